Source: an optimization exercise on an open RTL-to-GDS flow (aim: small area, a short achievable clock period and few clock cycles per item). Production flows keep margins and buffers that such runs may drop.
At most, simulation tests tie the RTL to the original design; equivalence was not proved.
Runs are listed by start time; runs that overlapped did not see each other's results, and the first one shown may already differ from the original design.
Some runs may be left out. An edit can pass the tests and still lose a function that they never use.
The RTL of runs 3 to 8 and 18 to 22 was laid out without a check of its function.
Power is estimated from default activity; no workload was simulated.

[design.v]
`timescale 1ns / 1ps
`default_nettype none
package rasr_pkg;
    localparam int IN_W   = 32;
    localparam int NUM_W  = 64;
    localparam int DEN_W  = 62;
    localparam int MAG_W  = 65;    
    localparam int CNT_W  = 7;
    localparam logic [NUM_W-1:0] NUM_MAX = {1'b0, {(NUM_W-1){1'b1}}};
    localparam logic [DEN_W-1:0] DEN_MAX = {DEN_W{1'b1}};
    typedef struct packed {
        logic                    action;
        logic signed [IN_W-1:0]  a_num;
        logic signed [IN_W-1:0]  a_den;
        logic signed [IN_W-1:0]  b_num;
        logic signed [IN_W-1:0]  b_den;
    } in_item_t;
    typedef struct packed {
        logic signed [NUM_W-1:0] res_num;
        logic [DEN_W-1:0]        res_den;
        logic                    den_error;
    } out_item_t;
    typedef enum logic [3:0] {
        CMD_NONE,
        CMD_LOAD,       
        CMD_MUL,        
        CMD_SUM,        
        CMD_GINIT,      
        CMD_GSTEP,      
        CMD_DINIT,      
        CMD_DSTEP,      
        CMD_DNEXT,      
        CMD_FINAL       
    } cmd_t;
    typedef struct packed {
        logic zero_den;    
        logic zero_num;    
        logic gcd_done;    
        logic div_done;    
    } status_t;
endpackage
`default_nettype wire
`timescale 1ns / 1ps
`default_nettype none
module rasr_datapath
(
    input  wire logic      aclk,
    input  wire rasr_pkg::cmd_t      cmd,
    input  wire rasr_pkg::in_item_t  req,
    output rasr_pkg::status_t        status,
    output rasr_pkg::out_item_t      result
);
    rasr_pkg::in_item_t                 req_reg;
    logic signed [rasr_pkg::NUM_W-1:0]  p1_reg, q2_reg, d_reg;
    logic [rasr_pkg::MAG_W-1:0]         nmag_reg, dmag_reg;
    logic                     neg_reg;
    logic [rasr_pkg::MAG_W-1:0]         ga_reg, gb_reg;
    logic [rasr_pkg::CNT_W-1:0]         gk_reg;
    logic [rasr_pkg::MAG_W-1:0]         rem_reg, quo_reg, dvd_reg;
    logic [rasr_pkg::CNT_W-1:0]         cnt_reg;
    logic [rasr_pkg::MAG_W-1:0]         nq_reg;
    rasr_pkg::out_item_t                res_reg;
    logic signed [rasr_pkg::NUM_W-1:0]  prod_ab, prod_ba, prod_dd;
    logic signed [rasr_pkg::NUM_W:0]    p1x, q2x, sum;
    logic [rasr_pkg::MAG_W-1:0]         nmag_c, dmag_c, gcd_val, rem_sh, ga_n, gb_n, dsub;
    logic                     gcd_zero_case;
    always_comb begin
        prod_ab = req_reg.a_num * req_reg.b_den;
        prod_ba = req_reg.b_num * req_reg.a_den;
        prod_dd = req_reg.a_den * req_reg.b_den;
        p1x  = {p1_reg[rasr_pkg::NUM_W-1], p1_reg};
        q2x  = req_reg.action ? -{q2_reg[rasr_pkg::NUM_W-1], q2_reg} : {q2_reg[rasr_pkg::NUM_W-1], q2_reg};
        sum  = p1x + q2x;
        nmag_c = sum[rasr_pkg::NUM_W] ? rasr_pkg::MAG_W'(-sum) : rasr_pkg::MAG_W'(sum);
        dmag_c = d_reg[rasr_pkg::NUM_W-1] ? rasr_pkg::MAG_W'(-{1'b1, d_reg}) : rasr_pkg::MAG_W'({1'b0, d_reg});
        ga_n = ga_reg;
        gb_n = gb_reg;
        if (!ga_reg[0] && !gb_reg[0]) begin
            ga_n = ga_reg >> 1;
            gb_n = gb_reg >> 1;
        end else if (!ga_reg[0]) begin
            ga_n = ga_reg >> 1;
        end else if (!gb_reg[0]) begin
            gb_n = gb_reg >> 1;
        end else if (ga_reg > gb_reg) begin
            ga_n = gb_reg;
            gb_n = ga_reg - gb_reg;
        end else begin
            gb_n = gb_reg - ga_reg;
        end
        gcd_zero_case = (ga_reg == '0);
        gcd_val = gcd_zero_case ? gb_reg : (ga_reg << gk_reg);
        rem_sh  = {rem_reg[rasr_pkg::MAG_W-2:0], dvd_reg[rasr_pkg::MAG_W-1]};
        dsub    = rem_sh - gcd_val;
    end
    always_ff @(posedge aclk) begin
        unique case (cmd)
            rasr_pkg::CMD_LOAD: req_reg <= req;
            rasr_pkg::CMD_MUL: begin
                p1_reg <= prod_ab;
                q2_reg <= prod_ba;
                d_reg  <= prod_dd;
            end
            rasr_pkg::CMD_SUM: begin
                nmag_reg <= nmag_c;
                dmag_reg <= dmag_c;
                neg_reg  <= sum[rasr_pkg::NUM_W] ^ d_reg[rasr_pkg::NUM_W-1];
            end
            rasr_pkg::CMD_GINIT: begin
                ga_reg <= nmag_reg;
                gb_reg <= dmag_reg;
                gk_reg <= '0;
            end
            rasr_pkg::CMD_GSTEP: begin
                ga_reg <= ga_n;
                gb_reg <= gb_n;
                if (!ga_reg[0] && !gb_reg[0]) gk_reg <= gk_reg + 1'b1;
            end
            rasr_pkg::CMD_DINIT: begin
                dvd_reg <= nmag_reg;
                rem_reg <= '0;
                quo_reg <= '0;
                cnt_reg <= rasr_pkg::CNT_W'(rasr_pkg::MAG_W);
            end
            rasr_pkg::CMD_DSTEP: begin
                dvd_reg <= dvd_reg << 1;
                cnt_reg <= cnt_reg - 1'b1;
                if (rem_sh >= gcd_val) begin
                    rem_reg <= dsub;
                    quo_reg <= {quo_reg[rasr_pkg::MAG_W-2:0], 1'b1};
                end else begin
                    rem_reg <= rem_sh;
                    quo_reg <= {quo_reg[rasr_pkg::MAG_W-2:0], 1'b0};
                end
            end
            rasr_pkg::CMD_DNEXT: begin
                nq_reg  <= quo_reg;
                dvd_reg <= dmag_reg;
                rem_reg <= '0;
                quo_reg <= '0;
                cnt_reg <= rasr_pkg::CNT_W'(rasr_pkg::MAG_W);
            end
            rasr_pkg::CMD_FINAL: begin
                res_reg.den_error <= 1'b0;
                if (req_reg.a_den == '0 || req_reg.b_den == '0 || nmag_reg == '0) begin
                    res_reg.res_num   <= '0;
                    res_reg.res_den   <= rasr_pkg::DEN_W'(1);
                    res_reg.den_error <= (req_reg.a_den == '0 || req_reg.b_den == '0);
                end else begin
                    if (neg_reg)
                        res_reg.res_num <= rasr_pkg::NUM_W'(-nq_reg);
                    else if (nq_reg > rasr_pkg::MAG_W'(rasr_pkg::NUM_MAX))
                        res_reg.res_num <= rasr_pkg::NUM_MAX;
                    else
                        res_reg.res_num <= rasr_pkg::NUM_W'(nq_reg);
                    res_reg.res_den <= (quo_reg > rasr_pkg::MAG_W'(rasr_pkg::DEN_MAX)) ? rasr_pkg::DEN_MAX
                                                                   : rasr_pkg::DEN_W'(quo_reg);
                end
            end
            default: ;
        endcase
    end
    assign status.zero_den = (req_reg.a_den == '0) || (req_reg.b_den == '0);
    assign status.zero_num = (nmag_reg == '0);
    assign status.gcd_done = (gb_reg == '0) || (ga_reg == '0);
    assign status.div_done = (cnt_reg == '0);
    assign result = res_reg;
endmodule
`default_nettype wire
`timescale 1ns / 1ps
`default_nettype none
module rasr_ctrl
(
    input  wire logic    aclk,
    input  wire logic    aresetn,
    input  wire logic    s_valid,
    output logic         s_ready,
    output logic         m_valid,
    input  wire logic    m_ready,
    input  wire rasr_pkg::status_t status,
    output rasr_pkg::cmd_t         cmd
);
    typedef enum logic [3:0] {
        ST_IDLE, ST_MUL, ST_SUM, ST_CHK, ST_GCD, ST_DIVN, ST_DIVD, ST_FIN, ST_OUT
    } state_t;
    state_t state_reg, state_next;
    logic   m_valid_reg, m_valid_next;
    always_comb begin
        state_next   = state_reg;
        m_valid_next = m_valid_reg;
        cmd          = rasr_pkg::CMD_NONE;
        unique case (state_reg)
            ST_IDLE: if (s_valid) begin
                cmd = rasr_pkg::CMD_LOAD; state_next = ST_MUL;
            end
            ST_MUL: begin cmd = rasr_pkg::CMD_MUL; state_next = ST_SUM; end
            ST_SUM: begin cmd = rasr_pkg::CMD_SUM; state_next = ST_CHK; end
            ST_CHK: begin
                if (status.zero_den || status.zero_num) begin
                    state_next = ST_FIN;
                end else begin
                    cmd = rasr_pkg::CMD_GINIT; state_next = ST_GCD;
                end
            end
            ST_GCD: begin
                if (status.gcd_done) begin
                    cmd = rasr_pkg::CMD_DINIT; state_next = ST_DIVN;
                end else begin
                    cmd = rasr_pkg::CMD_GSTEP;
                end
            end
            ST_DIVN: begin
                if (status.div_done) begin
                    cmd = rasr_pkg::CMD_DNEXT; state_next = ST_DIVD;
                end else begin
                    cmd = rasr_pkg::CMD_DSTEP;
                end
            end
            ST_DIVD: begin
                if (status.div_done) state_next = ST_FIN;
                else cmd = rasr_pkg::CMD_DSTEP;
            end
            ST_FIN: begin
                cmd = rasr_pkg::CMD_FINAL; state_next = ST_OUT; m_valid_next = 1'b1;
            end
            ST_OUT: if (m_ready) begin
                m_valid_next = 1'b0; state_next = ST_IDLE;
            end
            default: state_next = ST_IDLE;
        endcase
    end
    always_ff @(posedge aclk) begin
        if (!aresetn) begin
            state_reg   <= ST_IDLE;
            m_valid_reg <= 1'b0;
        end else begin
            state_reg   <= state_next;
            m_valid_reg <= m_valid_next;
        end
    end
    assign s_ready = (state_reg == ST_IDLE);
    assign m_valid = m_valid_reg;
endmodule
`default_nettype wire
`timescale 1ns / 1ps
`default_nettype none
module rational_add_sub_reduce_top
(
    input  wire logic      aclk,
    input  wire logic      aresetn,
    input  wire logic      s_valid,
    output logic           s_ready,
    input  wire logic [128:0] s_data,    
    output logic           m_valid,
    input  wire logic      m_ready,
    output logic [126:0]   m_data       
);
    rasr_pkg::in_item_t  req_in;
    rasr_pkg::out_item_t res_out;
    assign req_in = rasr_pkg::in_item_t'(s_data);
    assign m_data = res_out;
    rasr_pkg::cmd_t    cmd;
    rasr_pkg::status_t status;
    rasr_ctrl u_ctrl (
        .aclk    (aclk),
        .aresetn (aresetn),
        .s_valid (s_valid),
        .s_ready (s_ready),
        .m_valid (m_valid),
        .m_ready (m_ready),
        .status  (status),
        .cmd     (cmd)
    );
    rasr_datapath u_dp (
        .aclk   (aclk),
        .cmd    (cmd),
        .req    (req_in),
        .status (status),
        .result (res_out)
    );
endmodule
`default_nettype wire
[run.sh]
#!/bin/bash
# synth_recipe.tcl (not shown) runs the flow's synth.tcl, then flattens the netlist and writes it again
# the make line also repeats each setting of config.mk as NAME=value (left out here)
make -C /OpenROAD-flow-scripts/flow DESIGN_CONFIG=/design/flow/config.mk WORK_HOME=/design/flow/orfs CLKGATE_MAP_FILE= SYNTH_SCRIPT=/design/flow/synth_recipe.tcl finish
[config.mk]
export PLATFORM = sky130hd
export DESIGN_NAME = rational_add_sub_reduce_top
export DESIGN_NICKNAME = rational_add_sub_reduce_top
export VERILOG_FILES = /design/flow/design.v
export SDC_FILE = /design/flow/constraint.sdc
export NUM_CORES = 4
export LEC_CHECK = 0
export CAP_MARGIN = 20
export CORE_MARGIN = 2
export CORE_UTILIZATION = 40
export PLACE_DENSITY = 0.6
export SLEW_MARGIN = 20
[constraint.sdc]
create_clock -name core_clock -period 10.0 [get_ports {aclk}]
set_input_delay 2.0000 -clock core_clock [delete_from_list [all_inputs] [get_ports {aclk}]]
set_output_delay 2.0000 -clock core_clock [all_outputs]
set_load 0.01 [all_outputs]
==> results of run 1 <==
[final timing paths]
check | from | endpoint | slack [ns]
setup / recovery | u_dp.req_reg[72] | u_dp.q2_reg[62] | 0.44
hold / removal | u_dp.quo_reg[64] | u_dp.nq_reg[64] | 0.46
setup reg to reg | u_dp.req_reg[72] | u_dp.q2_reg[62] | 0.44
hold reg to reg | u_dp.quo_reg[64] | u_dp.nq_reg[64] | 0.46
[per-layer routing]
metal	wire (um)	up-vias	global-route usage [%]
li1	-	55100	-
met1	226000	65000	34.4
met2	260000	3803	43.0
met3	30800	834	2.74
met4	29600	4	11.5
met5	31	-	0
[cells by family (layout without fill, tap and decap cells)]
family / count (synthesis) / in the layout
AO/OA/AOI/OAI: 2296 / 2296
XOR/XNOR: 615 / 615
adder cells (fa/ha/maj): 4069 / 4069
buffers and inverters: 4034 / 3958
flip-flops: 987 / 987
multiplexers: 199 / 199
other: 1 / 9
AND/OR/NAND/NOR: 5452 / 5452
[placed cells by master (no fill, tap or decap), types with 20 or more instances in the layout]
cell,Yosys,layout
nor2_1,764,761
a21oi_1,730,730
or2_2,28,28
nand3_1,113,112
buf_12,0,56
or4_1,42,42
clkdlybuf4s50_1,0,261
nor2b_1,59,59
nor4_1,98,94
fa_1,3250,3250
nand2_1,2213,2213
inv_1,3047,3046
o211ai_1,55,55
buf_4,2,351
o21a_1,66,65
a22oi_1,88,88
nor3_1,115,115
o41ai_1,27,27
clkbuf_16,0,138
and3_1,60,58
nand4_1,119,119
a21o_1,256,256
nand2b_1,95,93
and2_1,1641,1637
o21bai_1,97,97
a211oi_1,83,83
xnor2_1,438,438
ha_1,819,819
o21ai_0,518,517
o31ai_1,83,83
or3_1,51,48
edfxtp_1,982,982
a311oi_1,21,21
clkbuf_1,948,20
xor2_1,176,175
o22ai_1,25,24
a31oi_1,56,56
mux4_2,44,44
mux2i_1,148,148
[worst max-delay path: cells and delay by family, from the launching register on]
| family | cells | cell delay (ns) |
|---|---|---|
| flops | 1 | 0.37 |
| buf+inv | 8 | 1.47 |
| compound gates | 8 | 1.87 |
| xor+xnor | 1 | 0.10 |
| fa+ha+maj | 9 | 4.38 |
| simple gates | 5 | 0.97 |
[final cells by class]
| type | count | area share, % |
|---|---|---|
| Multi-Input combinational cell | 12600 | 67.8 |
| Sequential cell | 987 | 16.1 |
| Inverter | 3050 | 6.24 |
| Tap cell | 5640 | 3.85 |
| Timing Repair Buffer | 669 | 3.48 |
| Clock buffer | 158 | 1.92 |
| Clock inverter | 81 | 0.524 |
| Antenna cell | 8 | 0.0109 |
[metrics by stage]
stage / utilization, % / hold slack (ns)
after global placement: 42.5 / 0.425
after floorplan: - / 0.419
after global routing: 43.6 / 0.468
final: 43.6 / 0.456
after detailed placement: 42.5 / 0.439
after CTS: 43.6 / 0.455
==> results.toml, run 1 <==
[run_status]
status = "timing/DRC/antenna clean"

[final_layout]
final_cells = 23200
multi_input_area_mm2 = 0.124
ff_latch_area_mm2 = 0.0296
synthToLayoutAreaGrowth_pct = 8.51
fillers = 40900
largest_register_ffs = 129
fin_area_mm2 = 0.183
layout-drive-gt1-share_pct = 4.35
layout.nets = 21700

[clocking]
clk_latency_ns = 0.91
cts_max_path_buffers = 4
path_clk_slew_ns = 0.06
cts_buffers = 138
cts_hold_buf = 0
post_cts_buffers = 0
numClockSinks = 987
ctsResizeCount = 0
cts_tree = "done"
cts_root_buffer = "clkbuf_16"
htree_levels = 4

[worst_hold_path]
holdPathStages = 0
hold_path_class = "reg -> reg"

[yosys]
synthXorXnorAreaFrac_pct = 3.19
yosys_warnings = 2
synth_fp_nets = 21900
synth_area_per_cell_um2 = 9.57
synth_most_common_cell = "fa_1"
synth.largest_area_cell = "fa_1"
ys_types = 104
async_flop_share_pct = 0
ys_seq_area_share_pct = 17.5
synth.top_cell.area_share_pct = 38.5
synth_common_cells = "3250 x fa_1, 3047 x inv_1, 2213 x nand2_1"
muxShareOfSynthArea_pct = 1.51
yosys.area_share.simple_pct = 15.7
synth_seq_cells = 987
synth_area_leaders = "fa_1 38%, edfxtp_1 17%, inv_1 6.8%, and2_1 6.1%, ha_1 6.1%"
synth_edf_count = 982
synth_comb_area_leader = "adder cells"
synthesis.area_mm2 = 0.169
yosys.area_share.adder_pct = 44.6
synth_compound_area_share_pct = 8.53
syn_inst = 17700
synthFlopType = "edfxtp_1"

[setup_path]
rr_worst_depth = 31
cp.arrival_ns = 10.15
slowest_delay_ns = 0.61
path_class = "reg -> reg"
crit_top_cell = "fa_1"
start_kind = "flop"
crit_required_ns = 10.59
slowest_stage = "fa_1"
end_kind = "flop"
crit_path_max_fanout = 45

[routing]
dr.pass1.iters = 6
via_per_inst = 5.37
wl_per_cell_um = 23.5
drc = 0
drt-initial-drc-count = 9807
vias = 125000
ant_nets = 0
finalWirelength_um = 546000

[timing]
worst_slew_pin_slew_ns = 1.19
fin_crit_sh_pct = 95.6
fmax_mhz = 105
fin_skew_ns = 0.116
tns_ns = 0
min_period_ns = 9.56
report.final.slew_viol_count = 0
fin_ws_ns = 0.444
rsz0062_at_grt = "false"
setup_violations = 0
hold_violations = 0
slew_headroom_pct = 21.0

[placed_design]
port_buffers = 261
place_ws_ns = 0.587
dpl_cell_area_mm2 = 0.179
gp_congestion = 0.984
place_hpwl_um = 443000
dp.cells = 23000

[global_route]
grt_pass1_vias = 132000
grt_pass1_wl_um = 836000
antenna_found_initial = 14
track_usage_pct = 25.9
overflow = 0
grt_max_degree = 154

[floorplan]
row_count = 238
dieArea_mm2 = 0.428
die_x_um = 654
start_util_pct = 40.2
ios = 262
core-area_mm2 = 0.420
die_y_um = 654

[job]
maxCapViolations = 0
Testbench counts, summed over its fixed seeds: cycles 765,267, items 3,200.
Power of run 1 is left out: the tool's default activity adds up to more than one toggle a clock period on the data nets, which glitch-free logic cannot reach.
==> inputs of run 2 (changes only) <==
==> design.v (replaced) <==
`timescale 1ns / 1ps
`default_nettype none
package rasr_pkg;
    localparam int IN_W   = 32;
    localparam int NUM_W  = 64;
    localparam int DEN_W  = 62;
    localparam int MAG_W  = 65;    
    localparam int CNT_W  = 7;
    localparam logic [NUM_W-1:0] NUM_MAX = {1'b0, {(NUM_W-1){1'b1}}};
    localparam logic [DEN_W-1:0] DEN_MAX = {DEN_W{1'b1}};
    typedef struct packed {
        logic                    action;
        logic signed [IN_W-1:0]  a_num;
        logic signed [IN_W-1:0]  a_den;
        logic signed [IN_W-1:0]  b_num;
        logic signed [IN_W-1:0]  b_den;
    } in_item_t;
    typedef struct packed {
        logic signed [NUM_W-1:0] res_num;
        logic [DEN_W-1:0]        res_den;
        logic                    den_error;
    } out_item_t;
    typedef enum logic [3:0] {
        CMD_NONE,
        CMD_LOAD,       
        CMD_MUL,        
        CMD_SUM,        
        CMD_GINIT,      
        CMD_GSTEP,      
        CMD_DINIT,      
        CMD_DSTEP,      
        CMD_DNEXT,      
        CMD_FINAL       
    } cmd_t;
    typedef struct packed {
        logic zero_den;    
        logic zero_num;    
        logic gcd_done;    
        logic div_done;    
    } status_t;
endpackage
`default_nettype wire
`timescale 1ns / 1ps
`default_nettype none
module rational_add_sub_reduce_top
(
    input  wire logic      aclk,
    input  wire logic      aresetn,
    input  wire logic      s_valid,
    output logic           s_ready,
    input  wire logic [128:0] s_data,    
    output logic           m_valid,
    input  wire logic      m_ready,
    output logic [126:0]   m_data       
);
    localparam logic [2:0] ST_IDLE = 3'd0, ST_MUL = 3'd1, ST_INIT = 3'd2,
                           ST_LOOP = 3'd3, ST_HALF2 = 3'd4;
    logic [2:0]  state;
    logic [3:0]  cnt;
    logic [63:0] a, b;           
    logic [1:0]  nx, dx;         
    logic [63:0] ca1, cb1;       
    logic [61:0] ca2, cb2;       
    logic        pb, pa;         
    logic        f1, f2, f3;     
    logic        zden;           
    logic [1:0]  hs;             
    wire        nsign = nx[1];   
    wire [31:0] x_an = cb1[63:32];
    wire [31:0] x_bn = cb1[31:0];
    wire [31:0] x_ad = cb2[31:0];
    function automatic logic [35:0] booth_pp(input logic [31:0] x, input logic y1,
                                             input logic y0, input logic yp, input logic flip);
        logic one, two, neg;
        logic [35:0] m;
        one = y0 ^ yp;
        two = (y1 & ~y0 & ~yp) | (~y1 & y0 & yp);
        neg = y1 ^ flip;
        m = one ? {{4{x[31]}}, x} : (two ? {{3{x[31]}}, x, 1'b0} : 36'd0);
        booth_pp = neg ? ~m : m;
    endfunction
    wire        n1 = b[1] ^ f1;
    wire        n2 = a[1] ^ f2;
    wire        n3 = b[1] ^ f3;
    wire [35:0] pp1 = booth_pp(x_an, b[1], b[0], pb, f1);
    wire [35:0] pp2 = booth_pp(x_bn, a[1], a[0], pa, f2);
    wire [35:0] pp3 = booth_pp(x_ad, b[1], b[0], pb, f3);
    wire [35:0] acc_n = {{2{nx[1]}}, nx, b[63:32]};
    wire [35:0] acc_d = {{2{dx[1]}}, dx, a[63:32]};
    wire [35:0] cs_s = acc_n ^ pp1 ^ pp2;
    wire [35:0] cs_c = {(acc_n[34:0] & pp1[34:0]) | (acc_n[34:0] & pp2[34:0]) | (pp1[34:0] & pp2[34:0]), n2};
    wire [35:0] sum_n = cs_s + cs_c + {35'd0, n1};
    wire [35:0] sum_d = acc_d + pp3 + {35'd0, n3};
    wire [64:0] s1 = {1'b0, b} - {1'b0, a};    
    wire [63:0] s2 = a - b;                    
    wire        b_lt_a = s1[64];
    wire        bz = (b == 64'd0);
    function automatic logic [1:0] tz3(input logic [2:0] v);
        tz3 = v[0] ? 2'd0 : v[1] ? 2'd1 : v[2] ? 2'd2 : 2'd3;
    endfunction
    wire in_loop = (state == ST_LOOP) && !bz;
    wire k_half  = in_loop && !a[0] && !b[0];
    wire k_swap  = in_loop && !a[0] &&  b[0];
    wire k_shb   = in_loop &&  a[0] && !b[0];
    wire k_sub   = in_loop &&  a[0] &&  b[0];
    wire k_half2 = (state == ST_HALF2);
    wire k_ineg  = (state == ST_INIT) && !zden && nsign;
    logic [1:0]  sh;
    logic [63:0] xsrc;
    always_comb begin
        sh   = 2'd0;
        xsrc = b;
        if (k_sub) begin
            sh   = tz3(s1[2:0]);
            xsrc = b_lt_a ? s2 : s1[63:0];
        end else if (k_shb) begin
            sh   = tz3(b[2:0]);
            xsrc = b;
        end else if (k_swap) begin
            sh   = tz3(a[2:0]);
            xsrc = a;
        end else if (k_half) begin
            sh   = tz3(a[2:0] | b[2:0]);
            xsrc = a;
        end else if (k_half2) begin
            sh   = hs;
            xsrc = a;
        end else if (k_ineg) begin
            sh   = 2'd0;
            xsrc = s2;
        end
    end
    wire [63:0] bsh = xsrc >> sh;
    wire [63:0] ysrc1 = (k_sub && b_lt_a) || k_swap ? ca1 : cb1;
    wire [61:0] ysrc2 = (k_sub && b_lt_a) || k_swap ? ca2 : cb2;
    wire [63:0] cbsh1 = ysrc1 << sh;
    wire [61:0] cbsh2 = ysrc2 << sh;
    wire [63:0] csum1 = ca1 + cb1;
    wire [61:0] csum2 = ca2 + cb2;
    always_ff @(posedge aclk) begin
        if (!aresetn) begin
            state <= ST_IDLE;
        end else begin
            case (state)
                ST_IDLE:  if (s_valid) state <= ST_MUL;
                ST_MUL:   if (cnt == 4'd15) state <= ST_INIT;
                ST_INIT:  state <= ST_LOOP;
                ST_LOOP:  if (bz) begin
                              if (m_ready) state <= ST_IDLE;
                          end else if (k_half) state <= ST_HALF2;
                ST_HALF2: state <= ST_LOOP;
                default:  state <= ST_IDLE;
            endcase
        end
    end
    always_ff @(posedge aclk) begin
        case (state)
            ST_IDLE: begin
                cnt  <= 4'd0;
                b    <= {32'd0, s_data[31:0]};      
                a    <= {32'd0, s_data[95:64]};     
                nx   <= 2'd0;
                dx   <= 2'd0;
                pb   <= 1'b0;
                pa   <= 1'b0;
                cb1  <= {s_data[127:96], s_data[63:32]};   
                cb2[31:0] <= s_data[95:64];                
                f1   <= s_data[95] ^ s_data[31];
                f2   <= s_data[95] ^ s_data[31] ^ s_data[128];
                f3   <= s_data[95] ^ s_data[31];
                zden <= (s_data[95:64] == 32'd0) || (s_data[31:0] == 32'd0);
            end
            ST_MUL: begin
                cnt <= cnt + 4'd1;
                {nx, b[63:32]} <= sum_n[35:2];
                b[31:0]        <= {sum_n[1:0], b[31:2]};
                pb             <= b[1];
                {dx, a[63:32]} <= sum_d[35:2];
                a[31:0]        <= {sum_d[1:0], a[31:2]};
                pa             <= a[1];
            end
            ST_INIT: begin
                if (zden) begin
                    b   <= 64'd0;
                    ca1 <= 64'd0;
                    ca2 <= 62'd1;
                end else if (nsign) begin
                    b   <= bsh;
                    ca1 <= 64'd1;
                    ca2 <= 62'd1;
                    cb1 <= {64{1'b1}};
                    cb2 <= 62'd0;
                end else begin
                    ca1 <= 64'd0;
                    ca2 <= 62'd1;
                    cb1 <= 64'd1;
                    cb2 <= 62'd0;
                end
            end
            ST_LOOP: begin
                if (k_sub) begin
                    b   <= bsh;
                    if (b_lt_a) a <= b;
                    ca1 <= csum1;
                    ca2 <= csum2;
                    cb1 <= cbsh1;
                    cb2 <= cbsh2;
                end else if (k_shb) begin
                    b   <= bsh;
                    cb1 <= cbsh1;
                    cb2 <= cbsh2;
                end else if (k_swap) begin
                    a   <= b;
                    b   <= bsh;
                    ca1 <= nsign ? {64{1'b1}} : 64'd1;    
                    ca2 <= 62'd0;
                    cb1 <= cbsh1;
                    cb2 <= cbsh2;
                end else if (k_half) begin
                    a   <= b;
                    b   <= bsh;
                    hs  <= sh;
                end
            end
            ST_HALF2: begin
                a <= b;
                b <= bsh;
            end
            default: ;
        endcase
    end
    assign s_ready = (state == ST_IDLE);
    assign m_valid = (state == ST_LOOP) && bz;
    assign m_data  = {ca1, ca2, zden};
endmodule
`default_nettype wire
==> run 2 against run 1 <==
Still clean on timing, DRC and antenna; critical endpoint is now cb1[63]; via count down 63%; maximum frequency grew 44%; die area shrank 73%; non-clock buffer count fell by 322; core utilization up 1.9 points; sequential share of layout area rose by 7.5 points; highest routed layer is now met4; sequential cell count down 589; hold slack better by 0.15 ns; wire length down 65%.
==> results.toml, run 2 <==
[yosys]
synth_edf_count = 395
ys_seq_area_share_pct = 26.6
synth_fp_nets = 5965
synth.largest_area_cell = "edfxtp_1"
synth_seq_cells = 398
synthFlopType = "edfxtp_1"
synth_area_per_cell_um2 = 8.19
synthesis.area_mm2 = 0.0448
syn_inst = 5468
async_flop_share_pct = 0
synth.top_cell.area_share_pct = 26.5
yosys_warnings = 1
synth_area_leaders = "edfxtp_1 27%, ha_1 9.0%, a21oi_1 6.5%, nand2_1 6.4%, mux2i_1 5.6%"
synth_common_cells = "760 x nand2_1, 579 x a21oi_1, 395 x edfxtp_1"
synth_most_common_cell = "nand2_1"
ys_types = 107

[final_layout]
layout-drive-gt1-share_pct = 4.89
fin_area_mm2 = 0.0505
ff_latch_area_mm2 = 0.0119
multi_input_area_mm2 = 0.0308
layout.nets = 6019
synthToLayoutAreaGrowth_pct = 12.8
final_common_cell = "nand2_1"
fillers = 11100
final_cell_mix = "754 x nand2_1, 576 x a21oi_1, 395 x edfxtp_1, 366 x nor2_1, 323 x ha_1"

[setup_path]
end_kind = "flop"
crit_required_ns = 10.42
start_kind = "flop"
slowest_delay_ns = 0.59
slowest_stage = "buf_4"
cp.arrival_ns = 7.07
crit_chain = "buf_4 -> inv_1 -> ha_1 -> inv_1 -> fa_1 -> nand2b_1 -> a21oi_2 -> o21ai_1 -> a311o_1 -> a211o_1 -> a211o_4 -> nand2_4 -> a21o_4 -> buf_12 -> mux2i_1 -> mux2i_1 -> a221o_1 -> a31o_2"
path_class = "reg -> reg"
crit_path_max_fanout = 103

[timing]
hold_violations = 0
min_period_ns = 6.64
worst_slew_pin_slew_ns = 1.26
rsz0062_at_grt = "false"
tns_ns = 0
fmax_mhz = 151
setup_violations = 0
report.final.slew_viol_count = 0
fin_crit_sh_pct = 66.4
slew_headroom_pct = 15.9
fin_skew_ns = 0.0409
fin_ws_ns = 3.36

[clocking]
path_clk_slew_ns = 0.06
clk_latency_ns = 0.69
post_cts_buffers = 0
cts_tree = "done"
htree_levels = 2
cts_buffers = 53
numClockSinks = 398
cts_root_buffer = "clkbuf_16"
cts_max_path_buffers = 3
ctsResizeCount = 0
cts_hold_buf = 0

[placed_design]
dpl_cell_area_mm2 = 0.0487
place_ws_ns = 3.55
gp_congestion = 1.04
port_buffers = 261
place_hpwl_um = 145000

[global_route]
overflow = 0
grt_pass1_vias = 43500
track_usage_pct = 32.3
busiest_layer = "met2"
gr-usage-met1_pct = 43.0
grt_pass1_wl_um = 284000
use_met2_pct = 49.0
antenna_found_initial = 3
grtUsageMet3_pct = 6.78
grt_max_degree = 104

[routing]
wl_per_cell_um = 27.4
vias = 45800
drc = 0
via_per_inst = 6.48
dr.pass1.iters = 7
drt-initial-drc-count = 5667
finalWirelength_um = 193000
ant_nets = 0

[floorplan]
die_x_um = 339
die_y_um = 339
dieArea_mm2 = 0.115
start_util_pct = 40.4
ios = 262
row_count = 122
core-area_mm2 = 0.111

[run_status]
status = "timing/DRC/antenna clean"

[worst_hold_path]
hold_path_class = "reg -> reg"

[job]
maxCapViolations = 0
[run 2: layout make-up]
type,count,area share (%)
antenna,5,0.0248
clock buffer,58,2.67
clock inverter,42,0.798
inverter,211,1.58
multi-input combinational,4511,61.1
sequential,398,23.6
tap,1488,3.69
timing repair buffer,347,6.53
[run 2: metal layers]
metal	vias to the layer above	routed length (um)
met3	474	20200
met1	22100	79300
met2	2626	82400
li1	20600	-
met5	-	0
met4	0	11200
[run 2: worst paths after layout]
check        slack (ns)  depth (start not counted)    from      end
max reg2reg        3.36                         18    b[0]  cb1[63]
min reg2reg        0.61                          1  cnt[0]   cnt[0]
min                0.61                          1  cnt[0]   cnt[0]
max                3.36                         18    b[0]  cb1[63]
[run 2: cells by family after synthesis]
logic type | after synthesis | share of synthesized area (%)
compound gates | 1861 | 27.7
xor+xnor | 352 | 6.90
fa+ha+maj | 367 | 10.9
buf+inv | 559 | 5.10
flops | 398 | 26.6
mux | 263 | 5.91
simple gates | 1668 | 16.9
[run 2: per-stage QoR]
stage | std cells | hold WS [ns] | util [%]
CTS | 7054 | 0.614 | 45.5
global route | 7055 | 0.645 | 45.5
finish | 7060 | 0.608 | 45.5
detailed placement | 6954 | 0.608 | 43.9
floorplan | 5468 | 0.563 | -
global placement | 6954 | 0.592 | 43.9
[run 2: worst max-delay path: cells and delay by family (launching register included)]
kind / cells / cell delay, ns
buf+inv: 4 / 1.28
flops: 1 / 0.32
compound gates: 8 / 2.93
fa+ha+maj: 2 / 0.47
simple gates: 2 / 0.51
mux: 2 / 0.47
Testbench counts for the RTL of run 2, summed over its fixed seeds: cycles 189,446, items 3,200.
Power of run 2 is not shown: the default activity estimate is doubtful for this run.
==> inputs of run 3 (changes only) <==
--- a/design.v
+++ b/design.v
@@ -61,30 +61,31 @@
     logic [1:0]  nx, dx;         
     logic [63:0] ca1, cb1;       
     logic [61:0] ca2, cb2;       
-    logic        pb, pa;         
-    logic        f1, f2, f3;     
+    logic        f1, f2;         
     logic        zden;           
     logic [1:0]  hs;             
     wire        nsign = nx[1];   
     wire [31:0] x_an = cb1[63:32];
     wire [31:0] x_bn = cb1[31:0];
     wire [31:0] x_ad = cb2[31:0];
-    function automatic logic [35:0] booth_pp(input logic [31:0] x, input logic y1,
-                                             input logic y0, input logic yp, input logic flip);
-        logic one, two, neg;
+    function automatic logic [2:0] booth_dec(input logic y1, input logic y0,
+                                             input logic yp, input logic flip);
+        booth_dec[0] = y0 ^ yp;
+        booth_dec[1] = (y1 & ~y0 & ~yp) | (~y1 & y0 & yp);
+        booth_dec[2] = y1 ^ flip;
+    endfunction
+    function automatic logic [35:0] booth_pp(input logic [31:0] x, input logic [2:0] d);
         logic [35:0] m;
-        one = y0 ^ yp;
-        two = (y1 & ~y0 & ~yp) | (~y1 & y0 & yp);
-        neg = y1 ^ flip;
-        m = one ? {{4{x[31]}}, x} : (two ? {{3{x[31]}}, x, 1'b0} : 36'd0);
-        booth_pp = neg ? ~m : m;
+        m = d[0] ? {{4{x[31]}}, x} : (d[1] ? {{3{x[31]}}, x, 1'b0} : 36'd0);
+        booth_pp = d[2] ? ~m : m;
     endfunction
-    wire        n1 = b[1] ^ f1;
-    wire        n2 = a[1] ^ f2;
-    wire        n3 = b[1] ^ f3;
-    wire [35:0] pp1 = booth_pp(x_an, b[1], b[0], pb, f1);
-    wire [35:0] pp2 = booth_pp(x_bn, a[1], a[0], pa, f2);
-    wire [35:0] pp3 = booth_pp(x_ad, b[1], b[0], pb, f3);
+    logic [2:0] dbd, dad;        
+    wire        n1 = dbd[2];
+    wire        n2 = dad[2];
+    wire        n3 = dbd[2];
+    wire [35:0] pp1 = booth_pp(x_an, dbd);
+    wire [35:0] pp2 = booth_pp(x_bn, dad);
+    wire [35:0] pp3 = booth_pp(x_ad, dbd);
     wire [35:0] acc_n = {{2{nx[1]}}, nx, b[63:32]};
     wire [35:0] acc_d = {{2{dx[1]}}, dx, a[63:32]};
     wire [35:0] cs_s = acc_n ^ pp1 ^ pp2;
@@ -161,23 +162,22 @@
                 a    <= {32'd0, s_data[95:64]};     
                 nx   <= 2'd0;
                 dx   <= 2'd0;
-                pb   <= 1'b0;
-                pa   <= 1'b0;
+                dbd  <= booth_dec(s_data[1], s_data[0], 1'b0, s_data[95] ^ s_data[31]);
+                dad  <= booth_dec(s_data[65], s_data[64], 1'b0, s_data[95] ^ s_data[31] ^ s_data[128]);
                 cb1  <= {s_data[127:96], s_data[63:32]};   
                 cb2[31:0] <= s_data[95:64];                
                 f1   <= s_data[95] ^ s_data[31];
                 f2   <= s_data[95] ^ s_data[31] ^ s_data[128];
-                f3   <= s_data[95] ^ s_data[31];
                 zden <= (s_data[95:64] == 32'd0) || (s_data[31:0] == 32'd0);
             end
             ST_MUL: begin
                 cnt <= cnt + 4'd1;
                 {nx, b[63:32]} <= sum_n[35:2];
                 b[31:0]        <= {sum_n[1:0], b[31:2]};
-                pb             <= b[1];
+                dbd            <= booth_dec(b[3], b[2], b[1], f1);
                 {dx, a[63:32]} <= sum_d[35:2];
                 a[31:0]        <= {sum_d[1:0], a[31:2]};
-                pa             <= a[1];
+                dad            <= booth_dec(a[3], a[2], a[1], f2);
             end
             ST_INIT: begin
                 if (zden) begin
==> run 3 against run 2 <==
Sequential share of layout area is 0.68 points higher; cell count decreased by 5.8%; non-clock buffer count decreased by 13; largest cell class unchanged; critical path type unchanged; synthesized area fell by 2.1%.
==> results.toml, run 3 <==
[yosys]
ys_types = 88
yosys_warnings = 1
synthesis.area_mm2 = 0.0438
synth_area_leaders = "edfxtp_1 27%, ha_1 9.3%, mux2i_1 5.9%, a21oi_1 5.9%, xnor2_1 4.8%"
synth_most_common_cell = "a21oi_1"
synth.top_cell.area_share_pct = 27.4
async_flop_share_pct = 0
synth_common_cells = "515 x a21oi_1, 411 x nand2_1, 399 x edfxtp_1"
synth_seq_cells = 402
synth.largest_area_cell = "edfxtp_1"
ys_seq_area_share_pct = 27.5
synthFlopType = "edfxtp_1"
synth_area_per_cell_um2 = 8.53
synth_edf_count = 399
syn_inst = 5134
synth_fp_nets = 5633

[global_route]
grt_pass1_vias = 41900
overflow = 0
grt_pass1_wl_um = 275000
antenna_found_initial = 9
grt_max_degree = 127
track_usage_pct = 32.1

[placed_design]
port_buffers = 261
place_hpwl_um = 141000
gp_congestion = 1.05

[clocking]
htree_levels = 2
cts_tree = "done"
cts_max_path_buffers = 3
cts_root_buffer = "clkbuf_16"
ctsResizeCount = 0
cts_buffers = 53
clk_latency_ns = 0.69
numClockSinks = 402
cts_hold_buf = 0
path_clk_slew_ns = 0.06
post_cts_buffers = 0

[routing]
ant_nets = 0
vias = 44100
drt-initial-drc-count = 6001
finalWirelength_um = 188000
wl_per_cell_um = 28.2
via_per_inst = 6.63
dr.pass1.iters = 8
drc = 0

[floorplan]
start_util_pct = 40.3
core-area_mm2 = 0.109
row_count = 121
dieArea_mm2 = 0.112
die_y_um = 335
ios = 262
die_x_um = 335

[final_layout]
synthToLayoutAreaGrowth_pct = 13.1
layout-drive-gt1-share_pct = 5.83
final_cell_mix = "510 x a21oi_1, 404 x nand2_1, 399 x edfxtp_1, 378 x nor2_1, 325 x ha_1"
fillers = 10700
final_common_cell = "a21oi_1"
layout.nets = 5691

[run_status]
status = "timing/DRC/antenna clean"

[setup_path]
end_kind = "flop"
crit_path_max_fanout = 36
path_class = "reg -> reg"
start_kind = "flop"
cp.arrival_ns = 7.57
setup.worst_path.start = "dad[0]"
crit_required_ns = 10.42
r2r_start = "dad[0]"

[worst_hold_path]
hold_path_class = "reg -> reg"
hold_start = "cnt[0]"

[job]
maxCapViolations = 0

[timing]
setup_violations = 0
tns_ns = 0
min_period_ns = 7.15
fin_skew_ns = 0.0519
worst_slew_pin_slew_ns = 1.22
report.final.slew_viol_count = 0
hold_violations = 0
rsz0062_at_grt = "false"
slew_headroom_pct = 18.1
fmax_mhz = 140
fin_crit_sh_pct = 71.5
[run 3: cell types whose count changed after synthesis, sizes merged, moves of 14 or more]
cell	previous run	this run
nor2	374	388
clkbuf	259	230
nand2	762	412
nand2b	46	32
inv	209	226
mux2	11	51
a21oi	585	519
a22oi	34	110
a21o	149	174
[run 3: cell type report]
class | count | area, um2 | share of cell area, %
Timing Repair Buffer | 334 | 3190 | 6.43
Antenna cell | 4 | 10.0 | 0.0202
Clock buffer | 59 | 1350 | 2.72
Tap cell | 1414 | 1770 | 3.57
Sequential cell | 402 | 12000 | 24.3
Inverter | 228 | 863 | 1.74
Clock inverter | 39 | 454 | 0.917
Multi-Input combinational cell | 4173 | 29900 | 60.3
[run 3: through the flow]
| step | instances | setup WS, ns | hold slack, ns | area (um2) | util (%) |
|---|---|---|---|---|---|
| final | 6653 | 2.85 | 0.589 | 49500 | 45.6 |
| after CTS | 6649 | 3.01 | 0.590 | 49500 | 45.6 |
| after global placement | 6551 | 3.09 | 0.584 | 47700 | 43.9 |
| after global routing | 6649 | 2.39 | 0.625 | 49500 | 45.6 |
| after detailed placement | 6551 | 3.04 | 0.581 | 47700 | 43.9 |
| after floorplan | 5134 | 1.86 | 0.563 | 43800 | - |
[run 3: critical path, cell delays in order (launching register included)]
cell and delay [ns]:
edfxtp_1 0.83, nor2b_2 1.07, a22oi_1 0.20, xnor2_1 0.20
fa_1 0.56, inv_1 0.07, fa_1 0.43, nor2b_1 0.16
o31ai_1 0.12, a22o_1 0.28, o211ai_1 0.31, a21oi_1 0.18
a2111oi_0 0.66, nor3_1 0.17, o41ai_1 0.80, a311o_1 0.34
nand2_1 0.10, a31oi_1 0.17, xnor2_1 0.14, nor2_1 0.06
[run 3: path summary, 6_finish.rpt]
check / to / slack (ns) / depth (start not counted)
setup reg to reg: nx[0] / 2.85 / 19
hold reg to reg: cnt[0] / 0.59 / 1
setup / recovery: nx[0] / 2.85 / 19
hold / removal: cnt[0] / 0.59 / 1
[run 3: kinds of logic after synthesis]
group	after synthesis	share of synthesized area, %
AOI/OAI and AO/OA	1920	29.5
xor gates and xnor gates	341	6.82
and+or+nand+nor	1236	12.8
buffers and inverters	559	5.00
muxes	310	7.23
DFF	402	27.5
adders and majority gates	366	11.2
[run 3: metal layers]
metal | vias to the layer above | wire, um | GRT usage (%)
li1 | 19700 | - | -
met2 | 2528 | 81800 | 49.6
met1 | 21400 | 76700 | 42.6
met4 | 12 | 8810 | 13.5
met3 | 512 | 20300 | 8.15
met5 | - | 76 | 0
Power of run 3 is not shown: the default activity estimate is doubtful for this run.
==> inputs of run 4 (changes only) <==
--- a/config.mk
+++ b/config.mk
@@ -5,8 +5,10 @@
 export SDC_FILE = /design/flow/constraint.sdc
 export NUM_CORES = 4
 export LEC_CHECK = 0
+export ABC_CLOCK_PERIOD_IN_PS = 4000
 export CAP_MARGIN = 20
 export CORE_MARGIN = 2
 export CORE_UTILIZATION = 40
 export PLACE_DENSITY = 0.6
+export SETUP_SLACK_MARGIN = 5
 export SLEW_MARGIN = 20
==> run 4 against run 3 <==
Clock skew increased by 0.0082 ns; wire length increased by 6.0%; global-route usage increased by 1.6 points; via count increased by 3.6%; critical path depth increased by 3; first-iteration DRC count increased by 3.8%; non-clock buffer count increased by 153; critical path type unchanged.
==> results.toml, run 4 <==
[global_route]
antenna_found_initial = 4
grt_max_degree = 130
grt_pass1_wl_um = 285000
track_usage_pct = 33.7
overflow = 0
grt_pass1_vias = 42600

[setup_path]
r2r_start = "dbd[0]"
path_class = "reg -> reg"
setup.worst_path.start = "dbd[0]"
start_kind = "flop"
crit_path_max_fanout = 15
end_kind = "flop"
crit_required_ns = 10.35
cp.arrival_ns = 5.50

[clocking]
cts_buffers = 51
cts_tree = "done"
clk_latency_ns = 0.68
path_clk_slew_ns = 0.06
htree_levels = 2
numClockSinks = 402
cts_root_buffer = "clkbuf_16"
cts_hold_buf = 0
cts_max_path_buffers = 3

[yosys]
synth_area_leaders = "edfxtp_1 27%, ha_1 9.3%, mux2i_1 5.9%, a21oi_1 5.9%, xnor2_1 4.8%"
synthFlopType = "edfxtp_1"
syn_inst = 5134
synth_area_per_cell_um2 = 8.53
synth_edf_count = 399
yosys_warnings = 1
synth_seq_cells = 402
ys_types = 88
synth.largest_area_cell = "edfxtp_1"
ys_seq_area_share_pct = 27.5
synth_common_cells = "515 x a21oi_1, 411 x nand2_1, 399 x edfxtp_1"
synth_most_common_cell = "a21oi_1"
async_flop_share_pct = 0
synth_fp_nets = 5633
synth.top_cell.area_share_pct = 27.4
synthesis.area_mm2 = 0.0438

[floorplan]
die_y_um = 335
start_util_pct = 40.3
row_count = 121
core-area_mm2 = 0.109
ios = 262
dieArea_mm2 = 0.112
die_x_um = 335

[placed_design]
place_hpwl_um = 142000
dpl_cell_area_mm2 = 0.0477
port_buffers = 261
gp_congestion = 1.04
place_ws_ns = 3.52

[worst_hold_path]
hold_start = "cnt[0]"
hold_path_class = "reg -> reg"

[final_layout]
layout-drive-gt1-share_pct = 11.9
synthToLayoutAreaGrowth_pct = 19.8
fillers = 10500
layout.nets = 5849
fin_area_mm2 = 0.0525
final_cell_mix = "501 x a21oi_1, 399 x nand2_1, 399 x edfxtp_1, 370 x nor2_1, 306 x o21ai_0"
final_common_cell = "a21oi_1"
final_util_pct = 48.3

[timing]
fin_skew_ns = 0.0601
fmax_mhz = 194
setup_violations = 0
fin_crit_sh_pct = 51.5
rsz0062_at_grt = "true"
hold_violations = 0
tns_ns = 0
report.final.slew_viol_count = 0
fin_ws_ns = 4.85
min_period_ns = 5.15
slew_headroom_pct = 17.9
worst_slew_pin_slew_ns = 1.22

[routing]
ant_nets = 0
via_per_inst = 6.71
drt-initial-drc-count = 6232
wl_per_cell_um = 29.2
drc = 0
vias = 45700
dr.pass1.iters = 9
finalWirelength_um = 199000

[run_status]
status = "timing/DRC/antenna clean"

[job]
maxCapViolations = 0
==> run 4: path summary, 6_finish.rpt <==
kind | end | slack [ns] | cells past startpoint
min | cnt[0] | 0.60 | 1
max | b[58] | 4.85 | 22
max reg2reg | b[58] | 4.85 | 22
min reg2reg | cnt[0] | 0.60 | 1
==> run 4: cell type report <==
cell class | count | area, um2 | area share [%]
clock inverters | 41 | 460 | 0.877
multi-input cells | 4180 | 31100 | 59.3
clock buffers | 55 | 1290 | 2.46
inverters | 228 | 911 | 1.74
flip-flops and latches | 402 | 12000 | 22.9
repair buffers | 487 | 4870 | 9.28
well taps | 1414 | 1770 | 3.37
diodes | 2 | 5.00 | 0.00954
==> run 4: timing repair <==
item | in CTS | in global routing
pin swaps | 40 | 42
resized for setup | 155 | 139
cloned | 16 | 2
setup buffers | 77 | 64
endpoints found under the setup margin | 338 | 220
==> run 4: worst max-delay path, stage by stage (launching register included) <==
cell and delay, ns:
edfxtp_1 0.48, nor2b_4 0.21, buf_12 0.18, a22oi_2 0.09, xnor2_2 0.35, fa_1 0.53
ha_4 0.31, o21a_1 0.17, o31ai_4 0.09, a22o_1 0.29, o211ai_1 0.38, a21oi_2 0.16
a2111oi_4 0.38, nor3_2 0.11, o41ai_2 0.20, buf_4 0.17, buf_4 0.10, buf_6 0.11
a21oi_4 0.06, o21ai_2 0.13, o31ai_2 0.08, nand2_1 0.11, o211ai_1 0.11
==> run 4: through the flow <==
step / hold WS [ns] / cells
floorplan: 0.563 / 5134
global route: 0.648 / 6807
global placement: 0.586 / 6548
detailed placement: 0.596 / 6550
CTS: 0.602 / 6739
finish: 0.600 / 6809
==> run 4: metal layers <==
metal	part of all wire, %	GRT usage (%)	vias up
met5	0.040	0.521	-
met4	5.6	14.6	2
met3	12	8.80	609
met2	42	51.2	3036
met1	40	45.1	22100
li1	-	-	20000
==> run 4: logic make-up (layout without fill, tap and decap cells) <==
family                   count (synthesis)  after routing  share of synthesized area (%)
AO/OA/AOI/OAI                         1920           1921                           29.5
XOR/XNOR                               341            341                           6.82
adder cells (fa/ha/maj)                366            366                           11.2
buffers and inverters                  559            811                           5.00
flip-flops                             402            402                           27.5
multiplexers                           310            310                           7.23
other                                    0              2                              0
AND/OR/NAND/NOR                       1236           1242                           12.8
Power of run 4 is not shown: the default activity estimate is doubtful for this run.
==> inputs of run 5 (changes only) <==
==> design.v (replaced) <==
`timescale 1ns / 1ps
`default_nettype none
package rasr_pkg;
    localparam int IN_W   = 32;
    localparam int NUM_W  = 64;
    localparam int DEN_W  = 62;
    localparam int MAG_W  = 65;    
    localparam int CNT_W  = 7;
    localparam logic [NUM_W-1:0] NUM_MAX = {1'b0, {(NUM_W-1){1'b1}}};
    localparam logic [DEN_W-1:0] DEN_MAX = {DEN_W{1'b1}};
    typedef struct packed {
        logic                    action;
        logic signed [IN_W-1:0]  a_num;
        logic signed [IN_W-1:0]  a_den;
        logic signed [IN_W-1:0]  b_num;
        logic signed [IN_W-1:0]  b_den;
    } in_item_t;
    typedef struct packed {
        logic signed [NUM_W-1:0] res_num;
        logic [DEN_W-1:0]        res_den;
        logic                    den_error;
    } out_item_t;
    typedef enum logic [3:0] {
        CMD_NONE,
        CMD_LOAD,       
        CMD_MUL,        
        CMD_SUM,        
        CMD_GINIT,      
        CMD_GSTEP,      
        CMD_DINIT,      
        CMD_DSTEP,      
        CMD_DNEXT,      
        CMD_FINAL       
    } cmd_t;
    typedef struct packed {
        logic zero_den;    
        logic zero_num;    
        logic gcd_done;    
        logic div_done;    
    } status_t;
endpackage
`default_nettype wire
`timescale 1ns / 1ps
`default_nettype none
module rational_add_sub_reduce_top
(
    input  wire logic      aclk,
    input  wire logic      aresetn,
    input  wire logic      s_valid,
    output logic           s_ready,
    input  wire logic [128:0] s_data,    
    output logic           m_valid,
    input  wire logic      m_ready,
    output logic [126:0]   m_data       
);
    localparam logic [1:0] M_IDLE = 2'd0, M_RUN = 2'd1, M_DONE = 2'd2;
    logic [1:0]  mstate;
    logic [3:0]  mcnt;
    logic [33:0] mn_hi, md_hi;   
    logic [31:0] mn_lo, md_lo;   
    logic [31:0] x_an, x_bn, x_ad;
    logic [2:0]  dbd, dad;       
    logic        f1, f2;         
    logic        mzden;          
    function automatic logic [2:0] booth_dec(input logic y1, input logic y0,
                                             input logic yp, input logic flip);
        booth_dec[0] = y0 ^ yp;
        booth_dec[1] = (y1 & ~y0 & ~yp) | (~y1 & y0 & yp);
        booth_dec[2] = y1 ^ flip;
    endfunction
    function automatic logic [35:0] booth_pp(input logic [31:0] x, input logic [2:0] d);
        logic [35:0] m;
        m = d[0] ? {{4{x[31]}}, x} : (d[1] ? {{3{x[31]}}, x, 1'b0} : 36'd0);
        booth_pp = d[2] ? ~m : m;
    endfunction
    wire [35:0] pp1 = booth_pp(x_an, dbd);
    wire [35:0] pp2 = booth_pp(x_bn, dad);
    wire [35:0] pp3 = booth_pp(x_ad, dbd);
    wire [35:0] acc_n = {{2{mn_hi[33]}}, mn_hi};
    wire [35:0] acc_d = {{2{md_hi[33]}}, md_hi};
    wire [35:0] cs_s = acc_n ^ pp1 ^ pp2;
    wire [35:0] cs_c = {(acc_n[34:0] & pp1[34:0]) | (acc_n[34:0] & pp2[34:0]) | (pp1[34:0] & pp2[34:0]), dad[2]};
    wire [35:0] sum_n = cs_s + cs_c + {35'd0, dbd[2]};
    wire [35:0] sum_d = acc_d + pp3 + {35'd0, dbd[2]};
    wire ld;     
    always_ff @(posedge aclk) begin
        if (!aresetn) begin
            mstate <= M_IDLE;
        end else begin
            case (mstate)
                M_IDLE: if (s_valid) mstate <= M_RUN;
                M_RUN:  if (mcnt == 4'd15) mstate <= M_DONE;
                M_DONE: if (ld) mstate <= M_IDLE;
                default: mstate <= M_IDLE;
            endcase
        end
    end
    always_ff @(posedge aclk) begin
        case (mstate)
            M_IDLE: begin
                mcnt  <= 4'd0;
                mn_hi <= 34'd0;
                md_hi <= 34'd0;
                mn_lo <= s_data[31:0];       
                md_lo <= s_data[95:64];      
                x_an  <= s_data[127:96];
                x_bn  <= s_data[63:32];
                x_ad  <= s_data[95:64];
                f1    <= s_data[95] ^ s_data[31];
                f2    <= s_data[95] ^ s_data[31] ^ s_data[128];
                dbd   <= booth_dec(s_data[1], s_data[0], 1'b0, s_data[95] ^ s_data[31]);
                dad   <= booth_dec(s_data[65], s_data[64], 1'b0, s_data[95] ^ s_data[31] ^ s_data[128]);
                mzden <= (s_data[95:64] == 32'd0) || (s_data[31:0] == 32'd0);
            end
            M_RUN: begin
                mcnt  <= mcnt + 4'd1;
                mn_hi <= sum_n[35:2];
                mn_lo <= {sum_n[1:0], mn_lo[31:2]};
                md_hi <= sum_d[35:2];
                md_lo <= {sum_d[1:0], md_lo[31:2]};
                dbd   <= booth_dec(mn_lo[3], mn_lo[2], mn_lo[1], f1);
                dad   <= booth_dec(md_lo[3], md_lo[2], md_lo[1], f2);
            end
            default: ;
        endcase
    end
    localparam logic [1:0] L_IDLE = 2'd0, L_INIT = 2'd1, L_LOOP = 2'd2, L_HALF2 = 2'd3;
    logic [1:0]  lstate;
    logic [63:0] a, b;           
    logic [63:0] ca1, cb1;       
    logic [61:0] ca2, cb2;       
    logic        nsign;          
    logic        zden;           
    logic [1:0]  hs;             
    wire        new_neg = mn_hi[33] && !mzden;
    wire [64:0] s1 = {1'b0, b} - {1'b0, a};    
    wire [63:0] s2 = a - b;                    
    wire        b_lt_a = s1[64];
    wire        bz = (b == 64'd0);
    function automatic logic [1:0] tz3(input logic [2:0] v);
        tz3 = v[0] ? 2'd0 : v[1] ? 2'd1 : v[2] ? 2'd2 : 2'd3;
    endfunction
    wire in_loop = (lstate == L_LOOP) && !bz;
    wire k_half  = in_loop && !a[0] && !b[0];
    wire k_swap  = in_loop && !a[0] &&  b[0];
    wire k_shb   = in_loop &&  a[0] && !b[0];
    wire k_sub   = in_loop &&  a[0] &&  b[0];
    wire k_half2 = (lstate == L_HALF2);
    wire k_ineg  = (lstate == L_INIT);
    logic [1:0]  sh;
    logic [63:0] xsrc;
    always_comb begin
        sh   = 2'd0;
        xsrc = b;
        if (k_sub) begin
            sh   = tz3(s1[2:0]);
            xsrc = b_lt_a ? s2 : s1[63:0];
        end else if (k_shb) begin
            sh   = tz3(b[2:0]);
            xsrc = b;
        end else if (k_swap) begin
            sh   = tz3(a[2:0]);
            xsrc = a;
        end else if (k_half) begin
            sh   = tz3(a[2:0] | b[2:0]);
            xsrc = a;
        end else if (k_half2) begin
            sh   = hs;
            xsrc = a;
        end else if (k_ineg) begin
            sh   = 2'd0;
            xsrc = s2;
        end
    end
    wire [63:0] bsh = xsrc >> sh;
    wire        take_ca = (k_sub && b_lt_a) || k_swap;
    wire [63:0] ysrc1 = take_ca ? ca1 : cb1;
    wire [61:0] ysrc2 = take_ca ? ca2 : cb2;
    wire [63:0] cbsh1 = ysrc1 << sh;
    wire [61:0] cbsh2 = ysrc2 << sh;
    wire [63:0] csum1 = ca1 + cb1;
    wire [61:0] csum2 = ca2 + cb2;
    wire done_out = (lstate == L_LOOP) && bz;    
    assign ld = (mstate == M_DONE) && ((lstate == L_IDLE) || (done_out && m_ready));
    always_ff @(posedge aclk) begin
        if (!aresetn) begin
            lstate <= L_IDLE;
        end else if (ld) begin
            lstate <= new_neg ? L_INIT : L_LOOP;
        end else begin
            case (lstate)
                L_INIT:  lstate <= L_LOOP;
                L_LOOP:  if (bz) begin
                             if (m_ready) lstate <= L_IDLE;
                         end else if (k_half) lstate <= L_HALF2;
                L_HALF2: lstate <= L_LOOP;
                default: lstate <= L_IDLE;
            endcase
        end
    end
    always_ff @(posedge aclk) begin
        if (ld) begin
            a     <= {md_hi[31:0], md_lo};
            b     <= mzden ? 64'd0 : {mn_hi[31:0], mn_lo};
            nsign <= new_neg;
            zden  <= mzden;
            ca1   <= new_neg ? 64'd1 : 64'd0;
            ca2   <= 62'd1;
            cb1   <= new_neg ? {64{1'b1}} : 64'd1;
            cb2   <= 62'd0;
        end else if (k_ineg) begin
            b <= bsh;
        end else if (k_sub) begin
            b   <= bsh;
            if (b_lt_a) a <= b;
            ca1 <= csum1;
            ca2 <= csum2;
            cb1 <= cbsh1;
            cb2 <= cbsh2;
        end else if (k_shb) begin
            b   <= bsh;
            cb1 <= cbsh1;
            cb2 <= cbsh2;
        end else if (k_swap) begin
            a   <= b;
            b   <= bsh;
            ca1 <= nsign ? {64{1'b1}} : 64'd1;    
            ca2 <= 62'd0;
            cb1 <= cbsh1;
            cb2 <= cbsh2;
        end else if (k_half) begin
            a   <= b;
            b   <= bsh;
            hs  <= sh;
        end else if (k_half2) begin
            a <= b;
            b <= bsh;
        end
    end
    assign s_ready = (mstate == M_IDLE);
    assign m_valid = done_out;
    assign m_data  = {ca1, ca2, zden};
endmodule
`default_nettype wire
--- a/config.mk
+++ b/config.mk
@@ -5,7 +5,7 @@
 export SDC_FILE = /design/flow/constraint.sdc
 export NUM_CORES = 4
 export LEC_CHECK = 0
-export ABC_CLOCK_PERIOD_IN_PS = 4000
+export ABC_CLOCK_PERIOD_IN_PS = 3000
 export CAP_MARGIN = 20
 export CORE_MARGIN = 2
 export CORE_UTILIZATION = 40
==> run 5 against run 4 <==
Sequential share of layout area is 6.4 points higher; critical path depth is 9 lower; critical endpoint is now b[28]; non-clock buffer count is 84 lower; synthesized area is 18% higher; highest routed layer unchanged.
==> results.toml, run 5 <==
[run_status]
status = "timing/DRC/antenna clean"

[yosys]
synth_fp_nets = 6469
synth_area_leaders = "edfxtp_1 29%, ha_1 7.8%, dfxtp_1 5.0%, nand2_1 4.9%, o21ai_0 4.7%"
syn_inst = 5972
synth_edf_count = 501
synthesis.area_mm2 = 0.0516
ys_seq_area_share_pct = 34.1
synth.largest_area_cell = "edfxtp_1"
yosys_warnings = 1
synth_most_common_cell = "nand2_1"
synthFlopType = "edfxtp_1"
ys_types = 99
synth.top_cell.area_share_pct = 29.2
synth_area_per_cell_um2 = 8.64
async_flop_share_pct = 0
synth_seq_cells = 629
synth_common_cells = "670 x nand2_1, 501 x edfxtp_1, 484 x o21ai_0"

[timing]
tns_ns = 0
min_period_ns = 5.10
fin_crit_sh_pct = 51.0
fin_skew_ns = 0.0291
whs_ns = 0.498
rsz0062_at_grt = "true"
setup_violations = 0
fmax_mhz = 196
fin_ws_ns = 4.90
hold_violations = 0
worst_slew_pin_slew_ns = 1.18
report.final.slew_viol_count = 0
slew_headroom_pct = 20.5

[routing]
wl_per_cell_um = 29.1
via_per_inst = 6.42
dr.pass1.iters = 6
ant_nets = 0
drc = 0
vias = 50200
drt-initial-drc-count = 5935
finalWirelength_um = 227000

[global_route]
overflow = 0
grt_pass1_vias = 48000
track_usage_pct = 33.4
grt_max_degree = 78
grt_pass1_wl_um = 328000
antenna_found_initial = 12

[clocking]
htree_levels = 3
path_clk_slew_ns = 0.06
clk_latency_ns = 0.72
cts_root_buffer = "clkbuf_16"
cts_tree = "done"
cts_max_path_buffers = 3
cts_buffers = 80
numClockSinks = 629

[setup_path]
crit_top_cell = "a21oi_1"
crit_chain = "nor4_2 -> nand4_1 -> nor4_4 -> nor2_1 -> buf_4 -> nand2_1 -> nand2_2 -> a21oi_1 -> a21oi_1 -> a21oi_1 -> o21ai_1 -> a211oi_1 -> o21ai_0"
cp.arrival_ns = 5.49
start_kind = "flop"
slowest_delay_ns = 0.77
end_kind = "flop"
path_class = "reg -> reg"
crit_required_ns = 10.40
slowest_stage = "nand2_1"
crit_path_max_fanout = 12

[final_layout]
layout-drive-gt1-share_pct = 8.11
final_common_cell = "nand2_1"
layout.nets = 6585
final_cell_mix = "653 x nand2_1, 501 x edfxtp_1, 478 x o21ai_0, 455 x a21oi_1, 430 x nor2_1"
synthToLayoutAreaGrowth_pct = 16.2

[floorplan]
die_y_um = 363
die_x_um = 363
row_count = 131
ios = 262
core-area_mm2 = 0.128
dieArea_mm2 = 0.132
start_util_pct = 40.4

[worst_hold_path]
hold_path_class = "reg -> reg"

[power_and_ir_drop]
p_int_mw = 7.36
swShare_pct = 39.1
max-vdd-ir-drop_v = 0.000150
p_seq_share_pct = 32.4
totalPowerFinal_mw = 12.1
combinationalPowerShare_pct = 41.6
power_switching_mw = 4.72
p_leak_nw = 23.0
pwr-share-clk_pct = 26.0
power_density_mw_per_mm2 = 202

[placed_design]
place_ws_ns = 3.66
place_hpwl_um = 166000
port_buffers = 261
gp_congestion = 1.06

[job]
maxCapViolations = 0
-- run 5: cell count changes after synthesis, sizes merged, moves of 43 or more --
cell    before  now
a21oi      519  464
mux2i      259  188
edfxtp     399  501
o21ai      336  588
a22oi      110  157
clkbuf     230  274
nand2      412  672
nor2       388  448
o22ai       42   85
dfxtp        3  128
-- run 5: layer usage --
layer	vias to the layer above	share of wire, %	track usage, %
met2	2585	43	51.8
met3	594	9.6	7.71
li1	22600	-	-
met5	-	0.023	0
met4	8	6.1	17.4
met1	24400	41	43.2
-- run 5: metrics by stage --
step | utilization [%] | instances | area [um2]
global route | 46.9 | 7816 | 60000
detailed placement | 43.6 | 7611 | 55700
CTS | 46.4 | 7792 | 59400
floorplan | - | 5972 | 51700
finish | 46.9 | 7822 | 60000
global placement | 43.6 | 7611 | 55700
-- run 5: cell families after synthesis --
| group | synth area share [%] |
|---|---|
| simple gates | 14.7 |
| mux | 4.87 |
| xor+xnor | 5.94 |
| compound gates | 26.4 |
| flops | 34.1 |
| buf+inv | 4.57 |
| fa+ha+maj | 9.42 |
-- run 5: area by class of cell --
| cell class | instances | area (um2) |
|---|---|---|
| repair buffers | 403 | 4090 |
| fillers | 12400 | 67900 |
| flip-flops and latches | 629 | 17600 |
| clock inverters | 48 | 597 |
| clock buffers | 100 | 2180 |
| well taps | 1662 | 2080 |
| inverters | 226 | 875 |
| diodes | 6 | 15.0 |
| multi-input cells | 4748 | 32500 |
-- run 5: power groups by stage --
stage | clock network [mW] | logic [mW] | registers (mW)
6_report | 3.14 | 5.02 | 3.92
5_1_grt | 3.27 | 5.60 | 3.94
4_1_cts | 3.18 | 4.91 | 3.90
3_5_place_dp | 0 | 4.82 | 3.95
3_3_place_gp | 0 | 4.78 | 3.95
2_1_floorplan | 0 | 3.73 | 3.62
-- run 5: worst max-delay path, delay by kind of cell (launching register included) --
kind            cells  cell delay (ns)
simple gates        6             2.70
flops               1             0.49
buf+inv             1             0.22
compound gates      6             1.37
-- run 5: what timing repair did --
item                                   in CTS  in global routing
hold buffers                                0                  0
endpoints found under the hold margin       0                  0
pin swaps                                  17                 18
setup endpoints to repair                 419                189
cloned                                      6                  2
resized for setup                         111                 69
setup buffers                              27                 22
-- run 5: worst paths after layout --
kind / depth (start not counted) / to / slack, ns / from
worst min-delay path: 2 / cb2[60] / 0.50 / cb2[60]
worst max register to register: 13 / b[28] / 4.90 / b[17]
worst max-delay path: 13 / b[28] / 4.90 / b[17]
worst min register to register: 2 / cb2[60] / 0.50 / cb2[60]
==> inputs of run 6 (changes only) <==
--- a/config.mk
+++ b/config.mk
@@ -5,7 +5,7 @@
 export SDC_FILE = /design/flow/constraint.sdc
 export NUM_CORES = 4
 export LEC_CHECK = 0
-export ABC_CLOCK_PERIOD_IN_PS = 3000
+export ABC_CLOCK_PERIOD_IN_PS = 2000
 export CAP_MARGIN = 20
 export CORE_MARGIN = 2
 export CORE_UTILIZATION = 40
==> run 6 against run 5 <==
Clock-buffer cell count unchanged; largest power group unchanged; design area unchanged; global-route usage unchanged; die area unchanged; critical endpoint unchanged; highest routed layer unchanged; synthesized cell count unchanged; clock skew unchanged; still clean; total power unchanged.
==> results.toml, run 6 <==
[setup_path]
setup.worst_path.start = "b[17]"
crit_path_max_fanout = 12
start_kind = "flop"
r2r-end = "b[28]"
r2r_slack_ns = 4.90
rr_worst_depth = 13
crit_top_cell = "a21oi_1"
end_kind = "flop"
r2r_start = "b[17]"
path_class = "reg -> reg"
crit_cells = 13
endpoint = "b[28]"
slowest_stage = "nand2_1"
cp.arrival_ns = 5.49
crit_chain = "nor4_2 -> nand4_1 -> nor4_4 -> nor2_1 -> buf_4 -> nand2_1 -> nand2_2 -> a21oi_1 -> a21oi_1 -> a21oi_1 -> o21ai_1 -> a211oi_1 -> o21ai_0"
cp_top_family = "simple AND/OR/NAND/NOR gates"
crit_required_ns = 10.40
worst-path-buf-inv = 1
slowest_delay_ns = 0.77

[yosys]
synth_seq_cells = 629
syn_inst = 5972
synthFlopType = "edfxtp_1"
synth_area_per_cell_um2 = 8.64
ys_types = 99
synth.top_cell.area_share_pct = 29.2
yosys_warnings = 1
ys_seq_area_share_pct = 34.1
synth_most_common_cell = "nand2_1"
synthesis.area_mm2 = 0.0516
synth_area_leaders = "edfxtp_1 29%, ha_1 7.8%, dfxtp_1 5.0%, nand2_1 4.9%, o21ai_0 4.7%"
async_flop_share_pct = 0
synth_fp_nets = 6469
synth_edf_count = 501
synth.largest_area_cell = "edfxtp_1"
synth_common_cells = "670 x nand2_1, 501 x edfxtp_1, 484 x o21ai_0"

[final_layout]
layout-drive-gt1-share_pct = 8.11
synthToLayoutAreaGrowth_pct = 16.2
final_util_pct = 46.9
final_cell_mix = "653 x nand2_1, 501 x edfxtp_1, 478 x o21ai_0, 455 x a21oi_1, 430 x nor2_1"
final_common_cell = "nand2_1"
layout.nets = 6585
fin_area_mm2 = 0.0600
final_cells = 7822

[timing]
report.final.slew_viol_count = 0
slew_headroom_pct = 20.5
fin_skew_ns = 0.0291
rsz0062_at_grt = "true"
worst_slew_pin_slew_ns = 1.18
setup_violations = 0
whs_ns = 0.498
fin_ws_ns = 4.90
tns_ns = 0
min_period_ns = 5.10
fin_crit_sh_pct = 51.0
fmax_mhz = 196
hold_violations = 0

[global_route]
grt_max_degree = 78
overflow = 0
grt_pass1_vias = 48000
track_usage_pct = 33.4
antenna_found_initial = 12
grt_pass1_wl_um = 328000

[job]
maxCapViolations = 0

[routing]
ant_nets = 0
via_per_inst = 6.42
vias = 50200
drt-initial-drc-count = 5935
dr.pass1.iters = 6
finalWirelength_um = 227000
wl_per_cell_um = 29.1
drc = 0

[power_and_ir_drop]
power_density_mw_per_mm2 = 202
p_leak_nw = 23.0
totalPowerFinal_mw = 12.1
max-vdd-ir-drop_v = 0.000150

[floorplan]
die_x_um = 363
core-area_mm2 = 0.128
start_util_pct = 40.4
dieArea_mm2 = 0.132
ios = 262
die_y_um = 363
row_count = 131

[placed_design]
port_buffers = 261
place_hpwl_um = 166000
gp_congestion = 1.06
place_ws_ns = 3.66
dp.cells = 7611
dpl_cell_area_mm2 = 0.0557

[clocking]
htree_levels = 3
cts_max_path_buffers = 3
cts_tree = "done"
cts_hold_buf = 0
cts_buffers = 80
cts_root_buffer = "clkbuf_16"
path_clk_slew_ns = 0.06
clk_latency_ns = 0.72
numClockSinks = 629

[run_status]
status = "timing/DRC/antenna clean"

[worst_hold_path]
holdPathStages = 2
hold_path_class = "reg -> reg"
## run 6: cell counts in the layout (fill, tap and decap cells not counted)
No cell type changed its count.
## run 6: metal layers
metal  track usage, %  share of wire [%]  vias up
li1                 -                  -    22600
met1             43.2                 41    24400
met2             51.8                 43     2585
met3             7.71                9.6      594
met4             17.4                6.1        8
met5                0              0.023        -
## run 6: worst reg2reg max path, delay by kind of cell, from the launching register on
kind,cells,cell delay (ns)
buffers and inverters,1,0.22
DFF,1,0.49
and+or+nand+nor,6,2.71
AOI/OAI and AO/OA,6,1.38
## run 6: worst min path at each step
stage | from | slack [ns] | to
2_1_floorplan | cb2[60] | 0.45 | cb2[60]
3_3_place_gp | cb2[60] | 0.48 | cb2[60]
3_5_place_dp | cb2[60] | 0.49 | cb2[60]
4_1_cts | cb2[60] | 0.50 | cb2[60]
5_1_grt | cb2[60] | 0.51 | cb2[60]
6_report | cb2[60] | 0.50 | cb2[60]
## run 6: logic make-up (layout without fill, tap and decap cells)
| kind of cell | count (synthesis) | after routing | share of synthesized area (%) |
|---|---|---|---|
| other | 0 | 6 | 0 |
| AND/OR/NAND/NOR | 1683 | 1684 | 14.7 |
| multiplexers | 244 | 244 | 4.87 |
| buffers and inverters | 596 | 777 | 4.57 |
| flip-flops | 629 | 629 | 34.1 |
| AO/OA/AOI/OAI | 2106 | 2106 | 26.4 |
| XOR/XNOR | 350 | 350 | 5.94 |
| adder cells (fa/ha/maj) | 364 | 364 | 9.42 |
## run 6: cell type report
class	count	area, um2
multi-input combinational	4748	32500
tap	1662	2080
sequential	629	17600
inverter	226	875
clock buffer	100	2180
antenna	6	15.0
fill	12400	67900
timing repair buffer	403	4090
clock inverter	48	597
## run 6: where the power goes
group	internal (mW)	switching, mW
Clock	1.84	1.30
Combinational	2.25	2.77
Sequential	3.27	0.647
Total	7.36	4.72
## run 6: repair_timing
action,CTS,global route
setup endpoints to repair,419,189
gates resized for setup,111,69
gates cloned,6,2
setup buffers,27,22
pin swaps,17,18
==> inputs of run 7 (changes only) <==
--- a/design.v
+++ b/design.v
@@ -53,43 +53,56 @@
     input  wire logic      m_ready,
     output logic [126:0]   m_data       
 );
-    localparam logic [1:0] M_IDLE = 2'd0, M_RUN = 2'd1, M_DONE = 2'd2;
-    logic [1:0]  mstate;
+    localparam logic [2:0] M_IDLE = 3'd0, M_PREP = 3'd1, M_RUN = 3'd2,
+                           M_FIN = 3'd3, M_DONE = 3'd4;
+    localparam logic [33:0] KN = 34'd11453246124;    
+    localparam logic [33:0] KD = 34'd14316557654;    
+    logic [2:0]  mstate;
     logic [3:0]  mcnt;
-    logic [33:0] mn_hi, md_hi;   
-    logic [31:0] mn_lo, md_lo;   
+    logic [33:0] ns, nc, ds, dc;     
+    logic        ncy, dcy;           
+    logic [31:0] mn_lo, md_lo;       
     logic [31:0] x_an, x_bn, x_ad;
-    logic [2:0]  dbd, dad;       
-    logic        f1, f2;         
-    logic        mzden;          
+    logic        act;
+    logic [2:0]  dbd, dad;           
+    logic        f1, f2;             
+    logic        mzden;              
+    logic        mnz;                
     function automatic logic [2:0] booth_dec(input logic y1, input logic y0,
                                              input logic yp, input logic flip);
         booth_dec[0] = y0 ^ yp;
         booth_dec[1] = (y1 & ~y0 & ~yp) | (~y1 & y0 & yp);
         booth_dec[2] = y1 ^ flip;
     endfunction
-    function automatic logic [35:0] booth_pp(input logic [31:0] x, input logic [2:0] d);
-        logic [35:0] m;
-        m = d[0] ? {{4{x[31]}}, x} : (d[1] ? {{3{x[31]}}, x, 1'b0} : 36'd0);
-        booth_pp = d[2] ? ~m : m;
+    function automatic logic [33:0] booth_ppu(input logic [31:0] x, input logic [2:0] d);
+        logic [33:0] m, p;
+        m = d[0] ? {{2{x[31]}}, x} : (d[1] ? {x[31], x, 1'b0} : 34'd0);
+        p = d[2] ? ~m : m;
+        booth_ppu = {~p[33], p[32:0]};
     endfunction
-    wire [35:0] pp1 = booth_pp(x_an, dbd);
-    wire [35:0] pp2 = booth_pp(x_bn, dad);
-    wire [35:0] pp3 = booth_pp(x_ad, dbd);
-    wire [35:0] acc_n = {{2{mn_hi[33]}}, mn_hi};
-    wire [35:0] acc_d = {{2{md_hi[33]}}, md_hi};
-    wire [35:0] cs_s = acc_n ^ pp1 ^ pp2;
-    wire [35:0] cs_c = {(acc_n[34:0] & pp1[34:0]) | (acc_n[34:0] & pp2[34:0]) | (pp1[34:0] & pp2[34:0]), dad[2]};
-    wire [35:0] sum_n = cs_s + cs_c + {35'd0, dbd[2]};
-    wire [35:0] sum_d = acc_d + pp3 + {35'd0, dbd[2]};
+    wire [33:0] ppu1 = booth_ppu(x_an, dbd);
+    wire [33:0] ppu2 = booth_ppu(x_bn, dad);
+    wire [33:0] ppu3 = booth_ppu(x_ad, dbd);
+    wire [34:0] n_s1 = {1'b0, ns ^ nc ^ ppu1};
+    wire [34:0] n_c1 = {(ns & nc) | (ns & ppu1) | (nc & ppu1), dbd[2]};
+    wire [35:0] n_s2 = {1'b0, n_s1 ^ n_c1 ^ {1'b0, ppu2}};
+    wire [35:0] n_c2 = {(n_s1 & n_c1) | (n_s1 & {1'b0, ppu2}) | (n_c1 & {1'b0, ppu2}), dad[2]};
+    wire [2:0]  n_lo = {1'b0, n_s2[1:0]} + {1'b0, n_c2[1:0]} + {2'd0, ncy};
+    wire [34:0] d_s1 = {1'b0, ds ^ dc ^ ppu3};
+    wire [34:0] d_c1 = {(ds & dc) | (ds & ppu3) | (dc & ppu3), dbd[2]};
+    wire [2:0]  d_lo = {1'b0, d_s1[1:0]} + {1'b0, d_c1[1:0]} + {2'd0, dcy};
+    wire [33:0] n_fin = ns + nc + {33'd0, ncy} + KN;
+    wire [33:0] d_fin = ds + dc + {33'd0, dcy} + KD;
     wire ld;     
     always_ff @(posedge aclk) begin
         if (!aresetn) begin
             mstate <= M_IDLE;
         end else begin
             case (mstate)
-                M_IDLE: if (s_valid) mstate <= M_RUN;
-                M_RUN:  if (mcnt == 4'd15) mstate <= M_DONE;
+                M_IDLE: if (s_valid) mstate <= M_PREP;
+                M_PREP: mstate <= M_RUN;
+                M_RUN:  if (mcnt == 4'd15) mstate <= M_FIN;
+                M_FIN:  mstate <= M_DONE;
                 M_DONE: if (ld) mstate <= M_IDLE;
                 default: mstate <= M_IDLE;
             endcase
@@ -98,29 +111,45 @@
     always_ff @(posedge aclk) begin
         case (mstate)
             M_IDLE: begin
-                mcnt  <= 4'd0;
-                mn_hi <= 34'd0;
-                md_hi <= 34'd0;
                 mn_lo <= s_data[31:0];       
                 md_lo <= s_data[95:64];      
                 x_an  <= s_data[127:96];
                 x_bn  <= s_data[63:32];
                 x_ad  <= s_data[95:64];
-                f1    <= s_data[95] ^ s_data[31];
-                f2    <= s_data[95] ^ s_data[31] ^ s_data[128];
-                dbd   <= booth_dec(s_data[1], s_data[0], 1'b0, s_data[95] ^ s_data[31]);
-                dad   <= booth_dec(s_data[65], s_data[64], 1'b0, s_data[95] ^ s_data[31] ^ s_data[128]);
-                mzden <= (s_data[95:64] == 32'd0) || (s_data[31:0] == 32'd0);
+                act   <= s_data[128];
+            end
+            M_PREP: begin
+                mcnt  <= 4'd0;
+                ns    <= 34'd0;
+                nc    <= 34'd0;
+                ncy   <= 1'b0;
+                ds    <= 34'd0;
+                dc    <= 34'd0;
+                dcy   <= 1'b0;
+                f1    <= x_ad[31] ^ mn_lo[31];
+                f2    <= x_ad[31] ^ mn_lo[31] ^ act;
+                dbd   <= booth_dec(mn_lo[1], mn_lo[0], 1'b0, x_ad[31] ^ mn_lo[31]);
+                dad   <= booth_dec(md_lo[1], md_lo[0], 1'b0, x_ad[31] ^ mn_lo[31] ^ act);
+                mzden <= (x_ad == 32'd0) || (mn_lo == 32'd0);
             end
             M_RUN: begin
                 mcnt  <= mcnt + 4'd1;
-                mn_hi <= sum_n[35:2];
-                mn_lo <= {sum_n[1:0], mn_lo[31:2]};
-                md_hi <= sum_d[35:2];
-                md_lo <= {sum_d[1:0], md_lo[31:2]};
+                ns    <= {1'b0, n_s2[34:2]};
+                nc    <= n_c2[35:2];
+                ncy   <= n_lo[2];
+                mn_lo <= {n_lo[1:0], mn_lo[31:2]};
+                ds    <= d_s1[33:0] >> 2;
+                dc    <= d_c1[34:2];
+                dcy   <= d_lo[2];
+                md_lo <= {d_lo[1:0], md_lo[31:2]};
                 dbd   <= booth_dec(mn_lo[3], mn_lo[2], mn_lo[1], f1);
                 dad   <= booth_dec(md_lo[3], md_lo[2], md_lo[1], f2);
             end
+            M_FIN: begin
+                ns  <= n_fin;
+                ds  <= d_fin;
+            end
+            M_DONE: ;
             default: ;
         endcase
     end
@@ -132,11 +161,13 @@
     logic        nsign;          
     logic        zden;           
     logic [1:0]  hs;             
-    wire        new_neg = mn_hi[33] && !mzden;
+    wire        new_neg = ns[33] && !mzden;
+    wire        new_bz  = mzden || ((ns == 34'd0) && (mn_lo == 32'd0));
     wire [64:0] s1 = {1'b0, b} - {1'b0, a};    
     wire [63:0] s2 = a - b;                    
     wire        b_lt_a = s1[64];
-    wire        bz = (b == 64'd0);
+    logic       bz;              
+    wire        ab_eq = (a == b);
     function automatic logic [1:0] tz3(input logic [2:0] v);
         tz3 = v[0] ? 2'd0 : v[1] ? 2'd1 : v[2] ? 2'd2 : 2'd3;
     endfunction
@@ -200,8 +231,9 @@
     end
     always_ff @(posedge aclk) begin
         if (ld) begin
-            a     <= {md_hi[31:0], md_lo};
-            b     <= mzden ? 64'd0 : {mn_hi[31:0], mn_lo};
+            a     <= {ds[31:0], md_lo};
+            b     <= mzden ? 64'd0 : {ns[31:0], mn_lo};
+            bz    <= new_bz;
             nsign <= new_neg;
             zden  <= mzden;
             ca1   <= new_neg ? 64'd1 : 64'd0;
@@ -212,6 +244,7 @@
             b <= bsh;
         end else if (k_sub) begin
             b   <= bsh;
+            bz  <= ab_eq;
             if (b_lt_a) a <= b;
             ca1 <= csum1;
             ca2 <= csum2;
--- a/config.mk
+++ b/config.mk
@@ -5,7 +5,7 @@
 export SDC_FILE = /design/flow/constraint.sdc
 export NUM_CORES = 4
 export LEC_CHECK = 0
-export ABC_CLOCK_PERIOD_IN_PS = 2000
+export ABC_CLOCK_PERIOD_IN_PS = 4000
 export CAP_MARGIN = 20
 export CORE_MARGIN = 2
 export CORE_UTILIZATION = 40
==> run 7 against run 6 <==
Synthesized cell count increased by 9.8%; sequential share of layout area increased by 0.78 points; maximum frequency increased by 0.11%; clock-buffer cell count increased by 3; global-route usage decreased by 4.7 points; hold slack got worse by 0.0069 ns; combinational power decreased by 21%; core utilization decreased by 1.2 points; total power decreased by 6.0%; first-iteration DRC count increased by 8.9%; die area increased by 12%; highest routed layer unchanged.
==> results.toml, run 7 <==
[power_and_ir_drop]
power_density_mw_per_mm2 = 174
p_seq_share_pct = 35.7
pwr-share-clk_pct = 29.4
power_switching_mw = 4.20
totalPowerFinal_mw = 11.4
p_leak_nw = 26.7
combinationalPowerShare_pct = 34.9
swShare_pct = 37.0
max-vdd-ir-drop_v = 0.000155
p_int_mw = 7.16

[setup_path]
crit_required_ns = 10.45
cp.arrival_ns = 5.54
crit_path_max_fanout = 11
r2r_slack_ns = 4.91
path_class = "reg -> reg"
end_kind = "flop"
r2r-end = "b[52]"
start_kind = "flop"
r2r_start = "b[33]"
endpoint = "b[52]"
setup.worst_path.start = "b[33]"
rr_worst_depth = 13

[global_route]
grt_pass1_vias = 50200
grt_max_degree = 122
grt_pass1_wl_um = 324000
antenna_found_initial = 2
track_usage_pct = 28.7
overflow = 0

[yosys]
ys_types = 99
synthFlopType = "edfxtp_1"
synth_fp_nets = 7187
synth_area_leaders = "edfxtp_1 30%, ha_1 8.4%, nand2_1 5.1%, o21ai_0 4.9%, dfxtp_1 4.5%"
synth.top_cell.area_share_pct = 29.8
synth_edf_count = 571
synth_area_per_cell_um2 = 8.79
synth.largest_area_cell = "edfxtp_1"
syn_inst = 6556
synthesis.area_mm2 = 0.0576
synth_common_cells = "781 x nand2_1, 571 x edfxtp_1, 564 x o21ai_0"
synth_most_common_cell = "nand2_1"
ys_seq_area_share_pct = 34.3
synth_seq_cells = 700
yosys_warnings = 1
async_flop_share_pct = 0

[floorplan]
start_util_pct = 40.2
core-area_mm2 = 0.143
die_x_um = 383
ios = 262
dieArea_mm2 = 0.147
die_y_um = 383
row_count = 139

[routing]
finalWirelength_um = 220000
drc = 0
dr.pass1.iters = 9
ant_nets = 0
wl_per_cell_um = 25.6
vias = 53600
drt-initial-drc-count = 6465
via_per_inst = 6.25

[placed_design]
dpl_cell_area_mm2 = 0.0619
place_hpwl_um = 160000
place_ws_ns = 3.90
gp_congestion = 1.03
port_buffers = 261
dp.cells = 8399

[clocking]
cts_max_path_buffers = 3
cts_tree = "done"
cts_buffers = 89
htree_levels = 3
cts_hold_buf = 0
numClockSinks = 700
cts_root_buffer = "clkbuf_16"
clk_latency_ns = 0.75
path_clk_slew_ns = 0.07

[final_layout]
synthToLayoutAreaGrowth_pct = 13.6
fin_area_mm2 = 0.0655
final_cells = 8585
final_common_cell = "nand2_1"
final_util_pct = 45.7
final_cell_mix = "770 x nand2_1, 571 x edfxtp_1, 560 x o21ai_0, 474 x a21oi_1, 432 x inv_1"
layout.nets = 7241
layout-drive-gt1-share_pct = 6.51

[timing]
worst_slew_pin_slew_ns = 1.20
hold_violations = 0
slew_headroom_pct = 19.8
whs_ns = 0.491
fmax_mhz = 196
fin_crit_sh_pct = 50.9
fin_ws_ns = 4.91
report.final.slew_viol_count = 0
fin_skew_ns = 0.0696
rsz0062_at_grt = "true"
tns_ns = 0
min_period_ns = 5.09
setup_violations = 0

[job]
maxCapViolations = 0

[run_status]
status = "timing/DRC/antenna clean"

[worst_hold_path]
hold_path_class = "reg -> reg"
## run 7: area by class of cell
type                            count  area (um2)
Tap cell                         1903        2380
Inverter                          439        1680
Clock inverter                     59         627
Multi-Input combinational cell   5013       35200
Fill cell                       14000       77800
Antenna cell                        1        2.50
Clock buffer                      103        2320
Sequential cell                   700       19700
Timing Repair Buffer              367        3540
## run 7: power by group through the flow
stage	Sequential (mW)	Combinational, mW	Clock (mW)
floorplan	3.91	2.77	0
global placement	4.10	3.83	0
detailed placement	4.10	3.89	0
CTS	4.04	3.92	3.39
global route	4.09	4.44	3.49
finish	4.06	3.96	3.34
## run 7: worst max-delay path, cell delays in order, from the launching register on
cell      delay [ns]
edfxtp_1        0.45
ha_1            0.62
and4_1          0.44
nand2b_1        0.15
nor3_1          0.53
nand2_1         0.10
o32a_1          0.48
a21oi_2         0.47
a21oi_1         0.18
a221o_1         0.38
a222oi_1        0.31
buf_4           0.20
a21oi_1         0.08
o21ai_0         0.38
## run 7: worst min-delay path by stage
| stage | startpoint | to | slack [ns] | depth (start not counted) |
|---|---|---|---|---|
| after floorplan | cb2[0] | cb2[0] | 0.45 | 2 |
| after global placement | cb2[61] | cb2[61] | 0.47 | 2 |
| after detailed placement | cb2[61] | cb2[61] | 0.48 | 2 |
| after CTS | cb2[61] | cb2[61] | 0.49 | 2 |
| after global routing | cb2[61] | cb2[61] | 0.53 | 2 |
| final | cb2[61] | cb2[61] | 0.49 | 2 |
## run 7: logic make-up (layout without fill, tap and decap cells)
| family | after synthesis | in the layout | synth area share [%] |
|---|---|---|---|
| flops | 700 | 700 | 34.3 |
| buf+inv | 845 | 968 | 5.71 |
| simple gates | 1821 | 1822 | 14.6 |
| fa+ha+maj | 498 | 498 | 12.3 |
| xor+xnor | 335 | 335 | 5.09 |
| other cells | 0 | 1 | 0 |
| mux | 233 | 233 | 4.18 |
| compound gates | 2124 | 2125 | 23.9 |
## run 7: routing by layer
| metal | vias to the layer above | part of all wire [%] | global-route usage, % |
|---|---|---|---|
| met5 | - | 0.0045 | 0 |
| met4 | 2 | 4.6 | 11.5 |
| met3 | 507 | 11 | 6.18 |
| met2 | 3047 | 42 | 42.3 |
| met1 | 25800 | 43 | 40.7 |
| li1 | 24300 | - | - |
## run 7: repair_timing
item	in CTS	in global routing
setup buffers	7	12
setup endpoints to repair	206	138
gates resized for setup	36	65
pin swaps	7	6
cloned	1	2
==> inputs of run 8 (changes only) <==
==> flow/run.sh (new file) <==
#!/bin/bash
# Standard layout, with timing repair aimed below the clock period.
set -euo pipefail
bash standard.sh SETUP_SLACK_MARGIN=7 finish > standard_flow.log 2>&1
==> standard.sh (new file) <==
#!/bin/bash
# synth_recipe.tcl (not shown) runs the flow's synth.tcl, then flattens the netlist and writes it again
# the make line also repeats each setting of config.mk as NAME=value (left out here)
make -C /OpenROAD-flow-scripts/flow DESIGN_CONFIG=/design/flow/config.mk WORK_HOME=/design/flow/orfs CLKGATE_MAP_FILE= SYNTH_SCRIPT=/design/flow/synth_recipe.tcl "${@:-finish}"
--- a/config.mk
+++ b/config.mk
@@ -5,10 +5,9 @@
 export SDC_FILE = /design/flow/constraint.sdc
 export NUM_CORES = 4
 export LEC_CHECK = 0
-export ABC_CLOCK_PERIOD_IN_PS = 4000
+export ABC_CLOCK_PERIOD_IN_PS = 3000
 export CAP_MARGIN = 20
 export CORE_MARGIN = 2
 export CORE_UTILIZATION = 40
 export PLACE_DENSITY = 0.6
-export SETUP_SLACK_MARGIN = 5
 export SLEW_MARGIN = 20
removed: run.sh
==> run 8 against run 7 <==
Now fails the layout checks on max-slew violations; cell count rose by 9.3%; sequential power barely moved; critical path depth rose by 4; design area rose by 25%; critical path type unchanged; critical endpoint is now b[57].
==> results.toml, run 8 <==
[placed_design]
gp_congestion = 0.994
port_buffers = 261
place_ws_ns = 4.07
dpl_cell_area_mm2 = 0.0633
dp.cells = 8406
place_hpwl_um = 167000

[timing]
tns_ns = 0
fin_crit_sh_pct = 41.8
fin_ws_ns = 5.82
slew_headroom_pct = -4.24
rsz0062_at_grt = "true"
report.final.slew_viol_count = 60
setup_violations = 0
min_period_ns = 4.18
worst_slew_pin_slew_ns = 1.56
hold_violations = 0
fin_skew_ns = 0.0343
fmax_mhz = 239

[routing]
finalWirelength_um = 272000
wl_per_cell_um = 28.9
via_per_inst = 6.37
ant_nets = 0
vias = 59800
drc = 0
dr.pass1.iters = 8
drt-initial-drc-count = 6893

[setup_path]
setup.worst_path.start = "b[57]"
endpoint = "b[57]"
r2r_start = "b[57]"
path_class = "reg -> reg"
start_kind = "flop"
r2r_slack_ns = 5.82
crit_path_max_fanout = 6
cp.arrival_ns = 4.65
rr_worst_depth = 17
r2r-end = "b[57]"
end_kind = "flop"
crit_required_ns = 10.47

[yosys]
ys_types = 99
synth_comb_area_leader = "compound AO/OA/AOI/OAI gates"
synth_seq_cells = 700
synth_area_per_cell_um2 = 8.79
synthesis.area_mm2 = 0.0576
yosys.area_share.adder_pct = 12.3
muxShareOfSynthArea_pct = 4.18
syn_inst = 6556
synth_edf_count = 571
synthXorXnorAreaFrac_pct = 5.09
synth_fp_nets = 7187
async_flop_share_pct = 0
synth.largest_area_cell = "edfxtp_1"
ys_seq_area_share_pct = 34.3
synth_compound_area_share_pct = 23.9
synth_area_leaders = "edfxtp_1 30%, ha_1 8.4%, nand2_1 5.1%, o21ai_0 4.9%, dfxtp_1 4.5%"
synth_most_common_cell = "nand2_1"
synthFlopType = "edfxtp_1"
synth_common_cells = "781 x nand2_1, 571 x edfxtp_1, 564 x o21ai_0"
yosys.area_share.simple_pct = 14.6
synth.top_cell.area_share_pct = 29.8
yosys_warnings = 1

[floorplan]
dieArea_mm2 = 0.147
die_x_um = 383
row_count = 139
die_y_um = 383
ios = 262
start_util_pct = 40.2
core-area_mm2 = 0.143

[final_layout]
final_common_cell = "nand2_1"
synthToLayoutAreaGrowth_pct = 42.4
fin_area_mm2 = 0.0820
final_cells = 9385
layout.nets = 8038
final_cell_mix = "693 x nand2_1, 571 x edfxtp_1, 569 x buf_4, 416 x inv_1, 320 x a21oi_1"
final_util_pct = 57.2
layout-drive-gt1-share_pct = 32.6

[run_status]
check-failures = "max-slew violations"
status = "complete, but fails checks"

[global_route]
grt_max_degree = 121
grt_pass1_vias = 56500
grtUsageMet3_pct = 9.14
antenna_found_initial = 17
busiest_layer = "met2"
use_met2_pct = 51.8
grt_pass1_wl_um = 378000
track_usage_pct = 34.2
overflow = 0
gr-usage-met1_pct = 45.7

[clocking]
cts_buffers = 90
cts_tree = "done"
numClockSinks = 700
cts_max_path_buffers = 3
cts_root_buffer = "clkbuf_16"
path_clk_slew_ns = 0.06
clk_latency_ns = 0.74
htree_levels = 3

[worst_hold_path]
holdPathStages = 2
hold_path_class = "reg -> reg"

[power_and_ir_drop]
p_leak_nw = 32.8
power_density_mw_per_mm2 = 163
max-vdd-ir-drop_v = 0.000143

[job]
maxCapViolations = 0
## run 8: worst max-delay path: stages, from the launching register on
cell and delay (ns):
edfxtp_1 0.49, ha_4 0.35, nand4_4 0.15, nor4_4 0.41
nand4_1 0.18, buf_6 0.17, nor3_4 0.27, a21o_4 0.29
o31ai_4 0.09, buf_12 0.19, buf_6 0.12, buf_12 0.13
buf_12 0.12, buf_6 0.11, a221o_1 0.32, o21ai_2 0.09
mux2i_1 0.12, a221o_1 0.31
## run 8: report_power, final
part           switching, mW  internal (mW)  leakage, nW
clock                   1.48           2.04         1.50
sequential             0.458           3.63         6.54
combinational           3.04           2.70         24.8
## run 8: cell type report
cell class / instances / area [um2]
fill: 12300 / 61300
multi-input combinational: 5018 / 42600
sequential: 700 / 20000
timing repair buffer: 1154 / 12100
clock buffer: 106 / 2400
tap: 1903 / 2380
inverter: 439 / 1750
clock inverter: 58 / 687
timing repair inverter: 4 / 35.0
antenna: 3 / 7.51
## run 8: worst min path at each step
stage             from  endpoint  slack (ns)
5_1_grt        cb2[61]   cb2[61]        0.52
3_3_place_gp    cb2[0]    cb2[0]        0.48
6_report        cb2[1]    cb2[1]        0.51
2_1_floorplan   cb2[0]    cb2[0]        0.46
3_5_place_dp    cb2[0]    cb2[0]        0.47
4_1_cts        cb2[61]   cb2[61]        0.49
## run 8: cell families after synthesis
| kind of cell | after synthesis |
|---|---|
| xor+xnor | 335 |
| fa+ha+maj | 498 |
| compound gates | 2124 |
| mux | 233 |
| buf+inv | 845 |
| simple gates | 1821 |
| flops | 700 |
## run 8: routing by layer
layer  vias up  wire length (um)
met5         -               167
met4        18             15000
met3       851             31700
met2      3630            116000
met1     29300            108000
li1      26000                 -
## run 8: stage by stage
step,power [mW],hold slack [ns]
after floorplan,6.87,0.456
after global placement,8.16,0.476
after detailed placement,8.20,0.474
after CTS,12.6,0.490
after global routing,14.0,0.519
final,13.3,0.513
## run 8: repair_timing
item	CTS	global route
setup endpoints to repair	906	672
gates resized for setup	1740	755
cloned	49	22
setup buffers	540	201
pin swaps	321	462
hold buffers	0	0
==> inputs of run 9 (changes only) <==
--- a/design.v
+++ b/design.v
@@ -53,56 +53,43 @@
     input  wire logic      m_ready,
     output logic [126:0]   m_data       
 );
-    localparam logic [2:0] M_IDLE = 3'd0, M_PREP = 3'd1, M_RUN = 3'd2,
-                           M_FIN = 3'd3, M_DONE = 3'd4;
-    localparam logic [33:0] KN = 34'd11453246124;    
-    localparam logic [33:0] KD = 34'd14316557654;    
-    logic [2:0]  mstate;
+    localparam logic [1:0] M_IDLE = 2'd0, M_RUN = 2'd1, M_DONE = 2'd2;
+    logic [1:0]  mstate;
     logic [3:0]  mcnt;
-    logic [33:0] ns, nc, ds, dc;     
-    logic        ncy, dcy;           
-    logic [31:0] mn_lo, md_lo;       
+    logic [33:0] mn_hi, md_hi;   
+    logic [31:0] mn_lo, md_lo;   
     logic [31:0] x_an, x_bn, x_ad;
-    logic        act;
-    logic [2:0]  dbd, dad;           
-    logic        f1, f2;             
-    logic        mzden;              
-    logic        mnz;                
+    logic [2:0]  dbd, dad;       
+    logic        f1, f2;         
+    logic        mzden;          
     function automatic logic [2:0] booth_dec(input logic y1, input logic y0,
                                              input logic yp, input logic flip);
         booth_dec[0] = y0 ^ yp;
         booth_dec[1] = (y1 & ~y0 & ~yp) | (~y1 & y0 & yp);
         booth_dec[2] = y1 ^ flip;
     endfunction
-    function automatic logic [33:0] booth_ppu(input logic [31:0] x, input logic [2:0] d);
-        logic [33:0] m, p;
-        m = d[0] ? {{2{x[31]}}, x} : (d[1] ? {x[31], x, 1'b0} : 34'd0);
-        p = d[2] ? ~m : m;
-        booth_ppu = {~p[33], p[32:0]};
+    function automatic logic [35:0] booth_pp(input logic [31:0] x, input logic [2:0] d);
+        logic [35:0] m;
+        m = d[0] ? {{4{x[31]}}, x} : (d[1] ? {{3{x[31]}}, x, 1'b0} : 36'd0);
+        booth_pp = d[2] ? ~m : m;
     endfunction
-    wire [33:0] ppu1 = booth_ppu(x_an, dbd);
-    wire [33:0] ppu2 = booth_ppu(x_bn, dad);
-    wire [33:0] ppu3 = booth_ppu(x_ad, dbd);
-    wire [34:0] n_s1 = {1'b0, ns ^ nc ^ ppu1};
-    wire [34:0] n_c1 = {(ns & nc) | (ns & ppu1) | (nc & ppu1), dbd[2]};
-    wire [35:0] n_s2 = {1'b0, n_s1 ^ n_c1 ^ {1'b0, ppu2}};
-    wire [35:0] n_c2 = {(n_s1 & n_c1) | (n_s1 & {1'b0, ppu2}) | (n_c1 & {1'b0, ppu2}), dad[2]};
-    wire [2:0]  n_lo = {1'b0, n_s2[1:0]} + {1'b0, n_c2[1:0]} + {2'd0, ncy};
-    wire [34:0] d_s1 = {1'b0, ds ^ dc ^ ppu3};
-    wire [34:0] d_c1 = {(ds & dc) | (ds & ppu3) | (dc & ppu3), dbd[2]};
-    wire [2:0]  d_lo = {1'b0, d_s1[1:0]} + {1'b0, d_c1[1:0]} + {2'd0, dcy};
-    wire [33:0] n_fin = ns + nc + {33'd0, ncy} + KN;
-    wire [33:0] d_fin = ds + dc + {33'd0, dcy} + KD;
+    wire [35:0] pp1 = booth_pp(x_an, dbd);
+    wire [35:0] pp2 = booth_pp(x_bn, dad);
+    wire [35:0] pp3 = booth_pp(x_ad, dbd);
+    wire [35:0] acc_n = {{2{mn_hi[33]}}, mn_hi};
+    wire [35:0] acc_d = {{2{md_hi[33]}}, md_hi};
+    wire [35:0] cs_s = acc_n ^ pp1 ^ pp2;
+    wire [35:0] cs_c = {(acc_n[34:0] & pp1[34:0]) | (acc_n[34:0] & pp2[34:0]) | (pp1[34:0] & pp2[34:0]), dad[2]};
+    wire [35:0] sum_n = cs_s + cs_c + {35'd0, dbd[2]};
+    wire [35:0] sum_d = acc_d + pp3 + {35'd0, dbd[2]};
     wire ld;     
     always_ff @(posedge aclk) begin
         if (!aresetn) begin
             mstate <= M_IDLE;
         end else begin
             case (mstate)
-                M_IDLE: if (s_valid) mstate <= M_PREP;
-                M_PREP: mstate <= M_RUN;
-                M_RUN:  if (mcnt == 4'd15) mstate <= M_FIN;
-                M_FIN:  mstate <= M_DONE;
+                M_IDLE: if (s_valid) mstate <= M_RUN;
+                M_RUN:  if (mcnt == 4'd15) mstate <= M_DONE;
                 M_DONE: if (ld) mstate <= M_IDLE;
                 default: mstate <= M_IDLE;
             endcase
@@ -111,45 +98,29 @@
     always_ff @(posedge aclk) begin
         case (mstate)
             M_IDLE: begin
+                mcnt  <= 4'd0;
+                mn_hi <= 34'd0;
+                md_hi <= 34'd0;
                 mn_lo <= s_data[31:0];       
                 md_lo <= s_data[95:64];      
                 x_an  <= s_data[127:96];
                 x_bn  <= s_data[63:32];
                 x_ad  <= s_data[95:64];
-                act   <= s_data[128];
-            end
-            M_PREP: begin
-                mcnt  <= 4'd0;
-                ns    <= 34'd0;
-                nc    <= 34'd0;
-                ncy   <= 1'b0;
-                ds    <= 34'd0;
-                dc    <= 34'd0;
-                dcy   <= 1'b0;
-                f1    <= x_ad[31] ^ mn_lo[31];
-                f2    <= x_ad[31] ^ mn_lo[31] ^ act;
-                dbd   <= booth_dec(mn_lo[1], mn_lo[0], 1'b0, x_ad[31] ^ mn_lo[31]);
-                dad   <= booth_dec(md_lo[1], md_lo[0], 1'b0, x_ad[31] ^ mn_lo[31] ^ act);
-                mzden <= (x_ad == 32'd0) || (mn_lo == 32'd0);
+                f1    <= s_data[95] ^ s_data[31];
+                f2    <= s_data[95] ^ s_data[31] ^ s_data[128];
+                dbd   <= booth_dec(s_data[1], s_data[0], 1'b0, s_data[95] ^ s_data[31]);
+                dad   <= booth_dec(s_data[65], s_data[64], 1'b0, s_data[95] ^ s_data[31] ^ s_data[128]);
+                mzden <= (s_data[95:64] == 32'd0) || (s_data[31:0] == 32'd0);
             end
             M_RUN: begin
                 mcnt  <= mcnt + 4'd1;
-                ns    <= {1'b0, n_s2[34:2]};
-                nc    <= n_c2[35:2];
-                ncy   <= n_lo[2];
-                mn_lo <= {n_lo[1:0], mn_lo[31:2]};
-                ds    <= d_s1[33:0] >> 2;
-                dc    <= d_c1[34:2];
-                dcy   <= d_lo[2];
-                md_lo <= {d_lo[1:0], md_lo[31:2]};
+                mn_hi <= sum_n[35:2];
+                mn_lo <= {sum_n[1:0], mn_lo[31:2]};
+                md_hi <= sum_d[35:2];
+                md_lo <= {sum_d[1:0], md_lo[31:2]};
                 dbd   <= booth_dec(mn_lo[3], mn_lo[2], mn_lo[1], f1);
                 dad   <= booth_dec(md_lo[3], md_lo[2], md_lo[1], f2);
             end
-            M_FIN: begin
-                ns  <= n_fin;
-                ds  <= d_fin;
-            end
-            M_DONE: ;
             default: ;
         endcase
     end
@@ -160,16 +131,17 @@
     logic [61:0] ca2, cb2;       
     logic        nsign;          
     logic        zden;           
-    logic [1:0]  hs;             
-    wire        new_neg = ns[33] && !mzden;
-    wire        new_bz  = mzden || ((ns == 34'd0) && (mn_lo == 32'd0));
+    logic [2:0]  hs;             
+    wire        new_neg = mn_hi[33] && !mzden;
+    wire        new_bz  = mzden || ({mn_hi, mn_lo} == 66'd0);
     wire [64:0] s1 = {1'b0, b} - {1'b0, a};    
     wire [63:0] s2 = a - b;                    
     wire        b_lt_a = s1[64];
     logic       bz;              
     wire        ab_eq = (a == b);
-    function automatic logic [1:0] tz3(input logic [2:0] v);
-        tz3 = v[0] ? 2'd0 : v[1] ? 2'd1 : v[2] ? 2'd2 : 2'd3;
+    function automatic logic [2:0] tz7(input logic [6:0] v);
+        tz7 = v[0] ? 3'd0 : v[1] ? 3'd1 : v[2] ? 3'd2 : v[3] ? 3'd3 :
+              v[4] ? 3'd4 : v[5] ? 3'd5 : v[6] ? 3'd6 : 3'd7;
     endfunction
     wire in_loop = (lstate == L_LOOP) && !bz;
     wire k_half  = in_loop && !a[0] && !b[0];
@@ -178,28 +150,28 @@
     wire k_sub   = in_loop &&  a[0] &&  b[0];
     wire k_half2 = (lstate == L_HALF2);
     wire k_ineg  = (lstate == L_INIT);
-    logic [1:0]  sh;
+    logic [2:0]  sh;
     logic [63:0] xsrc;
     always_comb begin
-        sh   = 2'd0;
+        sh   = 3'd0;
         xsrc = b;
         if (k_sub) begin
-            sh   = tz3(s1[2:0]);
+            sh   = tz7(s1[6:0]);
             xsrc = b_lt_a ? s2 : s1[63:0];
         end else if (k_shb) begin
-            sh   = tz3(b[2:0]);
+            sh   = tz7(b[6:0]);
             xsrc = b;
         end else if (k_swap) begin
-            sh   = tz3(a[2:0]);
+            sh   = tz7(a[6:0]);
             xsrc = a;
         end else if (k_half) begin
-            sh   = tz3(a[2:0] | b[2:0]);
+            sh   = tz7(a[6:0] | b[6:0]);
             xsrc = a;
         end else if (k_half2) begin
             sh   = hs;
             xsrc = a;
         end else if (k_ineg) begin
-            sh   = 2'd0;
+            sh   = 3'd0;
             xsrc = s2;
         end
     end
@@ -231,8 +203,8 @@
     end
     always_ff @(posedge aclk) begin
         if (ld) begin
-            a     <= {ds[31:0], md_lo};
-            b     <= mzden ? 64'd0 : {ns[31:0], mn_lo};
+            a     <= {md_hi[31:0], md_lo};
+            b     <= mzden ? 64'd0 : {mn_hi[31:0], mn_lo};
             bz    <= new_bz;
             nsign <= new_neg;
             zden  <= mzden;
==> run.sh (new file) <==
#!/bin/bash
# synth_recipe.tcl (not shown) runs the flow's synth.tcl, then flattens the netlist and writes it again
# the make line also repeats each setting of config.mk as NAME=value (left out here)
make -C /OpenROAD-flow-scripts/flow DESIGN_CONFIG=/design/flow/config.mk WORK_HOME=/design/flow/orfs CLKGATE_MAP_FILE= SYNTH_SCRIPT=/design/flow/synth_recipe.tcl finish
--- a/config.mk
+++ b/config.mk
@@ -5,9 +5,10 @@
 export SDC_FILE = /design/flow/constraint.sdc
 export NUM_CORES = 4
 export LEC_CHECK = 0
-export ABC_CLOCK_PERIOD_IN_PS = 3000
+export ABC_CLOCK_PERIOD_IN_PS = 4000
 export CAP_MARGIN = 20
 export CORE_MARGIN = 2
 export CORE_UTILIZATION = 40
 export PLACE_DENSITY = 0.6
+export SETUP_SLACK_MARGIN = 5
 export SLEW_MARGIN = 20
removed: flow/run.sh
removed: standard.sh
==> run 9 against run 8 <==
First-iteration DRC count increased by 24%; clock-buffer cell count fell by 16; design area is 24% lower; cell count down 13%; critical path type unchanged; the run now finishes clean; wire length decreased by 15%; critical path depth is 1 lower; combinational power shrank 22%; maximum frequency down 16%; hold slack got worse by 0.013 ns; global-route usage decreased by 2.0 points; clock power shrank 17%.
==> results.toml, run 9 <==
[run_status]
status = "timing/DRC/antenna clean"

[floorplan]
ios = 262
row_count = 134
start_util_pct = 40.3
core-area_mm2 = 0.134
dieArea_mm2 = 0.138
die_x_um = 371
die_y_um = 371

[timing]
fmax_mhz = 201
rsz0062_at_grt = "false"
setup_violations = 0
worst_slew_pin_slew_ns = 1.12
tns_ns = 0
report.final.slew_viol_count = 0
hold_violations = 0
slew_headroom_pct = 24.6
fin_skew_ns = 0.0427
min_period_ns = 4.99
fin_crit_sh_pct = 49.9

[worst_hold_path]
hold_start = "ca2[34]"
hold_path_class = "reg -> reg"

[clocking]
htree_levels = 3
path_clk_slew_ns = 0.06
cts_root_buffer = "clkbuf_16"
cts_hold_buf = 0
cts_max_path_buffers = 3
cts_buffers = 75
cts_tree = "done"
clk_latency_ns = 0.70
numClockSinks = 631

[global_route]
antenna_found_initial = 10
track_usage_pct = 32.2
grt_max_degree = 88
grt_pass1_vias = 49600
grt_pass1_wl_um = 335000
overflow = 0

[final_layout]
layout-drive-gt1-share_pct = 7.57
layout.nets = 6859
final_common_cell = "nand2_1"
final_cell_mix = "697 x nand2_1, 507 x o21ai_0, 503 x edfxtp_1, 423 x a21oi_1, 350 x nor2_1"
synthToLayoutAreaGrowth_pct = 15.4

[setup_path]
end_kind = "flop"
path_class = "reg -> reg"
r2r_start = "b[0]"
crit_chain = "buf_8 -> inv_1 -> buf_8 -> ha_4 -> fa_2 -> o21bai_4 -> nand3_2 -> a31oi_2 -> o2111ai_1 -> nor2b_4 -> a21oi_4 -> o21ai_4 -> clkbuf_16 -> nand2_4 -> nand4b_1 -> buf_4"
cp.arrival_ns = 5.27
setup.worst_path.start = "b[0]"
crit_required_ns = 10.28
slowest_stage = "buf_4"
start_kind = "flop"
crit_top_cell = "buf_8"
slowest_delay_ns = 0.79
crit_path_max_fanout = 64

[power_and_ir_drop]
p_seq_share_pct = 33.6
pwr-share-clk_pct = 26.2
p_int_mw = 6.95
totalPowerFinal_mw = 11.2
power_switching_mw = 4.21
power_density_mw_per_mm2 = 180
combinationalPowerShare_pct = 40.2
max-vdd-ir-drop_v = 0.000195
swShare_pct = 37.7
p_leak_nw = 24.5

[routing]
vias = 54200
ant_nets = 0
finalWirelength_um = 232000
drc = 0
dr.pass1.iters = 9
via_per_inst = 6.62
wl_per_cell_um = 28.3
drt-initial-drc-count = 8552

[yosys]
async_flop_share_pct = 0
synthFlopType = "edfxtp_1"
synth_area_per_cell_um2 = 8.57
synth_edf_count = 503
syn_inst = 6288
ys_types = 112
synth_area_leaders = "edfxtp_1 28%, ha_1 7.6%, nand2_1 4.9%, o21ai_0 4.8%, dfxtp_1 4.8%"
ys_seq_area_share_pct = 32.8
yosys_warnings = 1
synth_most_common_cell = "nand2_1"
synth_common_cells = "707 x nand2_1, 518 x o21ai_0, 503 x edfxtp_1"
synth_fp_nets = 6788
synth.top_cell.area_share_pct = 28.0
synthesis.area_mm2 = 0.0539
synth_seq_cells = 631
synth.largest_area_cell = "edfxtp_1"

[placed_design]
port_buffers = 261
place_hpwl_um = 171000
gp_congestion = 1.05

[job]
maxCapViolations = 0
-- run 9: area by class of cell --
cell class	count	area, um2
diodes	4	10.0
clock buffers	90	1990
clock inverters	47	536
fillers	13000	71500
inverters	209	826
multi-input cells	5047	34800
flip-flops and latches	631	17700
well taps	1768	2210
repair buffers	395	4130
-- run 9: cells by family after synthesis --
logic type               after synthesis  share of synthesized area, %
AO/OA/AOI/OAI                       2275                          28.2
AND/OR/NAND/NOR                     1877                          16.4
flip-flops                           631                          32.8
buffers and inverters                616                          4.60
adder cells (fa/ha/maj)              367                          9.09
XOR/XNOR                             320                          5.20
multiplexers                         202                          3.77
-- run 9: repair_timing --
action,in CTS,in global routing
endpoints found under the setup margin,325,320
pin swaps,9,25
gates cloned,6,7
resized for setup,99,153
endpoints found under the hold margin,0,0
setup buffers,17,22
-- run 9: path summary, 6_finish.rpt --
check	end	slack (ns)	depth (start not counted)
min	ca2[34]	0.50	2
min reg2reg	ca2[34]	0.50	2
max	a[46]	5.01	16
max reg2reg	a[46]	5.01	16
-- run 9: worst max-delay path, delay by kind of cell, from the launching register on --
family | cells | cell delay, ns
buf+inv | 5 | 1.68
simple gates | 4 | 0.94
compound gates | 5 | 0.84
fa+ha+maj | 2 | 0.44
flops | 1 | 0.39
-- run 9: per-layer routing --
layer / track usage [%] / share of wire (%) / up-vias
met5: 0 / 0.018 / -
met4: 9.80 / 3.3 / 6
met3: 8.00 / 12 / 460
met2: 45.9 / 41 / 3505
met1: 47.3 / 43 / 26100
li1: - / - / 24100
-- run 9: per-stage QoR --
step / cell area, um2 / hold WS, ns / worst slack (ns) / instances / util [%]
final: 62200 / 0.500 / 5.01 / 8191 / 46.5
after global routing: 62200 / 0.523 / 4.97 / 8187 / 46.5
after CTS: 61100 / 0.500 / 4.98 / 8158 / 45.8
after detailed placement: 57900 / 0.492 / 3.90 / 7998 / 43.4
after global placement: 57900 / 0.481 / 2.99 / 7996 / 43.3
after floorplan: 54000 / 0.451 / 4.25 / 6288 / -
-- run 9: power by group through the flow --
stage / Combinational [mW] / Clock [mW] / Sequential [mW]
2_1_floorplan: 3.32 / 0 / 3.54
3_3_place_gp: 4.21 / 0 / 3.79
3_5_place_dp: 4.26 / 0 / 3.79
4_1_cts: 4.34 / 2.95 / 3.74
5_1_grt: 4.98 / 3.04 / 3.78
6_report: 4.49 / 2.92 / 3.75
Testbench counts for the RTL of run 9, summed over its fixed seeds: cycles 119,682, items 3,200.
==> inputs of run 10 (changes only) <==
--- a/config.mk
+++ b/config.mk
@@ -5,10 +5,10 @@
 export SDC_FILE = /design/flow/constraint.sdc
 export NUM_CORES = 4
 export LEC_CHECK = 0
-export ABC_CLOCK_PERIOD_IN_PS = 4000
+export ABC_CLOCK_PERIOD_IN_PS = 5000
 export CAP_MARGIN = 20
 export CORE_MARGIN = 2
 export CORE_UTILIZATION = 40
 export PLACE_DENSITY = 0.6
-export SETUP_SLACK_MARGIN = 5
+export SETUP_SLACK_MARGIN = 4
 export SLEW_MARGIN = 20
==> run 10 against run 9 <==
Critical path type unchanged; clock power shrank 4%; sequential power grew 1%; cell count shrank 0.59%; largest cell class unchanged; synthesized cell count is the same; hold slack lost 0.0052 ns; core utilization shrank 1.2 points; critical endpoint is now b[57].
==> results.toml, run 10 <==
[clocking]
path_clk_slew_ns = 0.06
htree_levels = 3
numClockSinks = 631
cts_root_buffer = "clkbuf_16"
cts_tree = "done"
cts_max_path_buffers = 3
cts_buffers = 73
clk_latency_ns = 0.67

[yosys]
synth_most_common_cell = "nand2_1"
synth_common_cells = "707 x nand2_1, 518 x o21ai_0, 503 x edfxtp_1"
ys_seq_area_share_pct = 32.8
synth_fp_nets = 6788
synth.top_cell.area_share_pct = 28.0
synth_seq_cells = 631
async_flop_share_pct = 0
synth_edf_count = 503
synth_area_per_cell_um2 = 8.57
synth_area_leaders = "edfxtp_1 28%, ha_1 7.6%, nand2_1 4.9%, o21ai_0 4.8%, dfxtp_1 4.8%"
syn_inst = 6288
synthesis.area_mm2 = 0.0539
ys_types = 112
synth.largest_area_cell = "edfxtp_1"
synthFlopType = "edfxtp_1"
yosys_warnings = 1

[setup_path]
crit_required_ns = 10.34
start_kind = "flop"
end_kind = "flop"
crit_path_max_fanout = 87
r2r_start = "b[0]"
path_class = "reg -> reg"
setup.worst_path.start = "b[0]"
cp.arrival_ns = 6.27

[routing]
drt-initial-drc-count = 7604
ant_nets = 0
finalWirelength_um = 229000
via_per_inst = 6.58
wl_per_cell_um = 28.1
dr.pass1.iters = 9
drc = 0
vias = 53600

[worst_hold_path]
hold_path_class = "reg -> reg"
hold_start = "cb2[3]"

[timing]
tns_ns = 0
worst_slew_pin_slew_ns = 1.19
fmax_mhz = 169
fin_crit_sh_pct = 59.3
hold_violations = 0
report.final.slew_viol_count = 0
min_period_ns = 5.93
fin_skew_ns = 0.0165
rsz0062_at_grt = "true"
setup_violations = 0
slew_headroom_pct = 20.0

[power_and_ir_drop]
max-vdd-ir-drop_v = 0.000152
power_density_mw_per_mm2 = 181
p_leak_nw = 23.9

[placed_design]
gp_congestion = 1.01
port_buffers = 261
place_hpwl_um = 172000
dp.cells = 7995

[job]
maxCapViolations = 0

[floorplan]
die_y_um = 371
ios = 262
start_util_pct = 40.3
die_x_um = 371
row_count = 134
dieArea_mm2 = 0.138
core-area_mm2 = 0.134

[global_route]
overflow = 0
grt_pass1_wl_um = 334000
grt_max_degree = 162
grt_pass1_vias = 49100
antenna_found_initial = 8
track_usage_pct = 32.0

[final_layout]
layout.nets = 6813
synthToLayoutAreaGrowth_pct = 12.3
final_common_cell = "nand2_1"
layout-drive-gt1-share_pct = 5.12
final_cells = 8143
final_cell_mix = "700 x nand2_1, 516 x o21ai_0, 503 x edfxtp_1, 436 x a21oi_1, 352 x nor2_1"

[run_status]
status = "timing/DRC/antenna clean"
==> run 10: report_power, final <==
part	internal, mW	total (mW)	switching (mW)
Clock	1.58	2.81	1.22
Combinational	1.95	4.35	2.39
Sequential	3.24	3.80	0.563
==> run 10: routing by layer <==
layer  track usage (%)  wire (um)
met4              9.37       7360
met3              7.61      26000
met2              45.9      93700
met5             0.455        184
met1              47.2     101000
==> run 10: worst paths after layout <==
check | to | cells past startpoint | slack (ns)
max | b[57] | 19 | 4.07
min | cb2[3] | 2 | 0.49
max reg2reg | b[57] | 19 | 4.07
min reg2reg | cb2[3] | 2 | 0.49
==> run 10: critical path, stage by stage, from the launching register on <==
cell and delay (ns):
edfxtp_1 0.35, buf_4 0.23, inv_1 0.16, buf_4 0.34, ha_1 0.27, fa_1 0.27
o21bai_1 0.15, a211oi_1 0.31, a211oi_1 0.09, a311oi_1 0.25, a21oi_1 0.09, o21ai_2 0.47
nand2_4 0.18, inv_6 0.31, buf_8 0.52, o21ai_0 0.20, a211oi_1 0.43, a21oi_1 0.22
a221oi_1 0.39, o211ai_1 0.23
==> run 10: logic make-up after synthesis <==
family	after synthesis	synth area share, %
and+or+nand+nor	1877	16.4
DFF	631	32.8
adders and majority gates	367	9.09
xor gates and xnor gates	320	5.20
AOI/OAI and AO/OA	2275	28.2
muxes	202	3.77
buffers and inverters	616	4.60
==> run 10: area by class of cell <==
class                   count  area [um2]
multi-input cells        5042       34000
flip-flops and latches    631       17700
fillers                 13200       73100
well taps                1768        2210
clock inverters            43         487
diodes                      3        7.51
repair buffers            356        3410
inverters                 209         806
clock buffers              91        1910
==> run 10: through the flow <==
step	power [mW]	setup WS [ns]	instance area [um2]	hold WS (ns)	utilization [%]
3_3_place_gp	8.04	3.22	57900	0.478	43.3
4_1_cts	10.9	4.00	60300	0.492	45.2
2_1_floorplan	6.86	4.03	53900	0.451	-
5_1_grt	11.6	3.89	60500	0.526	45.3
6_report	10.9	4.07	60500	0.495	45.3
3_5_place_dp	8.10	3.41	57900	0.484	43.3
==> run 10: timing repair <==
action,4_1_cts,5_1_grt
endpoints found under the setup margin,206,223
pin swaps,2,3
gates resized for setup,8,17
setup buffers,1,9
cloned,1,0
hold buffers,0,0
==> inputs of run 11 (changes only) <==
==> flow/run.sh (new file) <==
#!/bin/bash
# Standard layout, with timing repair aimed below the clock period.
set -euo pipefail
bash standard.sh SETUP_SLACK_MARGIN=6 finish > standard_flow.log 2>&1
==> standard.sh (new file) <==
#!/bin/bash
# synth_recipe.tcl (not shown) runs the flow's synth.tcl, then flattens the netlist and writes it again
# the make line also repeats each setting of config.mk as NAME=value (left out here)
make -C /OpenROAD-flow-scripts/flow DESIGN_CONFIG=/design/flow/config.mk WORK_HOME=/design/flow/orfs CLKGATE_MAP_FILE= SYNTH_SCRIPT=/design/flow/synth_recipe.tcl "${@:-finish}"
--- a/config.mk
+++ b/config.mk
@@ -5,10 +5,9 @@
 export SDC_FILE = /design/flow/constraint.sdc
 export NUM_CORES = 4
 export LEC_CHECK = 0
-export ABC_CLOCK_PERIOD_IN_PS = 5000
+export ABC_CLOCK_PERIOD_IN_PS = 4000
 export CAP_MARGIN = 20
 export CORE_MARGIN = 2
 export CORE_UTILIZATION = 40
 export PLACE_DENSITY = 0.6
-export SETUP_SLACK_MARGIN = 4
 export SLEW_MARGIN = 20
removed: run.sh
==> run 11 against run 10 <==
Still clean on timing, DRC and antenna; synthesized cell count unchanged; wire length increased by 18%; core utilization is 11 points higher; total power is 13% higher; via count is 9.9% higher; cell count increased by 5.8%; clock skew up 0.033 ns; maximum frequency rose by 29%; combinational power increased by 28%; synthesized area unchanged; critical endpoint is now mn_hi[30].
==> results.toml, run 11 <==
[setup_path]
slowest_delay_ns = 0.50
start_kind = "flop"
worst-path-buf-inv = 2
path_class = "reg -> reg"
cp_top_family = "compound AO/OA/AOI/OAI gates"
crit_top_cell = "fa_2"
crit_path_max_fanout = 3
cp.arrival_ns = 4.99
crit_required_ns = 10.40
end_kind = "flop"
crit_chain = "buf_12 -> buf_16 -> xnor2_4 -> fa_1 -> fa_2 -> fa_2 -> a21o_1 -> a21oi_4 -> o21ai_4 -> a211oi_4 -> o31ai_4 -> a31oi_4 -> o22ai_2 -> o41a_1 -> o2bb2ai_4 -> o21a_1 -> nor3_2 -> nor3_1"
slowest_stage = "fa_1"

[clocking]
cts_tree = "done"
cts_max_path_buffers = 3
numClockSinks = 631
path_clk_slew_ns = 0.06
clk_latency_ns = 0.71
cts_root_buffer = "clkbuf_16"
htree_levels = 3
cts_buffers = 74

[timing]
setup_violations = 0
rsz0062_at_grt = "true"
fin_skew_ns = 0.0499
fin_crit_sh_pct = 45.9
tns_ns = 0
hold_violations = 0
min_period_ns = 4.59
slew_headroom_pct = 22.4
worst_slew_pin_slew_ns = 1.16
fin_ws_ns = 5.41
report.final.slew_viol_count = 0
fmax_mhz = 218

[routing]
drc = 0
ant_nets = 0
dr.pass1.iters = 13
vias = 58900
finalWirelength_um = 269000
wl_per_cell_um = 31.3
via_per_inst = 6.83
drt-initial-drc-count = 9243

[global_route]
grt_max_degree = 92
antenna_found_initial = 20
track_usage_pct = 37.0
grt_pass1_vias = 54400
grt_pass1_wl_um = 379000
overflow = 0

[yosys]
ys_types = 112
yosys_warnings = 1
async_flop_share_pct = 0
synth_common_cells = "707 x nand2_1, 518 x o21ai_0, 503 x edfxtp_1"
synth_edf_count = 503
synth_area_per_cell_um2 = 8.57
synth_area_leaders = "edfxtp_1 28%, ha_1 7.6%, nand2_1 4.9%, o21ai_0 4.8%, dfxtp_1 4.8%"
ys_seq_area_share_pct = 32.8
synth_fp_nets = 6788
synth_seq_cells = 631
syn_inst = 6288
synth.top_cell.area_share_pct = 28.0
synthesis.area_mm2 = 0.0539
synth_most_common_cell = "nand2_1"
synth.largest_area_cell = "edfxtp_1"
synthFlopType = "edfxtp_1"

[floorplan]
dieArea_mm2 = 0.138
start_util_pct = 40.3
die_y_um = 371
core-area_mm2 = 0.134
ios = 262
row_count = 134
die_x_um = 371

[final_layout]
final_util_pct = 56.2
synthToLayoutAreaGrowth_pct = 39.5
final_cells = 8615
final_cell_mix = "674 x nand2_1, 503 x edfxtp_1, 352 x a21oi_1, 331 x nor2_1, 319 x o21ai_0"
final_common_cell = "nand2_1"
layout.nets = 7284
layout-drive-gt1-share_pct = 26.6

[placed_design]
port_buffers = 261
gp_congestion = 0.990
place_ws_ns = 3.76
place_hpwl_um = 174000
dp.cells = 8006

[power_and_ir_drop]
power_density_mw_per_mm2 = 165
max-vdd-ir-drop_v = 0.000175
p_leak_nw = 28.1

[job]
maxCapViolations = 0

[worst_hold_path]
hold_path_class = "reg -> reg"

[run_status]
status = "timing/DRC/antenna clean"
==> run 11: changes by cell type in the layout (fill, tap and decap cells not counted), moves of 83 or more <==
cell      before  now
mux2i_4        0  128
a21oi_1      436  352
a211oi_4       1   84
a211oi_1     163   34
o21ai_1       51  205
nor3_1       194   75
buf_4         81  306
o21ai_0      516  319
mux2i_1      195   34
nor3_2         2  112
==> run 11: through the flow <==
stage          instance area (um2)  power, mW  hold slack, ns
4_1_cts                      72000       11.7           0.509
3_5_place_dp                 58200       8.14           0.499
2_1_floorplan                54300       6.94           0.451
5_1_grt                      75200       13.0           0.518
6_report                     75200       12.4           0.509
3_3_place_gp                 58200       8.08           0.486
==> run 11: metal layers <==
metal / track usage, % / part of all wire (%) / vias up
met4: 17.5 / 6.1 / 18
met2: 53.7 / 41 / 4327
met5: 0 / 0.060 / -
met3: 9.34 / 13 / 883
li1: - / - / 25000
met1: 51.2 / 39 / 28700
==> run 11: layout make-up <==
type / instances / area, um2
Clock inverter: 42 / 492
Timing Repair inverter: 3 / 26.3
Fill cell: 11500 / 58500
Clock buffer: 94 / 2020
Antenna cell: 3 / 7.51
Tap cell: 1768 / 2210
Timing Repair Buffer: 802 / 9310
Multi-Input combinational cell: 5063 / 42600
Sequential cell: 631 / 17700
Inverter: 209 / 848
==> run 11: path summary, 6_finish.rpt <==
| check | slack [ns] | start | depth (start not counted) | to |
|---|---|---|---|---|
| setup / recovery | 5.41 | dbd[2] | 18 | mn_hi[30] |
| hold / removal | 0.51 | ca2[28] | 2 | ca2[28] |
| setup reg to reg | 5.41 | dbd[2] | 18 | mn_hi[30] |
| hold reg to reg | 0.51 | ca2[28] | 2 | ca2[28] |
==> run 11: logic make-up (layout without fill, tap and decap cells) <==
group / after synthesis / after routing / synth area share [%]
xor gates and xnor gates: 320 / 320 / 5.20
buffers and inverters: 616 / 1150 / 4.60
muxes: 202 / 202 / 3.77
AOI/OAI and AO/OA: 2275 / 2275 / 28.2
other: 0 / 3 / 0
DFF: 631 / 631 / 32.8
and+or+nand+nor: 1877 / 1899 / 16.4
adders and majority gates: 367 / 367 / 9.09
==> run 11: timing repair <==
action,4_1_cts,5_1_grt
setup buffers,267,123
pin swaps,434,356
hold buffers,0,0
cloned,72,8
resized for setup,1529,403
endpoints found under the setup margin,624,410
endpoints found under the hold margin,0,0
==> run 11: worst reg2reg max path, delay by kind of cell, from the launching register on <==
kind	cells	cell delay (ns)
flip-flops	1	0.44
AND/OR/NAND/NOR	2	0.19
adder cells (fa/ha/maj)	3	1.22
XOR/XNOR	1	0.12
AO/OA/AOI/OAI	10	2.06
buffers and inverters	2	0.28
==> run 11: power breakdown <==
part	total (mW)	switching [mW]	internal, mW
Combinational	5.57	2.92	2.65
Sequential	3.86	0.626	3.24
Clock	2.95	1.25	1.69
Total	12.4	4.80	7.58
==> inputs of run 12 (changes only) <==
==> flow/run.sh (replaced) <==
#!/bin/bash
# Standard layout, with timing repair aimed below the clock period.
set -euo pipefail
bash standard.sh SETUP_SLACK_MARGIN=5.5 finish > standard_flow.log 2>&1
==> run 12 against run 11 <==
Still clean on timing, DRC and antenna; clock skew is 0.017 ns lower; total power is 4.9% lower; global-route usage is 3.8 points lower; via count is 5.4% lower; clock power hardly changed; sequential cell count stayed put; critical endpoint is now b[41]; largest power group unchanged.
==> results.toml, run 12 <==
[run_status]
status = "timing/DRC/antenna clean"

[setup_path]
path_class = "reg -> reg"
crit_top_cell = "buf_4"
crit_required_ns = 10.49
slowest_delay_ns = 0.68
end_kind = "flop"
slowest_stage = "a311oi_2"
crit_path_max_fanout = 26
start_kind = "flop"
cp.arrival_ns = 5.09
crit_chain = "buf_4 -> buf_4 -> buf_4 -> or4b_4 -> nand2_2 -> buf_4 -> a221oi_4 -> buf_4 -> a211oi_1 -> nor3_2 -> a311oi_2 -> nand2_1 -> o21ai_4 -> mux2i_1 -> o221ai_1"

[routing]
drc = 0
vias = 55700
dr.pass1.iters = 10
drt-initial-drc-count = 8152
ant_nets = 0
via_per_inst = 6.66
finalWirelength_um = 242000
wl_per_cell_um = 29.0

[timing]
fmax_mhz = 218
min_period_ns = 4.59
worst_slew_pin_slew_ns = 1.15
report.final.slew_viol_count = 0
fin_skew_ns = 0.0331
rsz0062_at_grt = "true"
hold_violations = 0
setup_violations = 0
fin_crit_sh_pct = 45.9
tns_ns = 0
slew_headroom_pct = 22.9

[clocking]
clk_latency_ns = 0.69
cts_tree = "done"
cts_root_buffer = "clkbuf_16"
cts_max_path_buffers = 3
path_clk_slew_ns = 0.06
cts_buffers = 77
htree_levels = 3
numClockSinks = 631

[yosys]
synth_edf_count = 503
ys_seq_area_share_pct = 32.8
synth_area_per_cell_um2 = 8.57
synthFlopType = "edfxtp_1"
muxShareOfSynthArea_pct = 3.77
synth_area_leaders = "edfxtp_1 28%, ha_1 7.6%, nand2_1 4.9%, o21ai_0 4.8%, dfxtp_1 4.8%"
synth_common_cells = "707 x nand2_1, 518 x o21ai_0, 503 x edfxtp_1"
syn_inst = 6288
ys_types = 112
yosys_warnings = 1
synthXorXnorAreaFrac_pct = 5.20
synth_compound_area_share_pct = 28.2
synth_fp_nets = 6788
yosys.area_share.adder_pct = 9.09
yosys.area_share.simple_pct = 16.4
synth.largest_area_cell = "edfxtp_1"
synth.top_cell.area_share_pct = 28.0
synth_seq_cells = 631
synth_comb_area_leader = "compound AO/OA/AOI/OAI gates"
synthesis.area_mm2 = 0.0539
async_flop_share_pct = 0
synth_most_common_cell = "nand2_1"

[global_route]
grt_pass1_wl_um = 344000
grt_max_degree = 121
antenna_found_initial = 12
grt_pass1_vias = 50800
track_usage_pct = 33.2
overflow = 0

[floorplan]
start_util_pct = 40.3
core-area_mm2 = 0.134
die_x_um = 371
dieArea_mm2 = 0.138
die_y_um = 371
ios = 262
row_count = 134

[final_layout]
ff_latch_area_mm2 = 0.0177
synthToLayoutAreaGrowth_pct = 22.3
final_util_pct = 49.3
layout.nets = 7022
fillers = 12600
final_cell_mix = "691 x nand2_1, 503 x edfxtp_1, 496 x o21ai_0, 399 x a21oi_1, 348 x nor2_1"
layout-drive-gt1-share_pct = 13.5
multi_input_area_mm2 = 0.0367
final_common_cell = "nand2_1"

[power_and_ir_drop]
max-vdd-ir-drop_v = 0.000182
power_density_mw_per_mm2 = 179
p_leak_nw = 25.6

[job]
maxCapViolations = 0

[placed_design]
port_buffers = 261
gp_congestion = 1.03
place_hpwl_um = 170000

[worst_hold_path]
hold_path_class = "reg -> reg"
[run 12: final timing paths]
| check | to | slack [ns] | depth (start not counted) | startpoint |
|---|---|---|---|---|
| max | b[41] | 5.41 | 15 | a[0] |
| min | cb2[59] | 0.50 | 2 | cb2[59] |
| max reg2reg | b[41] | 5.41 | 15 | a[0] |
| min reg2reg | cb2[59] | 0.50 | 2 | cb2[59] |
[run 12: critical path: cells and delay by family (launching register included)]
family | cells | cell delay (ns)
and+or+nand+nor | 4 | 1.07
AOI/OAI and AO/OA | 5 | 1.74
buffers and inverters | 5 | 1.05
muxes | 1 | 0.11
DFF | 1 | 0.40
[run 12: final cells by class]
class	instances	area share [%]
diodes	2	0.00760
clock buffers	95	3.18
clock inverters	48	0.703
inverters	209	1.29
multi-input cells	5045	55.7
flip-flops and latches	631	26.8
well taps	1768	3.36
repair buffers	556	8.87
repair inverters	2	0.0266
[run 12: repair_timing]
action,CTS,global route
pin swaps,62,131
setup buffers,71,115
setup endpoints to repair,507,350
resized for setup,334,321
endpoints found under the hold margin,0,0
gates cloned,21,7
hold buffers,0,0
[run 12: where the power goes]
part | internal (mW) | switching [mW] | total [mW]
sequential | 3.24 | 0.508 | 3.74
clock | 1.70 | 1.27 | 2.97
combinational | 2.37 | 2.68 | 5.05
total | 7.31 | 4.46 | 11.8
[run 12: stage by stage]
step	cell area (um2)	cells	hold WS, ns	power, mW	worst slack, ns
after CTS	63200	8232	0.501	11.3	5.42
final	65900	8356	0.497	11.8	5.41
after floorplan	54100	6288	0.451	6.89	4.25
after global routing	65900	8354	0.528	12.4	5.27
after detailed placement	58000	7997	0.494	8.08	4.04
after global placement	58000	7994	0.482	8.02	3.02
[run 12: per-layer routing]
layer,routed length [um],global-route usage [%]
met5,211,0
met4,9730,11.5
met3,31100,8.85
met2,98400,46.7
met1,103000,48.3
[run 12: cells by family (layout without fill, tap and decap cells)]
| kind of cell | after synthesis | in the layout |
|---|---|---|
| AO/OA/AOI/OAI | 2275 | 2275 |
| AND/OR/NAND/NOR | 1877 | 1881 |
| flip-flops | 631 | 631 |
| buffers and inverters | 616 | 910 |
| adder cells (fa/ha/maj) | 367 | 367 |
| XOR/XNOR | 320 | 320 |
| multiplexers | 202 | 202 |
| other | 0 | 2 |
==> inputs of run 13 (changes only) <==
--- a/design.v
+++ b/design.v
@@ -124,126 +124,174 @@
             default: ;
         endcase
     end
-    localparam logic [1:0] L_IDLE = 2'd0, L_INIT = 2'd1, L_LOOP = 2'd2, L_HALF2 = 2'd3;
+    localparam logic [1:0] L_IDLE = 2'd0, L_LOOP = 2'd1, L_HALF2 = 2'd2;
+    localparam logic [2:0] C_NONE = 3'd0, C_SUBP = 3'd1, C_SUBN = 3'd2,
+                           C_SHB = 3'd3, C_SWAP = 3'd4;
     logic [1:0]  lstate;
     logic [63:0] a, b;           
+    logic        bp;             
+    logic        bz;             
+    logic        ineg;           
     logic [63:0] ca1, cb1;       
     logic [61:0] ca2, cb2;       
+    logic [2:0]  cop;            
+    logic [2:0]  csh;            
     logic        nsign;          
+    logic        zden_v;         
     logic        zden;           
+    logic        res;            
+    logic        cinit;          
     logic [2:0]  hs;             
     wire        new_neg = mn_hi[33] && !mzden;
     wire        new_bz  = mzden || ({mn_hi, mn_lo} == 66'd0);
-    wire [64:0] s1 = {1'b0, b} - {1'b0, a};    
-    wire [63:0] s2 = a - b;                    
-    wire        b_lt_a = s1[64];
-    logic       bz;              
-    wire        ab_eq = (a == b);
+    wire [64:0] d    = {ineg, b} - {1'b0, a};
+    wire        dneg = d[64];
+    wire        bpar = b[0] ^ bp;      
     function automatic logic [2:0] tz7(input logic [6:0] v);
         tz7 = v[0] ? 3'd0 : v[1] ? 3'd1 : v[2] ? 3'd2 : v[3] ? 3'd3 :
               v[4] ? 3'd4 : v[5] ? 3'd5 : v[6] ? 3'd6 : 3'd7;
     endfunction
-    wire in_loop = (lstate == L_LOOP) && !bz;
-    wire k_half  = in_loop && !a[0] && !b[0];
-    wire k_swap  = in_loop && !a[0] &&  b[0];
-    wire k_shb   = in_loop &&  a[0] && !b[0];
-    wire k_sub   = in_loop &&  a[0] &&  b[0];
-    wire k_half2 = (lstate == L_HALF2);
-    wire k_ineg  = (lstate == L_INIT);
+    wire take    = res && m_ready;
+    wire run     = !cinit || take;   
+    wire in_loop = (lstate == L_LOOP) && !bz && run;
+    wire k_half  = in_loop && !a[0] && !bpar;
+    wire k_init  = in_loop && ineg && !(!a[0] && !bpar);
+    wire k_swap  = in_loop && !ineg && !a[0] &&  bpar;
+    wire k_shb   = in_loop && !ineg &&  a[0] && !bpar;
+    wire k_sub   = in_loop && !ineg &&  a[0] &&  bpar;
+    wire k_half2 = (lstate == L_HALF2) && run;
     logic [2:0]  sh;
-    logic [63:0] xsrc;
+    logic        exact;          
+    logic [64:0] xsrc;
     always_comb begin
-        sh   = 3'd0;
-        xsrc = b;
+        sh    = 3'd0;
+        exact = 1'b1;
+        xsrc  = {1'b0, b};
         if (k_sub) begin
-            sh   = tz7(s1[6:0]);
-            xsrc = b_lt_a ? s2 : s1[63:0];
+            sh    = tz7(d[6:0]);
+            exact = (d[7:0] != 8'd0);
+            xsrc  = d;
+        end else if (k_init) begin
+            sh    = 3'd0;
+            exact = d[0];
+            xsrc  = d;
         end else if (k_shb) begin
-            sh   = tz7(b[6:0]);
-            xsrc = b;
+            sh    = tz7(b[6:0] ^ {7{bp}});
+            exact = ((b[7:0] ^ {8{bp}}) != 8'd0);
+            xsrc  = {1'b0, b};
         end else if (k_swap) begin
-            sh   = tz7(a[6:0]);
-            xsrc = a;
+            sh    = tz7(a[6:0]);
+            xsrc  = {1'b0, a};
         end else if (k_half) begin
-            sh   = tz7(a[6:0] | b[6:0]);
-            xsrc = a;
+            sh    = tz7(a[6:0] | b[6:0]);
+            xsrc  = {1'b0, a};
         end else if (k_half2) begin
-            sh   = hs;
-            xsrc = a;
-        end else if (k_ineg) begin
-            sh   = 3'd0;
-            xsrc = s2;
-        end
-    end
-    wire [63:0] bsh = xsrc >> sh;
-    wire        take_ca = (k_sub && b_lt_a) || k_swap;
-    wire [63:0] ysrc1 = take_ca ? ca1 : cb1;
-    wire [61:0] ysrc2 = take_ca ? ca2 : cb2;
-    wire [63:0] cbsh1 = ysrc1 << sh;
-    wire [61:0] cbsh2 = ysrc2 << sh;
+            sh    = hs;
+            xsrc  = {ineg, a};           
+        end
+    end
+    wire [128:0] xsx  = {{64{xsrc[64]}}, xsrc} >> sh;    
+    wire [64:0] xsh  = xsx[64:0];
+    wire        inv  = (k_sub || k_init) && dneg;
+    wire [63:0] bnew = (xsh[63:0] ^ {64{inv}}) | {63'd0, (inv || (k_shb && bp)) && exact};
+    wire        bpnew = (inv || (k_shb && bp)) && !exact;
+    wire        c_take_ca = (cop == C_SUBN) || (cop == C_SWAP);
+    wire [63:0] ysrc1 = c_take_ca ? ca1 : cb1;
+    wire [61:0] ysrc2 = c_take_ca ? ca2 : cb2;
+    wire [63:0] cbsh1 = ysrc1 << csh;
+    wire [61:0] cbsh2 = ysrc2 << csh;
     wire [63:0] csum1 = ca1 + cb1;
     wire [61:0] csum2 = ca2 + cb2;
-    wire done_out = (lstate == L_LOOP) && bz;    
-    assign ld = (mstate == M_DONE) && ((lstate == L_IDLE) || (done_out && m_ready));
+    wire vfin = (lstate == L_LOOP) && bz && !cinit;     
+    assign ld = (mstate == M_DONE) && ((lstate == L_IDLE) || vfin);
+    wire cof_init = (ld && !vfin && (!res || take)) || (cinit && take);
     always_ff @(posedge aclk) begin
         if (!aresetn) begin
             lstate <= L_IDLE;
-        end else if (ld) begin
-            lstate <= new_neg ? L_INIT : L_LOOP;
-        end else begin
-            case (lstate)
-                L_INIT:  lstate <= L_LOOP;
-                L_LOOP:  if (bz) begin
-                             if (m_ready) lstate <= L_IDLE;
-                         end else if (k_half) lstate <= L_HALF2;
-                L_HALF2: lstate <= L_LOOP;
-                default: lstate <= L_IDLE;
-            endcase
+            res    <= 1'b0;
+            cinit  <= 1'b0;
+        end else begin
+            if (ld) begin
+                lstate <= L_LOOP;
+            end else begin
+                case (lstate)
+                    L_LOOP:  if (vfin) lstate <= L_IDLE;
+                             else if (k_half) lstate <= L_HALF2;
+                    L_HALF2: if (k_half2) lstate <= L_LOOP;
+                    default: lstate <= L_IDLE;
+                endcase
+            end
+            res   <= vfin || (res && !m_ready);
+            cinit <= ld ? !cof_init : (cinit && !take);
         end
     end
     always_ff @(posedge aclk) begin
         if (ld) begin
             a     <= {md_hi[31:0], md_lo};
             b     <= mzden ? 64'd0 : {mn_hi[31:0], mn_lo};
+            bp    <= 1'b0;
             bz    <= new_bz;
+            ineg  <= new_neg && !new_bz;
             nsign <= new_neg;
-            zden  <= mzden;
-            ca1   <= new_neg ? 64'd1 : 64'd0;
-            ca2   <= 62'd1;
-            cb1   <= new_neg ? {64{1'b1}} : 64'd1;
-            cb2   <= 62'd0;
-        end else if (k_ineg) begin
-            b <= bsh;
+            zden_v <= mzden;
+        end else if (k_init) begin
+            b    <= bnew;
+            bp   <= bpnew;
+            ineg <= 1'b0;
         end else if (k_sub) begin
-            b   <= bsh;
-            bz  <= ab_eq;
-            if (b_lt_a) a <= b;
-            ca1 <= csum1;
-            ca2 <= csum2;
-            cb1 <= cbsh1;
-            cb2 <= cbsh2;
+            b   <= bnew;
+            bp  <= bpnew;
+            bz  <= (d[63:0] == 64'd0);
+            if (dneg) a <= b;
         end else if (k_shb) begin
-            b   <= bsh;
-            cb1 <= cbsh1;
-            cb2 <= cbsh2;
-        end else if (k_swap) begin
+            b   <= bnew;
+            bp  <= bpnew;
+        end else if (k_swap || k_half || k_half2) begin
             a   <= b;
-            b   <= bsh;
-            ca1 <= nsign ? {64{1'b1}} : 64'd1;    
-            ca2 <= 62'd0;
-            cb1 <= cbsh1;
-            cb2 <= cbsh2;
-        end else if (k_half) begin
-            a   <= b;
-            b   <= bsh;
-            hs  <= sh;
-        end else if (k_half2) begin
-            a <= b;
-            b <= bsh;
+            b   <= bnew;
+        end
+        if (k_half) hs <= sh;
+        if (vfin) zden <= zden_v;
+    end
+    always_ff @(posedge aclk) begin
+        if (!in_loop) begin
+            cop <= C_NONE;
+        end else begin
+            cop <= k_sub ? (dneg ? C_SUBN : C_SUBP) :
+                   k_shb ? C_SHB : k_swap ? C_SWAP : C_NONE;
+        end
+        csh <= sh;
+    end
+    always_ff @(posedge aclk) begin
+        if (cof_init) begin
+            ca1 <= ld ? (new_neg ? 64'd1 : 64'd0) : (nsign ? 64'd1 : 64'd0);
+            ca2 <= 62'd1;
+            cb1 <= (ld ? new_neg : nsign) ? {64{1'b1}} : 64'd1;
+            cb2 <= 62'd0;
+        end else begin
+            case (cop)
+                C_SUBP, C_SUBN: begin
+                    ca1 <= csum1;
+                    ca2 <= csum2;
+                    cb1 <= cbsh1;
+                    cb2 <= cbsh2;
+                end
+                C_SHB: begin
+                    cb1 <= cbsh1;
+                    cb2 <= cbsh2;
+                end
+                C_SWAP: begin
+                    ca1 <= nsign ? {64{1'b1}} : 64'd1;    
+                    ca2 <= 62'd0;
+                    cb1 <= cbsh1;
+                    cb2 <= cbsh2;
+                end
+                default: ;
+            endcase
         end
     end
     assign s_ready = (mstate == M_IDLE);
-    assign m_valid = done_out;
+    assign m_valid = res;
     assign m_data  = {ca1, ca2, zden};
 endmodule
 `default_nettype wire
==> run.sh (new file) <==
#!/bin/bash
# synth_recipe.tcl (not shown) runs the flow's synth.tcl, then flattens the netlist and writes it again
# the make line also repeats each setting of config.mk as NAME=value (left out here)
make -C /OpenROAD-flow-scripts/flow DESIGN_CONFIG=/design/flow/config.mk WORK_HOME=/design/flow/orfs CLKGATE_MAP_FILE= SYNTH_SCRIPT=/design/flow/synth_recipe.tcl finish
--- a/config.mk
+++ b/config.mk
@@ -10,4 +10,5 @@
 export CORE_MARGIN = 2
 export CORE_UTILIZATION = 40
 export PLACE_DENSITY = 0.6
+export SETUP_SLACK_MARGIN = 5
 export SLEW_MARGIN = 20
removed: flow/run.sh
removed: standard.sh
==> run 13 against run 12 <==
Still clean; total power shrank 22%; global-route usage fell by 5.9 points; die area decreased by 3.3%; sequential share of layout area is 2.9 points higher; critical path depth is the same; hold slack worse by 0.026 ns; non-clock buffer count is 181 lower; clock power up 3%; wire length fell by 23%; core utilization decreased by 2.7 points; via count is 17% lower; critical path type unchanged; largest cell class unchanged.
==> results.toml, run 13 <==
[run_status]
status = "timing/DRC/antenna clean"

[yosys]
synth_fp_nets = 6371
synth_common_cells = "972 x nand2_1, 504 x edfxtp_1, 495 x mux2i_1"
ys_types = 109
yosys_warnings = 1
synthFlopType = "edfxtp_1"
syn_inst = 5935
async_flop_share_pct = 0
synth.top_cell.area_share_pct = 29.1
ys_seq_area_share_pct = 34.4
synth_seq_cells = 642
synth.largest_area_cell = "edfxtp_1"
synth_most_common_cell = "nand2_1"
synthesis.area_mm2 = 0.0521
synth_area_per_cell_um2 = 8.78
synth_area_leaders = "edfxtp_1 29%, mux2i_1 9.5%, nand2_1 7.0%, ha_1 6.3%, dfxtp_1 5.3%"
synth_edf_count = 504

[timing]
setup_violations = 0
fmax_mhz = 202
rsz0062_at_grt = "true"
slew_headroom_pct = 26.6
hold_violations = 0
tns_ns = 0
worst_slew_pin_slew_ns = 1.10
min_period_ns = 4.96
fin_crit_sh_pct = 49.6
report.final.slew_viol_count = 0
fin_skew_ns = 0.0355

[setup_path]
path_class = "reg -> reg"
start_kind = "flop"
r2r-end = "bz"
setup.worst_path.start = "a[1]"
r2r_slack_ns = 5.04
crit_path_max_fanout = 6
rr_worst_depth = 15
crit_required_ns = 10.52
r2r_start = "a[1]"
cp.arrival_ns = 5.48
end_kind = "flop"

[global_route]
grt_max_degree = 127
grt_pass1_vias = 43600
grt_pass1_wl_um = 278000
track_usage_pct = 27.2
overflow = 0
antenna_found_initial = 6

[routing]
ant_nets = 0
via_per_inst = 5.89
finalWirelength_um = 187000
wl_per_cell_um = 23.8
drc = 0
dr.pass1.iters = 6
vias = 46200
drt-initial-drc-count = 4650

[placed_design]
port_buffers = 261
dp.cells = 7630
gp_congestion = 0.981
place_hpwl_um = 139000

[final_layout]
final_common_cell = "nand2_1"
layout.nets = 6470
synthToLayoutAreaGrowth_pct = 15.7
layout-drive-gt1-share_pct = 7.92
final_cell_mix = "967 x nand2_1, 504 x edfxtp_1, 494 x mux2i_1, 457 x a21oi_1, 381 x nor2_1"
final_cells = 7845

[worst_hold_path]
min_to = "cb2[8]"
holdPathStages = 2
hold_start = "cb2[8]"
hold_path_class = "reg -> reg"

[floorplan]
die_y_um = 365
ios = 262
dieArea_mm2 = 0.133
core-area_mm2 = 0.129
start_util_pct = 40.3
row_count = 132
die_x_um = 365

[clocking]
cts_hold_buf = 0
cts_tree = "done"
path_clk_slew_ns = 0.06
numClockSinks = 642
cts_buffers = 83
clk_latency_ns = 0.71
htree_levels = 3
cts_max_path_buffers = 3
cts_root_buffer = "clkbuf_16"

[power_and_ir_drop]
p_leak_nw = 23.7
totalPowerFinal_mw = 9.16
max-vdd-ir-drop_v = 0.000170
power_density_mw_per_mm2 = 152

[job]
maxCapViolations = 0
## run 13: cell types whose count changed after synthesis, sizes merged, moves of 39 or more
cell    before  now
a221oi      92   10
nand2      707  972
ha         326  263
nor3       196   72
nand3      140   89
xor2       109  148
a211oi     170   65
and3       103   41
o21ai      571  401
a22oi      231  107
mux2i      196  496
## run 13: what timing repair did
action / 4_1_cts / 5_1_grt
setup endpoints to repair: 142 / 129
resized for setup: 95 / 86
gates cloned: 8 / 5
setup buffers: 17 / 30
pin swaps: 13 / 34
## run 13: critical path: stages, from the launching register on
cell      delay, ns
edfxtp_1       0.45
inv_1          0.11
ha_1           0.29
or2_2          0.34
a211oi_1       0.49
o31ai_2        0.20
a31o_2         0.30
a21o_2         0.33
nand3_1        0.23
mux2i_1        0.24
a21oi_1        0.09
a21oi_1        0.30
nand4b_1       0.27
a211o_1        0.33
or4_4          0.57
o31ai_4        0.22
## run 13: metal layers
metal | track usage [%] | wire, um
met2 | 43.3 | 83700
met5 | 0 | 44
met1 | 37.3 | 81800
met3 | 3.95 | 12700
met4 | 10.6 | 8250
## run 13: area by class of cell
| class | instances | area, um2 |
|---|---|---|
| repair buffers | 375 | 3920 |
| clock inverters | 43 | 475 |
| inverters | 181 | 718 |
| flip-flops and latches | 642 | 17900 |
| fillers | 12500 | 69100 |
| diodes | 1 | 2.50 |
| clock buffers | 110 | 2260 |
| repair inverters | 3 | 22.5 |
| multi-input cells | 4748 | 32700 |
| well taps | 1742 | 2180 |
## run 13: cell families (layout without fill, tap and decap cells)
family          count (synthesis)  count (layout)  synth area share (%)
xor+xnor                      390             390                  6.57
fa+ha+maj                     304             304                  7.88
other cells                     0               1                     0
simple gates                 1904            1904                  16.3
buf+inv                       545             712                  4.10
mux                           559             559                  11.4
compound gates               1591            1591                  19.4
flops                         642             642                  34.4
## run 13: worst max-delay path by stage
stage	endpoint	depth (start not counted)
final	bz	15
after CTS	b[30]	15
after global routing	mn_hi[30]	19
after detailed placement	b[30]	15
after floorplan	s_ready	1
after global placement	b[47]	13
## run 13: metrics by stage
stage / hold WS (ns) / worst slack [ns] / utilization (%) / instance area, um2
2_1_floorplan: 0.400 / 5.03 / - / 52100
3_3_place_gp: 0.460 / 3.04 / 43.3 / 56000
3_5_place_dp: 0.465 / 2.98 / 43.3 / 56000
4_1_cts: 0.471 / 4.97 / 46.0 / 59500
5_1_grt: 0.491 / 4.92 / 46.6 / 60200
6_report: 0.472 / 5.04 / 46.6 / 60200
## run 13: report_power, final
part | switching, mW | internal, mW | total, mW
sequential | 0.232 | 3.10 | 3.33
clock | 1.28 | 1.78 | 3.07
combinational | 1.48 | 1.27 | 2.76
Testbench counts for the RTL of run 13, summed over its fixed seeds: cycles 119,690, items 3,200.
==> inputs of run 14 (changes only) <==
--- a/design.v
+++ b/design.v
@@ -58,8 +58,8 @@
     logic [3:0]  mcnt;
     logic [33:0] mn_hi, md_hi;   
     logic [31:0] mn_lo, md_lo;   
-    logic [31:0] x_an, x_bn, x_ad;
-    logic [2:0]  dbd, dad;       
+    logic [31:0] x_an, x_ad;
+    logic [2:0]  dbd, dbn;       
     logic        f1, f2;         
     logic        mzden;          
     function automatic logic [2:0] booth_dec(input logic y1, input logic y0,
@@ -74,12 +74,12 @@
         booth_pp = d[2] ? ~m : m;
     endfunction
     wire [35:0] pp1 = booth_pp(x_an, dbd);
-    wire [35:0] pp2 = booth_pp(x_bn, dad);
+    wire [35:0] pp2 = booth_pp(x_ad, dbn);
     wire [35:0] pp3 = booth_pp(x_ad, dbd);
     wire [35:0] acc_n = {{2{mn_hi[33]}}, mn_hi};
     wire [35:0] acc_d = {{2{md_hi[33]}}, md_hi};
     wire [35:0] cs_s = acc_n ^ pp1 ^ pp2;
-    wire [35:0] cs_c = {(acc_n[34:0] & pp1[34:0]) | (acc_n[34:0] & pp2[34:0]) | (pp1[34:0] & pp2[34:0]), dad[2]};
+    wire [35:0] cs_c = {(acc_n[34:0] & pp1[34:0]) | (acc_n[34:0] & pp2[34:0]) | (pp1[34:0] & pp2[34:0]), dbn[2]};
     wire [35:0] sum_n = cs_s + cs_c + {35'd0, dbd[2]};
     wire [35:0] sum_d = acc_d + pp3 + {35'd0, dbd[2]};
     wire ld;     
@@ -102,14 +102,13 @@
                 mn_hi <= 34'd0;
                 md_hi <= 34'd0;
                 mn_lo <= s_data[31:0];       
-                md_lo <= s_data[95:64];      
+                md_lo <= s_data[63:32];      
                 x_an  <= s_data[127:96];
-                x_bn  <= s_data[63:32];
                 x_ad  <= s_data[95:64];
                 f1    <= s_data[95] ^ s_data[31];
                 f2    <= s_data[95] ^ s_data[31] ^ s_data[128];
                 dbd   <= booth_dec(s_data[1], s_data[0], 1'b0, s_data[95] ^ s_data[31]);
-                dad   <= booth_dec(s_data[65], s_data[64], 1'b0, s_data[95] ^ s_data[31] ^ s_data[128]);
+                dbn   <= booth_dec(s_data[33], s_data[32], 1'b0, s_data[95] ^ s_data[31] ^ s_data[128]);
                 mzden <= (s_data[95:64] == 32'd0) || (s_data[31:0] == 32'd0);
             end
             M_RUN: begin
@@ -119,7 +118,7 @@
                 md_hi <= sum_d[35:2];
                 md_lo <= {sum_d[1:0], md_lo[31:2]};
                 dbd   <= booth_dec(mn_lo[3], mn_lo[2], mn_lo[1], f1);
-                dad   <= booth_dec(md_lo[3], md_lo[2], md_lo[1], f2);
+                dbn   <= booth_dec(md_lo[3], md_lo[2], md_lo[1], f2);
             end
             default: ;
         endcase
==> flow/run.sh (new file) <==
#!/bin/bash
# Standard layout, with timing repair aimed below the clock period.
set -euo pipefail
bash standard.sh SETUP_SLACK_MARGIN=5.5 finish > standard_flow.log 2>&1
==> standard.sh (new file) <==
#!/bin/bash
# synth_recipe.tcl (not shown) runs the flow's synth.tcl, then flattens the netlist and writes it again
# the make line also repeats each setting of config.mk as NAME=value (left out here)
make -C /OpenROAD-flow-scripts/flow DESIGN_CONFIG=/design/flow/config.mk WORK_HOME=/design/flow/orfs CLKGATE_MAP_FILE= SYNTH_SCRIPT=/design/flow/synth_recipe.tcl "${@:-finish}"
--- a/config.mk
+++ b/config.mk
@@ -10,5 +10,4 @@
 export CORE_MARGIN = 2
 export CORE_UTILIZATION = 40
 export PLACE_DENSITY = 0.6
-export SETUP_SLACK_MARGIN = 5
 export SLEW_MARGIN = 20
removed: run.sh
==> run 14 against run 13 <==
Clock skew fell by 0.0072 ns; sequential share of layout area down 2.3 points; die area decreased by 1.3%; hold slack got worse by 0.038 ns; synthesized area is 1.3% lower; design area grew 2.7%; via count is 2.7% higher; critical endpoint is now mn_hi[32]; sequential power is 5% lower; global-route usage is 0.062 points lower; wire length is 0.43% higher.
==> results.toml, run 14 <==
[routing]
vias = 47400
met2WireLength_um = 86700
top_layer = "met5"
wl_per_cell_um = 23.7
drc = 0
finalWirelength_um = 187000
dr.pass1.iters = 6
via_per_inst = 6.01
wirelength_met1_um = 79300
dr_wl_met3_um = 12300
drt-initial-drc-count = 4381
ant_nets = 0

[clocking]
path_clk_slew_ns = 0.06
cts_hold_buf = 0
cts_max_path_buffers = 3
numClockSinks = 610
clk_latency_ns = 0.71
cts_buffers = 78
htree_levels = 3
cts_root_buffer = "clkbuf_16"
cts_tree = "done"

[placed_design]
dp.cells = 7579
place_ws_ns = 2.89
gp_congestion = 0.972
port_buffers = 261
place_hpwl_um = 134000

[timing]
hold_violations = 0
setup_violations = 0
report.final.slew_viol_count = 0
tns_ns = 0
whs_ns = 0.434
fin_ws_ns = 5.22
rsz0062_at_grt = "true"
fmax_mhz = 209
slew_headroom_pct = 25.1
worst_slew_pin_slew_ns = 1.12
fin_crit_sh_pct = 47.8
min_period_ns = 4.78
fin_skew_ns = 0.0284

[setup_path]
r2r_start = "dbd[0]"
setup.worst_path.start = "dbd[0]"
start_kind = "flop"
path_class = "reg -> reg"
end_kind = "flop"
crit_required_ns = 10.44
crit_path_max_fanout = 6
cp.arrival_ns = 5.21

[global_route]
antenna_found_initial = 3
grt_pass1_vias = 45100
grt_max_degree = 93
overflow = 0
grt_pass1_wl_um = 277000
track_usage_pct = 27.2

[final_layout]
synthToLayoutAreaGrowth_pct = 20.4
final_common_cell = "nand2_1"
layout-drive-gt1-share_pct = 12.5
final_cell_mix = "964 x nand2_1, 480 x mux2i_1, 472 x edfxtp_1, 422 x a21oi_1, 373 x nor2_1"
final_cells = 7890
layout.nets = 6600

[worst_hold_path]
hold_path_class = "reg -> reg"
hold_start = "zden_v"

[yosys]
synthFlopType = "edfxtp_1"
async_flop_share_pct = 0
synth_area_leaders = "edfxtp_1 28%, mux2i_1 10%, nand2_1 7.2%, ha_1 6.4%, dfxtp_1 5.4%"
synth_edf_count = 472
syn_inst = 5949
synth_common_cells = "980 x nand2_1, 513 x mux2i_1, 472 x edfxtp_1"
synth_most_common_cell = "nand2_1"
ys_seq_area_share_pct = 32.9
ys_types = 102
synthesis.area_mm2 = 0.0514
synth_fp_nets = 6385
synth.largest_area_cell = "edfxtp_1"
synth_area_per_cell_um2 = 8.64
synth.top_cell.area_share_pct = 27.6
synth_seq_cells = 610
yosys_warnings = 1

[run_status]
status = "timing/DRC/antenna clean"

[floorplan]
core-area_mm2 = 0.128
start_util_pct = 40.3
die_x_um = 363
ios = 262
dieArea_mm2 = 0.131
row_count = 131
die_y_um = 363

[job]
maxCapViolations = 0

[power_and_ir_drop]
p_leak_nw = 24.1
power_density_mw_per_mm2 = 150
max-vdd-ir-drop_v = 0.000160
totalPowerFinal_mw = 9.30
run 14: cell types whose count changed after synthesis, sizes merged, moves of 17 or more:
cell,change
a21o,+17
a221o,+20
and4,-17
edfxtp,-32
mux2i,+17
o21a,-20
or3,+18
xnor2,-41
run 14: layout make-up:
type	instances	area [um2]
Fill cell	12200	65600
Inverter	190	759
Timing Repair inverter	1	7.51
Clock inverter	42	477
Sequential cell	610	16900
Tap cell	1662	2080
Clock buffer	100	2160
Antenna cell	2	5.00
Multi-Input combinational cell	4797	34300
Timing Repair Buffer	486	5130
run 14: through the flow:
step,cell area [um2],util (%)
final,61900,48.5
after global routing,61900,48.5
after CTS,59500,46.7
after detailed placement,55400,43.4
after global placement,55400,43.4
after floorplan,51500,-
run 14: power by group:
group / internal, mW / leakage, nW / switching, mW
combinational: 1.45 / 17.0 / 1.71
clock: 1.74 / 1.29 / 1.23
sequential: 2.95 / 5.77 / 0.226
total: 6.13 / 24.1 / 3.16
run 14: critical path: stages, from the launching register on:
cell      delay (ns)
edfxtp_1        0.47
buf_12          0.19
nor2b_4         0.16
buf_12          0.15
buf_12          0.13
a22oi_2         0.06
xor2_1          0.16
fa_1            0.50
inv_2           0.05
fa_2            0.38
a21oi_2         0.19
o21bai_4        0.09
a31oi_4         0.25
o221ai_2        0.16
a221oi_2        0.34
nand4b_1        0.17
a31o_2          0.31
a221o_1         0.35
nand2_2         0.10
a21oi_1         0.09
xnor2_1         0.15
nor2_1          0.05
run 14: final timing paths:
kind	to	slack, ns	depth (start not counted)
min	zden	0.43	0
max reg2reg	mn_hi[32]	5.22	21
max	mn_hi[32]	5.22	21
min reg2reg	zden	0.43	0
run 14: routing by layer:
metal / GRT usage, % / vias up
met1: 35.9 / 23000
met2: 44.2 / 1760
met3: 4.24 / 400
li1: - / 22300
met5: 0 / -
met4: 11.4 / 2
run 14: timing repair:
item,in CTS,in global routing
cloned,14,6
pin swaps,36,76
setup buffers,61,86
setup endpoints to repair,316,195
gates resized for setup,163,335
run 14: cell families (layout without fill, tap and decap cells):
| family | Yosys count | in the layout | share of synthesized area [%] |
|---|---|---|---|
| AND/OR/NAND/NOR | 1947 | 1952 | 16.9 |
| XOR/XNOR | 333 | 333 | 5.67 |
| AO/OA/AOI/OAI | 1632 | 1632 | 20.5 |
| other | 0 | 2 | 0 |
| multiplexers | 576 | 576 | 11.9 |
| flip-flops | 610 | 610 | 32.9 |
| buffers and inverters | 547 | 819 | 4.17 |
| adder cells (fa/ha/maj) | 304 | 304 | 7.98 |
Testbench counts for the RTL of run 14, summed over its fixed seeds: cycles 119,690, items 3,200.
==> inputs of run 15 (changes only) <==
--- a/design.v
+++ b/design.v
@@ -125,7 +125,7 @@
     end
     localparam logic [1:0] L_IDLE = 2'd0, L_LOOP = 2'd1, L_HALF2 = 2'd2;
     localparam logic [2:0] C_NONE = 3'd0, C_SUBP = 3'd1, C_SUBN = 3'd2,
-                           C_SHB = 3'd3, C_SWAP = 3'd4;
+                           C_SHB = 3'd3, C_SWAP = 3'd4, C_ADDP = 3'd5, C_ADDN = 3'd6;
     logic [1:0]  lstate;
     logic [63:0] a, b;           
     logic        bp;             
@@ -143,8 +143,10 @@
     logic [2:0]  hs;             
     wire        new_neg = mn_hi[33] && !mzden;
     wire        new_bz  = mzden || ({mn_hi, mn_lo} == 66'd0);
-    wire [64:0] d    = {ineg, b} - {1'b0, a};
-    wire        dneg = d[64];
+    wire        dsub = (a[1] == b[1]) || ineg;
+    wire [64:0] d    = {ineg, b} + {dsub, a ^ {64{dsub}}} + {64'd0, dsub};
+    wire        dneg = dsub && d[64];
+    wire        b_lt_a = (b < a);
     wire        bpar = b[0] ^ bp;      
     function automatic logic [2:0] tz7(input logic [6:0] v);
         tz7 = v[0] ? 3'd0 : v[1] ? 3'd1 : v[2] ? 3'd2 : v[3] ? 3'd3 :
@@ -189,18 +191,22 @@
             xsrc  = {ineg, a};           
         end
     end
-    wire [128:0] xsx  = {{64{xsrc[64]}}, xsrc} >> sh;    
+    wire        xfill = ((k_sub || k_init) && dneg) || (k_half2 && ineg);
+    wire [71:0] xsx  = {{7{xfill}}, xsrc} >> sh;
     wire [64:0] xsh  = xsx[64:0];
     wire        inv  = (k_sub || k_init) && dneg;
     wire [63:0] bnew = (xsh[63:0] ^ {64{inv}}) | {63'd0, (inv || (k_shb && bp)) && exact};
     wire        bpnew = (inv || (k_shb && bp)) && !exact;
-    wire        c_take_ca = (cop == C_SUBN) || (cop == C_SWAP);
+    wire        c_take_ca = (cop == C_SUBN) || (cop == C_SWAP) || (cop == C_ADDN);
     wire [63:0] ysrc1 = c_take_ca ? ca1 : cb1;
     wire [61:0] ysrc2 = c_take_ca ? ca2 : cb2;
     wire [63:0] cbsh1 = ysrc1 << csh;
     wire [61:0] cbsh2 = ysrc2 << csh;
-    wire [63:0] csum1 = ca1 + cb1;
-    wire [61:0] csum2 = ca2 + cb2;
+    wire        c_nega = (cop == C_ADDN);
+    wire        c_negb = (cop == C_ADDP);
+    wire        c_cin  = c_nega || c_negb;
+    wire [63:0] csum1 = (ca1 ^ {64{c_nega}}) + (cb1 ^ {64{c_negb}}) + {63'd0, c_cin};
+    wire [61:0] csum2 = (ca2 ^ {62{c_nega}}) + (cb2 ^ {62{c_negb}}) + {61'd0, c_cin};
     wire vfin = (lstate == L_LOOP) && bz && !cinit;     
     assign ld = (mstate == M_DONE) && ((lstate == L_IDLE) || vfin);
     wire cof_init = (ld && !vfin && (!res || take)) || (cinit && take);
@@ -240,8 +246,8 @@
         end else if (k_sub) begin
             b   <= bnew;
             bp  <= bpnew;
-            bz  <= (d[63:0] == 64'd0);
-            if (dneg) a <= b;
+            bz  <= dsub && (d[63:0] == 64'd0);
+            if (b_lt_a) a <= b;
         end else if (k_shb) begin
             b   <= bnew;
             bp  <= bpnew;
@@ -256,7 +262,7 @@
         if (!in_loop) begin
             cop <= C_NONE;
         end else begin
-            cop <= k_sub ? (dneg ? C_SUBN : C_SUBP) :
+            cop <= k_sub ? (dsub ? (b_lt_a ? C_SUBN : C_SUBP) : (b_lt_a ? C_ADDN : C_ADDP)) :
                    k_shb ? C_SHB : k_swap ? C_SWAP : C_NONE;
         end
         csh <= sh;
@@ -269,7 +275,7 @@
             cb2 <= 62'd0;
         end else begin
             case (cop)
-                C_SUBP, C_SUBN: begin
+                C_SUBP, C_SUBN, C_ADDP, C_ADDN: begin
                     ca1 <= csum1;
                     ca2 <= csum2;
                     cb1 <= cbsh1;
==> run.sh (new file) <==
#!/bin/bash
# synth_recipe.tcl (not shown) runs the flow's synth.tcl, then flattens the netlist and writes it again
# the make line also repeats each setting of config.mk as NAME=value (left out here)
make -C /OpenROAD-flow-scripts/flow DESIGN_CONFIG=/design/flow/config.mk WORK_HOME=/design/flow/orfs CLKGATE_MAP_FILE= SYNTH_SCRIPT=/design/flow/synth_recipe.tcl finish
--- a/config.mk
+++ b/config.mk
@@ -10,4 +10,5 @@
 export CORE_MARGIN = 2
 export CORE_UTILIZATION = 40
 export PLACE_DENSITY = 0.6
+export SETUP_SLACK_MARGIN = 5
 export SLEW_MARGIN = 20
removed: flow/run.sh
removed: standard.sh
==> run 15 against run 14 <==
Clock power fell by 2%; setup slack got worse by 0.41 ns; largest cell class unchanged; synthesized cell count rose by 6.1%; cell count rose by 7.1%; critical path depth rose by 1; critical path type unchanged.
==> results.toml, run 15 <==
[run_status]
status = "timing/DRC/antenna clean"

[clocking]
htree_levels = 3
cts_root_buffer = "clkbuf_16"
cts_hold_buf = 0
clk_latency_ns = 0.71
cts_max_path_buffers = 3
cts_buffers = 78
numClockSinks = 610
cts_tree = "done"
path_clk_slew_ns = 0.07

[final_layout]
synthToLayoutAreaGrowth_pct = 22.9
multi_input_area_mm2 = 0.0389
final_common_cell = "nand2_1"
fillers = 12700
layout.nets = 7112
layout-drive-gt1-share_pct = 14.9
ff_latch_area_mm2 = 0.0170
final_cell_mix = "1021 x nand2_1, 515 x mux2i_1, 511 x xnor2_1, 472 x edfxtp_1, 408 x nor2_1"
final_util_pct = 49.6

[yosys]
ys_seq_area_share_pct = 30.9
synth_fp_nets = 6819
yosys_warnings = 1
synth_edf_count = 472
synth.top_cell.area_share_pct = 25.8
synthFlopType = "edfxtp_1"
synth_area_leaders = "edfxtp_1 26%, mux2i_1 9.8%, xnor2_1 8.8%, ha_1 7.6%, nand2_1 7.1%"
synth.largest_area_cell = "edfxtp_1"
synth_seq_cells = 610
async_flop_share_pct = 0
ys_types = 104
synth_most_common_cell = "nand2_1"
syn_inst = 6310
synthesis.area_mm2 = 0.0548
synth_common_cells = "1040 x nand2_1, 548 x xnor2_1, 537 x mux2i_1"
synth_area_per_cell_um2 = 8.69

[timing]
fin_skew_ns = 0.0289
hold_violations = 0
report.final.slew_viol_count = 0
worst_slew_pin_slew_ns = 1.11
rsz0062_at_grt = "true"
fin_crit_sh_pct = 51.9
slew_headroom_pct = 26.3
setup_violations = 0
min_period_ns = 5.19
fmax_mhz = 193
tns_ns = 0

[global_route]
grt_pass1_wl_um = 277000
overflow = 0
grt_pass1_vias = 47000
grt_max_degree = 81
track_usage_pct = 24.9
antenna_found_initial = 3

[setup_path]
end_kind = "flop"
path_class = "reg -> reg"
crit_path_max_fanout = 6
cp.arrival_ns = 5.65
crit_required_ns = 10.46
start_kind = "flop"

[worst_hold_path]
hold_path_class = "reg -> reg"

[floorplan]
row_count = 135
die_x_um = 374
ios = 262
core-area_mm2 = 0.136
die_y_um = 374
dieArea_mm2 = 0.140
start_util_pct = 40.4

[job]
maxCapViolations = 0

[power_and_ir_drop]
power_density_mw_per_mm2 = 129
p_leak_nw = 27.3
max-vdd-ir-drop_v = 0.000177

[placed_design]
place_hpwl_um = 128000
gp_congestion = 0.979
port_buffers = 261

[routing]
via_per_inst = 5.81
drt-initial-drc-count = 4078
wl_per_cell_um = 21.9
ant_nets = 0
vias = 49100
finalWirelength_um = 185000
drc = 0
dr.pass1.iters = 8
-- run 15: cell types whose count changed in the layout (fill, tap and decap cells not counted), moves of 32 or more --
cell	previous run	this run
nor2_1	373	408
o21ai_0	329	294
xnor2_1	197	511
inv_1	179	144
buf_4	156	254
ha_4	4	40
mux2i_1	480	515
a21oi_1	422	390
ha_1	234	270
nand2_1	964	1021
-- run 15: path summary, 6_finish.rpt --
check	start	end	slack (ns)	cells past startpoint
max	b[1]	b[58]	4.81	22
max reg2reg	b[1]	b[58]	4.81	22
min reg2reg	zden_v	zden	0.43	0
min	zden_v	zden	0.43	0
-- run 15: kinds of logic (layout without fill, tap and decap cells) --
kind of cell               after synthesis  after routing  share of synthesized area (%)
and+or+nand+nor                       1992           1999                           15.9
AOI/OAI and AO/OA                     1498           1499                           17.3
xor gates and xnor gates               692            692                           11.1
DFF                                    610            610                           30.9
muxes                                  600            600                           11.8
buffers and inverters                  542            892                           3.89
adders and majority gates              376            376                           9.15
other                                    0              3                              0
-- run 15: worst max-delay path, stage by stage (launching register included) --
cell and delay, ns:
edfxtp_1 0.41, inv_2 0.08, ha_4 0.30, clkinvlp_4 0.14, nor2_4 0.20, buf_12 0.18
buf_12 0.12, buf_16 0.14, xnor2_4 0.16, ha_4 0.26, a21oi_4 0.17, o21ai_2 0.09
a221oi_2 0.33, nor2_2 0.09, o21ai_2 0.30, nand4_1 0.21, and3_1 0.22, a311o_1 0.31
a221o_1 0.38, mux2_4 0.30, mux2i_2 0.19, nor3_1 0.06, a221o_1 0.26
-- run 15: area by class of cell --
type | instances | area share [%]
timing repair inverter | 1 | 0.0167
sequential | 610 | 25.2
timing repair buffer | 590 | 8.95
inverter | 156 | 0.928
clock buffer | 91 | 3.06
tap | 1781 | 3.31
clock inverter | 54 | 0.782
antenna | 3 | 0.0111
multi-input combinational | 5166 | 57.8
-- run 15: per-layer routing --
| layer | track usage [%] | up-vias | share of wire (%) | routed length (um) |
|---|---|---|---|---|
| met5 | 0 | - | 0.012 | 23 |
| met3 | 3.46 | 384 | 6.4 | 11900 |
| li1 | - | 23300 | - | - |
| met4 | 9.03 | 4 | 4.2 | 7710 |
| met1 | 33.3 | 23600 | 43 | 80500 |
| met2 | 40.8 | 1756 | 46 | 85200 |
-- run 15: power by group --
| part | internal, mW | switching (mW) |
|---|---|---|
| Sequential | 2.94 | 0.209 |
| Clock | 1.67 | 1.25 |
| Combinational | 1.19 | 1.45 |
| Total | 5.81 | 2.91 |
-- run 15: what timing repair did --
item                       CTS  global route
gates cloned                19            11
setup buffers              104           134
setup endpoints to repair  245           170
pin swaps                   84           137
gates resized for setup    311           371
-- run 15: through the flow --
step	area [um2]	std cells	setup WS, ns	total power [mW]	hold slack [ns]
floorplan	54900	6310	3.81	5.07	0.400
global placement	58900	8036	3.00	5.64	0.411
detailed placement	58900	8036	2.89	5.68	0.412
CTS	64000	8304	4.95	8.69	0.437
global route	67400	8449	4.69	9.19	0.441
finish	67400	8452	4.81	8.72	0.435
Testbench counts for the RTL of run 15, summed over its fixed seeds: cycles 104,752, items 3,200.
==> inputs of run 16 (changes only) <==
--- a/design.v
+++ b/design.v
@@ -124,8 +124,6 @@
         endcase
     end
     localparam logic [1:0] L_IDLE = 2'd0, L_LOOP = 2'd1, L_HALF2 = 2'd2;
-    localparam logic [2:0] C_NONE = 3'd0, C_SUBP = 3'd1, C_SUBN = 3'd2,
-                           C_SHB = 3'd3, C_SWAP = 3'd4, C_ADDP = 3'd5, C_ADDN = 3'd6;
     logic [1:0]  lstate;
     logic [63:0] a, b;           
     logic        bp;             
@@ -133,8 +131,12 @@
     logic        ineg;           
     logic [63:0] ca1, cb1;       
     logic [61:0] ca2, cb2;       
-    logic [2:0]  cop;            
+    logic        c_sum;          
+    logic        c_shf;          
+    logic        c_one;          
+    logic        c_tca, c_nega, c_negb;
     logic [2:0]  csh;            
+    logic        dsub_r;         
     logic        nsign;          
     logic        zden_v;         
     logic        zden;           
@@ -143,7 +145,7 @@
     logic [2:0]  hs;             
     wire        new_neg = mn_hi[33] && !mzden;
     wire        new_bz  = mzden || ({mn_hi, mn_lo} == 66'd0);
-    wire        dsub = (a[1] == b[1]) || ineg;
+    wire        dsub = dsub_r || ineg;
     wire [64:0] d    = {ineg, b} + {dsub, a ^ {64{dsub}}} + {64'd0, dsub};
     wire        dneg = dsub && d[64];
     wire        b_lt_a = (b < a);
@@ -197,13 +199,10 @@
     wire        inv  = (k_sub || k_init) && dneg;
     wire [63:0] bnew = (xsh[63:0] ^ {64{inv}}) | {63'd0, (inv || (k_shb && bp)) && exact};
     wire        bpnew = (inv || (k_shb && bp)) && !exact;
-    wire        c_take_ca = (cop == C_SUBN) || (cop == C_SWAP) || (cop == C_ADDN);
-    wire [63:0] ysrc1 = c_take_ca ? ca1 : cb1;
-    wire [61:0] ysrc2 = c_take_ca ? ca2 : cb2;
+    wire [63:0] ysrc1 = c_tca ? ca1 : cb1;
+    wire [61:0] ysrc2 = c_tca ? ca2 : cb2;
     wire [63:0] cbsh1 = ysrc1 << csh;
     wire [61:0] cbsh2 = ysrc2 << csh;
-    wire        c_nega = (cop == C_ADDN);
-    wire        c_negb = (cop == C_ADDP);
     wire        c_cin  = c_nega || c_negb;
     wire [63:0] csum1 = (ca1 ^ {64{c_nega}}) + (cb1 ^ {64{c_negb}}) + {63'd0, c_cin};
     wire [61:0] csum2 = (ca2 ^ {62{c_nega}}) + (cb2 ^ {62{c_negb}}) + {61'd0, c_cin};
@@ -230,42 +229,53 @@
             cinit <= ld ? !cof_init : (cinit && !take);
         end
     end
+    logic [63:0] a_d, b_d;
+    always_comb begin
+        a_d = a;
+        b_d = b;
+        if (ld) begin
+            a_d = {md_hi[31:0], md_lo};
+            b_d = mzden ? 64'd0 : {mn_hi[31:0], mn_lo};
+        end else if (k_init || k_shb) begin
+            b_d = bnew;
+        end else if (k_sub) begin
+            b_d = bnew;
+            if (b_lt_a) a_d = b;
+        end else if (k_swap || k_half || k_half2) begin
+            a_d = b;
+            b_d = bnew;
+        end
+    end
     always_ff @(posedge aclk) begin
+        a      <= a_d;
+        b      <= b_d;
+        dsub_r <= (a_d[1] == b_d[1]);
         if (ld) begin
-            a     <= {md_hi[31:0], md_lo};
-            b     <= mzden ? 64'd0 : {mn_hi[31:0], mn_lo};
             bp    <= 1'b0;
             bz    <= new_bz;
             ineg  <= new_neg && !new_bz;
             nsign <= new_neg;
             zden_v <= mzden;
         end else if (k_init) begin
-            b    <= bnew;
             bp   <= bpnew;
             ineg <= 1'b0;
         end else if (k_sub) begin
-            b   <= bnew;
             bp  <= bpnew;
             bz  <= dsub && (d[63:0] == 64'd0);
-            if (b_lt_a) a <= b;
         end else if (k_shb) begin
-            b   <= bnew;
             bp  <= bpnew;
-        end else if (k_swap || k_half || k_half2) begin
-            a   <= b;
-            b   <= bnew;
         end
         if (k_half) hs <= sh;
         if (vfin) zden <= zden_v;
     end
     always_ff @(posedge aclk) begin
-        if (!in_loop) begin
-            cop <= C_NONE;
-        end else begin
-            cop <= k_sub ? (dsub ? (b_lt_a ? C_SUBN : C_SUBP) : (b_lt_a ? C_ADDN : C_ADDP)) :
-                   k_shb ? C_SHB : k_swap ? C_SWAP : C_NONE;
-        end
-        csh <= sh;
+        c_sum  <= k_sub;
+        c_shf  <= k_sub || k_shb || k_swap;
+        c_one  <= k_swap;
+        c_tca  <= (k_sub && b_lt_a) || k_swap;
+        c_nega <= k_sub && !dsub && b_lt_a;
+        c_negb <= k_sub && !dsub && !b_lt_a;
+        csh    <= sh;
     end
     always_ff @(posedge aclk) begin
         if (cof_init) begin
@@ -274,25 +284,17 @@
             cb1 <= (ld ? new_neg : nsign) ? {64{1'b1}} : 64'd1;
             cb2 <= 62'd0;
         end else begin
-            case (cop)
-                C_SUBP, C_SUBN, C_ADDP, C_ADDN: begin
-                    ca1 <= csum1;
-                    ca2 <= csum2;
-                    cb1 <= cbsh1;
-                    cb2 <= cbsh2;
-                end
-                C_SHB: begin
-                    cb1 <= cbsh1;
-                    cb2 <= cbsh2;
-                end
-                C_SWAP: begin
-                    ca1 <= nsign ? {64{1'b1}} : 64'd1;    
-                    ca2 <= 62'd0;
-                    cb1 <= cbsh1;
-                    cb2 <= cbsh2;
-                end
-                default: ;
-            endcase
+            if (c_sum) begin
+                ca1 <= csum1;
+                ca2 <= csum2;
+            end else if (c_one) begin
+                ca1 <= nsign ? {64{1'b1}} : 64'd1;    
+                ca2 <= 62'd0;
+            end
+            if (c_shf) begin
+                cb1 <= cbsh1;
+                cb2 <= cbsh2;
+            end
         end
     end
     assign s_ready = (mstate == M_IDLE);
==> run 16 against run 15 <==
Still clean; clock power is 4% higher; via count is 0.35% higher; clock skew increased by 0.00074 ns; sequential share of layout area rose by 1.2 points; design area fell by 4.0%; clock-buffer cell count grew 10; first-iteration DRC count increased by 4.5%; non-clock buffer count is 171 lower; hold slack lost 0.0050 ns; sequential power about the same; register-to-register slack better by 0.15 ns.
==> results.toml, run 16 <==
[setup_path]
start_kind = "flop"
crit_path_max_fanout = 22
end_kind = "flop"
crit_chain = "nor2_4 -> buf_12 -> buf_12 -> xnor2_1 -> ha_4 -> a21oi_2 -> o21ai_0 -> a211oi_1 -> o21bai_1 -> o31a_1 -> o31ai_1 -> a31oi_1 -> a21o_1 -> and2_1 -> a211o_1 -> a32o_1 -> a21o_1"
slowest_stage = "o31ai_1"
path_class = "reg -> reg"
slowest_delay_ns = 0.55
cp_top_family = "compound AO/OA/AOI/OAI gates"
worst-path-buf-inv = 2
crit_required_ns = 10.47
cp.arrival_ns = 5.51

[timing]
fin_ws_ns = 4.96
fin_crit_sh_pct = 50.4
slew_headroom_pct = 23.6
hold_violations = 0
fin_skew_ns = 0.0297
report.final.slew_viol_count = 0
tns_ns = 0
worst_slew_pin_slew_ns = 1.13
rsz0062_at_grt = "true"
setup_violations = 0
fmax_mhz = 198
whs_ns = 0.430
min_period_ns = 5.04

[global_route]
overflow = 0
grt_pass1_wl_um = 292000
grt_max_degree = 88
grt_pass1_vias = 47400
track_usage_pct = 26.5
antenna_found_initial = 3

[yosys]
async_flop_share_pct = 0
synth_edf_count = 470
yosys_warnings = 1
syn_inst = 6091
synth_fp_nets = 6590
synth.largest_area_cell = "edfxtp_1"
synthFlopType = "edfxtp_1"
synth_most_common_cell = "nand2_1"
synth_common_cells = "704 x nand2_1, 470 x edfxtp_1, 453 x o21ai_0"
synth_area_per_cell_um2 = 9.10
synth.top_cell.area_share_pct = 25.5
synthesis.area_mm2 = 0.0554
synth_seq_cells = 614
ys_seq_area_share_pct = 30.7
synth_area_leaders = "edfxtp_1 25%, ha_1 7.3%, mux4_2 6.1%, xor2_1 6.1%, mux2i_1 5.8%"
ys_types = 102

[floorplan]
row_count = 136
die_x_um = 376
die_y_um = 376
start_util_pct = 40.3
ios = 262
dieArea_mm2 = 0.142
core-area_mm2 = 0.137

[routing]
drt-initial-drc-count = 4260
via_per_inst = 6.10
vias = 49300
dr.pass1.iters = 5
drc = 0
finalWirelength_um = 194000
wl_per_cell_um = 24.1
ant_nets = 0

[final_layout]
fin_area_mm2 = 0.0647
final_common_cell = "nand2_1"
layout-drive-gt1-share_pct = 12.2
final_cell_mix = "693 x nand2_1, 470 x edfxtp_1, 419 x o21ai_0, 386 x nor2_1, 383 x xor2_1"
final_util_pct = 47.0
final_cells = 8076
synthToLayoutAreaGrowth_pct = 16.7
layout.nets = 6714

[run_status]
status = "timing/DRC/antenna clean"

[placed_design]
dp.cells = 7828
port_buffers = 261
place_hpwl_um = 141000
dpl_cell_area_mm2 = 0.0594
gp_congestion = 0.974
place_ws_ns = 2.98

[clocking]
cts_root_buffer = "clkbuf_16"
numClockSinks = 614
cts_max_path_buffers = 3
clk_latency_ns = 0.71
cts_buffers = 80
htree_levels = 3
cts_tree = "done"
path_clk_slew_ns = 0.07

[power_and_ir_drop]
p_leak_nw = 26.5
power_density_mw_per_mm2 = 137
max-vdd-ir-drop_v = 0.000159
totalPowerFinal_mw = 8.87

[job]
maxCapViolations = 0

[worst_hold_path]
hold_path_class = "reg -> reg"
run 16: layout make-up:
type / instances / area, um2
Sequential cell: 614 / 17000
Clock inverter: 46 / 561
Clock buffer: 101 / 2130
Inverter: 207 / 800
Tap cell: 1794 / 2240
Multi-Input combinational cell: 4892 / 37600
Fill cell: 13100 / 72800
Timing Repair Buffer: 419 / 4330
Antenna cell: 2 / 5.00
Timing Repair inverter: 1 / 5.00
run 16: power breakdown:
part           internal [mW]  switching (mW)
Clock                   1.80            1.25
Sequential              2.96           0.212
Combinational           1.17            1.48
run 16: worst paths after layout:
check	start	endpoint	slack, ns	depth (start not counted)
worst min register to register	zden_v	zden	0.43	0
worst max-delay path	ineg	b[47]	4.96	17
worst min-delay path	zden_v	zden	0.43	0
worst max register to register	ineg	b[47]	4.96	17
run 16: layer usage:
| layer | track usage, % | up-vias | routed length (um) |
|---|---|---|---|
| met5 | 0 | - | 0 |
| met4 | 9.67 | 0 | 7570 |
| met3 | 3.61 | 350 | 13200 |
| met2 | 43.0 | 1920 | 90000 |
| met1 | 35.9 | 24200 | 83600 |
| li1 | - | 22800 | - |
run 16: logic make-up after synthesis:
logic type / after synthesis / synth area share [%]
xor+xnor: 657 / 10.4
simple gates: 1686 / 13.8
buf+inv: 587 / 4.10
fa+ha+maj: 367 / 8.85
mux: 498 / 12.5
compound gates: 1682 / 19.7
flops: 614 / 30.7
run 16: worst reg2reg max path: cells and delay by family (launching register included):
family	cells	cell delay [ns]
adder cells (fa/ha/maj)	1	0.28
XOR/XNOR	1	0.22
AO/OA/AOI/OAI	11	2.98
AND/OR/NAND/NOR	2	0.47
flip-flops	1	0.52
buffers and inverters	2	0.34
run 16: timing repair:
item,4_1_cts,5_1_grt
resized for setup,169,218
endpoints found under the setup margin,263,185
gates cloned,8,3
pin swaps,31,60
hold buffers,0,0
setup buffers,42,45
Testbench counts for the RTL of run 16, summed over its fixed seeds: cycles 104,752, items 3,200.
==> inputs of run 17 (changes only) <==
==> design.v: back to that of run 14 <==
==> run 17 against run 16 <==
Still clean; clock skew rose by 0.0052 ns; core utilization fell by 0.83 points; register-to-register slack improved by 0.03 ns; critical path depth decreased by 4; maximum frequency is 0.61% higher; critical endpoint is now bz; largest power group unchanged.
==> results.toml, run 17 <==
[run_status]
status = "timing/DRC/antenna clean"

[timing]
fin_ws_ns = 4.99
setup_violations = 0
fin_crit_sh_pct = 50.1
fin_skew_ns = 0.0349
slew_headroom_pct = 20.0
tns_ns = 0
report.final.slew_viol_count = 0
worst_slew_pin_slew_ns = 1.19
min_period_ns = 5.01
rsz0062_at_grt = "true"
fmax_mhz = 200
hold_violations = 0

[power_and_ir_drop]
p_int_mw = 5.92
combinationalPowerShare_pct = 31.1
power_switching_mw = 3.02
swShare_pct = 33.8
totalPowerFinal_mw = 8.94
max-vdd-ir-drop_v = 0.000156
p_seq_share_pct = 35.4
pwr-share-clk_pct = 33.4
power_density_mw_per_mm2 = 152
p_leak_nw = 23.1

[yosys]
synth_area_per_cell_um2 = 8.64
yosys_warnings = 1
synth_edf_count = 472
synth_fp_nets = 6385
synth.largest_area_cell = "edfxtp_1"
synthFlopType = "edfxtp_1"
async_flop_share_pct = 0
syn_inst = 5949
synthesis.area_mm2 = 0.0514
synth_seq_cells = 610
ys_seq_area_share_pct = 32.9
ys_types = 102
synth_common_cells = "980 x nand2_1, 513 x mux2i_1, 472 x edfxtp_1"
synth_area_leaders = "edfxtp_1 28%, mux2i_1 10%, nand2_1 7.2%, ha_1 6.4%, dfxtp_1 5.4%"
synth_most_common_cell = "nand2_1"
synth.top_cell.area_share_pct = 27.6

[setup_path]
crit_required_ns = 10.50
path_class = "reg -> reg"
cp.arrival_ns = 5.51
start_kind = "flop"
cp_top_family = "compound AO/OA/AOI/OAI gates"
slowest_delay_ns = 0.54
slowest_stage = "edfxtp_1"
end_kind = "flop"
crit_path_max_fanout = 6
worst-path-buf-inv = 0
crit_chain = "ha_2 -> fa_2 -> or2_4 -> a211oi_2 -> o31a_1 -> o2111a_1 -> nor2_1 -> xor2_2 -> a21bo_2 -> a2111o_1 -> nor4_2 -> nand4b_1 -> o21ai_1"

[final_layout]
layout-drive-gt1-share_pct = 6.96
synthToLayoutAreaGrowth_pct = 14.6
final_common_cell = "nand2_1"
final_cells = 7766
final_cell_mix = "973 x nand2_1, 511 x mux2i_1, 472 x edfxtp_1, 445 x a21oi_1, 382 x nor2_1"
layout.nets = 6470
fin_area_mm2 = 0.0589

[placed_design]
port_buffers = 261
dpl_cell_area_mm2 = 0.0554
gp_congestion = 0.980
place_ws_ns = 2.76
place_hpwl_um = 133000
dp.cells = 7581

[clocking]
cts_root_buffer = "clkbuf_16"
path_clk_slew_ns = 0.06
htree_levels = 3
cts_tree = "done"
cts_buffers = 81
cts_max_path_buffers = 3
clk_latency_ns = 0.72
numClockSinks = 610
cts_hold_buf = 0

[floorplan]
die_y_um = 363
die_x_um = 363
ios = 262
start_util_pct = 40.3
dieArea_mm2 = 0.131
core-area_mm2 = 0.128
row_count = 131

[routing]
drt-initial-drc-count = 4380
vias = 46500
via_per_inst = 5.99
wl_per_cell_um = 23.1
drc = 0
ant_nets = 0
finalWirelength_um = 179000
dr.pass1.iters = 5

[job]
maxCapViolations = 0

[global_route]
overflow = 0
antenna_found_initial = 3
grt_max_degree = 98
track_usage_pct = 26.2
grt_pass1_wl_um = 270000
grt_pass1_vias = 44600

[worst_hold_path]
hold_path_class = "reg -> reg"
## run 17: cell types whose count changed in the layout (fill, tap and decap cells not counted), moves of 45 or more
cell | before | now
a22o_1 | 67 | 9
xor2_1 | 383 | 129
nand2_1 | 693 | 973
buf_4 | 113 | 68
xnor2_1 | 269 | 200
a21oi_1 | 347 | 445
mux4_2 | 151 | 23
o21ai_0 | 419 | 370
mux2i_1 | 317 | 511
## run 17: timing repair
action / in CTS / in global routing
pin swaps: 6 / 9
gates resized for setup: 56 / 53
gates cloned: 4 / 8
endpoints found under the setup margin: 189 / 131
setup buffers: 7 / 13
## run 17: logic make-up (layout without fill, tap and decap cells)
group,after synthesis,count (layout),share of synthesized area (%)
AOI/OAI and AO/OA,1632,1632,20.5
DFF,610,610,32.9
buffers and inverters,547,697,4.17
other,0,1,0
muxes,576,576,11.9
and+or+nand+nor,1947,1951,16.9
xor gates and xnor gates,333,333,5.67
adders and majority gates,304,304,7.98
## run 17: through the flow
step | utilization [%] | hold slack (ns)
floorplan | - | 0.400
global placement | 43.4 | 0.405
detailed placement | 43.4 | 0.421
CTS | 45.8 | 0.435
global route | 46.2 | 0.437
finish | 46.2 | 0.429
## run 17: metal layers
layer | share of wire (%) | routed length, um | track usage, % | vias to the layer above
met4 | 4.0 | 7220 | 9.73 | 0
met1 | 43 | 77500 | 35.4 | 22400
met3 | 6.5 | 11700 | 3.47 | 306
li1 | - | - | - | 22000
met2 | 46 | 82900 | 42.8 | 1730
met5 | 0 | 0 | 0 | -
## run 17: final timing paths
kind                              to   start  slack, ns  cells past startpoint
worst max-delay path              bz    a[0]       4.99                     13
worst min-delay path            zden  zden_v       0.43                      0
worst max register to register    bz    a[0]       4.99                     13
worst min register to register  zden  zden_v       0.43                      0
## run 17: layout make-up
type	instances	area [um2]
fill	12500	68600
multi-input combinational	4796	32900
sequential	610	16900
timing repair buffer	355	3630
clock buffer	101	2130
tap	1662	2080
inverter	190	724
clock inverter	51	562
antenna	1	2.50
## run 17: power groups by stage
stage	combinational (mW)	sequential [mW]	clock, mW
finish	2.78	3.17	2.99
global route	3.11	3.18	3.15
CTS	2.70	3.16	3.05
detailed placement	2.63	3.21	0
global placement	2.60	3.21	0
floorplan	2.09	3.08	0
Testbench counts for the RTL of run 17, summed over its fixed seeds: cycles 119,690, items 3,200.
==> inputs of run 18 (changes only) <==
--- a/design.v
+++ b/design.v
@@ -124,8 +124,6 @@
         endcase
     end
     localparam logic [1:0] L_IDLE = 2'd0, L_LOOP = 2'd1, L_HALF2 = 2'd2;
-    localparam logic [2:0] C_NONE = 3'd0, C_SUBP = 3'd1, C_SUBN = 3'd2,
-                           C_SHB = 3'd3, C_SWAP = 3'd4;
     logic [1:0]  lstate;
     logic [63:0] a, b;           
     logic        bp;             
@@ -133,8 +131,12 @@
     logic        ineg;           
     logic [63:0] ca1, cb1;       
     logic [61:0] ca2, cb2;       
-    logic [2:0]  cop;            
+    logic        c_sum;          
+    logic        c_shf;          
+    logic        c_one;          
+    logic        c_tca, c_nega, c_negb;
     logic [2:0]  csh;            
+    logic        dsub_r;         
     logic        nsign;          
     logic        zden_v;         
     logic        zden;           
@@ -143,8 +145,10 @@
     logic [2:0]  hs;             
     wire        new_neg = mn_hi[33] && !mzden;
     wire        new_bz  = mzden || ({mn_hi, mn_lo} == 66'd0);
-    wire [64:0] d    = {ineg, b} - {1'b0, a};
-    wire        dneg = d[64];
+    wire        dsub = dsub_r;
+    wire [64:0] d    = {ineg, b} + {dsub, a ^ {64{dsub}}} + {64'd0, dsub};
+    wire        dneg = dsub && d[64];
+    wire        b_lt_a = (b < a);
     wire        bpar = b[0] ^ bp;      
     function automatic logic [2:0] tz7(input logic [6:0] v);
         tz7 = v[0] ? 3'd0 : v[1] ? 3'd1 : v[2] ? 3'd2 : v[3] ? 3'd3 :
@@ -189,18 +193,19 @@
             xsrc  = {ineg, a};           
         end
     end
-    wire [128:0] xsx  = {{64{xsrc[64]}}, xsrc} >> sh;    
+    wire        xfill = ((k_sub || k_init) && dneg) || (k_half2 && ineg);
+    wire [71:0] xsx  = {{7{xfill}}, xsrc} >> sh;
     wire [64:0] xsh  = xsx[64:0];
     wire        inv  = (k_sub || k_init) && dneg;
     wire [63:0] bnew = (xsh[63:0] ^ {64{inv}}) | {63'd0, (inv || (k_shb && bp)) && exact};
     wire        bpnew = (inv || (k_shb && bp)) && !exact;
-    wire        c_take_ca = (cop == C_SUBN) || (cop == C_SWAP);
-    wire [63:0] ysrc1 = c_take_ca ? ca1 : cb1;
-    wire [61:0] ysrc2 = c_take_ca ? ca2 : cb2;
+    wire [63:0] ysrc1 = c_tca ? ca1 : cb1;
+    wire [61:0] ysrc2 = c_tca ? ca2 : cb2;
     wire [63:0] cbsh1 = ysrc1 << csh;
     wire [61:0] cbsh2 = ysrc2 << csh;
-    wire [63:0] csum1 = ca1 + cb1;
-    wire [61:0] csum2 = ca2 + cb2;
+    wire        c_cin  = c_nega || c_negb;
+    wire [63:0] csum1 = (ca1 ^ {64{c_nega}}) + (cb1 ^ {64{c_negb}}) + {63'd0, c_cin};
+    wire [61:0] csum2 = (ca2 ^ {62{c_nega}}) + (cb2 ^ {62{c_negb}}) + {61'd0, c_cin};
     wire vfin = (lstate == L_LOOP) && bz && !cinit;     
     assign ld = (mstate == M_DONE) && ((lstate == L_IDLE) || vfin);
     wire cof_init = (ld && !vfin && (!res || take)) || (cinit && take);
@@ -224,42 +229,56 @@
             cinit <= ld ? !cof_init : (cinit && !take);
         end
     end
+    logic [63:0] a_d, b_d;
+    logic        ineg_d;
+    always_comb begin
+        a_d = a;
+        b_d = b;
+        ineg_d = ineg && !k_init;
+        if (ld) ineg_d = new_neg && !new_bz;
+        if (ld) begin
+            a_d = {md_hi[31:0], md_lo};
+            b_d = mzden ? 64'd0 : {mn_hi[31:0], mn_lo};
+        end else if (k_init || k_shb) begin
+            b_d = bnew;
+        end else if (k_sub) begin
+            b_d = bnew;
+            if (b_lt_a) a_d = b;
+        end else if (k_swap || k_half || k_half2) begin
+            a_d = b;
+            b_d = bnew;
+        end
+    end
     always_ff @(posedge aclk) begin
+        a      <= a_d;
+        b      <= b_d;
+        dsub_r <= (a_d[1] == b_d[1]) || ineg_d;
         if (ld) begin
-            a     <= {md_hi[31:0], md_lo};
-            b     <= mzden ? 64'd0 : {mn_hi[31:0], mn_lo};
             bp    <= 1'b0;
             bz    <= new_bz;
             ineg  <= new_neg && !new_bz;
             nsign <= new_neg;
             zden_v <= mzden;
         end else if (k_init) begin
-            b    <= bnew;
             bp   <= bpnew;
             ineg <= 1'b0;
         end else if (k_sub) begin
-            b   <= bnew;
             bp  <= bpnew;
-            bz  <= (d[63:0] == 64'd0);
-            if (dneg) a <= b;
+            bz  <= dsub && (d[63:0] == 64'd0);
         end else if (k_shb) begin
-            b   <= bnew;
             bp  <= bpnew;
-        end else if (k_swap || k_half || k_half2) begin
-            a   <= b;
-            b   <= bnew;
         end
         if (k_half) hs <= sh;
         if (vfin) zden <= zden_v;
     end
     always_ff @(posedge aclk) begin
-        if (!in_loop) begin
-            cop <= C_NONE;
-        end else begin
-            cop <= k_sub ? (dneg ? C_SUBN : C_SUBP) :
-                   k_shb ? C_SHB : k_swap ? C_SWAP : C_NONE;
-        end
-        csh <= sh;
+        c_sum  <= k_sub;
+        c_shf  <= k_sub || k_shb || k_swap;
+        c_one  <= k_swap;
+        c_tca  <= (k_sub && b_lt_a) || k_swap;
+        c_nega <= k_sub && !dsub && b_lt_a;
+        c_negb <= k_sub && !dsub && !b_lt_a;
+        csh    <= sh;
     end
     always_ff @(posedge aclk) begin
         if (cof_init) begin
@@ -268,25 +287,17 @@
             cb1 <= (ld ? new_neg : nsign) ? {64{1'b1}} : 64'd1;
             cb2 <= 62'd0;
         end else begin
-            case (cop)
-                C_SUBP, C_SUBN: begin
-                    ca1 <= csum1;
-                    ca2 <= csum2;
-                    cb1 <= cbsh1;
-                    cb2 <= cbsh2;
-                end
-                C_SHB: begin
-                    cb1 <= cbsh1;
-                    cb2 <= cbsh2;
-                end
-                C_SWAP: begin
-                    ca1 <= nsign ? {64{1'b1}} : 64'd1;    
-                    ca2 <= 62'd0;
-                    cb1 <= cbsh1;
-                    cb2 <= cbsh2;
-                end
-                default: ;
-            endcase
+            if (c_sum) begin
+                ca1 <= csum1;
+                ca2 <= csum2;
+            end else if (c_one) begin
+                ca1 <= nsign ? {64{1'b1}} : 64'd1;    
+                ca2 <= 62'd0;
+            end
+            if (c_shf) begin
+                cb1 <= cbsh1;
+                cb2 <= cbsh2;
+            end
         end
     end
     assign s_ready = (mstate == M_IDLE);
--- a/config.mk
+++ b/config.mk
@@ -8,7 +8,7 @@
 export ABC_CLOCK_PERIOD_IN_PS = 4000
 export CAP_MARGIN = 20
 export CORE_MARGIN = 2
-export CORE_UTILIZATION = 40
-export PLACE_DENSITY = 0.6
+export CORE_UTILIZATION = 60
+export PLACE_DENSITY = 0.7
 export SETUP_SLACK_MARGIN = 5
 export SLEW_MARGIN = 20
==> run 18 against run 17 <==
Largest cell class unchanged; cell count decreased by 2.6%; first-iteration DRC count is 41% higher; still clean; hold slack better by 0.0093 ns; register-to-register slack hardly changed; sequential power about the same; synthesized area increased by 8.3%; sequential cell count up 4; maximum frequency about the same; via count grew 8.6%; combinational power shrank 3%; sequential share of layout area down 1.9 points.
==> results.toml, run 18 <==
[run_status]
status = "timing/DRC/antenna clean"

[setup_path]
r2r-end = "mn_hi[32]"
rr_worst_depth = 20
end_kind = "flop"
crit_required_ns = 10.37
start_kind = "flop"
slowest_delay_ns = 0.45
path_class = "reg -> reg"
r2r_start = "dbd[0]"
slowest_stage = "edfxtp_1"
crit_chain = "buf_4 -> nor2b_4 -> buf_12 -> buf_12 -> a22oi_1 -> xnor2_1 -> fa_1 -> ha_1 -> a21o_1 -> a21o_1 -> a2111oi_4 -> a21bo_2 -> a21oi_4 -> o31ai_4 -> a221oi_2 -> o31ai_2 -> or4_1 -> a31oi_1 -> xor2_1 -> nor2_1"
r2r_slack_ns = 4.99
crit_path_max_fanout = 6
cp.arrival_ns = 5.38

[floorplan]
core-area_mm2 = 0.0918
dieArea_mm2 = 0.0952
row_count = 111
die_y_um = 309
start_util_pct = 60.6
ios = 262
die_x_um = 309

[yosys]
synth_edf_count = 470
synth_fp_nets = 6649
synthFlopType = "edfxtp_1"
synth.largest_area_cell = "edfxtp_1"
synthesis.area_mm2 = 0.0557
synth_area_per_cell_um2 = 9.05
synth_seq_cells = 614
synth.top_cell.area_share_pct = 25.4
syn_inst = 6150
yosys_warnings = 1
ys_seq_area_share_pct = 30.5
ys_types = 99
synth_common_cells = "681 x nand2_1, 470 x edfxtp_1, 463 x o21ai_0"
synth_most_common_cell = "nand2_1"
async_flop_share_pct = 0
synth_area_leaders = "edfxtp_1 25%, ha_1 7.3%, xor2_1 6.9%, mux4_2 6.2%, dfxtp_1 5.2%"

[power_and_ir_drop]
p_leak_nw = 24.6
max-vdd-ir-drop_v = 0.000267
power_density_mw_per_mm2 = 137

[final_layout]
synthToLayoutAreaGrowth_pct = 14.0
fillers = 7403
final_cell_mix = "674 x nand2_1, 470 x edfxtp_1, 440 x xor2_1, 437 x o21ai_0, 436 x nor2_1"
layout.nets = 6756
final_common_cell = "nand2_1"
multi_input_area_mm2 = 0.0372
layout-drive-gt1-share_pct = 10.0
ff_latch_area_mm2 = 0.0170

[timing]
fin_skew_ns = 0.0278
worst_slew_pin_slew_ns = 1.24
setup_violations = 0
report.final.slew_viol_count = 0
min_period_ns = 5.01
fin_ws_ns = 4.99
rsz0062_at_grt = "true"
tns_ns = 0
hold_violations = 0
slew_headroom_pct = 17.0
fin_crit_sh_pct = 50.1
fmax_mhz = 200

[clocking]
cts_max_path_buffers = 3
cts_buffers = 75
cts_root_buffer = "clkbuf_16"
htree_levels = 3
numClockSinks = 614
clk_latency_ns = 0.67
path_clk_slew_ns = 0.06
cts_hold_buf = 0
cts_tree = "done"

[routing]
drt-initial-drc-count = 6163
drc = 0
wl_per_cell_um = 24.8
via_per_inst = 6.67
ant_nets = 0
finalWirelength_um = 188000
vias = 50500
dr.pass1.iters = 6

[global_route]
grt_pass1_wl_um = 284000
track_usage_pct = 38.4
grt_pass1_vias = 48300
overflow = 0
antenna_found_initial = 1
grt_max_degree = 96

[placed_design]
port_buffers = 261
place_hpwl_um = 132000
gp_congestion = 1.02
place_ws_ns = 3.10

[worst_hold_path]
holdPathStages = 0
hold_start = "zden_v"
hold_path_class = "reg -> reg"
min_to = "zden"

[job]
maxCapViolations = 0
-- run 18: worst max-delay path: cells and delay by family (launching register included) --
kind,cells,cell delay (ns)
compound gates,10,2.09
fa+ha+maj,2,0.69
simple gates,3,0.65
flops,1,0.45
buf+inv,3,0.43
xor+xnor,2,0.41
-- run 18: metrics by stage --
stage               instance area (um2)  util [%]  total power [mW]  std cells  hold slack [ns]
floorplan                         55700         -              5.07       6150            0.400
global placement                  59000      64.2              5.63       7327            0.406
detailed placement                59000      64.2              5.67       7327            0.421
CTS                               62800      68.4              8.63       7529            0.430
global route                      63500      69.1              9.11       7562            0.442
finish                            63500      69.1              8.69       7565            0.438
-- run 18: how the worst max path moves through the flow --
stage	from	to	cells past startpoint
2_1_floorplan	m_ready	b[19]	12
3_3_place_gp	m_ready	b[44]	14
3_5_place_dp	m_ready	b[40]	15
4_1_cts	dsub_r	b[58]	17
5_1_grt	dbd[0]	mn_hi[32]	20
6_report	dbd[0]	mn_hi[32]	20
-- run 18: cell type report --
type / instances / share of cell area [%]
Timing Repair inverter: 1 / 0.0118
Multi-Input combinational cell: 4938 / 58.5
Clock inverter: 44 / 0.664
Clock buffer: 95 / 3.21
Timing Repair Buffer: 415 / 7.01
Tap cell: 1243 / 2.45
Sequential cell: 614 / 26.8
Inverter: 212 / 1.27
Antenna cell: 3 / 0.0118
-- run 18: per-layer routing --
layer  GRT usage, %  up-vias  part of all wire (%)
li1               -    23000                     -
met1           49.9    24400                    40
met2           61.4     2504                    46
met3           6.46      582                   8.6
met4           20.5        0                   6.1
met5              0        -                     0
-- run 18: power by group --
| part | internal [mW] | switching, mW |
|---|---|---|
| registers | 2.96 | 0.211 |
| clock network | 1.63 | 1.19 |
| logic | 1.21 | 1.50 |
-- run 18: logic make-up after synthesis --
| kind of cell | share of synthesized area [%] |
|---|---|
| AO/OA/AOI/OAI | 20.4 |
| AND/OR/NAND/NOR | 13.7 |
| flip-flops | 30.5 |
| multiplexers | 11.9 |
| buffers and inverters | 4.20 |
| adder cells (fa/ha/maj) | 8.79 |
| XOR/XNOR | 10.5 |
-- run 18: what timing repair did --
| item | in CTS | in global routing |
|---|---|---|
| setup buffers | 47 | 30 |
| resized for setup | 142 | 72 |
| gates cloned | 16 | 3 |
| endpoints found under the setup margin | 173 | 123 |
| endpoints found under the hold margin | 0 | 0 |
| pin swaps | 23 | 18 |
==> inputs of run 19 (changes only) <==
--- a/config.mk
+++ b/config.mk
@@ -9,6 +9,8 @@
 export CAP_MARGIN = 20
 export CORE_MARGIN = 2
 export CORE_UTILIZATION = 60
+export CTS_BUF_LIST = sky130_fd_sc_hd__clkbuf_8
+export CTS_CLUSTER_SIZE = 24
 export PLACE_DENSITY = 0.7
 export SETUP_SLACK_MARGIN = 5
 export SLEW_MARGIN = 20
==> run 19 against run 18 <==
Still clean; total power decreased by 2.0%; sequential cell count unchanged; clock skew rose by 0.036 ns; die area did not move; wire length is 0.10% higher; register-to-register slack improved by 0.04 ns; non-clock buffer count stayed put; core utilization shrank 0.15 points; sequential power hardly changed; hold slack got worse by 0.0099 ns; combinational power increased by 4%; first-iteration DRC count is 2.9% lower; critical endpoint is now b[56]; largest cell class unchanged.
==> results.toml, run 19 <==
[routing]
drc = 0
wl_per_cell_um = 24.6
via_per_inst = 6.64
vias = 50700
dr.pass1.iters = 6
ant_nets = 0
finalWirelength_um = 188000
drt-initial-drc-count = 5985

[yosys]
synth.largest_area_cell = "edfxtp_1"
synth_area_leaders = "edfxtp_1 25%, ha_1 7.3%, xor2_1 6.9%, mux4_2 6.2%, dfxtp_1 5.2%"
syn_inst = 6150
ys_types = 99
yosys_warnings = 1
ys_seq_area_share_pct = 30.5
synth_area_per_cell_um2 = 9.05
synth_edf_count = 470
synth_most_common_cell = "nand2_1"
synth_seq_cells = 614
synthesis.area_mm2 = 0.0557
synth_common_cells = "681 x nand2_1, 470 x edfxtp_1, 463 x o21ai_0"
synth_fp_nets = 6649
synthFlopType = "edfxtp_1"
synth.top_cell.area_share_pct = 25.4
async_flop_share_pct = 0

[clocking]
cts_root_buffer = "clkbuf_8"
cts_buffers = 116
cts_max_path_buffers = 3
clk_latency_ns = 0.83
cts_tree = "done"
numClockSinks = 614
htree_levels = 3
path_clk_slew_ns = 0.06

[floorplan]
die_x_um = 309
die_y_um = 309
start_util_pct = 60.6
dieArea_mm2 = 0.0952
ios = 262
core-area_mm2 = 0.0918
row_count = 111

[timing]
fin_crit_sh_pct = 49.7
tns_ns = 0
hold_violations = 0
min_period_ns = 4.97
worst_slew_pin_slew_ns = 1.05
setup_violations = 0
rsz0062_at_grt = "true"
fmax_mhz = 201
slew_headroom_pct = 29.6
report.final.slew_viol_count = 0
fin_skew_ns = 0.0642

[global_route]
grt_pass1_vias = 48300
grt_pass1_wl_um = 284000
grt_max_degree = 96
overflow = 0
track_usage_pct = 38.4
antenna_found_initial = 5

[job]
maxCapViolations = 0

[run_status]
status = "timing/DRC/antenna clean"

[final_layout]
final_common_cell = "nand2_1"
final_cell_mix = "674 x nand2_1, 470 x edfxtp_1, 442 x o21ai_0, 440 x xor2_1, 438 x nor2_1"
fin_area_mm2 = 0.0633
layout.nets = 6797
synthToLayoutAreaGrowth_pct = 13.8
layout-drive-gt1-share_pct = 10.5

[power_and_ir_drop]
max-vdd-ir-drop_v = 0.000286
power_switching_mw = 2.95
combinationalPowerShare_pct = 33.1
p_seq_share_pct = 37.2
p_int_mw = 5.56
power_density_mw_per_mm2 = 134
swShare_pct = 34.6
p_leak_nw = 24.8
pwr-share-clk_pct = 29.7

[worst_hold_path]
min_to = "zden"
hold_path_class = "reg -> reg"
holdPathStages = 0
hold_start = "zden_v"

[setup_path]
cp.arrival_ns = 5.53
r2r-end = "b[56]"
rr_worst_depth = 16
path_class = "reg -> reg"
crit_required_ns = 10.56
r2r_slack_ns = 5.03
start_kind = "flop"
r2r_start = "dsub_r"
crit_path_max_fanout = 21
end_kind = "flop"

[placed_design]
place_hpwl_um = 132000
dpl_cell_area_mm2 = 0.0590
gp_congestion = 1.02
port_buffers = 261
run 19: changes by cell type in the layout (fill, tap and decap cells not counted), moves of 8 or more:
cell and change:
clkbuf_16 -78, inv_1 +32, clkbuf_8 +126, clkinv_1 +14
clkbuf_1 -15, ha_1 -8
run 19: power by group through the flow:
| stage | clock [mW] | combinational, mW | sequential, mW |
|---|---|---|---|
| after floorplan | 0 | 1.97 | 3.10 |
| after global placement | 0 | 2.41 | 3.22 |
| after detailed placement | 0 | 2.45 | 3.22 |
| after CTS | 2.55 | 2.62 | 3.17 |
| after global routing | 2.65 | 3.10 | 3.18 |
| final | 2.53 | 2.82 | 3.17 |
run 19: how the worst max path moves through the flow:
stage / from / to / slack, ns / cells after the start
2_1_floorplan: m_ready / b[19] / 5.01 / 12
3_3_place_gp: m_ready / b[44] / 3.21 / 14
3_5_place_dp: m_ready / b[40] / 3.10 / 15
4_1_cts: m_ready / b[16] / 4.93 / 14
5_1_grt: dbd[0] / mn_hi[33] / 4.91 / 20
6_report: dsub_r / b[56] / 5.03 / 16
run 19: per-stage QoR:
stage | hold WS (ns) | power [mW] | setup WS [ns] | std cells | util, %
after floorplan | 0.400 | 5.07 | 5.01 | 6150 | -
after global placement | 0.406 | 5.63 | 3.21 | 7327 | 64.2
after detailed placement | 0.421 | 5.67 | 3.10 | 7327 | 64.2
after CTS | 0.430 | 8.34 | 4.93 | 7596 | 68.1
after global routing | 0.441 | 8.93 | 4.91 | 7637 | 69.0
final | 0.429 | 8.51 | 5.03 | 7643 | 69.0
run 19: metal layers:
metal | vias up | track usage, % | wire length (um)
met5 | - | 0 | 62
met4 | 6 | 18.8 | 11000
met3 | 592 | 7.58 | 17300
met2 | 2607 | 61.6 | 85700
met1 | 24400 | 49.8 | 74100
li1 | 23100 | - | -
run 19: cells by family after synthesis:
family / Yosys count / synth area share (%)
AO/OA/AOI/OAI: 1747 / 20.4
XOR/XNOR: 668 / 10.5
adder cells (fa/ha/maj): 366 / 8.79
buffers and inverters: 605 / 4.20
flip-flops: 614 / 30.5
multiplexers: 465 / 11.9
AND/OR/NAND/NOR: 1685 / 13.7
run 19: repair_timing:
item	4_1_cts	5_1_grt
pin swaps	17	38
hold buffers	0	0
cloned	16	3
resized for setup	109	96
setup buffers	40	37
endpoints found under the setup margin	172	143
run 19: worst max-delay path: stages (launching register included):
cell and delay [ns]:
dfxtp_4 0.44, buf_12 0.22, xor2_1 0.18, ha_1 0.35, a21oi_1 0.34, o21ai_0 0.18
a211oi_1 0.50, o21ai_1 0.27, a221oi_2 0.48, buf_4 0.21, a2111o_1 0.20, a21o_1 0.27
a21oi_1 0.13, a211oi_2 0.39, mux2_2 0.26, mux2i_1 0.18, nand3_1 0.11
run 19: cell type report:
cell class	instances	area, um2
inverter	212	808
tap	1243	1560
clock inverter	86	537
clock buffer	127	1750
antenna	7	17.5
fill	7469	28500
multi-input combinational	4938	37100
timing repair buffer	415	4520
timing repair inverter	1	5.00
sequential	614	17000
==> inputs of run 20 (changes only) <==
--- a/design.v
+++ b/design.v
@@ -206,9 +206,12 @@
     wire        c_cin  = c_nega || c_negb;
     wire [63:0] csum1 = (ca1 ^ {64{c_nega}}) + (cb1 ^ {64{c_negb}}) + {63'd0, c_cin};
     wire [61:0] csum2 = (ca2 ^ {62{c_nega}}) + (cb2 ^ {62{c_negb}}) + {61'd0, c_cin};
+    wire ab_eq = (a == b);
+    wire last = k_sub && ab_eq;
     wire vfin = (lstate == L_LOOP) && bz && !cinit;     
-    assign ld = (mstate == M_DONE) && ((lstate == L_IDLE) || vfin);
-    wire cof_init = (ld && !vfin && (!res || take)) || (cinit && take);
+    wire vend = vfin || last;                           
+    assign ld = (mstate == M_DONE) && ((lstate == L_IDLE) || vend);
+    wire cof_init = (ld && !vend && (!res || take)) || (cinit && take);
     always_ff @(posedge aclk) begin
         if (!aresetn) begin
             lstate <= L_IDLE;
@@ -219,13 +222,13 @@
                 lstate <= L_LOOP;
             end else begin
                 case (lstate)
-                    L_LOOP:  if (vfin) lstate <= L_IDLE;
+                    L_LOOP:  if (vend) lstate <= L_IDLE;
                              else if (k_half) lstate <= L_HALF2;
                     L_HALF2: if (k_half2) lstate <= L_LOOP;
                     default: lstate <= L_IDLE;
                 endcase
             end
-            res   <= vfin || (res && !m_ready);
+            res   <= vend || (res && !m_ready);
             cinit <= ld ? !cof_init : (cinit && !take);
         end
     end
@@ -269,11 +272,11 @@
             bp  <= bpnew;
         end
         if (k_half) hs <= sh;
-        if (vfin) zden <= zden_v;
+        if (vend) zden <= zden_v;
     end
     always_ff @(posedge aclk) begin
-        c_sum  <= k_sub;
-        c_shf  <= k_sub || k_shb || k_swap;
+        c_sum  <= k_sub && !last;
+        c_shf  <= (k_sub && !last) || k_shb || k_swap;
         c_one  <= k_swap;
         c_tca  <= (k_sub && b_lt_a) || k_swap;
         c_nega <= k_sub && !dsub && b_lt_a;
@@ -284,7 +287,7 @@
         if (cof_init) begin
             ca1 <= ld ? (new_neg ? 64'd1 : 64'd0) : (nsign ? 64'd1 : 64'd0);
             ca2 <= 62'd1;
-            cb1 <= (ld ? new_neg : nsign) ? {64{1'b1}} : 64'd1;
+            cb1 <= (ld ? new_bz : bz) ? 64'd0 : (ld ? new_neg : nsign) ? {64{1'b1}} : 64'd1;
             cb2 <= 62'd0;
         end else begin
             if (c_sum) begin
@@ -302,6 +305,6 @@
     end
     assign s_ready = (mstate == M_IDLE);
     assign m_valid = res;
-    assign m_data  = {ca1, ca2, zden};
+    assign m_data  = {csum1, csum2, zden};
 endmodule
 `default_nettype wire
--- a/config.mk
+++ b/config.mk
@@ -9,8 +9,6 @@
 export CAP_MARGIN = 20
 export CORE_MARGIN = 2
 export CORE_UTILIZATION = 60
-export CTS_BUF_LIST = sky130_fd_sc_hd__clkbuf_8
-export CTS_CLUSTER_SIZE = 24
 export PLACE_DENSITY = 0.7
 export SETUP_SLACK_MARGIN = 5
 export SLEW_MARGIN = 20
==> run 20 against run 19 <==
Highest routed layer unchanged; sequential cell count did not move; first-iteration DRC count increased by 16%; cell count rose by 6.9%; critical endpoint is now m_data[87]; setup slack worse by 1.8 ns; total power up 8.5%; wire length up 15%; still clean on timing, DRC and antenna; clock skew shrank 0.020 ns; sequential share of layout area shrank 2.7 points; clock power is 11% higher; register-to-register slack worse by 0.07 ns; hold slack improved by 0.030 ns.
==> results.toml, run 20 <==
[run_status]
status = "timing/DRC/antenna clean"

[final_layout]
final_cell_mix = "803 x nand2_1, 470 x edfxtp_1, 419 x nor2_1, 402 x a21oi_1, 380 x xor2_1"
multi_input_area_mm2 = 0.0419
ff_latch_area_mm2 = 0.0170
fillers = 6896
synthToLayoutAreaGrowth_pct = 21.7
final_common_cell = "nand2_1"
layout-drive-gt1-share_pct = 20.6
layout.nets = 7338

[yosys]
synthFlopType = "edfxtp_1"
synth_area_leaders = "edfxtp_1 24%, ha_1 7.0%, xor2_1 6.5%, mux4_2 6.0%, mux2i_1 5.4%"
synth_fp_nets = 6980
synth.top_cell.area_share_pct = 24.4
yosys_warnings = 1
synth.largest_area_cell = "edfxtp_1"
synth_seq_cells = 614
synth_edf_count = 470
async_flop_share_pct = 0
ys_types = 118
synthesis.area_mm2 = 0.0578
synth_common_cells = "825 x nand2_1, 470 x edfxtp_1, 466 x a21oi_1"
syn_inst = 6481
synth_area_per_cell_um2 = 8.91
ys_seq_area_share_pct = 29.4
synth_most_common_cell = "nand2_1"

[clocking]
cts_tree = "done"
numClockSinks = 614
cts_root_buffer = "clkbuf_16"
cts_buffers = 73
cts_max_path_buffers = 3
htree_levels = 3
path_clk_slew_ns = 0.07
clk_latency_ns = 0.70

[setup_path]
start_kind = "flop"
r2r-end = "dsub_r"
rr_worst_depth = 15
cp.arrival_ns = 4.81
end_kind = "primary output"
crit_required_ns = 8.00
r2r_slack_ns = 4.96
crit_path_max_fanout = 5
path_class = "reg -> out"
r2r_start = "a[25]"

[routing]
vias = 56200
wl_per_cell_um = 26.5
ant_nets = 0
via_per_inst = 6.88
drc = 0
drt-initial-drc-count = 6940
finalWirelength_um = 216000
dr.pass1.iters = 9

[worst_hold_path]
min_to = "zden"
holdPathStages = 0
hold_start = "zden_v"
hold_path_class = "reg -> reg"

[global_route]
busiest_layer = "met2"
gr-usage-met1_pct = 51.1
use_met2_pct = 66.1
grt_max_degree = 228
grt_pass1_wl_um = 313000
overflow = 0
grt_pass1_vias = 52900
antenna_found_initial = 5
grtUsageMet3_pct = 6.98
track_usage_pct = 40.8

[power_and_ir_drop]
swShare_pct = 35.5
max-vdd-ir-drop_v = 0.000252
combinationalPowerShare_pct = 35.3
p_leak_nw = 29.8
p_seq_share_pct = 34.4
power_density_mw_per_mm2 = 131
power_switching_mw = 3.28
pwr-share-clk_pct = 30.3
p_int_mw = 5.96

[floorplan]
core-area_mm2 = 0.0952
die_y_um = 314
row_count = 113
start_util_pct = 60.7
dieArea_mm2 = 0.0988
die_x_um = 314
ios = 262

[timing]
worst_slew_pin_slew_ns = 1.13
rsz0062_at_grt = "true"
fmax_mhz = 147
report.final.slew_viol_count = 0
fin_crit_sh_pct = 68.1
slew_headroom_pct = 24.5
fin_skew_ns = 0.0447
whs_ns = 0.459
tns_ns = 0
hold_violations = 0
fin_ws_ns = 3.19
min_period_ns = 6.81
setup_violations = 0

[placed_design]
place_hpwl_um = 143000
port_buffers = 261
place_ws_ns = 2.59
gp_congestion = 1.03

[job]
maxCapViolations = 0
-- run 20: changes by cell type after synthesis, sizes merged, moves of 19 or more --
| cell | delta |
|---|---|
| clkbuf | +28 |
| nand2 | +145 |
| a22o | -42 |
| a21oi | +46 |
| mux2i | +29 |
| o2bb2ai | +19 |
| nand3 | +43 |
| nor3b | +41 |
| o21a | -23 |
| o21ai | -46 |
| and2 | +24 |
-- run 20: final cells by class --
type                       count  share of cell area (%)
tap                         1265                    2.25
antenna                        4                  0.0142
clock inverter                38                   0.573
multi-input combinational   5235                    59.6
timing repair buffer         698                    9.29
timing repair inverter         2                  0.0249
inverter                     215                    1.19
clock buffer                  96                    2.88
sequential                   614                    24.2
-- run 20: how the worst max path moves through the flow --
stage,startpoint,endpoint,depth (start not counted)
floorplan,c_nega,m_data[125],16
global placement,c_negb,m_data[61],16
detailed placement,c_negb,m_data[61],16
CTS,c_nega,m_data[125],16
global route,c_negb,m_data[59],18
finish,c_negb,m_data[87],19
-- run 20: cell families after synthesis --
logic type | count (synthesis) | synth area share, %
XOR/XNOR | 668 | 10.1
AO/OA/AOI/OAI | 1736 | 19.7
AND/OR/NAND/NOR | 1965 | 15.8
flip-flops | 614 | 29.4
multiplexers | 499 | 12.1
adder cells (fa/ha/maj) | 366 | 8.47
buffers and inverters | 633 | 4.34
-- run 20: worst max-delay path, cell delays in order, from the launching register on --
cell,delay (ns)
dfxtp_4,0.39
buf_12,0.15
or2_4,0.24
fa_2,0.39
fa_2,0.38
a21o_1,0.19
nand4_1,0.13
a2111o_1,0.24
a21oi_2,0.11
a32o_2,0.32
buf_6,0.13
buf_6,0.10
buf_6,0.10
buf_6,0.10
o21a_1,0.21
o21a_1,0.24
o21a_1,0.21
nor2_2,0.15
xnor2_2,0.15
buf_2,0.18
-- run 20: layer usage --
layer | vias up | part of all wire (%) | routed length [um]
li1 | 24600 | - | -
met1 | 27100 | 37 | 79600
met2 | 3595 | 46 | 99100
met3 | 933 | 9.7 | 20900
met4 | 2 | 7.7 | 16600
met5 | - | 0.0065 | 14
-- run 20: metrics by stage --
stage          cell area [um2]  util (%)  cells  power, mW
6_report                 70300      73.9   8167       9.24
5_1_grt                  70300      73.9   8163       9.65
4_1_cts                  67600      71.1   8034       9.05
3_5_place_dp             61200      64.3   7656       6.19
3_3_place_gp             61200      64.3   7656       6.13
2_1_floorplan            58300         -   6481       5.45
-- run 20: power groups by stage --
stage	sequential, mW	combinational (mW)	clock [mW]
after CTS	3.18	3.08	2.80
after global routing	3.19	3.57	2.90
after global placement	3.23	2.90	0
final	3.18	3.26	2.80
after detailed placement	3.24	2.95	0
after floorplan	3.11	2.35	0
-- run 20: timing repair --
action                                  4_1_cts  5_1_grt
pin swaps                                   198      184
setup buffers                               234      122
gates cloned                                 10        7
endpoints found under the setup margin      374      251
hold buffers                                  0        0
resized for setup                           885      383
==> inputs of run 21 (changes only) <==
==> design.v: back to that of run 18 <==
--- a/config.mk
+++ b/config.mk
@@ -5,6 +5,7 @@
 export SDC_FILE = /design/flow/constraint.sdc
 export NUM_CORES = 4
 export LEC_CHECK = 0
+export ABC_AREA = 1
 export ABC_CLOCK_PERIOD_IN_PS = 4000
 export CAP_MARGIN = 20
 export CORE_MARGIN = 2
==> run 21 against run 20 <==
Still clean on timing, DRC and antenna; total power is 8.4% higher; synthesized cell count is 30% higher; global-route usage down 0.27 points; maximum frequency is 39% higher; sequential share of layout area rose by 2.7 points; clock-buffer cell count down 3; critical endpoint is now mn_hi[21]; largest cell class unchanged; largest power group unchanged.
==> results.toml, run 21 <==
[yosys]
ys_types = 63
yosys_warnings = 1
synth_common_cells = "2263 x nand2_1, 938 x inv_1, 849 x nand3_1"
synth_fp_nets = 8949
synth.top_cell.area_share_pct = 24.6
synth_edf_count = 470
async_flop_share_pct = 0
synth.largest_area_cell = "edfxtp_1"
ys_seq_area_share_pct = 29.7
syn_inst = 8450
synthFlopType = "edfxtp_1"
synthesis.area_mm2 = 0.0573
synth_most_common_cell = "nand2_1"
synth_area_per_cell_um2 = 6.78
synth_seq_cells = 614
synth_area_leaders = "edfxtp_1 25%, nand2_1 15%, nand3_1 7.4%, o21ai_0 7.2%, ha_1 7.1%"

[timing]
fin_skew_ns = 0.0297
report.final.slew_viol_count = 0
tns_ns = 0
slew_headroom_pct = 23.6
rsz0062_at_grt = "true"
fmax_mhz = 204
worst_slew_pin_slew_ns = 1.15
min_period_ns = 4.91
hold_violations = 0
fin_crit_sh_pct = 49.1
setup_violations = 0

[final_layout]
final_cells = 9820
fin_area_mm2 = 0.0632
synthToLayoutAreaGrowth_pct = 10.4
layout-drive-gt1-share_pct = 3.02
final_common_cell = "nand2_1"
layout.nets = 8992
final_cell_mix = "2255 x nand2_1, 933 x inv_1, 848 x nand3_1, 821 x o21ai_0, 530 x nor2_1"

[setup_path]
crit_top_cell = "a21oi_1"
worst-path-buf-inv = 2
slowest_stage = "edfxtp_1"
cp_top_family = "compound AO/OA/AOI/OAI gates"
end_kind = "flop"
crit_required_ns = 10.44
cp.arrival_ns = 5.34
crit_path_max_fanout = 61
start_kind = "flop"
slowest_delay_ns = 0.54
crit_chain = "inv_2 -> buf_6 -> o22ai_1 -> xor2_1 -> fa_1 -> ha_1 -> a21oi_1 -> nand2_1 -> a21oi_1 -> o21ai_0 -> a31oi_1 -> o21ai_1 -> a21oi_1 -> o21ai_0 -> nand2_1 -> nand2_1 -> a21oi_1 -> o21a_1"
path_class = "reg -> reg"

[global_route]
antenna_found_initial = 1
grt_pass1_vias = 55700
grt_pass1_wl_um = 315000
overflow = 0
grt_max_degree = 98
track_usage_pct = 40.5

[placed_design]
port_buffers = 261
dp.cells = 9673
dpl_cell_area_mm2 = 0.0605
place_hpwl_um = 154000
gp_congestion = 1.03

[floorplan]
ios = 262
die_x_um = 313
dieArea_mm2 = 0.0979
row_count = 113
start_util_pct = 60.5
core-area_mm2 = 0.0947
die_y_um = 313

[clocking]
cts_buffers = 75
clk_latency_ns = 0.68
cts_tree = "done"
htree_levels = 3
cts_root_buffer = "clkbuf_16"
cts_max_path_buffers = 3
numClockSinks = 614
path_clk_slew_ns = 0.06

[power_and_ir_drop]
power_density_mw_per_mm2 = 158
p_leak_nw = 29.9
max-vdd-ir-drop_v = 0.000211

[routing]
dr.pass1.iters = 7
vias = 60600
drt-initial-drc-count = 8810
ant_nets = 0
via_per_inst = 6.18
finalWirelength_um = 206000
wl_per_cell_um = 21.0
drc = 0

[run_status]
status = "timing/DRC/antenna clean"

[job]
maxCapViolations = 0

[worst_hold_path]
hold_path_class = "reg -> reg"
==> run 21: cell types whose count changed in the layout (fill, tap and decap cells not counted), moves of 124 or more <==
cell             before   now
nand2_1             803  2255
nand3_1             107   848
inv_1               200   933
o21ai_0             346   821
mux2i_1             304     6
buf_4               296    40
mux4_2              155     0
a21o_1              171    26
xnor2_1             171    29
clkdlybuf4s50_1     137   261
==> run 21: power breakdown <==
| group | switching [mW] | internal [mW] | total, mW |
|---|---|---|---|
| combinational | 2.69 | 1.35 | 4.04 |
| clock | 1.22 | 1.57 | 2.79 |
| sequential | 0.225 | 2.95 | 3.18 |
==> run 21: cell type report <==
class / instances / area (um2)
multi-input cells: 6519 / 35300
fillers: 8545 / 31500
flip-flops and latches: 614 / 17000
inverters: 960 / 3660
repair buffers: 322 / 3250
clock buffers: 93 / 2020
well taps: 1265 / 1580
clock inverters: 45 / 434
repair inverters: 1 / 5.00
diodes: 1 / 2.50
==> run 21: timing repair <==
item	CTS	global route
pin swaps	0	1
hold buffers	0	0
setup buffers	1	4
gates resized for setup	19	36
endpoints found under the setup margin	202	161
cloned	0	2
==> run 21: metrics by stage <==
stage / hold WS (ns) / power [mW] / setup slack (ns) / utilization (%)
finish: 0.448 / 10.0 / 5.09 / 66.8
global route: 0.440 / 10.5 / 4.83 / 66.8
CTS: 0.442 / 9.88 / 5.00 / 66.5
detailed placement: 0.428 / 7.08 / 3.98 / 63.9
global placement: 0.407 / 7.01 / 4.05 / 63.9
floorplan: 0.400 / 5.89 / 5.25 / -
==> run 21: cell families after synthesis <==
group	after synthesis	share of synthesized area, %
compound gates	1828	17.5
simple gates	3856	28.2
buf+inv	1318	8.94
mux	6	0.105
flops	614	29.7
xor+xnor	462	7.10
fa+ha+maj	366	8.55
==> run 21: worst paths after layout <==
kind | endpoint | slack, ns | startpoint | cells after the start
setup / recovery | mn_hi[21] | 5.09 | dbd[0] | 18
hold / removal | zden | 0.45 | zden_v | 0
setup reg to reg | mn_hi[21] | 5.09 | dbd[0] | 18
hold reg to reg | zden | 0.45 | zden_v | 0
==> run 21: routing by layer <==
metal  global-route usage [%]  part of all wire, %  vias to the layer above  wire length (um)
met3                     7.35                   12                      540             24100
met2                     62.6                   43                     3751             88800
met1                     56.1                   40                    27800             83300
li1                         -                    -                    28600                 -
met5                        0                    0                        -                 0
met4                     16.3                  4.7                        0              9570
==> inputs of run 22 (changes only) <==
==> flow/run.sh (new file) <==
#!/bin/bash
# Standard layout, with timing repair aimed below the clock period.
set -euo pipefail
bash standard.sh SETUP_SLACK_MARGIN=5.5 finish > standard_flow.log 2>&1
==> standard.sh (new file) <==
#!/bin/bash
# synth_recipe.tcl (not shown) runs the flow's synth.tcl, then flattens the netlist and writes it again
# the make line also repeats each setting of config.mk as NAME=value (left out here)
make -C /OpenROAD-flow-scripts/flow DESIGN_CONFIG=/design/flow/config.mk WORK_HOME=/design/flow/orfs CLKGATE_MAP_FILE= SYNTH_SCRIPT=/design/flow/synth_recipe.tcl "${@:-finish}"
--- a/config.mk
+++ b/config.mk
@@ -5,11 +5,9 @@
 export SDC_FILE = /design/flow/constraint.sdc
 export NUM_CORES = 4
 export LEC_CHECK = 0
-export ABC_AREA = 1
 export ABC_CLOCK_PERIOD_IN_PS = 4000
 export CAP_MARGIN = 20
 export CORE_MARGIN = 2
 export CORE_UTILIZATION = 60
 export PLACE_DENSITY = 0.7
-export SETUP_SLACK_MARGIN = 5
 export SLEW_MARGIN = 20
removed: run.sh
==> run 22 against run 21 <==
Cell count shrank 21%; critical endpoint is now mn_hi[32]; clock skew grew 0.0089 ns; still clean on timing, DRC and antenna; synthesized cell count shrank 27%; synthesized area shrank 2.8%.
==> results.toml, run 22 <==
[setup_path]
start_kind = "flop"
crit_path_max_fanout = 5
end_kind = "flop"
crit_required_ns = 10.41
path_class = "reg -> reg"
cp.arrival_ns = 5.28
worst-path-buf-inv = 2
crit_top_cell = "a21o_1"
cp_top_family = "compound AO/OA/AOI/OAI gates"
crit_chain = "buf_6 -> nor2b_4 -> buf_12 -> a22oi_2 -> xnor2_2 -> fa_1 -> ha_4 -> a21o_1 -> a21o_1 -> a2111oi_4 -> a21bo_2 -> a21oi_4 -> o31ai_4 -> a221oi_2 -> o31ai_2 -> or4_4 -> a31oi_4 -> xor2_1 -> nor2_1"
slowest_stage = "fa_1"
slowest_delay_ns = 0.55

[power_and_ir_drop]
p_leak_nw = 26.2
combinationalPowerShare_pct = 34.3
power_switching_mw = 3.07
pwr-share-clk_pct = 30.6
power_density_mw_per_mm2 = 133
max-vdd-ir-drop_v = 0.000282
swShare_pct = 34.1
p_seq_share_pct = 35.2
p_int_mw = 5.94

[yosys]
synth.largest_area_cell = "edfxtp_1"
synthFlopType = "edfxtp_1"
synthesis.area_mm2 = 0.0557
synth_common_cells = "681 x nand2_1, 470 x edfxtp_1, 463 x o21ai_0"
async_flop_share_pct = 0
yosys_warnings = 1
synth_area_leaders = "edfxtp_1 25%, ha_1 7.3%, xor2_1 6.9%, mux4_2 6.2%, dfxtp_1 5.2%"
synth_most_common_cell = "nand2_1"
synth_area_per_cell_um2 = 9.05
synth_edf_count = 470
ys_types = 99
syn_inst = 6150
synth.top_cell.area_share_pct = 25.4
synth_fp_nets = 6649
synth_seq_cells = 614
ys_seq_area_share_pct = 30.5

[final_layout]
layout-drive-gt1-share_pct = 17.2
final_common_cell = "nand2_1"
final_util_pct = 73.9
final_cell_mix = "660 x nand2_1, 470 x edfxtp_1, 429 x nor2_1, 419 x xor2_1, 380 x o21ai_0"
synthToLayoutAreaGrowth_pct = 21.8
layout.nets = 6959

[timing]
tns_ns = 0
worst_slew_pin_slew_ns = 1.16
hold_violations = 0
fin_skew_ns = 0.0386
fmax_mhz = 205
whs_ns = 0.426
fin_crit_sh_pct = 48.8
rsz0062_at_grt = "true"
setup_violations = 0
slew_headroom_pct = 21.9
min_period_ns = 4.88
fin_ws_ns = 5.12
report.final.slew_viol_count = 0

[global_route]
overflow = 0
grt_max_degree = 85
antenna_found_initial = 2
track_usage_pct = 40.0
grt_pass1_vias = 49100
grt_pass1_wl_um = 295000

[worst_hold_path]
hold_path_class = "reg -> reg"

[clocking]
cts_root_buffer = "clkbuf_16"
cts_tree = "done"
cts_buffers = 76
path_clk_slew_ns = 0.06
cts_max_path_buffers = 3
htree_levels = 3
clk_latency_ns = 0.69
numClockSinks = 614

[placed_design]
place_ws_ns = 3.15
gp_congestion = 1.04
port_buffers = 261
place_hpwl_um = 132000

[routing]
wl_per_cell_um = 25.9
drt-initial-drc-count = 6757
via_per_inst = 6.77
dr.pass1.iters = 7
vias = 52500
ant_nets = 0
finalWirelength_um = 201000
drc = 0

[floorplan]
core-area_mm2 = 0.0918
row_count = 111
ios = 262
start_util_pct = 60.6
dieArea_mm2 = 0.0952
die_x_um = 309
die_y_um = 309

[run_status]
status = "timing/DRC/antenna clean"

[job]
maxCapViolations = 0
## run 22: cell types whose count changed after synthesis, moves of 100 or more
cell / delta
nand2_1: -1582
nand3_1: -776
inv_1: -728
o21ai_0: -364
mux2i_1: +278
xnor2_1: +197
mux4_2: +153
a21o_1: +140
a21oi_1: -100
## run 22: worst paths after layout
check        depth (start not counted)   endpoint  slack, ns    from
max                                 19  mn_hi[32]       5.12  dbd[0]
min                                  0       zden       0.43  zden_v
max reg2reg                         19  mn_hi[32]       5.12  dbd[0]
min reg2reg                          0       zden       0.43  zden_v
## run 22: layout make-up
cell class,count,area (um2)
diodes,1,2.50
clock buffers,95,2030
clock inverters,41,378
fillers,6826,24000
inverters,212,847
multi-input cells,4944,39200
flip-flops and latches,614,17000
well taps,1243,1560
repair buffers,609,6720
repair inverters,3,35.0
## run 22: power by group through the flow
stage / Sequential, mW / Combinational, mW / Clock (mW)
after global placement: 3.22 / 2.46 / 0
after floorplan: 3.10 / 2.02 / 0
after global routing: 3.18 / 3.38 / 2.87
after CTS: 3.17 / 2.78 / 2.77
after detailed placement: 3.22 / 2.52 / 0
final: 3.17 / 3.09 / 2.75
## run 22: what timing repair did
action,4_1_cts,5_1_grt
resized for setup,276,421
setup endpoints to repair,300,205
pin swaps,61,165
gates cloned,33,13
hold buffers,0,0
setup buffers,107,150
## run 22: logic make-up after synthesis
kind of cell / synth area share, %
AO/OA/AOI/OAI: 20.4
AND/OR/NAND/NOR: 13.7
XOR/XNOR: 10.5
flip-flops: 30.5
buffers and inverters: 4.20
multiplexers: 11.9
adder cells (fa/ha/maj): 8.79
## run 22: through the flow
step / total power [mW] / instance area [um2] / cells
after global routing: 9.42 / 67800 / 7761
final: 9.01 / 67800 / 7762
after detailed placement: 5.74 / 59200 / 7322
after CTS: 8.71 / 64500 / 7598
after floorplan: 5.12 / 56100 / 6150
after global placement: 5.68 / 59200 / 7322
## run 22: layer usage
layer	global-route usage (%)	up-vias	wire [um]
met4	22.4	2	13900
met5	0	-	10
met1	51.6	25200	76200
met2	62.5	3123	89400
met3	8.63	791	21400
li1	-	23400	-
==> inputs of run 23 (changes only) <==
--- a/design.v
+++ b/design.v
@@ -42,6 +42,36 @@
 `default_nettype wire
 `timescale 1ns / 1ps
 `default_nettype none
+module rasr_add #(parameter int W = 64, parameter int LW = 6)
+(
+    input  wire logic [W-1:0] x,
+    input  wire logic [W-1:0] y,
+    input  wire logic         ci,
+    output logic      [W-1:0] s,
+    output logic              co
+);
+    logic [W-1:0] p, g, pp, gg;
+    always_comb begin
+        p  = x ^ y;
+        g  = x & y;
+        pp = p;
+        gg = g;
+        gg[0] = g[0] | (p[0] & ci);
+        for (int i = 0; i < LW; i++) begin
+            for (int j = W - 1; j >= 0; j--) begin
+                if ((j >> i) & 1) begin
+                    gg[j] = gg[j] | (pp[j] & gg[((j >> i) << i) - 1]);
+                    pp[j] = pp[j] & pp[((j >> i) << i) - 1];
+                end
+            end
+        end
+        s  = p ^ {gg[W-2:0], ci};
+        co = gg[W-1];
+    end
+endmodule
+`default_nettype wire
+`timescale 1ns / 1ps
+`default_nettype none
 module rational_add_sub_reduce_top
 (
     input  wire logic      aclk,
@@ -80,8 +110,10 @@
     wire [35:0] acc_d = {{2{md_hi[33]}}, md_hi};
     wire [35:0] cs_s = acc_n ^ pp1 ^ pp2;
     wire [35:0] cs_c = {(acc_n[34:0] & pp1[34:0]) | (acc_n[34:0] & pp2[34:0]) | (pp1[34:0] & pp2[34:0]), dbn[2]};
-    wire [35:0] sum_n = cs_s + cs_c + {35'd0, dbd[2]};
-    wire [35:0] sum_d = acc_d + pp3 + {35'd0, dbd[2]};
+    wire [35:0] sum_n, sum_d;
+    wire        sum_n_co, sum_d_co;
+    rasr_add #(.W(36), .LW(6)) u_add_n (.x(cs_s), .y(cs_c), .ci(dbd[2]), .s(sum_n), .co(sum_n_co));
+    rasr_add #(.W(36), .LW(6)) u_add_d (.x(acc_d), .y(pp3), .ci(dbd[2]), .s(sum_d), .co(sum_d_co));
     wire ld;     
     always_ff @(posedge aclk) begin
         if (!aresetn) begin
@@ -146,9 +178,13 @@
     wire        new_neg = mn_hi[33] && !mzden;
     wire        new_bz  = mzden || ({mn_hi, mn_lo} == 66'd0);
     wire        dsub = dsub_r;
-    wire [64:0] d    = {ineg, b} + {dsub, a ^ {64{dsub}}} + {64'd0, dsub};
+    wire [64:0] d;
+    wire        d_co, ge_co;
+    rasr_add #(.W(65), .LW(7)) u_add_v (.x({ineg, b}), .y({dsub, a ^ {64{dsub}}}), .ci(dsub), .s(d), .co(d_co));
     wire        dneg = dsub && d[64];
-    wire        b_lt_a = (b < a);
+    wire [63:0] ge_s;
+    rasr_add #(.W(64), .LW(6)) u_cmp (.x(b), .y(~a), .ci(1'b1), .s(ge_s), .co(ge_co));
+    wire        b_lt_a = !ge_co;
     wire        bpar = b[0] ^ bp;      
     function automatic logic [2:0] tz7(input logic [6:0] v);
         tz7 = v[0] ? 3'd0 : v[1] ? 3'd1 : v[2] ? 3'd2 : v[3] ? 3'd3 :
@@ -204,8 +240,11 @@
     wire [63:0] cbsh1 = ysrc1 << csh;
     wire [61:0] cbsh2 = ysrc2 << csh;
     wire        c_cin  = c_nega || c_negb;
-    wire [63:0] csum1 = (ca1 ^ {64{c_nega}}) + (cb1 ^ {64{c_negb}}) + {63'd0, c_cin};
-    wire [61:0] csum2 = (ca2 ^ {62{c_nega}}) + (cb2 ^ {62{c_negb}}) + {61'd0, c_cin};
+    wire [63:0] csum1;
+    wire [61:0] csum2;
+    wire        csum1_co, csum2_co;
+    rasr_add #(.W(64), .LW(6)) u_add_c1 (.x(ca1 ^ {64{c_nega}}), .y(cb1 ^ {64{c_negb}}), .ci(c_cin), .s(csum1), .co(csum1_co));
+    rasr_add #(.W(62), .LW(6)) u_add_c2 (.x(ca2 ^ {62{c_nega}}), .y(cb2 ^ {62{c_negb}}), .ci(c_cin), .s(csum2), .co(csum2_co));
     wire vfin = (lstate == L_LOOP) && bz && !cinit;     
     assign ld = (mstate == M_DONE) && ((lstate == L_IDLE) || vfin);
     wire cof_init = (ld && !vfin && (!res || take)) || (cinit && take);
==> run.sh (new file) <==
#!/bin/bash
# synth_recipe.tcl (not shown) runs the flow's synth.tcl, then flattens the netlist and writes it again
# the make line also repeats each setting of config.mk as NAME=value (left out here)
make -C /OpenROAD-flow-scripts/flow DESIGN_CONFIG=/design/flow/config.mk WORK_HOME=/design/flow/orfs CLKGATE_MAP_FILE= SYNTH_SCRIPT=/design/flow/synth_recipe.tcl finish
--- a/config.mk
+++ b/config.mk
@@ -10,4 +10,5 @@
 export CORE_MARGIN = 2
 export CORE_UTILIZATION = 60
 export PLACE_DENSITY = 0.7
+export SETUP_SLACK_MARGIN = 5
 export SLEW_MARGIN = 20
removed: flow/run.sh
removed: standard.sh
==> run 23 against run 22 <==
Still clean on timing, DRC and antenna; non-clock buffer count down 159; total power is 8.9% higher; global-route usage fell by 5.5 points; die area is 7.2% lower; core utilization fell by 3.3 points; sequential share of layout area rose by 3.2 points; hold slack better by 0.032 ns; critical endpoint is now bz.
==> results.toml, run 23 <==
[run_status]
status = "timing/DRC/antenna clean"

[routing]
wl_per_cell_um = 23.1
drt-initial-drc-count = 4062
ant_nets = 0
finalWirelength_um = 159000
via_per_inst = 6.38
vias = 43800
drc = 0
dr.pass1.iters = 8

[final_layout]
final_common_cell = "nand2_1"
fillers = 6644
layout.nets = 6179
diodes = 0
final_cell_mix = "759 x nand2_1, 470 x edfxtp_1, 444 x xor2_1, 381 x o21ai_0, 372 x nor2_1"
layout-drive-gt1-share_pct = 12.2
final_util_pct = 70.6
final_cells = 6862
synthToLayoutAreaGrowth_pct = 16.5
fin_area_mm2 = 0.0601

[setup_path]
end_kind = "flop"
cp_top_family = "simple AND/OR/NAND/NOR gates"
cp.arrival_ns = 5.92
crit_required_ns = 10.50
crit_chain = "buf_6 -> buf_16 -> mux2_4 -> fa_2 -> a211oi_2 -> o211ai_1 -> buf_4 -> a221oi_4 -> a21oi_2 -> o21ai_2 -> and2_4 -> fa_2 -> xnor2_4 -> nor4_1 -> nand2_1 -> nor4_2 -> nand2_1 -> or4_4 -> a2111oi_4 -> nand4_1 -> or4_4 -> o22ai_2"
worst-path-buf-inv = 3
r2r_slack_ns = 4.58
path_class = "reg -> reg"
crit_path_max_fanout = 7
start_kind = "flop"
slowest_delay_ns = 0.50
slowest_stage = "or4_4"

[timing]
worst_slew_pin_slew_ns = 1.06
report.final.slew_viol_count = 0
rsz0062_at_grt = "true"
fin_ws_ns = 4.58
hold_violations = 0
fin_crit_sh_pct = 54.2
setup_violations = 0
slew_headroom_pct = 29.4
fmax_mhz = 184
tns_ns = 0
whs_ns = 0.458
fin_skew_ns = 0.0165
min_period_ns = 5.42

[floorplan]
row_count = 107
core-area_mm2 = 0.0851
die_y_um = 297
die_x_um = 297
start_util_pct = 60.6
dieArea_mm2 = 0.0884
ios = 262

[yosys]
synth.largest_area_cell = "edfxtp_1"
ys_seq_area_share_pct = 32.9
ys_types = 102
synth_common_cells = "769 x nand2_1, 470 x edfxtp_1, 452 x xor2_1"
synthFlopType = "edfxtp_1"
synth_seq_cells = 614
synthesis.area_mm2 = 0.0516
async_flop_share_pct = 0
synth.top_cell.area_share_pct = 27.3
synth_fp_nets = 5988
synth_area_per_cell_um2 = 9.44
synth_most_common_cell = "nand2_1"
syn_inst = 5467
synth_area_leaders = "edfxtp_1 27%, ha_1 7.8%, xor2_1 7.7%, mux4_2 6.6%, nand2_1 5.6%"
synth_edf_count = 470
yosys_warnings = 5

[global_route]
grt_pass1_vias = 42200
antenna_found_initial = 1
track_usage_pct = 34.5
overflow = 0
grt_pass1_wl_um = 242000
grt_max_degree = 110

[job]
maxCapViolations = 0

[placed_design]
dpl_cell_area_mm2 = 0.0550
port_buffers = 261
gp_congestion = 0.979
dp.cells = 6587
place_hpwl_um = 108000
place_ws_ns = 2.81

[clocking]
htree_levels = 3
path_clk_slew_ns = 0.06
cts_buffers = 75
cts_tree = "done"
cts_hold_buf = 0
clk_latency_ns = 0.65
numClockSinks = 614
cts_max_path_buffers = 3
cts_root_buffer = "clkbuf_16"

[power_and_ir_drop]
power_density_mw_per_mm2 = 163
totalPowerFinal_mw = 9.82
p_leak_nw = 25.1
max-vdd-ir-drop_v = 0.000256

[worst_hold_path]
hold_path_class = "reg -> reg"
-- run 23: final cells by class --
class	instances	area [um2]	area share [%]
Timing Repair inverter	2	15.0	0.0250
Tap cell	1144	1430	2.38
Inverter	149	573	0.953
Sequential cell	614	17000	28.3
Timing Repair Buffer	450	4730	7.88
Multi-Input combinational cell	4366	33900	56.4
Clock buffer	110	2160	3.59
Clock inverter	27	267	0.443
-- run 23: final timing paths --
kind,startpoint,depth (start not counted),end
worst max-delay path,dsub_r,22,bz
worst min register to register,zden_v,0,zden
worst max register to register,dsub_r,22,bz
worst min-delay path,zden_v,0,zden
-- run 23: where the power goes --
| group | leakage, nW | internal, mW | switching, mW |
|---|---|---|---|
| clock network | 1.18 | 1.62 | 1.16 |
| registers | 5.92 | 2.97 | 0.246 |
| logic | 18.0 | 1.74 | 2.09 |
-- run 23: layer usage --
layer | vias to the layer above | part of all wire (%) | track usage (%)
met5 | - | 0 | 0
li1 | 20200 | - | -
met2 | 1881 | 47 | 57.2
met3 | 427 | 7.6 | 5.55
met1 | 21300 | 40 | 44.7
met4 | 0 | 5.1 | 14.7
-- run 23: repair_timing --
item	in CTS	in global routing
endpoints found under the setup margin	204	125
pin swaps	30	50
setup buffers	63	57
gates cloned	10	8
resized for setup	139	115
-- run 23: cell families (layout without fill, tap and decap cells) --
kind of cell / Yosys count / count (layout) / synth area share [%]
adders and majority gates: 388 / 388 / 10.4
muxes: 451 / 451 / 12.5
AOI/OAI and AO/OA: 1274 / 1274 / 15.6
and+or+nand+nor: 1573 / 1573 / 13.4
xor gates and xnor gates: 680 / 680 / 11.6
buffers and inverters: 487 / 738 / 3.61
DFF: 614 / 614 / 32.9
Testbench counts for the RTL of run 23, summed over its fixed seeds: cycles 104,752, items 3,200.
==> inputs of run 24 (changes only) <==
--- a/design.v
+++ b/design.v
@@ -48,7 +48,8 @@
     input  wire logic [W-1:0] y,
     input  wire logic         ci,
     output logic      [W-1:0] s,
-    output logic              co
+    output logic              co,
+    output logic              pall     
 );
     logic [W-1:0] p, g, pp, gg;
     always_comb begin
@@ -67,6 +68,7 @@
         end
         s  = p ^ {gg[W-2:0], ci};
         co = gg[W-1];
+        pall = pp[W-1];
     end
 endmodule
 `default_nettype wire
@@ -112,8 +114,8 @@
     wire [35:0] cs_c = {(acc_n[34:0] & pp1[34:0]) | (acc_n[34:0] & pp2[34:0]) | (pp1[34:0] & pp2[34:0]), dbn[2]};
     wire [35:0] sum_n, sum_d;
     wire        sum_n_co, sum_d_co;
-    rasr_add #(.W(36), .LW(6)) u_add_n (.x(cs_s), .y(cs_c), .ci(dbd[2]), .s(sum_n), .co(sum_n_co));
-    rasr_add #(.W(36), .LW(6)) u_add_d (.x(acc_d), .y(pp3), .ci(dbd[2]), .s(sum_d), .co(sum_d_co));
+    rasr_add #(.W(36), .LW(6)) u_add_n (.x(cs_s), .y(cs_c), .ci(dbd[2]), .s(sum_n), .co(sum_n_co), .pall());
+    rasr_add #(.W(36), .LW(6)) u_add_d (.x(acc_d), .y(pp3), .ci(dbd[2]), .s(sum_d), .co(sum_d_co), .pall());
     wire ld;     
     always_ff @(posedge aclk) begin
         if (!aresetn) begin
@@ -179,11 +181,11 @@
     wire        new_bz  = mzden || ({mn_hi, mn_lo} == 66'd0);
     wire        dsub = dsub_r;
     wire [64:0] d;
-    wire        d_co, ge_co;
-    rasr_add #(.W(65), .LW(7)) u_add_v (.x({ineg, b}), .y({dsub, a ^ {64{dsub}}}), .ci(dsub), .s(d), .co(d_co));
+    wire        d_co, ge_co, ab_ne_unused, ab_eq;
+    rasr_add #(.W(65), .LW(7)) u_add_v (.x({ineg, b}), .y({dsub, a ^ {64{dsub}}}), .ci(dsub), .s(d), .co(d_co), .pall(ab_ne_unused));
     wire        dneg = dsub && d[64];
     wire [63:0] ge_s;
-    rasr_add #(.W(64), .LW(6)) u_cmp (.x(b), .y(~a), .ci(1'b1), .s(ge_s), .co(ge_co));
+    rasr_add #(.W(64), .LW(6)) u_cmp (.x(b), .y(~a), .ci(1'b1), .s(ge_s), .co(ge_co), .pall(ab_eq));   
     wire        b_lt_a = !ge_co;
     wire        bpar = b[0] ^ bp;      
     function automatic logic [2:0] tz7(input logic [6:0] v);
@@ -243,8 +245,8 @@
     wire [63:0] csum1;
     wire [61:0] csum2;
     wire        csum1_co, csum2_co;
-    rasr_add #(.W(64), .LW(6)) u_add_c1 (.x(ca1 ^ {64{c_nega}}), .y(cb1 ^ {64{c_negb}}), .ci(c_cin), .s(csum1), .co(csum1_co));
-    rasr_add #(.W(62), .LW(6)) u_add_c2 (.x(ca2 ^ {62{c_nega}}), .y(cb2 ^ {62{c_negb}}), .ci(c_cin), .s(csum2), .co(csum2_co));
+    rasr_add #(.W(64), .LW(6)) u_add_c1 (.x(ca1 ^ {64{c_nega}}), .y(cb1 ^ {64{c_negb}}), .ci(c_cin), .s(csum1), .co(csum1_co), .pall());
+    rasr_add #(.W(62), .LW(6)) u_add_c2 (.x(ca2 ^ {62{c_nega}}), .y(cb2 ^ {62{c_negb}}), .ci(c_cin), .s(csum2), .co(csum2_co), .pall());
     wire vfin = (lstate == L_LOOP) && bz && !cinit;     
     assign ld = (mstate == M_DONE) && ((lstate == L_IDLE) || vfin);
     wire cof_init = (ld && !vfin && (!res || take)) || (cinit && take);
@@ -303,7 +305,7 @@
             ineg <= 1'b0;
         end else if (k_sub) begin
             bp  <= bpnew;
-            bz  <= dsub && (d[63:0] == 64'd0);
+            bz  <= dsub && ab_eq;
         end else if (k_shb) begin
             bp  <= bpnew;
         end
==> run 24 against run 23 <==
Design area is 0.88% lower; clock skew up 0.025 ns; synthesized area rose by 0.41%; synthesized cell count decreased by 0.26%; total power is 7.5% lower; setup slack improved by 0.52 ns; wire length is 2.0% lower; first-iteration DRC count increased by 3.3%; largest power group is now sequential cells; highest routed layer is now met5.
==> results.toml, run 24 <==
[setup_path]
cp.arrival_ns = 5.44
start_kind = "flop"
crit_cells = 17
r2r_slack_ns = 5.10
cp_top_family = "compound AO/OA/AOI/OAI gates"
end_kind = "flop"
crit_top_cell = "buf_4"
crit_path_max_fanout = 18
slowest_stage = "nor2_4"
setup.worst_path.start = "dsub_r"
path_class = "reg -> reg"
rr_worst_depth = 17
crit_chain = "buf_4 -> buf_16 -> xor2_1 -> ha_1 -> and2_1 -> and3_1 -> nand2_1 -> a211oi_4 -> o2111ai_4 -> a2111oi_2 -> a311oi_4 -> buf_4 -> and3_4 -> nor2_4 -> o21ai_1 -> mux2i_1 -> a211o_1"
crit_required_ns = 10.53
worst-path-buf-inv = 3
r2r-end = "b[57]"
r2r_start = "dsub_r"
slowest_delay_ns = 0.55

[timing]
fmax_mhz = 204
fin_ws_ns = 5.10
hold_violations = 0
fin_crit_sh_pct = 49.0
report.final.slew_viol_count = 0
fin_skew_ns = 0.0410
slew_headroom_pct = 22.7
worst_slew_pin_slew_ns = 1.15
setup_violations = 0
tns_ns = 0
min_period_ns = 4.90
whs_ns = 0.440
rsz0062_at_grt = "true"

[clocking]
htree_levels = 3
clk_latency_ns = 0.67
path_clk_slew_ns = 0.06
cts_max_path_buffers = 3
cts_tree = "done"
cts_root_buffer = "clkbuf_16"
cts_hold_buf = 0
numClockSinks = 614
cts_buffers = 75

[floorplan]
die_x_um = 298
start_util_pct = 60.7
dieArea_mm2 = 0.0887
core-area_mm2 = 0.0854
row_count = 107
ios = 262
die_y_um = 298

[routing]
via_per_inst = 6.43
wl_per_cell_um = 22.8
dr_wl_met3_um = 12000
top_layer = "met5"
dr.pass1.iters = 6
drc = 0
finalWirelength_um = 155000
ant_nets = 0
wirelength_met1_um = 62500
drt-initial-drc-count = 4198
vias = 43800
met2WireLength_um = 73600

[yosys]
synth_area_per_cell_um2 = 9.50
synth.largest_area_cell = "edfxtp_1"
synthesis.area_mm2 = 0.0518
yosys_warnings = 5
synth_area_leaders = "edfxtp_1 27%, ha_1 7.8%, xor2_1 7.4%, mux4_2 6.6%, mux2i_1 5.8%"
synth_common_cells = "768 x nand2_1, 470 x edfxtp_1, 435 x xor2_1"
synth_most_common_cell = "nand2_1"
synth_seq_cells = 614
synth.top_cell.area_share_pct = 27.2
synthFlopType = "edfxtp_1"
ys_seq_area_share_pct = 32.8
syn_inst = 5453
synth_edf_count = 470
ys_types = 99
synth_fp_nets = 5976
async_flop_share_pct = 0

[final_layout]
ff_latch_area_mm2 = 0.0170
multi_input_area_mm2 = 0.0336
final_common_cell = "nand2_1"
fillers = 6770
final_cells = 6806
layout-drive-gt1-share_pct = 10.8
final_util_pct = 69.7
layout.nets = 6123
final_cell_mix = "756 x nand2_1, 470 x edfxtp_1, 435 x xor2_1, 352 x o21ai_0, 347 x nor2_1"
fin_area_mm2 = 0.0596
synthToLayoutAreaGrowth_pct = 14.9

[placed_design]
place_hpwl_um = 105000
dpl_cell_area_mm2 = 0.0551
gp_congestion = 0.968
dp.cells = 6576
place_ws_ns = 2.96
port_buffers = 261

[run_status]
status = "timing/DRC/antenna clean"

[worst_hold_path]
hold_start = "zden_v"
min_to = "zden"
holdPathStages = 0
hold_path_class = "reg -> reg"

[global_route]
grt_pass1_wl_um = 239000
overflow = 0
grt_pass1_vias = 41800
grt_max_degree = 91
antenna_found_initial = 3
track_usage_pct = 33.8

[power_and_ir_drop]
totalPowerFinal_mw = 9.08
max-vdd-ir-drop_v = 0.000245
p_leak_nw = 24.7
power_density_mw_per_mm2 = 152

[job]
maxCapViolations = 0
run 24: changes by cell type in the layout (fill, tap and decap cells not counted), moves of 11 or more:
| cell | before | now |
|---|---|---|
| a221o_1 | 21 | 33 |
| o21ai_0 | 381 | 352 |
| a211oi_1 | 28 | 47 |
| clkbuf_1 | 27 | 14 |
| mux2i_1 | 275 | 297 |
| buf_4 | 138 | 94 |
| ha_1 | 311 | 323 |
| nor2_1 | 372 | 347 |
| nor3_1 | 52 | 77 |
| xnor2_1 | 223 | 184 |
| a31oi_1 | 30 | 42 |
| a21oi_1 | 291 | 237 |
| nand3_1 | 54 | 70 |
| o211ai_1 | 25 | 36 |
run 24: what timing repair did:
action,in CTS,in global routing
pin swaps,16,45
resized for setup,96,77
setup buffers,29,40
endpoints found under the hold margin,0,0
setup endpoints to repair,167,92
cloned,16,5
run 24: final cells by class:
cell class                 count  share of cell area [%]
multi-input combinational   4350                    56.4
sequential                   614                    28.6
timing repair buffer         402                    7.38
clock buffer                  99                    3.55
tap                         1144                    2.40
inverter                     156                    1.02
clock inverter                37                   0.611
timing repair inverter         1                  0.0147
antenna                        3                  0.0126
run 24: worst max path at each step:
stage                         end
after CTS                   b[46]
final                       b[57]
after global routing        b[52]
after global placement      b[47]
after detailed placement    b[47]
after floorplan           ca1[57]
run 24: power breakdown:
part           internal [mW]  switching (mW)  total (mW)  leakage [nW]
sequential              2.97           0.240        3.21          5.93
clock                   1.66            1.16        2.82          1.22
combinational           1.37            1.68        3.05          17.5
total                   6.00            3.08        9.08          24.7
run 24: per-layer routing:
metal	track usage, %	up-vias
li1	-	20200
met1	44.4	21200
met2	56.2	1944
met3	4.94	405
met4	13.8	4
met5	0	-
run 24: cells by family after synthesis:
group | count (synthesis) | share of synthesized area, %
muxes | 482 | 13.1
xor gates and xnor gates | 625 | 10.6
buffers and inverters | 493 | 3.69
DFF | 614 | 32.8
and+or+nand+nor | 1598 | 13.7
AOI/OAI and AO/OA | 1250 | 15.8
adders and majority gates | 391 | 10.4
Testbench counts for the RTL of run 24, summed over its fixed seeds: cycles 104,752, items 3,200.
==> inputs of run 25 (changes only) <==
==> flow/run.sh (new file) <==
#!/bin/bash
# Standard layout, with timing repair aimed below the clock period.
set -euo pipefail
bash standard.sh SETUP_SLACK_MARGIN=6 finish > standard_flow.log 2>&1
==> standard.sh (new file) <==
#!/bin/bash
# synth_recipe.tcl (not shown) runs the flow's synth.tcl, then flattens the netlist and writes it again
# the make line also repeats each setting of config.mk as NAME=value (left out here)
make -C /OpenROAD-flow-scripts/flow DESIGN_CONFIG=/design/flow/config.mk WORK_HOME=/design/flow/orfs CLKGATE_MAP_FILE= SYNTH_SCRIPT=/design/flow/synth_recipe.tcl "${@:-finish}"
--- a/config.mk
+++ b/config.mk
@@ -10,5 +10,4 @@
 export CORE_MARGIN = 2
 export CORE_UTILIZATION = 60
 export PLACE_DENSITY = 0.7
-export SETUP_SLACK_MARGIN = 5
 export SLEW_MARGIN = 20
removed: run.sh
==> run 25 against run 24 <==
Global-route usage rose by 2.7 points; largest cell class unchanged; largest power group is now combinational cells; non-clock buffer count rose by 299; hold slack got worse by 0.016 ns.
==> results.toml, run 25 <==
[yosys]
synth_edf_count = 470
synth_fp_nets = 5976
synth_seq_cells = 614
synth_area_leaders = "edfxtp_1 27%, ha_1 7.8%, xor2_1 7.4%, mux4_2 6.6%, mux2i_1 5.8%"
synth_most_common_cell = "nand2_1"
ys_seq_area_share_pct = 32.8
yosys_warnings = 5
synthFlopType = "edfxtp_1"
synth_area_per_cell_um2 = 9.50
synthesis.area_mm2 = 0.0518
synth.top_cell.area_share_pct = 27.2
synth.largest_area_cell = "edfxtp_1"
synth_common_cells = "768 x nand2_1, 470 x edfxtp_1, 435 x xor2_1"
ys_types = 99
async_flop_share_pct = 0
syn_inst = 5453

[worst_hold_path]
hold_path_class = "reg -> reg"
holdPathStages = 0
hold_start = "zden_v"
min_to = "zden"

[placed_design]
dpl_cell_area_mm2 = 0.0558
port_buffers = 261
gp_congestion = 0.949
place_ws_ns = 3.31
place_hpwl_um = 106000

[final_layout]
fin_area_mm2 = 0.0662
synthToLayoutAreaGrowth_pct = 27.8
layout.nets = 6431
layout-drive-gt1-share_pct = 22.0
final_common_cell = "nand2_1"
final_cell_mix = "744 x nand2_1, 470 x edfxtp_1, 419 x xor2_1, 317 x nor2_1, 307 x ha_1"

[global_route]
track_usage_pct = 36.5
antenna_found_initial = 8
grt_pass1_wl_um = 256000
overflow = 0
grt_pass1_vias = 44500
grt_max_degree = 87

[timing]
fin_ws_ns = 5.05
min_period_ns = 4.95
whs_ns = 0.424
worst_slew_pin_slew_ns = 1.12
setup_violations = 0
fmax_mhz = 202
rsz0062_at_grt = "true"
hold_violations = 0
fin_skew_ns = 0.0409
tns_ns = 0
report.final.slew_viol_count = 0
slew_headroom_pct = 25.3
fin_crit_sh_pct = 49.5

[clocking]
cts_max_path_buffers = 3
cts_root_buffer = "clkbuf_16"
cts_hold_buf = 0
cts_tree = "done"
path_clk_slew_ns = 0.06
clk_latency_ns = 0.67
numClockSinks = 614
htree_levels = 3
cts_buffers = 75

[routing]
ant_nets = 0
dr.pass1.iters = 9
top_layer = "met5"
drc = 0
met2WireLength_um = 81900
drt-initial-drc-count = 5545
dr_wl_met3_um = 17200
vias = 47400
via_per_inst = 6.66
finalWirelength_um = 178000
wirelength_met1_um = 65800
wl_per_cell_um = 25.0

[floorplan]
row_count = 107
ios = 262
die_x_um = 298
dieArea_mm2 = 0.0887
start_util_pct = 60.7
die_y_um = 298
core-area_mm2 = 0.0854

[power_and_ir_drop]
pwr-share-clk_pct = 28.1
max-vdd-ir-drop_v = 0.000232
p_int_mw = 6.52
power_switching_mw = 3.45
p_leak_nw = 27.2
combinationalPowerShare_pct = 39.6
swShare_pct = 34.6
power_density_mw_per_mm2 = 151
p_seq_share_pct = 32.3

[setup_path]
cp.arrival_ns = 5.38
start_kind = "flop"
cp_top_family = "compound AO/OA/AOI/OAI gates"
path_class = "reg -> reg"
crit_cells = 19
slowest_delay_ns = 0.54
crit_top_cell = "buf_6"
crit_required_ns = 10.42
rr_worst_depth = 19
crit_chain = "buf_4 -> buf_6 -> xor2_2 -> ha_2 -> or4_4 -> o2111ai_2 -> o21ai_4 -> o2111ai_4 -> buf_12 -> a211oi_4 -> buf_6 -> o2111a_2 -> o211ai_1 -> a21boi_1 -> o31ai_2 -> o22ai_1 -> a221o_1 -> xnor2_1 -> o311ai_1"
end_kind = "flop"
crit_path_max_fanout = 7
r2r_start = "dsub_r"
slowest_stage = "or4_4"
worst-path-buf-inv = 4
r2r-end = "b[58]"
r2r_slack_ns = 5.05

[run_status]
status = "timing/DRC/antenna clean"

[job]
maxCapViolations = 0
## run 25: cell families after synthesis
kind of cell,count (synthesis),synth area share [%]
compound gates,1250,15.8
buf+inv,493,3.69
mux,482,13.1
fa+ha+maj,391,10.4
xor+xnor,625,10.6
simple gates,1598,13.7
flops,614,32.8
## run 25: per-layer routing
metal	track usage [%]	vias up
li1	-	20900
met1	46.3	22800
met2	59.7	2816
met3	6.05	876
met4	20.4	6
met5	0	-
## run 25: power groups by stage
stage | sequential (mW) | clock [mW] | combinational, mW
finish | 3.22 | 2.80 | 3.95
global route | 3.22 | 2.91 | 4.26
CTS | 3.21 | 2.81 | 3.39
detailed placement | 3.27 | 0 | 2.81
global placement | 3.27 | 0 | 2.75
floorplan | 3.11 | 0 | 2.27
## run 25: repair_timing
item / 4_1_cts / 5_1_grt
gates cloned: 38 / 14
setup endpoints to repair: 558 / 435
pin swaps: 210 / 280
gates resized for setup: 432 / 399
setup buffers: 207 / 141
## run 25: through the flow
stage | power (mW) | utilization (%) | cells
4_1_cts | 9.41 | 73.7 | 6955
3_3_place_gp | 6.02 | 65.3 | 6573
5_1_grt | 10.4 | 77.5 | 7111
3_5_place_dp | 6.08 | 65.3 | 6574
6_report | 9.97 | 77.5 | 7115
2_1_floorplan | 5.39 | - | 5453
## run 25: how the worst max path moves through the flow
stage | start | slack (ns) | end
2_1_floorplan | dsub_r | 5.38 | b[42]
4_1_cts | dbd[0] | 5.29 | mn_hi[31]
5_1_grt | dsub_r | 4.99 | b[58]
3_5_place_dp | m_ready | 3.31 | b[53]
6_report | dsub_r | 5.05 | b[58]
3_3_place_gp | m_ready | 3.33 | b[53]
## run 25: cell type report
class                   count  area (um2)
fillers                  5777       19200
inverters                 156         638
clock inverters            34         319
well taps                1144        1430
flip-flops and latches    614       17000
repair buffers            701        7800
diodes                      4        10.0
repair inverters            7         141
clock buffers             102        2130
multi-input cells        4353       36700
==> inputs of run 26 (changes only) <==
==> run.sh (new file) <==
#!/bin/bash
# synth_recipe.tcl (not shown) runs the flow's synth.tcl, then flattens the netlist and writes it again
# the make line also repeats each setting of config.mk as NAME=value (left out here)
make -C /OpenROAD-flow-scripts/flow DESIGN_CONFIG=/design/flow/config.mk WORK_HOME=/design/flow/orfs CLKGATE_MAP_FILE= SYNTH_SCRIPT=/design/flow/synth_recipe.tcl finish
--- a/config.mk
+++ b/config.mk
@@ -8,6 +8,7 @@
 export ABC_CLOCK_PERIOD_IN_PS = 4000
 export CAP_MARGIN = 20
 export CORE_MARGIN = 2
-export CORE_UTILIZATION = 60
-export PLACE_DENSITY = 0.7
+export CORE_UTILIZATION = 70
+export PLACE_DENSITY = 0.8
+export SETUP_SLACK_MARGIN = 5
 export SLEW_MARGIN = 20
removed: flow/run.sh
removed: standard.sh
==> run 26 against run 25 <==
Core utilization up 3.9 points; wire length fell by 9.7%; synthesized area is the same; cell count decreased by 6.9%; setup slack got worse by 0.067 ns; critical path type unchanged; largest cell class unchanged; highest routed layer is now met4.
==> results.toml, run 26 <==
[run_status]
status = "timing/DRC/antenna clean"

[final_layout]
final_common_cell = "nand2_1"
layout.nets = 6138
synthToLayoutAreaGrowth_pct = 14.9
ff_latch_area_mm2 = 0.0170
final_cells = 6627
fillers = 4572
final_cell_mix = "757 x nand2_1, 470 x edfxtp_1, 435 x xor2_1, 354 x o21ai_0, 347 x nor2_1"
layout-drive-gt1-share_pct = 10.8
multi_input_area_mm2 = 0.0336

[routing]
ant_nets = 0
wl_per_cell_um = 24.2
vias = 45500
dr.pass1.iters = 19
drc = 0
via_per_inst = 6.87
finalWirelength_um = 161000
drt-initial-drc-count = 6001

[yosys]
synth_comb_area_leader = "compound AO/OA/AOI/OAI gates"
synth.top_cell.area_share_pct = 27.2
synth_area_leaders = "edfxtp_1 27%, ha_1 7.8%, xor2_1 7.4%, mux4_2 6.6%, mux2i_1 5.8%"
yosys.area_share.simple_pct = 13.7
synth_area_per_cell_um2 = 9.50
syn_inst = 5453
ys_seq_area_share_pct = 32.8
muxShareOfSynthArea_pct = 13.1
synthFlopType = "edfxtp_1"
synth_common_cells = "768 x nand2_1, 470 x edfxtp_1, 435 x xor2_1"
synth_most_common_cell = "nand2_1"
synth.largest_area_cell = "edfxtp_1"
synthXorXnorAreaFrac_pct = 10.6
synth_compound_area_share_pct = 15.8
synthesis.area_mm2 = 0.0518
synth_seq_cells = 614
synth_edf_count = 470
ys_types = 99
yosys.area_share.adder_pct = 10.4
yosys_warnings = 5
synth_fp_nets = 5976
async_flop_share_pct = 0

[power_and_ir_drop]
max-vdd-ir-drop_v = 0.000281
swShare_pct = 34.5
p_int_mw = 6.01
power_density_mw_per_mm2 = 154
p_seq_share_pct = 35.0
combinationalPowerShare_pct = 34.4
power_switching_mw = 3.16
p_leak_nw = 24.8
pwr-share-clk_pct = 30.6

[placed_design]
place_hpwl_um = 103000
dp.cells = 6387
port_buffers = 261
gp_congestion = 0.974

[floorplan]
start_util_pct = 70.9
row_count = 99
dieArea_mm2 = 0.0762
core-area_mm2 = 0.0731
ios = 262
die_y_um = 276
die_x_um = 276

[setup_path]
crit_path_max_fanout = 6
slowest_delay_ns = 0.49
end_kind = "flop"
slowest_stage = "fa_1"
crit_required_ns = 10.36
crit_chain = "buf_12 -> nor2b_4 -> buf_12 -> a22oi_2 -> xnor2_1 -> fa_1 -> fa_2 -> a21o_1 -> a21o_1 -> a211oi_2 -> o211ai_1 -> a21oi_2 -> o21ai_4 -> a41oi_1 -> nor2b_1 -> o21a_1 -> or2_2 -> a21oi_1 -> xor2_1 -> nor2_1"
start_kind = "flop"
path_class = "reg -> reg"
cp.arrival_ns = 5.37

[timing]
report.final.slew_viol_count = 0
fin_skew_ns = 0.0217
hold_violations = 0
setup_violations = 0
slew_headroom_pct = 23.8
fin_crit_sh_pct = 50.2
min_period_ns = 5.02
worst_slew_pin_slew_ns = 1.14
rsz0062_at_grt = "true"
fmax_mhz = 199
tns_ns = 0

[global_route]
grt_max_degree = 116
grt_pass1_vias = 43800
overflow = 0
track_usage_pct = 39.7
antenna_found_initial = 2
grt_pass1_wl_um = 243000

[worst_hold_path]
hold_path_class = "reg -> reg"

[clocking]
cts_buffers = 71
numClockSinks = 614
path_clk_slew_ns = 0.06
cts_max_path_buffers = 3
cts_hold_buf = 0
cts_root_buffer = "clkbuf_16"
cts_tree = "done"
htree_levels = 3
clk_latency_ns = 0.64

[job]
maxCapViolations = 0
==> run 26: changes by cell type in the layout (fill, tap and decap cells not counted), sizes merged, moves of 2 or more <==
| cell | previous run | this run |
|---|---|---|
| buf | 414 | 141 |
| clkbuf | 117 | 89 |
| clkinv | 33 | 26 |
| bufinv | 6 | 12 |
| inv | 153 | 158 |
| nand2 | 773 | 770 |
| bufbuf | 12 | 10 |
| diode | 4 | 2 |
==> run 26: path summary, 6_finish.rpt <==
| path | startpoint | depth (start not counted) | slack [ns] | endpoint |
|---|---|---|---|---|
| setup / recovery | dbd[0] | 20 | 4.98 | mn_hi[24] |
| setup reg to reg | dbd[0] | 20 | 4.98 | mn_hi[24] |
| hold reg to reg | zden_v | 0 | 0.44 | zden |
| hold / removal | zden_v | 0 | 0.44 | zden |
==> run 26: routing by layer <==
metal  vias to the layer above  share of wire, %  track usage [%]
li1                      20300                 -                -
met1                     21700                37             50.5
met2                      2811                47             64.9
met3                       699               9.8             6.12
met4                         0               6.5             23.1
met5                         -                 0                0
==> run 26: worst max-delay path, delay by kind of cell, from the launching register on <==
| family | cells | cell delay [ns] |
|---|---|---|
| xor+xnor | 2 | 0.37 |
| compound gates | 10 | 1.99 |
| buf+inv | 2 | 0.34 |
| flops | 1 | 0.44 |
| simple gates | 4 | 0.67 |
| fa+ha+maj | 2 | 0.92 |
==> run 26: timing repair <==
action,CTS,global route
gates resized for setup,98,84
setup buffers,38,49
setup endpoints to repair,167,223
gates cloned,15,9
pin swaps,18,41
==> run 26: power groups by stage <==
| stage | registers [mW] | clock network [mW] | logic, mW |
|---|---|---|---|
| after floorplan | 3.11 | 0 | 2.16 |
| after global placement | 3.27 | 0 | 2.60 |
| after detailed placement | 3.27 | 0 | 2.70 |
| after CTS | 3.20 | 2.80 | 2.87 |
| after global routing | 3.21 | 2.88 | 3.43 |
| final | 3.21 | 2.80 | 3.15 |
==> run 26: cell families after synthesis <==
family | Yosys count
AOI/OAI and AO/OA | 1250
xor gates and xnor gates | 625
adders and majority gates | 391
buffers and inverters | 493
DFF | 614
muxes | 482
and+or+nand+nor | 1598
==> run 26: final cells by class <==
cell class | count | share of cell area [%]
timing repair buffer | 420 | 7.83
timing repair inverter | 1 | 0.00841
multi-input combinational | 4351 | 56.5
clock buffer | 81 | 3.12
inverter | 156 | 1.02
clock inverter | 43 | 0.952
sequential | 614 | 28.6
antenna | 2 | 0.00841
tap | 959 | 2.02
==> run 26: per-stage QoR <==
stage                     power (mW)  hold slack, ns  cell area, um2  utilization, %  setup slack [ns]
after global routing            9.52           0.440           59500            81.5              4.83
after global placement          5.86           0.429           54900            75.1              3.11
after floorplan                 5.27           0.400           51900               -              4.91
final                           9.16           0.442           59500            81.5              4.98
after detailed placement        5.97           0.432           54900            75.1              2.96
after CTS                       8.87           0.445           58400            80.0              5.00
==> inputs of run 27 (changes only) <==
--- a/config.mk
+++ b/config.mk
@@ -5,10 +5,11 @@
 export SDC_FILE = /design/flow/constraint.sdc
 export NUM_CORES = 4
 export LEC_CHECK = 0
+export ABC_AREA = 1
 export ABC_CLOCK_PERIOD_IN_PS = 4000
 export CAP_MARGIN = 20
 export CORE_MARGIN = 2
-export CORE_UTILIZATION = 70
-export PLACE_DENSITY = 0.8
+export CORE_UTILIZATION = 60
+export PLACE_DENSITY = 0.7
 export SETUP_SLACK_MARGIN = 5
 export SLEW_MARGIN = 20
==> run 27 against run 26 <==
Global-route usage decreased by 5.6 points; first-iteration DRC count decreased by 19%; design area decreased by 1.9%; die area increased by 17%; via count increased by 11%; critical path depth decreased by 8; maximum frequency increased by 4.6%; largest power group is now combinational cells; highest routed layer unchanged.
==> results.toml, run 27 <==
[run_status]
status = "timing/DRC/antenna clean"

[timing]
fin_ws_ns = 5.20
tns_ns = 0
rsz0062_at_grt = "false"
slew_headroom_pct = 22.4
report.final.slew_viol_count = 0
fmax_mhz = 208
fin_crit_sh_pct = 48.0
setup_violations = 0
worst_slew_pin_slew_ns = 1.15
min_period_ns = 4.80
fin_skew_ns = 0.0198
hold_violations = 0

[yosys]
synth.largest_area_cell = "edfxtp_1"
syn_inst = 7219
synthFlopType = "edfxtp_1"
synth_most_common_cell = "nand2_1"
async_flop_share_pct = 0
synth_fp_nets = 7742
ys_seq_area_share_pct = 32.6
synth_seq_cells = 614
synth_area_leaders = "edfxtp_1 27%, nand2_1 14%, nand3_1 8.8%, ha_1 7.8%, xor2_1 7.0%"
synth_common_cells = "1881 x nand2_1, 912 x nand3_1, 683 x inv_1"
synthesis.area_mm2 = 0.0521
synth_edf_count = 470
synth_area_per_cell_um2 = 7.21
ys_types = 67
synth.top_cell.area_share_pct = 27.1
yosys_warnings = 5

[setup_path]
end_kind = "flop"
setup.worst_path.start = "m_ready"
crit_required_ns = 10.48
start_kind = "primary input"
cp.arrival_ns = 5.28
r2r_start = "dsub_r"
crit_path_max_fanout = 33
path_class = "in -> reg"

[worst_hold_path]
hold_start = "cb2[61]"
hold_path_class = "reg -> reg"

[floorplan]
die_x_um = 299
core-area_mm2 = 0.0863
ios = 262
start_util_pct = 60.3
die_y_um = 299
row_count = 108
dieArea_mm2 = 0.0891

[final_layout]
layout.nets = 7806
diodes = 0
final_common_cell = "nand2_1"
synthToLayoutAreaGrowth_pct = 12.2
final_cell_mix = "1872 x nand2_1, 909 x nand3_1, 674 x inv_1, 594 x o21ai_0, 470 x edfxtp_1"
layout-drive-gt1-share_pct = 3.98
final_util_pct = 67.6

[placed_design]
port_buffers = 261
gp_congestion = 0.957
place_ws_ns = 3.29
place_hpwl_um = 108000

[clocking]
path_clk_slew_ns = 0.05
cts_max_path_buffers = 3
cts_root_buffer = "clkbuf_16"
cts_tree = "done"
numClockSinks = 614
clk_latency_ns = 0.66
htree_levels = 3
cts_hold_buf = 0
cts_buffers = 76

[global_route]
track_usage_pct = 34.1
antenna_found_initial = 1
grt_pass1_wl_um = 248000
grt_max_degree = 100
overflow = 0
grt_pass1_vias = 47000

[routing]
via_per_inst = 5.92
vias = 50300
finalWirelength_um = 159000
ant_nets = 0
drt-initial-drc-count = 4849
drc = 0
dr.pass1.iters = 6
wl_per_cell_um = 18.7

[power_and_ir_drop]
p_leak_nw = 27.2
power_density_mw_per_mm2 = 190
max-vdd-ir-drop_v = 0.000236

[job]
maxCapViolations = 0
[run 27: cell types whose count changed in the layout (fill, tap and decap cells not counted), sizes merged, moves of 54 or more]
cell / before / now
o22ai: 16 / 102
nand3: 77 / 916
nand2: 770 / 1892
inv: 158 / 690
nor2: 354 / 408
a22oi: 72 / 2
mux2i: 303 / 6
o21ai: 374 / 656
mux4: 152 / 0
buf: 141 / 76
a21o: 130 / 14
a21oi: 252 / 382
xnor2: 189 / 34
[run 27: layer usage]
| layer | global-route usage [%] | up-vias | routed length, um |
|---|---|---|---|
| li1 | - | 24500 | - |
| met1 | 44.3 | 23300 | 65600 |
| met2 | 56.7 | 2166 | 73300 |
| met3 | 5.31 | 386 | 13000 |
| met4 | 14.5 | 0 | 7130 |
| met5 | 0 | - | 0 |
[run 27: critical path, stage by stage]
cell and delay [ns]:
clkdlybuf4s50_1 0.49, nand2_1 0.07, nand2_2 0.10, nand2_2 0.10, nor2_4 0.24, inv_2 0.13
nand3_2 0.33, o211ai_1 0.18, inv_1 0.14, nand3_2 0.68, buf_4 0.56, o22ai_1 0.19
[run 27: per-stage QoR]
step	hold WS [ns]	power (mW)	instance area (um2)	std cells
floorplan	0.400	6.92	52100	7219
global placement	0.468	7.98	55100	8323
detailed placement	0.475	8.10	55100	8323
CTS	0.483	11.0	57900	8471
global route	0.510	11.9	58400	8497
finish	0.478	11.1	58400	8497
[run 27: final cells by class]
cell class | instances | area [um2]
Inverter | 701 | 2710
Timing Repair Buffer | 347 | 3680
Tap cell | 1155 | 1450
Clock buffer | 94 | 2040
Multi-Input combinational cell | 5542 | 31100
Fill cell | 7592 | 28000
Timing Repair inverter | 1 | 7.51
Sequential cell | 614 | 17000
Clock inverter | 43 | 393
[run 27: cell families after synthesis]
| logic type | after synthesis | share of synthesized area (%) |
|---|---|---|
| AND/OR/NAND/NOR | 3374 | 27.4 |
| buffers and inverters | 1066 | 8.03 |
| XOR/XNOR | 454 | 7.65 |
| flip-flops | 614 | 32.6 |
| adder cells (fa/ha/maj) | 390 | 10.3 |
| AO/OA/AOI/OAI | 1315 | 13.8 |
| multiplexers | 6 | 0.115 |
[run 27: what timing repair did]
| action | in CTS | in global routing |
|---|---|---|
| gates cloned | 2 | 12 |
| endpoints found under the setup margin | 168 | 102 |
| pin swaps | 0 | 5 |
| resized for setup | 49 | 49 |
| setup buffers | 9 | 14 |
[run 27: worst paths after layout]
kind / depth (start not counted) / to / slack [ns]
worst min register to register: 2 / cb2[61] / 0.48
worst max register to register: 19 / b[23] / 5.22
worst min-delay path: 2 / cb2[61] / 0.48
worst max-delay path: 12 / a[27] / 5.20
[run 27: where the power goes]
part	total (mW)	switching [mW]	leakage [nW]	internal [mW]
logic	4.91	3.08	20.2	1.83
registers	3.41	0.281	5.86	3.13
clock network	2.78	1.17	1.18	1.61
total	11.1	4.54	27.2	6.56
==> inputs of run 28 (changes only) <==
--- a/design.v
+++ b/design.v
@@ -194,13 +194,14 @@
     endfunction
     wire take    = res && m_ready;
     wire run     = !cinit || take;   
-    wire in_loop = (lstate == L_LOOP) && !bz && run;
-    wire k_half  = in_loop && !a[0] && !bpar;
-    wire k_init  = in_loop && ineg && !(!a[0] && !bpar);
+    wire in_loop_nc = (lstate == L_LOOP) && !bz;      
+    wire in_loop = in_loop_nc && run;
+    wire k_half  = in_loop_nc && !a[0] && !bpar;
+    wire k_init  = in_loop_nc && ineg && !(!a[0] && !bpar);
     wire k_swap  = in_loop && !ineg && !a[0] &&  bpar;
     wire k_shb   = in_loop && !ineg &&  a[0] && !bpar;
     wire k_sub   = in_loop && !ineg &&  a[0] &&  bpar;
-    wire k_half2 = (lstate == L_HALF2) && run;
+    wire k_half2 = (lstate == L_HALF2);
     logic [2:0]  sh;
     logic        exact;          
     logic [64:0] xsrc;
@@ -247,14 +248,19 @@
     wire        csum1_co, csum2_co;
     rasr_add #(.W(64), .LW(6)) u_add_c1 (.x(ca1 ^ {64{c_nega}}), .y(cb1 ^ {64{c_negb}}), .ci(c_cin), .s(csum1), .co(csum1_co), .pall());
     rasr_add #(.W(62), .LW(6)) u_add_c2 (.x(ca2 ^ {62{c_nega}}), .y(cb2 ^ {62{c_negb}}), .ci(c_cin), .s(csum2), .co(csum2_co), .pall());
-    wire vfin = (lstate == L_LOOP) && bz && !cinit;     
-    assign ld = (mstate == M_DONE) && ((lstate == L_IDLE) || vfin);
-    wire cof_init = (ld && !vfin && (!res || take)) || (cinit && take);
+    wire last  = k_sub && ab_eq;
+    wire vfin  = (lstate == L_LOOP) && bz && !cinit;    
+    wire vend  = vfin || last;
+    assign ld  = (mstate == M_DONE) && ((lstate == L_IDLE) || vend);
+    wire early = last && ld;
+    wire cof_init = (ld && !vend && (!res || take)) || (cinit && take);
+    logic pf;    
     always_ff @(posedge aclk) begin
         if (!aresetn) begin
             lstate <= L_IDLE;
             res    <= 1'b0;
             cinit  <= 1'b0;
+            pf     <= 1'b0;
         end else begin
             if (ld) begin
                 lstate <= L_LOOP;
@@ -266,7 +272,8 @@
                     default: lstate <= L_IDLE;
                 endcase
             end
-            res   <= vfin || (res && !m_ready);
+            res   <= vfin || pf || (res && !m_ready);
+            pf    <= early;
             cinit <= ld ? !cof_init : (cinit && !take);
         end
     end
@@ -310,7 +317,7 @@
             bp  <= bpnew;
         end
         if (k_half) hs <= sh;
-        if (vfin) zden <= zden_v;
+        if (vend) zden <= zden_v;
     end
     always_ff @(posedge aclk) begin
         c_sum  <= k_sub;
==> run 28 against run 27 <==
Largest power group is now sequential cells; combinational power fell by 39%; clock power about the same; critical path depth rose by 7; highest routed layer is now met5; sequential cell count up 1; sequential power decreased by 7.3%; cell count grew 0.18%; synthesized cell count up 0.42%; wire length is 0.21% higher; register-to-register slack hardly changed; hold slack worse by 0.028 ns.
==> results.toml, run 28 <==
[clocking]
htree_levels = 3
cts_root_buffer = "clkbuf_16"
cts_buffers = 75
clk_latency_ns = 0.68
cts_tree = "done"
cts_hold_buf = 0
path_clk_slew_ns = 0.06
numClockSinks = 615
cts_max_path_buffers = 3

[yosys]
synth.largest_area_cell = "edfxtp_1"
synth_fp_nets = 7772
ys_types = 64
synthesis.area_mm2 = 0.0527
synthFlopType = "edfxtp_1"
ys_seq_area_share_pct = 32.3
synth_comb_area_leader = "simple AND/OR/NAND/NOR gates"
synth_compound_area_share_pct = 14.7
synthXorXnorAreaFrac_pct = 7.60
synth_edf_count = 470
synth_seq_cells = 615
yosys.area_share.adder_pct = 10.2
synth_common_cells = "1744 x nand2_1, 780 x nand3_1, 687 x inv_1"
synth_area_per_cell_um2 = 7.26
yosys_warnings = 5
syn_inst = 7249
yosys.area_share.simple_pct = 26.4
synth.top_cell.area_share_pct = 26.8
synth_most_common_cell = "nand2_1"
async_flop_share_pct = 0
synth_area_leaders = "edfxtp_1 27%, nand2_1 12%, ha_1 7.7%, nand3_1 7.4%, xor2_1 7.0%"
muxShareOfSynthArea_pct = 0.665

[setup_path]
slowest_delay_ns = 0.50
r2r_slack_ns = 5.23
worst-path-buf-inv = 6
crit_required_ns = 10.42
rr_worst_depth = 19
crit_top_cell = "nand2_1"
crit_chain = "clkdlybuf4s50_1 -> nand2_1 -> nand2_1 -> nand3_4 -> nor2_8 -> inv_4 -> nand2_8 -> inv_2 -> buf_8 -> o21ai_0 -> a31o_2 -> nand2_2 -> inv_4 -> buf_12 -> nand3_1 -> nand2_1 -> nand2_1 -> nand3_1 -> nand2_1"
path_class = "in -> reg"
start_kind = "primary input"
cp_top_family = "simple AND/OR/NAND/NOR gates"
end_kind = "flop"
crit_path_max_fanout = 48
r2r-end = "mn_hi[31]"
r2r_start = "dbd[0]"
cp.arrival_ns = 5.23
slowest_stage = "clkdlybuf4s50_1"

[timing]
worst_slew_pin_slew_ns = 1.07
fin_crit_sh_pct = 48.0
hold_violations = 0
min_period_ns = 4.80
fmax_mhz = 208
fin_skew_ns = 0.0257
slew_headroom_pct = 28.2
setup_violations = 0
report.final.slew_viol_count = 0
tns_ns = 0
rsz0062_at_grt = "true"
fin_ws_ns = 5.20

[final_layout]
fillers = 7681
layout.nets = 7817
synthToLayoutAreaGrowth_pct = 11.4
layout-drive-gt1-share_pct = 3.96
final_cell_mix = "1737 x nand2_1, 778 x nand3_1, 684 x inv_1, 578 x o21ai_0, 532 x nor2_1"
final_cells = 8512
final_common_cell = "nand2_1"
diodes = 0

[floorplan]
die_x_um = 300
ios = 262
die_y_um = 300
core-area_mm2 = 0.0869
dieArea_mm2 = 0.0901
row_count = 108
start_util_pct = 60.6

[routing]
via_per_inst = 5.93
finalWirelength_um = 159000
drc = 0
wl_per_cell_um = 18.7
dr.pass1.iters = 8
ant_nets = 0
drt-initial-drc-count = 5364
vias = 50500

[power_and_ir_drop]
max-vdd-ir-drop_v = 0.000191
p_leak_nw = 26.3
totalPowerFinal_mw = 8.95
power_density_mw_per_mm2 = 153

[run_status]
status = "timing/DRC/antenna clean"

[job]
maxCapViolations = 0

[worst_hold_path]
min_to = "zden"
hold_path_class = "reg -> reg"
hold_start = "zden_v"
holdPathStages = 0

[global_route]
antenna_found_initial = 2
grt_pass1_vias = 46800
grt_max_degree = 127
grt_pass1_wl_um = 249000
track_usage_pct = 34.1
overflow = 0

[placed_design]
dp.cells = 8352
port_buffers = 261
gp_congestion = 0.950
place_ws_ns = 3.16
place_hpwl_um = 110000
[run 28: cell count changes after synthesis, moves of 19 or more]
cell,previous run,this run
nand2_1,1881,1744
nor2_1,403,537
nand3_1,912,780
buf_2,50,92
o31ai_1,13,54
a221oi_1,0,38
clkbuf_1,236,198
mux2i_1,6,35
o21ai_1,56,83
a21oi_1,380,399
[run 28: per-stage QoR]
| step | instance area [um2] | hold WS [ns] | utilization [%] |
|---|---|---|---|
| after floorplan | 52700 | 0.400 | - |
| after global placement | 55700 | 0.403 | 64.1 |
| after detailed placement | 55700 | 0.437 | 64.1 |
| after CTS | 58300 | 0.447 | 67.1 |
| after global routing | 58700 | 0.453 | 67.5 |
| final | 58700 | 0.450 | 67.5 |
[run 28: logic make-up after synthesis]
logic type | Yosys count
multiplexers | 35
buffers and inverters | 1087
XOR/XNOR | 457
adder cells (fa/ha/maj) | 390
flip-flops | 615
AO/OA/AOI/OAI | 1392
AND/OR/NAND/NOR | 3273
[run 28: worst max-delay path by stage]
stage	startpoint	endpoint	depth (start not counted)
after detailed placement	m_ready	cb1[37]	14
after global routing	dbd[0]	mn_hi[31]	19
after CTS	m_ready	b[41]	19
after floorplan	m_ready	b[0]	10
final	m_ready	b[38]	19
after global placement	m_ready	cb1[36]	14
[run 28: area by class of cell]
class / count / area (um2) / share of cell area, %
sequential: 615 / 17000 / 29.1
timing repair buffer: 337 / 3460 / 5.90
clock buffer: 92 / 1980 / 3.38
multi-input combinational: 5551 / 31500 / 53.8
tap: 1155 / 1450 / 2.46
clock inverter: 48 / 459 / 0.783
inverter: 714 / 2720 / 4.64
[run 28: what timing repair did]
action | 4_1_cts | 5_1_grt
gates resized for setup | 31 | 50
gates cloned | 1 | 6
endpoints found under the setup margin | 465 | 294
setup buffers | 4 | 9
pin swaps | 2 | 3
[run 28: worst register-to-register path, cell delays in order (launching register included)]
cell and delay, ns:
edfxtp_1 0.52, inv_2 0.19, buf_12 0.23, nand2_8 0.18, buf_6 0.26, o22ai_1 0.22
xor2_1 0.20, fa_1 0.44, ha_1 0.35, a21oi_1 0.24, o21bai_1 0.14, a21oi_2 0.19
o21bai_1 0.11, a21oi_2 0.18, o21bai_1 0.11, a21oi_1 0.14, nand3_1 0.16, fa_1 0.46
xnor2_1 0.16, nor2_1 0.05
[run 28: power breakdown]
part / internal, mW / total [mW] / switching [mW]
Clock: 1.60 / 2.79 / 1.19
Combinational: 1.16 / 3.00 / 1.83
Sequential: 2.96 / 3.16 / 0.194
[run 28: metal layers]
metal / global-route usage (%) / wire length (um) / vias to the layer above
li1: - / - / 24600
met1: 48.0 / 68900 / 23400
met2: 54.6 / 71800 / 2192
met3: 4.69 / 14100 / 283
met4: 10.5 / 4570 / 2
met5: 0 / 13 / -
Testbench counts for the RTL of run 28, summed over its fixed seeds: cycles 102,509, items 3,200.
==> inputs of run 29 (changes only) <==
--- a/design.v
+++ b/design.v
@@ -248,7 +248,7 @@
     wire        csum1_co, csum2_co;
     rasr_add #(.W(64), .LW(6)) u_add_c1 (.x(ca1 ^ {64{c_nega}}), .y(cb1 ^ {64{c_negb}}), .ci(c_cin), .s(csum1), .co(csum1_co), .pall());
     rasr_add #(.W(62), .LW(6)) u_add_c2 (.x(ca2 ^ {62{c_nega}}), .y(cb2 ^ {62{c_negb}}), .ci(c_cin), .s(csum2), .co(csum2_co), .pall());
-    wire last  = k_sub && ab_eq;
+    wire last  = k_sub && ab_eq && !cinit;
     wire vfin  = (lstate == L_LOOP) && bz && !cinit;    
     wire vend  = vfin || last;
     assign ld  = (mstate == M_DONE) && ((lstate == L_IDLE) || vend);
==> run 29 against run 28 <==
Still clean on timing, DRC and antenna; design area rose by 1.5%; total power is 30% higher; register-to-register slack improved by 0.06 ns; synthesized cell count rose by 1.7%; sequential share of layout area fell by 0.43 points; critical path type unchanged; highest routed layer is now met4.
==> results.toml, run 29 <==
[timing]
fmax_mhz = 206
fin_crit_sh_pct = 48.6
slew_headroom_pct = 26.2
worst_slew_pin_slew_ns = 1.11
hold_violations = 0
min_period_ns = 4.86
setup_violations = 0
whs_ns = 0.487
fin_skew_ns = 0.0321
rsz0062_at_grt = "true"
fin_ws_ns = 5.14
report.final.slew_viol_count = 0
tns_ns = 0

[worst_hold_path]
hold_path_class = "reg -> reg"
hold_start = "zden_v"
holdPathStages = 0

[floorplan]
ios = 262
die_x_um = 302
dieArea_mm2 = 0.0912
core-area_mm2 = 0.0882
die_y_um = 302
row_count = 109
start_util_pct = 60.4

[yosys]
synthesis.area_mm2 = 0.0533
ys_types = 65
async_flop_share_pct = 0
yosys_warnings = 5
synth_most_common_cell = "nand2_1"
synthFlopType = "edfxtp_1"
synth_edf_count = 470
synth_seq_cells = 615
ys_seq_area_share_pct = 31.9
synth.top_cell.area_share_pct = 26.5
synth_area_per_cell_um2 = 7.22
synth_area_leaders = "edfxtp_1 26%, nand2_1 14%, nand3_1 7.9%, ha_1 7.6%, xor2_1 6.9%"
syn_inst = 7374
synth_fp_nets = 7897
synth.largest_area_cell = "edfxtp_1"
synth_common_cells = "1932 x nand2_1, 841 x nand3_1, 643 x inv_1"

[setup_path]
end_kind = "flop"
slowest_stage = "clkdlybuf4s50_1"
slowest_delay_ns = 0.50
crit_required_ns = 10.42
rr_worst_depth = 20
start_kind = "primary input"
cp_top_family = "simple AND/OR/NAND/NOR gates"
crit_top_cell = "nand2_1"
worst-path-buf-inv = 3
setup.worst_path.start = "m_ready"
r2r_start = "dbn[0]"
r2r_slack_ns = 5.29
path_class = "in -> reg"
crit_chain = "clkdlybuf4s50_1 -> nand2_1 -> nand2_1 -> nand3_4 -> nor2_8 -> inv_4 -> nand2_4 -> buf_16 -> a21oi_2 -> nand2_4 -> nand3_4 -> nand2_4 -> nand3_1 -> nand3_1 -> nand3_1 -> nand2_1 -> nand2_1 -> nand3_1 -> nand2_1"
crit_path_max_fanout = 18
cp.arrival_ns = 5.28
crit_cells = 19

[final_layout]
layout-drive-gt1-share_pct = 4.34
final_cells = 8636
layout.nets = 7934
final_common_cell = "nand2_1"
fin_area_mm2 = 0.0595
diodes = 0
synthToLayoutAreaGrowth_pct = 11.8
fillers = 7749
final_cell_mix = "1921 x nand2_1, 840 x nand3_1, 634 x inv_1, 504 x nor2_1, 474 x o21ai_0"

[clocking]
cts_root_buffer = "clkbuf_16"
cts_tree = "done"
cts_max_path_buffers = 3
numClockSinks = 615
path_clk_slew_ns = 0.05
htree_levels = 3
clk_latency_ns = 0.67
cts_buffers = 76

[placed_design]
place_ws_ns = 3.12
port_buffers = 261
dp.cells = 8469
dpl_cell_area_mm2 = 0.0562
place_hpwl_um = 110000
gp_congestion = 0.953

[global_route]
antenna_found_initial = 0
track_usage_pct = 34.4
grt_max_degree = 127
grt_pass1_wl_um = 253000
grt_pass1_vias = 48300
overflow = 0

[power_and_ir_drop]
max-vdd-ir-drop_v = 0.000300
power_density_mw_per_mm2 = 195
p_leak_nw = 27.3

[run_status]
status = "timing/DRC/antenna clean"

[routing]
ant_nets = 0
drc = 0
vias = 51500
dr.pass1.iters = 6
wl_per_cell_um = 18.9
via_per_inst = 5.96
finalWirelength_um = 163000
drt-initial-drc-count = 5308

[job]
maxCapViolations = 0
## run 29: cell count changes after synthesis, sizes merged, moves of 19 or more
cell | previous run | this run
o31ai | 55 | 74
o21ai | 664 | 532
clkbuf | 198 | 231
nand3 | 787 | 859
nand2 | 1756 | 1944
a21oi | 401 | 440
inv | 705 | 661
nor2 | 543 | 518
## run 29: power breakdown
group          internal [mW]  switching [mW]  total (mW)
Clock                   1.65            1.18        2.82
Combinational           1.99            3.29        5.28
Sequential              3.17           0.357        3.53
## run 29: worst paths after layout
check                                  to
worst max-delay path                b[57]
worst min-delay path                 zden
worst max register to register  mn_hi[31]
worst min register to register       zden
## run 29: area by class of cell
| class | instances | area [um2] | share of cell area, % |
|---|---|---|---|
| Clock inverter | 37 | 375 | 0.630 |
| Sequential cell | 615 | 17000 | 28.6 |
| Timing Repair Buffer | 346 | 3740 | 6.29 |
| Clock buffer | 101 | 2090 | 3.51 |
| Multi-Input combinational cell | 5708 | 32300 | 54.2 |
| Tap cell | 1165 | 1460 | 2.45 |
| Inverter | 664 | 2570 | 4.31 |
## run 29: cell families after synthesis
logic type	synth area share, %
and+or+nand+nor	27.9
AOI/OAI and AO/OA	14.1
buffers and inverters	7.94
DFF	31.9
xor gates and xnor gates	7.60
adders and majority gates	10.1
muxes	0.413
## run 29: through the flow
step | power (mW) | utilization (%)
floorplan | 7.30 | -
global placement | 8.42 | 63.7
detailed placement | 8.56 | 63.7
CTS | 11.4 | 66.8
global route | 12.5 | 67.5
finish | 11.6 | 67.5
## run 29: repair_timing
| action | 4_1_cts | 5_1_grt |
|---|---|---|
| gates cloned | 2 | 12 |
| pin swaps | 2 | 4 |
| hold buffers | 0 | 0 |
| gates resized for setup | 44 | 71 |
| setup endpoints to repair | 523 | 424 |
| setup buffers | 4 | 10 |
## run 29: layer usage
metal,up-vias,track usage (%),share of wire (%)
li1,25000,-,-
met1,23900,44.8,41
met2,2186,58.1,47
met3,407,4.12,7.3
met4,0,14.1,4.2
met5,-,0,0
Testbench counts for the RTL of run 29, summed over its fixed seeds: cycles 102,509, items 3,200.
==> inputs of run 30 (changes only) <==
--- a/config.mk
+++ b/config.mk
@@ -10,6 +10,8 @@
 export CAP_MARGIN = 20
 export CORE_MARGIN = 2
 export CORE_UTILIZATION = 60
+export CTS_CLUSTER_DIAMETER = 150
+export CTS_CLUSTER_SIZE = 16
 export PLACE_DENSITY = 0.7
 export SETUP_SLACK_MARGIN = 5
 export SLEW_MARGIN = 20
==> run 30 against run 29 <==
Still clean on timing, DRC and antenna; clock skew increased by 0.0076 ns; cell count decreased by 0.79%; total power decreased by 8.9%; critical path depth unchanged; critical path type unchanged; highest routed layer is now met5.
==> results.toml, run 30 <==
[setup_path]
crit_required_ns = 10.38
cp.arrival_ns = 5.28
cp_top_family = "simple AND/OR/NAND/NOR gates"
slowest_stage = "clkdlybuf4s50_1"
crit_top_cell = "nand2_1"
start_kind = "primary input"
worst-path-buf-inv = 3
end_kind = "flop"
path_class = "in -> reg"
crit_path_max_fanout = 35
crit_chain = "clkdlybuf4s50_1 -> nand2_1 -> nand2_1 -> nand3_4 -> nor2_8 -> inv_4 -> nand2_4 -> buf_16 -> a21oi_2 -> nand2_4 -> nand3_4 -> nand2_4 -> nand3_2 -> nand3_1 -> nand3_1 -> nand2_1 -> nand2_1 -> nand3_1 -> nand2_1"
slowest_delay_ns = 0.51

[final_layout]
final_util_pct = 66.1
layout.nets = 7904
synthToLayoutAreaGrowth_pct = 9.53
final_common_cell = "nand2_1"
diodes = 0
fillers = 7873
final_cell_mix = "1921 x nand2_1, 839 x nand3_1, 634 x inv_1, 504 x nor2_1, 474 x o21ai_0"
layout-drive-gt1-share_pct = 3.54

[timing]
fmax_mhz = 204
hold_violations = 0
tns_ns = 0
setup_violations = 0
report.final.slew_viol_count = 0
fin_skew_ns = 0.0398
slew_headroom_pct = 25.6
rsz0062_at_grt = "true"
min_period_ns = 4.90
fin_crit_sh_pct = 49.0
worst_slew_pin_slew_ns = 1.12

[routing]
finalWirelength_um = 163000
via_per_inst = 5.99
dr.pass1.iters = 6
drt-initial-drc-count = 5073
vias = 51300
wl_per_cell_um = 19.0
drc = 0
ant_nets = 0

[global_route]
grt_pass1_wl_um = 252000
track_usage_pct = 34.1
antenna_found_initial = 1
grt_max_degree = 102
grt_pass1_vias = 47900
overflow = 0

[yosys]
ys_seq_area_share_pct = 31.9
synth_area_per_cell_um2 = 7.22
synth.largest_area_cell = "edfxtp_1"
synth_comb_area_leader = "simple AND/OR/NAND/NOR gates"
synth_edf_count = 470
synthesis.area_mm2 = 0.0533
synth.top_cell.area_share_pct = 26.5
muxShareOfSynthArea_pct = 0.413
synth_seq_cells = 615
yosys.area_share.adder_pct = 10.1
synth_common_cells = "1932 x nand2_1, 841 x nand3_1, 643 x inv_1"
synthXorXnorAreaFrac_pct = 7.60
yosys.area_share.simple_pct = 27.9
syn_inst = 7374
synthFlopType = "edfxtp_1"
async_flop_share_pct = 0
synth_compound_area_share_pct = 14.1
ys_types = 65
synth_fp_nets = 7897
synth_area_leaders = "edfxtp_1 26%, nand2_1 14%, nand3_1 7.9%, ha_1 7.6%, xor2_1 6.9%"
yosys_warnings = 5
synth_most_common_cell = "nand2_1"

[floorplan]
row_count = 109
dieArea_mm2 = 0.0912
die_x_um = 302
ios = 262
die_y_um = 302
start_util_pct = 60.4
core-area_mm2 = 0.0882

[clocking]
cts_buffers = 44
cts_hold_buf = 0
cts_tree = "done"
cts_max_path_buffers = 3
htree_levels = 2
numClockSinks = 615
path_clk_slew_ns = 0.07
cts_root_buffer = "clkbuf_16"
clk_latency_ns = 0.65

[placed_design]
gp_congestion = 0.953
port_buffers = 261
place_hpwl_um = 110000

[power_and_ir_drop]
power_density_mw_per_mm2 = 182
max-vdd-ir-drop_v = 0.000347
p_leak_nw = 26.7

[worst_hold_path]
hold_path_class = "reg -> reg"

[run_status]
status = "timing/DRC/antenna clean"

[job]
maxCapViolations = 0
[run 30: cell counts after synthesis]
No cell type changed its count.
[run 30: cell type report]
class | count | area, um2 | share of cell area (%)
Tap cell | 1165 | 1460 | 2.50
Sequential cell | 615 | 17000 | 29.2
Clock buffer | 67 | 1210 | 2.07
Inverter | 664 | 2570 | 4.40
Timing Repair Buffer | 348 | 3780 | 6.49
Multi-Input combinational cell | 5708 | 32300 | 55.3
Clock inverter | 1 | 11.3 | 0.0193
[run 30: power breakdown]
group | internal (mW) | total, mW | switching, mW
sequential | 3.16 | 3.52 | 0.357
clock | 0.833 | 1.81 | 0.978
combinational | 1.98 | 5.26 | 3.29
total | 5.97 | 10.6 | 4.62
[run 30: repair_timing]
| item | 4_1_cts | 5_1_grt |
|---|---|---|
| gates cloned | 3 | 13 |
| endpoints found under the hold margin | 0 | 0 |
| setup buffers | 4 | 9 |
| resized for setup | 46 | 65 |
| pin swaps | 2 | 4 |
| endpoints found under the setup margin | 523 | 416 |
[run 30: worst reg2reg max path: stages (launching register included)]
cell and delay, ns:
edfxtp_1 0.51, buf_4 0.20, nand2_1 0.07, xor2_1 0.14
inv_1 0.07, fa_1 0.47, fa_1 0.41, fa_1 0.49
nand3_1 0.09, nand2_1 0.11, nand2_1 0.12, a21boi_0 0.16
o21a_1 0.24, nor2_2 0.15, o21bai_2 0.12, a21o_1 0.24
nand3_1 0.11, nand3_2 0.11, fa_1 0.45, xnor2_1 0.16
nor2_1 0.05
[run 30: cells by family (layout without fill, tap and decap cells)]
group,count (synthesis),count (layout)
AND/OR/NAND/NOR,3495,3501
multiplexers,22,22
XOR/XNOR,462,462
buffers and inverters,1057,1080
adder cells (fa/ha/maj),390,390
AO/OA/AOI/OAI,1333,1333
flip-flops,615,615
[run 30: per-layer routing]
metal	vias to the layer above	GRT usage, %	part of all wire, %
met5	-	0	0.0062
met4	2	12.6	4.0
met3	372	3.63	7.5
met2	2176	58.0	47
met1	23900	45.0	41
li1	24900	-	-
[run 30: path summary, 6_finish.rpt]
kind | startpoint | to | slack [ns] | cells after the start
worst max-delay path | m_ready | b[51] | 5.10 | 19
worst min-delay path | zden_v | zden | 0.48 | 0
worst max register to register | dbn[0] | mn_hi[31] | 5.27 | 20
worst min register to register | zden_v | zden | 0.48 | 0
[run 30: metrics by stage]
step                setup WS [ns]  total power, mW  instances  cell area, um2  hold slack (ns)
floorplan                    5.12             7.30       7374           53300            0.400
global placement             3.15             8.42       8468           56200            0.452
detailed placement           3.12             8.56       8469           56200            0.455
CTS                          5.00             10.4       8544           57700            0.473
global route                 4.94             11.4       8568           58300            0.474
finish                       5.10             10.6       8568           58300            0.477
==> inputs of run 31 (changes only) <==
--- a/config.mk
+++ b/config.mk
@@ -10,8 +10,9 @@
 export CAP_MARGIN = 20
 export CORE_MARGIN = 2
 export CORE_UTILIZATION = 60
-export CTS_CLUSTER_DIAMETER = 150
-export CTS_CLUSTER_SIZE = 16
+export CTS_CLUSTER_DIAMETER = 120
+export CTS_CLUSTER_SIZE = 20
 export PLACE_DENSITY = 0.7
 export SETUP_SLACK_MARGIN = 5
 export SLEW_MARGIN = 20
+export TNS_END_PERCENT = 0
==> run 31 against run 30 <==
Cell count is essentially flat; sequential cell count unchanged; clock skew decreased by 0.015 ns; first-iteration DRC count decreased by 6.9%; synthesized area unchanged; hold slack better by 0.014 ns; combinational power is 0.8% lower; synthesized cell count stayed put; die area is the same; non-clock buffer count unchanged; wire length is 0.10% higher.
==> results.toml, run 31 <==
[final_layout]
final_cell_mix = "1920 x nand2_1, 840 x nand3_1, 634 x inv_1, 505 x nor2_1, 477 x o21ai_0"
final_common_cell = "nand2_1"
layout.nets = 7895
synthToLayoutAreaGrowth_pct = 9.26
layout-drive-gt1-share_pct = 3.48
ff_latch_area_mm2 = 0.0170
fillers = 7961
multi_input_area_mm2 = 0.0322
final_util_pct = 66.0
fin_area_mm2 = 0.0582
final_cells = 8560
diodes = 0

[timing]
report.final.slew_viol_count = 0
tns_ns = 0
hold_violations = 0
fin_crit_sh_pct = 49.4
fin_ws_ns = 5.06
setup_violations = 0
fin_skew_ns = 0.0249
whs_ns = 0.491
slew_headroom_pct = 25.6
worst_slew_pin_slew_ns = 1.12
fmax_mhz = 202
min_period_ns = 4.94
rsz0062_at_grt = "true"

[placed_design]
place_hpwl_um = 110000
dpl_cell_area_mm2 = 0.0562
place_ws_ns = 2.41
dp.cells = 8467
port_buffers = 261
gp_congestion = 0.938

[routing]
drc = 0
drt-initial-drc-count = 4723
dr.pass1.iters = 10
via_per_inst = 5.94
finalWirelength_um = 163000
vias = 50900
wl_per_cell_um = 19.0
ant_nets = 0

[yosys]
synth.top_cell.area_share_pct = 26.5
syn_inst = 7374
synth_area_leaders = "edfxtp_1 26%, nand2_1 14%, nand3_1 7.9%, ha_1 7.6%, xor2_1 6.9%"
synth_most_common_cell = "nand2_1"
ys_seq_area_share_pct = 31.9
synth.largest_area_cell = "edfxtp_1"
synthFlopType = "edfxtp_1"
synthesis.area_mm2 = 0.0533
ys_types = 65
async_flop_share_pct = 0
synth_fp_nets = 7897
synth_common_cells = "1932 x nand2_1, 841 x nand3_1, 643 x inv_1"
synth_area_per_cell_um2 = 7.22
synth_seq_cells = 615
synth_edf_count = 470
yosys_warnings = 5

[setup_path]
cp.arrival_ns = 5.22
crit_path_max_fanout = 65
slowest_delay_ns = 0.51
end_kind = "flop"
start_kind = "primary input"
crit_required_ns = 10.28
crit_top_cell = "nand2_1"
path_class = "in -> reg"
crit_chain = "clkdlybuf4s50_1 -> nand2_1 -> nand2_2 -> nand3_4 -> nor2_8 -> nand3_2 -> nand2_1 -> nor2_1 -> inv_2 -> nand2_4 -> buf_16 -> clkinv_8 -> buf_12 -> nor2_2 -> inv_6 -> clkbuf_8"
slowest_stage = "clkdlybuf4s50_1"

[power_and_ir_drop]
power_density_mw_per_mm2 = 180
max-vdd-ir-drop_v = 0.000263
p_seq_share_pct = 33.6
totalPowerFinal_mw = 10.5
p_leak_nw = 26.7
pwr-share-clk_pct = 16.5
p_int_mw = 5.90
swShare_pct = 43.7
combinationalPowerShare_pct = 49.8
power_switching_mw = 4.57

[global_route]
grt_pass1_wl_um = 250000
overflow = 0
track_usage_pct = 33.9
grt_pass1_vias = 47400
grt_max_degree = 101
antenna_found_initial = 1

[floorplan]
ios = 262
dieArea_mm2 = 0.0912
start_util_pct = 60.4
row_count = 109
die_y_um = 302
die_x_um = 302
core-area_mm2 = 0.0882

[clocking]
cts_tree = "done"
clk_latency_ns = 0.62
cts_buffers = 37
cts_max_path_buffers = 3
htree_levels = 2
numClockSinks = 615
cts_hold_buf = 0
cts_root_buffer = "clkbuf_16"
path_clk_slew_ns = 0.09

[job]
maxCapViolations = 0

[run_status]
status = "timing/DRC/antenna clean"

[worst_hold_path]
hold_path_class = "reg -> reg"
-- run 31: logic make-up after synthesis --
group / share of synthesized area [%]
mux: 0.413
simple gates: 27.9
compound gates: 14.1
flops: 31.9
buf+inv: 7.94
fa+ha+maj: 10.1
xor+xnor: 7.60
-- run 31: power groups by stage --
stage | clock network (mW) | registers, mW | logic, mW
after global routing | 1.82 | 3.55 | 5.91
final | 1.73 | 3.52 | 5.22
after global placement | 0 | 3.59 | 4.84
after floorplan | 0 | 3.42 | 3.88
after CTS | 1.74 | 3.53 | 5.05
after detailed placement | 0 | 3.59 | 4.99
-- run 31: path summary, 6_finish.rpt --
kind | slack [ns] | startpoint | depth (start not counted) | endpoint
min | 0.49 | cb2[61] | 2 | cb2[61]
max reg2reg | 5.16 | c_negb | 17 | ca1[33]
max | 5.06 | m_ready | 16 | a[51]
min reg2reg | 0.49 | cb2[61] | 2 | cb2[61]
-- run 31: cell type report --
class	instances	share of cell area, %
sequential	615	29.3
timing repair inverter	1	0.00860
tap	1165	2.50
clock buffer	57	1.83
multi-input combinational	5705	55.3
inverter	664	4.41
clock inverter	5	0.103
timing repair buffer	348	6.54
-- run 31: repair_timing --
item                       CTS  global route
gates cloned                 1            14
gates resized for setup     51            59
setup endpoints to repair  593           399
setup buffers                4            10
pin swaps                    2             2
-- run 31: per-layer routing --
metal | global-route usage [%] | up-vias | share of wire (%)
met1 | 43.9 | 23500 | 42
met3 | 3.53 | 338 | 7.2
met5 | 0 | - | 0.0049
met4 | 12.4 | 2 | 4.1
li1 | - | 24900 | -
met2 | 58.6 | 2109 | 47
-- run 31: worst max-delay path: cells and delay by family --
kind / cells / cell delay, ns
buffers and inverters: 7 / 2.04
and+or+nand+nor: 9 / 1.13
==> inputs of run 32 (changes only) <==
--- a/config.mk
+++ b/config.mk
@@ -15,4 +15,4 @@
 export PLACE_DENSITY = 0.7
 export SETUP_SLACK_MARGIN = 5
 export SLEW_MARGIN = 20
-export TNS_END_PERCENT = 0
+export TNS_END_PERCENT = 10
==> run 32 against run 31 <==
Non-clock buffer count is 4 lower; hold slack worse by 0.036 ns; clock power about the same; synthesized cell count did not move; critical path type unchanged; cell count about the same; highest routed layer unchanged; combinational power about the same; clock skew is 0.013 ns higher.
==> results.toml, run 32 <==
[clocking]
cts_tree = "done"
clk_latency_ns = 0.63
path_clk_slew_ns = 0.10
cts_buffers = 37
numClockSinks = 615
cts_root_buffer = "clkbuf_16"
cts_max_path_buffers = 3
htree_levels = 2

[setup_path]
crit_path_max_fanout = 51
slowest_delay_ns = 0.50
crit_top_cell = "nand2_1"
crit_required_ns = 10.30
start_kind = "primary input"
path_class = "in -> reg"
cp_top_family = "buffers and inverters"
crit_chain = "clkdlybuf4s50_1 -> nand2_1 -> nand2_1 -> nand3_4 -> nor2_8 -> inv_4 -> nand2_1 -> nand2_1 -> nand2_1 -> buf_4 -> clkinvlp_4 -> nor2_2 -> buf_6 -> inv_2 -> buf_8"
cp.arrival_ns = 5.26
worst-path-buf-inv = 7
r2r_slack_ns = 5.24
slowest_stage = "clkdlybuf4s50_1"
end_kind = "flop"

[final_layout]
layout.nets = 7890
layout-drive-gt1-share_pct = 3.38
final_cell_mix = "1922 x nand2_1, 840 x nand3_1, 633 x inv_1, 505 x nor2_1, 475 x o21ai_0"
fillers = 7938
synthToLayoutAreaGrowth_pct = 8.77
final_common_cell = "nand2_1"
final_cells = 8561

[power_and_ir_drop]
combinationalPowerShare_pct = 49.8
p_leak_nw = 26.5
p_seq_share_pct = 33.7
totalPowerFinal_mw = 10.4
p_int_mw = 5.87
pwr-share-clk_pct = 16.5
swShare_pct = 43.7
max-vdd-ir-drop_v = 0.000286
power_density_mw_per_mm2 = 180
power_switching_mw = 4.55

[yosys]
syn_inst = 7374
async_flop_share_pct = 0
synth_area_per_cell_um2 = 7.22
synth_seq_cells = 615
synth.largest_area_cell = "edfxtp_1"
synth_common_cells = "1932 x nand2_1, 841 x nand3_1, 643 x inv_1"
synth_most_common_cell = "nand2_1"
ys_seq_area_share_pct = 31.9
synth.top_cell.area_share_pct = 26.5
synth_area_leaders = "edfxtp_1 26%, nand2_1 14%, nand3_1 7.9%, ha_1 7.6%, xor2_1 6.9%"
synth_edf_count = 470
synthesis.area_mm2 = 0.0533
synthFlopType = "edfxtp_1"
yosys_warnings = 5
synth_fp_nets = 7897
ys_types = 65

[worst_hold_path]
hold_path_class = "reg -> reg"

[placed_design]
place_ws_ns = 3.45
dp.cells = 8468
port_buffers = 261
place_hpwl_um = 110000
gp_congestion = 0.939

[timing]
worst_slew_pin_slew_ns = 1.12
setup_violations = 0
rsz0062_at_grt = "true"
fmax_mhz = 202
hold_violations = 0
fin_skew_ns = 0.0380
slew_headroom_pct = 25.5
fin_ws_ns = 5.04
tns_ns = 0
min_period_ns = 4.96
fin_crit_sh_pct = 49.6
report.final.slew_viol_count = 0

[run_status]
status = "timing/DRC/antenna clean"

[routing]
dr.pass1.iters = 6
vias = 50800
drc = 0
finalWirelength_um = 159000
via_per_inst = 5.93
wl_per_cell_um = 18.5
ant_nets = 0
drt-initial-drc-count = 4670

[global_route]
use_met2_pct = 57.2
grt_pass1_wl_um = 249000
grt_pass1_vias = 47200
gr-usage-met1_pct = 44.7
overflow = 0
grtUsageMet3_pct = 3.65
track_usage_pct = 33.8
busiest_layer = "met2"
grt_max_degree = 102
antenna_found_initial = 2

[job]
maxCapViolations = 0

[floorplan]
die_x_um = 302
row_count = 109
core-area_mm2 = 0.0882
dieArea_mm2 = 0.0912
start_util_pct = 60.4
ios = 262
die_y_um = 302
==> run 32: cell counts after synthesis <==
Identical to the previous run, type by type.
==> run 32: layout make-up <==
cell class / count / area (um2) / share of cell area [%]
clock inverters: 5 / 41.3 / 0.0713
diodes: 1 / 2.50 / 0.00432
well taps: 1165 / 1460 / 2.52
flip-flops and latches: 615 / 17000 / 29.4
repair inverters: 1 / 5.00 / 0.00864
inverters: 664 / 2560 / 4.42
clock buffers: 62 / 1070 / 1.85
multi-input cells: 5704 / 32200 / 55.6
repair buffers: 344 / 3570 / 6.16
==> run 32: what timing repair did <==
| item | CTS | global route |
|---|---|---|
| setup buffers | 4 | 13 |
| cloned | 1 | 5 |
| hold buffers | 0 | 0 |
| resized for setup | 29 | 63 |
| pin swaps | 2 | 2 |
| endpoints found under the setup margin | 574 | 397 |
==> run 32: kinds of logic (layout without fill, tap and decap cells) <==
group,count (synthesis),in the layout,share of synthesized area [%]
simple gates,3495,3497,27.9
buf+inv,1057,1076,7.94
mux,22,22,0.413
xor+xnor,462,462,7.60
other cells,0,1,0
compound gates,1333,1333,14.1
fa+ha+maj,390,390,10.1
flops,615,615,31.9
==> run 32: power by group through the flow <==
stage          registers [mW]  clock network, mW  logic [mW]
3_5_place_dp             3.58                  0        4.98
4_1_cts                  3.52               1.74        5.05
2_1_floorplan            3.42                  0        3.88
5_1_grt                  3.54               1.80        5.90
6_report                 3.51               1.72        5.19
3_3_place_gp             3.57                  0        4.84
==> run 32: path summary, 6_finish.rpt <==
| path | endpoint | cells past startpoint | start |
|---|---|---|---|
| worst min-delay path | zden | 0 | zden_v |
| worst max register to register | mn_hi[31] | 20 | dbn[0] |
| worst max-delay path | a[18] | 15 | m_ready |
| worst min register to register | zden | 0 | zden_v |
==> run 32: worst reg2reg max path: cells and delay by family, from the launching register on <==
| family | cells | cell delay (ns) |
|---|---|---|
| DFF | 1 | 0.56 |
| adders and majority gates | 3 | 1.27 |
| AOI/OAI and AO/OA | 9 | 1.43 |
| buffers and inverters | 4 | 0.65 |
| xor gates and xnor gates | 2 | 0.35 |
| and+or+nand+nor | 2 | 0.23 |
==> run 32: per-layer routing <==
metal | vias to the layer above | wire (um)
met1 | 23600 | 66900
met5 | - | 13
li1 | 24900 | -
met3 | 300 | 11600
met2 | 1979 | 74700
met4 | 2 | 5620
==> run 32: metrics by stage <==
stage	hold slack [ns]	utilization, %	cell area [um2]
CTS	0.462	65.2	57500
finish	0.455	65.7	57900
detailed placement	0.438	63.7	56200
global route	0.454	65.7	57900
floorplan	0.400	-	53300
global placement	0.420	63.7	56200
==> inputs of run 33 (changes only) <==
--- a/config.mk
+++ b/config.mk
@@ -15,4 +15,3 @@
 export PLACE_DENSITY = 0.7
 export SETUP_SLACK_MARGIN = 5
 export SLEW_MARGIN = 20
-export TNS_END_PERCENT = 10
==> run 33 against run 32 <==
Die area did not move; non-clock buffer count increased by 12; clock power decreased by 4%; sequential power about the same; synthesized cell count unchanged; core utilization up 0.36 points; synthesized area unchanged; sequential share of layout area is 0.16 points lower; largest cell class unchanged.
==> results.toml, run 33 <==
[run_status]
status = "timing/DRC/antenna clean"

[final_layout]
layout.nets = 7904
fillers = 7920
synthToLayoutAreaGrowth_pct = 9.36
final_common_cell = "nand2_1"
final_cell_mix = "1921 x nand2_1, 839 x nand3_1, 634 x inv_1, 504 x nor2_1, 473 x o21ai_0"
multi_input_area_mm2 = 0.0323
final_util_pct = 66.0
layout-drive-gt1-share_pct = 3.56
ff_latch_area_mm2 = 0.0170

[yosys]
synth_area_leaders = "edfxtp_1 26%, nand2_1 14%, nand3_1 7.9%, ha_1 7.6%, xor2_1 6.9%"
syn_inst = 7374
synth_fp_nets = 7897
synth_seq_cells = 615
synth.largest_area_cell = "edfxtp_1"
yosys_warnings = 5
synth.top_cell.area_share_pct = 26.5
synth_most_common_cell = "nand2_1"
async_flop_share_pct = 0
synthFlopType = "edfxtp_1"
ys_types = 65
synthesis.area_mm2 = 0.0533
synth_common_cells = "1932 x nand2_1, 841 x nand3_1, 643 x inv_1"
ys_seq_area_share_pct = 31.9
synth_area_per_cell_um2 = 7.22
synth_edf_count = 470

[worst_hold_path]
hold_path_class = "reg -> reg"
hold_start = "zden_v"
holdPathStages = 0
min_to = "zden"

[floorplan]
die_y_um = 302
die_x_um = 302
row_count = 109
dieArea_mm2 = 0.0912
core-area_mm2 = 0.0882
start_util_pct = 60.4
ios = 262

[timing]
fin_crit_sh_pct = 48.5
fmax_mhz = 206
rsz0062_at_grt = "true"
report.final.slew_viol_count = 0
tns_ns = 0
worst_slew_pin_slew_ns = 1.10
slew_headroom_pct = 26.8
hold_violations = 0
min_period_ns = 4.85
setup_violations = 0
fin_skew_ns = 0.0278

[setup_path]
end_kind = "flop"
r2r_slack_ns = 5.29
r2r_start = "dbn[0]"
crit_required_ns = 10.36
cp.arrival_ns = 5.21
rr_worst_depth = 20
r2r-end = "mn_hi[31]"
path_class = "in -> reg"
crit_path_max_fanout = 33
start_kind = "primary input"

[routing]
vias = 51300
drt-initial-drc-count = 5264
finalWirelength_um = 163000
via_per_inst = 5.99
ant_nets = 0
dr.pass1.iters = 6
wl_per_cell_um = 19.0
drc = 0

[power_and_ir_drop]
p_leak_nw = 26.7
power_density_mw_per_mm2 = 181
max-vdd-ir-drop_v = 0.000307

[placed_design]
place_hpwl_um = 110000
port_buffers = 261
gp_congestion = 0.953

[clocking]
cts_max_path_buffers = 3
cts_buffers = 36
path_clk_slew_ns = 0.10
cts_tree = "done"
cts_root_buffer = "clkbuf_16"
numClockSinks = 615
htree_levels = 2
clk_latency_ns = 0.63

[global_route]
overflow = 0
grt_pass1_wl_um = 251000
grt_max_degree = 102
track_usage_pct = 34.0
antenna_found_initial = 1
grt_pass1_vias = 47700

[job]
maxCapViolations = 0
==> run 33: kinds of logic after synthesis <==
logic type	count (synthesis)	synth area share, %
muxes	22	0.413
buffers and inverters	1057	7.94
and+or+nand+nor	3495	27.9
DFF	615	31.9
AOI/OAI and AO/OA	1333	14.1
xor gates and xnor gates	462	7.60
adders and majority gates	390	10.1
==> run 33: report_power, final <==
part	internal (mW)	total (mW)	switching, mW	leakage, nW
sequential	3.16	3.52	0.357	5.87
combinational	2.04	5.36	3.32	20.3
clock	0.704	1.65	0.942	0.489
==> run 33: layout make-up <==
class                   instances  share of cell area, %
multi-input cells            5708                   55.4
repair buffers                356                   6.67
inverters                     664                   4.41
clock buffers                  55                   1.74
diodes                          1                0.00430
flip-flops and latches        615                   29.3
well taps                    1165                   2.50
==> run 33: worst max path at each step <==
stage | start | slack, ns | end
3_5_place_dp | m_ready | 3.12 | cb1[40]
2_1_floorplan | dbn[2] | 5.12 | mn_hi[31]
6_report | m_ready | 5.15 | ca1[20]
4_1_cts | dsub_r | 5.00 | b[37]
3_3_place_gp | m_ready | 3.15 | cb1[38]
5_1_grt | m_ready | 4.94 | ca1[20]
==> run 33: routing by layer <==
layer / vias to the layer above / GRT usage, % / wire length [um]
met1: 23900 / 45.1 / 67200
met4: 0 / 12.0 / 5870
met2: 2217 / 57.9 / 77200
li1: 24900 / - / -
met5: - / 0 / 0
met3: 331 / 3.41 / 12800
==> run 33: critical path, cell delays in order <==
cell and delay [ns]:
clkdlybuf4s50_1 0.50, nand2_1 0.06, nand2_1 0.17, nand3_4 0.18
nor2_8 0.22, nand3_2 0.12, nand2_1 0.12, nor2_1 0.06
inv_2 0.05, nand2_2 0.10, clkinv_8 0.17, nand4_1 0.12
buf_4 0.20, nand2_8 0.21, inv_8 0.14, buf_12 0.21
nand2_1 0.12, buf_12 0.21, nor2_1 0.06, nand2_1 0.06
o21ai_0 0.08
==> run 33: timing repair <==
item                       CTS  global route
setup endpoints to repair  522           433
hold endpoints to repair     0             0
setup buffers                4            16
gates resized for setup     44            71
hold buffers                 0             0
pin swaps                    2             5
cloned                       3            15
==> run 33: metrics by stage <==
stage	instance area [um2]	std cells	hold WS (ns)	worst slack, ns	total power [mW]
floorplan	53300	7374	0.400	5.12	7.30
global placement	56200	8468	0.452	3.15	8.42
detailed placement	56200	8469	0.455	3.12	8.56
CTS	57500	8531	0.477	5.00	10.2
global route	58300	8563	0.479	4.94	11.4
finish	58300	8564	0.480	5.15	10.5
==> inputs of run 34 (changes only) <==
--- a/config.mk
+++ b/config.mk
@@ -10,8 +10,8 @@
 export CAP_MARGIN = 20
 export CORE_MARGIN = 2
 export CORE_UTILIZATION = 60
-export CTS_CLUSTER_DIAMETER = 120
-export CTS_CLUSTER_SIZE = 20
+export CTS_CLUSTER_DIAMETER = 100
+export CTS_CLUSTER_SIZE = 24
 export PLACE_DENSITY = 0.7
 export SETUP_SLACK_MARGIN = 5
 export SLEW_MARGIN = 20
==> run 34 against run 33 <==
Synthesized cell count unchanged; maximum frequency down 0.79%; cell count is essentially flat; register-to-register slack is essentially flat; hold slack improved by 0.0065 ns; core utilization up 0.23 points; non-clock buffer count down 6; clock-buffer cell count decreased by 11; die area unchanged; combinational power down 1%; global-route usage decreased by 0.064 points; largest cell class unchanged.
==> results.toml, run 34 <==
[clocking]
clk_latency_ns = 0.63
cts_buffers = 38
cts_tree = "done"
cts_hold_buf = 0
htree_levels = 2
cts_max_path_buffers = 3
path_clk_slew_ns = 0.11
cts_root_buffer = "clkbuf_16"
numClockSinks = 615

[routing]
drt-initial-drc-count = 5020
dr.pass1.iters = 8
wl_per_cell_um = 18.9
finalWirelength_um = 162000
via_per_inst = 5.99
drc = 0
vias = 51400
ant_nets = 0

[yosys]
synth_common_cells = "1932 x nand2_1, 841 x nand3_1, 643 x inv_1"
synth.top_cell.area_share_pct = 26.5
syn_inst = 7374
synth_fp_nets = 7897
synth_area_per_cell_um2 = 7.22
synth_edf_count = 470
synth_area_leaders = "edfxtp_1 26%, nand2_1 14%, nand3_1 7.9%, ha_1 7.6%, xor2_1 6.9%"
synthesis.area_mm2 = 0.0533
ys_types = 65
synth_most_common_cell = "nand2_1"
async_flop_share_pct = 0
synthFlopType = "edfxtp_1"
yosys_warnings = 5
synth_seq_cells = 615
synth.largest_area_cell = "edfxtp_1"
ys_seq_area_share_pct = 31.9

[power_and_ir_drop]
pwr-share-clk_pct = 17.3
power_density_mw_per_mm2 = 182
max-vdd-ir-drop_v = 0.000311
combinationalPowerShare_pct = 49.6
totalPowerFinal_mw = 10.6
power_switching_mw = 4.67
p_int_mw = 5.97
p_leak_nw = 26.8
p_seq_share_pct = 33.1
swShare_pct = 43.9

[setup_path]
r2r-end = "mn_hi[31]"
crit_required_ns = 10.36
start_kind = "primary input"
end_kind = "flop"
crit_path_max_fanout = 33
r2r_start = "dbn[0]"
r2r_slack_ns = 5.30
cp.arrival_ns = 5.25
rr_worst_depth = 20
path_class = "in -> reg"

[global_route]
busiest_layer = "met2"
overflow = 0
grt_max_degree = 127
grt_pass1_wl_um = 251000
use_met2_pct = 57.9
grt_pass1_vias = 47900
antenna_found_initial = 0
grtUsageMet3_pct = 3.14
gr-usage-met1_pct = 44.9
track_usage_pct = 33.9

[worst_hold_path]
hold_start = "cb2[61]"
min_to = "cb2[61]"
holdPathStages = 2
hold_path_class = "reg -> reg"

[final_layout]
final_util_pct = 66.2
fillers = 7866
layout.nets = 7899
final_common_cell = "nand2_1"
layout-drive-gt1-share_pct = 3.80
final_cell_mix = "1921 x nand2_1, 839 x nand3_1, 634 x inv_1, 504 x nor2_1, 474 x o21ai_0"
fin_area_mm2 = 0.0585
final_cells = 8569
synthToLayoutAreaGrowth_pct = 9.74

[placed_design]
place_hpwl_um = 110000
port_buffers = 261
dpl_cell_area_mm2 = 0.0562
dp.cells = 8469
gp_congestion = 0.953
place_ws_ns = 3.12

[timing]
hold_violations = 0
report.final.slew_viol_count = 0
tns_ns = 0
fmax_mhz = 204
setup_violations = 0
worst_slew_pin_slew_ns = 1.10
rsz0062_at_grt = "true"
fin_crit_sh_pct = 48.9
fin_ws_ns = 5.11
slew_headroom_pct = 26.5
whs_ns = 0.487
min_period_ns = 4.89
fin_skew_ns = 0.0364

[floorplan]
die_x_um = 302
row_count = 109
core-area_mm2 = 0.0882
ios = 262
die_y_um = 302
dieArea_mm2 = 0.0912
start_util_pct = 60.4

[run_status]
status = "timing/DRC/antenna clean"

[job]
maxCapViolations = 0
[run 34: changes by cell type in the layout (fill, tap and decap cells not counted), sizes merged]
cell      delta
buf          -4
bufinv       +1
bufbuf       -1
nand2        -1
clkbuf      -12
clkinvlp     +1
clkinv      +10
inv         +11
[run 34: worst max path at each step]
stage                     slack, ns   endpoint    start  cells past startpoint
after floorplan                5.12  mn_hi[31]   dbn[2]                     20
after global placement         3.15    cb1[38]  m_ready                     17
after detailed placement       3.12    cb1[40]  m_ready                     17
after CTS                      4.96    cb1[54]  m_ready                     18
after global routing           4.93    ca1[20]  m_ready                     21
final                          5.11    ca1[20]  m_ready                     21
[run 34: kinds of logic after synthesis]
group                    Yosys count  synth area share (%)
AND/OR/NAND/NOR                 3495                  27.9
XOR/XNOR                         462                  7.60
AO/OA/AOI/OAI                   1333                  14.1
flip-flops                       615                  31.9
buffers and inverters           1057                  7.94
multiplexers                      22                 0.413
adder cells (fa/ha/maj)          390                  10.1
[run 34: what timing repair did]
item / 4_1_cts / 5_1_grt
setup buffers: 4 / 12
hold endpoints to repair: 0 / 0
gates cloned: 2 / 12
endpoints found under the setup margin: 523 / 429
resized for setup: 47 / 72
pin swaps: 2 / 2
[run 34: layer usage]
layer,vias to the layer above,share of wire [%]
li1,24800,-
met1,24000,41
met2,2187,47
met3,369,7.5
met4,0,3.8
met5,-,0
[run 34: cell type report]
type	instances	area [um2]	share of cell area [%]
clock buffer	44	1040	1.77
clock inverter	23	254	0.434
multi-input combinational	5707	32300	55.2
tap	1165	1460	2.49
sequential	615	17000	29.2
timing repair buffer	350	3820	6.54
antenna	1	2.50	0.00428
inverter	664	2570	4.39
[run 34: critical path, cell delays in order]
cell             delay, ns
clkdlybuf4s50_1       0.50
nand2_1               0.06
nand2_1               0.18
nand3_4               0.18
nor2_8                0.21
nand3_2               0.12
nand2_1               0.12
nor2_1                0.07
inv_2                 0.05
nand2_2               0.10
clkinv_8              0.17
nand4_1               0.12
buf_4                 0.20
nand2_8               0.22
inv_8                 0.14
buf_12                0.21
nand2_1               0.14
buf_12                0.21
nor2_1                0.06
nand2_1               0.06
o21ai_0               0.08
[run 34: power by group through the flow]
stage	logic, mW	clock network [mW]	registers, mW
2_1_floorplan	3.88	0	3.42
3_3_place_gp	4.84	0	3.57
3_5_place_dp	4.99	0	3.58
4_1_cts	5.06	1.87	3.52
5_1_grt	5.99	1.94	3.55
6_report	5.28	1.85	3.52
==> inputs of run 35 (changes only) <==
--- a/config.mk
+++ b/config.mk
@@ -6,12 +6,12 @@
 export NUM_CORES = 4
 export LEC_CHECK = 0
 export ABC_AREA = 1
-export ABC_CLOCK_PERIOD_IN_PS = 4000
+export ABC_CLOCK_PERIOD_IN_PS = 5500
 export CAP_MARGIN = 20
 export CORE_MARGIN = 2
 export CORE_UTILIZATION = 60
-export CTS_CLUSTER_DIAMETER = 100
-export CTS_CLUSTER_SIZE = 24
+export CTS_CLUSTER_DIAMETER = 120
+export CTS_CLUSTER_SIZE = 20
 export PLACE_DENSITY = 0.7
 export SETUP_SLACK_MARGIN = 5
 export SLEW_MARGIN = 20
==> run 35 against run 34 <==
Clock power is 11% lower; non-clock buffer count rose by 6; critical endpoint unchanged; sequential cell count unchanged; still clean on timing, DRC and antenna; largest cell class unchanged; largest power group unchanged; combinational power grew 2%; first-iteration DRC count rose by 4.9%; hold slack worse by 0.0065 ns; critical path depth is the same; sequential share of layout area grew 0.10 points.
==> results.toml, run 35 <==
[global_route]
grt_max_degree = 102
track_usage_pct = 34.0
grt_pass1_vias = 47700
overflow = 0
grt_pass1_wl_um = 251000
antenna_found_initial = 1

[clocking]
numClockSinks = 615
cts_tree = "done"
htree_levels = 2
cts_max_path_buffers = 3
cts_hold_buf = 0
path_clk_slew_ns = 0.10
cts_root_buffer = "clkbuf_16"
clk_latency_ns = 0.63
cts_buffers = 36

[yosys]
synth_fp_nets = 7897
synth_area_per_cell_um2 = 7.22
ys_types = 65
yosys_warnings = 5
async_flop_share_pct = 0
ys_seq_area_share_pct = 31.9
synth.largest_area_cell = "edfxtp_1"
synth_common_cells = "1932 x nand2_1, 841 x nand3_1, 643 x inv_1"
synth_seq_cells = 615
synth_edf_count = 470
synthesis.area_mm2 = 0.0533
synthFlopType = "edfxtp_1"
synth_most_common_cell = "nand2_1"
syn_inst = 7374
synth.top_cell.area_share_pct = 26.5
synth_area_leaders = "edfxtp_1 26%, nand2_1 14%, nand3_1 7.9%, ha_1 7.6%, xor2_1 6.9%"

[routing]
wl_per_cell_um = 19.0
ant_nets = 0
via_per_inst = 5.99
finalWirelength_um = 163000
drt-initial-drc-count = 5264
vias = 51300
dr.pass1.iters = 6
drc = 0

[floorplan]
dieArea_mm2 = 0.0912
row_count = 109
ios = 262
die_x_um = 302
die_y_um = 302
core-area_mm2 = 0.0882
start_util_pct = 60.4

[power_and_ir_drop]
totalPowerFinal_mw = 10.5
max-vdd-ir-drop_v = 0.000307
power_density_mw_per_mm2 = 181
p_leak_nw = 26.7

[timing]
slew_headroom_pct = 26.8
hold_violations = 0
fmax_mhz = 206
fin_skew_ns = 0.0278
fin_crit_sh_pct = 48.5
tns_ns = 0
report.final.slew_viol_count = 0
min_period_ns = 4.85
whs_ns = 0.480
rsz0062_at_grt = "true"
fin_ws_ns = 5.15
setup_violations = 0
worst_slew_pin_slew_ns = 1.10

[setup_path]
slowest_stage = "clkdlybuf4s50_1"
crit_path_max_fanout = 33
crit_chain = "clkdlybuf4s50_1 -> nand2_1 -> nand2_1 -> nand3_4 -> nor2_8 -> nand3_2 -> nand2_1 -> nor2_1 -> inv_2 -> nand2_2 -> clkinv_8 -> nand4_1 -> buf_4 -> nand2_8 -> inv_8 -> buf_12 -> nand2_1 -> buf_12 -> nor2_1 -> nand2_1 -> o21ai_0"
crit_required_ns = 10.36
crit_top_cell = "nand2_1"
path_class = "in -> reg"
start_kind = "primary input"
end_kind = "flop"
cp.arrival_ns = 5.21
slowest_delay_ns = 0.50

[final_layout]
synthToLayoutAreaGrowth_pct = 9.36
fillers = 7920
final_cell_mix = "1921 x nand2_1, 839 x nand3_1, 634 x inv_1, 504 x nor2_1, 473 x o21ai_0"
layout-drive-gt1-share_pct = 3.56
layout.nets = 7904
final_common_cell = "nand2_1"

[placed_design]
gp_congestion = 0.953
place_ws_ns = 3.12
port_buffers = 261
place_hpwl_um = 110000

[run_status]
status = "timing/DRC/antenna clean"

[job]
maxCapViolations = 0

[worst_hold_path]
hold_path_class = "reg -> reg"
[run 35: metrics by stage]
step                      instance area (um2)  util (%)  std cells
after detailed placement                56200      63.7       8469
after global placement                  56200      63.7       8468
after global routing                    58300      66.0       8563
after floorplan                         53300         -       7374
final                                   58300      66.0       8564
after CTS                               57500      65.2       8531
[run 35: cells by family after synthesis]
kind of cell               Yosys count  synth area share, %
and+or+nand+nor                   3495                 27.9
AOI/OAI and AO/OA                 1333                 14.1
buffers and inverters             1057                 7.94
DFF                                615                 31.9
xor gates and xnor gates           462                 7.60
adders and majority gates          390                 10.1
muxes                               22                0.413
[run 35: path summary, 6_finish.rpt]
path              startpoint         to  slack, ns  cells after the start
setup / recovery     m_ready    ca1[20]       5.15                     21
hold / removal        zden_v       zden       0.48                      0
setup reg to reg      dbn[0]  mn_hi[31]       5.29                     20
hold reg to reg       zden_v       zden       0.48                      0
[run 35: cell type report]
cell class                      count  area, um2  share of cell area, %
Multi-Input combinational cell   5708      32300                   55.4
Sequential cell                   615      17000                   29.3
Timing Repair Buffer              356       3880                   6.67
Inverter                          664       2570                   4.41
Tap cell                         1165       1460                   2.50
Clock buffer                       55       1010                   1.74
Antenna cell                        1       2.50                0.00430
[run 35: worst max-delay path: cells and delay by family]
| kind | cells | cell delay (ns) |
|---|---|---|
| buffers and inverters | 7 | 1.48 |
| AO/OA/AOI/OAI | 1 | 0.08 |
| AND/OR/NAND/NOR | 13 | 1.60 |
[run 35: routing by layer]
metal	global-route usage, %	share of wire (%)
met4	12.0	3.6
met5	0	0
met1	45.1	41
met2	57.9	47
met3	3.41	7.9
[run 35: timing repair]
| action | 4_1_cts | 5_1_grt |
|---|---|---|
| endpoints found under the setup margin | 522 | 433 |
| pin swaps | 2 | 5 |
| setup buffers | 4 | 16 |
| resized for setup | 44 | 71 |
| gates cloned | 3 | 15 |
[run 35: power breakdown]
| part | internal (mW) | switching (mW) | total, mW |
|---|---|---|---|
| clock | 0.704 | 0.942 | 1.65 |
| combinational | 2.04 | 3.32 | 5.36 |
| sequential | 3.16 | 0.357 | 3.52 |
| total | 5.91 | 4.62 | 10.5 |
==> inputs of run 36 (changes only) <==
--- a/config.mk
+++ b/config.mk
@@ -6,7 +6,7 @@
 export NUM_CORES = 4
 export LEC_CHECK = 0
 export ABC_AREA = 1
-export ABC_CLOCK_PERIOD_IN_PS = 5500
+export ABC_CLOCK_PERIOD_IN_PS = 3000
 export CAP_MARGIN = 20
 export CORE_MARGIN = 2
 export CORE_UTILIZATION = 60
==> run 36 against run 35 <==
Sequential share of layout area stayed put; critical path type unchanged; still clean; via count unchanged; clock-buffer cell count did not move; sequential power barely moved; largest cell class unchanged.
==> results.toml, run 36 <==
[run_status]
status = "timing/DRC/antenna clean"

[setup_path]
crit_required_ns = 10.36
worst-path-buf-inv = 7
crit_chain = "clkdlybuf4s50_1 -> nand2_1 -> nand2_1 -> nand3_4 -> nor2_8 -> nand3_2 -> nand2_1 -> nor2_1 -> inv_2 -> nand2_2 -> clkinv_8 -> nand4_1 -> buf_4 -> nand2_8 -> inv_8 -> buf_12 -> nand2_1 -> buf_12 -> nor2_1 -> nand2_1 -> o21ai_0"
end_kind = "flop"
rr_worst_depth = 20
r2r_start = "dbn[0]"
r2r_slack_ns = 5.29
crit_top_cell = "nand2_1"
r2r-end = "mn_hi[31]"
path_class = "in -> reg"
start_kind = "primary input"
crit_path_max_fanout = 33
slowest_delay_ns = 0.50
cp_top_family = "simple AND/OR/NAND/NOR gates"
endpoint = "ca1[20]"
setup.worst_path.start = "m_ready"
cp.arrival_ns = 5.21
slowest_stage = "clkdlybuf4s50_1"
crit_cells = 21

[floorplan]
ios = 262
die_x_um = 302
dieArea_mm2 = 0.0912
start_util_pct = 60.4
die_y_um = 302
core-area_mm2 = 0.0882
row_count = 109

[power_and_ir_drop]
power_density_mw_per_mm2 = 181
swShare_pct = 43.9
power_switching_mw = 4.62
combinationalPowerShare_pct = 50.9
pwr-share-clk_pct = 15.6
p_int_mw = 5.91
p_seq_share_pct = 33.4
max-vdd-ir-drop_v = 0.000307
p_leak_nw = 26.7

[yosys]
synth_common_cells = "1932 x nand2_1, 841 x nand3_1, 643 x inv_1"
synthFlopType = "edfxtp_1"
synth.top_cell.area_share_pct = 26.5
syn_inst = 7374
ys_seq_area_share_pct = 31.9
synth_area_leaders = "edfxtp_1 26%, nand2_1 14%, nand3_1 7.9%, ha_1 7.6%, xor2_1 6.9%"
yosys_warnings = 5
synth_most_common_cell = "nand2_1"
synth_fp_nets = 7897
synth.largest_area_cell = "edfxtp_1"
synth_area_per_cell_um2 = 7.22
async_flop_share_pct = 0
synth_edf_count = 470
ys_types = 65
synth_seq_cells = 615
synthesis.area_mm2 = 0.0533

[clocking]
cts_tree = "done"
cts_hold_buf = 0
cts_max_path_buffers = 3
numClockSinks = 615
cts_root_buffer = "clkbuf_16"
htree_levels = 2
clk_latency_ns = 0.63
path_clk_slew_ns = 0.10
cts_buffers = 36

[routing]
drt-initial-drc-count = 5264
finalWirelength_um = 163000
drc = 0
wl_per_cell_um = 19.0
dr.pass1.iters = 6
vias = 51300
via_per_inst = 5.99
ant_nets = 0

[job]
maxCapViolations = 0

[global_route]
gr-usage-met1_pct = 45.1
grt_pass1_vias = 47700
grtUsageMet3_pct = 3.41
track_usage_pct = 34.0
busiest_layer = "met2"
antenna_found_initial = 1
use_met2_pct = 57.9
grt_max_degree = 102
overflow = 0
grt_pass1_wl_um = 251000

[placed_design]
place_hpwl_um = 110000
port_buffers = 261
dp.cells = 8469
gp_congestion = 0.953

[final_layout]
synthToLayoutAreaGrowth_pct = 9.36
final_util_pct = 66.0
final_common_cell = "nand2_1"
fillers = 7920
final_cell_mix = "1921 x nand2_1, 839 x nand3_1, 634 x inv_1, 504 x nor2_1, 473 x o21ai_0"
layout-drive-gt1-share_pct = 3.56
final_cells = 8564
layout.nets = 7904

[timing]
setup_violations = 0
min_period_ns = 4.85
slew_headroom_pct = 26.8
rsz0062_at_grt = "true"
tns_ns = 0
fin_crit_sh_pct = 48.5
report.final.slew_viol_count = 0
fin_skew_ns = 0.0278
fmax_mhz = 206
worst_slew_pin_slew_ns = 1.10
hold_violations = 0

[worst_hold_path]
hold_path_class = "reg -> reg"
==> run 36: cell counts after synthesis <==
Identical to the previous run, type by type.
==> run 36: cell type report <==
class | instances | area (um2) | share of cell area (%)
diodes | 1 | 2.50 | 0.00430
multi-input cells | 5708 | 32300 | 55.4
repair buffers | 356 | 3880 | 6.67
inverters | 664 | 2570 | 4.41
clock buffers | 55 | 1010 | 1.74
well taps | 1165 | 1460 | 2.50
flip-flops and latches | 615 | 17000 | 29.3
==> run 36: power by group through the flow <==
| stage | clock network [mW] | registers (mW) | logic [mW] |
|---|---|---|---|
| floorplan | 0 | 3.42 | 3.88 |
| global placement | 0 | 3.57 | 4.84 |
| detailed placement | 0 | 3.58 | 4.99 |
| CTS | 1.66 | 3.52 | 5.06 |
| global route | 1.73 | 3.55 | 6.07 |
| finish | 1.65 | 3.52 | 5.36 |
==> run 36: kinds of logic (layout without fill, tap and decap cells) <==
| family | after synthesis | after routing | synth area share (%) |
|---|---|---|---|
| AO/OA/AOI/OAI | 1333 | 1333 | 14.1 |
| multiplexers | 22 | 22 | 0.413 |
| XOR/XNOR | 462 | 462 | 7.60 |
| flip-flops | 615 | 615 | 31.9 |
| AND/OR/NAND/NOR | 3495 | 3501 | 27.9 |
| other | 0 | 1 | 0 |
| adder cells (fa/ha/maj) | 390 | 390 | 10.1 |
| buffers and inverters | 1057 | 1075 | 7.94 |
==> run 36: worst reg2reg max path, stage by stage, from the launching register on <==
cell,delay [ns]
edfxtp_1,0.52
buf_4,0.20
nand2_1,0.07
xor2_1,0.15
inv_1,0.07
fa_1,0.47
fa_1,0.41
fa_1,0.49
nand3_1,0.09
nand2_1,0.11
nand2_1,0.11
a21boi_0,0.16
o21a_1,0.24
nor2_2,0.15
o21bai_2,0.12
a21o_1,0.23
nand3_1,0.11
nand3_2,0.11
fa_1,0.44
xnor2_1,0.16
nor2_1,0.05
==> run 36: through the flow <==
step	cell area (um2)	hold slack (ns)	total power [mW]	setup slack [ns]
finish	58300	0.480	10.5	5.15
global route	58300	0.479	11.4	4.94
CTS	57500	0.477	10.2	5.00
detailed placement	56200	0.455	8.56	3.12
global placement	56200	0.452	8.42	3.15
floorplan	53300	0.400	7.30	5.12
==> run 36: per-layer routing <==
| layer | share of wire (%) | wire [um] |
|---|---|---|
| met1 | 41 | 67200 |
| met2 | 47 | 77200 |
| met3 | 7.9 | 12800 |
| met4 | 3.6 | 5870 |
| met5 | 0 | 0 |
==> run 36: repair_timing <==
action	in CTS	in global routing
gates resized for setup	44	71
cloned	3	15
endpoints found under the setup margin	522	433
pin swaps	2	5
setup buffers	4	16
==> run 36: worst min path at each step <==
stage | depth (start not counted) | from | end
after floorplan | 0 | zden_v | zden
after global placement | 0 | zden_v | zden
after detailed placement | 0 | zden_v | zden
after CTS | 0 | zden_v | zden
after global routing | 0 | zden_v | zden
final | 0 | zden_v | zden

==> static timing again, ports no longer ideal <==
The results above use ideal ports. As a check the final layouts listed here were re-extracted and re-timed, cells and wires unchanged. Step 1 assumes that a clkbuf_16 drives the clock port and a buf_2 every other input. Step 2 adds t to the input delays and takes it off the output delays; t is the mean of the earliest and latest rising clock arrival at the registers after step 1. Input paths then give back, and output paths get back, about the clock's delay inside the block. a / b / c = no drivers / after step 1 / after step 2; a / b = the first two.
run | t (ns) | setup WS [ns] | worst data-port slew with drivers (ns) | pins driven straight from the clock port
run 1 | 0.961 | 0.444 / 0.444 / 0.444 | 0.07 | 1
run 2 | 0.744 | 3.357 / 3.357 / 3.357 | 0.06 | 1
run 3 | 0.745 | 2.847 / 2.847 / 2.847 | 0.07 | 1
run 4 | 0.722 | 4.848 / 4.848 / 4.848 | 0.10 | 1
run 5 | 0.782 | 4.903 / 4.883 / 4.229 | 0.11 | 1
run 6 | 0.782 | 4.903 / 4.883 / 4.229 | 0.11 | 1
run 7 | 0.793 | 4.909 / 4.909 / 4.253 | 0.09 | 1
run 8 | 0.800 | 5.817 / 5.817 / 5.537 | 0.15 | 1
run 9 | 0.752 | 5.015 / 5.015 / 4.320 | 0.10 | 1
run 10 | 0.730 | 4.075 / 4.075 / 3.651 | 0.12 | 1
run 11 | 0.771 | 5.412 / 5.412 / 5.056 | 0.12 | 1
run 12 | 0.750 | 5.406 / 5.406 / 4.942 | 0.09 | 1
run 13 | 0.777 | 5.040 / 5.040 / 4.475 | 0.10 | 1
run 14 | 0.770 | 5.221 / 5.221 / 4.581 | 0.13 | 1
run 15 | 0.777 | 4.814 / 4.814 / 4.101 | 0.15 | 1
run 16 | 0.772 | 4.961 / 4.961 / 4.448 | 0.14 | 1
run 17 | 0.772 | 4.991 / 4.991 / 4.351 | 0.05 | 1
run 18 | 0.728 | 4.993 / 4.993 / 4.295 | 0.12 | 1
run 19 | 0.876 | 5.032 / 5.032 / 4.384 | 0.14 | 1
run 20 | 0.759 | 3.192 / 3.111 / 3.870 | 0.14 | 1
run 21 | 0.750 | 5.094 / 5.094 / 4.455 | 0.05 | 1
run 22 | 0.750 | 5.125 / 5.125 / 4.574 | 0.12 | 1
run 23 | 0.718 | 4.577 / 4.577 / 4.577 | 0.11 | 1
run 24 | 0.722 | 5.096 / 5.096 / 4.534 | 0.12 | 1
run 25 | 0.726 | 5.048 / 5.048 / 4.572 | 0.11 | 1
run 26 | 0.696 | 4.981 / 4.981 / 4.567 | 0.10 | 1
run 27 | 0.717 | 5.204 / 5.156 / 4.439 | 0.11 | 1
run 28 | 0.737 | 5.196 / 5.094 / 4.357 | 0.17 | 1
run 29 | 0.733 | 5.137 / 5.079 / 4.346 | 0.13 | 1
run 30 | 0.703 | 5.103 / 5.050 / 4.347 | 0.12 | 1
run 31 | 0.675 | 5.061 / 4.997 / 4.322 | 0.12 | 1
run 32 | 0.688 | 5.038 / 5.000 / 4.313 | 0.12 | 1
run 33 | 0.688 | 5.146 / 5.091 / 4.403 | 0.12 | 1
run 34 | 0.684 | 5.107 / 5.064 / 4.379 | 0.11 | 1
run 35 | 0.688 | 5.146 / 5.091 / 4.403 | 0.12 | 1
run 36 | 0.688 | 5.146 / 5.091 / 4.403 | 0.12 | 1
For run 28, which loses most, drivers alone change the setup slack by -0.102 ns; drivers and shift together by -0.839 ns.
